This is an optimization exercise on Yosys and OpenROAD, whose aim is small area, a short achievable clock period and few clock cycles per item, not a production implementation.
Where RTL was checked, it was by simulation tests only, not by an equivalence proof against the original.
Runs are listed by start time; runs that overlapped did not see each other's results, and the first one shown may already differ from the original design.
Some runs may be left out. An edit can pass the tests and still lose a function that they never use.
No functional check of the RTL was part of runs 1, 2, 7 to 9, 15, 18 and 19.
No activity file was given, so power comes from the tool's default toggle rates.

File: flow/run.sh
#!/bin/bash
# synth_recipe.tcl (not shown) runs the flow's synth.tcl, then flattens the netlist and writes it again
# the make line also repeats each setting of config.mk as NAME=value (left out here)
make -C /OpenROAD-flow-scripts/flow DESIGN_CONFIG=/design/flow/config.mk WORK_HOME=/design/flow/orfs CLKGATE_MAP_FILE= SYNTH_SCRIPT=/design/flow/synth_recipe.tcl finish
File: flow/config.mk
export PLATFORM = sky130hd
export DESIGN_NAME = mac_dsp_pipe
export DESIGN_NICKNAME = mac_dsp_pipe
export VERILOG_FILES = /design/flow/design.v
export SDC_FILE = /design/flow/constraint.sdc
export NUM_CORES = 4
export LEC_CHECK = 0
export CAP_MARGIN = 20
export CORE_MARGIN = 2
export CORE_UTILIZATION = 40
export PLACE_DENSITY = 0.6
export SLEW_MARGIN = 20
File: flow/constraint.sdc
create_clock -name core_clock -period 7.0 [get_ports {clk_i}]
set_input_delay 1.4000 -clock core_clock [delete_from_list [all_inputs] [get_ports {clk_i}]]
set_output_delay 1.4000 -clock core_clock [all_outputs]
set_load 0.01 [all_outputs]
File: flow/design.v
module mac_dsp_pipe #(
  parameter int A_WIDTH     = 25,
  parameter int B_WIDTH     = 18,
  parameter int ACC_WIDTH   = 48,
  parameter int PIPE_STAGES = 1
) (
  input  logic                 clk_i,
  input  logic                 rst_i,
  input  logic                 valid_i,
  output logic                 ready_o,
  input  logic [A_WIDTH-1:0]   a_i,
  input  logic [B_WIDTH-1:0]   b_i,
  input  logic                 clr_i,
  input  logic                 last_i,
  output logic                 valid_o,
  input  logic                 ready_i,
  output logic [ACC_WIDTH-1:0] acc_o,
  output logic                 ovf_o
);
  localparam int MSB = ACC_WIDTH - 1;
  logic                        take, start, add_ovf, new_frame;
  logic signed [ACC_WIDTH-1:0] acc, base, prod, sum;
  logic                        ovf;
  assign ready_o = !valid_o || ready_i;
  assign take    = valid_i && ready_o;
  assign start   = clr_i || new_frame;
  always_comb begin
    base    = start ? '0 : acc;
    prod    = ACC_WIDTH'($signed(a_i) * $signed(b_i));
    sum     = base + prod;
    add_ovf = (base[MSB] == prod[MSB]) && (sum[MSB] != base[MSB]);
  end
  always_ff @(posedge clk_i) begin
    if (rst_i) begin
      new_frame <= 1'b1;
      valid_o   <= 1'b0;
    end else begin
      if (take) new_frame <= last_i;
      if (ready_o) valid_o <= take && last_i;
    end
  end
  always_ff @(posedge clk_i) begin
    if (take) begin
      acc <= sum;
      ovf <= (ovf && !start) || add_ovf;
    end
  end
  assign acc_o = acc;
  assign ovf_o = ovf;
endmodule
==> results of run 1 <==
==> worst min-delay path, cell delays in order (launching register included) <==
cell,delay [ps]
dfxtp_1,320
nand2b_1,100
a21oi_1,70
==> final timing paths <==
path / from / endpoint / slack (ps)
worst min register to register: valid_o$_SDFFE_PP0N_ / valid_o$_SDFFE_PP0N_ / 530
worst max register to register: new_frame$_SDFFE_PP1P_ / ovf$_DFFE_PP_ / 2860
worst max-delay path: b_i[8] / acc[46]$_DFFE_PP_ / -1940
worst min-delay path: valid_o$_SDFFE_PP0N_ / valid_o$_SDFFE_PP0N_ / 530
==> flip-flops by register name, summed over array words and instances (netlist names) <==
name       cells
ovf            1
valid_o        1
new_frame      1
acc           48
==> stage by stage <==
step	setup slack (ps)	setup TNS, ps	hold slack [ps]
after global routing	-2190	-52070	589
after detailed placement	-2770	-73150	526
after global placement	-2670	-71620	501
final	-1940	-42690	535
after floorplan	-1860	-29520	554
after CTS	-1910	-42940	544
==> final cells by class <==
class / count / area, sq um / area share [%]
inverter: 515 / 1930 / 7.06
timing repair buffer: 578 / 5290 / 19.3
multi-input combinational: 1558 / 17600 / 64.4
clock buffer: 6 / 139 / 0.507
clock inverter: 2 / 35.0 / 0.128
tap: 672 / 841 / 3.07
sequential: 51 / 1510 / 5.52
==> metal layers <==
metal,up-vias,wire length (um),global-route usage [%]
met4,0,1480,5.59
met2,328,27500,37.1
met5,-,0,0
li1,7620,-,-
met1,8241,25500,32.4
met3,69,2180,1.79
==> synth_stat cells (13+ instances only) <==
cell / count
ha_1: 154
nor2_1: 48
xnor2_1: 60
o21ai_0: 28
xor2_1: 31
nand2b_1: 18
fa_1: 442
o21bai_1: 17
nand3_1: 13
edfxtp_1: 49
a21oi_1: 75
nand2_1: 315
a21o_1: 48
clkbuf_1: 87
and2_1: 196
inv_1: 514
==> timing repair <==
action / CTS / global route
endpoints found under the setup margin: 39 / 39
pin swaps: 144 / 152
setup buffers: 64 / 37
gates resized for setup: 312 / 193
gates cloned: 8 / 1
==> cells by family after synthesis <==
logic type	Yosys count	synth area share (%)
simple gates	640	15.5
buf+inv	603	11.3
fa+ha+maj	596	53.8
compound gates	231	7.86
xor+xnor	91	3.98
flops	51	7.54
==> results.json, run 1 <==
{
  "status": "complete, but fails checks",
  "so_faults": "setup timing",
  "synth_seq_cells": 51,
  "end_kind": "flop",
  "port_buffers": 99,
  "fin_area_sq_um": 27400,
  "synth-async-reset-ratio_pct": 0,
  "cts_root_buf": "clkbuf_16",
  "hpwl_um": 46700,
  "synth_cell_types": 63,
  "top_level_ports": 100,
  "cts_buffers": 5,
  "finClkSkew_ps": 4.85,
  "layout.cells.most_common": "inv_1",
  "dpl_cell_area_sq_um": 25100,
  "setup_viol": 36,
  "grt_max_degree": 43,
  "netlist.area_leader.share_pct": 44.2,
  "initial_core_util_pct": 40.3,
  "slowest_delay_ps": 580,
  "synthCells": 2212,
  "cpMaxStageDelayCell": "fa_1",
  "insertion_delay_ps": 310,
  "num_antenna_cells": 0,
  "synth_edf_count": 49,
  "ys_warn_count": 1,
  "firstDrtPassIters": 5,
  "layout_common_cells": "inv_1, fa_1, buf_4",
  "worst_slew_pin_slew_ps": 656,
  "vias": 16258,
  "slew_headroom_pct": 56.2,
  "crit_family": "adder cells",
  "ys_seq_area_share_pct": 7.54,
  "cts_sinks": 51,
  "area_growth_syn_to_layout_pct": 36.6,
  "worstPathRequired_ps": 7050,
  "drcViolationCount": 0,
  "crit_arrival_ps": 8990,
  "fmax_mhz": 112,
  "dp.cells": 3279,
  "gp_congestion": 0.903,
  "cts_tree": "built",
  "crit_type": "in2reg",
  "synth_nets": 2857,
  "postRouteAntennaNets": 0,
  "crit_top_cell": "fa_1",
  "rsz0062_at_grt": "true",
  "crit_cells": 32,
  "die_x_um": 228,
  "min_path_cells": 2,
  "antenna_found_initial": 0,
  "die_y_um": 228,
  "routed_via_density": 4.81,
  "coreArea_sq_um": 49800,
  "period_share_pct": 128,
  "setup.worst_path.start_class": "input pin",
  "min_path_type": "reg2reg",
  "cts.path.max_buffers": 2,
  "row_count": 82,
  "netlist_area_sq_um": 20000,
  "wire_per_inst_um": 16.8,
  "synth.area.top_cells": "fa_1, inv_1, ha_1, edfxtp_1, and2_1",
  "yosys.area.top_type": "fa_1",
  "synthFlopType": "edfxtp_1",
  "ff2ff_path_depth": 16,
  "drive_gt1_share_pct": 30.1,
  "grt_overflow": 0,
  "layout_setup_ws_ps": -1940,
  "dieArea_sq_um": 51900,
  "final_nets": 3354,
  "drt_iter0_markers": 793,
  "worst-path-buf-inv": 8,
  "fin_crit_ps": 8940,
  "cap_violations": 0,
  "fin_cells": 3382,
  "path_max_fanout": 6,
  "fill_cells": 4371,
  "htreeDepth": 2,
  "cts_hold_buffers": 0,
  "clkSlewWorstSetupHoldPaths_ps": 70,
  "fin_util_pct": 55.0,
  "first_global_vias": 17983,
  "slew_viol_final": 0,
  "routed_wl_um": 56700,
  "synth_area_per_cell_sq_um": 9.06,
  "hold_viol": 0,
  "grt_use_total_pct": 22.6,
  "grt_pass1_wl_um": 94700
}
Power of run 1 is left out: the tool's default activity adds up to more than one toggle a clock period on the data nets, which glitch-free logic cannot reach.
==> run 2: changes to the inputs <==
==> flow/design.v (replaced) <==
module mac_dsp_pipe #(
  parameter int A_WIDTH     = 25,
  parameter int B_WIDTH     = 18,
  parameter int ACC_WIDTH   = 48,
  parameter int PIPE_STAGES = 1
) (
  input  logic                 clk_i,
  input  logic                 rst_i,
  input  logic                 valid_i,
  output logic                 ready_o,
  input  logic [A_WIDTH-1:0]   a_i,
  input  logic [B_WIDTH-1:0]   b_i,
  input  logic                 clr_i,
  input  logic                 last_i,
  output logic                 valid_o,
  input  logic                 ready_i,
  output logic [ACC_WIDTH-1:0] acc_o,
  output logic                 ovf_o
);
  logic ce, take, start, clear, new_frame, ovf, add_ovf, basen47;
  logic [47:0] acc, base;
  logic [48:0] tsum, rx, ry;
  logic [25:0] am;    
  logic [18:0] bm;    
  logic one0, two0, neg0, ppn0, e_one0, e_two0, e_neg0;
  logic [24:0] pp0;
  logic one1, two1, neg1, ppn1, e_one1, e_two1, e_neg1;
  logic [24:0] pp1;
  logic one2, two2, neg2, ppn2, e_one2, e_two2, e_neg2;
  logic [24:0] pp2;
  logic one3, two3, neg3, ppn3, e_one3, e_two3, e_neg3;
  logic [24:0] pp3;
  logic one4, two4, neg4, ppn4, e_one4, e_two4, e_neg4;
  logic [24:0] pp4;
  logic one5, two5, neg5, ppn5, e_one5, e_two5, e_neg5;
  logic [24:0] pp5;
  logic one6, two6, neg6, ppn6, e_one6, e_two6, e_neg6;
  logic [24:0] pp6;
  logic one7, two7, neg7, ppn7, e_one7, e_two7, e_neg7;
  logic [24:0] pp7;
  logic one8, two8, neg8, ppn8, e_one8, e_two8, e_neg8;
  logic [24:0] pp8;
  logic fs0, fc0, fs1, fc1, fs2, fc2, fs3, fc3, fs4, fc4, fs5, fc5, fs6, fc6, fs7, fc7, fs8, fc8, fs9, fc9, fs10, fc10, fs11, fc11, fs12, fc12, fs13, fc13, fs14, fc14, fs15, fc15, fs16, fc16, fs17, fc17, fs18, fc18, fs19, fc19, fs20, fc20, fs21, fc21, fs22, fc22, fs23, fc23, fs24, fc24, fs25, fc25, fs26, fc26, fs27, fc27, fs28, fc28, fs29, fc29, fs30, fc30, fs31, fc31, fs32, fc32, fs33, fc33, fs34, fc34, fs35, fc35, fs36, fc36, fs37, fc37, fs38, fc38, fs39, fc39, fs40, fc40, fs41, fc41, fs42, fc42, fs43, fc43, fs44, fc44, fs45, fc45, fs46, fc46, fs47, fc47, fs48, fc48, fs49, fc49, fs50, fc50, fs51, fc51, fs52, fc52, fs53, fc53, fs54, fc54, fs55, fc55, fs56, fc56, fs57, fc57, fs58, fc58, fs59, fc59, fs60, fc60, fs61, fc61, fs62, fc62, fs63, fc63, fs64, fc64, fs65, fc65, fs66, fc66, fs67, fc67, fs68, fc68, fs69, fc69, fs70, fc70, fs71, fc71, fs72, fc72, fs73, fc73, fs74, fc74, fs75, fc75, fs76, fc76, fs77, fc77, fs78, fc78, fs79, fc79, fs80, fc80, fs81, fc81, fs82, fc82, fs83, fc83, fs84, fc84, fs85, fc85, fs86, fc86, fs87, fc87, fs88, fc88, fs89, fc89, fs90, fc90, fs91, fc91, fs92, fc92, fs93, fc93, fs94, fc94, fs95, fc95, fs96, fc96, fs97, fc97, fs98, fc98, fs99, fc99, fs100, fc100, fs101, fc101, fs102, fc102, fs103, fc103, fs104, fc104, fs105, fc105, fs106, fc106, fs107, fc107, fs108, fc108, fs109, fc109, fs110, fc110, fs111, fc111, fs112, fc112, fs113, fc113, fs114, fc114, fs115, fc115, fs116, fc116, fs117, fc117, fs118, fc118, fs119, fc119, fs120, fc120, fs121, fc121, fs122, fc122, fs123, fc123, fs124, fc124, fs125, fc125, fs126, fc126, fs127, fc127, fs128, fc128, fs129, fc129, fs130, fc130, fs131, fc131, fs132, fc132, fs133, fc133, fs134, fc134, fs135, fc135, fs136, fc136, fs137, fc137, fs138, fc138, fs139, fc139, fs140, fc140, fs141, fc141, fs142, fc142, fs143, fc143, fs144, fc144, fs145, fc145, fs146, fc146, fs147, fc147, fs148, fc148, fs149, fc149, fs150, fc150, fs151, fc151, fs152, fc152, fs153, fc153, fs154, fc154, fs155, fc155, fs156, fc156, fs157, fc157, fs158, fc158, fs159, fc159, fs160, fc160, fs161, fc161, fs162, fc162, fs163, fc163, fs164, fc164, fs165, fc165, fs166, fc166, fs167, fc167, fs168, fc168, fs169, fc169, fs170, fc170, fs171, fc171, fs172, fc172, fs173, fc173, fs174, fc174, fs175, fc175, fs176, fc176, fs177, fc177, fs178, fc178, fs179, fc179, fs180, fc180, fs181, fc181, fs182, fc182, fs183, fc183, fs184, fc184, fs185, fc185, fs186, fc186, fs187, fc187, fs188, fc188, fs189, fc189, fs190, fc190, fs191, fc191, fs192, fc192, fs193, fc193, fs194, fc194, fs195, fc195, fs196, fc196, fs197, fc197, fs198, fc198, fs199, fc199;
  logic [24:0] r_a;
  logic r_v, r_clr, r_last;
  logic [8:0] r_one, r_two, r_neg;
  logic [48:0] c_x, c_y, s3, c3;
  logic c_v, c_clr, c_last;
  logic [48:0] g_f, p_f;
  assign ce      = !valid_o || ready_i;
  assign ready_o = ce;
  assign take    = valid_i && ce;
  assign bm      = {b_i, 1'b0};
  assign e_neg0 = bm[2];
  assign e_one0 = (bm[1] ^ bm[0]);
  assign e_two0 = ((bm[2] & !bm[1] & !bm[0]) | (!bm[2] & bm[1] & bm[0]));
  assign e_neg1 = bm[4];
  assign e_one1 = (bm[3] ^ bm[2]);
  assign e_two1 = ((bm[4] & !bm[3] & !bm[2]) | (!bm[4] & bm[3] & bm[2]));
  assign e_neg2 = bm[6];
  assign e_one2 = (bm[5] ^ bm[4]);
  assign e_two2 = ((bm[6] & !bm[5] & !bm[4]) | (!bm[6] & bm[5] & bm[4]));
  assign e_neg3 = bm[8];
  assign e_one3 = (bm[7] ^ bm[6]);
  assign e_two3 = ((bm[8] & !bm[7] & !bm[6]) | (!bm[8] & bm[7] & bm[6]));
  assign e_neg4 = bm[10];
  assign e_one4 = (bm[9] ^ bm[8]);
  assign e_two4 = ((bm[10] & !bm[9] & !bm[8]) | (!bm[10] & bm[9] & bm[8]));
  assign e_neg5 = bm[12];
  assign e_one5 = (bm[11] ^ bm[10]);
  assign e_two5 = ((bm[12] & !bm[11] & !bm[10]) | (!bm[12] & bm[11] & bm[10]));
  assign e_neg6 = bm[14];
  assign e_one6 = (bm[13] ^ bm[12]);
  assign e_two6 = ((bm[14] & !bm[13] & !bm[12]) | (!bm[14] & bm[13] & bm[12]));
  assign e_neg7 = bm[16];
  assign e_one7 = (bm[15] ^ bm[14]);
  assign e_two7 = ((bm[16] & !bm[15] & !bm[14]) | (!bm[16] & bm[15] & bm[14]));
  assign e_neg8 = bm[18];
  assign e_one8 = (bm[17] ^ bm[16]);
  assign e_two8 = ((bm[18] & !bm[17] & !bm[16]) | (!bm[18] & bm[17] & bm[16]));
  always_ff @(posedge clk_i) begin
    if (rst_i) r_v <= 1'b0;
    else if (ce) r_v <= valid_i;
  end
  always_ff @(posedge clk_i) begin
    if (ce) begin
      r_a    <= a_i;
      r_clr  <= clr_i;
      r_last <= last_i;
      r_one[0] <= e_one0; r_two[0] <= e_two0; r_neg[0] <= e_neg0;
      r_one[1] <= e_one1; r_two[1] <= e_two1; r_neg[1] <= e_neg1;
      r_one[2] <= e_one2; r_two[2] <= e_two2; r_neg[2] <= e_neg2;
      r_one[3] <= e_one3; r_two[3] <= e_two3; r_neg[3] <= e_neg3;
      r_one[4] <= e_one4; r_two[4] <= e_two4; r_neg[4] <= e_neg4;
      r_one[5] <= e_one5; r_two[5] <= e_two5; r_neg[5] <= e_neg5;
      r_one[6] <= e_one6; r_two[6] <= e_two6; r_neg[6] <= e_neg6;
      r_one[7] <= e_one7; r_two[7] <= e_two7; r_neg[7] <= e_neg7;
      r_one[8] <= e_one8; r_two[8] <= e_two8; r_neg[8] <= e_neg8;
    end
  end
  assign am = {r_a, 1'b0};
  assign one0 = r_one[0]; assign two0 = r_two[0]; assign neg0 = r_neg[0];
  assign one1 = r_one[1]; assign two1 = r_two[1]; assign neg1 = r_neg[1];
  assign one2 = r_one[2]; assign two2 = r_two[2]; assign neg2 = r_neg[2];
  assign one3 = r_one[3]; assign two3 = r_two[3]; assign neg3 = r_neg[3];
  assign one4 = r_one[4]; assign two4 = r_two[4]; assign neg4 = r_neg[4];
  assign one5 = r_one[5]; assign two5 = r_two[5]; assign neg5 = r_neg[5];
  assign one6 = r_one[6]; assign two6 = r_two[6]; assign neg6 = r_neg[6];
  assign one7 = r_one[7]; assign two7 = r_two[7]; assign neg7 = r_neg[7];
  assign one8 = r_one[8]; assign two8 = r_two[8]; assign neg8 = r_neg[8];
  for (genvar j = 0; j < 25; j++) begin : g_pp0
    assign pp0[j] = ((one0 & am[j+1]) | (two0 & am[j])) ^ neg0;
  end
  assign ppn0 = !(((one0 & am[25]) | (two0 & am[25])) ^ neg0);
  for (genvar j = 0; j < 25; j++) begin : g_pp1
    assign pp1[j] = ((one1 & am[j+1]) | (two1 & am[j])) ^ neg1;
  end
  assign ppn1 = !(((one1 & am[25]) | (two1 & am[25])) ^ neg1);
  for (genvar j = 0; j < 25; j++) begin : g_pp2
    assign pp2[j] = ((one2 & am[j+1]) | (two2 & am[j])) ^ neg2;
  end
  assign ppn2 = !(((one2 & am[25]) | (two2 & am[25])) ^ neg2);
  for (genvar j = 0; j < 25; j++) begin : g_pp3
    assign pp3[j] = ((one3 & am[j+1]) | (two3 & am[j])) ^ neg3;
  end
  assign ppn3 = !(((one3 & am[25]) | (two3 & am[25])) ^ neg3);
  for (genvar j = 0; j < 25; j++) begin : g_pp4
    assign pp4[j] = ((one4 & am[j+1]) | (two4 & am[j])) ^ neg4;
  end
  assign ppn4 = !(((one4 & am[25]) | (two4 & am[25])) ^ neg4);
  for (genvar j = 0; j < 25; j++) begin : g_pp5
    assign pp5[j] = ((one5 & am[j+1]) | (two5 & am[j])) ^ neg5;
  end
  assign ppn5 = !(((one5 & am[25]) | (two5 & am[25])) ^ neg5);
  for (genvar j = 0; j < 25; j++) begin : g_pp6
    assign pp6[j] = ((one6 & am[j+1]) | (two6 & am[j])) ^ neg6;
  end
  assign ppn6 = !(((one6 & am[25]) | (two6 & am[25])) ^ neg6);
  for (genvar j = 0; j < 25; j++) begin : g_pp7
    assign pp7[j] = ((one7 & am[j+1]) | (two7 & am[j])) ^ neg7;
  end
  assign ppn7 = !(((one7 & am[25]) | (two7 & am[25])) ^ neg7);
  for (genvar j = 0; j < 25; j++) begin : g_pp8
    assign pp8[j] = ((one8 & am[j+1]) | (two8 & am[j])) ^ neg8;
  end
  assign ppn8 = !(((one8 & am[25]) | (two8 & am[25])) ^ neg8);
  assign fs0 = neg8 ^ pp0[16];
  assign fc0 = neg8 & pp0[16];
  assign fs1 = pp0[17] ^ pp1[15];
  assign fc1 = pp0[17] & pp1[15];
  assign fs2 = pp0[18] ^ pp1[16];
  assign fc2 = pp0[18] & pp1[16];
  assign fs3 = pp0[19] ^ pp1[17];
  assign fc3 = pp0[19] & pp1[17];
  assign fs4 = pp0[20] ^ pp1[18];
  assign fc4 = pp0[20] & pp1[18];
  assign fs5 = pp0[21] ^ pp1[19];
  assign fc5 = pp0[21] & pp1[19];
  assign fs6 = pp0[22] ^ pp1[20];
  assign fc6 = pp0[22] & pp1[20];
  assign fs7 = pp0[23] ^ pp1[21];
  assign fc7 = pp0[23] & pp1[21];
  assign fs8 = pp0[24] ^ pp1[22];
  assign fc8 = pp0[24] & pp1[22];
  assign fs9 = 1'b1 ^ ppn0 ^ pp1[23];
  assign fc9 = (1'b1 & ppn0) | (1'b1 & pp1[23]) | (ppn0 & pp1[23]);
  assign fs10 = 1'b1 ^ pp1[24];
  assign fc10 = 1'b1 & pp1[24];
  assign fs11 = neg5 ^ pp0[10];
  assign fc11 = neg5 & pp0[10];
  assign fs12 = pp0[11] ^ pp1[9];
  assign fc12 = pp0[11] & pp1[9];
  assign fs13 = neg6 ^ pp0[12] ^ pp1[10];
  assign fc13 = (neg6 & pp0[12]) | (neg6 & pp1[10]) | (pp0[12] & pp1[10]);
  assign fs14 = pp2[8] ^ pp3[6];
  assign fc14 = pp2[8] & pp3[6];
  assign fs15 = pp0[13] ^ pp1[11] ^ pp2[9];
  assign fc15 = (pp0[13] & pp1[11]) | (pp0[13] & pp2[9]) | (pp1[11] & pp2[9]);
  assign fs16 = pp3[7] ^ pp4[5];
  assign fc16 = pp3[7] & pp4[5];
  assign fs17 = neg7 ^ pp0[14] ^ pp1[12];
  assign fc17 = (neg7 & pp0[14]) | (neg7 & pp1[12]) | (pp0[14] & pp1[12]);
  assign fs18 = pp2[10] ^ pp3[8] ^ pp4[6];
  assign fc18 = (pp2[10] & pp3[8]) | (pp2[10] & pp4[6]) | (pp3[8] & pp4[6]);
  assign fs19 = pp5[4] ^ pp6[2];
  assign fc19 = pp5[4] & pp6[2];
  assign fs20 = pp0[15] ^ pp1[13] ^ pp2[11];
  assign fc20 = (pp0[15] & pp1[13]) | (pp0[15] & pp2[11]) | (pp1[13] & pp2[11]);
  assign fs21 = pp3[9] ^ pp4[7] ^ pp5[5];
  assign fc21 = (pp3[9] & pp4[7]) | (pp3[9] & pp5[5]) | (pp4[7] & pp5[5]);
  assign fs22 = pp6[3] ^ pp7[1];
  assign fc22 = pp6[3] & pp7[1];
  assign fs23 = pp1[14] ^ pp2[12] ^ pp3[10];
  assign fc23 = (pp1[14] & pp2[12]) | (pp1[14] & pp3[10]) | (pp2[12] & pp3[10]);
  assign fs24 = pp4[8] ^ pp5[6] ^ pp6[4];
  assign fc24 = (pp4[8] & pp5[6]) | (pp4[8] & pp6[4]) | (pp5[6] & pp6[4]);
  assign fs25 = pp7[2] ^ pp8[0] ^ fs0;
  assign fc25 = (pp7[2] & pp8[0]) | (pp7[2] & fs0) | (pp8[0] & fs0);
  assign fs26 = pp2[13] ^ pp3[11] ^ pp4[9];
  assign fc26 = (pp2[13] & pp3[11]) | (pp2[13] & pp4[9]) | (pp3[11] & pp4[9]);
  assign fs27 = pp5[7] ^ pp6[5] ^ pp7[3];
  assign fc27 = (pp5[7] & pp6[5]) | (pp5[7] & pp7[3]) | (pp6[5] & pp7[3]);
  assign fs28 = pp8[1] ^ fc0 ^ fs1;
  assign fc28 = (pp8[1] & fc0) | (pp8[1] & fs1) | (fc0 & fs1);
  assign fs29 = pp2[14] ^ pp3[12] ^ pp4[10];
  assign fc29 = (pp2[14] & pp3[12]) | (pp2[14] & pp4[10]) | (pp3[12] & pp4[10]);
  assign fs30 = pp5[8] ^ pp6[6] ^ pp7[4];
  assign fc30 = (pp5[8] & pp6[6]) | (pp5[8] & pp7[4]) | (pp6[6] & pp7[4]);
  assign fs31 = pp8[2] ^ fc1 ^ fs2;
  assign fc31 = (pp8[2] & fc1) | (pp8[2] & fs2) | (fc1 & fs2);
  assign fs32 = pp2[15] ^ pp3[13] ^ pp4[11];
  assign fc32 = (pp2[15] & pp3[13]) | (pp2[15] & pp4[11]) | (pp3[13] & pp4[11]);
  assign fs33 = pp5[9] ^ pp6[7] ^ pp7[5];
  assign fc33 = (pp5[9] & pp6[7]) | (pp5[9] & pp7[5]) | (pp6[7] & pp7[5]);
  assign fs34 = pp8[3] ^ fc2 ^ fs3;
  assign fc34 = (pp8[3] & fc2) | (pp8[3] & fs3) | (fc2 & fs3);
  assign fs35 = pp2[16] ^ pp3[14] ^ pp4[12];
  assign fc35 = (pp2[16] & pp3[14]) | (pp2[16] & pp4[12]) | (pp3[14] & pp4[12]);
  assign fs36 = pp5[10] ^ pp6[8] ^ pp7[6];
  assign fc36 = (pp5[10] & pp6[8]) | (pp5[10] & pp7[6]) | (pp6[8] & pp7[6]);
  assign fs37 = pp8[4] ^ fc3 ^ fs4;
  assign fc37 = (pp8[4] & fc3) | (pp8[4] & fs4) | (fc3 & fs4);
  assign fs38 = pp2[17] ^ pp3[15] ^ pp4[13];
  assign fc38 = (pp2[17] & pp3[15]) | (pp2[17] & pp4[13]) | (pp3[15] & pp4[13]);
  assign fs39 = pp5[11] ^ pp6[9] ^ pp7[7];
  assign fc39 = (pp5[11] & pp6[9]) | (pp5[11] & pp7[7]) | (pp6[9] & pp7[7]);
  assign fs40 = pp8[5] ^ fc4 ^ fs5;
  assign fc40 = (pp8[5] & fc4) | (pp8[5] & fs5) | (fc4 & fs5);
  assign fs41 = pp2[18] ^ pp3[16] ^ pp4[14];
  assign fc41 = (pp2[18] & pp3[16]) | (pp2[18] & pp4[14]) | (pp3[16] & pp4[14]);
  assign fs42 = pp5[12] ^ pp6[10] ^ pp7[8];
  assign fc42 = (pp5[12] & pp6[10]) | (pp5[12] & pp7[8]) | (pp6[10] & pp7[8]);
  assign fs43 = pp8[6] ^ fc5 ^ fs6;
  assign fc43 = (pp8[6] & fc5) | (pp8[6] & fs6) | (fc5 & fs6);
  assign fs44 = pp2[19] ^ pp3[17] ^ pp4[15];
  assign fc44 = (pp2[19] & pp3[17]) | (pp2[19] & pp4[15]) | (pp3[17] & pp4[15]);
  assign fs45 = pp5[13] ^ pp6[11] ^ pp7[9];
  assign fc45 = (pp5[13] & pp6[11]) | (pp5[13] & pp7[9]) | (pp6[11] & pp7[9]);
  assign fs46 = pp8[7] ^ fc6 ^ fs7;
  assign fc46 = (pp8[7] & fc6) | (pp8[7] & fs7) | (fc6 & fs7);
  assign fs47 = pp2[20] ^ pp3[18] ^ pp4[16];
  assign fc47 = (pp2[20] & pp3[18]) | (pp2[20] & pp4[16]) | (pp3[18] & pp4[16]);
  assign fs48 = pp5[14] ^ pp6[12] ^ pp7[10];
  assign fc48 = (pp5[14] & pp6[12]) | (pp5[14] & pp7[10]) | (pp6[12] & pp7[10]);
  assign fs49 = pp8[8] ^ fc7 ^ fs8;
  assign fc49 = (pp8[8] & fc7) | (pp8[8] & fs8) | (fc7 & fs8);
  assign fs50 = pp2[21] ^ pp3[19] ^ pp4[17];
  assign fc50 = (pp2[21] & pp3[19]) | (pp2[21] & pp4[17]) | (pp3[19] & pp4[17]);
  assign fs51 = pp5[15] ^ pp6[13] ^ pp7[11];
  assign fc51 = (pp5[15] & pp6[13]) | (pp5[15] & pp7[11]) | (pp6[13] & pp7[11]);
  assign fs52 = pp8[9] ^ fc8 ^ fs9;
  assign fc52 = (pp8[9] & fc8) | (pp8[9] & fs9) | (fc8 & fs9);
  assign fs53 = pp2[22] ^ pp3[20] ^ pp4[18];
  assign fc53 = (pp2[22] & pp3[20]) | (pp2[22] & pp4[18]) | (pp3[20] & pp4[18]);
  assign fs54 = pp5[16] ^ pp6[14] ^ pp7[12];
  assign fc54 = (pp5[16] & pp6[14]) | (pp5[16] & pp7[12]) | (pp6[14] & pp7[12]);
  assign fs55 = pp8[10] ^ fs10 ^ fc9;
  assign fc55 = (pp8[10] & fs10) | (pp8[10] & fc9) | (fs10 & fc9);
  assign fs56 = ppn1 ^ pp2[23] ^ pp3[21];
  assign fc56 = (ppn1 & pp2[23]) | (ppn1 & pp3[21]) | (pp2[23] & pp3[21]);
  assign fs57 = pp4[19] ^ pp5[17] ^ pp6[15];
  assign fc57 = (pp4[19] & pp5[17]) | (pp4[19] & pp6[15]) | (pp5[17] & pp6[15]);
  assign fs58 = pp7[13] ^ pp8[11] ^ fc10;
  assign fc58 = (pp7[13] & pp8[11]) | (pp7[13] & fc10) | (pp8[11] & fc10);
  assign fs59 = 1'b1 ^ pp2[24] ^ pp3[22];
  assign fc59 = (1'b1 & pp2[24]) | (1'b1 & pp3[22]) | (pp2[24] & pp3[22]);
  assign fs60 = pp4[20] ^ pp5[18] ^ pp6[16];
  assign fc60 = (pp4[20] & pp5[18]) | (pp4[20] & pp6[16]) | (pp5[18] & pp6[16]);
  assign fs61 = pp7[14] ^ pp8[12];
  assign fc61 = pp7[14] & pp8[12];
  assign fs62 = ppn2 ^ pp3[23] ^ pp4[21];
  assign fc62 = (ppn2 & pp3[23]) | (ppn2 & pp4[21]) | (pp3[23] & pp4[21]);
  assign fs63 = pp5[19] ^ pp6[17] ^ pp7[15];
  assign fc63 = (pp5[19] & pp6[17]) | (pp5[19] & pp7[15]) | (pp6[17] & pp7[15]);
  assign fs64 = 1'b1 ^ pp3[24] ^ pp4[22];
  assign fc64 = (1'b1 & pp3[24]) | (1'b1 & pp4[22]) | (pp3[24] & pp4[22]);
  assign fs65 = pp5[20] ^ pp6[18];
  assign fc65 = pp5[20] & pp6[18];
  assign fs66 = ppn3 ^ pp4[23] ^ pp5[21];
  assign fc66 = (ppn3 & pp4[23]) | (ppn3 & pp5[21]) | (pp4[23] & pp5[21]);
  assign fs67 = 1'b1 ^ pp4[24];
  assign fc67 = 1'b1 & pp4[24];
  assign fs68 = neg3 ^ pp0[6];
  assign fc68 = neg3 & pp0[6];
  assign fs69 = pp0[7] ^ pp1[5];
  assign fc69 = pp0[7] & pp1[5];
  assign fs70 = neg4 ^ pp0[8] ^ pp1[6];
  assign fc70 = (neg4 & pp0[8]) | (neg4 & pp1[6]) | (pp0[8] & pp1[6]);
  assign fs71 = pp2[4] ^ pp3[2];
  assign fc71 = pp2[4] & pp3[2];
  assign fs72 = pp0[9] ^ pp1[7] ^ pp2[5];
  assign fc72 = (pp0[9] & pp1[7]) | (pp0[9] & pp2[5]) | (pp1[7] & pp2[5]);
  assign fs73 = pp3[3] ^ pp4[1];
  assign fc73 = pp3[3] & pp4[1];
  assign fs74 = pp1[8] ^ pp2[6] ^ pp3[4];
  assign fc74 = (pp1[8] & pp2[6]) | (pp1[8] & pp3[4]) | (pp2[6] & pp3[4]);
  assign fs75 = pp4[2] ^ pp5[0] ^ fs11;
  assign fc75 = (pp4[2] & pp5[0]) | (pp4[2] & fs11) | (pp5[0] & fs11);
  assign fs76 = pp2[7] ^ pp3[5] ^ pp4[3];
  assign fc76 = (pp2[7] & pp3[5]) | (pp2[7] & pp4[3]) | (pp3[5] & pp4[3]);
  assign fs77 = pp5[1] ^ fc11 ^ fs12;
  assign fc77 = (pp5[1] & fc11) | (pp5[1] & fs12) | (fc11 & fs12);
  assign fs78 = pp4[4] ^ pp5[2] ^ pp6[0];
  assign fc78 = (pp4[4] & pp5[2]) | (pp4[4] & pp6[0]) | (pp5[2] & pp6[0]);
  assign fs79 = fc12 ^ fs14 ^ fs13;
  assign fc79 = (fc12 & fs14) | (fc12 & fs13) | (fs14 & fs13);
  assign fs80 = pp5[3] ^ pp6[1] ^ fc14;
  assign fc80 = (pp5[3] & pp6[1]) | (pp5[3] & fc14) | (pp6[1] & fc14);
  assign fs81 = fs16 ^ fc13 ^ fs15;
  assign fc81 = (fs16 & fc13) | (fs16 & fs15) | (fc13 & fs15);
  assign fs82 = pp7[0] ^ fc16 ^ fs19;
  assign fc82 = (pp7[0] & fc16) | (pp7[0] & fs19) | (fc16 & fs19);
  assign fs83 = fc15 ^ fs17 ^ fs18;
  assign fc83 = (fc15 & fs17) | (fc15 & fs18) | (fs17 & fs18);
  assign fs84 = fc19 ^ fs22 ^ fc17;
  assign fc84 = (fc19 & fs22) | (fc19 & fc17) | (fs22 & fc17);
  assign fs85 = fc18 ^ fs20 ^ fs21;
  assign fc85 = (fc18 & fs20) | (fc18 & fs21) | (fs20 & fs21);
  assign fs86 = fc22 ^ fc20 ^ fc21;
  assign fc86 = (fc22 & fc20) | (fc22 & fc21) | (fc20 & fc21);
  assign fs87 = fs23 ^ fs24 ^ fs25;
  assign fc87 = (fs23 & fs24) | (fs23 & fs25) | (fs24 & fs25);
  assign fs88 = fc23 ^ fc24 ^ fs26;
  assign fc88 = (fc23 & fc24) | (fc23 & fs26) | (fc24 & fs26);
  assign fs89 = fs27 ^ fc25 ^ fs28;
  assign fc89 = (fs27 & fc25) | (fs27 & fs28) | (fc25 & fs28);
  assign fs90 = fc26 ^ fc27 ^ fs29;
  assign fc90 = (fc26 & fc27) | (fc26 & fs29) | (fc27 & fs29);
  assign fs91 = fs30 ^ fc28 ^ fs31;
  assign fc91 = (fs30 & fc28) | (fs30 & fs31) | (fc28 & fs31);
  assign fs92 = fc29 ^ fc30 ^ fs32;
  assign fc92 = (fc29 & fc30) | (fc29 & fs32) | (fc30 & fs32);
  assign fs93 = fs33 ^ fc31 ^ fs34;
  assign fc93 = (fs33 & fc31) | (fs33 & fs34) | (fc31 & fs34);
  assign fs94 = fc32 ^ fc33 ^ fs35;
  assign fc94 = (fc32 & fc33) | (fc32 & fs35) | (fc33 & fs35);
  assign fs95 = fs36 ^ fc34 ^ fs37;
  assign fc95 = (fs36 & fc34) | (fs36 & fs37) | (fc34 & fs37);
  assign fs96 = fc35 ^ fc36 ^ fs38;
  assign fc96 = (fc35 & fc36) | (fc35 & fs38) | (fc36 & fs38);
  assign fs97 = fs39 ^ fc37 ^ fs40;
  assign fc97 = (fs39 & fc37) | (fs39 & fs40) | (fc37 & fs40);
  assign fs98 = fc38 ^ fc39 ^ fs41;
  assign fc98 = (fc38 & fc39) | (fc38 & fs41) | (fc39 & fs41);
  assign fs99 = fs42 ^ fc40 ^ fs43;
  assign fc99 = (fs42 & fc40) | (fs42 & fs43) | (fc40 & fs43);
  assign fs100 = fc41 ^ fc42 ^ fs44;
  assign fc100 = (fc41 & fc42) | (fc41 & fs44) | (fc42 & fs44);
  assign fs101 = fs45 ^ fc43 ^ fs46;
  assign fc101 = (fs45 & fc43) | (fs45 & fs46) | (fc43 & fs46);
  assign fs102 = fc44 ^ fc45 ^ fs47;
  assign fc102 = (fc44 & fc45) | (fc44 & fs47) | (fc45 & fs47);
  assign fs103 = fs48 ^ fc46 ^ fs49;
  assign fc103 = (fs48 & fc46) | (fs48 & fs49) | (fc46 & fs49);
  assign fs104 = fc47 ^ fc48 ^ fs50;
  assign fc104 = (fc47 & fc48) | (fc47 & fs50) | (fc48 & fs50);
  assign fs105 = fs51 ^ fc49 ^ fs52;
  assign fc105 = (fs51 & fc49) | (fs51 & fs52) | (fc49 & fs52);
  assign fs106 = fc50 ^ fc51 ^ fs53;
  assign fc106 = (fc50 & fc51) | (fc50 & fs53) | (fc51 & fs53);
  assign fs107 = fs54 ^ fc52 ^ fs55;
  assign fc107 = (fs54 & fc52) | (fs54 & fs55) | (fc52 & fs55);
  assign fs108 = fc53 ^ fc54 ^ fs56;
  assign fc108 = (fc53 & fc54) | (fc53 & fs56) | (fc54 & fs56);
  assign fs109 = fs57 ^ fs58 ^ fc55;
  assign fc109 = (fs57 & fs58) | (fs57 & fc55) | (fs58 & fc55);
  assign fs110 = fs61 ^ fc56 ^ fc57;
  assign fc110 = (fs61 & fc56) | (fs61 & fc57) | (fc56 & fc57);
  assign fs111 = fs59 ^ fs60 ^ fc58;
  assign fc111 = (fs59 & fs60) | (fs59 & fc58) | (fs60 & fc58);
  assign fs112 = pp8[13] ^ fc61 ^ fc59;
  assign fc112 = (pp8[13] & fc61) | (pp8[13] & fc59) | (fc61 & fc59);
  assign fs113 = fc60 ^ fs62 ^ fs63;
  assign fc113 = (fc60 & fs62) | (fc60 & fs63) | (fs62 & fs63);
  assign fs114 = pp7[16] ^ pp8[14] ^ fs65;
  assign fc114 = (pp7[16] & pp8[14]) | (pp7[16] & fs65) | (pp8[14] & fs65);
  assign fs115 = fc62 ^ fc63 ^ fs64;
  assign fc115 = (fc62 & fc63) | (fc62 & fs64) | (fc63 & fs64);
  assign fs116 = pp6[19] ^ pp7[17] ^ pp8[15];
  assign fc116 = (pp6[19] & pp7[17]) | (pp6[19] & pp8[15]) | (pp7[17] & pp8[15]);
  assign fs117 = fc65 ^ fc64 ^ fs66;
  assign fc117 = (fc65 & fc64) | (fc65 & fs66) | (fc64 & fs66);
  assign fs118 = pp5[22] ^ pp6[20] ^ pp7[18];
  assign fc118 = (pp5[22] & pp6[20]) | (pp5[22] & pp7[18]) | (pp6[20] & pp7[18]);
  assign fs119 = pp8[16] ^ fs67 ^ fc66;
  assign fc119 = (pp8[16] & fs67) | (pp8[16] & fc66) | (fs67 & fc66);
  assign fs120 = ppn4 ^ pp5[23] ^ pp6[21];
  assign fc120 = (ppn4 & pp5[23]) | (ppn4 & pp6[21]) | (pp5[23] & pp6[21]);
  assign fs121 = pp7[19] ^ pp8[17] ^ fc67;
  assign fc121 = (pp7[19] & pp8[17]) | (pp7[19] & fc67) | (pp8[17] & fc67);
  assign fs122 = 1'b1 ^ pp5[24] ^ pp6[22];
  assign fc122 = (1'b1 & pp5[24]) | (1'b1 & pp6[22]) | (pp5[24] & pp6[22]);
  assign fs123 = pp7[20] ^ pp8[18];
  assign fc123 = pp7[20] & pp8[18];
  assign fs124 = ppn5 ^ pp6[23] ^ pp7[21];
  assign fc124 = (ppn5 & pp6[23]) | (ppn5 & pp7[21]) | (pp6[23] & pp7[21]);
  assign fs125 = 1'b1 ^ pp6[24];
  assign fc125 = 1'b1 & pp6[24];
  assign fs126 = neg2 ^ pp0[4];
  assign fc126 = neg2 & pp0[4];
  assign fs127 = pp0[5] ^ pp1[3];
  assign fc127 = pp0[5] & pp1[3];
  assign fs128 = pp1[4] ^ pp2[2] ^ pp3[0];
  assign fc128 = (pp1[4] & pp2[2]) | (pp1[4] & pp3[0]) | (pp2[2] & pp3[0]);
  assign fs129 = pp2[3] ^ pp3[1] ^ fc68;
  assign fc129 = (pp2[3] & pp3[1]) | (pp2[3] & fc68) | (pp3[1] & fc68);
  assign fs130 = pp4[0] ^ fc69 ^ fs71;
  assign fc130 = (pp4[0] & fc69) | (pp4[0] & fs71) | (fc69 & fs71);
  assign fs131 = fc71 ^ fs73 ^ fc70;
  assign fc131 = (fc71 & fs73) | (fc71 & fc70) | (fs73 & fc70);
  assign fs132 = fc73 ^ fc72 ^ fs74;
  assign fc132 = (fc73 & fc72) | (fc73 & fs74) | (fc72 & fs74);
  assign fs133 = fc74 ^ fs76 ^ fc75;
  assign fc133 = (fc74 & fs76) | (fc74 & fc75) | (fs76 & fc75);
  assign fs134 = fc76 ^ fs78 ^ fc77;
  assign fc134 = (fc76 & fs78) | (fc76 & fc77) | (fs78 & fc77);
  assign fs135 = fc78 ^ fs80 ^ fc79;
  assign fc135 = (fc78 & fs80) | (fc78 & fc79) | (fs80 & fc79);
  assign fs136 = fc80 ^ fs82 ^ fc81;
  assign fc136 = (fc80 & fs82) | (fc80 & fc81) | (fs82 & fc81);
  assign fs137 = fc82 ^ fc83 ^ fs84;
  assign fc137 = (fc82 & fc83) | (fc82 & fs84) | (fc83 & fs84);
  assign fs138 = fc84 ^ fc85 ^ fs86;
  assign fc138 = (fc84 & fc85) | (fc84 & fs86) | (fc85 & fs86);
  assign fs139 = fc86 ^ fs88 ^ fc87;
  assign fc139 = (fc86 & fs88) | (fc86 & fc87) | (fs88 & fc87);
  assign fs140 = fc88 ^ fs90 ^ fc89;
  assign fc140 = (fc88 & fs90) | (fc88 & fc89) | (fs90 & fc89);
  assign fs141 = fc90 ^ fs92 ^ fc91;
  assign fc141 = (fc90 & fs92) | (fc90 & fc91) | (fs92 & fc91);
  assign fs142 = fc92 ^ fs94 ^ fc93;
  assign fc142 = (fc92 & fs94) | (fc92 & fc93) | (fs94 & fc93);
  assign fs143 = fc94 ^ fs96 ^ fc95;
  assign fc143 = (fc94 & fs96) | (fc94 & fc95) | (fs96 & fc95);
  assign fs144 = fc96 ^ fs98 ^ fc97;
  assign fc144 = (fc96 & fs98) | (fc96 & fc97) | (fs98 & fc97);
  assign fs145 = fc98 ^ fs100 ^ fc99;
  assign fc145 = (fc98 & fs100) | (fc98 & fc99) | (fs100 & fc99);
  assign fs146 = fc100 ^ fs102 ^ fc101;
  assign fc146 = (fc100 & fs102) | (fc100 & fc101) | (fs102 & fc101);
  assign fs147 = fc102 ^ fs104 ^ fc103;
  assign fc147 = (fc102 & fs104) | (fc102 & fc103) | (fs104 & fc103);
  assign fs148 = fc104 ^ fs106 ^ fc105;
  assign fc148 = (fc104 & fs106) | (fc104 & fc105) | (fs106 & fc105);
  assign fs149 = fc106 ^ fs108 ^ fc107;
  assign fc149 = (fc106 & fs108) | (fc106 & fc107) | (fs108 & fc107);
  assign fs150 = fc108 ^ fs110 ^ fs111;
  assign fc150 = (fc108 & fs110) | (fc108 & fs111) | (fs110 & fs111);
  assign fs151 = fc110 ^ fs112 ^ fs113;
  assign fc151 = (fc110 & fs112) | (fc110 & fs113) | (fs112 & fs113);
  assign fs152 = fs114 ^ fc112 ^ fc113;
  assign fc152 = (fs114 & fc112) | (fs114 & fc113) | (fc112 & fc113);
  assign fs153 = fs116 ^ fc114 ^ fc115;
  assign fc153 = (fs116 & fc114) | (fs116 & fc115) | (fc114 & fc115);
  assign fs154 = fc116 ^ fs118 ^ fc117;
  assign fc154 = (fc116 & fs118) | (fc116 & fc117) | (fs118 & fc117);
  assign fs155 = fc118 ^ fs120 ^ fs121;
  assign fc155 = (fc118 & fs120) | (fc118 & fs121) | (fs120 & fs121);
  assign fs156 = fs123 ^ fc120 ^ fs122;
  assign fc156 = (fs123 & fc120) | (fs123 & fs122) | (fc120 & fs122);
  assign fs157 = pp8[19] ^ fc123 ^ fc122;
  assign fc157 = (pp8[19] & fc123) | (pp8[19] & fc122) | (fc123 & fc122);
  assign fs158 = pp7[22] ^ pp8[20] ^ fs125;
  assign fc158 = (pp7[22] & pp8[20]) | (pp7[22] & fs125) | (pp8[20] & fs125);
  assign fs159 = ppn6 ^ pp7[23] ^ pp8[21];
  assign fc159 = (ppn6 & pp7[23]) | (ppn6 & pp8[21]) | (pp7[23] & pp8[21]);
  assign fs160 = 1'b1 ^ pp7[24];
  assign fc160 = 1'b1 & pp7[24];
  assign fs161 = neg1 ^ pp0[2];
  assign fc161 = neg1 & pp0[2];
  assign fs162 = pp0[3] ^ pp1[1];
  assign fc162 = pp0[3] & pp1[1];
  assign fs163 = pp1[2] ^ pp2[0] ^ fs126;
  assign fc163 = (pp1[2] & pp2[0]) | (pp1[2] & fs126) | (pp2[0] & fs126);
  assign fs164 = pp2[1] ^ fc126 ^ fs127;
  assign fc164 = (pp2[1] & fc126) | (pp2[1] & fs127) | (fc126 & fs127);
  assign fs165 = fc127 ^ fs68 ^ fs128;
  assign fc165 = (fc127 & fs68) | (fc127 & fs128) | (fs68 & fs128);
  assign fs166 = fs69 ^ fc128 ^ fs129;
  assign fc166 = (fs69 & fc128) | (fs69 & fs129) | (fc128 & fs129);
  assign fs167 = fs70 ^ fc129 ^ fs130;
  assign fc167 = (fs70 & fc129) | (fs70 & fs130) | (fc129 & fs130);
  assign fs168 = fs72 ^ fc130 ^ fs131;
  assign fc168 = (fs72 & fc130) | (fs72 & fs131) | (fc130 & fs131);
  assign fs169 = fs75 ^ fc131 ^ fs132;
  assign fc169 = (fs75 & fc131) | (fs75 & fs132) | (fc131 & fs132);
  assign fs170 = fs77 ^ fc132 ^ fs133;
  assign fc170 = (fs77 & fc132) | (fs77 & fs133) | (fc132 & fs133);
  assign fs171 = fs79 ^ fc133 ^ fs134;
  assign fc171 = (fs79 & fc133) | (fs79 & fs134) | (fc133 & fs134);
  assign fs172 = fs81 ^ fc134 ^ fs135;
  assign fc172 = (fs81 & fc134) | (fs81 & fs135) | (fc134 & fs135);
  assign fs173 = fs83 ^ fc135 ^ fs136;
  assign fc173 = (fs83 & fc135) | (fs83 & fs136) | (fc135 & fs136);
  assign fs174 = fs85 ^ fc136 ^ fs137;
  assign fc174 = (fs85 & fc136) | (fs85 & fs137) | (fc136 & fs137);
  assign fs175 = fs87 ^ fc137 ^ fs138;
  assign fc175 = (fs87 & fc137) | (fs87 & fs138) | (fc137 & fs138);
  assign fs176 = fs89 ^ fc138 ^ fs139;
  assign fc176 = (fs89 & fc138) | (fs89 & fs139) | (fc138 & fs139);
  assign fs177 = fs91 ^ fc139 ^ fs140;
  assign fc177 = (fs91 & fc139) | (fs91 & fs140) | (fc139 & fs140);
  assign fs178 = fs93 ^ fc140 ^ fs141;
  assign fc178 = (fs93 & fc140) | (fs93 & fs141) | (fc140 & fs141);
  assign fs179 = fs95 ^ fc141 ^ fs142;
  assign fc179 = (fs95 & fc141) | (fs95 & fs142) | (fc141 & fs142);
  assign fs180 = fs97 ^ fc142 ^ fs143;
  assign fc180 = (fs97 & fc142) | (fs97 & fs143) | (fc142 & fs143);
  assign fs181 = fs99 ^ fc143 ^ fs144;
  assign fc181 = (fs99 & fc143) | (fs99 & fs144) | (fc143 & fs144);
  assign fs182 = fs101 ^ fc144 ^ fs145;
  assign fc182 = (fs101 & fc144) | (fs101 & fs145) | (fc144 & fs145);
  assign fs183 = fs103 ^ fc145 ^ fs146;
  assign fc183 = (fs103 & fc145) | (fs103 & fs146) | (fc145 & fs146);
  assign fs184 = fs105 ^ fc146 ^ fs147;
  assign fc184 = (fs105 & fc146) | (fs105 & fs147) | (fc146 & fs147);
  assign fs185 = fs107 ^ fc147 ^ fs148;
  assign fc185 = (fs107 & fc147) | (fs107 & fs148) | (fc147 & fs148);
  assign fs186 = fs109 ^ fs149 ^ fc148;
  assign fc186 = (fs109 & fs149) | (fs109 & fc148) | (fs149 & fc148);
  assign fs187 = fc109 ^ fs150 ^ fc149;
  assign fc187 = (fc109 & fs150) | (fc109 & fc149) | (fs150 & fc149);
  assign fs188 = fc111 ^ fs151 ^ fc150;
  assign fc188 = (fc111 & fs151) | (fc111 & fc150) | (fs151 & fc150);
  assign fs189 = fs115 ^ fc151 ^ fs152;
  assign fc189 = (fs115 & fc151) | (fs115 & fs152) | (fc151 & fs152);
  assign fs190 = fs117 ^ fc152 ^ fs153;
  assign fc190 = (fs117 & fc152) | (fs117 & fs153) | (fc152 & fs153);
  assign fs191 = fs119 ^ fc153 ^ fs154;
  assign fc191 = (fs119 & fc153) | (fs119 & fs154) | (fc153 & fs154);
  assign fs192 = fc119 ^ fs155 ^ fc154;
  assign fc192 = (fc119 & fs155) | (fc119 & fc154) | (fs155 & fc154);
  assign fs193 = fc121 ^ fs156 ^ fc155;
  assign fc193 = (fc121 & fs156) | (fc121 & fc155) | (fs156 & fc155);
  assign fs194 = fs124 ^ fc156 ^ fs157;
  assign fc194 = (fs124 & fc156) | (fs124 & fs157) | (fc156 & fs157);
  assign fs195 = fc124 ^ fs158 ^ fc157;
  assign fc195 = (fc124 & fs158) | (fc124 & fc157) | (fs158 & fc157);
  assign fs196 = fc125 ^ fs159 ^ fc158;
  assign fc196 = (fc125 & fs159) | (fc125 & fc158) | (fs159 & fc158);
  assign fs197 = pp8[22] ^ fs160 ^ fc159;
  assign fc197 = (pp8[22] & fs160) | (pp8[22] & fc159) | (fs160 & fc159);
  assign fs198 = ppn7 ^ pp8[23] ^ fc160;
  assign fc198 = (ppn7 & pp8[23]) | (ppn7 & fc160) | (pp8[23] & fc160);
  assign fs199 = 1'b1 ^ pp8[24];
  assign fc199 = 1'b1 & pp8[24];
  assign rx = {1'b1, 1'b0, 1'b1, 1'b1, 1'b1, 1'b1, 1'b1, fc199, fc198, fc197, fc196, fc195, fc194, fc193, fc192, fc191, fc190, fc189, fc188, fc187, fc186, fc185, fc184, fc183, fc182, fc181, fc180, fc179, fc178, fc177, fc176, fc175, fc174, fc173, fc172, fc171, fc170, fc169, fc168, fc167, fc166, fc165, fc164, fc163, fc162, fc161, fs161, pp0[1], neg0};
  assign ry = {1'b0, 1'b0, 1'b0, 1'b0, 1'b0, 1'b0, 1'b0, ppn8, fs199, fs198, fs197, fs196, fs195, fs194, fs193, fs192, fs191, fs190, fs189, fs188, fs187, fs186, fs185, fs184, fs183, fs182, fs181, fs180, fs179, fs178, fs177, fs176, fs175, fs174, fs173, fs172, fs171, fs170, fs169, fs168, fs167, fs166, fs165, fs164, fs163, fs162, pp1[0], 1'b0, pp0[0]};
  always_ff @(posedge clk_i) begin
    if (rst_i) c_v <= 1'b0;
    else if (ce) c_v <= r_v;
  end
  always_ff @(posedge clk_i) begin
    if (ce) begin
      c_clr  <= r_clr;
      c_last <= r_last;
      c_x    <= rx;
      c_y    <= ry;
    end
  end
  assign start = c_clr || new_frame;
  assign clear = c_v && start;
  assign base = clear ? 48'd0 : acc;
  assign basen47 = !base[47];
  assign s3 = {1'b0, basen47, base[46:0]} ^ c_x ^ c_y;
  assign c3 = {(({1'b0, basen47, base[46:0]} & c_x) | ({1'b0, basen47, base[46:0]} & c_y) | (c_x & c_y)), 1'b0};
  assign g_f = s3 & c3;
  assign p_f = s3 ^ c3;
  wire gg_f0 = g_f[1] | (p_f[1] & g_f[0]);
  wire pg_f0 = p_f[1] & p_f[0];
  wire gg_f1 = g_f[3] | (p_f[3] & g_f[2]);
  wire pg_f1 = p_f[3] & p_f[2];
  wire gg_f2 = g_f[5] | (p_f[5] & g_f[4]);
  wire pg_f2 = p_f[5] & p_f[4];
  wire gg_f3 = g_f[7] | (p_f[7] & g_f[6]);
  wire pg_f3 = p_f[7] & p_f[6];
  wire gg_f4 = g_f[9] | (p_f[9] & g_f[8]);
  wire pg_f4 = p_f[9] & p_f[8];
  wire gg_f5 = g_f[11] | (p_f[11] & g_f[10]);
  wire pg_f5 = p_f[11] & p_f[10];
  wire gg_f6 = g_f[13] | (p_f[13] & g_f[12]);
  wire pg_f6 = p_f[13] & p_f[12];
  wire gg_f7 = g_f[15] | (p_f[15] & g_f[14]);
  wire pg_f7 = p_f[15] & p_f[14];
  wire gg_f8 = g_f[17] | (p_f[17] & g_f[16]);
  wire pg_f8 = p_f[17] & p_f[16];
  wire gg_f9 = g_f[19] | (p_f[19] & g_f[18]);
  wire pg_f9 = p_f[19] & p_f[18];
  wire gg_f10 = g_f[21] | (p_f[21] & g_f[20]);
  wire pg_f10 = p_f[21] & p_f[20];
  wire gg_f11 = g_f[23] | (p_f[23] & g_f[22]);
  wire pg_f11 = p_f[23] & p_f[22];
  wire gg_f12 = g_f[25] | (p_f[25] & g_f[24]);
  wire pg_f12 = p_f[25] & p_f[24];
  wire gg_f13 = g_f[27] | (p_f[27] & g_f[26]);
  wire pg_f13 = p_f[27] & p_f[26];
  wire gg_f14 = g_f[29] | (p_f[29] & g_f[28]);
  wire pg_f14 = p_f[29] & p_f[28];
  wire gg_f15 = g_f[31] | (p_f[31] & g_f[30]);
  wire pg_f15 = p_f[31] & p_f[30];
  wire gg_f16 = g_f[33] | (p_f[33] & g_f[32]);
  wire pg_f16 = p_f[33] & p_f[32];
  wire gg_f17 = g_f[35] | (p_f[35] & g_f[34]);
  wire pg_f17 = p_f[35] & p_f[34];
  wire gg_f18 = g_f[37] | (p_f[37] & g_f[36]);
  wire pg_f18 = p_f[37] & p_f[36];
  wire gg_f19 = g_f[39] | (p_f[39] & g_f[38]);
  wire pg_f19 = p_f[39] & p_f[38];
  wire gg_f20 = g_f[41] | (p_f[41] & g_f[40]);
  wire pg_f20 = p_f[41] & p_f[40];
  wire gg_f21 = g_f[43] | (p_f[43] & g_f[42]);
  wire pg_f21 = p_f[43] & p_f[42];
  wire gg_f22 = g_f[45] | (p_f[45] & g_f[44]);
  wire pg_f22 = p_f[45] & p_f[44];
  wire gg_f23 = g_f[47] | (p_f[47] & g_f[46]);
  wire pg_f23 = p_f[47] & p_f[46];
  wire gg_f24 = gg_f1 | (pg_f1 & gg_f0);
  wire pg_f24 = pg_f1 & pg_f0;
  wire gg_f25 = gg_f3 | (pg_f3 & gg_f2);
  wire pg_f25 = pg_f3 & pg_f2;
  wire gg_f26 = gg_f5 | (pg_f5 & gg_f4);
  wire pg_f26 = pg_f5 & pg_f4;
  wire gg_f27 = gg_f7 | (pg_f7 & gg_f6);
  wire pg_f27 = pg_f7 & pg_f6;
  wire gg_f28 = gg_f9 | (pg_f9 & gg_f8);
  wire pg_f28 = pg_f9 & pg_f8;
  wire gg_f29 = gg_f11 | (pg_f11 & gg_f10);
  wire pg_f29 = pg_f11 & pg_f10;
  wire gg_f30 = gg_f13 | (pg_f13 & gg_f12);
  wire pg_f30 = pg_f13 & pg_f12;
  wire gg_f31 = gg_f15 | (pg_f15 & gg_f14);
  wire pg_f31 = pg_f15 & pg_f14;
  wire gg_f32 = gg_f17 | (pg_f17 & gg_f16);
  wire pg_f32 = pg_f17 & pg_f16;
  wire gg_f33 = gg_f19 | (pg_f19 & gg_f18);
  wire pg_f33 = pg_f19 & pg_f18;
  wire gg_f34 = gg_f21 | (pg_f21 & gg_f20);
  wire pg_f34 = pg_f21 & pg_f20;
  wire gg_f35 = gg_f23 | (pg_f23 & gg_f22);
  wire pg_f35 = pg_f23 & pg_f22;
  wire gg_f36 = gg_f25 | (pg_f25 & gg_f24);
  wire pg_f36 = pg_f25 & pg_f24;
  wire gg_f37 = gg_f27 | (pg_f27 & gg_f26);
  wire pg_f37 = pg_f27 & pg_f26;
  wire gg_f38 = gg_f29 | (pg_f29 & gg_f28);
  wire pg_f38 = pg_f29 & pg_f28;
  wire gg_f39 = gg_f31 | (pg_f31 & gg_f30);
  wire pg_f39 = pg_f31 & pg_f30;
  wire gg_f40 = gg_f33 | (pg_f33 & gg_f32);
  wire pg_f40 = pg_f33 & pg_f32;
  wire gg_f41 = gg_f35 | (pg_f35 & gg_f34);
  wire pg_f41 = pg_f35 & pg_f34;
  wire gg_f42 = gg_f37 | (pg_f37 & gg_f36);
  wire pg_f42 = pg_f37 & pg_f36;
  wire gg_f43 = gg_f39 | (pg_f39 & gg_f38);
  wire pg_f43 = pg_f39 & pg_f38;
  wire gg_f44 = gg_f41 | (pg_f41 & gg_f40);
  wire pg_f44 = pg_f41 & pg_f40;
  wire gg_f45 = gg_f43 | (pg_f43 & gg_f42);
  wire pg_f45 = pg_f43 & pg_f42;
  wire gg_f46 = gg_f44 | (pg_f44 & gg_f45);
  wire pg_f46 = pg_f44 & pg_f45;
  wire gg_f47 = gg_f38 | (pg_f38 & gg_f42);
  wire pg_f47 = pg_f38 & pg_f42;
  wire gg_f48 = gg_f40 | (pg_f40 & gg_f45);
  wire pg_f48 = pg_f40 & pg_f45;
  wire gg_f49 = gg_f26 | (pg_f26 & gg_f36);
  wire pg_f49 = pg_f26 & pg_f36;
  wire gg_f50 = gg_f28 | (pg_f28 & gg_f42);
  wire pg_f50 = pg_f28 & pg_f42;
  wire gg_f51 = gg_f30 | (pg_f30 & gg_f47);
  wire pg_f51 = pg_f30 & pg_f47;
  wire gg_f52 = gg_f32 | (pg_f32 & gg_f45);
  wire pg_f52 = pg_f32 & pg_f45;
  wire gg_f53 = gg_f34 | (pg_f34 & gg_f48);
  wire pg_f53 = pg_f34 & pg_f48;
  wire gg_f54 = gg_f2 | (pg_f2 & gg_f24);
  wire pg_f54 = pg_f2 & pg_f24;
  wire gg_f55 = gg_f4 | (pg_f4 & gg_f36);
  wire pg_f55 = pg_f4 & pg_f36;
  wire gg_f56 = gg_f6 | (pg_f6 & gg_f49);
  wire pg_f56 = pg_f6 & pg_f49;
  wire gg_f57 = gg_f8 | (pg_f8 & gg_f42);
  wire pg_f57 = pg_f8 & pg_f42;
  wire gg_f58 = gg_f10 | (pg_f10 & gg_f50);
  wire pg_f58 = pg_f10 & pg_f50;
  wire gg_f59 = gg_f12 | (pg_f12 & gg_f47);
  wire pg_f59 = pg_f12 & pg_f47;
  wire gg_f60 = gg_f14 | (pg_f14 & gg_f51);
  wire pg_f60 = pg_f14 & pg_f51;
  wire gg_f61 = gg_f16 | (pg_f16 & gg_f45);
  wire pg_f61 = pg_f16 & pg_f45;
  wire gg_f62 = gg_f18 | (pg_f18 & gg_f52);
  wire pg_f62 = pg_f18 & pg_f52;
  wire gg_f63 = gg_f20 | (pg_f20 & gg_f48);
  wire pg_f63 = pg_f20 & pg_f48;
  wire gg_f64 = gg_f22 | (pg_f22 & gg_f53);
  wire pg_f64 = pg_f22 & pg_f53;
  wire gg_f65 = g_f[2] | (p_f[2] & gg_f0);
  wire pg_f65 = p_f[2] & pg_f0;
  wire gg_f66 = g_f[4] | (p_f[4] & gg_f24);
  wire pg_f66 = p_f[4] & pg_f24;
  wire gg_f67 = g_f[6] | (p_f[6] & gg_f54);
  wire pg_f67 = p_f[6] & pg_f54;
  wire gg_f68 = g_f[8] | (p_f[8] & gg_f36);
  wire pg_f68 = p_f[8] & pg_f36;
  wire gg_f69 = g_f[10] | (p_f[10] & gg_f55);
  wire pg_f69 = p_f[10] & pg_f55;
  wire gg_f70 = g_f[12] | (p_f[12] & gg_f49);
  wire pg_f70 = p_f[12] & pg_f49;
  wire gg_f71 = g_f[14] | (p_f[14] & gg_f56);
  wire pg_f71 = p_f[14] & pg_f56;
  wire gg_f72 = g_f[16] | (p_f[16] & gg_f42);
  wire pg_f72 = p_f[16] & pg_f42;
  wire gg_f73 = g_f[18] | (p_f[18] & gg_f57);
  wire pg_f73 = p_f[18] & pg_f57;
  wire gg_f74 = g_f[20] | (p_f[20] & gg_f50);
  wire pg_f74 = p_f[20] & pg_f50;
  wire gg_f75 = g_f[22] | (p_f[22] & gg_f58);
  wire pg_f75 = p_f[22] & pg_f58;
  wire gg_f76 = g_f[24] | (p_f[24] & gg_f47);
  wire pg_f76 = p_f[24] & pg_f47;
  wire gg_f77 = g_f[26] | (p_f[26] & gg_f59);
  wire pg_f77 = p_f[26] & pg_f59;
  wire gg_f78 = g_f[28] | (p_f[28] & gg_f51);
  wire pg_f78 = p_f[28] & pg_f51;
  wire gg_f79 = g_f[30] | (p_f[30] & gg_f60);
  wire pg_f79 = p_f[30] & pg_f60;
  wire gg_f80 = g_f[32] | (p_f[32] & gg_f45);
  wire pg_f80 = p_f[32] & pg_f45;
  wire gg_f81 = g_f[34] | (p_f[34] & gg_f61);
  wire pg_f81 = p_f[34] & pg_f61;
  wire gg_f82 = g_f[36] | (p_f[36] & gg_f52);
  wire pg_f82 = p_f[36] & pg_f52;
  wire gg_f83 = g_f[38] | (p_f[38] & gg_f62);
  wire pg_f83 = p_f[38] & pg_f62;
  wire gg_f84 = g_f[40] | (p_f[40] & gg_f48);
  wire pg_f84 = p_f[40] & pg_f48;
  wire gg_f85 = g_f[42] | (p_f[42] & gg_f63);
  wire pg_f85 = p_f[42] & pg_f63;
  wire gg_f86 = g_f[44] | (p_f[44] & gg_f53);
  wire pg_f86 = p_f[44] & pg_f53;
  wire gg_f87 = g_f[46] | (p_f[46] & gg_f64);
  wire pg_f87 = p_f[46] & pg_f64;
  wire gg_f88 = g_f[48] | (p_f[48] & gg_f46);
  wire pg_f88 = p_f[48] & pg_f46;
  assign tsum[0] = p_f[0];
  assign tsum[1] = p_f[1] ^ g_f[0];
  assign tsum[2] = p_f[2] ^ gg_f0;
  assign tsum[3] = p_f[3] ^ gg_f65;
  assign tsum[4] = p_f[4] ^ gg_f24;
  assign tsum[5] = p_f[5] ^ gg_f66;
  assign tsum[6] = p_f[6] ^ gg_f54;
  assign tsum[7] = p_f[7] ^ gg_f67;
  assign tsum[8] = p_f[8] ^ gg_f36;
  assign tsum[9] = p_f[9] ^ gg_f68;
  assign tsum[10] = p_f[10] ^ gg_f55;
  assign tsum[11] = p_f[11] ^ gg_f69;
  assign tsum[12] = p_f[12] ^ gg_f49;
  assign tsum[13] = p_f[13] ^ gg_f70;
  assign tsum[14] = p_f[14] ^ gg_f56;
  assign tsum[15] = p_f[15] ^ gg_f71;
  assign tsum[16] = p_f[16] ^ gg_f42;
  assign tsum[17] = p_f[17] ^ gg_f72;
  assign tsum[18] = p_f[18] ^ gg_f57;
  assign tsum[19] = p_f[19] ^ gg_f73;
  assign tsum[20] = p_f[20] ^ gg_f50;
  assign tsum[21] = p_f[21] ^ gg_f74;
  assign tsum[22] = p_f[22] ^ gg_f58;
  assign tsum[23] = p_f[23] ^ gg_f75;
  assign tsum[24] = p_f[24] ^ gg_f47;
  assign tsum[25] = p_f[25] ^ gg_f76;
  assign tsum[26] = p_f[26] ^ gg_f59;
  assign tsum[27] = p_f[27] ^ gg_f77;
  assign tsum[28] = p_f[28] ^ gg_f51;
  assign tsum[29] = p_f[29] ^ gg_f78;
  assign tsum[30] = p_f[30] ^ gg_f60;
  assign tsum[31] = p_f[31] ^ gg_f79;
  assign tsum[32] = p_f[32] ^ gg_f45;
  assign tsum[33] = p_f[33] ^ gg_f80;
  assign tsum[34] = p_f[34] ^ gg_f61;
  assign tsum[35] = p_f[35] ^ gg_f81;
  assign tsum[36] = p_f[36] ^ gg_f52;
  assign tsum[37] = p_f[37] ^ gg_f82;
  assign tsum[38] = p_f[38] ^ gg_f62;
  assign tsum[39] = p_f[39] ^ gg_f83;
  assign tsum[40] = p_f[40] ^ gg_f48;
  assign tsum[41] = p_f[41] ^ gg_f84;
  assign tsum[42] = p_f[42] ^ gg_f63;
  assign tsum[43] = p_f[43] ^ gg_f85;
  assign tsum[44] = p_f[44] ^ gg_f53;
  assign tsum[45] = p_f[45] ^ gg_f86;
  assign tsum[46] = p_f[46] ^ gg_f64;
  assign tsum[47] = p_f[47] ^ gg_f87;
  assign tsum[48] = p_f[48] ^ gg_f46;
  assign add_ovf = tsum[48] ^ tsum[47];
  always_ff @(posedge clk_i) begin
    if (rst_i) begin
      new_frame <= 1'b1;
      valid_o   <= 1'b0;
    end else if (ce) begin
      if (c_v) new_frame <= c_last;
      valid_o <= c_v && c_last;
    end
  end
  always_ff @(posedge clk_i) begin
    if (ce && c_v) begin
      acc <= tsum[47:0];
      ovf <= (ovf && !start) || add_ovf;
    end
  end
  assign acc_o = acc;
  assign ovf_o = ovf;
endmodule
--- a/flow/config.mk
+++ b/flow/config.mk
@@ -6,4 +6,5 @@
 export NUM_CORES = 4
 export LEC_CHECK = 0
+export ABC_AREA = 1
 export CAP_MARGIN = 20
 export CORE_MARGIN = 2
==> run 2 against run 1 <==
Compared with the run above: the run now finishes clean; first-iteration DRC count increased by 13%; critical path type is now reg2reg; final cell count is 30% lower; critical endpoint is now ovf$_DFFE_PP_; die area shrank 10%; synthesized cell count fell by 22%; core utilization shrank 9.8 points; sequential cell count is 141 higher; via count fell by 24%; clock skew rose by 7.2 ps; register-to-register slack worse by 500 ps.
==> results.json, run 2 <==
{
  "ys_seq_area_share_pct": 31.8,
  "synthFlopType": "edfxtp_1",
  "synth.area.top_cells": "edfxtp_1, fa_1, xor2_1, inv_1, o22ai_1",
  "fin_util_pct": 45.2,
  "insertion_delay_ps": 470,
  "final_nets": 2124,
  "synth_seq_cells": 192,
  "ys_warn_count": 1,
  "row_count": 77,
  "use_met2_pct": 32.8,
  "fill_cells": 4214,
  "min_path_type": "reg2reg",
  "crit_arrival_ps": 4870,
  "crit_type": "reg2reg",
  "top_level_ports": 100,
  "met3_usage_pct": 4.69,
  "dieArea_sq_um": 46700,
  "port_buffers": 99,
  "wire_per_inst_um": 18.8,
  "drcViolationCount": 0,
  "slew_headroom_pct": 29.9,
  "period_share_pct": 66.3,
  "finClkSkew_ps": 12.0,
  "top_regs": "acc x48, c_x x42, c_y x41",
  "synth_cell_types": 34,
  "cts_resized": 0,
  "setup_viol": 0,
  "worst_slew_pin_slew_ps": 1050,
  "setup.worst_path.start_class": "flop",
  "routed_wl_um": 44600,
  "first_global_vias": 13169,
  "cts_root_buf": "clkbuf_16",
  "cts_sinks": 192,
  "path_max_fanout": 37,
  "ff2ff_path_depth": 25,
  "routed_via_density": 5.20,
  "netlist.area_leader.share_pct": 31.3,
  "layout.cells.most_common": "inv_1",
  "grt_max_degree": 77,
  "netlist_area_sq_um": 18000,
  "synth-async-reset-ratio_pct": 0,
  "layout_common_cells": "inv_1, xor2_1, fa_1",
  "hold_viol": 0,
  "clkSlewWorstSetupHoldPaths_ps": 80,
  "synthCells": 1725,
  "slew_viol_final": 0,
  "rsz0062_at_grt": "false",
  "r2r_slack_ps": 2360,
  "die_x_um": 216,
  "grt_overflow": 0,
  "worstPathRequired_ps": 7230,
  "initial_core_util_pct": 40.6,
  "grt_pass1_wl_um": 71700,
  "die_y_um": 216,
  "post-cts-setup-buffers": 0,
  "htreeDepth": 4,
  "area_growth_syn_to_layout_pct": 11.2,
  "tns_ps": 0,
  "antenna_found_initial": 0,
  "min_path_cells": 0,
  "num_antenna_cells": 0,
  "yosys.area.top_type": "edfxtp_1",
  "cts_tree": "built",
  "top_usage_layer": "met2",
  "vias": 12345,
  "cap_violations": 0,
  "fin_crit_ps": 4640,
  "synth_nets": 2081,
  "use_met1_pct": 25.9,
  "drive_gt1_share_pct": 4.83,
  "synthTopCellsByCount": "inv_1, xor2_1, fa_1",
  "synth_edf_count": 188,
  "status": "no timing/DRC/antenna violations",
  "multiInputGateArea_sq_um": 10400,
  "drt_iter0_markers": 896,
  "largest-register": "acc",
  "end_kind": "flop",
  "fmax_mhz": 215,
  "yosysMostFrequentCell": "inv_1",
  "postRouteAntennaNets": 0,
  "grt_use_total_pct": 19.9,
  "seq_area_sq_um": 5730,
  "cts_buffers": 17,
  "gp_congestion": 0.886,
  "hpwl_um": 31900,
  "coreArea_sq_um": 44300,
  "firstDrtPassIters": 8,
  "synth_area_per_cell_sq_um": 10.4,
  "cts_hold_buffers": 0,
  "largest_reg_flops": 48,
  "cts.path.max_buffers": 2
}
[run 2: changes by cell type after synthesis, sizes merged, moves of 44 or more]
cell,before,now
inv,514,396
clkbuf,87,34
a21o,48,4
o22ai,3,216
nand2,315,122
a21oi,80,19
fa,442,229
xor2,31,242
xnor2,60,15
ha,154,78
and2,197,0
edfxtp,49,188
buf,1,53
[run 2: kinds of logic after synthesis]
kind of cell,Yosys count,share of synthesized area [%]
fa+ha+maj,307,30.9
buf+inv,509,10.7
simple gates,192,4.52
compound gates,260,9.08
mux,8,0.500
flops,192,31.8
xor+xnor,257,12.5
[run 2: cell type report]
cell class / instances / area share (%)
flip-flops and latches: 192 / 28.6
clock inverters: 15 / 0.556
repair buffers: 111 / 5.40
clock buffers: 17 / 2.12
inverters: 422 / 7.93
well taps: 592 / 3.70
multi-input cells: 1024 / 51.7
[run 2: worst paths after layout]
kind	start	endpoint
worst min-delay path	r_clr$_DFFE_PN_	c_clr$_DFFE_PN_
worst max register to register	c_clr$_DFFE_PN_	ovf$_DFFE_PP_
worst max-delay path	c_clr$_DFFE_PN_	ovf$_DFFE_PP_
worst min register to register	r_clr$_DFFE_PN_	c_clr$_DFFE_PN_
[run 2: per-stage QoR]
step | hold slack [ps] | worst slack (ps) | instance area, sq um | std cells
finish | 424 | 2360 | 20000 | 2373
global route | 445 | 2000 | 20000 | 2373
CTS | 427 | 2310 | 20000 | 2373
detailed placement | 409 | 2310 | 19500 | 2341
global placement | 403 | 2390 | 19500 | 2341
floorplan | 400 | 1350 | 18000 | 1725
[run 2: per-layer routing]
layer | wire, um | vias to the layer above
li1 | - | 5581
met1 | 19000 | 6196
met2 | 21400 | 494
met3 | 3120 | 74
met4 | 1090 | 0
met5 | 0 | -
[run 2: worst max-delay path, cell delays in order, from the launching register on]
cell,delay (ps)
edfxtp_1,370
inv_1,80
a21oi_1,60
buf_4,190
inv_2,550
nand2_1,150
fa_1,520
inv_1,40
ha_1,330
nand2_1,100
nor2_1,110
nand2_1,70
nand2_2,90
nand2_1,70
nand2_2,200
nand2_2,100
nand2_4,110
nand2_2,70
nand2_4,80
nand2_2,50
nand2_2,70
a21oi_2,60
fa_1,430
xnor2_1,240
nand3b_1,140
nand3_1,70
Power of run 2 is not shown: the default activity estimate is doubtful for this run.
==> run 3: changes to the inputs <==
--- a/flow/design.v
+++ b/flow/design.v
@@ -46,5 +46,5 @@
   logic [8:0] r_one, r_two, r_neg;
   logic [48:0] c_x, c_y, s3, c3;
-  logic c_v, c_clr, c_last;
+  logic c_v, c_last, c_start;
   logic [48:0] g_f, p_f;
   assign ce      = !valid_o || ready_i;
@@ -553,5 +553,5 @@
   always_ff @(posedge clk_i) begin
     if (ce) begin
-      c_clr  <= r_clr;
+      c_start <= r_clr || (c_v ? c_last : new_frame);
       c_last <= r_last;
       c_x    <= rx;
@@ -559,5 +559,5 @@
     end
   end
-  assign start = c_clr || new_frame;
+  assign start = c_start;
   assign clear = c_v && start;
   assign base = clear ? 48'd0 : acc;
@@ -615,183 +615,265 @@
   wire gg_f23 = g_f[47] | (p_f[47] & g_f[46]);
   wire pg_f23 = p_f[47] & p_f[46];
-  wire gg_f24 = gg_f1 | (pg_f1 & gg_f0);
-  wire pg_f24 = pg_f1 & pg_f0;
-  wire gg_f25 = gg_f3 | (pg_f3 & gg_f2);
-  wire pg_f25 = pg_f3 & pg_f2;
-  wire gg_f26 = gg_f5 | (pg_f5 & gg_f4);
-  wire pg_f26 = pg_f5 & pg_f4;
-  wire gg_f27 = gg_f7 | (pg_f7 & gg_f6);
-  wire pg_f27 = pg_f7 & pg_f6;
-  wire gg_f28 = gg_f9 | (pg_f9 & gg_f8);
-  wire pg_f28 = pg_f9 & pg_f8;
-  wire gg_f29 = gg_f11 | (pg_f11 & gg_f10);
-  wire pg_f29 = pg_f11 & pg_f10;
-  wire gg_f30 = gg_f13 | (pg_f13 & gg_f12);
-  wire pg_f30 = pg_f13 & pg_f12;
-  wire gg_f31 = gg_f15 | (pg_f15 & gg_f14);
-  wire pg_f31 = pg_f15 & pg_f14;
-  wire gg_f32 = gg_f17 | (pg_f17 & gg_f16);
-  wire pg_f32 = pg_f17 & pg_f16;
-  wire gg_f33 = gg_f19 | (pg_f19 & gg_f18);
-  wire pg_f33 = pg_f19 & pg_f18;
-  wire gg_f34 = gg_f21 | (pg_f21 & gg_f20);
-  wire pg_f34 = pg_f21 & pg_f20;
-  wire gg_f35 = gg_f23 | (pg_f23 & gg_f22);
-  wire pg_f35 = pg_f23 & pg_f22;
-  wire gg_f36 = gg_f25 | (pg_f25 & gg_f24);
-  wire pg_f36 = pg_f25 & pg_f24;
-  wire gg_f37 = gg_f27 | (pg_f27 & gg_f26);
-  wire pg_f37 = pg_f27 & pg_f26;
-  wire gg_f38 = gg_f29 | (pg_f29 & gg_f28);
-  wire pg_f38 = pg_f29 & pg_f28;
-  wire gg_f39 = gg_f31 | (pg_f31 & gg_f30);
-  wire pg_f39 = pg_f31 & pg_f30;
-  wire gg_f40 = gg_f33 | (pg_f33 & gg_f32);
-  wire pg_f40 = pg_f33 & pg_f32;
-  wire gg_f41 = gg_f35 | (pg_f35 & gg_f34);
-  wire pg_f41 = pg_f35 & pg_f34;
-  wire gg_f42 = gg_f37 | (pg_f37 & gg_f36);
-  wire pg_f42 = pg_f37 & pg_f36;
-  wire gg_f43 = gg_f39 | (pg_f39 & gg_f38);
-  wire pg_f43 = pg_f39 & pg_f38;
-  wire gg_f44 = gg_f41 | (pg_f41 & gg_f40);
-  wire pg_f44 = pg_f41 & pg_f40;
-  wire gg_f45 = gg_f43 | (pg_f43 & gg_f42);
-  wire pg_f45 = pg_f43 & pg_f42;
-  wire gg_f46 = gg_f44 | (pg_f44 & gg_f45);
-  wire pg_f46 = pg_f44 & pg_f45;
-  wire gg_f47 = gg_f38 | (pg_f38 & gg_f42);
-  wire pg_f47 = pg_f38 & pg_f42;
-  wire gg_f48 = gg_f40 | (pg_f40 & gg_f45);
-  wire pg_f48 = pg_f40 & pg_f45;
-  wire gg_f49 = gg_f26 | (pg_f26 & gg_f36);
-  wire pg_f49 = pg_f26 & pg_f36;
-  wire gg_f50 = gg_f28 | (pg_f28 & gg_f42);
-  wire pg_f50 = pg_f28 & pg_f42;
-  wire gg_f51 = gg_f30 | (pg_f30 & gg_f47);
-  wire pg_f51 = pg_f30 & pg_f47;
-  wire gg_f52 = gg_f32 | (pg_f32 & gg_f45);
-  wire pg_f52 = pg_f32 & pg_f45;
-  wire gg_f53 = gg_f34 | (pg_f34 & gg_f48);
-  wire pg_f53 = pg_f34 & pg_f48;
-  wire gg_f54 = gg_f2 | (pg_f2 & gg_f24);
-  wire pg_f54 = pg_f2 & pg_f24;
-  wire gg_f55 = gg_f4 | (pg_f4 & gg_f36);
-  wire pg_f55 = pg_f4 & pg_f36;
-  wire gg_f56 = gg_f6 | (pg_f6 & gg_f49);
-  wire pg_f56 = pg_f6 & pg_f49;
-  wire gg_f57 = gg_f8 | (pg_f8 & gg_f42);
-  wire pg_f57 = pg_f8 & pg_f42;
-  wire gg_f58 = gg_f10 | (pg_f10 & gg_f50);
-  wire pg_f58 = pg_f10 & pg_f50;
-  wire gg_f59 = gg_f12 | (pg_f12 & gg_f47);
-  wire pg_f59 = pg_f12 & pg_f47;
-  wire gg_f60 = gg_f14 | (pg_f14 & gg_f51);
-  wire pg_f60 = pg_f14 & pg_f51;
-  wire gg_f61 = gg_f16 | (pg_f16 & gg_f45);
-  wire pg_f61 = pg_f16 & pg_f45;
-  wire gg_f62 = gg_f18 | (pg_f18 & gg_f52);
-  wire pg_f62 = pg_f18 & pg_f52;
-  wire gg_f63 = gg_f20 | (pg_f20 & gg_f48);
-  wire pg_f63 = pg_f20 & pg_f48;
-  wire gg_f64 = gg_f22 | (pg_f22 & gg_f53);
-  wire pg_f64 = pg_f22 & pg_f53;
-  wire gg_f65 = g_f[2] | (p_f[2] & gg_f0);
-  wire pg_f65 = p_f[2] & pg_f0;
-  wire gg_f66 = g_f[4] | (p_f[4] & gg_f24);
-  wire pg_f66 = p_f[4] & pg_f24;
-  wire gg_f67 = g_f[6] | (p_f[6] & gg_f54);
-  wire pg_f67 = p_f[6] & pg_f54;
-  wire gg_f68 = g_f[8] | (p_f[8] & gg_f36);
-  wire pg_f68 = p_f[8] & pg_f36;
-  wire gg_f69 = g_f[10] | (p_f[10] & gg_f55);
-  wire pg_f69 = p_f[10] & pg_f55;
-  wire gg_f70 = g_f[12] | (p_f[12] & gg_f49);
-  wire pg_f70 = p_f[12] & pg_f49;
-  wire gg_f71 = g_f[14] | (p_f[14] & gg_f56);
-  wire pg_f71 = p_f[14] & pg_f56;
-  wire gg_f72 = g_f[16] | (p_f[16] & gg_f42);
-  wire pg_f72 = p_f[16] & pg_f42;
-  wire gg_f73 = g_f[18] | (p_f[18] & gg_f57);
-  wire pg_f73 = p_f[18] & pg_f57;
-  wire gg_f74 = g_f[20] | (p_f[20] & gg_f50);
-  wire pg_f74 = p_f[20] & pg_f50;
-  wire gg_f75 = g_f[22] | (p_f[22] & gg_f58);
-  wire pg_f75 = p_f[22] & pg_f58;
-  wire gg_f76 = g_f[24] | (p_f[24] & gg_f47);
-  wire pg_f76 = p_f[24] & pg_f47;
-  wire gg_f77 = g_f[26] | (p_f[26] & gg_f59);
-  wire pg_f77 = p_f[26] & pg_f59;
-  wire gg_f78 = g_f[28] | (p_f[28] & gg_f51);
-  wire pg_f78 = p_f[28] & pg_f51;
-  wire gg_f79 = g_f[30] | (p_f[30] & gg_f60);
-  wire pg_f79 = p_f[30] & pg_f60;
-  wire gg_f80 = g_f[32] | (p_f[32] & gg_f45);
-  wire pg_f80 = p_f[32] & pg_f45;
-  wire gg_f81 = g_f[34] | (p_f[34] & gg_f61);
-  wire pg_f81 = p_f[34] & pg_f61;
-  wire gg_f82 = g_f[36] | (p_f[36] & gg_f52);
-  wire pg_f82 = p_f[36] & pg_f52;
-  wire gg_f83 = g_f[38] | (p_f[38] & gg_f62);
-  wire pg_f83 = p_f[38] & pg_f62;
-  wire gg_f84 = g_f[40] | (p_f[40] & gg_f48);
-  wire pg_f84 = p_f[40] & pg_f48;
-  wire gg_f85 = g_f[42] | (p_f[42] & gg_f63);
-  wire pg_f85 = p_f[42] & pg_f63;
-  wire gg_f86 = g_f[44] | (p_f[44] & gg_f53);
-  wire pg_f86 = p_f[44] & pg_f53;
-  wire gg_f87 = g_f[46] | (p_f[46] & gg_f64);
-  wire pg_f87 = p_f[46] & pg_f64;
-  wire gg_f88 = g_f[48] | (p_f[48] & gg_f46);
-  wire pg_f88 = p_f[48] & pg_f46;
+  wire gg_f24 = g_f[2] | (p_f[2] & gg_f0);
+  wire pg_f24 = p_f[2] & pg_f0;
+  wire gg_f25 = gg_f1 | (pg_f1 & gg_f0);
+  wire pg_f25 = pg_f1 & pg_f0;
+  wire gg_f26 = g_f[6] | (p_f[6] & gg_f2);
+  wire pg_f26 = p_f[6] & pg_f2;
+  wire gg_f27 = gg_f3 | (pg_f3 & gg_f2);
+  wire pg_f27 = pg_f3 & pg_f2;
+  wire gg_f28 = g_f[10] | (p_f[10] & gg_f4);
+  wire pg_f28 = p_f[10] & pg_f4;
+  wire gg_f29 = gg_f5 | (pg_f5 & gg_f4);
+  wire pg_f29 = pg_f5 & pg_f4;
+  wire gg_f30 = g_f[14] | (p_f[14] & gg_f6);
+  wire pg_f30 = p_f[14] & pg_f6;
+  wire gg_f31 = gg_f7 | (pg_f7 & gg_f6);
+  wire pg_f31 = pg_f7 & pg_f6;
+  wire gg_f32 = g_f[18] | (p_f[18] & gg_f8);
+  wire pg_f32 = p_f[18] & pg_f8;
+  wire gg_f33 = gg_f9 | (pg_f9 & gg_f8);
+  wire pg_f33 = pg_f9 & pg_f8;
+  wire gg_f34 = g_f[22] | (p_f[22] & gg_f10);
+  wire pg_f34 = p_f[22] & pg_f10;
+  wire gg_f35 = gg_f11 | (pg_f11 & gg_f10);
+  wire pg_f35 = pg_f11 & pg_f10;
+  wire gg_f36 = g_f[26] | (p_f[26] & gg_f12);
+  wire pg_f36 = p_f[26] & pg_f12;
+  wire gg_f37 = gg_f13 | (pg_f13 & gg_f12);
+  wire pg_f37 = pg_f13 & pg_f12;
+  wire gg_f38 = g_f[30] | (p_f[30] & gg_f14);
+  wire pg_f38 = p_f[30] & pg_f14;
+  wire gg_f39 = gg_f15 | (pg_f15 & gg_f14);
+  wire pg_f39 = pg_f15 & pg_f14;
+  wire gg_f40 = g_f[34] | (p_f[34] & gg_f16);
+  wire pg_f40 = p_f[34] & pg_f16;
+  wire gg_f41 = gg_f17 | (pg_f17 & gg_f16);
+  wire pg_f41 = pg_f17 & pg_f16;
+  wire gg_f42 = g_f[38] | (p_f[38] & gg_f18);
+  wire pg_f42 = p_f[38] & pg_f18;
+  wire gg_f43 = gg_f19 | (pg_f19 & gg_f18);
+  wire pg_f43 = pg_f19 & pg_f18;
+  wire gg_f44 = g_f[42] | (p_f[42] & gg_f20);
+  wire pg_f44 = p_f[42] & pg_f20;
+  wire gg_f45 = gg_f21 | (pg_f21 & gg_f20);
+  wire pg_f45 = pg_f21 & pg_f20;
+  wire gg_f46 = g_f[46] | (p_f[46] & gg_f22);
+  wire pg_f46 = p_f[46] & pg_f22;
+  wire gg_f47 = gg_f23 | (pg_f23 & gg_f22);
+  wire pg_f47 = pg_f23 & pg_f22;
+  wire gg_f48 = g_f[4] | (p_f[4] & gg_f25);
+  wire pg_f48 = p_f[4] & pg_f25;
+  wire gg_f49 = gg_f2 | (pg_f2 & gg_f25);
+  wire pg_f49 = pg_f2 & pg_f25;
+  wire gg_f50 = gg_f26 | (pg_f26 & gg_f25);
+  wire pg_f50 = pg_f26 & pg_f25;
+  wire gg_f51 = gg_f27 | (pg_f27 & gg_f25);
+  wire pg_f51 = pg_f27 & pg_f25;
+  wire gg_f52 = g_f[12] | (p_f[12] & gg_f29);
+  wire pg_f52 = p_f[12] & pg_f29;
+  wire gg_f53 = gg_f6 | (pg_f6 & gg_f29);
+  wire pg_f53 = pg_f6 & pg_f29;
+  wire gg_f54 = gg_f30 | (pg_f30 & gg_f29);
+  wire pg_f54 = pg_f30 & pg_f29;
+  wire gg_f55 = gg_f31 | (pg_f31 & gg_f29);
+  wire pg_f55 = pg_f31 & pg_f29;
+  wire gg_f56 = g_f[20] | (p_f[20] & gg_f33);
+  wire pg_f56 = p_f[20] & pg_f33;
+  wire gg_f57 = gg_f10 | (pg_f10 & gg_f33);
+  wire pg_f57 = pg_f10 & pg_f33;
+  wire gg_f58 = gg_f34 | (pg_f34 & gg_f33);
+  wire pg_f58 = pg_f34 & pg_f33;
+  wire gg_f59 = gg_f35 | (pg_f35 & gg_f33);
+  wire pg_f59 = pg_f35 & pg_f33;
+  wire gg_f60 = g_f[28] | (p_f[28] & gg_f37);
+  wire pg_f60 = p_f[28] & pg_f37;
+  wire gg_f61 = gg_f14 | (pg_f14 & gg_f37);
+  wire pg_f61 = pg_f14 & pg_f37;
+  wire gg_f62 = gg_f38 | (pg_f38 & gg_f37);
+  wire pg_f62 = pg_f38 & pg_f37;
+  wire gg_f63 = gg_f39 | (pg_f39 & gg_f37);
+  wire pg_f63 = pg_f39 & pg_f37;
+  wire gg_f64 = g_f[36] | (p_f[36] & gg_f41);
+  wire pg_f64 = p_f[36] & pg_f41;
+  wire gg_f65 = gg_f18 | (pg_f18 & gg_f41);
+  wire pg_f65 = pg_f18 & pg_f41;
+  wire gg_f66 = gg_f42 | (pg_f42 & gg_f41);
+  wire pg_f66 = pg_f42 & pg_f41;
+  wire gg_f67 = gg_f43 | (pg_f43 & gg_f41);
+  wire pg_f67 = pg_f43 & pg_f41;
+  wire gg_f68 = g_f[44] | (p_f[44] & gg_f45);
+  wire pg_f68 = p_f[44] & pg_f45;
+  wire gg_f69 = gg_f22 | (pg_f22 & gg_f45);
+  wire pg_f69 = pg_f22 & pg_f45;
+  wire gg_f70 = gg_f46 | (pg_f46 & gg_f45);
+  wire pg_f70 = pg_f46 & pg_f45;
+  wire gg_f71 = gg_f47 | (pg_f47 & gg_f45);
+  wire pg_f71 = pg_f47 & pg_f45;
+  wire gg_f72 = g_f[8] | (p_f[8] & gg_f51);
+  wire pg_f72 = p_f[8] & pg_f51;
+  wire gg_f73 = gg_f4 | (pg_f4 & gg_f51);
+  wire pg_f73 = pg_f4 & pg_f51;
+  wire gg_f74 = gg_f28 | (pg_f28 & gg_f51);
+  wire pg_f74 = pg_f28 & pg_f51;
+  wire gg_f75 = gg_f29 | (pg_f29 & gg_f51);
+  wire pg_f75 = pg_f29 & pg_f51;
+  wire gg_f76 = gg_f52 | (pg_f52 & gg_f51);
+  wire pg_f76 = pg_f52 & pg_f51;
+  wire gg_f77 = gg_f53 | (pg_f53 & gg_f51);
+  wire pg_f77 = pg_f53 & pg_f51;
+  wire gg_f78 = gg_f54 | (pg_f54 & gg_f51);
+  wire pg_f78 = pg_f54 & pg_f51;
+  wire gg_f79 = gg_f55 | (pg_f55 & gg_f51);
+  wire pg_f79 = pg_f55 & pg_f51;
+  wire gg_f80 = g_f[24] | (p_f[24] & gg_f59);
+  wire pg_f80 = p_f[24] & pg_f59;
+  wire gg_f81 = gg_f12 | (pg_f12 & gg_f59);
+  wire pg_f81 = pg_f12 & pg_f59;
+  wire gg_f82 = gg_f36 | (pg_f36 & gg_f59);
+  wire pg_f82 = pg_f36 & pg_f59;
+  wire gg_f83 = gg_f37 | (pg_f37 & gg_f59);
+  wire pg_f83 = pg_f37 & pg_f59;
+  wire gg_f84 = gg_f60 | (pg_f60 & gg_f59);
+  wire pg_f84 = pg_f60 & pg_f59;
+  wire gg_f85 = gg_f61 | (pg_f61 & gg_f59);
+  wire pg_f85 = pg_f61 & pg_f59;
+  wire gg_f86 = gg_f62 | (pg_f62 & gg_f59);
+  wire pg_f86 = pg_f62 & pg_f59;
+  wire gg_f87 = gg_f63 | (pg_f63 & gg_f59);
+  wire pg_f87 = pg_f63 & pg_f59;
+  wire gg_f88 = g_f[40] | (p_f[40] & gg_f67);
+  wire pg_f88 = p_f[40] & pg_f67;
+  wire gg_f89 = gg_f20 | (pg_f20 & gg_f67);
+  wire pg_f89 = pg_f20 & pg_f67;
+  wire gg_f90 = gg_f44 | (pg_f44 & gg_f67);
+  wire pg_f90 = pg_f44 & pg_f67;
+  wire gg_f91 = gg_f45 | (pg_f45 & gg_f67);
+  wire pg_f91 = pg_f45 & pg_f67;
+  wire gg_f92 = gg_f68 | (pg_f68 & gg_f67);
+  wire pg_f92 = pg_f68 & pg_f67;
+  wire gg_f93 = gg_f69 | (pg_f69 & gg_f67);
+  wire pg_f93 = pg_f69 & pg_f67;
+  wire gg_f94 = gg_f70 | (pg_f70 & gg_f67);
+  wire pg_f94 = pg_f70 & pg_f67;
+  wire gg_f95 = gg_f71 | (pg_f71 & gg_f67);
+  wire pg_f95 = pg_f71 & pg_f67;
+  wire gg_f96 = g_f[16] | (p_f[16] & gg_f79);
+  wire pg_f96 = p_f[16] & pg_f79;
+  wire gg_f97 = gg_f8 | (pg_f8 & gg_f79);
+  wire pg_f97 = pg_f8 & pg_f79;
+  wire gg_f98 = gg_f32 | (pg_f32 & gg_f79);
+  wire pg_f98 = pg_f32 & pg_f79;
+  wire gg_f99 = gg_f33 | (pg_f33 & gg_f79);
+  wire pg_f99 = pg_f33 & pg_f79;
+  wire gg_f100 = gg_f56 | (pg_f56 & gg_f79);
+  wire pg_f100 = pg_f56 & pg_f79;
+  wire gg_f101 = gg_f57 | (pg_f57 & gg_f79);
+  wire pg_f101 = pg_f57 & pg_f79;
+  wire gg_f102 = gg_f58 | (pg_f58 & gg_f79);
+  wire pg_f102 = pg_f58 & pg_f79;
+  wire gg_f103 = gg_f59 | (pg_f59 & gg_f79);
+  wire pg_f103 = pg_f59 & pg_f79;
+  wire gg_f104 = gg_f80 | (pg_f80 & gg_f79);
+  wire pg_f104 = pg_f80 & pg_f79;
+  wire gg_f105 = gg_f81 | (pg_f81 & gg_f79);
+  wire pg_f105 = pg_f81 & pg_f79;
+  wire gg_f106 = gg_f82 | (pg_f82 & gg_f79);
+  wire pg_f106 = pg_f82 & pg_f79;
+  wire gg_f107 = gg_f83 | (pg_f83 & gg_f79);
+  wire pg_f107 = pg_f83 & pg_f79;
+  wire gg_f108 = gg_f84 | (pg_f84 & gg_f79);
+  wire pg_f108 = pg_f84 & pg_f79;
+  wire gg_f109 = gg_f85 | (pg_f85 & gg_f79);
+  wire pg_f109 = pg_f85 & pg_f79;
+  wire gg_f110 = gg_f86 | (pg_f86 & gg_f79);
+  wire pg_f110 = pg_f86 & pg_f79;
+  wire gg_f111 = gg_f87 | (pg_f87 & gg_f79);
+  wire pg_f111 = pg_f87 & pg_f79;
+  wire gg_f112 = g_f[48] | (p_f[48] & gg_f95);
+  wire pg_f112 = p_f[48] & pg_f95;
+  wire gg_f113 = g_f[32] | (p_f[32] & gg_f111);
+  wire pg_f113 = p_f[32] & pg_f111;
+  wire gg_f114 = gg_f16 | (pg_f16 & gg_f111);
+  wire pg_f114 = pg_f16 & pg_f111;
+  wire gg_f115 = gg_f40 | (pg_f40 & gg_f111);
+  wire pg_f115 = pg_f40 & pg_f111;
+  wire gg_f116 = gg_f41 | (pg_f41 & gg_f111);
+  wire pg_f116 = pg_f41 & pg_f111;
+  wire gg_f117 = gg_f64 | (pg_f64 & gg_f111);
+  wire pg_f117 = pg_f64 & pg_f111;
+  wire gg_f118 = gg_f65 | (pg_f65 & gg_f111);
+  wire pg_f118 = pg_f65 & pg_f111;
+  wire gg_f119 = gg_f66 | (pg_f66 & gg_f111);
+  wire pg_f119 = pg_f66 & pg_f111;
+  wire gg_f120 = gg_f67 | (pg_f67 & gg_f111);
+  wire pg_f120 = pg_f67 & pg_f111;
+  wire gg_f121 = gg_f88 | (pg_f88 & gg_f111);
+  wire pg_f121 = pg_f88 & pg_f111;
+  wire gg_f122 = gg_f89 | (pg_f89 & gg_f111);
+  wire pg_f122 = pg_f89 & pg_f111;
+  wire gg_f123 = gg_f90 | (pg_f90 & gg_f111);
+  wire pg_f123 = pg_f90 & pg_f111;
+  wire gg_f124 = gg_f91 | (pg_f91 & gg_f111);
+  wire pg_f124 = pg_f91 & pg_f111;
+  wire gg_f125 = gg_f92 | (pg_f92 & gg_f111);
+  wire pg_f125 = pg_f92 & pg_f111;
+  wire gg_f126 = gg_f93 | (pg_f93 & gg_f111);
+  wire pg_f126 = pg_f93 & pg_f111;
+  wire gg_f127 = gg_f94 | (pg_f94 & gg_f111);
+  wire pg_f127 = pg_f94 & pg_f111;
+  wire gg_f128 = gg_f95 | (pg_f95 & gg_f111);
+  wire pg_f128 = pg_f95 & pg_f111;
+  wire gg_f129 = gg_f112 | (pg_f112 & gg_f111);
+  wire pg_f129 = pg_f112 & pg_f111;
   assign tsum[0] = p_f[0];
   assign tsum[1] = p_f[1] ^ g_f[0];
   assign tsum[2] = p_f[2] ^ gg_f0;
-  assign tsum[3] = p_f[3] ^ gg_f65;
-  assign tsum[4] = p_f[4] ^ gg_f24;
-  assign tsum[5] = p_f[5] ^ gg_f66;
-  assign tsum[6] = p_f[6] ^ gg_f54;
-  assign tsum[7] = p_f[7] ^ gg_f67;
-  assign tsum[8] = p_f[8] ^ gg_f36;
-  assign tsum[9] = p_f[9] ^ gg_f68;
-  assign tsum[10] = p_f[10] ^ gg_f55;
-  assign tsum[11] = p_f[11] ^ gg_f69;
-  assign tsum[12] = p_f[12] ^ gg_f49;
-  assign tsum[13] = p_f[13] ^ gg_f70;
-  assign tsum[14] = p_f[14] ^ gg_f56;
-  assign tsum[15] = p_f[15] ^ gg_f71;
-  assign tsum[16] = p_f[16] ^ gg_f42;
-  assign tsum[17] = p_f[17] ^ gg_f72;
-  assign tsum[18] = p_f[18] ^ gg_f57;
-  assign tsum[19] = p_f[19] ^ gg_f73;
-  assign tsum[20] = p_f[20] ^ gg_f50;
-  assign tsum[21] = p_f[21] ^ gg_f74;
-  assign tsum[22] = p_f[22] ^ gg_f58;
-  assign tsum[23] = p_f[23] ^ gg_f75;
-  assign tsum[24] = p_f[24] ^ gg_f47;
-  assign tsum[25] = p_f[25] ^ gg_f76;
-  assign tsum[26] = p_f[26] ^ gg_f59;
-  assign tsum[27] = p_f[27] ^ gg_f77;
-  assign tsum[28] = p_f[28] ^ gg_f51;
-  assign tsum[29] = p_f[29] ^ gg_f78;
-  assign tsum[30] = p_f[30] ^ gg_f60;
-  assign tsum[31] = p_f[31] ^ gg_f79;
-  assign tsum[32] = p_f[32] ^ gg_f45;
-  assign tsum[33] = p_f[33] ^ gg_f80;
-  assign tsum[34] = p_f[34] ^ gg_f61;
-  assign tsum[35] = p_f[35] ^ gg_f81;
-  assign tsum[36] = p_f[36] ^ gg_f52;
-  assign tsum[37] = p_f[37] ^ gg_f82;
-  assign tsum[38] = p_f[38] ^ gg_f62;
-  assign tsum[39] = p_f[39] ^ gg_f83;
-  assign tsum[40] = p_f[40] ^ gg_f48;
-  assign tsum[41] = p_f[41] ^ gg_f84;
-  assign tsum[42] = p_f[42] ^ gg_f63;
-  assign tsum[43] = p_f[43] ^ gg_f85;
-  assign tsum[44] = p_f[44] ^ gg_f53;
-  assign tsum[45] = p_f[45] ^ gg_f86;
-  assign tsum[46] = p_f[46] ^ gg_f64;
-  assign tsum[47] = p_f[47] ^ gg_f87;
-  assign tsum[48] = p_f[48] ^ gg_f46;
+  assign tsum[3] = p_f[3] ^ gg_f24;
+  assign tsum[4] = p_f[4] ^ gg_f25;
+  assign tsum[5] = p_f[5] ^ gg_f48;
+  assign tsum[6] = p_f[6] ^ gg_f49;
+  assign tsum[7] = p_f[7] ^ gg_f50;
+  assign tsum[8] = p_f[8] ^ gg_f51;
+  assign tsum[9] = p_f[9] ^ gg_f72;
+  assign tsum[10] = p_f[10] ^ gg_f73;
+  assign tsum[11] = p_f[11] ^ gg_f74;
+  assign tsum[12] = p_f[12] ^ gg_f75;
+  assign tsum[13] = p_f[13] ^ gg_f76;
+  assign tsum[14] = p_f[14] ^ gg_f77;
+  assign tsum[15] = p_f[15] ^ gg_f78;
+  assign tsum[16] = p_f[16] ^ gg_f79;
+  assign tsum[17] = p_f[17] ^ gg_f96;
+  assign tsum[18] = p_f[18] ^ gg_f97;
+  assign tsum[19] = p_f[19] ^ gg_f98;
+  assign tsum[20] = p_f[20] ^ gg_f99;
+  assign tsum[21] = p_f[21] ^ gg_f100;
+  assign tsum[22] = p_f[22] ^ gg_f101;
+  assign tsum[23] = p_f[23] ^ gg_f102;
+  assign tsum[24] = p_f[24] ^ gg_f103;
+  assign tsum[25] = p_f[25] ^ gg_f104;
+  assign tsum[26] = p_f[26] ^ gg_f105;
+  assign tsum[27] = p_f[27] ^ gg_f106;
+  assign tsum[28] = p_f[28] ^ gg_f107;
+  assign tsum[29] = p_f[29] ^ gg_f108;
+  assign tsum[30] = p_f[30] ^ gg_f109;
+  assign tsum[31] = p_f[31] ^ gg_f110;
+  assign tsum[32] = p_f[32] ^ gg_f111;
+  assign tsum[33] = p_f[33] ^ gg_f113;
+  assign tsum[34] = p_f[34] ^ gg_f114;
+  assign tsum[35] = p_f[35] ^ gg_f115;
+  assign tsum[36] = p_f[36] ^ gg_f116;
+  assign tsum[37] = p_f[37] ^ gg_f117;
+  assign tsum[38] = p_f[38] ^ gg_f118;
+  assign tsum[39] = p_f[39] ^ gg_f119;
+  assign tsum[40] = p_f[40] ^ gg_f120;
+  assign tsum[41] = p_f[41] ^ gg_f121;
+  assign tsum[42] = p_f[42] ^ gg_f122;
+  assign tsum[43] = p_f[43] ^ gg_f123;
+  assign tsum[44] = p_f[44] ^ gg_f124;
+  assign tsum[45] = p_f[45] ^ gg_f125;
+  assign tsum[46] = p_f[46] ^ gg_f126;
+  assign tsum[47] = p_f[47] ^ gg_f127;
+  assign tsum[48] = p_f[48] ^ gg_f128;
   assign add_ovf = tsum[48] ^ tsum[47];
   always_ff @(posedge clk_i) begin
--- a/flow/config.mk
+++ b/flow/config.mk
@@ -6,8 +6,8 @@
 export NUM_CORES = 4
 export LEC_CHECK = 0
-export ABC_AREA = 1
 export CAP_MARGIN = 20
 export CORE_MARGIN = 2
 export CORE_UTILIZATION = 40
 export PLACE_DENSITY = 0.6
+export SETUP_SLACK_MARGIN = 3
 export SLEW_MARGIN = 20
==> run 3 against run 2 <==
Compared with the run above: critical endpoint is now ready_o; core utilization is 0.71 points higher; fmax is 18% higher; largest cell class unchanged; setup slack better by 720 ps; highest routed layer unchanged; clock skew is 3.6 ps lower.
==> results.json, run 3 <==
{
  "htreeDepth": 4,
  "worst-path-buf-inv": 2,
  "worstPathRequired_ps": 5600,
  "clkSlewWorstSetupHoldPaths_ps": 80,
  "fmax_mhz": 255,
  "port_buffers": 99,
  "die_y_um": 217,
  "synth-xor-area-share_pct": 13.3,
  "grt_use_total_pct": 20.0,
  "top_level_ports": 100,
  "cts_tree": "built",
  "num_antenna_cells": 0,
  "final_nets": 2079,
  "status": "no timing/DRC/antenna violations",
  "cpMaxStageDelayCell": "clkdlybuf4s50_1",
  "worst_slew_pin_slew_ps": 1050,
  "first_global_vias": 12693,
  "firstDrtPassIters": 6,
  "synthAdderAreaFrac_pct": 28.7,
  "cap_violations": 0,
  "hold_viol": 0,
  "synth-async-reset-ratio_pct": 0,
  "antenna_found_initial": 0,
  "crit_type": "in2out",
  "min_path_cells": 0,
  "coreArea_sq_um": 45100,
  "synthFlopType": "edfxtp_1",
  "finClkSkew_ps": 8.38,
  "ff2ff_path_depth": 8,
  "r2r_slack_ps": 3120,
  "slew_viol_final": 0,
  "drive_gt1_share_pct": 6.85,
  "end_kind": "primary output",
  "min_path_type": "reg2reg",
  "r2r-end": "c_y[22]$_DFFE_PN_",
  "slowest_delay_ps": 450,
  "cts.path.max_buffers": 2,
  "initial_core_util_pct": 40.2,
  "crit_family": "buffers and inverters",
  "cts_buffers": 17,
  "cts_root_buf": "clkbuf_16",
  "setup.worst_path.start_class": "input pin",
  "ys_seq_area_share_pct": 31.6,
  "synth_area_per_cell_sq_um": 10.7,
  "cts_sinks": 192,
  "synthSimpleGateAreaFrac_pct": 3.85,
  "die_x_um": 217,
  "row_count": 78,
  "grt_pass1_wl_um": 72600,
  "synthMuxAreaShare_pct": 0.110,
  "layout.cells.most_common": "inv_1",
  "netlist_area_sq_um": 18100,
  "synth_cell_types": 50,
  "synth_compound_area_share_pct": 12.5,
  "top_regs": "acc x48, c_x x42, c_y x41",
  "drt_iter0_markers": 1052,
  "yosysMostFrequentCell": "inv_1",
  "ys_warn_count": 1,
  "netlist.area_leader.share_pct": 31.1,
  "synth_seq_cells": 192,
  "gp_congestion": 0.859,
  "hpwl_um": 31900,
  "path_max_fanout": 11,
  "drcViolationCount": 0,
  "timing.rr.start": "r_a[13]$_DFFE_PN_",
  "synth_comb_area_leader": "adder cells",
  "yosys.area.top_type": "edfxtp_1",
  "slew_headroom_pct": 29.8,
  "synthTopCellsByCount": "inv_1, a22oi_1, fa_1",
  "synth_edf_count": 188,
  "grt_max_degree": 70,
  "insertion_delay_ps": 470,
  "largest_reg_flops": 48,
  "area_growth_syn_to_layout_pct": 14.2,
  "synth.area.top_cells": "edfxtp_1, fa_1, a22oi_1, xnor2_1, inv_1",
  "postRouteAntennaNets": 0,
  "setup_viol": 0,
  "holdPathEnd": "c_last$_DFFE_PN_",
  "routed_wl_um": 46000,
  "period_share_pct": 56.0,
  "vias": 12161,
  "rsz0062_at_grt": "true",
  "fill_cells": 4228,
  "worstPathCellList": "clkdlybuf4s50_1 -> nand2b_4 -> dlygate4sd2_1",
  "routed_via_density": 5.17,
  "synthCells": 1697,
  "wire_per_inst_um": 19.5,
  "tns_ps": 0,
  "layout_common_cells": "inv_1, a22oi_1, fa_1",
  "fin_crit_ps": 3920,
  "hp-start": "r_last$_DFFE_PN_",
  "dieArea_sq_um": 47000,
  "synth_nets": 2035,
  "largest-register": "acc",
  "crit_arrival_ps": 2520,
  "grt_overflow": 0
}
-- run 3: what timing repair did --
action	CTS	global route
gates resized for setup	11	11
pin swaps	1	6
endpoints found under the setup margin	35	37
setup buffers	2	35
hold buffers	0	0
-- run 3: worst max-delay path by stage --
stage | startpoint | cells after the start | to | slack (ps)
3_3_place_gp | c_start$_DFFE_PN_ | 15 | acc[38]$_DFFE_PP_ | 2450
5_1_grt | r_two[1]$_DFFE_PN_ | 12 | c_y[22]$_DFFE_PN_ | 2980
2_1_floorplan | ready_i | 2 | ready_o | 3010
6_report | ready_i | 3 | ready_o | 3080
3_5_place_dp | c_start$_DFFE_PN_ | 15 | acc[31]$_DFFE_PP_ | 2350
4_1_cts | r_two[4]$_DFFE_PN_ | 8 | c_y[22]$_DFFE_PN_ | 3010
-- run 3: worst register-to-register path, cell delays in order (launching register included) --
cell and delay [ps]:
edfxtp_1 930, a22oi_1 230, xnor2_1 190, fa_1 540
fa_1 550, inv_1 50, fa_1 500, inv_1 60
fa_1 540
-- run 3: metrics by stage --
step           hold WS [ps]  utilization (%)  cell area [sq um]  cells  setup WS (ps)
2_1_floorplan           400                -              18100   1697           3010
3_3_place_gp            407             43.4              19500   2284           2450
3_5_place_dp            416             43.4              19500   2284           2350
4_1_cts                 434             44.8              20200   2317           3010
5_1_grt                 456             45.9              20700   2353           2980
6_report                437             45.9              20700   2353           3080
-- run 3: area by class of cell --
class,instances,area [sq um],share of cell area (%)
multi-input combinational,1026,10700,51.7
sequential,192,5730,27.7
timing repair buffer,161,1640,7.90
inverter,343,1290,6.22
tap,600,751,3.63
clock buffer,17,425,2.06
clock inverter,14,179,0.864
-- run 3: cell families after synthesis --
| group | after synthesis |
|---|---|
| mux | 2 |
| simple gates | 147 |
| flops | 192 |
| compound gates | 312 |
| fa+ha+maj | 289 |
| xor+xnor | 276 |
| buf+inv | 479 |
-- run 3: routing by layer --
metal | GRT usage, % | vias up | part of all wire [%]
li1 | - | 5584 | -
met1 | 30.0 | 6027 | 47
met5 | 0 | - | 0
met3 | 4.18 | 70 | 7.8
met2 | 29.0 | 480 | 43
met4 | 5.80 | 0 | 2.4
Testbench counts for the RTL of run 3, summed over its fixed seeds: cycles 16,090, samples 16,066.
Power of run 3 is not shown: the default activity estimate is doubtful for this run.
==> run 4: changes to the inputs <==
==> flow/flow/run.sh (new file) <==
#!/bin/bash
# Standard layout, with one netlist step between synthesis and floorplan: fixinv.py removes the
# inverters that Yosys leaves between full-adder cells (a full adder is self-dual, so a cell can
# compute on complemented signals instead). The new netlist is used only if ABC's cec proves it
# equivalent to the standard synthesis (registers paired by name); else the standard one is kept.
set -uo pipefail
export PATH="$FLOW_HOME/../tools/install/yosys/bin:$FLOW_HOME/../tools/install/OpenROAD/bin:$PATH"
R=orfs/results/${FLOW_PLATFORM}/mac_dsp_pipe/base
bash standard.sh synth > synth.log 2>&1 || { echo "synthesis failed"; exit 1; }
cp "$R/1_2_yosys.v" standard_synth.v
if python3 flow/fixinv.py standard_synth.v fixed_synth.v > fixinv.log 2>&1 \
   && bash flow/cec.sh standard_synth.v fixed_synth.v > cec.log 2>&1 \
   && grep -q "Networks are equivalent" cec.log; then
  echo "using the netlist with full-adder polarities fixed"
  cp fixed_synth.v "$R/1_2_yosys.v"
  touch "$R/1_2_yosys.v"
else
  echo "keeping the standard netlist"
fi
bash standard.sh > layout.log 2>&1 || { echo "layout failed"; exit 1; }
test -f out/final.def
==> flow/flow/cec.sh (new file) <==
#!/bin/bash
# usage: cec.sh gold.v gate.v  -> combinational equivalence (registers matched by name) with ABC
set -e
t=$(mktemp -d)
cat $1 $2 > $t/both.v
python3 $(dirname "$0")/lib2v.py ${LIB:-/OpenROAD-flow-scripts/flow/platforms/sky130hd/lib/sky130_fd_sc_hd__tt_025C_1v80.lib} $t/both.v > $t/cells.v
for x in gold gate; do
  f=$1; [ $x = gate ] && f=$2
  python3 $(dirname "$0")/cutff.py $f > $t/$x.v
  yosys -q -p "read_verilog $t/cells.v; read_verilog $t/$x.v; hierarchy -top mac_dsp_pipe; flatten; techmap; opt -purge; write_blif $t/$x.blif" >/dev/null
done
yosys-abc -c "cec -n $t/gold.blif $t/gate.blif"
rm -rf $t
==> flow/flow/cutff.py (new file) <==
#!/usr/bin/env python3
"""Turn every flip-flop of a flat sky130 netlist into ports (Q an input, D/DE outputs) named after
the flip-flop instance, so two netlists with the same registers can be compared combinationally."""
import re, sys
src = open(sys.argv[1]).read()
inst_re = re.compile(r'^  (sky130_fd_sc_hd__\w*dfxtp\w*) +(\S+) +\((.*?)\n  \);\n', re.S | re.M)
pin_re = re.compile(r'\.(\w+)\((.*?)\)(?:,|\s*$)', re.S)
newports, decl, assigns = [], [], []
def san(n): return re.sub(r'[^A-Za-z0-9_]', '_', n)
def esc(n): return n + ' ' if n.startswith('\\') else n
def repl(m):
    typ, name, body = m.groups()
    s = san(name)
    for p, n in pin_re.findall(body):
        n = n.strip()
        if p == 'CLK': continue
        if p == 'Q':
            newports.append(f"ffq_{s}"); decl.append(f"  input ffq_{s};\n"); assigns.append(f"  assign {esc(n)} = ffq_{s};\n")
        else:
            newports.append(f"ff{p.lower()}_{s}"); decl.append(f"  output ff{p.lower()}_{s};\n"); assigns.append(f"  assign ff{p.lower()}_{s} = {esc(n)};\n")
    return ''
src = inst_re.sub(repl, src)
src = re.sub(r'(module mac_dsp_pipe\()', r'\1' + ', '.join(newports) + ', ', src, count=1)
i = src.index(';', src.index('module mac_dsp_pipe(')) + 2
src = src[:i] + ''.join(decl) + src[i:]
src = src.replace('endmodule', ''.join(assigns) + 'endmodule')
print(src)
==> flow/flow/fixinv.py (new file) <==
#!/usr/bin/env python3
"""Remove inverters around full adders in a Yosys netlist of sky130 cells.

A full adder is self-dual: FA(~a, ~b, ~c) = (~sum, ~carry). The script picks, for each fa cell,
whether it computes on complemented signals (a local search that minimises the number of
signals that then need an inverter), removes the netlist's inverters, and inserts one inverter
per signal whose complement some load needs. The function of the netlist is unchanged.
usage: fixinv.py in.v out.v
"""
import re, sys, random

src = open(sys.argv[1]).read()
OUT_PINS = {'X', 'Y', 'Q', 'Q_N', 'SUM', 'COUT', 'HI', 'LO'}
inst_re = re.compile(r'^  (sky130_fd_sc_hd__\w+) +(\S+) +\((.*?)\n  \);\n', re.S | re.M)
pin_re = re.compile(r'\.(\w+)\((.*?)\)(?:,|\s*$)', re.S)

insts = []
for m in inst_re.finditer(src):
    typ, name, body = m.group(1), m.group(2), m.group(3)
    pins = [(p, n.strip()) for p, n in pin_re.findall(body)]
    insts.append(dict(typ=typ, name=name, pins=pins, span=m.span()))
head = src[:insts[0]['span'][0]]
tail = src[insts[-1]['span'][1]:]
# the text between instances must be empty (only instances are rewritten)
for a, b in zip(insts, insts[1:]):
    assert src[a['span'][1]:b['span'][0]].strip() == '', 'unexpected text between cells'
ports = set()
for m in re.finditer(r'^\s*(input|output)\s+(\[[^\]]*\]\s*)?(\S+);', head, re.M):
    ports.add(m.group(3))
def base_net(n):
    n = n.strip()
    if n.startswith('\\'): return n.split(' ')[0]
    return re.sub(r'\[\d+\]$', '', n)
def is_port(n): return base_net(n) in ports

is_inv = lambda t: re.search(r'__(clk)?inv(lp)?_\d+$', t) is not None
is_fa = lambda t: re.search(r'__fa_\d+$', t) is not None

driver = {}
for i, c in enumerate(insts):
    for p, n in c['pins']:
        if p in OUT_PINS:
            driver[n] = (i, p)
# removable inverters: input and output not ports
inv_ok = set()
for i, c in enumerate(insts):
    if is_inv(c['typ']):
        d = dict(c['pins'])
        if not is_port(d['Y']) and not is_port(d['A']):
            inv_ok.add(i)
def root(n):
    pol = 0
    seen = 0
    while n in driver and driver[n][0] in inv_ok:
        n = dict(insts[driver[n][0]]['pins'])['A']; pol ^= 1; seen += 1
        assert seen < 100
    return n, pol

# loads: (inst index, pin idx, root, pol)
loads = []
for i, c in enumerate(insts):
    if i in inv_ok: continue
    for k, (p, n) in enumerate(c['pins']):
        if p in OUT_PINS or not n or n.startswith("1'b"): continue
        r, pol = root(n)
        loads.append((i, k, r, pol))
# root -> loads
from collections import defaultdict
by_root = defaultdict(list)
for L in loads: by_root[L[2]].append(L)
fa_idx = [i for i, c in enumerate(insts) if is_fa(c['typ'])]
flip = defaultdict(int)
def drv_flip(r):
    d = driver.get(r)
    return flip[d[0]] if d and is_fa(insts[d[0]]['typ']) else 0
def cost_root(r):
    ph = drv_flip(r)
    for (i, k, _, pol) in by_root[r]:
        if pol ^ flip[i] != ph: return 1
    return 0
# roots touched by each fa
touch = defaultdict(set)
for i in fa_idx:
    for p, n in insts[i]['pins']:
        if p in OUT_PINS: touch[i].add(n)
        elif n and not n.startswith("1'b"): touch[i].add(root(n)[0])
total = sum(cost_root(r) for r in by_root)
start_cost = total
random.seed(1)
for it in range(50):
    improved = False
    order = fa_idx[:]; random.shuffle(order)
    for i in order:
        before = sum(cost_root(r) for r in touch[i])
        flip[i] ^= 1
        after = sum(cost_root(r) for r in touch[i])
        if after < before or (after == before and random.random() < 0.1 and it < 25):
            total += after - before
            improved = improved or after < before
        else:
            flip[i] ^= 1
    if not improved and it >= 25: break
total = sum(cost_root(r) for r in by_root)
n_inv_before = len(inv_ok)

# rebuild
def esc(n): return n + ' ' if n.startswith('\\') else n
newpin = {}
neg_net = {}
extra = []
wires = []
cnt = 0
for r, Ls in by_root.items():
    ph = drv_flip(r)
    for (i, k, _, pol) in Ls:
        need = pol ^ flip[i]
        if need == ph:
            newpin[(i, k)] = r
        else:
            if r not in neg_net:
                nn = f"_fixinv_n{cnt}_"; cnt += 1
                neg_net[r] = nn
                wires.append(f"  wire {nn};\n")
                extra.append(f"  sky130_fd_sc_hd__inv_1 _fixinv_i{cnt}_ (\n    .A({esc(r)}),\n    .Y({nn})\n  );\n")
            newpin[(i, k)] = neg_net[r]
out = [head.replace('\nendmodule', '') if False else head]
out.extend(wires)
for i, c in enumerate(insts):
    if i in inv_ok: continue
    pins = []
    for k, (p, n) in enumerate(c['pins']):
        n2 = newpin.get((i, k), n)
        pins.append(f"    .{p}({esc(n2)})")
    out.append(f"  {c['typ']} {c['name']} (\n" + ",\n".join(pins) + "\n  );\n")
out.extend(extra)
out.append(tail)
open(sys.argv[2], 'w').write("".join(out))
sys.stderr.write(f"fixinv: {len(fa_idx)} full adders, {sum(flip[i] for i in fa_idx)} flipped; "
                 f"inverters {n_inv_before} -> {len(extra)}\n")
==> flow/flow/lib2v.py (new file) <==
#!/usr/bin/env python3
"""Write Verilog models of the sky130hd cells a netlist uses, from the liberty functions."""
import re, sys
lib = open(sys.argv[1]).read()
used = set(re.findall(r'(sky130_fd_sc_hd__\w+)\s+\S+\s*\(', open(sys.argv[2]).read()))
out = []
seen = set()
for m in re.finditer(r'\n\s*cell\s*\(\s*"?(sky130_fd_sc_hd__\w+)"?\s*\)\s*\{', lib):
    name = m.group(1)
    if name not in used or name in seen: continue
    seen.add(name)
    # cell body: up to next top-level cell
    start = m.end()
    nxt = lib.find('\n    cell (', start)
    body = lib[start:nxt if nxt > 0 else len(lib)]
    pins = re.findall(r'\n\s*pin\s*\(\s*"?(\w+)"?\s*\)\s*\{(.*?)(?=\n\s*pin\s*\(|\Z)', body, re.S)
    ins, outs = [], []
    for pn, pb in pins:
        d = re.search(r'direction\s*:\s*"?(\w+)"?', pb).group(1)
        f = re.search(r'\bfunction\s*:\s*"([^"]*)"', pb)
        if d == 'input': ins.append(pn)
        elif d == 'output': outs.append((pn, f.group(1) if f else None))
    if 'edfxtp' in name:
        out.append(f"module {name}(input CLK, input D, input DE, output reg Q); always @(posedge CLK) if (DE) Q <= D; endmodule")
        continue
    if 'dfxtp' in name:
        out.append(f"module {name}(input CLK, input D, output reg Q); always @(posedge CLK) Q <= D; endmodule")
        continue
    if 'XX' in name:
        out.append(f"module {name}(input CLK, input D, input DE, output reg Q); always @(posedge CLK) if (DE) Q <= D; endmodule")
        continue
    ports = ", ".join([f"input {p}" for p in ins] + [f"output {p}" for p, _ in outs])
    lines = [f"module {name}({ports});"]
    for p, f in outs:
        if f is None:
            lines.append(f"  assign {p} = 1'b0; // no function")
            continue
        e = f.replace('!', '~').replace('+', '|')
        e = re.sub(r"(\w+)'", r"(~\1)", e)
        e = re.sub(r'(\w|\))\s+(\w|\(|~)', r'\1 & \2', e)
        lines.append(f"  assign {p} = {e};")
    lines.append("endmodule")
    out.append("\n".join(lines))
print("\n".join(out))
==> flow/standard.sh (new file) <==
#!/bin/bash
# synth_recipe.tcl (not shown) runs the flow's synth.tcl, then flattens the netlist and writes it again
# the make line also repeats each setting of config.mk as NAME=value (left out here)
make -C /OpenROAD-flow-scripts/flow DESIGN_CONFIG=/design/flow/config.mk WORK_HOME=/design/flow/orfs CLKGATE_MAP_FILE= SYNTH_SCRIPT=/design/flow/synth_recipe.tcl "${@:-finish}"
removed: flow/run.sh
==> run 4 against run 3 <==
Compared with the run above: setup slack improved by 30 ps; fmax up 0.78%; global-route usage about the same; non-clock buffer count is 17 lower; final cell count is 11% lower; register-to-register slack about the same; worst hold slack better by 20 ps; synthesized cell count shrank 13%; die area shrank 4.6%; largest cell class unchanged.
==> results.json, run 4 <==
{
  "rsz0062_at_grt": "false",
  "worst-path-buf-inv": 1,
  "worst_slew_pin_slew_ps": 1110,
  "timing.rr.start": "r_one[7]$_DFFE_PN_",
  "crit_family": "adder cells",
  "grt_overflow": 0,
  "coreArea_sq_um": 42900,
  "top_level_ports": 100,
  "drt_iter0_markers": 953,
  "slew_headroom_pct": 26.1,
  "largest-register": "acc",
  "insertion_delay_ps": 470,
  "hold_viol": 0,
  "netlist_area_sq_um": 17300,
  "port_buffers": 99,
  "ys_warn_count": 1,
  "firstDrtPassIters": 7,
  "layout_setup_ws_ps": 3110,
  "slew_viol_final": 0,
  "end_kind": "flop",
  "holdWs_ps": 457,
  "synth_nets": 1809,
  "routed_wl_um": 43300,
  "cts_hold_buffers": 0,
  "gp_congestion": 0.855,
  "vias": 11343,
  "top_regs": "acc x48, c_x x42, c_y x41",
  "cts_root_buf": "clkbuf_16",
  "setup_viol": 0,
  "crit_type": "reg2reg",
  "preCtsSetupSlack_ps": 2150,
  "cts_sinks": 192,
  "cts.path.max_buffers": 2,
  "die_y_um": 212,
  "crit_start": "r_one[7]$_DFFE_PN_",
  "antenna_found_initial": 0,
  "drcViolationCount": 0,
  "worstPathRequired_ps": 7210,
  "num_antenna_cells": 0,
  "grt_pass1_wl_um": 68200,
  "cpMaxStageDelayCell": "edfxtp_1",
  "period_share_pct": 55.6,
  "fin_crit_ps": 3890,
  "area_growth_syn_to_layout_pct": 13.3,
  "cts_buffers": 17,
  "cap_violations": 0,
  "final_nets": 1837,
  "cts_tree": "built",
  "hp-start": "r_last$_DFFE_PN_",
  "largest_reg_flops": 48,
  "htreeDepth": 4,
  "slowest_delay_ps": 1080,
  "crit_top_cell": "fa_1",
  "grt_max_degree": 74,
  "dieArea_sq_um": 44900,
  "layout_common_cells": "a22oi_1, fa_1, edfxtp_1",
  "routed_via_density": 5.41,
  "layout.cells.most_common": "a22oi_1",
  "fmax_mhz": 257,
  "finClkSkew_ps": 14.6,
  "crit_arrival_ps": 4100,
  "min_path_type": "reg2reg",
  "hpwl_um": 29600,
  "drive_gt1_share_pct": 6.75,
  "row_count": 76,
  "path_max_fanout": 26,
  "tns_ps": 0,
  "initial_core_util_pct": 40.3,
  "postRouteAntennaNets": 0,
  "wire_per_inst_um": 20.7,
  "synthCells": 1471,
  "setup.worst_path.start_class": "flop",
  "synth_area_per_cell_sq_um": 11.7,
  "worstPathCellList": "a22oi_1 -> xor2_1 -> fa_1 -> inv_1 -> fa_1 -> fa_1 -> fa_1",
  "grt_use_total_pct": 20.0,
  "clkSlewWorstSetupHoldPaths_ps": 70,
  "status": "no timing/DRC/antenna violations",
  "first_global_vias": 11892,
  "die_x_um": 212
}
## run 4: cell type report
| class | instances | area (sq um) |
|---|---|---|
| sequential | 192 | 5730 |
| multi-input combinational | 1027 | 10700 |
| fill | 3881 | 23300 |
| clock buffer | 18 | 429 |
| timing repair buffer | 144 | 1400 |
| clock inverter | 14 | 134 |
| inverter | 117 | 439 |
| tap | 585 | 732 |
## run 4: repair_timing
item                                    in CTS  in global routing
gates resized for setup                     18                  7
setup buffers                                1                 20
gates cloned                                 1                  0
pin swaps                                    3                  6
endpoints found under the setup margin      38                 33
## run 4: per-layer routing
layer  vias up  wire (um)  share of wire [%]  track usage, %
li1       5098          -                  -               -
met1      5767      19600                 45            28.3
met2       427      19500                 45            30.2
met3        51       3450                8.0            4.97
met4         0        801                1.8            6.22
met5         -          0                  0               0
## run 4: stage by stage
stage | cell area (sq um) | util [%] | cells
3_5_place_dp | 18700 | 43.6 | 2043
3_3_place_gp | 18700 | 43.6 | 2043
4_1_cts | 19300 | 45.1 | 2077
6_report | 19600 | 45.7 | 2097
5_1_grt | 19600 | 45.7 | 2097
2_1_floorplan | 17300 | - | 1471
## run 4: worst register-to-register path, stage by stage (launching register included)
cell and delay [ps]:
edfxtp_1 1080, a22oi_1 250, xor2_1 220, fa_1 550, inv_1 90, fa_1 420
fa_1 520, fa_1 490
## run 4: final timing paths
path | to | slack (ps) | depth (start not counted)
setup / recovery | c_y[21]$_DFFE_PN_ | 3110 | 7
hold / removal | c_last$_DFFE_PN_ | 460 | 0
setup reg to reg | c_y[21]$_DFFE_PN_ | 3110 | 7
hold reg to reg | c_last$_DFFE_PN_ | 460 | 0
Power of run 4 is not shown: the default activity estimate is doubtful for this run.
==> run 5: changes to the inputs <==
--- a/flow/flow/cec.sh
+++ b/flow/flow/cec.sh
@@ -2,5 +2,5 @@
 # usage: cec.sh gold.v gate.v  -> combinational equivalence (registers matched by name) with ABC
 set -e
-t=$(mktemp -d)
+t=$(mktemp -d -p .)
 cat $1 $2 > $t/both.v
 python3 $(dirname "$0")/lib2v.py ${LIB:-/OpenROAD-flow-scripts/flow/platforms/sky130hd/lib/sky130_fd_sc_hd__tt_025C_1v80.lib} $t/both.v > $t/cells.v
--- a/flow/flow/fixinv.py
+++ b/flow/flow/fixinv.py
@@ -37,4 +37,13 @@
 is_fa = lambda t: re.search(r'__fa_\d+$', t) is not None
 
+# single-output cells with a complementary cell of the same inputs: (cell, its output pin)
+COMP = {}
+for a, b in [('nand2_1', 'and2_1'), ('nor2_1', 'or2_1'), ('xor2_1', 'xnor2_1'), ('a21oi_1', 'a21o_1'),
+             ('a22oi_1', 'a22o_1'), ('o21ai_1', 'o21a_1'), ('nand3_1', 'and3_1'), ('nor3_1', 'or3_1'),
+             ('a211oi_1', 'a211o_1'), ('o211ai_1', 'o211a_1'), ('a31oi_1', 'a31o_1'), ('o22ai_1', 'o22a_1')]:
+    COMP['sky130_fd_sc_hd__' + a] = 'sky130_fd_sc_hd__' + b
+    COMP['sky130_fd_sc_hd__' + b] = 'sky130_fd_sc_hd__' + a
+def outpin(t):
+    return 'Y' if re.search(r'__(nand|nor|xnor|a\d+oi|o\d+ai|inv|clkinv)', t) else 'X'
 driver = {}
 for i, c in enumerate(insts):
@@ -74,5 +83,11 @@
     d = driver.get(r)
     return flip[d[0]] if d and is_fa(insts[d[0]]['typ']) else 0
+def comp_root(r):
+    d = driver.get(r)
+    return d is not None and insts[d[0]]['typ'] in COMP and not is_port(r)
 def cost_root(r):
+    if comp_root(r):
+        needs = set(pol ^ flip[i] for (i, k, _, pol) in by_root[r])
+        return 1 if len(needs) > 1 else 0
     ph = drv_flip(r)
     for (i, k, _, pol) in by_root[r]:
@@ -108,9 +123,21 @@
 newpin = {}
 neg_net = {}
+swapped = 0
+for r, Ls in by_root.items():
+    if comp_root(r):
+        needs = set(pol ^ flip[i] for (i, k, _, pol) in Ls)
+        if needs == {1}:
+            di = driver[r][0]
+            c = insts[di]
+            t2 = COMP[c['typ']]
+            c['pins'] = [((outpin(t2) if p == outpin(c['typ']) else p), n) for p, n in c['pins']]
+            c['typ'] = t2
+            flip[('drv', r)] = 1
+            swapped += 1
 extra = []
 wires = []
 cnt = 0
 for r, Ls in by_root.items():
-    ph = drv_flip(r)
+    ph = drv_flip(r) ^ flip[('drv', r)]
     for (i, k, _, pol) in Ls:
         need = pol ^ flip[i]
@@ -137,3 +164,3 @@
 open(sys.argv[2], 'w').write("".join(out))
 sys.stderr.write(f"fixinv: {len(fa_idx)} full adders, {sum(flip[i] for i in fa_idx)} flipped; "
-                 f"inverters {n_inv_before} -> {len(extra)}\n")
+                 f"{swapped} cells complemented; inverters {n_inv_before} -> {len(extra)}\n")
--- a/flow/config.mk
+++ b/flow/config.mk
@@ -8,6 +8,6 @@
 export CAP_MARGIN = 20
 export CORE_MARGIN = 2
-export CORE_UTILIZATION = 40
-export PLACE_DENSITY = 0.6
-export SETUP_SLACK_MARGIN = 3
+export CORE_UTILIZATION = 60
+export PLACE_DENSITY = 0.75
+export SETUP_SLACK_MARGIN = 3.25
 export SLEW_MARGIN = 20
==> run 5 against run 4 <==
Compared with the run above: still clean on timing, DRC and antenna; global-route usage rose by 11 points; fmax is 0.71% higher; design area rose by 2.6%; register-to-register slack gained 30 ps; worst hold slack lost 18 ps; die area decreased by 34%.
==> results.json, run 5 <==
{
  "status": "no timing/DRC/antenna violations",
  "port_buffers": 99,
  "insertion_delay_ps": 460,
  "num_antenna_cells": 0,
  "cts_root_buf": "clkbuf_16",
  "setup.worst_path.start_class": "flop",
  "final_nets": 1821,
  "crit_arrival_ps": 4050,
  "wire_per_inst_um": 23.9,
  "worstPathRequired_ps": 7190,
  "min_path_type": "reg2reg",
  "setup_viol": 0,
  "postRouteAntennaNets": 0,
  "vias": 11884,
  "die_x_um": 172,
  "slew_viol_final": 0,
  "dieArea_sq_um": 29700,
  "grt_overflow": 0,
  "antenna_found_initial": 0,
  "grt_pass1_wl_um": 68300,
  "hold_viol": 0,
  "largest-register": "acc",
  "htreeDepth": 4,
  "grt_max_degree": 73,
  "grt_use_total_pct": 30.8,
  "cts_hold_buffers": 0,
  "ys_warn_count": 1,
  "finClkSkew_ps": 18.0,
  "routed_wl_um": 44700,
  "die_y_um": 172,
  "tns_ps": 0,
  "period_share_pct": 55.2,
  "cap_violations": 0,
  "area_growth_syn_to_layout_pct": 18.0,
  "synthCells": 1382,
  "cts_sinks": 192,
  "largest_reg_flops": 48,
  "synth_area_per_cell_sq_um": 12.3,
  "netlist_area_sq_um": 17000,
  "worst_slew_pin_slew_ps": 919,
  "holdWs_ps": 439,
  "fill_cells": 1875,
  "path_max_fanout": 7,
  "slew_headroom_pct": 38.7,
  "cts_tree": "built",
  "r2r_slack_ps": 3140,
  "gp_congestion": 0.908,
  "cts_buffers": 17,
  "drt_iter0_markers": 1770,
  "hpwl_um": 27400,
  "drcViolationCount": 0,
  "first_global_vias": 12257,
  "top_level_ports": 100,
  "row_count": 61,
  "layout_common_cells": "xnor2_1, a22oi_1, fa_1",
  "layout.cells.most_common": "xnor2_1",
  "fin_util_pct": 72.2,
  "firstDrtPassIters": 6,
  "drive_gt1_share_pct": 14.0,
  "cts.path.max_buffers": 2,
  "rsz0062_at_grt": "true",
  "top_regs": "acc x48, c_x x42, c_y x41",
  "coreArea_sq_um": 27900,
  "synth_nets": 1720,
  "routed_via_density": 6.34,
  "clkSlewWorstSetupHoldPaths_ps": 70,
  "fin_crit_ps": 3860,
  "fmax_mhz": 259,
  "end_kind": "flop",
  "initial_core_util_pct": 61.1,
  "crit_type": "reg2reg"
}
==> run 5: worst max-delay path: stages (launching register included) <==
cell and delay (ps):
edfxtp_1 460, nand2_4 140, buf_4 170, and2_1 160, fa_1 520, ha_4 310
nand4_1 140, buf_4 180, nor3_1 300, a221oi_2 110, o21ai_2 190, o211ai_4 160
a211oi_4 280, o22ai_2 150, xnor2_1 180, o221ai_1 150
==> run 5: worst paths after layout <==
check	start	to	depth (start not counted)
hold / removal	r_last$_DFFE_PN_	c_last$_DFFE_PN_	0
hold reg to reg	r_last$_DFFE_PN_	c_last$_DFFE_PN_	0
setup / recovery	c_start$_DFFE_PN_	ovf$_DFFE_PP_	15
setup reg to reg	c_start$_DFFE_PN_	ovf$_DFFE_PP_	15
==> run 5: routing by layer <==
metal	up-vias	track usage, %	part of all wire, %	wire (um)
met5	-	0	0	0
met4	0	10.1	2.7	1220
met3	120	7.74	11	4970
met2	727	46.1	45	20300
met1	5969	44.5	41	18200
li1	5068	-	-	-
==> run 5: final cells by class <==
cell class / count / area (sq um) / area share [%]
Inverter: 28 / 105 / 0.523
Tap cell: 378 / 473 / 2.35
Clock inverter: 14 / 150 / 0.747
Timing Repair Buffer: 216 / 2120 / 10.5
Multi-Input combinational cell: 1028 / 11100 / 55.2
Clock buffer: 18 / 429 / 2.14
Sequential cell: 192 / 5730 / 28.5
==> run 5: through the flow <==
step,worst slack [ps],instance area (sq um),cells
after floorplan,3270,17000,1382
after global placement,2490,18100,1744
after detailed placement,2370,18100,1744
after CTS,3230,19400,1836
after global routing,3020,20100,1874
final,3140,20100,1874
==> run 5: what timing repair did <==
action / CTS / global route
resized for setup: 28 / 39
pin swaps: 16 / 16
gates cloned: 2 / 2
setup buffers: 58 / 36
setup endpoints to repair: 67 / 110
Power of run 5 is not shown: the default activity estimate is doubtful for this run.
==> run 6: changes to the inputs <==
--- a/flow/design.v
+++ b/flow/design.v
@@ -46,5 +46,5 @@
   logic [8:0] r_one, r_two, r_neg;
   logic [48:0] c_x, c_y, s3, c3;
-  logic c_v, c_last, c_start;
+  logic c_v, c_last, c_start, c_start_nx;
   logic [48:0] g_f, p_f;
   assign ce      = !valid_o || ready_i;
@@ -551,7 +551,8 @@
     else if (ce) c_v <= r_v;
   end
+  assign c_start_nx = r_clr || (c_v ? c_last : new_frame);
   always_ff @(posedge clk_i) begin
     if (ce) begin
-      c_start <= r_clr || (c_v ? c_last : new_frame);
+      c_start <= c_start_nx;
       c_last <= r_last;
       c_x    <= rx;
@@ -561,5 +562,5 @@
   assign start = c_start;
   assign clear = c_v && start;
-  assign base = clear ? 48'd0 : acc;
+  assign base = start ? 48'd0 : acc;
   assign basen47 = !base[47];
   assign s3 = {1'b0, basen47, base[46:0]} ^ c_x ^ c_y;
--- a/flow/flow/run.sh
+++ b/flow/flow/run.sh
@@ -7,4 +7,6 @@
 export PATH="$FLOW_HOME/../tools/install/yosys/bin:$FLOW_HOME/../tools/install/OpenROAD/bin:$PATH"
 R=orfs/results/${FLOW_PLATFORM}/mac_dsp_pipe/base
+# port buffers: a plain buffer instead of the delay cell buffer_ports picks by itself
+export BUFFER_PORTS_ARGS="-buffer_cell sky130_fd_sc_hd__buf_1"
 bash standard.sh synth > synth.log 2>&1 || { echo "synthesis failed"; exit 1; }
 cp "$R/1_2_yosys.v" standard_synth.v
--- a/flow/config.mk
+++ b/flow/config.mk
@@ -8,6 +8,6 @@
 export CAP_MARGIN = 20
 export CORE_MARGIN = 2
-export CORE_UTILIZATION = 60
-export PLACE_DENSITY = 0.75
-export SETUP_SLACK_MARGIN = 3.25
+export CORE_UTILIZATION = 75
+export PLACE_DENSITY = 0.85
+export SETUP_SLACK_MARGIN = 3.0
 export SLEW_MARGIN = 20
==> run 6 against run 5 <==
Compared with the run above: routed wire length rose by 2.8%; design area fell by 6.0%; setup slack got worse by 130 ps; synthesized cell count rose by 4.8%; count of clock-buffer cells in the layout did not move; sequential share of layout area rose by 1.8 points; highest routed layer unchanged; largest cell class unchanged; final cell count fell by 4.3%; non-clock buffer count fell by 51; sequential cell count did not move; clock skew fell by 1.3 ps; critical endpoint is now c_y[19]$_DFFE_PN_.
==> results.json, run 6 <==
{
  "grt_overflow": 0,
  "wire_per_inst_um": 25.6,
  "end_kind": "flop",
  "crit_type": "reg2reg",
  "cts_sinks": 192,
  "antenna_found_initial": 0,
  "cts_root_buf": "clkbuf_16",
  "first_global_vias": 12686,
  "postRouteAntennaNets": 0,
  "hpwl_um": 29000,
  "insertion_delay_ps": 450,
  "htreeDepth": 4,
  "min_path_type": "reg2reg",
  "status": "no timing/DRC/antenna violations",
  "num_antenna_cells": 0,
  "power_density_nw_per_um2": 483,
  "slew_viol_final": 0,
  "top_level_ports": 100,
  "slew_headroom_pct": 20.6,
  "ys_warn_count": 1,
  "setup_viol": 0,
  "synth_nets": 1786,
  "period_share_pct": 57.1,
  "netlist_area_sq_um": 17400,
  "die_x_um": 156,
  "ff2ff_path_depth": 6,
  "drive_gt1_share_pct": 8.28,
  "grt_pass1_wl_um": 69100,
  "cts_tree": "built",
  "hp-start": "r_last$_DFFE_PN_",
  "timing.rr.start": "r_one[4]$_DFFE_PN_",
  "min_path_cells": 0,
  "cts.path.max_buffers": 2,
  "p_comb_share_pct": 62.9,
  "multiInputGateArea_sq_um": 11100,
  "cts_buffers": 17,
  "setup.worst_path.start_class": "flop",
  "synthCells": 1448,
  "die_y_um": 156,
  "ir_worst_vdd_mv": 0.293,
  "synth_area_per_cell_sq_um": 12.0,
  "vias": 12537,
  "largest_reg_flops": 48,
  "holdWs_ps": 444,
  "tns_ps": 0,
  "holdPathEnd": "c_last$_DFFE_PN_",
  "path_max_fanout": 26,
  "cap_violations": 0,
  "grt_use_total_pct": 37.5,
  "routed_wl_um": 46000,
  "top_regs": "acc x48, c_x x42, c_y x41",
  "fill_cells": 1230,
  "coreArea_sq_um": 22700,
  "gp_congestion": 0.919,
  "layout.cells.most_common": "xnor2_1",
  "dieArea_sq_um": 24400,
  "switching_share_pct": 43.6,
  "r2r_slack_ps": 3000,
  "total_leakage_power_nw": 7.28,
  "drt_iter0_markers": 2024,
  "crit_arrival_ps": 4170,
  "worst_slew_pin_slew_ps": 1190,
  "worstPathRequired_ps": 7180,
  "drcViolationCount": 0,
  "p_clk_share_pct": 10.5,
  "largest-register": "acc",
  "p_switching_mw": 3.98,
  "fin_crit_ps": 4000,
  "finClkSkew_ps": 16.7,
  "clkSlewWorstSetupHoldPaths_ps": 80,
  "layout_common_cells": "xnor2_1, a22oi_1, fa_1",
  "fmax_mhz": 250,
  "port_buffers": 99,
  "final_nets": 1834,
  "r2r-end": "c_y[19]$_DFFE_PN_",
  "initial_core_util_pct": 76.6,
  "routed_via_density": 6.99,
  "row_count": 55,
  "area_growth_syn_to_layout_pct": 8.62,
  "p_int_mw": 5.14,
  "seq_area_sq_um": 5730,
  "hold_viol": 0,
  "grt_max_degree": 77,
  "rsz0062_at_grt": "false",
  "seqPwrFrac_pct": 26.6,
  "firstDrtPassIters": 8
}
## run 6: cell types whose count changed in the layout (fill, tap and decap cells not counted), moves of 13 or more
| cell | before | now |
|---|---|---|
| buf_12 | 16 | 3 |
| inv_1 | 28 | 60 |
| ha_1 | 57 | 70 |
| nor2b_1 | 1 | 14 |
| buf_4 | 91 | 56 |
| clkdlybuf4s50_1 | 98 | 0 |
| buf_1 | 0 | 99 |
| nand2b_1 | 11 | 49 |
| and2_1 | 44 | 3 |
## run 6: per-layer routing
metal | track usage (%) | wire, um | share of wire [%] | up-vias
li1 | - | - | - | 5184
met1 | 53.3 | 16900 | 37 | 6111
met2 | 56.3 | 20500 | 45 | 1052
met3 | 10.9 | 6680 | 15 | 190
met4 | 12.6 | 1910 | 4.2 | 0
met5 | 1.45 | 0 | 0 | -
## run 6: layout make-up
| type | instances | area share [%] |
|---|---|---|
| flip-flops and latches | 192 | 30.3 |
| clock buffers | 18 | 2.27 |
| inverters | 61 | 1.23 |
| multi-input cells | 1059 | 58.6 |
| clock inverters | 14 | 0.682 |
| repair buffers | 165 | 4.99 |
| well taps | 285 | 1.89 |
## run 6: critical path, cell delays in order (launching register included)
cell	delay, ps
edfxtp_1	1060
a22oi_1	300
xor2_1	250
fa_1	530
fa_1	600
fa_1	490
fa_1	510
## run 6: power by group through the flow
stage,combinational (mW),sequential (mW),clock (mW)
2_1_floorplan,3.82,2.32,0
3_3_place_gp,4.90,2.45,0
3_5_place_dp,5.26,2.46,0
4_1_cts,5.37,2.44,0.959
5_1_grt,6.29,2.46,0.996
6_report,5.75,2.42,0.958
## run 6: worst max path at each step
| stage | startpoint | to | slack [ps] | cells after the start |
|---|---|---|---|---|
| floorplan | ready_i | ready_o | 3010 | 2 |
| global placement | c_start$_DFFE_PN_ | acc[39]$_DFFE_PP_ | 2700 | 13 |
| detailed placement | c_start$_DFFE_PN_ | acc[39]$_DFFE_PP_ | 2480 | 13 |
| CTS | c_start$_DFFE_PN_ | acc[39]$_DFFE_PP_ | 2980 | 13 |
| global route | c_start$_DFFE_PN_ | acc[45]$_DFFE_PP_ | 2940 | 13 |
| finish | r_one[4]$_DFFE_PN_ | c_y[19]$_DFFE_PN_ | 3000 | 6 |
## run 6: repair_timing
action	CTS	global route
hold buffers	0	0
resized for setup	8	16
setup endpoints to repair	52	25
pin swaps	3	11
setup buffers	8	35
## run 6: through the flow
step           utilization [%]  instances  worst slack (ps)  cell area, sq um  total power, mW
2_1_floorplan                -       1448              3010             17400             6.14
3_3_place_gp              78.3       1718              2700             17800             7.35
3_5_place_dp              78.3       1718              2480             17800             7.72
4_1_cts                   81.2       1758              2980             18400             8.77
5_1_grt                   83.2       1794              2940             18900             9.74
6_report                  83.2       1794              3000             18900             9.13
Testbench counts for the RTL of run 6, summed over its fixed seeds: cycles 16,090, samples 16,066.
==> run 7: changes to the inputs <==
--- a/flow/design.v
+++ b/flow/design.v
@@ -42,4 +42,5 @@
   logic [24:0] pp8;
   logic fs0, fc0, fs1, fc1, fs2, fc2, fs3, fc3, fs4, fc4, fs5, fc5, fs6, fc6, fs7, fc7, fs8, fc8, fs9, fc9, fs10, fc10, fs11, fc11, fs12, fc12, fs13, fc13, fs14, fc14, fs15, fc15, fs16, fc16, fs17, fc17, fs18, fc18, fs19, fc19, fs20, fc20, fs21, fc21, fs22, fc22, fs23, fc23, fs24, fc24, fs25, fc25, fs26, fc26, fs27, fc27, fs28, fc28, fs29, fc29, fs30, fc30, fs31, fc31, fs32, fc32, fs33, fc33, fs34, fc34, fs35, fc35, fs36, fc36, fs37, fc37, fs38, fc38, fs39, fc39, fs40, fc40, fs41, fc41, fs42, fc42, fs43, fc43, fs44, fc44, fs45, fc45, fs46, fc46, fs47, fc47, fs48, fc48, fs49, fc49, fs50, fc50, fs51, fc51, fs52, fc52, fs53, fc53, fs54, fc54, fs55, fc55, fs56, fc56, fs57, fc57, fs58, fc58, fs59, fc59, fs60, fc60, fs61, fc61, fs62, fc62, fs63, fc63, fs64, fc64, fs65, fc65, fs66, fc66, fs67, fc67, fs68, fc68, fs69, fc69, fs70, fc70, fs71, fc71, fs72, fc72, fs73, fc73, fs74, fc74, fs75, fc75, fs76, fc76, fs77, fc77, fs78, fc78, fs79, fc79, fs80, fc80, fs81, fc81, fs82, fc82, fs83, fc83, fs84, fc84, fs85, fc85, fs86, fc86, fs87, fc87, fs88, fc88, fs89, fc89, fs90, fc90, fs91, fc91, fs92, fc92, fs93, fc93, fs94, fc94, fs95, fc95, fs96, fc96, fs97, fc97, fs98, fc98, fs99, fc99, fs100, fc100, fs101, fc101, fs102, fc102, fs103, fc103, fs104, fc104, fs105, fc105, fs106, fc106, fs107, fc107, fs108, fc108, fs109, fc109, fs110, fc110, fs111, fc111, fs112, fc112, fs113, fc113, fs114, fc114, fs115, fc115, fs116, fc116, fs117, fc117, fs118, fc118, fs119, fc119, fs120, fc120, fs121, fc121, fs122, fc122, fs123, fc123, fs124, fc124, fs125, fc125, fs126, fc126, fs127, fc127, fs128, fc128, fs129, fc129, fs130, fc130, fs131, fc131, fs132, fc132, fs133, fc133, fs134, fc134, fs135, fc135, fs136, fc136, fs137, fc137, fs138, fc138, fs139, fc139, fs140, fc140, fs141, fc141, fs142, fc142, fs143, fc143, fs144, fc144, fs145, fc145, fs146, fc146, fs147, fc147, fs148, fc148, fs149, fc149, fs150, fc150, fs151, fc151, fs152, fc152, fs153, fc153, fs154, fc154, fs155, fc155, fs156, fc156, fs157, fc157, fs158, fc158, fs159, fc159, fs160, fc160, fs161, fc161, fs162, fc162, fs163, fc163, fs164, fc164, fs165, fc165, fs166, fc166, fs167, fc167, fs168, fc168, fs169, fc169, fs170, fc170, fs171, fc171, fs172, fc172, fs173, fc173, fs174, fc174, fs175, fc175, fs176, fc176, fs177, fc177, fs178, fc178, fs179, fc179, fs180, fc180, fs181, fc181, fs182, fc182, fs183, fc183, fs184, fc184, fs185, fc185, fs186, fc186, fs187, fc187, fs188, fc188, fs189, fc189, fs190, fc190, fs191, fc191, fs192, fc192, fs193, fc193, fs194, fc194, fs195, fc195, fs196, fc196, fs197, fc197, fs198, fc198, fs199, fc199;
+  logic [17:0] r_b;
   logic [24:0] r_a;
   logic r_v, r_clr, r_last;
@@ -51,5 +52,5 @@
   assign ready_o = ce;
   assign take    = valid_i && ce;
-  assign bm      = {b_i, 1'b0};
+  assign bm      = {r_b, 1'b0};    
   assign e_neg0 = bm[2];
   assign e_one0 = (bm[1] ^ bm[0]);
@@ -88,25 +89,17 @@
       r_clr  <= clr_i;
       r_last <= last_i;
-      r_one[0] <= e_one0; r_two[0] <= e_two0; r_neg[0] <= e_neg0;
-      r_one[1] <= e_one1; r_two[1] <= e_two1; r_neg[1] <= e_neg1;
-      r_one[2] <= e_one2; r_two[2] <= e_two2; r_neg[2] <= e_neg2;
-      r_one[3] <= e_one3; r_two[3] <= e_two3; r_neg[3] <= e_neg3;
-      r_one[4] <= e_one4; r_two[4] <= e_two4; r_neg[4] <= e_neg4;
-      r_one[5] <= e_one5; r_two[5] <= e_two5; r_neg[5] <= e_neg5;
-      r_one[6] <= e_one6; r_two[6] <= e_two6; r_neg[6] <= e_neg6;
-      r_one[7] <= e_one7; r_two[7] <= e_two7; r_neg[7] <= e_neg7;
-      r_one[8] <= e_one8; r_two[8] <= e_two8; r_neg[8] <= e_neg8;
+      r_b    <= b_i;
     end
   end
   assign am = {r_a, 1'b0};
-  assign one0 = r_one[0]; assign two0 = r_two[0]; assign neg0 = r_neg[0];
-  assign one1 = r_one[1]; assign two1 = r_two[1]; assign neg1 = r_neg[1];
-  assign one2 = r_one[2]; assign two2 = r_two[2]; assign neg2 = r_neg[2];
-  assign one3 = r_one[3]; assign two3 = r_two[3]; assign neg3 = r_neg[3];
-  assign one4 = r_one[4]; assign two4 = r_two[4]; assign neg4 = r_neg[4];
-  assign one5 = r_one[5]; assign two5 = r_two[5]; assign neg5 = r_neg[5];
-  assign one6 = r_one[6]; assign two6 = r_two[6]; assign neg6 = r_neg[6];
-  assign one7 = r_one[7]; assign two7 = r_two[7]; assign neg7 = r_neg[7];
-  assign one8 = r_one[8]; assign two8 = r_two[8]; assign neg8 = r_neg[8];
+  assign one0 = e_one0; assign two0 = e_two0; assign neg0 = e_neg0;
+  assign one1 = e_one1; assign two1 = e_two1; assign neg1 = e_neg1;
+  assign one2 = e_one2; assign two2 = e_two2; assign neg2 = e_neg2;
+  assign one3 = e_one3; assign two3 = e_two3; assign neg3 = e_neg3;
+  assign one4 = e_one4; assign two4 = e_two4; assign neg4 = e_neg4;
+  assign one5 = e_one5; assign two5 = e_two5; assign neg5 = e_neg5;
+  assign one6 = e_one6; assign two6 = e_two6; assign neg6 = e_neg6;
+  assign one7 = e_one7; assign two7 = e_two7; assign neg7 = e_neg7;
+  assign one8 = e_one8; assign two8 = e_two8; assign neg8 = e_neg8;
   for (genvar j = 0; j < 25; j++) begin : g_pp0
     assign pp0[j] = ((one0 & am[j+1]) | (two0 & am[j])) ^ neg0;
==> run 7 against run 6 <==
Compared with the run above: synthesized cell count grew 70%; core utilization is 2.2 points higher; total power down 5.2%; sequential cell count is 9 lower; final cell count increased by 57%; sequential share of layout area decreased by 7.5 points; setup slack got worse by 150 ps; critical path type unchanged; critical endpoint is now acc[23]$_DFFE_PP_.
==> results.json, run 7 <==
{
  "status": "no timing/DRC/antenna violations",
  "power_density_nw_per_um2": 362,
  "drt_iter0_markers": 4004,
  "period_share_pct": 59.3,
  "antenna_found_initial": 2,
  "min_path_type": "reg2reg",
  "drive_gt1_share_pct": 12.0,
  "grt_max_degree": 80,
  "synth_nets": 2800,
  "setup_viol": 0,
  "layout_common_cells": "a21oi_1, nand2_1, nor2_1",
  "p_switching_mw": 3.89,
  "worstPathRequired_ps": 7220,
  "layout.cells.most_common": "a21oi_1",
  "cts_buffers": 17,
  "largest-register": "acc",
  "r2r_slack_ps": 2850,
  "dp.cells": 2696,
  "finClkSkew_ps": 16.0,
  "seqPwrFrac_pct": 25.3,
  "synth_area_per_cell_sq_um": 8.71,
  "tns_ps": 0,
  "gp_congestion": 0.997,
  "rsz0062_at_grt": "true",
  "grt_use_total_pct": 44.9,
  "total_leakage_power_nw": 9.15,
  "crit_start": "c_start$_DFFE_PN_",
  "grt_pass1_wl_um": 104000,
  "power_mw": 8.65,
  "cts_tree": "built",
  "end_kind": "flop",
  "dpl_cell_area_sq_um": 21600,
  "insertion_delay_ps": 480,
  "fin_cells": 2821,
  "fin_area_sq_um": 23900,
  "postRouteAntennaNets": 0,
  "final_nets": 2768,
  "hp-start": "r_last$_DFFE_PN_",
  "grt_overflow": 0,
  "hpwl_um": 42600,
  "cts_sinks": 183,
  "crit_family": "compound AO/OA/AOI/OAI gates",
  "crit_arrival_ps": 4370,
  "cpMaxStageDelayCell": "edfxtp_1",
  "clkSlewWorstSetupHoldPaths_ps": 80,
  "worst-path-buf-inv": 5,
  "hold_viol": 0,
  "routed_wl_um": 71200,
  "area_growth_syn_to_layout_pct": 11.5,
  "slew_viol_final": 0,
  "netlist_area_sq_um": 21500,
  "cts.path.max_buffers": 2,
  "ys_warn_count": 1,
  "port_buffers": 99,
  "crit_type": "reg2reg",
  "cts_root_buf": "clkbuf_16",
  "worstPathCellList": "buf_4 -> bufbuf_16 -> nand2b_1 -> inv_1 -> fa_1 -> ha_1 -> nand4_1 -> nor2_1 -> o211ai_1 -> buf_4 -> buf_4 -> nand3b_1 -> a21oi_1 -> o21bai_1 -> a21oi_1 -> xnor2_1",
  "path_max_fanout": 24,
  "top_level_ports": 100,
  "slowest_delay_ps": 440,
  "coreArea_sq_um": 28000,
  "num_antenna_cells": 0,
  "switching_share_pct": 44.9,
  "vias": 20716,
  "top_regs": "acc x48, c_x x42, c_y x41",
  "first_global_vias": 18108,
  "row_count": 61,
  "die_x_um": 173,
  "initial_core_util_pct": 76.6,
  "p_clk_share_pct": 11.8,
  "cts_hold_buffers": 0,
  "setup.worst_path.start_class": "flop",
  "fin_crit_ps": 4150,
  "fill_cells": 1534,
  "cap_violations": 0,
  "timing.rr.start": "c_start$_DFFE_PN_",
  "htreeDepth": 4,
  "die_y_um": 173,
  "p_int_mw": 4.77,
  "wire_per_inst_um": 25.2,
  "drcViolationCount": 0,
  "worst_slew_pin_slew_ps": 788,
  "ir_worst_vdd_mv": 0.206,
  "largest_reg_flops": 48,
  "crit_top_cell": "buf_4",
  "synthCells": 2462,
  "routed_via_density": 7.34,
  "p_comb_share_pct": 62.9,
  "fmax_mhz": 241,
  "dieArea_sq_um": 30000,
  "firstDrtPassIters": 14,
  "slew_headroom_pct": 47.5
}
==> run 7: cell types whose count changed in the layout (fill, tap and decap cells not counted), moves of 40 or more <==
cell      previous run  this run
o21ai_0             26        98
o22ai_1              1       125
a22oi_1            216        52
nor2_1              30       202
a221oi_1             3        43
a211oi_1             2        47
o31ai_1              0        43
nand2_1             27       212
maj3_1               0        54
a21oi_1             30       332
xnor2_1            226        45
buf_4               56       102
==> run 7: stage by stage <==
stage	worst slack [ps]	utilization, %	hold slack [ps]
final	2850	85.4	449
after CTS	3000	82.4	444
after floorplan	3020	-	400
after detailed placement	2080	77.2	409
after global routing	2770	85.4	446
after global placement	2150	77.2	423
==> run 7: area by class of cell <==
type,instances,area (sq um),area share [%]
clock buffers,17,425,1.78
well taps,378,473,1.98
clock inverters,15,171,0.717
inverters,115,492,2.06
flip-flops and latches,183,5460,22.8
multi-input cells,1867,15000,62.6
repair buffers,243,1910,7.97
repair inverters,3,22.5,0.0942
==> run 7: worst paths after layout <==
kind	to	depth (start not counted)
worst max-delay path	acc[23]$_DFFE_PP_	16
worst min-delay path	c_last$_DFFE_PN_	0
worst max register to register	acc[23]$_DFFE_PP_	16
worst min register to register	c_last$_DFFE_PN_	0
==> run 7: power by group through the flow <==
stage	combinational (mW)	clock, mW	sequential [mW]
after floorplan	3.40	0	2.17
after global placement	4.30	0	2.19
after detailed placement	4.62	0	2.21
after CTS	4.87	1.01	2.18
after global routing	5.84	1.05	2.22
final	5.44	1.02	2.19
==> run 7: worst register-to-register path, cell delays in order (launching register included) <==
cell and delay, ps:
edfxtp_1 440, buf_4 180, bufbuf_16 290, nand2b_1 160
inv_1 90, fa_1 430, ha_1 360, nand4_1 160
nor2_1 200, o211ai_1 180, buf_4 180, buf_4 120
nand3b_1 240, a21oi_1 190, o21bai_1 370, a21oi_1 160
xnor2_1 140
==> run 7: what timing repair did <==
action                                 4_1_cts  5_1_grt
setup buffers                               49       31
setup endpoints to repair                   64       48
resized for setup                           78      115
pin swaps                                    9       28
endpoints found under the hold margin        0        0
cloned                                       7        6
==> run 7: routing by layer <==
| metal | vias up | wire length, um | global-route usage [%] |
|---|---|---|---|
| met5 | - | 28 | 0 |
| met2 | 1986 | 30400 | 67.4 |
| li1 | 8741 | - | - |
| met4 | 4 | 3720 | 11.8 |
| met1 | 9582 | 24800 | 63.3 |
| met3 | 403 | 12200 | 14.8 |
==> run 8: changes to the inputs <==
--- a/flow/design.v
+++ b/flow/design.v
@@ -19,4 +19,6 @@
 );
   logic ce, take, start, clear, new_frame, ovf, add_ovf, basen47;
+  logic zero, fin, ovf_nxt, out_ovf;
+  logic [47:0] out_acc;
   logic [47:0] acc, base;
   logic [48:0] tsum, rx, ry;
@@ -42,5 +44,4 @@
   logic [24:0] pp8;
   logic fs0, fc0, fs1, fc1, fs2, fc2, fs3, fc3, fs4, fc4, fs5, fc5, fs6, fc6, fs7, fc7, fs8, fc8, fs9, fc9, fs10, fc10, fs11, fc11, fs12, fc12, fs13, fc13, fs14, fc14, fs15, fc15, fs16, fc16, fs17, fc17, fs18, fc18, fs19, fc19, fs20, fc20, fs21, fc21, fs22, fc22, fs23, fc23, fs24, fc24, fs25, fc25, fs26, fc26, fs27, fc27, fs28, fc28, fs29, fc29, fs30, fc30, fs31, fc31, fs32, fc32, fs33, fc33, fs34, fc34, fs35, fc35, fs36, fc36, fs37, fc37, fs38, fc38, fs39, fc39, fs40, fc40, fs41, fc41, fs42, fc42, fs43, fc43, fs44, fc44, fs45, fc45, fs46, fc46, fs47, fc47, fs48, fc48, fs49, fc49, fs50, fc50, fs51, fc51, fs52, fc52, fs53, fc53, fs54, fc54, fs55, fc55, fs56, fc56, fs57, fc57, fs58, fc58, fs59, fc59, fs60, fc60, fs61, fc61, fs62, fc62, fs63, fc63, fs64, fc64, fs65, fc65, fs66, fc66, fs67, fc67, fs68, fc68, fs69, fc69, fs70, fc70, fs71, fc71, fs72, fc72, fs73, fc73, fs74, fc74, fs75, fc75, fs76, fc76, fs77, fc77, fs78, fc78, fs79, fc79, fs80, fc80, fs81, fc81, fs82, fc82, fs83, fc83, fs84, fc84, fs85, fc85, fs86, fc86, fs87, fc87, fs88, fc88, fs89, fc89, fs90, fc90, fs91, fc91, fs92, fc92, fs93, fc93, fs94, fc94, fs95, fc95, fs96, fc96, fs97, fc97, fs98, fc98, fs99, fc99, fs100, fc100, fs101, fc101, fs102, fc102, fs103, fc103, fs104, fc104, fs105, fc105, fs106, fc106, fs107, fc107, fs108, fc108, fs109, fc109, fs110, fc110, fs111, fc111, fs112, fc112, fs113, fc113, fs114, fc114, fs115, fc115, fs116, fc116, fs117, fc117, fs118, fc118, fs119, fc119, fs120, fc120, fs121, fc121, fs122, fc122, fs123, fc123, fs124, fc124, fs125, fc125, fs126, fc126, fs127, fc127, fs128, fc128, fs129, fc129, fs130, fc130, fs131, fc131, fs132, fc132, fs133, fc133, fs134, fc134, fs135, fc135, fs136, fc136, fs137, fc137, fs138, fc138, fs139, fc139, fs140, fc140, fs141, fc141, fs142, fc142, fs143, fc143, fs144, fc144, fs145, fc145, fs146, fc146, fs147, fc147, fs148, fc148, fs149, fc149, fs150, fc150, fs151, fc151, fs152, fc152, fs153, fc153, fs154, fc154, fs155, fc155, fs156, fc156, fs157, fc157, fs158, fc158, fs159, fc159, fs160, fc160, fs161, fc161, fs162, fc162, fs163, fc163, fs164, fc164, fs165, fc165, fs166, fc166, fs167, fc167, fs168, fc168, fs169, fc169, fs170, fc170, fs171, fc171, fs172, fc172, fs173, fc173, fs174, fc174, fs175, fc175, fs176, fc176, fs177, fc177, fs178, fc178, fs179, fc179, fs180, fc180, fs181, fc181, fs182, fc182, fs183, fc183, fs184, fc184, fs185, fc185, fs186, fc186, fs187, fc187, fs188, fc188, fs189, fc189, fs190, fc190, fs191, fc191, fs192, fc192, fs193, fc193, fs194, fc194, fs195, fc195, fs196, fc196, fs197, fc197, fs198, fc198, fs199, fc199;
-  logic [17:0] r_b;
   logic [24:0] r_a;
   logic r_v, r_clr, r_last;
@@ -49,8 +50,8 @@
   logic c_v, c_last, c_start, c_start_nx;
   logic [48:0] g_f, p_f;
-  assign ce      = !valid_o || ready_i;
+  assign ce      = !(c_v && c_last && valid_o && !ready_i);
   assign ready_o = ce;
   assign take    = valid_i && ce;
-  assign bm      = {r_b, 1'b0};    
+  assign bm      = {b_i, 1'b0};
   assign e_neg0 = bm[2];
   assign e_one0 = (bm[1] ^ bm[0]);
@@ -89,17 +90,25 @@
       r_clr  <= clr_i;
       r_last <= last_i;
-      r_b    <= b_i;
+      r_one[0] <= e_one0; r_two[0] <= e_two0; r_neg[0] <= e_neg0;
+      r_one[1] <= e_one1; r_two[1] <= e_two1; r_neg[1] <= e_neg1;
+      r_one[2] <= e_one2; r_two[2] <= e_two2; r_neg[2] <= e_neg2;
+      r_one[3] <= e_one3; r_two[3] <= e_two3; r_neg[3] <= e_neg3;
+      r_one[4] <= e_one4; r_two[4] <= e_two4; r_neg[4] <= e_neg4;
+      r_one[5] <= e_one5; r_two[5] <= e_two5; r_neg[5] <= e_neg5;
+      r_one[6] <= e_one6; r_two[6] <= e_two6; r_neg[6] <= e_neg6;
+      r_one[7] <= e_one7; r_two[7] <= e_two7; r_neg[7] <= e_neg7;
+      r_one[8] <= e_one8; r_two[8] <= e_two8; r_neg[8] <= e_neg8;
     end
   end
   assign am = {r_a, 1'b0};
-  assign one0 = e_one0; assign two0 = e_two0; assign neg0 = e_neg0;
-  assign one1 = e_one1; assign two1 = e_two1; assign neg1 = e_neg1;
-  assign one2 = e_one2; assign two2 = e_two2; assign neg2 = e_neg2;
-  assign one3 = e_one3; assign two3 = e_two3; assign neg3 = e_neg3;
-  assign one4 = e_one4; assign two4 = e_two4; assign neg4 = e_neg4;
-  assign one5 = e_one5; assign two5 = e_two5; assign neg5 = e_neg5;
-  assign one6 = e_one6; assign two6 = e_two6; assign neg6 = e_neg6;
-  assign one7 = e_one7; assign two7 = e_two7; assign neg7 = e_neg7;
-  assign one8 = e_one8; assign two8 = e_two8; assign neg8 = e_neg8;
+  assign one0 = r_one[0]; assign two0 = r_two[0]; assign neg0 = r_neg[0];
+  assign one1 = r_one[1]; assign two1 = r_two[1]; assign neg1 = r_neg[1];
+  assign one2 = r_one[2]; assign two2 = r_two[2]; assign neg2 = r_neg[2];
+  assign one3 = r_one[3]; assign two3 = r_two[3]; assign neg3 = r_neg[3];
+  assign one4 = r_one[4]; assign two4 = r_two[4]; assign neg4 = r_neg[4];
+  assign one5 = r_one[5]; assign two5 = r_two[5]; assign neg5 = r_neg[5];
+  assign one6 = r_one[6]; assign two6 = r_two[6]; assign neg6 = r_neg[6];
+  assign one7 = r_one[7]; assign two7 = r_two[7]; assign neg7 = r_neg[7];
+  assign one8 = r_one[8]; assign two8 = r_two[8]; assign neg8 = r_neg[8];
   for (genvar j = 0; j < 25; j++) begin : g_pp0
     assign pp0[j] = ((one0 & am[j+1]) | (two0 & am[j])) ^ neg0;
@@ -547,5 +556,4 @@
   always_ff @(posedge clk_i) begin
     if (ce) begin
-      c_start <= c_start_nx;
       c_last <= r_last;
       c_x    <= rx;
@@ -553,7 +561,5 @@
     end
   end
-  assign start = c_start;
-  assign clear = c_v && start;
-  assign base = start ? 48'd0 : acc;
+  assign base = acc;
   assign basen47 = !base[47];
   assign s3 = {1'b0, basen47, base[46:0]} ^ c_x ^ c_y;
@@ -871,20 +877,25 @@
   assign tsum[48] = p_f[48] ^ gg_f128;
   assign add_ovf = tsum[48] ^ tsum[47];
+  assign fin      = ce && c_v && c_last;
+  assign ovf_nxt  = ovf || add_ovf;
+  assign zero     = rst_i || fin || (ce && r_v && r_clr);
   always_ff @(posedge clk_i) begin
-    if (rst_i) begin
-      new_frame <= 1'b1;
-      valid_o   <= 1'b0;
-    end else if (ce) begin
-      if (c_v) new_frame <= c_last;
-      valid_o <= c_v && c_last;
+    if (zero || (ce && c_v)) begin
+      acc <= zero ? 48'd0 : tsum[47:0];
+      ovf <= !zero && ovf_nxt;
     end
   end
   always_ff @(posedge clk_i) begin
-    if (ce && c_v) begin
-      acc <= tsum[47:0];
-      ovf <= (ovf && !start) || add_ovf;
+    if (rst_i) valid_o <= 1'b0;
+    else if (fin) valid_o <= 1'b1;
+    else if (ready_i) valid_o <= 1'b0;
+  end
+  always_ff @(posedge clk_i) begin
+    if (fin) begin
+      out_acc <= tsum[47:0];
+      out_ovf <= ovf_nxt;
     end
   end
-  assign acc_o = acc;
-  assign ovf_o = ovf;
+  assign acc_o = out_acc;
+  assign ovf_o = out_ovf;
 endmodule
--- a/flow/config.mk
+++ b/flow/config.mk
@@ -10,4 +10,4 @@
 export CORE_UTILIZATION = 75
 export PLACE_DENSITY = 0.85
-export SETUP_SLACK_MARGIN = 3.0
+export SETUP_SLACK_MARGIN = 3.25
 export SLEW_MARGIN = 20
==> run 8 against run 7 <==
Compared with the run above: first-iteration DRC count down 42%; largest cell class unchanged; core utilization grew 0.60 points; global-route usage fell by 7.2 points; worst hold slack got worse by 12 ps; sequential share of layout area increased by 11 points; final cell count fell by 33%; die area fell by 13%; routed wire length fell by 30%; via count is 35% lower; area after synthesis down 13%; clock skew up 6.8 ps.
==> results.json, run 8 <==
{
  "path_max_fanout": 18,
  "insertion_delay_ps": 550,
  "first_global_vias": 13654,
  "top_regs": "acc x48, out_acc x48, c_x x42",
  "top_level_ports": 100,
  "gp_congestion": 0.931,
  "crit_arrival_ps": 4070,
  "grt_use_total_pct": 37.7,
  "htreeDepth": 1,
  "fin_crit_ps": 3830,
  "dieArea_sq_um": 26100,
  "port_buffers": 99,
  "die_x_um": 161,
  "tns_ps": 0,
  "cts_buffers": 26,
  "setup_viol": 0,
  "layout_common_cells": "edfxtp_1, xnor2_1, a22oi_1",
  "cts_tree": "built",
  "initial_core_util_pct": 76.4,
  "grt_overflow": 0,
  "grt_pass1_wl_um": 75300,
  "drt_iter0_markers": 2334,
  "coreArea_sq_um": 24300,
  "synth_area_per_cell_sq_um": 12.7,
  "slew_headroom_pct": 40.2,
  "worstPathRequired_ps": 7240,
  "crit_type": "reg2reg",
  "end_kind": "flop",
  "setup.worst_path.start_class": "flop",
  "synthCells": 1462,
  "cts_root_buf": "clkbuf_16",
  "firstDrtPassIters": 12,
  "clkSlewWorstSetupHoldPaths_ps": 60,
  "grt_max_degree": 72,
  "routed_via_density": 7.08,
  "worst_slew_pin_slew_ps": 897,
  "hold_viol": 0,
  "die_y_um": 161,
  "synth_nets": 1800,
  "rsz0062_at_grt": "true",
  "postRouteAntennaNets": 0,
  "num_antenna_cells": 0,
  "fmax_mhz": 261,
  "fill_cells": 1155,
  "vias": 13365,
  "slew_viol_final": 0,
  "hpwl_um": 28600,
  "final_nets": 1881,
  "status": "no timing/DRC/antenna violations",
  "drive_gt1_share_pct": 10.3,
  "layout.cells.most_common": "edfxtp_1",
  "cts_hold_buffers": 0,
  "netlist_area_sq_um": 18600,
  "routed_wl_um": 49600,
  "finClkSkew_ps": 22.8,
  "ff2ff_path_depth": 6,
  "ys_warn_count": 1,
  "area_growth_syn_to_layout_pct": 12.5,
  "min_path_cells": 0,
  "drcViolationCount": 0,
  "cts_sinks": 239,
  "cts.path.max_buffers": 3,
  "period_share_pct": 54.8,
  "min_path_type": "reg2reg",
  "row_count": 57,
  "cap_violations": 0,
  "antenna_found_initial": 0,
  "wire_per_inst_um": 26.3
}
run 8: layout make-up:
cell class,instances,area (sq um),area share (%)
sequential,239,7150,34.2
timing repair buffer,187,1270,6.07
clock inverter,12,191,0.916
multi-input combinational,1051,11000,52.6
inverter,38,146,0.700
tap,324,405,1.94
clock buffer,36,759,3.63
run 8: critical path, cell delays in order (launching register included):
cell and delay, ps:
edfxtp_1 890, a22oi_1 230, xnor2_1 190, fa_1 630
fa_1 560, fa_1 500, fa_1 530
run 8: path summary, 6_finish.rpt:
| check | slack (ps) | to | startpoint |
|---|---|---|---|
| max | 3170 | c_x[16]$_DFFE_PN_ | r_a[9]$_DFFE_PN_ |
| max reg2reg | 3170 | c_x[16]$_DFFE_PN_ | r_a[9]$_DFFE_PN_ |
| min | 440 | c_last$_DFFE_PN_ | r_last$_DFFE_PN_ |
| min reg2reg | 440 | c_last$_DFFE_PN_ | r_last$_DFFE_PN_ |
run 8: repair_timing:
| item | in CTS | in global routing |
|---|---|---|
| pin swaps | 0 | 12 |
| endpoints found under the setup margin | 69 | 72 |
| resized for setup | 10 | 21 |
| setup buffers | 37 | 30 |
| gates cloned | 0 | 0 |
run 8: stage by stage:
stage | hold WS [ps] | util, % | cell area, sq um | worst slack, ps | std cells
finish | 437 | 86.0 | 20900 | 3170 | 1887
global route | 446 | 86.0 | 20900 | 3120 | 1887
CTS | 433 | 83.9 | 20400 | 3250 | 1857
detailed placement | 413 | 78.4 | 19100 | 2810 | 1772
global placement | 407 | 78.4 | 19100 | 2920 | 1772
floorplan | 400 | - | 18600 | 2980 | 1462
run 8: routing by layer:
| metal | up-vias | track usage, % | share of wire [%] |
|---|---|---|---|
| met4 | 0 | 14.9 | 5.2 |
| met3 | 285 | 10.7 | 13 |
| met1 | 6566 | 51.8 | 36 |
| li1 | 5375 | - | - |
| met2 | 1139 | 58.1 | 46 |
| met5 | - | 0 | 0 |
Power of run 8 is not shown: the default activity estimate is doubtful for this run.
==> run 9: changes to the inputs <==
--- a/flow/design.v
+++ b/flow/design.v
@@ -568,312 +568,466 @@
   assign p_f = s3 ^ c3;
   wire gg_f0 = g_f[1] | (p_f[1] & g_f[0]);
-  wire pg_f0 = p_f[1] & p_f[0];
-  wire gg_f1 = g_f[3] | (p_f[3] & g_f[2]);
-  wire pg_f1 = p_f[3] & p_f[2];
-  wire gg_f2 = g_f[5] | (p_f[5] & g_f[4]);
-  wire pg_f2 = p_f[5] & p_f[4];
-  wire gg_f3 = g_f[7] | (p_f[7] & g_f[6]);
-  wire pg_f3 = p_f[7] & p_f[6];
-  wire gg_f4 = g_f[9] | (p_f[9] & g_f[8]);
-  wire pg_f4 = p_f[9] & p_f[8];
-  wire gg_f5 = g_f[11] | (p_f[11] & g_f[10]);
-  wire pg_f5 = p_f[11] & p_f[10];
-  wire gg_f6 = g_f[13] | (p_f[13] & g_f[12]);
-  wire pg_f6 = p_f[13] & p_f[12];
-  wire gg_f7 = g_f[15] | (p_f[15] & g_f[14]);
-  wire pg_f7 = p_f[15] & p_f[14];
-  wire gg_f8 = g_f[17] | (p_f[17] & g_f[16]);
-  wire pg_f8 = p_f[17] & p_f[16];
-  wire gg_f9 = g_f[19] | (p_f[19] & g_f[18]);
-  wire pg_f9 = p_f[19] & p_f[18];
-  wire gg_f10 = g_f[21] | (p_f[21] & g_f[20]);
-  wire pg_f10 = p_f[21] & p_f[20];
-  wire gg_f11 = g_f[23] | (p_f[23] & g_f[22]);
-  wire pg_f11 = p_f[23] & p_f[22];
-  wire gg_f12 = g_f[25] | (p_f[25] & g_f[24]);
-  wire pg_f12 = p_f[25] & p_f[24];
-  wire gg_f13 = g_f[27] | (p_f[27] & g_f[26]);
-  wire pg_f13 = p_f[27] & p_f[26];
-  wire gg_f14 = g_f[29] | (p_f[29] & g_f[28]);
-  wire pg_f14 = p_f[29] & p_f[28];
-  wire gg_f15 = g_f[31] | (p_f[31] & g_f[30]);
-  wire pg_f15 = p_f[31] & p_f[30];
-  wire gg_f16 = g_f[33] | (p_f[33] & g_f[32]);
-  wire pg_f16 = p_f[33] & p_f[32];
-  wire gg_f17 = g_f[35] | (p_f[35] & g_f[34]);
-  wire pg_f17 = p_f[35] & p_f[34];
-  wire gg_f18 = g_f[37] | (p_f[37] & g_f[36]);
-  wire pg_f18 = p_f[37] & p_f[36];
-  wire gg_f19 = g_f[39] | (p_f[39] & g_f[38]);
-  wire pg_f19 = p_f[39] & p_f[38];
-  wire gg_f20 = g_f[41] | (p_f[41] & g_f[40]);
-  wire pg_f20 = p_f[41] & p_f[40];
-  wire gg_f21 = g_f[43] | (p_f[43] & g_f[42]);
-  wire pg_f21 = p_f[43] & p_f[42];
-  wire gg_f22 = g_f[45] | (p_f[45] & g_f[44]);
-  wire pg_f22 = p_f[45] & p_f[44];
-  wire gg_f23 = g_f[47] | (p_f[47] & g_f[46]);
-  wire pg_f23 = p_f[47] & p_f[46];
-  wire gg_f24 = g_f[2] | (p_f[2] & gg_f0);
-  wire pg_f24 = p_f[2] & pg_f0;
-  wire gg_f25 = gg_f1 | (pg_f1 & gg_f0);
-  wire pg_f25 = pg_f1 & pg_f0;
-  wire gg_f26 = g_f[6] | (p_f[6] & gg_f2);
-  wire pg_f26 = p_f[6] & pg_f2;
-  wire gg_f27 = gg_f3 | (pg_f3 & gg_f2);
-  wire pg_f27 = pg_f3 & pg_f2;
-  wire gg_f28 = g_f[10] | (p_f[10] & gg_f4);
-  wire pg_f28 = p_f[10] & pg_f4;
-  wire gg_f29 = gg_f5 | (pg_f5 & gg_f4);
-  wire pg_f29 = pg_f5 & pg_f4;
-  wire gg_f30 = g_f[14] | (p_f[14] & gg_f6);
-  wire pg_f30 = p_f[14] & pg_f6;
-  wire gg_f31 = gg_f7 | (pg_f7 & gg_f6);
-  wire pg_f31 = pg_f7 & pg_f6;
-  wire gg_f32 = g_f[18] | (p_f[18] & gg_f8);
-  wire pg_f32 = p_f[18] & pg_f8;
-  wire gg_f33 = gg_f9 | (pg_f9 & gg_f8);
-  wire pg_f33 = pg_f9 & pg_f8;
-  wire gg_f34 = g_f[22] | (p_f[22] & gg_f10);
-  wire pg_f34 = p_f[22] & pg_f10;
-  wire gg_f35 = gg_f11 | (pg_f11 & gg_f10);
-  wire pg_f35 = pg_f11 & pg_f10;
-  wire gg_f36 = g_f[26] | (p_f[26] & gg_f12);
-  wire pg_f36 = p_f[26] & pg_f12;
-  wire gg_f37 = gg_f13 | (pg_f13 & gg_f12);
-  wire pg_f37 = pg_f13 & pg_f12;
-  wire gg_f38 = g_f[30] | (p_f[30] & gg_f14);
-  wire pg_f38 = p_f[30] & pg_f14;
-  wire gg_f39 = gg_f15 | (pg_f15 & gg_f14);
-  wire pg_f39 = pg_f15 & pg_f14;
-  wire gg_f40 = g_f[34] | (p_f[34] & gg_f16);
-  wire pg_f40 = p_f[34] & pg_f16;
-  wire gg_f41 = gg_f17 | (pg_f17 & gg_f16);
-  wire pg_f41 = pg_f17 & pg_f16;
-  wire gg_f42 = g_f[38] | (p_f[38] & gg_f18);
-  wire pg_f42 = p_f[38] & pg_f18;
-  wire gg_f43 = gg_f19 | (pg_f19 & gg_f18);
-  wire pg_f43 = pg_f19 & pg_f18;
-  wire gg_f44 = g_f[42] | (p_f[42] & gg_f20);
-  wire pg_f44 = p_f[42] & pg_f20;
-  wire gg_f45 = gg_f21 | (pg_f21 & gg_f20);
-  wire pg_f45 = pg_f21 & pg_f20;
-  wire gg_f46 = g_f[46] | (p_f[46] & gg_f22);
-  wire pg_f46 = p_f[46] & pg_f22;
-  wire gg_f47 = gg_f23 | (pg_f23 & gg_f22);
-  wire pg_f47 = pg_f23 & pg_f22;
-  wire gg_f48 = g_f[4] | (p_f[4] & gg_f25);
-  wire pg_f48 = p_f[4] & pg_f25;
-  wire gg_f49 = gg_f2 | (pg_f2 & gg_f25);
-  wire pg_f49 = pg_f2 & pg_f25;
-  wire gg_f50 = gg_f26 | (pg_f26 & gg_f25);
-  wire pg_f50 = pg_f26 & pg_f25;
-  wire gg_f51 = gg_f27 | (pg_f27 & gg_f25);
-  wire pg_f51 = pg_f27 & pg_f25;
-  wire gg_f52 = g_f[12] | (p_f[12] & gg_f29);
-  wire pg_f52 = p_f[12] & pg_f29;
-  wire gg_f53 = gg_f6 | (pg_f6 & gg_f29);
-  wire pg_f53 = pg_f6 & pg_f29;
-  wire gg_f54 = gg_f30 | (pg_f30 & gg_f29);
-  wire pg_f54 = pg_f30 & pg_f29;
-  wire gg_f55 = gg_f31 | (pg_f31 & gg_f29);
-  wire pg_f55 = pg_f31 & pg_f29;
-  wire gg_f56 = g_f[20] | (p_f[20] & gg_f33);
-  wire pg_f56 = p_f[20] & pg_f33;
-  wire gg_f57 = gg_f10 | (pg_f10 & gg_f33);
-  wire pg_f57 = pg_f10 & pg_f33;
-  wire gg_f58 = gg_f34 | (pg_f34 & gg_f33);
-  wire pg_f58 = pg_f34 & pg_f33;
-  wire gg_f59 = gg_f35 | (pg_f35 & gg_f33);
-  wire pg_f59 = pg_f35 & pg_f33;
-  wire gg_f60 = g_f[28] | (p_f[28] & gg_f37);
-  wire pg_f60 = p_f[28] & pg_f37;
-  wire gg_f61 = gg_f14 | (pg_f14 & gg_f37);
-  wire pg_f61 = pg_f14 & pg_f37;
-  wire gg_f62 = gg_f38 | (pg_f38 & gg_f37);
-  wire pg_f62 = pg_f38 & pg_f37;
-  wire gg_f63 = gg_f39 | (pg_f39 & gg_f37);
-  wire pg_f63 = pg_f39 & pg_f37;
-  wire gg_f64 = g_f[36] | (p_f[36] & gg_f41);
-  wire pg_f64 = p_f[36] & pg_f41;
-  wire gg_f65 = gg_f18 | (pg_f18 & gg_f41);
-  wire pg_f65 = pg_f18 & pg_f41;
-  wire gg_f66 = gg_f42 | (pg_f42 & gg_f41);
-  wire pg_f66 = pg_f42 & pg_f41;
-  wire gg_f67 = gg_f43 | (pg_f43 & gg_f41);
-  wire pg_f67 = pg_f43 & pg_f41;
-  wire gg_f68 = g_f[44] | (p_f[44] & gg_f45);
-  wire pg_f68 = p_f[44] & pg_f45;
-  wire gg_f69 = gg_f22 | (pg_f22 & gg_f45);
-  wire pg_f69 = pg_f22 & pg_f45;
-  wire gg_f70 = gg_f46 | (pg_f46 & gg_f45);
-  wire pg_f70 = pg_f46 & pg_f45;
-  wire gg_f71 = gg_f47 | (pg_f47 & gg_f45);
-  wire pg_f71 = pg_f47 & pg_f45;
-  wire gg_f72 = g_f[8] | (p_f[8] & gg_f51);
-  wire pg_f72 = p_f[8] & pg_f51;
-  wire gg_f73 = gg_f4 | (pg_f4 & gg_f51);
-  wire pg_f73 = pg_f4 & pg_f51;
-  wire gg_f74 = gg_f28 | (pg_f28 & gg_f51);
-  wire pg_f74 = pg_f28 & pg_f51;
-  wire gg_f75 = gg_f29 | (pg_f29 & gg_f51);
-  wire pg_f75 = pg_f29 & pg_f51;
-  wire gg_f76 = gg_f52 | (pg_f52 & gg_f51);
-  wire pg_f76 = pg_f52 & pg_f51;
-  wire gg_f77 = gg_f53 | (pg_f53 & gg_f51);
-  wire pg_f77 = pg_f53 & pg_f51;
-  wire gg_f78 = gg_f54 | (pg_f54 & gg_f51);
-  wire pg_f78 = pg_f54 & pg_f51;
-  wire gg_f79 = gg_f55 | (pg_f55 & gg_f51);
-  wire pg_f79 = pg_f55 & pg_f51;
-  wire gg_f80 = g_f[24] | (p_f[24] & gg_f59);
-  wire pg_f80 = p_f[24] & pg_f59;
-  wire gg_f81 = gg_f12 | (pg_f12 & gg_f59);
-  wire pg_f81 = pg_f12 & pg_f59;
-  wire gg_f82 = gg_f36 | (pg_f36 & gg_f59);
-  wire pg_f82 = pg_f36 & pg_f59;
-  wire gg_f83 = gg_f37 | (pg_f37 & gg_f59);
-  wire pg_f83 = pg_f37 & pg_f59;
-  wire gg_f84 = gg_f60 | (pg_f60 & gg_f59);
-  wire pg_f84 = pg_f60 & pg_f59;
-  wire gg_f85 = gg_f61 | (pg_f61 & gg_f59);
-  wire pg_f85 = pg_f61 & pg_f59;
-  wire gg_f86 = gg_f62 | (pg_f62 & gg_f59);
-  wire pg_f86 = pg_f62 & pg_f59;
-  wire gg_f87 = gg_f63 | (pg_f63 & gg_f59);
-  wire pg_f87 = pg_f63 & pg_f59;
-  wire gg_f88 = g_f[40] | (p_f[40] & gg_f67);
-  wire pg_f88 = p_f[40] & pg_f67;
-  wire gg_f89 = gg_f20 | (pg_f20 & gg_f67);
-  wire pg_f89 = pg_f20 & pg_f67;
-  wire gg_f90 = gg_f44 | (pg_f44 & gg_f67);
-  wire pg_f90 = pg_f44 & pg_f67;
-  wire gg_f91 = gg_f45 | (pg_f45 & gg_f67);
-  wire pg_f91 = pg_f45 & pg_f67;
-  wire gg_f92 = gg_f68 | (pg_f68 & gg_f67);
-  wire pg_f92 = pg_f68 & pg_f67;
-  wire gg_f93 = gg_f69 | (pg_f69 & gg_f67);
-  wire pg_f93 = pg_f69 & pg_f67;
-  wire gg_f94 = gg_f70 | (pg_f70 & gg_f67);
-  wire pg_f94 = pg_f70 & pg_f67;
-  wire gg_f95 = gg_f71 | (pg_f71 & gg_f67);
-  wire pg_f95 = pg_f71 & pg_f67;
-  wire gg_f96 = g_f[16] | (p_f[16] & gg_f79);
-  wire pg_f96 = p_f[16] & pg_f79;
-  wire gg_f97 = gg_f8 | (pg_f8 & gg_f79);
-  wire pg_f97 = pg_f8 & pg_f79;
-  wire gg_f98 = gg_f32 | (pg_f32 & gg_f79);
-  wire pg_f98 = pg_f32 & pg_f79;
-  wire gg_f99 = gg_f33 | (pg_f33 & gg_f79);
-  wire pg_f99 = pg_f33 & pg_f79;
-  wire gg_f100 = gg_f56 | (pg_f56 & gg_f79);
-  wire pg_f100 = pg_f56 & pg_f79;
-  wire gg_f101 = gg_f57 | (pg_f57 & gg_f79);
-  wire pg_f101 = pg_f57 & pg_f79;
-  wire gg_f102 = gg_f58 | (pg_f58 & gg_f79);
-  wire pg_f102 = pg_f58 & pg_f79;
-  wire gg_f103 = gg_f59 | (pg_f59 & gg_f79);
-  wire pg_f103 = pg_f59 & pg_f79;
-  wire gg_f104 = gg_f80 | (pg_f80 & gg_f79);
-  wire pg_f104 = pg_f80 & pg_f79;
-  wire gg_f105 = gg_f81 | (pg_f81 & gg_f79);
-  wire pg_f105 = pg_f81 & pg_f79;
-  wire gg_f106 = gg_f82 | (pg_f82 & gg_f79);
-  wire pg_f106 = pg_f82 & pg_f79;
-  wire gg_f107 = gg_f83 | (pg_f83 & gg_f79);
-  wire pg_f107 = pg_f83 & pg_f79;
-  wire gg_f108 = gg_f84 | (pg_f84 & gg_f79);
-  wire pg_f108 = pg_f84 & pg_f79;
-  wire gg_f109 = gg_f85 | (pg_f85 & gg_f79);
-  wire pg_f109 = pg_f85 & pg_f79;
-  wire gg_f110 = gg_f86 | (pg_f86 & gg_f79);
-  wire pg_f110 = pg_f86 & pg_f79;
-  wire gg_f111 = gg_f87 | (pg_f87 & gg_f79);
-  wire pg_f111 = pg_f87 & pg_f79;
-  wire gg_f112 = g_f[48] | (p_f[48] & gg_f95);
-  wire pg_f112 = p_f[48] & pg_f95;
-  wire gg_f113 = g_f[32] | (p_f[32] & gg_f111);
-  wire pg_f113 = p_f[32] & pg_f111;
-  wire gg_f114 = gg_f16 | (pg_f16 & gg_f111);
-  wire pg_f114 = pg_f16 & pg_f111;
-  wire gg_f115 = gg_f40 | (pg_f40 & gg_f111);
-  wire pg_f115 = pg_f40 & pg_f111;
-  wire gg_f116 = gg_f41 | (pg_f41 & gg_f111);
-  wire pg_f116 = pg_f41 & pg_f111;
-  wire gg_f117 = gg_f64 | (pg_f64 & gg_f111);
-  wire pg_f117 = pg_f64 & pg_f111;
-  wire gg_f118 = gg_f65 | (pg_f65 & gg_f111);
-  wire pg_f118 = pg_f65 & pg_f111;
-  wire gg_f119 = gg_f66 | (pg_f66 & gg_f111);
-  wire pg_f119 = pg_f66 & pg_f111;
-  wire gg_f120 = gg_f67 | (pg_f67 & gg_f111);
-  wire pg_f120 = pg_f67 & pg_f111;
-  wire gg_f121 = gg_f88 | (pg_f88 & gg_f111);
-  wire pg_f121 = pg_f88 & pg_f111;
-  wire gg_f122 = gg_f89 | (pg_f89 & gg_f111);
-  wire pg_f122 = pg_f89 & pg_f111;
-  wire gg_f123 = gg_f90 | (pg_f90 & gg_f111);
-  wire pg_f123 = pg_f90 & pg_f111;
-  wire gg_f124 = gg_f91 | (pg_f91 & gg_f111);
-  wire pg_f124 = pg_f91 & pg_f111;
-  wire gg_f125 = gg_f92 | (pg_f92 & gg_f111);
-  wire pg_f125 = pg_f92 & pg_f111;
-  wire gg_f126 = gg_f93 | (pg_f93 & gg_f111);
-  wire pg_f126 = pg_f93 & pg_f111;
-  wire gg_f127 = gg_f94 | (pg_f94 & gg_f111);
-  wire pg_f127 = pg_f94 & pg_f111;
-  wire gg_f128 = gg_f95 | (pg_f95 & gg_f111);
-  wire pg_f128 = pg_f95 & pg_f111;
-  wire gg_f129 = gg_f112 | (pg_f112 & gg_f111);
-  wire pg_f129 = pg_f112 & pg_f111;
+  wire gg_f1 = g_f[2] | (p_f[2] & g_f[1]);
+  wire pg_f1 = p_f[2] & p_f[1];
+  wire gg_f2 = g_f[3] | (p_f[3] & g_f[2]);
+  wire pg_f2 = p_f[3] & p_f[2];
+  wire gg_f3 = g_f[4] | (p_f[4] & g_f[3]);
+  wire pg_f3 = p_f[4] & p_f[3];
+  wire gg_f4 = g_f[5] | (p_f[5] & g_f[4]);
+  wire pg_f4 = p_f[5] & p_f[4];
+  wire gg_f5 = g_f[6] | (p_f[6] & g_f[5]);
+  wire pg_f5 = p_f[6] & p_f[5];
+  wire gg_f6 = g_f[7] | (p_f[7] & g_f[6]);
+  wire pg_f6 = p_f[7] & p_f[6];
+  wire gg_f7 = g_f[8] | (p_f[8] & g_f[7]);
+  wire pg_f7 = p_f[8] & p_f[7];
+  wire gg_f8 = g_f[9] | (p_f[9] & g_f[8]);
+  wire pg_f8 = p_f[9] & p_f[8];
+  wire gg_f9 = g_f[10] | (p_f[10] & g_f[9]);
+  wire pg_f9 = p_f[10] & p_f[9];
+  wire gg_f10 = g_f[11] | (p_f[11] & g_f[10]);
+  wire pg_f10 = p_f[11] & p_f[10];
+  wire gg_f11 = g_f[12] | (p_f[12] & g_f[11]);
+  wire pg_f11 = p_f[12] & p_f[11];
+  wire gg_f12 = g_f[13] | (p_f[13] & g_f[12]);
+  wire pg_f12 = p_f[13] & p_f[12];
+  wire gg_f13 = g_f[14] | (p_f[14] & g_f[13]);
+  wire pg_f13 = p_f[14] & p_f[13];
+  wire gg_f14 = g_f[15] | (p_f[15] & g_f[14]);
+  wire pg_f14 = p_f[15] & p_f[14];
+  wire gg_f15 = g_f[16] | (p_f[16] & g_f[15]);
+  wire pg_f15 = p_f[16] & p_f[15];
+  wire gg_f16 = g_f[17] | (p_f[17] & g_f[16]);
+  wire pg_f16 = p_f[17] & p_f[16];
+  wire gg_f17 = g_f[18] | (p_f[18] & g_f[17]);
+  wire pg_f17 = p_f[18] & p_f[17];
+  wire gg_f18 = g_f[19] | (p_f[19] & g_f[18]);
+  wire pg_f18 = p_f[19] & p_f[18];
+  wire gg_f19 = g_f[20] | (p_f[20] & g_f[19]);
+  wire pg_f19 = p_f[20] & p_f[19];
+  wire gg_f20 = g_f[21] | (p_f[21] & g_f[20]);
+  wire pg_f20 = p_f[21] & p_f[20];
+  wire gg_f21 = g_f[22] | (p_f[22] & g_f[21]);
+  wire pg_f21 = p_f[22] & p_f[21];
+  wire gg_f22 = g_f[23] | (p_f[23] & g_f[22]);
+  wire pg_f22 = p_f[23] & p_f[22];
+  wire gg_f23 = g_f[24] | (p_f[24] & g_f[23]);
+  wire pg_f23 = p_f[24] & p_f[23];
+  wire gg_f24 = g_f[25] | (p_f[25] & g_f[24]);
+  wire pg_f24 = p_f[25] & p_f[24];
+  wire gg_f25 = g_f[26] | (p_f[26] & g_f[25]);
+  wire pg_f25 = p_f[26] & p_f[25];
+  wire gg_f26 = g_f[27] | (p_f[27] & g_f[26]);
+  wire pg_f26 = p_f[27] & p_f[26];
+  wire gg_f27 = g_f[28] | (p_f[28] & g_f[27]);
+  wire pg_f27 = p_f[28] & p_f[27];
+  wire gg_f28 = g_f[29] | (p_f[29] & g_f[28]);
+  wire pg_f28 = p_f[29] & p_f[28];
+  wire gg_f29 = g_f[30] | (p_f[30] & g_f[29]);
+  wire pg_f29 = p_f[30] & p_f[29];
+  wire gg_f30 = g_f[31] | (p_f[31] & g_f[30]);
+  wire pg_f30 = p_f[31] & p_f[30];
+  wire gg_f31 = g_f[32] | (p_f[32] & g_f[31]);
+  wire pg_f31 = p_f[32] & p_f[31];
+  wire gg_f32 = g_f[33] | (p_f[33] & g_f[32]);
+  wire pg_f32 = p_f[33] & p_f[32];
+  wire gg_f33 = g_f[34] | (p_f[34] & g_f[33]);
+  wire pg_f33 = p_f[34] & p_f[33];
+  wire gg_f34 = g_f[35] | (p_f[35] & g_f[34]);
+  wire pg_f34 = p_f[35] & p_f[34];
+  wire gg_f35 = g_f[36] | (p_f[36] & g_f[35]);
+  wire pg_f35 = p_f[36] & p_f[35];
+  wire gg_f36 = g_f[37] | (p_f[37] & g_f[36]);
+  wire pg_f36 = p_f[37] & p_f[36];
+  wire gg_f37 = g_f[38] | (p_f[38] & g_f[37]);
+  wire pg_f37 = p_f[38] & p_f[37];
+  wire gg_f38 = g_f[39] | (p_f[39] & g_f[38]);
+  wire pg_f38 = p_f[39] & p_f[38];
+  wire gg_f39 = g_f[40] | (p_f[40] & g_f[39]);
+  wire pg_f39 = p_f[40] & p_f[39];
+  wire gg_f40 = g_f[41] | (p_f[41] & g_f[40]);
+  wire pg_f40 = p_f[41] & p_f[40];
+  wire gg_f41 = g_f[42] | (p_f[42] & g_f[41]);
+  wire pg_f41 = p_f[42] & p_f[41];
+  wire gg_f42 = g_f[43] | (p_f[43] & g_f[42]);
+  wire pg_f42 = p_f[43] & p_f[42];
+  wire gg_f43 = g_f[44] | (p_f[44] & g_f[43]);
+  wire pg_f43 = p_f[44] & p_f[43];
+  wire gg_f44 = g_f[45] | (p_f[45] & g_f[44]);
+  wire pg_f44 = p_f[45] & p_f[44];
+  wire gg_f45 = g_f[46] | (p_f[46] & g_f[45]);
+  wire pg_f45 = p_f[46] & p_f[45];
+  wire gg_f46 = g_f[47] | (p_f[47] & g_f[46]);
+  wire pg_f46 = p_f[47] & p_f[46];
+  wire gg_f47 = g_f[48] | (p_f[48] & g_f[47]);
+  wire pg_f47 = p_f[48] & p_f[47];
+  wire gg_f48 = gg_f1 | (pg_f1 & g_f[0]);
+  wire gg_f49 = gg_f2 | (pg_f2 & gg_f0);
+  wire gg_f50 = gg_f3 | (pg_f3 & gg_f1);
+  wire pg_f50 = pg_f3 & pg_f1;
+  wire gg_f51 = gg_f4 | (pg_f4 & gg_f2);
+  wire pg_f51 = pg_f4 & pg_f2;
+  wire gg_f52 = gg_f5 | (pg_f5 & gg_f3);
+  wire pg_f52 = pg_f5 & pg_f3;
+  wire gg_f53 = gg_f6 | (pg_f6 & gg_f4);
+  wire pg_f53 = pg_f6 & pg_f4;
+  wire gg_f54 = gg_f7 | (pg_f7 & gg_f5);
+  wire pg_f54 = pg_f7 & pg_f5;
+  wire gg_f55 = gg_f8 | (pg_f8 & gg_f6);
+  wire pg_f55 = pg_f8 & pg_f6;
+  wire gg_f56 = gg_f9 | (pg_f9 & gg_f7);
+  wire pg_f56 = pg_f9 & pg_f7;
+  wire gg_f57 = gg_f10 | (pg_f10 & gg_f8);
+  wire pg_f57 = pg_f10 & pg_f8;
+  wire gg_f58 = gg_f11 | (pg_f11 & gg_f9);
+  wire pg_f58 = pg_f11 & pg_f9;
+  wire gg_f59 = gg_f12 | (pg_f12 & gg_f10);
+  wire pg_f59 = pg_f12 & pg_f10;
+  wire gg_f60 = gg_f13 | (pg_f13 & gg_f11);
+  wire pg_f60 = pg_f13 & pg_f11;
+  wire gg_f61 = gg_f14 | (pg_f14 & gg_f12);
+  wire pg_f61 = pg_f14 & pg_f12;
+  wire gg_f62 = gg_f15 | (pg_f15 & gg_f13);
+  wire pg_f62 = pg_f15 & pg_f13;
+  wire gg_f63 = gg_f16 | (pg_f16 & gg_f14);
+  wire pg_f63 = pg_f16 & pg_f14;
+  wire gg_f64 = gg_f17 | (pg_f17 & gg_f15);
+  wire pg_f64 = pg_f17 & pg_f15;
+  wire gg_f65 = gg_f18 | (pg_f18 & gg_f16);
+  wire pg_f65 = pg_f18 & pg_f16;
+  wire gg_f66 = gg_f19 | (pg_f19 & gg_f17);
+  wire pg_f66 = pg_f19 & pg_f17;
+  wire gg_f67 = gg_f20 | (pg_f20 & gg_f18);
+  wire pg_f67 = pg_f20 & pg_f18;
+  wire gg_f68 = gg_f21 | (pg_f21 & gg_f19);
+  wire pg_f68 = pg_f21 & pg_f19;
+  wire gg_f69 = gg_f22 | (pg_f22 & gg_f20);
+  wire pg_f69 = pg_f22 & pg_f20;
+  wire gg_f70 = gg_f23 | (pg_f23 & gg_f21);
+  wire pg_f70 = pg_f23 & pg_f21;
+  wire gg_f71 = gg_f24 | (pg_f24 & gg_f22);
+  wire pg_f71 = pg_f24 & pg_f22;
+  wire gg_f72 = gg_f25 | (pg_f25 & gg_f23);
+  wire pg_f72 = pg_f25 & pg_f23;
+  wire gg_f73 = gg_f26 | (pg_f26 & gg_f24);
+  wire pg_f73 = pg_f26 & pg_f24;
+  wire gg_f74 = gg_f27 | (pg_f27 & gg_f25);
+  wire pg_f74 = pg_f27 & pg_f25;
+  wire gg_f75 = gg_f28 | (pg_f28 & gg_f26);
+  wire pg_f75 = pg_f28 & pg_f26;
+  wire gg_f76 = gg_f29 | (pg_f29 & gg_f27);
+  wire pg_f76 = pg_f29 & pg_f27;
+  wire gg_f77 = gg_f30 | (pg_f30 & gg_f28);
+  wire pg_f77 = pg_f30 & pg_f28;
+  wire gg_f78 = gg_f31 | (pg_f31 & gg_f29);
+  wire pg_f78 = pg_f31 & pg_f29;
+  wire gg_f79 = gg_f32 | (pg_f32 & gg_f30);
+  wire pg_f79 = pg_f32 & pg_f30;
+  wire gg_f80 = gg_f33 | (pg_f33 & gg_f31);
+  wire pg_f80 = pg_f33 & pg_f31;
+  wire gg_f81 = gg_f34 | (pg_f34 & gg_f32);
+  wire pg_f81 = pg_f34 & pg_f32;
+  wire gg_f82 = gg_f35 | (pg_f35 & gg_f33);
+  wire pg_f82 = pg_f35 & pg_f33;
+  wire gg_f83 = gg_f36 | (pg_f36 & gg_f34);
+  wire pg_f83 = pg_f36 & pg_f34;
+  wire gg_f84 = gg_f37 | (pg_f37 & gg_f35);
+  wire pg_f84 = pg_f37 & pg_f35;
+  wire gg_f85 = gg_f38 | (pg_f38 & gg_f36);
+  wire pg_f85 = pg_f38 & pg_f36;
+  wire gg_f86 = gg_f39 | (pg_f39 & gg_f37);
+  wire pg_f86 = pg_f39 & pg_f37;
+  wire gg_f87 = gg_f40 | (pg_f40 & gg_f38);
+  wire pg_f87 = pg_f40 & pg_f38;
+  wire gg_f88 = gg_f41 | (pg_f41 & gg_f39);
+  wire pg_f88 = pg_f41 & pg_f39;
+  wire gg_f89 = gg_f42 | (pg_f42 & gg_f40);
+  wire pg_f89 = pg_f42 & pg_f40;
+  wire gg_f90 = gg_f43 | (pg_f43 & gg_f41);
+  wire pg_f90 = pg_f43 & pg_f41;
+  wire gg_f91 = gg_f44 | (pg_f44 & gg_f42);
+  wire pg_f91 = pg_f44 & pg_f42;
+  wire gg_f92 = gg_f45 | (pg_f45 & gg_f43);
+  wire pg_f92 = pg_f45 & pg_f43;
+  wire gg_f93 = gg_f46 | (pg_f46 & gg_f44);
+  wire pg_f93 = pg_f46 & pg_f44;
+  wire gg_f94 = gg_f47 | (pg_f47 & gg_f45);
+  wire pg_f94 = pg_f47 & pg_f45;
+  wire gg_f95 = gg_f50 | (pg_f50 & g_f[0]);
+  wire gg_f96 = gg_f51 | (pg_f51 & gg_f0);
+  wire gg_f97 = gg_f52 | (pg_f52 & gg_f48);
+  wire gg_f98 = gg_f53 | (pg_f53 & gg_f49);
+  wire gg_f99 = gg_f54 | (pg_f54 & gg_f50);
+  wire pg_f99 = pg_f54 & pg_f50;
+  wire gg_f100 = gg_f55 | (pg_f55 & gg_f51);
+  wire pg_f100 = pg_f55 & pg_f51;
+  wire gg_f101 = gg_f56 | (pg_f56 & gg_f52);
+  wire pg_f101 = pg_f56 & pg_f52;
+  wire gg_f102 = gg_f57 | (pg_f57 & gg_f53);
+  wire pg_f102 = pg_f57 & pg_f53;
+  wire gg_f103 = gg_f58 | (pg_f58 & gg_f54);
+  wire pg_f103 = pg_f58 & pg_f54;
+  wire gg_f104 = gg_f59 | (pg_f59 & gg_f55);
+  wire pg_f104 = pg_f59 & pg_f55;
+  wire gg_f105 = gg_f60 | (pg_f60 & gg_f56);
+  wire pg_f105 = pg_f60 & pg_f56;
+  wire gg_f106 = gg_f61 | (pg_f61 & gg_f57);
+  wire pg_f106 = pg_f61 & pg_f57;
+  wire gg_f107 = gg_f62 | (pg_f62 & gg_f58);
+  wire pg_f107 = pg_f62 & pg_f58;
+  wire gg_f108 = gg_f63 | (pg_f63 & gg_f59);
+  wire pg_f108 = pg_f63 & pg_f59;
+  wire gg_f109 = gg_f64 | (pg_f64 & gg_f60);
+  wire pg_f109 = pg_f64 & pg_f60;
+  wire gg_f110 = gg_f65 | (pg_f65 & gg_f61);
+  wire pg_f110 = pg_f65 & pg_f61;
+  wire gg_f111 = gg_f66 | (pg_f66 & gg_f62);
+  wire pg_f111 = pg_f66 & pg_f62;
+  wire gg_f112 = gg_f67 | (pg_f67 & gg_f63);
+  wire pg_f112 = pg_f67 & pg_f63;
+  wire gg_f113 = gg_f68 | (pg_f68 & gg_f64);
+  wire pg_f113 = pg_f68 & pg_f64;
+  wire gg_f114 = gg_f69 | (pg_f69 & gg_f65);
+  wire pg_f114 = pg_f69 & pg_f65;
+  wire gg_f115 = gg_f70 | (pg_f70 & gg_f66);
+  wire pg_f115 = pg_f70 & pg_f66;
+  wire gg_f116 = gg_f71 | (pg_f71 & gg_f67);
+  wire pg_f116 = pg_f71 & pg_f67;
+  wire gg_f117 = gg_f72 | (pg_f72 & gg_f68);
+  wire pg_f117 = pg_f72 & pg_f68;
+  wire gg_f118 = gg_f73 | (pg_f73 & gg_f69);
+  wire pg_f118 = pg_f73 & pg_f69;
+  wire gg_f119 = gg_f74 | (pg_f74 & gg_f70);
+  wire pg_f119 = pg_f74 & pg_f70;
+  wire gg_f120 = gg_f75 | (pg_f75 & gg_f71);
+  wire pg_f120 = pg_f75 & pg_f71;
+  wire gg_f121 = gg_f76 | (pg_f76 & gg_f72);
+  wire pg_f121 = pg_f76 & pg_f72;
+  wire gg_f122 = gg_f77 | (pg_f77 & gg_f73);
+  wire pg_f122 = pg_f77 & pg_f73;
+  wire gg_f123 = gg_f78 | (pg_f78 & gg_f74);
+  wire pg_f123 = pg_f78 & pg_f74;
+  wire gg_f124 = gg_f79 | (pg_f79 & gg_f75);
+  wire pg_f124 = pg_f79 & pg_f75;
+  wire gg_f125 = gg_f80 | (pg_f80 & gg_f76);
+  wire pg_f125 = pg_f80 & pg_f76;
+  wire gg_f126 = gg_f81 | (pg_f81 & gg_f77);
+  wire pg_f126 = pg_f81 & pg_f77;
+  wire gg_f127 = gg_f82 | (pg_f82 & gg_f78);
+  wire pg_f127 = pg_f82 & pg_f78;
+  wire gg_f128 = gg_f83 | (pg_f83 & gg_f79);
+  wire pg_f128 = pg_f83 & pg_f79;
+  wire gg_f129 = gg_f84 | (pg_f84 & gg_f80);
+  wire pg_f129 = pg_f84 & pg_f80;
+  wire gg_f130 = gg_f85 | (pg_f85 & gg_f81);
+  wire pg_f130 = pg_f85 & pg_f81;
+  wire gg_f131 = gg_f86 | (pg_f86 & gg_f82);
+  wire pg_f131 = pg_f86 & pg_f82;
+  wire gg_f132 = gg_f87 | (pg_f87 & gg_f83);
+  wire pg_f132 = pg_f87 & pg_f83;
+  wire gg_f133 = gg_f88 | (pg_f88 & gg_f84);
+  wire pg_f133 = pg_f88 & pg_f84;
+  wire gg_f134 = gg_f89 | (pg_f89 & gg_f85);
+  wire pg_f134 = pg_f89 & pg_f85;
+  wire gg_f135 = gg_f90 | (pg_f90 & gg_f86);
+  wire pg_f135 = pg_f90 & pg_f86;
+  wire gg_f136 = gg_f91 | (pg_f91 & gg_f87);
+  wire pg_f136 = pg_f91 & pg_f87;
+  wire gg_f137 = gg_f92 | (pg_f92 & gg_f88);
+  wire pg_f137 = pg_f92 & pg_f88;
+  wire gg_f138 = gg_f93 | (pg_f93 & gg_f89);
+  wire pg_f138 = pg_f93 & pg_f89;
+  wire gg_f139 = gg_f94 | (pg_f94 & gg_f90);
+  wire pg_f139 = pg_f94 & pg_f90;
+  wire gg_f140 = gg_f99 | (pg_f99 & g_f[0]);
+  wire gg_f141 = gg_f100 | (pg_f100 & gg_f0);
+  wire gg_f142 = gg_f101 | (pg_f101 & gg_f48);
+  wire gg_f143 = gg_f102 | (pg_f102 & gg_f49);
+  wire gg_f144 = gg_f103 | (pg_f103 & gg_f95);
+  wire gg_f145 = gg_f104 | (pg_f104 & gg_f96);
+  wire gg_f146 = gg_f105 | (pg_f105 & gg_f97);
+  wire gg_f147 = gg_f106 | (pg_f106 & gg_f98);
+  wire gg_f148 = gg_f107 | (pg_f107 & gg_f99);
+  wire pg_f148 = pg_f107 & pg_f99;
+  wire gg_f149 = gg_f108 | (pg_f108 & gg_f100);
+  wire pg_f149 = pg_f108 & pg_f100;
+  wire gg_f150 = gg_f109 | (pg_f109 & gg_f101);
+  wire pg_f150 = pg_f109 & pg_f101;
+  wire gg_f151 = gg_f110 | (pg_f110 & gg_f102);
+  wire pg_f151 = pg_f110 & pg_f102;
+  wire gg_f152 = gg_f111 | (pg_f111 & gg_f103);
+  wire pg_f152 = pg_f111 & pg_f103;
+  wire gg_f153 = gg_f112 | (pg_f112 & gg_f104);
+  wire pg_f153 = pg_f112 & pg_f104;
+  wire gg_f154 = gg_f113 | (pg_f113 & gg_f105);
+  wire pg_f154 = pg_f113 & pg_f105;
+  wire gg_f155 = gg_f114 | (pg_f114 & gg_f106);
+  wire pg_f155 = pg_f114 & pg_f106;
+  wire gg_f156 = gg_f115 | (pg_f115 & gg_f107);
+  wire pg_f156 = pg_f115 & pg_f107;
+  wire gg_f157 = gg_f116 | (pg_f116 & gg_f108);
+  wire pg_f157 = pg_f116 & pg_f108;
+  wire gg_f158 = gg_f117 | (pg_f117 & gg_f109);
+  wire pg_f158 = pg_f117 & pg_f109;
+  wire gg_f159 = gg_f118 | (pg_f118 & gg_f110);
+  wire pg_f159 = pg_f118 & pg_f110;
+  wire gg_f160 = gg_f119 | (pg_f119 & gg_f111);
+  wire pg_f160 = pg_f119 & pg_f111;
+  wire gg_f161 = gg_f120 | (pg_f120 & gg_f112);
+  wire pg_f161 = pg_f120 & pg_f112;
+  wire gg_f162 = gg_f121 | (pg_f121 & gg_f113);
+  wire pg_f162 = pg_f121 & pg_f113;
+  wire gg_f163 = gg_f122 | (pg_f122 & gg_f114);
+  wire pg_f163 = pg_f122 & pg_f114;
+  wire gg_f164 = gg_f123 | (pg_f123 & gg_f115);
+  wire pg_f164 = pg_f123 & pg_f115;
+  wire gg_f165 = gg_f124 | (pg_f124 & gg_f116);
+  wire pg_f165 = pg_f124 & pg_f116;
+  wire gg_f166 = gg_f125 | (pg_f125 & gg_f117);
+  wire pg_f166 = pg_f125 & pg_f117;
+  wire gg_f167 = gg_f126 | (pg_f126 & gg_f118);
+  wire pg_f167 = pg_f126 & pg_f118;
+  wire gg_f168 = gg_f127 | (pg_f127 & gg_f119);
+  wire pg_f168 = pg_f127 & pg_f119;
+  wire gg_f169 = gg_f128 | (pg_f128 & gg_f120);
+  wire pg_f169 = pg_f128 & pg_f120;
+  wire gg_f170 = gg_f129 | (pg_f129 & gg_f121);
+  wire pg_f170 = pg_f129 & pg_f121;
+  wire gg_f171 = gg_f130 | (pg_f130 & gg_f122);
+  wire pg_f171 = pg_f130 & pg_f122;
+  wire gg_f172 = gg_f131 | (pg_f131 & gg_f123);
+  wire pg_f172 = pg_f131 & pg_f123;
+  wire gg_f173 = gg_f132 | (pg_f132 & gg_f124);
+  wire pg_f173 = pg_f132 & pg_f124;
+  wire gg_f174 = gg_f133 | (pg_f133 & gg_f125);
+  wire pg_f174 = pg_f133 & pg_f125;
+  wire gg_f175 = gg_f134 | (pg_f134 & gg_f126);
+  wire pg_f175 = pg_f134 & pg_f126;
+  wire gg_f176 = gg_f135 | (pg_f135 & gg_f127);
+  wire pg_f176 = pg_f135 & pg_f127;
+  wire gg_f177 = gg_f136 | (pg_f136 & gg_f128);
+  wire pg_f177 = pg_f136 & pg_f128;
+  wire gg_f178 = gg_f137 | (pg_f137 & gg_f129);
+  wire pg_f178 = pg_f137 & pg_f129;
+  wire gg_f179 = gg_f138 | (pg_f138 & gg_f130);
+  wire pg_f179 = pg_f138 & pg_f130;
+  wire gg_f180 = gg_f139 | (pg_f139 & gg_f131);
+  wire pg_f180 = pg_f139 & pg_f131;
+  wire gg_f181 = gg_f148 | (pg_f148 & g_f[0]);
+  wire gg_f182 = gg_f149 | (pg_f149 & gg_f0);
+  wire gg_f183 = gg_f150 | (pg_f150 & gg_f48);
+  wire gg_f184 = gg_f151 | (pg_f151 & gg_f49);
+  wire gg_f185 = gg_f152 | (pg_f152 & gg_f95);
+  wire gg_f186 = gg_f153 | (pg_f153 & gg_f96);
+  wire gg_f187 = gg_f154 | (pg_f154 & gg_f97);
+  wire gg_f188 = gg_f155 | (pg_f155 & gg_f98);
+  wire gg_f189 = gg_f156 | (pg_f156 & gg_f140);
+  wire gg_f190 = gg_f157 | (pg_f157 & gg_f141);
+  wire gg_f191 = gg_f158 | (pg_f158 & gg_f142);
+  wire gg_f192 = gg_f159 | (pg_f159 & gg_f143);
+  wire gg_f193 = gg_f160 | (pg_f160 & gg_f144);
+  wire gg_f194 = gg_f161 | (pg_f161 & gg_f145);
+  wire gg_f195 = gg_f162 | (pg_f162 & gg_f146);
+  wire gg_f196 = gg_f163 | (pg_f163 & gg_f147);
+  wire gg_f197 = gg_f164 | (pg_f164 & gg_f148);
+  wire pg_f197 = pg_f164 & pg_f148;
+  wire gg_f198 = gg_f165 | (pg_f165 & gg_f149);
+  wire pg_f198 = pg_f165 & pg_f149;
+  wire gg_f199 = gg_f166 | (pg_f166 & gg_f150);
+  wire pg_f199 = pg_f166 & pg_f150;
+  wire gg_f200 = gg_f167 | (pg_f167 & gg_f151);
+  wire pg_f200 = pg_f167 & pg_f151;
+  wire gg_f201 = gg_f168 | (pg_f168 & gg_f152);
+  wire pg_f201 = pg_f168 & pg_f152;
+  wire gg_f202 = gg_f169 | (pg_f169 & gg_f153);
+  wire pg_f202 = pg_f169 & pg_f153;
+  wire gg_f203 = gg_f170 | (pg_f170 & gg_f154);
+  wire pg_f203 = pg_f170 & pg_f154;
+  wire gg_f204 = gg_f171 | (pg_f171 & gg_f155);
+  wire pg_f204 = pg_f171 & pg_f155;
+  wire gg_f205 = gg_f172 | (pg_f172 & gg_f156);
+  wire pg_f205 = pg_f172 & pg_f156;
+  wire gg_f206 = gg_f173 | (pg_f173 & gg_f157);
+  wire pg_f206 = pg_f173 & pg_f157;
+  wire gg_f207 = gg_f174 | (pg_f174 & gg_f158);
+  wire pg_f207 = pg_f174 & pg_f158;
+  wire gg_f208 = gg_f175 | (pg_f175 & gg_f159);
+  wire pg_f208 = pg_f175 & pg_f159;
+  wire gg_f209 = gg_f176 | (pg_f176 & gg_f160);
+  wire pg_f209 = pg_f176 & pg_f160;
+  wire gg_f210 = gg_f177 | (pg_f177 & gg_f161);
+  wire pg_f210 = pg_f177 & pg_f161;
+  wire gg_f211 = gg_f178 | (pg_f178 & gg_f162);
+  wire pg_f211 = pg_f178 & pg_f162;
+  wire gg_f212 = gg_f179 | (pg_f179 & gg_f163);
+  wire pg_f212 = pg_f179 & pg_f163;
+  wire gg_f213 = gg_f180 | (pg_f180 & gg_f164);
+  wire pg_f213 = pg_f180 & pg_f164;
+  wire gg_f214 = gg_f197 | (pg_f197 & g_f[0]);
+  wire gg_f215 = gg_f198 | (pg_f198 & gg_f0);
+  wire gg_f216 = gg_f199 | (pg_f199 & gg_f48);
+  wire gg_f217 = gg_f200 | (pg_f200 & gg_f49);
+  wire gg_f218 = gg_f201 | (pg_f201 & gg_f95);
+  wire gg_f219 = gg_f202 | (pg_f202 & gg_f96);
+  wire gg_f220 = gg_f203 | (pg_f203 & gg_f97);
+  wire gg_f221 = gg_f204 | (pg_f204 & gg_f98);
+  wire gg_f222 = gg_f205 | (pg_f205 & gg_f140);
+  wire gg_f223 = gg_f206 | (pg_f206 & gg_f141);
+  wire gg_f224 = gg_f207 | (pg_f207 & gg_f142);
+  wire gg_f225 = gg_f208 | (pg_f208 & gg_f143);
+  wire gg_f226 = gg_f209 | (pg_f209 & gg_f144);
+  wire gg_f227 = gg_f210 | (pg_f210 & gg_f145);
+  wire gg_f228 = gg_f211 | (pg_f211 & gg_f146);
+  wire gg_f229 = gg_f212 | (pg_f212 & gg_f147);
+  wire gg_f230 = gg_f213 | (pg_f213 & gg_f181);
   assign tsum[0] = p_f[0];
   assign tsum[1] = p_f[1] ^ g_f[0];
   assign tsum[2] = p_f[2] ^ gg_f0;
-  assign tsum[3] = p_f[3] ^ gg_f24;
-  assign tsum[4] = p_f[4] ^ gg_f25;
-  assign tsum[5] = p_f[5] ^ gg_f48;
-  assign tsum[6] = p_f[6] ^ gg_f49;
-  assign tsum[7] = p_f[7] ^ gg_f50;
-  assign tsum[8] = p_f[8] ^ gg_f51;
-  assign tsum[9] = p_f[9] ^ gg_f72;
-  assign tsum[10] = p_f[10] ^ gg_f73;
-  assign tsum[11] = p_f[11] ^ gg_f74;
-  assign tsum[12] = p_f[12] ^ gg_f75;
-  assign tsum[13] = p_f[13] ^ gg_f76;
-  assign tsum[14] = p_f[14] ^ gg_f77;
-  assign tsum[15] = p_f[15] ^ gg_f78;
-  assign tsum[16] = p_f[16] ^ gg_f79;
-  assign tsum[17] = p_f[17] ^ gg_f96;
-  assign tsum[18] = p_f[18] ^ gg_f97;
-  assign tsum[19] = p_f[19] ^ gg_f98;
-  assign tsum[20] = p_f[20] ^ gg_f99;
-  assign tsum[21] = p_f[21] ^ gg_f100;
-  assign tsum[22] = p_f[22] ^ gg_f101;
-  assign tsum[23] = p_f[23] ^ gg_f102;
-  assign tsum[24] = p_f[24] ^ gg_f103;
-  assign tsum[25] = p_f[25] ^ gg_f104;
-  assign tsum[26] = p_f[26] ^ gg_f105;
-  assign tsum[27] = p_f[27] ^ gg_f106;
-  assign tsum[28] = p_f[28] ^ gg_f107;
-  assign tsum[29] = p_f[29] ^ gg_f108;
-  assign tsum[30] = p_f[30] ^ gg_f109;
-  assign tsum[31] = p_f[31] ^ gg_f110;
-  assign tsum[32] = p_f[32] ^ gg_f111;
-  assign tsum[33] = p_f[33] ^ gg_f113;
-  assign tsum[34] = p_f[34] ^ gg_f114;
-  assign tsum[35] = p_f[35] ^ gg_f115;
-  assign tsum[36] = p_f[36] ^ gg_f116;
-  assign tsum[37] = p_f[37] ^ gg_f117;
-  assign tsum[38] = p_f[38] ^ gg_f118;
-  assign tsum[39] = p_f[39] ^ gg_f119;
-  assign tsum[40] = p_f[40] ^ gg_f120;
-  assign tsum[41] = p_f[41] ^ gg_f121;
-  assign tsum[42] = p_f[42] ^ gg_f122;
-  assign tsum[43] = p_f[43] ^ gg_f123;
-  assign tsum[44] = p_f[44] ^ gg_f124;
-  assign tsum[45] = p_f[45] ^ gg_f125;
-  assign tsum[46] = p_f[46] ^ gg_f126;
-  assign tsum[47] = p_f[47] ^ gg_f127;
-  assign tsum[48] = p_f[48] ^ gg_f128;
+  assign tsum[3] = p_f[3] ^ gg_f48;
+  assign tsum[4] = p_f[4] ^ gg_f49;
+  assign tsum[5] = p_f[5] ^ gg_f95;
+  assign tsum[6] = p_f[6] ^ gg_f96;
+  assign tsum[7] = p_f[7] ^ gg_f97;
+  assign tsum[8] = p_f[8] ^ gg_f98;
+  assign tsum[9] = p_f[9] ^ gg_f140;
+  assign tsum[10] = p_f[10] ^ gg_f141;
+  assign tsum[11] = p_f[11] ^ gg_f142;
+  assign tsum[12] = p_f[12] ^ gg_f143;
+  assign tsum[13] = p_f[13] ^ gg_f144;
+  assign tsum[14] = p_f[14] ^ gg_f145;
+  assign tsum[15] = p_f[15] ^ gg_f146;
+  assign tsum[16] = p_f[16] ^ gg_f147;
+  assign tsum[17] = p_f[17] ^ gg_f181;
+  assign tsum[18] = p_f[18] ^ gg_f182;
+  assign tsum[19] = p_f[19] ^ gg_f183;
+  assign tsum[20] = p_f[20] ^ gg_f184;
+  assign tsum[21] = p_f[21] ^ gg_f185;
+  assign tsum[22] = p_f[22] ^ gg_f186;
+  assign tsum[23] = p_f[23] ^ gg_f187;
+  assign tsum[24] = p_f[24] ^ gg_f188;
+  assign tsum[25] = p_f[25] ^ gg_f189;
+  assign tsum[26] = p_f[26] ^ gg_f190;
+  assign tsum[27] = p_f[27] ^ gg_f191;
+  assign tsum[28] = p_f[28] ^ gg_f192;
+  assign tsum[29] = p_f[29] ^ gg_f193;
+  assign tsum[30] = p_f[30] ^ gg_f194;
+  assign tsum[31] = p_f[31] ^ gg_f195;
+  assign tsum[32] = p_f[32] ^ gg_f196;
+  assign tsum[33] = p_f[33] ^ gg_f214;
+  assign tsum[34] = p_f[34] ^ gg_f215;
+  assign tsum[35] = p_f[35] ^ gg_f216;
+  assign tsum[36] = p_f[36] ^ gg_f217;
+  assign tsum[37] = p_f[37] ^ gg_f218;
+  assign tsum[38] = p_f[38] ^ gg_f219;
+  assign tsum[39] = p_f[39] ^ gg_f220;
+  assign tsum[40] = p_f[40] ^ gg_f221;
+  assign tsum[41] = p_f[41] ^ gg_f222;
+  assign tsum[42] = p_f[42] ^ gg_f223;
+  assign tsum[43] = p_f[43] ^ gg_f224;
+  assign tsum[44] = p_f[44] ^ gg_f225;
+  assign tsum[45] = p_f[45] ^ gg_f226;
+  assign tsum[46] = p_f[46] ^ gg_f227;
+  assign tsum[47] = p_f[47] ^ gg_f228;
+  assign tsum[48] = p_f[48] ^ gg_f229;
   assign add_ovf = tsum[48] ^ tsum[47];
   assign fin      = ce && c_v && c_last;
==> run 9 against run 8 <==
Compared with the run above: highest routed layer unchanged; synthesized cell count is 9.5% higher; sequential share of layout area shrank 0.79 points; first-iteration DRC count is 5.5% lower; core utilization decreased by 1.5 points.
==> results.json, run 9 <==
{
  "finClkSkew_ps": 21.7,
  "wire_per_inst_um": 25.9,
  "synth_nets": 1935,
  "clkSlewWorstSetupHoldPaths_ps": 60,
  "slew_headroom_pct": 37.6,
  "drcViolationCount": 0,
  "synthCells": 1601,
  "grt_overflow": 0,
  "die_y_um": 165,
  "hpwl_um": 31700,
  "cts_root_buf": "clkbuf_16",
  "crit_top_cell": "fa_1",
  "drt_iter0_markers": 2206,
  "postRouteAntennaNets": 0,
  "gp_congestion": 0.953,
  "ys_warn_count": 1,
  "rsz0062_at_grt": "true",
  "path_max_fanout": 18,
  "synth_area_per_cell_sq_um": 12.2,
  "netlist_area_sq_um": 19500,
  "layout.cells.most_common": "edfxtp_1",
  "htreeDepth": 1,
  "tns_ps": 0,
  "cts_tree": "built",
  "num_antenna_cells": 0,
  "worstPathRequired_ps": 7300,
  "cts_buffers": 26,
  "cap_violations": 0,
  "worst-path-buf-inv": 0,
  "setup.worst_path.start_class": "flop",
  "insertion_delay_ps": 560,
  "slowest_delay_ps": 960,
  "routed_via_density": 7.07,
  "die_x_um": 165,
  "cts_sinks": 239,
  "first_global_vias": 14017,
  "cts.path.max_buffers": 3,
  "crit_family": "adder cells",
  "top_regs": "acc x48, out_acc x48, c_x x42",
  "top_level_ports": 100,
  "fin_crit_ps": 3840,
  "drive_gt1_share_pct": 10.2,
  "status": "no timing/DRC/antenna violations",
  "grt_pass1_wl_um": 78300,
  "hold_viol": 0,
  "port_buffers": 99,
  "grt_use_total_pct": 38.0,
  "cts_hold_buffers": 0,
  "antenna_found_initial": 0,
  "row_count": 58,
  "dieArea_sq_um": 27300,
  "period_share_pct": 54.8,
  "grt_max_degree": 69,
  "layout_common_cells": "edfxtp_1, xnor2_1, a22oi_1",
  "crit_type": "reg2reg",
  "final_nets": 1989,
  "fmax_mhz": 261,
  "min_path_type": "reg2reg",
  "vias": 14166,
  "firstDrtPassIters": 11,
  "setup_viol": 0,
  "fill_cells": 1308,
  "slew_viol_final": 0,
  "worstPathCellList": "a22oi_1 -> xnor2_1 -> fa_1 -> fa_1 -> fa_1 -> fa_1",
  "initial_core_util_pct": 76.9,
  "worst_slew_pin_slew_ps": 937,
  "cpMaxStageDelayCell": "edfxtp_1",
  "coreArea_sq_um": 25300,
  "area_growth_syn_to_layout_pct": 9.92,
  "end_kind": "flop",
  "crit_arrival_ps": 4130,
  "routed_wl_um": 51900
}
run 9: worst paths after layout:
| path | startpoint | endpoint | slack [ps] | depth (start not counted) |
|---|---|---|---|---|
| max | r_a[8]$_DFFE_PN_ | c_y[21]$_DFFE_PN_ | 3160 | 6 |
| min reg2reg | r_last$_DFFE_PN_ | c_last$_DFFE_PN_ | 450 | 0 |
| max reg2reg | r_a[8]$_DFFE_PN_ | c_y[21]$_DFFE_PN_ | 3160 | 6 |
| min | r_last$_DFFE_PN_ | c_last$_DFFE_PN_ | 450 | 0 |
run 9: cell type report:
type                            instances  area [sq um]  area share, %
Timing Repair Buffer                  183          1170           5.49
Clock buffer                           28           658           3.07
Multi-Input combinational cell       1164         11700           54.5
Sequential cell                       239          7150           33.4
Inverter                               41           158          0.737
Clock inverter                         19           186          0.871
Tap cell                              330           413           1.93
run 9: layer usage:
metal,wire length [um],GRT usage [%],part of all wire (%),vias to the layer above
met5,0,0,0,-
met4,2690,14.5,5.2,0
met3,7440,10.3,14,264
met2,22600,56.6,44,1234
met1,19200,54.3,37,6838
li1,-,-,-,5830
run 9: what timing repair did:
item,in CTS,in global routing
gates cloned,1,0
setup buffers,42,24
resized for setup,16,24
pin swaps,10,9
endpoints found under the setup margin,65,68
run 9: metrics by stage:
| stage | hold slack (ps) | instances | instance area, sq um | worst slack, ps | utilization (%) |
|---|---|---|---|---|---|
| floorplan | 400 | 1601 | 19500 | 2980 | - |
| global placement | 418 | 1890 | 19700 | 2810 | 77.7 |
| detailed placement | 432 | 1890 | 19700 | 2630 | 77.7 |
| CTS | 458 | 1980 | 21000 | 3210 | 82.9 |
| global route | 455 | 2004 | 21400 | 3180 | 84.5 |
| finish | 455 | 2004 | 21400 | 3160 | 84.5 |
Power of run 9 is not shown: the default activity estimate is doubtful for this run.
==> run 10: changes to the inputs <==
==> flow/design.v: back to that of run 6 <==
--- a/flow/flow/run.sh
+++ b/flow/flow/run.sh
@@ -1,6 +1,8 @@
 #!/bin/bash
-# Standard layout, with one netlist step between synthesis and floorplan: fixinv.py removes the
-# inverters that Yosys leaves between full-adder cells (a full adder is self-dual, so a cell can
-# compute on complemented signals instead). The new netlist is used only if ABC's cec proves it
+# Standard layout, with netlist steps between synthesis and floorplan: fanout.py takes out the
+# synthesis buffers (the flow removes them anyway); fixinv.py removes the inverters that Yosys
+# leaves between full-adder cells (a full adder is self-dual, so a cell can compute on complemented
+# signals instead; single-output gates can be swapped for their complement); fanout.py then gives
+# register outputs with many loads a driver (two inverters). The new netlist is used only if ABC's cec proves it
 # equivalent to the standard synthesis (registers paired by name); else the standard one is kept.
 set -uo pipefail
@@ -11,5 +13,7 @@
 bash standard.sh synth > synth.log 2>&1 || { echo "synthesis failed"; exit 1; }
 cp "$R/1_2_yosys.v" standard_synth.v
-if python3 flow/fixinv.py standard_synth.v fixed_synth.v > fixinv.log 2>&1 \
+if python3 flow/fanout.py standard_synth.v nobuf_synth.v 0 > fanout0.log 2>&1 \
+   && python3 flow/fixinv.py nobuf_synth.v inv_synth.v > fixinv.log 2>&1 \
+   && python3 flow/fanout.py inv_synth.v fixed_synth.v ${FANOUT_MAX:-20} > fanout.log 2>&1 \
    && bash flow/cec.sh standard_synth.v fixed_synth.v > cec.log 2>&1 \
    && grep -q "Networks are equivalent" cec.log; then
==> flow/flow/fanout.py (new file) <==
#!/usr/bin/env python3
"""Give high-fanout register outputs a driver. Buffers (which the layout flow removes anyway) are
taken out first; then every register output with more than MAX loads drives its loads through a
pair of inverters, so the register, whose cell the flow must keep, sees one small load.
usage: fanout.py in.v out.v MAX"""
import re, sys
from collections import defaultdict
src = open(sys.argv[1]).read()
MAX = int(sys.argv[3])
OUT_PINS = {'X', 'Y', 'Q', 'Q_N', 'SUM', 'COUT', 'HI', 'LO'}
inst_re = re.compile(r'^  (sky130_fd_sc_hd__\w+) +(\S+) +\((.*?)\n  \);\n', re.S | re.M)
pin_re = re.compile(r'\.(\w+)\((.*?)\)(?:,|\s*$)', re.S)
insts = []
for m in inst_re.finditer(src):
    insts.append([m.group(1), m.group(2), [(p, n.strip()) for p, n in pin_re.findall(m.group(3))], m.span()])
head = src[:insts[0][3][0]]
tail = src[insts[-1][3][1]:]
ports = set(m.group(3) for m in re.finditer(r'^\s*(input|output)\s+(\[[^\]]*\]\s*)?(\S+);', head, re.M))
def base_net(n): return n.split(' ')[0] if n.startswith('\\') else re.sub(r'\[\d+\]$', '', n)
def is_port(n): return base_net(n) in ports
def esc(n): return n + ' ' if n.startswith('\\') else n
# remove buffers whose output is not a port
alias = {}
keep = []
for c in insts:
    if re.search(r'__(clk)?buf_\d+$', c[0]):
        d = dict(c[2])
        if not is_port(d['X']):
            alias[d['X']] = d['A']
            continue
    keep.append(c)
def res(n):
    while n in alias: n = alias[n]
    return n
for c in keep:
    c[2] = [(p, n if p in OUT_PINS else res(n)) for p, n in c[2]]
loads = defaultdict(int)
for c in keep:
    for p, n in c[2]:
        if p not in OUT_PINS: loads[n] += 1
extra, wires = [], []
k = 0
for c in list(keep):
    if 'dfxtp' not in c[0]: continue
    q = dict(c[2]).get('Q')
    if MAX <= 0 or q is None or is_port(q) or loads[q] <= MAX: continue
    n1, n2 = f"_fixfo_a{k}_", f"_fixfo_b{k}_"
    wires.append(f"  wire {n1};\n  wire {n2};\n")
    for d in keep:
        if d is c: continue
        d[2] = [(p, n2 if (p not in OUT_PINS and n == q) else n) for p, n in d[2]]
    extra.append([ 'sky130_fd_sc_hd__inv_2', f"_fixfo_i{k}_", [('A', q), ('Y', n1)]])
    extra.append([ 'sky130_fd_sc_hd__inv_4', f"_fixfo_j{k}_", [('A', n1), ('Y', n2)]])
    k += 1
out = [head] + wires
for c in keep + extra:
    out.append(f"  {c[0]} {c[1]} (\n" + ",\n".join(f"    .{p}({esc(n)})" for p, n in c[2]) + "\n  );\n")
out.append(tail)
open(sys.argv[2], 'w').write("".join(out))
sys.stderr.write(f"fanout: {len(alias)} buffers removed, {k} register outputs given a driver\n")
--- a/flow/flow/fixinv.py
+++ b/flow/flow/fixinv.py
@@ -41,5 +41,6 @@
 for a, b in [('nand2_1', 'and2_1'), ('nor2_1', 'or2_1'), ('xor2_1', 'xnor2_1'), ('a21oi_1', 'a21o_1'),
              ('a22oi_1', 'a22o_1'), ('o21ai_1', 'o21a_1'), ('nand3_1', 'and3_1'), ('nor3_1', 'or3_1'),
-             ('a211oi_1', 'a211o_1'), ('o211ai_1', 'o211a_1'), ('a31oi_1', 'a31o_1'), ('o22ai_1', 'o22a_1')]:
+             ('a211oi_1', 'a211o_1'), ('o211ai_1', 'o211a_1'), ('a31oi_1', 'a31o_1'), ('o22ai_1', 'o22a_1'),
+             ('nand2b_1', 'and2b_1'), ('nor2b_1', 'or2b_1'), ('o21ai_0', 'o21a_1'), ('nand4_1', 'and4_1'), ('nor4_1', 'or4_1')]:
     COMP['sky130_fd_sc_hd__' + a] = 'sky130_fd_sc_hd__' + b
     COMP['sky130_fd_sc_hd__' + b] = 'sky130_fd_sc_hd__' + a
@@ -102,18 +103,24 @@
 total = sum(cost_root(r) for r in by_root)
 start_cost = total
-random.seed(1)
-for it in range(50):
-    improved = False
-    order = fa_idx[:]; random.shuffle(order)
-    for i in order:
-        before = sum(cost_root(r) for r in touch[i])
-        flip[i] ^= 1
-        after = sum(cost_root(r) for r in touch[i])
-        if after < before or (after == before and random.random() < 0.1 and it < 25):
-            total += after - before
-            improved = improved or after < before
-        else:
+best = None
+for seed in range(1, 13):
+    random.seed(seed)
+    for i in fa_idx: flip[i] = 0 if seed % 2 else random.randint(0, 1)
+    for it in range(80):
+        improved = False
+        order = fa_idx[:]; random.shuffle(order)
+        for i in order:
+            before = sum(cost_root(r) for r in touch[i])
             flip[i] ^= 1
-    if not improved and it >= 25: break
+            after = sum(cost_root(r) for r in touch[i])
+            if after < before or (after == before and random.random() < 0.2 and it < 50):
+                improved = improved or after < before
+            else:
+                flip[i] ^= 1
+        if not improved and it >= 50: break
+    tot = sum(cost_root(r) for r in by_root)
+    if best is None or tot < best[0]:
+        best = (tot, {i: flip[i] for i in fa_idx})
+for i in fa_idx: flip[i] = best[1][i]
 total = sum(cost_root(r) for r in by_root)
 n_inv_before = len(inv_ok)
--- a/flow/config.mk
+++ b/flow/config.mk
@@ -10,4 +10,4 @@
 export CORE_UTILIZATION = 75
 export PLACE_DENSITY = 0.85
-export SETUP_SLACK_MARGIN = 3.25
+export SETUP_SLACK_MARGIN = 3.0
 export SLEW_MARGIN = 20
==> run 10 against run 9 <==
Compared with the run above: area after synthesis shrank 12%; sequential cell count fell by 47; design area decreased by 11%; first-iteration DRC count is 14% lower.
==> results.json, run 10 <==
{
  "vias": 12562,
  "tns_ps": 0,
  "antenna_found_initial": 0,
  "min_path_type": "reg2reg",
  "htreeDepth": 4,
  "clkSlewWorstSetupHoldPaths_ps": 90,
  "layout.cells.most_common": "xnor2_1",
  "rsz0062_at_grt": "true",
  "cap_violations": 0,
  "drt_iter0_markers": 1903,
  "hold_viol": 0,
  "cts_buffers": 17,
  "wire_per_inst_um": 25.5,
  "fmax_mhz": 248,
  "grt_use_total_pct": 37.8,
  "layout_common_cells": "xnor2_1, a22oi_1, fa_1",
  "ir_worst_vdd_mv": 0.302,
  "postRouteAntennaNets": 0,
  "total_leakage_power_nw": 7.23,
  "initial_core_util_pct": 75.9,
  "insertion_delay_ps": 470,
  "layout_setup_ws_ps": 2970,
  "slew_headroom_pct": 33.5,
  "port_buffers": 99,
  "crit_arrival_ps": 4230,
  "grt_overflow": 0,
  "synth_nets": 1671,
  "worstPathRequired_ps": 7200,
  "die_y_um": 155,
  "firstDrtPassIters": 7,
  "ys_warn_count": 1,
  "drcViolationCount": 0,
  "cts_hold_buffers": 0,
  "final_nets": 1819,
  "largest_reg_flops": 48,
  "largest-register": "acc",
  "cts_sinks": 192,
  "end_kind": "flop",
  "fill_cells": 1203,
  "status": "no timing/DRC/antenna violations",
  "path_max_fanout": 18,
  "row_count": 55,
  "crit_type": "reg2reg",
  "synthCells": 1333,
  "top_level_ports": 100,
  "cts_tree": "built",
  "grt_max_degree": 72,
  "area_growth_syn_to_layout_pct": 11.0,
  "fin_crit_ps": 4030,
  "num_antenna_cells": 0,
  "hpwl_um": 28000,
  "cts.path.max_buffers": 2,
  "power_density_nw_per_um2": 482,
  "cts_root_buf": "clkbuf_16",
  "slew_viol_final": 0,
  "r2r_slack_ps": 2970,
  "routed_via_density": 7.06,
  "setup_viol": 0,
  "gp_congestion": 0.931,
  "netlist_area_sq_um": 17100,
  "first_global_vias": 12608,
  "top_regs": "acc x48, c_x x42, c_y x41",
  "worst_slew_pin_slew_ps": 997,
  "coreArea_sq_um": 22500,
  "grt_pass1_wl_um": 68700,
  "seq_area_sq_um": 5730,
  "setup.worst_path.start_class": "flop",
  "preCtsSetupSlack_ps": 2620,
  "multiInputGateArea_sq_um": 11200,
  "die_x_um": 155,
  "dieArea_sq_um": 24000,
  "routed_wl_um": 45300,
  "synth_area_per_cell_sq_um": 12.8,
  "period_share_pct": 57.6,
  "finClkSkew_ps": 18.4,
  "drive_gt1_share_pct": 10.2
}
## run 10: changes by cell type in the layout (fill, tap and decap cells not counted), moves of 14 or more
| cell | delta |
|---|---|
| and2_1 | -41 |
| o21ai_0 | -17 |
| inv_1 | -14 |
| a21oi_1 | -26 |
| nand4_1 | -20 |
| buf_4 | -36 |
| nand2_1 | -14 |
| inv_4 | +26 |
| and2b_1 | +33 |
| inv_2 | +26 |
| edfxtp_1 | -48 |
## run 10: area by class of cell
cell class / instances / area share [%]
Inverter: 81 / 2.08
Tap cell: 285 / 1.88
Clock buffer: 17 / 2.24
Timing Repair Buffer: 129 / 3.37
Timing Repair inverter: 1 / 0.0858
Clock inverter: 15 / 0.997
Sequential cell: 192 / 30.2
Multi-Input combinational cell: 1059 / 59.1
## run 10: power breakdown
group	switching, mW	internal [mW]
Sequential	0.269	2.11
Combinational	3.15	2.58
Clock	0.550	0.489
## run 10: critical path, stage by stage (launching register included)
cell	delay [ps]
edfxtp_1	1010
a22oi_1	260
xnor2_1	480
fa_1	560
fa_1	470
fa_1	500
fa_1	490
## run 10: final timing paths
check	from	end	depth (start not counted)
worst min register to register	r_last$_DFFE_PN_	c_last$_DFFE_PN_	0
worst min-delay path	r_last$_DFFE_PN_	c_last$_DFFE_PN_	0
worst max register to register	r_a[12]$_DFFE_PN_	c_y[15]$_DFFE_PN_	6
worst max-delay path	r_a[12]$_DFFE_PN_	c_y[15]$_DFFE_PN_	6
## run 10: what timing repair did
item,in CTS,in global routing
gates cloned,0,1
pin swaps,4,14
setup endpoints to repair,25,21
gates resized for setup,11,35
setup buffers,2,25
## run 10: routing by layer
metal | global-route usage [%] | routed length (um)
met4 | 13.6 | 1450
met3 | 11.2 | 6520
met2 | 56.7 | 20500
met5 | 0 | 0
met1 | 53.4 | 16900
## run 10: through the flow
step                power [mW]  util [%]  hold WS, ps  instances  cell area, sq um
floorplan                 6.13         -          400       1333             17100
global placement          7.20      79.2          406       1719             17800
detailed placement        7.51      79.2          418       1719             17800
CTS                       8.66      82.3          454       1753             18500
global route              9.79      84.2          471       1779             19000
finish                    9.14      84.2          451       1779             19000
Testbench counts for the RTL of run 10, summed over its fixed seeds: cycles 16,090, samples 16,066.
==> run 11: changes to the inputs <==
--- a/flow/flow/run.sh
+++ b/flow/flow/run.sh
@@ -15,5 +15,5 @@
 if python3 flow/fanout.py standard_synth.v nobuf_synth.v 0 > fanout0.log 2>&1 \
    && python3 flow/fixinv.py nobuf_synth.v inv_synth.v > fixinv.log 2>&1 \
-   && python3 flow/fanout.py inv_synth.v fixed_synth.v ${FANOUT_MAX:-20} > fanout.log 2>&1 \
+   && python3 flow/fanout.py inv_synth.v fixed_synth.v ${FANOUT_MAX:-12} > fanout.log 2>&1 \
    && bash flow/cec.sh standard_synth.v fixed_synth.v > cec.log 2>&1 \
    && grep -q "Networks are equivalent" cec.log; then
==> run 11 against run 10 <==
Compared with the run above: still clean; sequential cell count is the same; combinational power grew 2%; count of clock-buffer cells in the layout grew 1; register-to-register slack lost 130 ps; total power grew 0.62%; largest cell class unchanged; largest power group unchanged.
==> results.json, run 11 <==
{
  "status": "no timing/DRC/antenna violations",
  "setup_viol": 0,
  "hpwl_um": 28800,
  "total_leakage_power_nw": 7.34,
  "min_path_type": "reg2reg",
  "insertion_delay_ps": 470,
  "layout_common_cells": "xnor2_1, a22oi_1, fa_1",
  "fmax_mhz": 240,
  "tns_ps": 0,
  "wire_per_inst_um": 25.5,
  "cts_root_buf": "clkbuf_16",
  "slew_viol_final": 0,
  "top_regs": "acc x48, c_x x42, c_y x41",
  "die_y_um": 156,
  "worstPathRequired_ps": 7220,
  "synth_area_per_cell_sq_um": 12.5,
  "cts_sinks": 192,
  "cts_tree": "built",
  "grt_pass1_wl_um": 69800,
  "htreeDepth": 4,
  "ys_warn_count": 1,
  "fin_crit_ps": 4160,
  "initial_core_util_pct": 76.5,
  "slew_headroom_pct": 35.5,
  "seq_area_sq_um": 5730,
  "grt_use_total_pct": 38.2,
  "path_max_fanout": 25,
  "hold_viol": 0,
  "netlist_area_sq_um": 17300,
  "power_density_nw_per_um2": 485,
  "fin_util_pct": 83.8,
  "cts.path.max_buffers": 2,
  "area_growth_syn_to_layout_pct": 9.53,
  "postRouteAntennaNets": 0,
  "cts_hold_buffers": 0,
  "rsz0062_at_grt": "true",
  "cap_violations": 0,
  "synth_nets": 1721,
  "finClkSkew_ps": 17.8,
  "drt_iter0_markers": 2235,
  "final_nets": 1851,
  "multiInputGateArea_sq_um": 11200,
  "grt_max_degree": 74,
  "routed_via_density": 7.04,
  "drive_gt1_share_pct": 12.0,
  "crit_arrival_ps": 4380,
  "largest_reg_flops": 48,
  "first_global_vias": 12705,
  "power_mw": 9.19,
  "layout.cells.most_common": "xnor2_1",
  "port_buffers": 99,
  "largest-register": "acc",
  "die_x_um": 156,
  "drcViolationCount": 0,
  "routed_wl_um": 46200,
  "cts_buffers": 17,
  "top_level_ports": 100,
  "row_count": 55,
  "coreArea_sq_um": 22600,
  "grt_overflow": 0,
  "holdWs_ps": 435,
  "vias": 12752,
  "clkSlewWorstSetupHoldPaths_ps": 80,
  "dieArea_sq_um": 24300,
  "antenna_found_initial": 2,
  "fill_cells": 1239,
  "crit_type": "reg2reg",
  "setup.worst_path.start_class": "flop",
  "ir_worst_vdd_mv": 0.259,
  "synthCells": 1383,
  "period_share_pct": 59.5,
  "worst_slew_pin_slew_ps": 968,
  "gp_congestion": 0.921,
  "end_kind": "flop",
  "firstDrtPassIters": 8
}
[run 11: power by group]
part | switching (mW) | internal, mW
Clock | 0.528 | 0.481
Combinational | 3.31 | 2.54
Sequential | 0.222 | 2.11
Total | 4.06 | 5.13
[run 11: per-stage QoR]
| step | setup slack, ps | std cells | cell area (sq um) |
|---|---|---|---|
| after floorplan | 3010 | 1383 | 17300 |
| after global placement | 2780 | 1769 | 18100 |
| after detailed placement | 2670 | 1769 | 18100 |
| after CTS | 3000 | 1806 | 18800 |
| after global routing | 2710 | 1811 | 19000 |
| final | 2840 | 1812 | 19000 |
[run 11: worst paths after layout]
path | end | from | slack, ps | depth (start not counted)
max | acc[44]$_DFFE_PP_ | c_start$_DFFE_PN_ | 2840 | 14
min | c_last$_DFFE_PN_ | r_last$_DFFE_PN_ | 440 | 0
max reg2reg | acc[44]$_DFFE_PP_ | c_start$_DFFE_PN_ | 2840 | 14
min reg2reg | c_last$_DFFE_PN_ | r_last$_DFFE_PN_ | 440 | 0
[run 11: per-layer routing]
layer	part of all wire (%)	wire, um	global-route usage, %	vias to the layer above
li1	-	-	-	5222
met1	36	16600	52.5	6145
met2	45	21000	58.8	1144
met3	14	6530	11.3	239
met4	4.4	2040	13.8	2
met5	0.032	15	0	-
[run 11: cell type report]
type                            count  area share, %
Multi-Input combinational cell   1059           58.9
Sequential cell                   192           30.2
Inverter                          131           3.40
Timing Repair Buffer              111           2.45
Clock buffer                       18           2.26
Tap cell                          285           1.88
Clock inverter                     14          0.870
Timing Repair inverter              1         0.0594
Antenna cell                        1         0.0132
[run 11: worst max-delay path, stage by stage, from the launching register on]
cell       delay [ps]
edfxtp_1          390
clkinv_4          110
inv_16            120
and2b_1           220
fa_1              460
ha_2              420
nand2_1            80
o21ai_0           390
a221oi_2          140
buf_4             190
a211oi_4          410
o2111ai_4         290
o311ai_4          400
a21oi_1           140
xnor2_1           140
[run 11: timing repair]
action,CTS,global route
setup endpoints to repair,24,16
resized for setup,13,27
pin swaps,8,11
setup buffers,5,4
gates cloned,0,1
==> run 12: changes to the inputs <==
--- a/flow/config.mk
+++ b/flow/config.mk
@@ -8,6 +8,6 @@
 export CAP_MARGIN = 20
 export CORE_MARGIN = 2
-export CORE_UTILIZATION = 75
-export PLACE_DENSITY = 0.85
-export SETUP_SLACK_MARGIN = 3.0
+export CORE_UTILIZATION = 60
+export PLACE_DENSITY = 0.75
+export SETUP_SLACK_MARGIN = 3.4
 export SLEW_MARGIN = 20
==> run 12 against run 11 <==
Compared with the run above: critical path type unchanged; highest routed layer is now met4; design area increased by 0.53%; sequential share of layout area decreased by 0.16 points; total power decreased by 2.6%; largest power group unchanged; combinational power decreased by 4.9%; sequential cell count unchanged; worst hold slack got worse by 8.9 ps; fmax increased by 9.9%; core utilization decreased by 17 points; still clean on timing, DRC and antenna.
==> results.json, run 12 <==
{
  "status": "no timing/DRC/antenna violations",
  "tns_ps": 0,
  "first_global_vias": 12499,
  "seq_area_sq_um": 5730,
  "htreeDepth": 4,
  "initial_core_util_pct": 60.7,
  "end_kind": "flop",
  "setup.worst_path.start_class": "flop",
  "routed_via_density": 6.37,
  "cts.path.max_buffers": 2,
  "worstPathRequired_ps": 7210,
  "fin_area_sq_um": 19100,
  "die_y_um": 174,
  "firstDrtPassIters": 8,
  "worst-path-buf-inv": 2,
  "coreArea_sq_um": 28500,
  "drcViolationCount": 0,
  "slew_viol_final": 0,
  "port_buffers": 99,
  "crit_top_cell": "o2111ai_4",
  "path_max_fanout": 49,
  "total_leakage_power_nw": 7.29,
  "fmax_mhz": 264,
  "vias": 12130,
  "cts_root_buf": "clkbuf_16",
  "hpwl_um": 28500,
  "cpMaxStageDelayCell": "fa_1",
  "synth_area_per_cell_sq_um": 12.5,
  "wire_per_inst_um": 22.7,
  "gp_congestion": 0.904,
  "period_share_pct": 54.1,
  "crit_type": "reg2reg",
  "dp.cells": 1868,
  "cap_violations": 0,
  "cts_tree": "built",
  "min_path_type": "reg2reg",
  "num_antenna_cells": 0,
  "synth_nets": 1721,
  "area_growth_syn_to_layout_pct": 10.1,
  "layout_common_cells": "xnor2_1, fa_1, a22oi_1",
  "cts_sinks": 192,
  "layout.cells.most_common": "xnor2_1",
  "slew_headroom_pct": 36.0,
  "slowest_delay_ps": 490,
  "insertion_delay_ps": 460,
  "layout_setup_ws_ps": 3210,
  "crit_family": "compound AO/OA/AOI/OAI gates",
  "preCtsSetupSlack_ps": 2810,
  "fill_cells": 2141,
  "rsz0062_at_grt": "true",
  "multiInputGateArea_sq_um": 11200,
  "fin_crit_ps": 3790,
  "power_mw": 8.95,
  "finClkSkew_ps": 18.8,
  "worst_slew_pin_slew_ps": 961,
  "drive_gt1_share_pct": 12.3,
  "drt_iter0_markers": 1647,
  "setup_viol": 0,
  "ys_warn_count": 1,
  "largest-register": "acc",
  "top_regs": "acc x48, c_x x42, c_y x41",
  "antenna_found_initial": 0,
  "netlist_area_sq_um": 17300,
  "power_density_nw_per_um2": 469,
  "dpl_cell_area_sq_um": 18200,
  "cts_buffers": 17,
  "synthCells": 1383,
  "top_level_ports": 100,
  "grt_use_total_pct": 29.9,
  "fin_util_pct": 66.8,
  "fin_cells": 1905,
  "row_count": 62,
  "grt_pass1_wl_um": 69900,
  "worstPathCellList": "inv_2 -> inv_12 -> and2b_1 -> fa_1 -> ha_1 -> a211oi_2 -> nor3_2 -> o2111ai_4 -> a211oi_4 -> o2111ai_4 -> a21boi_4 -> or4_1 -> o2111a_1",
  "clkSlewWorstSetupHoldPaths_ps": 70,
  "postRouteAntennaNets": 0,
  "routed_wl_um": 43300,
  "largest_reg_flops": 48,
  "die_x_um": 174,
  "grt_max_degree": 75,
  "ir_worst_vdd_mv": 0.240,
  "crit_arrival_ps": 3990,
  "hold_viol": 0,
  "grt_overflow": 0,
  "holdWs_ps": 426,
  "dieArea_sq_um": 30200,
  "final_nets": 1847
}
run 12: worst register-to-register path, stage by stage (launching register included):
cell and delay (ps):
edfxtp_1 340, inv_2 70, inv_12 170, and2b_1 230
fa_1 490, ha_1 340, a211oi_2 280, nor3_2 120
o2111ai_4 280, a211oi_4 140, o2111ai_4 370, a21boi_4 130
or4_1 420, o2111a_1 150
run 12: final cells by class:
| type | instances | share of cell area, % |
|---|---|---|
| Multi-Input combinational cell | 1059 | 58.6 |
| Sequential cell | 192 | 30.0 |
| Inverter | 131 | 3.44 |
| Tap cell | 384 | 2.52 |
| Timing Repair Buffer | 108 | 2.30 |
| Clock buffer | 20 | 2.29 |
| Clock inverter | 11 | 0.813 |
run 12: repair_timing:
| action | CTS | global route |
|---|---|---|
| pin swaps | 10 | 4 |
| hold buffers | 0 | 0 |
| setup buffers | 5 | 1 |
| gates resized for setup | 20 | 31 |
| endpoints found under the setup margin | 71 | 51 |
run 12: per-layer routing:
layer  vias to the layer above  part of all wire, %  GRT usage, %
met5                         -                    0             0
met1                      6017                   41          43.4
met4                         0                  2.2          9.31
li1                       5215                    -             -
met3                        95                   12          7.92
met2                       803                   45          44.4
run 12: power by group:
part / switching, mW / internal [mW]
Sequential: 0.239 / 2.11
Combinational: 3.08 / 2.48
Clock: 0.473 / 0.567
run 12: final timing paths:
path / start / endpoint / slack (ps) / cells past startpoint
setup / recovery: c_start$_DFFE_PN_ / acc[39]$_DFFE_PP_ / 3210 / 13
hold / removal: r_last$_DFFE_PN_ / c_last$_DFFE_PN_ / 430 / 0
setup reg to reg: c_start$_DFFE_PN_ / acc[39]$_DFFE_PP_ / 3210 / 13
hold reg to reg: r_last$_DFFE_PN_ / c_last$_DFFE_PN_ / 430 / 0
==> run 13: changes to the inputs <==
--- a/flow/config.mk
+++ b/flow/config.mk
@@ -10,4 +10,4 @@
 export CORE_UTILIZATION = 60
 export PLACE_DENSITY = 0.75
-export SETUP_SLACK_MARGIN = 3.4
+export SETUP_SLACK_MARGIN = 3.2
 export SLEW_MARGIN = 20
==> run 13 against run 12 <==
Compared with the run above: sequential power hardly changed; count of clock-buffer cells in the layout stayed put; area after synthesis stayed put; synthesized cell count stayed put; routed wire length is 0.24% lower; clock skew hardly changed; clock power hardly changed; setup slack worse by 17 ps; largest power group unchanged; non-clock buffer count is 9 higher; global-route usage is 0.15 points lower; still clean; combinational power hardly changed; total power is 0.27% higher.
==> results.json, run 13 <==
{
  "clkSlewWorstSetupHoldPaths_ps": 70,
  "final_nets": 1856,
  "ir_worst_vdd_mv": 0.239,
  "dpl_cell_area_sq_um": 18200,
  "fin_crit_ps": 3800,
  "ff2ff_path_depth": 13,
  "p_int_mw": 5.18,
  "finClkSkew_ps": 19.2,
  "insertion_delay_ps": 460,
  "p_switching_mw": 3.80,
  "routed_wl_um": 43200,
  "worstPathRequired_ps": 7200,
  "grt_overflow": 0,
  "layout.cells.most_common": "xnor2_1",
  "grt_use_total_pct": 29.7,
  "p_clk_share_pct": 11.6,
  "cts_tree": "built",
  "drcViolationCount": 0,
  "power_density_nw_per_um2": 471,
  "routed_via_density": 6.34,
  "first_global_vias": 12467,
  "tns_ps": 0,
  "cap_violations": 0,
  "slew_headroom_pct": 35.3,
  "drive_gt1_share_pct": 11.7,
  "switching_share_pct": 42.3,
  "rsz0062_at_grt": "true",
  "antenna_found_initial": 0,
  "status": "no timing/DRC/antenna violations",
  "hpwl_um": 28500,
  "row_count": 62,
  "layout_common_cells": "xnor2_1, a22oi_1, fa_1",
  "cts.path.max_buffers": 2,
  "ys_warn_count": 1,
  "cts_root_buf": "clkbuf_16",
  "largest-register": "acc",
  "postRouteAntennaNets": 0,
  "vias": 12133,
  "synthCells": 1383,
  "top_regs": "acc x48, c_x x42, c_y x41",
  "path_max_fanout": 49,
  "timing.rr.start": "c_start$_DFFE_PN_",
  "setup.worst_path.start_class": "flop",
  "fmax_mhz": 263,
  "synth_nets": 1721,
  "die_y_um": 174,
  "wire_per_inst_um": 22.6,
  "seqPwrFrac_pct": 26.2,
  "fin_util_pct": 66.8,
  "crit_arrival_ps": 4000,
  "dieArea_sq_um": 30200,
  "grt_pass1_wl_um": 69600,
  "endpoint": "acc[45]$_DFFE_PP_",
  "hold_viol": 0,
  "cts_sinks": 192,
  "worst_slew_pin_slew_ps": 971,
  "period_share_pct": 54.3,
  "slew_viol_final": 0,
  "crit_start": "c_start$_DFFE_PN_",
  "initial_core_util_pct": 60.7,
  "fin_area_sq_um": 19100,
  "die_x_um": 174,
  "grt_max_degree": 75,
  "top_level_ports": 100,
  "drt_iter0_markers": 1584,
  "total_leakage_power_nw": 7.36,
  "area_growth_syn_to_layout_pct": 10.1,
  "r2r_slack_ps": 3200,
  "cts_hold_buffers": 0,
  "end_kind": "flop",
  "setup_viol": 0,
  "r2r-end": "acc[45]$_DFFE_PP_",
  "p_comb_share_pct": 62.3,
  "port_buffers": 99,
  "netlist_area_sq_um": 17300,
  "htreeDepth": 4,
  "crit_type": "reg2reg",
  "firstDrtPassIters": 7,
  "synth_area_per_cell_sq_um": 12.5,
  "min_path_type": "reg2reg",
  "cts_buffers": 17,
  "largest_reg_flops": 48,
  "coreArea_sq_um": 28500,
  "num_antenna_cells": 0,
  "gp_congestion": 0.904
}
run 13: cell count changes in the layout (fill, tap and decap cells not counted), moves of 4 or more:
cell	delta
a22oi_2	-12
fa_2	-4
buf_4	+9
fa_1	+4
inv_4	+7
a22oi_1	+12
inv_6	-6
run 13: power groups by stage:
| stage | clock [mW] | combinational, mW | sequential, mW |
|---|---|---|---|
| 2_1_floorplan | 0 | 3.82 | 2.32 |
| 3_3_place_gp | 0 | 4.93 | 2.36 |
| 3_5_place_dp | 0 | 5.27 | 2.37 |
| 4_1_cts | 1.05 | 5.37 | 2.35 |
| 5_1_grt | 1.09 | 6.23 | 2.39 |
| 6_report | 1.04 | 5.59 | 2.35 |
run 13: final cells by class:
class	instances	area, sq um
timing repair buffer	117	507
clock buffer	20	437
fill	2144	9480
tap	384	480
clock inverter	11	155
multi-input combinational	1059	11100
inverter	131	636
sequential	192	5730
run 13: critical path, cell delays in order, from the launching register on:
cell       delay, ps
edfxtp_1         380
inv_2            130
inv_12           100
and2b_1          230
fa_1             450
ha_4             310
nand4_1          240
nor3_4           300
o2111ai_4        180
a211oi_4         360
o2111ai_4        240
o311ai_4         330
a31oi_1          140
xnor2_1          140
run 13: metrics by stage:
stage               std cells  setup slack (ps)  hold slack, ps  power [mW]
floorplan                1383              3410             400        6.15
global placement         1868              2850             403        7.29
detailed placement       1868              2810             411        7.64
CTS                      1903              3200             429        8.77
global route             1914              3010             440        9.71
finish                   1914              3200             429        8.98
run 13: worst min path at each step:
stage	start	to	slack (ps)	cells after the start
after floorplan	r_last$_DFFE_PN_	c_last$_DFFE_PN_	400	0
after global placement	r_last$_DFFE_PN_	c_last$_DFFE_PN_	400	0
after detailed placement	r_last$_DFFE_PN_	c_last$_DFFE_PN_	410	0
after CTS	r_last$_DFFE_PN_	c_last$_DFFE_PN_	430	0
after global routing	r_last$_DFFE_PN_	c_last$_DFFE_PN_	440	0
final	r_last$_DFFE_PN_	c_last$_DFFE_PN_	430	0
run 13: what timing repair did:
item                                    in CTS  in global routing
setup buffers                                4                 11
pin swaps                                    7                  6
resized for setup                           13                 15
endpoints found under the setup margin      56                 20
run 13: routing by layer:
layer	vias up	wire, um	GRT usage [%]	part of all wire (%)
li1	5227	-	-	-
met1	5997	17600	43.3	41
met2	812	19100	44.2	44
met3	97	5500	7.68	13
met4	0	1010	9.17	2.3
met5	-	0	0	0
==> run 14: changes to the inputs <==
--- a/flow/config.mk
+++ b/flow/config.mk
@@ -8,6 +8,6 @@
 export CAP_MARGIN = 20
 export CORE_MARGIN = 2
-export CORE_UTILIZATION = 60
-export PLACE_DENSITY = 0.75
+export CORE_UTILIZATION = 50
+export PLACE_DENSITY = 0.65
 export SETUP_SLACK_MARGIN = 3.2
 export SLEW_MARGIN = 20
==> run 14 against run 13 <==
Compared with the run above: critical path type unchanged; final cell count is 4.5% higher; synthesized cell count unchanged; critical endpoint unchanged; non-clock buffer count is 13 higher; core utilization fell by 10 points; worst hold slack improved by 5.4 ps; setup slack lost 160 ps; still clean on timing, DRC and antenna; register-to-register slack lost 160 ps; total power increased by 1.9%; design area rose by 2.1%.
==> results.json, run 14 <==
{
  "layout.cells.most_common": "xnor2_1",
  "wl_met2_um": 19000,
  "firstDrtPassIters": 6,
  "first_global_vias": 12316,
  "htreeDepth": 4,
  "largest-register": "acc",
  "grt_pass1_wl_um": 70600,
  "dieArea_sq_um": 36100,
  "p_comb_share_pct": 63.5,
  "routed_wl_um": 44600,
  "cts_sinks": 192,
  "setup_viol": 0,
  "fmax_mhz": 253,
  "ys_warn_count": 1,
  "postRouteAntennaNets": 0,
  "drive_gt1_share_pct": 13.7,
  "rsz0062_at_grt": "true",
  "hpwl_um": 29800,
  "end_kind": "flop",
  "fill_cells": 2843,
  "finClkSkew_ps": 14.7,
  "gp_congestion": 0.899,
  "routed_via_density": 5.94,
  "cap_violations": 0,
  "power_mw": 9.15,
  "antenna_found_initial": 1,
  "topRoutingLayerUsed": "met5",
  "wl_met3_um": 4720,
  "num_antenna_cells": 0,
  "seqPwrFrac_pct": 25.3,
  "ff2ff_path_depth": 15,
  "insertion_delay_ps": 460,
  "coreArea_sq_um": 34300,
  "ir_worst_vdd_mv": 0.211,
  "row_count": 68,
  "switching_share_pct": 42.3,
  "p_switching_mw": 3.88,
  "top_level_ports": 100,
  "netlist_area_sq_um": 17300,
  "cts_root_buf": "clkbuf_16",
  "top_regs": "acc x48, c_x x42, c_y x41",
  "power_density_nw_per_um2": 470,
  "die_y_um": 190,
  "tns_ps": 0,
  "status": "no timing/DRC/antenna violations",
  "crit_type": "reg2reg",
  "hold_viol": 0,
  "grt_use_total_pct": 25.7,
  "grt_overflow": 0,
  "p_int_mw": 5.28,
  "drt_iter0_markers": 1252,
  "path_max_fanout": 25,
  "die_x_um": 190,
  "largest_reg_flops": 48,
  "fin_crit_ps": 3960,
  "slew_viol_final": 0,
  "min_path_cells": 0,
  "seq_area_sq_um": 5730,
  "wire_per_inst_um": 22.3,
  "p_clk_share_pct": 11.2,
  "min_path_type": "reg2reg",
  "crit_arrival_ps": 4180,
  "cpMaxStageDelayCell": "fa_2",
  "setup.worst_path.start_class": "flop",
  "cts_buffers": 17,
  "worstPathCellList": "inv_4 -> inv_12 -> and2b_1 -> fa_2 -> ha_4 -> nand4_1 -> buf_4 -> o22ai_4 -> o2111ai_4 -> a211oi_4 -> o2111ai_4 -> buf_4 -> o311ai_4 -> a31oi_2 -> xnor2_1",
  "clkSlewWorstSetupHoldPaths_ps": 80,
  "layout_common_cells": "xnor2_1, a22oi_1, fa_1",
  "cts_tree": "built",
  "total_leakage_power_nw": 7.46,
  "vias": 11871,
  "worstPathRequired_ps": 7220,
  "period_share_pct": 56.6,
  "area_growth_syn_to_layout_pct": 12.4,
  "port_buffers": 99,
  "cts.path.max_buffers": 2,
  "wl_met1_um": 20100,
  "worst_slew_pin_slew_ps": 967,
  "slew_headroom_pct": 35.5,
  "initial_core_util_pct": 50.5,
  "synthCells": 1383,
  "cts_hold_buffers": 0,
  "drcViolationCount": 0,
  "multiInputGateArea_sq_um": 11300,
  "final_nets": 1870,
  "synth_nets": 1721,
  "grt_max_degree": 77,
  "synth_area_per_cell_sq_um": 12.5,
  "slowest_delay_ps": 480
}
[run 14: cell count changes in the layout (fill, tap and decap cells not counted), moves of 3 or more]
cell | previous run | this run
ha_1 | 74 | 66
ha_4 | 3 | 10
inv_8 | 1 | 6
clkinv_8 | 0 | 3
buf_6 | 0 | 3
buf_4 | 18 | 26
clkbuf_1 | 3 | 0
[run 14: metal layers]
metal  track usage (%)  vias up
met3              6.18       63
met4              7.10        2
met5                 0        -
met2              36.6      611
li1                  -     5262
met1              39.0     5933
[run 14: critical path, delay by kind of cell (launching register included)]
| kind | cells | cell delay, ps |
|---|---|---|
| flip-flops | 1 | 420 |
| buffers and inverters | 4 | 620 |
| AO/OA/AOI/OAI | 6 | 1340 |
| AND/OR/NAND/NOR | 2 | 400 |
| XOR/XNOR | 1 | 140 |
| adder cells (fa/ha/maj) | 2 | 770 |
[run 14: final timing paths]
| path | from | end | slack, ps |
|---|---|---|---|
| min | r_last$_DFFE_PN_ | c_last$_DFFE_PN_ | 430 |
| max | c_start$_DFFE_PN_ | acc[45]$_DFFE_PP_ | 3040 |
| min reg2reg | r_last$_DFFE_PN_ | c_last$_DFFE_PN_ | 430 |
| max reg2reg | c_start$_DFFE_PN_ | acc[45]$_DFFE_PP_ | 3040 |
[run 14: through the flow]
step	instances	util, %	hold WS [ps]	area [sq um]	setup WS [ps]
finish	2000	56.8	434	19500	3040
detailed placement	1939	53.3	418	18300	2610
CTS	1983	56.0	437	19200	3070
floorplan	1383	-	400	17300	3410
global route	2000	56.8	437	19500	2890
global placement	1939	53.3	401	18300	2740
[run 14: area by class of cell]
cell class	instances	share of cell area, %
timing repair buffer	130	3.29
tap	455	2.93
inverter	131	3.28
multi-input combinational	1059	57.9
clock buffer	17	2.19
timing repair inverter	1	0.0579
clock inverter	15	0.945
sequential	192	29.4
[run 14: what timing repair did]
item / 4_1_cts / 5_1_grt
cloned: 1 / 0
pin swaps: 16 / 17
endpoints found under the setup margin: 59 / 38
resized for setup: 29 / 22
setup buffers: 11 / 17
[run 14: power groups by stage]
stage	logic (mW)	registers [mW]	clock network [mW]
finish	5.81	2.32	1.02
global route	6.55	2.36	1.09
CTS	5.53	2.33	1.05
detailed placement	5.30	2.35	0
global placement	5.06	2.35	0
floorplan	3.82	2.32	0
==> run 15: changes to the inputs <==
--- a/flow/design.v
+++ b/flow/design.v
@@ -569,312 +569,466 @@
   assign p_f = s3 ^ c3;
   wire gg_f0 = g_f[1] | (p_f[1] & g_f[0]);
-  wire pg_f0 = p_f[1] & p_f[0];
-  wire gg_f1 = g_f[3] | (p_f[3] & g_f[2]);
-  wire pg_f1 = p_f[3] & p_f[2];
-  wire gg_f2 = g_f[5] | (p_f[5] & g_f[4]);
-  wire pg_f2 = p_f[5] & p_f[4];
-  wire gg_f3 = g_f[7] | (p_f[7] & g_f[6]);
-  wire pg_f3 = p_f[7] & p_f[6];
-  wire gg_f4 = g_f[9] | (p_f[9] & g_f[8]);
-  wire pg_f4 = p_f[9] & p_f[8];
-  wire gg_f5 = g_f[11] | (p_f[11] & g_f[10]);
-  wire pg_f5 = p_f[11] & p_f[10];
-  wire gg_f6 = g_f[13] | (p_f[13] & g_f[12]);
-  wire pg_f6 = p_f[13] & p_f[12];
-  wire gg_f7 = g_f[15] | (p_f[15] & g_f[14]);
-  wire pg_f7 = p_f[15] & p_f[14];
-  wire gg_f8 = g_f[17] | (p_f[17] & g_f[16]);
-  wire pg_f8 = p_f[17] & p_f[16];
-  wire gg_f9 = g_f[19] | (p_f[19] & g_f[18]);
-  wire pg_f9 = p_f[19] & p_f[18];
-  wire gg_f10 = g_f[21] | (p_f[21] & g_f[20]);
-  wire pg_f10 = p_f[21] & p_f[20];
-  wire gg_f11 = g_f[23] | (p_f[23] & g_f[22]);
-  wire pg_f11 = p_f[23] & p_f[22];
-  wire gg_f12 = g_f[25] | (p_f[25] & g_f[24]);
-  wire pg_f12 = p_f[25] & p_f[24];
-  wire gg_f13 = g_f[27] | (p_f[27] & g_f[26]);
-  wire pg_f13 = p_f[27] & p_f[26];
-  wire gg_f14 = g_f[29] | (p_f[29] & g_f[28]);
-  wire pg_f14 = p_f[29] & p_f[28];
-  wire gg_f15 = g_f[31] | (p_f[31] & g_f[30]);
-  wire pg_f15 = p_f[31] & p_f[30];
-  wire gg_f16 = g_f[33] | (p_f[33] & g_f[32]);
-  wire pg_f16 = p_f[33] & p_f[32];
-  wire gg_f17 = g_f[35] | (p_f[35] & g_f[34]);
-  wire pg_f17 = p_f[35] & p_f[34];
-  wire gg_f18 = g_f[37] | (p_f[37] & g_f[36]);
-  wire pg_f18 = p_f[37] & p_f[36];
-  wire gg_f19 = g_f[39] | (p_f[39] & g_f[38]);
-  wire pg_f19 = p_f[39] & p_f[38];
-  wire gg_f20 = g_f[41] | (p_f[41] & g_f[40]);
-  wire pg_f20 = p_f[41] & p_f[40];
-  wire gg_f21 = g_f[43] | (p_f[43] & g_f[42]);
-  wire pg_f21 = p_f[43] & p_f[42];
-  wire gg_f22 = g_f[45] | (p_f[45] & g_f[44]);
-  wire pg_f22 = p_f[45] & p_f[44];
-  wire gg_f23 = g_f[47] | (p_f[47] & g_f[46]);
-  wire pg_f23 = p_f[47] & p_f[46];
-  wire gg_f24 = g_f[2] | (p_f[2] & gg_f0);
-  wire pg_f24 = p_f[2] & pg_f0;
-  wire gg_f25 = gg_f1 | (pg_f1 & gg_f0);
-  wire pg_f25 = pg_f1 & pg_f0;
-  wire gg_f26 = g_f[6] | (p_f[6] & gg_f2);
-  wire pg_f26 = p_f[6] & pg_f2;
-  wire gg_f27 = gg_f3 | (pg_f3 & gg_f2);
-  wire pg_f27 = pg_f3 & pg_f2;
-  wire gg_f28 = g_f[10] | (p_f[10] & gg_f4);
-  wire pg_f28 = p_f[10] & pg_f4;
-  wire gg_f29 = gg_f5 | (pg_f5 & gg_f4);
-  wire pg_f29 = pg_f5 & pg_f4;
-  wire gg_f30 = g_f[14] | (p_f[14] & gg_f6);
-  wire pg_f30 = p_f[14] & pg_f6;
-  wire gg_f31 = gg_f7 | (pg_f7 & gg_f6);
-  wire pg_f31 = pg_f7 & pg_f6;
-  wire gg_f32 = g_f[18] | (p_f[18] & gg_f8);
-  wire pg_f32 = p_f[18] & pg_f8;
-  wire gg_f33 = gg_f9 | (pg_f9 & gg_f8);
-  wire pg_f33 = pg_f9 & pg_f8;
-  wire gg_f34 = g_f[22] | (p_f[22] & gg_f10);
-  wire pg_f34 = p_f[22] & pg_f10;
-  wire gg_f35 = gg_f11 | (pg_f11 & gg_f10);
-  wire pg_f35 = pg_f11 & pg_f10;
-  wire gg_f36 = g_f[26] | (p_f[26] & gg_f12);
-  wire pg_f36 = p_f[26] & pg_f12;
-  wire gg_f37 = gg_f13 | (pg_f13 & gg_f12);
-  wire pg_f37 = pg_f13 & pg_f12;
-  wire gg_f38 = g_f[30] | (p_f[30] & gg_f14);
-  wire pg_f38 = p_f[30] & pg_f14;
-  wire gg_f39 = gg_f15 | (pg_f15 & gg_f14);
-  wire pg_f39 = pg_f15 & pg_f14;
-  wire gg_f40 = g_f[34] | (p_f[34] & gg_f16);
-  wire pg_f40 = p_f[34] & pg_f16;
-  wire gg_f41 = gg_f17 | (pg_f17 & gg_f16);
-  wire pg_f41 = pg_f17 & pg_f16;
-  wire gg_f42 = g_f[38] | (p_f[38] & gg_f18);
-  wire pg_f42 = p_f[38] & pg_f18;
-  wire gg_f43 = gg_f19 | (pg_f19 & gg_f18);
-  wire pg_f43 = pg_f19 & pg_f18;
-  wire gg_f44 = g_f[42] | (p_f[42] & gg_f20);
-  wire pg_f44 = p_f[42] & pg_f20;
-  wire gg_f45 = gg_f21 | (pg_f21 & gg_f20);
-  wire pg_f45 = pg_f21 & pg_f20;
-  wire gg_f46 = g_f[46] | (p_f[46] & gg_f22);
-  wire pg_f46 = p_f[46] & pg_f22;
-  wire gg_f47 = gg_f23 | (pg_f23 & gg_f22);
-  wire pg_f47 = pg_f23 & pg_f22;
-  wire gg_f48 = g_f[4] | (p_f[4] & gg_f25);
-  wire pg_f48 = p_f[4] & pg_f25;
-  wire gg_f49 = gg_f2 | (pg_f2 & gg_f25);
-  wire pg_f49 = pg_f2 & pg_f25;
-  wire gg_f50 = gg_f26 | (pg_f26 & gg_f25);
-  wire pg_f50 = pg_f26 & pg_f25;
-  wire gg_f51 = gg_f27 | (pg_f27 & gg_f25);
-  wire pg_f51 = pg_f27 & pg_f25;
-  wire gg_f52 = g_f[12] | (p_f[12] & gg_f29);
-  wire pg_f52 = p_f[12] & pg_f29;
-  wire gg_f53 = gg_f6 | (pg_f6 & gg_f29);
-  wire pg_f53 = pg_f6 & pg_f29;
-  wire gg_f54 = gg_f30 | (pg_f30 & gg_f29);
-  wire pg_f54 = pg_f30 & pg_f29;
-  wire gg_f55 = gg_f31 | (pg_f31 & gg_f29);
-  wire pg_f55 = pg_f31 & pg_f29;
-  wire gg_f56 = g_f[20] | (p_f[20] & gg_f33);
-  wire pg_f56 = p_f[20] & pg_f33;
-  wire gg_f57 = gg_f10 | (pg_f10 & gg_f33);
-  wire pg_f57 = pg_f10 & pg_f33;
-  wire gg_f58 = gg_f34 | (pg_f34 & gg_f33);
-  wire pg_f58 = pg_f34 & pg_f33;
-  wire gg_f59 = gg_f35 | (pg_f35 & gg_f33);
-  wire pg_f59 = pg_f35 & pg_f33;
-  wire gg_f60 = g_f[28] | (p_f[28] & gg_f37);
-  wire pg_f60 = p_f[28] & pg_f37;
-  wire gg_f61 = gg_f14 | (pg_f14 & gg_f37);
-  wire pg_f61 = pg_f14 & pg_f37;
-  wire gg_f62 = gg_f38 | (pg_f38 & gg_f37);
-  wire pg_f62 = pg_f38 & pg_f37;
-  wire gg_f63 = gg_f39 | (pg_f39 & gg_f37);
-  wire pg_f63 = pg_f39 & pg_f37;
-  wire gg_f64 = g_f[36] | (p_f[36] & gg_f41);
-  wire pg_f64 = p_f[36] & pg_f41;
-  wire gg_f65 = gg_f18 | (pg_f18 & gg_f41);
-  wire pg_f65 = pg_f18 & pg_f41;
-  wire gg_f66 = gg_f42 | (pg_f42 & gg_f41);
-  wire pg_f66 = pg_f42 & pg_f41;
-  wire gg_f67 = gg_f43 | (pg_f43 & gg_f41);
-  wire pg_f67 = pg_f43 & pg_f41;
-  wire gg_f68 = g_f[44] | (p_f[44] & gg_f45);
-  wire pg_f68 = p_f[44] & pg_f45;
-  wire gg_f69 = gg_f22 | (pg_f22 & gg_f45);
-  wire pg_f69 = pg_f22 & pg_f45;
-  wire gg_f70 = gg_f46 | (pg_f46 & gg_f45);
-  wire pg_f70 = pg_f46 & pg_f45;
-  wire gg_f71 = gg_f47 | (pg_f47 & gg_f45);
-  wire pg_f71 = pg_f47 & pg_f45;
-  wire gg_f72 = g_f[8] | (p_f[8] & gg_f51);
-  wire pg_f72 = p_f[8] & pg_f51;
-  wire gg_f73 = gg_f4 | (pg_f4 & gg_f51);
-  wire pg_f73 = pg_f4 & pg_f51;
-  wire gg_f74 = gg_f28 | (pg_f28 & gg_f51);
-  wire pg_f74 = pg_f28 & pg_f51;
-  wire gg_f75 = gg_f29 | (pg_f29 & gg_f51);
-  wire pg_f75 = pg_f29 & pg_f51;
-  wire gg_f76 = gg_f52 | (pg_f52 & gg_f51);
-  wire pg_f76 = pg_f52 & pg_f51;
-  wire gg_f77 = gg_f53 | (pg_f53 & gg_f51);
-  wire pg_f77 = pg_f53 & pg_f51;
-  wire gg_f78 = gg_f54 | (pg_f54 & gg_f51);
-  wire pg_f78 = pg_f54 & pg_f51;
-  wire gg_f79 = gg_f55 | (pg_f55 & gg_f51);
-  wire pg_f79 = pg_f55 & pg_f51;
-  wire gg_f80 = g_f[24] | (p_f[24] & gg_f59);
-  wire pg_f80 = p_f[24] & pg_f59;
-  wire gg_f81 = gg_f12 | (pg_f12 & gg_f59);
-  wire pg_f81 = pg_f12 & pg_f59;
-  wire gg_f82 = gg_f36 | (pg_f36 & gg_f59);
-  wire pg_f82 = pg_f36 & pg_f59;
-  wire gg_f83 = gg_f37 | (pg_f37 & gg_f59);
-  wire pg_f83 = pg_f37 & pg_f59;
-  wire gg_f84 = gg_f60 | (pg_f60 & gg_f59);
-  wire pg_f84 = pg_f60 & pg_f59;
-  wire gg_f85 = gg_f61 | (pg_f61 & gg_f59);
-  wire pg_f85 = pg_f61 & pg_f59;
-  wire gg_f86 = gg_f62 | (pg_f62 & gg_f59);
-  wire pg_f86 = pg_f62 & pg_f59;
-  wire gg_f87 = gg_f63 | (pg_f63 & gg_f59);
-  wire pg_f87 = pg_f63 & pg_f59;
-  wire gg_f88 = g_f[40] | (p_f[40] & gg_f67);
-  wire pg_f88 = p_f[40] & pg_f67;
-  wire gg_f89 = gg_f20 | (pg_f20 & gg_f67);
-  wire pg_f89 = pg_f20 & pg_f67;
-  wire gg_f90 = gg_f44 | (pg_f44 & gg_f67);
-  wire pg_f90 = pg_f44 & pg_f67;
-  wire gg_f91 = gg_f45 | (pg_f45 & gg_f67);
-  wire pg_f91 = pg_f45 & pg_f67;
-  wire gg_f92 = gg_f68 | (pg_f68 & gg_f67);
-  wire pg_f92 = pg_f68 & pg_f67;
-  wire gg_f93 = gg_f69 | (pg_f69 & gg_f67);
-  wire pg_f93 = pg_f69 & pg_f67;
-  wire gg_f94 = gg_f70 | (pg_f70 & gg_f67);
-  wire pg_f94 = pg_f70 & pg_f67;
-  wire gg_f95 = gg_f71 | (pg_f71 & gg_f67);
-  wire pg_f95 = pg_f71 & pg_f67;
-  wire gg_f96 = g_f[16] | (p_f[16] & gg_f79);
-  wire pg_f96 = p_f[16] & pg_f79;
-  wire gg_f97 = gg_f8 | (pg_f8 & gg_f79);
-  wire pg_f97 = pg_f8 & pg_f79;
-  wire gg_f98 = gg_f32 | (pg_f32 & gg_f79);
-  wire pg_f98 = pg_f32 & pg_f79;
-  wire gg_f99 = gg_f33 | (pg_f33 & gg_f79);
-  wire pg_f99 = pg_f33 & pg_f79;
-  wire gg_f100 = gg_f56 | (pg_f56 & gg_f79);
-  wire pg_f100 = pg_f56 & pg_f79;
-  wire gg_f101 = gg_f57 | (pg_f57 & gg_f79);
-  wire pg_f101 = pg_f57 & pg_f79;
-  wire gg_f102 = gg_f58 | (pg_f58 & gg_f79);
-  wire pg_f102 = pg_f58 & pg_f79;
-  wire gg_f103 = gg_f59 | (pg_f59 & gg_f79);
-  wire pg_f103 = pg_f59 & pg_f79;
-  wire gg_f104 = gg_f80 | (pg_f80 & gg_f79);
-  wire pg_f104 = pg_f80 & pg_f79;
-  wire gg_f105 = gg_f81 | (pg_f81 & gg_f79);
-  wire pg_f105 = pg_f81 & pg_f79;
-  wire gg_f106 = gg_f82 | (pg_f82 & gg_f79);
-  wire pg_f106 = pg_f82 & pg_f79;
-  wire gg_f107 = gg_f83 | (pg_f83 & gg_f79);
-  wire pg_f107 = pg_f83 & pg_f79;
-  wire gg_f108 = gg_f84 | (pg_f84 & gg_f79);
-  wire pg_f108 = pg_f84 & pg_f79;
-  wire gg_f109 = gg_f85 | (pg_f85 & gg_f79);
-  wire pg_f109 = pg_f85 & pg_f79;
-  wire gg_f110 = gg_f86 | (pg_f86 & gg_f79);
-  wire pg_f110 = pg_f86 & pg_f79;
-  wire gg_f111 = gg_f87 | (pg_f87 & gg_f79);
-  wire pg_f111 = pg_f87 & pg_f79;
-  wire gg_f112 = g_f[48] | (p_f[48] & gg_f95);
-  wire pg_f112 = p_f[48] & pg_f95;
-  wire gg_f113 = g_f[32] | (p_f[32] & gg_f111);
-  wire pg_f113 = p_f[32] & pg_f111;
-  wire gg_f114 = gg_f16 | (pg_f16 & gg_f111);
-  wire pg_f114 = pg_f16 & pg_f111;
-  wire gg_f115 = gg_f40 | (pg_f40 & gg_f111);
-  wire pg_f115 = pg_f40 & pg_f111;
-  wire gg_f116 = gg_f41 | (pg_f41 & gg_f111);
-  wire pg_f116 = pg_f41 & pg_f111;
-  wire gg_f117 = gg_f64 | (pg_f64 & gg_f111);
-  wire pg_f117 = pg_f64 & pg_f111;
-  wire gg_f118 = gg_f65 | (pg_f65 & gg_f111);
-  wire pg_f118 = pg_f65 & pg_f111;
-  wire gg_f119 = gg_f66 | (pg_f66 & gg_f111);
-  wire pg_f119 = pg_f66 & pg_f111;
-  wire gg_f120 = gg_f67 | (pg_f67 & gg_f111);
-  wire pg_f120 = pg_f67 & pg_f111;
-  wire gg_f121 = gg_f88 | (pg_f88 & gg_f111);
-  wire pg_f121 = pg_f88 & pg_f111;
-  wire gg_f122 = gg_f89 | (pg_f89 & gg_f111);
-  wire pg_f122 = pg_f89 & pg_f111;
-  wire gg_f123 = gg_f90 | (pg_f90 & gg_f111);
-  wire pg_f123 = pg_f90 & pg_f111;
-  wire gg_f124 = gg_f91 | (pg_f91 & gg_f111);
-  wire pg_f124 = pg_f91 & pg_f111;
-  wire gg_f125 = gg_f92 | (pg_f92 & gg_f111);
-  wire pg_f125 = pg_f92 & pg_f111;
-  wire gg_f126 = gg_f93 | (pg_f93 & gg_f111);
-  wire pg_f126 = pg_f93 & pg_f111;
-  wire gg_f127 = gg_f94 | (pg_f94 & gg_f111);
-  wire pg_f127 = pg_f94 & pg_f111;
-  wire gg_f128 = gg_f95 | (pg_f95 & gg_f111);
-  wire pg_f128 = pg_f95 & pg_f111;
-  wire gg_f129 = gg_f112 | (pg_f112 & gg_f111);
-  wire pg_f129 = pg_f112 & pg_f111;
+  wire gg_f1 = g_f[2] | (p_f[2] & g_f[1]);
+  wire pg_f1 = p_f[2] & p_f[1];
+  wire gg_f2 = g_f[3] | (p_f[3] & g_f[2]);
+  wire pg_f2 = p_f[3] & p_f[2];
+  wire gg_f3 = g_f[4] | (p_f[4] & g_f[3]);
+  wire pg_f3 = p_f[4] & p_f[3];
+  wire gg_f4 = g_f[5] | (p_f[5] & g_f[4]);
+  wire pg_f4 = p_f[5] & p_f[4];
+  wire gg_f5 = g_f[6] | (p_f[6] & g_f[5]);
+  wire pg_f5 = p_f[6] & p_f[5];
+  wire gg_f6 = g_f[7] | (p_f[7] & g_f[6]);
+  wire pg_f6 = p_f[7] & p_f[6];
+  wire gg_f7 = g_f[8] | (p_f[8] & g_f[7]);
+  wire pg_f7 = p_f[8] & p_f[7];
+  wire gg_f8 = g_f[9] | (p_f[9] & g_f[8]);
+  wire pg_f8 = p_f[9] & p_f[8];
+  wire gg_f9 = g_f[10] | (p_f[10] & g_f[9]);
+  wire pg_f9 = p_f[10] & p_f[9];
+  wire gg_f10 = g_f[11] | (p_f[11] & g_f[10]);
+  wire pg_f10 = p_f[11] & p_f[10];
+  wire gg_f11 = g_f[12] | (p_f[12] & g_f[11]);
+  wire pg_f11 = p_f[12] & p_f[11];
+  wire gg_f12 = g_f[13] | (p_f[13] & g_f[12]);
+  wire pg_f12 = p_f[13] & p_f[12];
+  wire gg_f13 = g_f[14] | (p_f[14] & g_f[13]);
+  wire pg_f13 = p_f[14] & p_f[13];
+  wire gg_f14 = g_f[15] | (p_f[15] & g_f[14]);
+  wire pg_f14 = p_f[15] & p_f[14];
+  wire gg_f15 = g_f[16] | (p_f[16] & g_f[15]);
+  wire pg_f15 = p_f[16] & p_f[15];
+  wire gg_f16 = g_f[17] | (p_f[17] & g_f[16]);
+  wire pg_f16 = p_f[17] & p_f[16];
+  wire gg_f17 = g_f[18] | (p_f[18] & g_f[17]);
+  wire pg_f17 = p_f[18] & p_f[17];
+  wire gg_f18 = g_f[19] | (p_f[19] & g_f[18]);
+  wire pg_f18 = p_f[19] & p_f[18];
+  wire gg_f19 = g_f[20] | (p_f[20] & g_f[19]);
+  wire pg_f19 = p_f[20] & p_f[19];
+  wire gg_f20 = g_f[21] | (p_f[21] & g_f[20]);
+  wire pg_f20 = p_f[21] & p_f[20];
+  wire gg_f21 = g_f[22] | (p_f[22] & g_f[21]);
+  wire pg_f21 = p_f[22] & p_f[21];
+  wire gg_f22 = g_f[23] | (p_f[23] & g_f[22]);
+  wire pg_f22 = p_f[23] & p_f[22];
+  wire gg_f23 = g_f[24] | (p_f[24] & g_f[23]);
+  wire pg_f23 = p_f[24] & p_f[23];
+  wire gg_f24 = g_f[25] | (p_f[25] & g_f[24]);
+  wire pg_f24 = p_f[25] & p_f[24];
+  wire gg_f25 = g_f[26] | (p_f[26] & g_f[25]);
+  wire pg_f25 = p_f[26] & p_f[25];
+  wire gg_f26 = g_f[27] | (p_f[27] & g_f[26]);
+  wire pg_f26 = p_f[27] & p_f[26];
+  wire gg_f27 = g_f[28] | (p_f[28] & g_f[27]);
+  wire pg_f27 = p_f[28] & p_f[27];
+  wire gg_f28 = g_f[29] | (p_f[29] & g_f[28]);
+  wire pg_f28 = p_f[29] & p_f[28];
+  wire gg_f29 = g_f[30] | (p_f[30] & g_f[29]);
+  wire pg_f29 = p_f[30] & p_f[29];
+  wire gg_f30 = g_f[31] | (p_f[31] & g_f[30]);
+  wire pg_f30 = p_f[31] & p_f[30];
+  wire gg_f31 = g_f[32] | (p_f[32] & g_f[31]);
+  wire pg_f31 = p_f[32] & p_f[31];
+  wire gg_f32 = g_f[33] | (p_f[33] & g_f[32]);
+  wire pg_f32 = p_f[33] & p_f[32];
+  wire gg_f33 = g_f[34] | (p_f[34] & g_f[33]);
+  wire pg_f33 = p_f[34] & p_f[33];
+  wire gg_f34 = g_f[35] | (p_f[35] & g_f[34]);
+  wire pg_f34 = p_f[35] & p_f[34];
+  wire gg_f35 = g_f[36] | (p_f[36] & g_f[35]);
+  wire pg_f35 = p_f[36] & p_f[35];
+  wire gg_f36 = g_f[37] | (p_f[37] & g_f[36]);
+  wire pg_f36 = p_f[37] & p_f[36];
+  wire gg_f37 = g_f[38] | (p_f[38] & g_f[37]);
+  wire pg_f37 = p_f[38] & p_f[37];
+  wire gg_f38 = g_f[39] | (p_f[39] & g_f[38]);
+  wire pg_f38 = p_f[39] & p_f[38];
+  wire gg_f39 = g_f[40] | (p_f[40] & g_f[39]);
+  wire pg_f39 = p_f[40] & p_f[39];
+  wire gg_f40 = g_f[41] | (p_f[41] & g_f[40]);
+  wire pg_f40 = p_f[41] & p_f[40];
+  wire gg_f41 = g_f[42] | (p_f[42] & g_f[41]);
+  wire pg_f41 = p_f[42] & p_f[41];
+  wire gg_f42 = g_f[43] | (p_f[43] & g_f[42]);
+  wire pg_f42 = p_f[43] & p_f[42];
+  wire gg_f43 = g_f[44] | (p_f[44] & g_f[43]);
+  wire pg_f43 = p_f[44] & p_f[43];
+  wire gg_f44 = g_f[45] | (p_f[45] & g_f[44]);
+  wire pg_f44 = p_f[45] & p_f[44];
+  wire gg_f45 = g_f[46] | (p_f[46] & g_f[45]);
+  wire pg_f45 = p_f[46] & p_f[45];
+  wire gg_f46 = g_f[47] | (p_f[47] & g_f[46]);
+  wire pg_f46 = p_f[47] & p_f[46];
+  wire gg_f47 = g_f[48] | (p_f[48] & g_f[47]);
+  wire pg_f47 = p_f[48] & p_f[47];
+  wire gg_f48 = gg_f1 | (pg_f1 & g_f[0]);
+  wire gg_f49 = gg_f2 | (pg_f2 & gg_f0);
+  wire gg_f50 = gg_f3 | (pg_f3 & gg_f1);
+  wire pg_f50 = pg_f3 & pg_f1;
+  wire gg_f51 = gg_f4 | (pg_f4 & gg_f2);
+  wire pg_f51 = pg_f4 & pg_f2;
+  wire gg_f52 = gg_f5 | (pg_f5 & gg_f3);
+  wire pg_f52 = pg_f5 & pg_f3;
+  wire gg_f53 = gg_f6 | (pg_f6 & gg_f4);
+  wire pg_f53 = pg_f6 & pg_f4;
+  wire gg_f54 = gg_f7 | (pg_f7 & gg_f5);
+  wire pg_f54 = pg_f7 & pg_f5;
+  wire gg_f55 = gg_f8 | (pg_f8 & gg_f6);
+  wire pg_f55 = pg_f8 & pg_f6;
+  wire gg_f56 = gg_f9 | (pg_f9 & gg_f7);
+  wire pg_f56 = pg_f9 & pg_f7;
+  wire gg_f57 = gg_f10 | (pg_f10 & gg_f8);
+  wire pg_f57 = pg_f10 & pg_f8;
+  wire gg_f58 = gg_f11 | (pg_f11 & gg_f9);
+  wire pg_f58 = pg_f11 & pg_f9;
+  wire gg_f59 = gg_f12 | (pg_f12 & gg_f10);
+  wire pg_f59 = pg_f12 & pg_f10;
+  wire gg_f60 = gg_f13 | (pg_f13 & gg_f11);
+  wire pg_f60 = pg_f13 & pg_f11;
+  wire gg_f61 = gg_f14 | (pg_f14 & gg_f12);
+  wire pg_f61 = pg_f14 & pg_f12;
+  wire gg_f62 = gg_f15 | (pg_f15 & gg_f13);
+  wire pg_f62 = pg_f15 & pg_f13;
+  wire gg_f63 = gg_f16 | (pg_f16 & gg_f14);
+  wire pg_f63 = pg_f16 & pg_f14;
+  wire gg_f64 = gg_f17 | (pg_f17 & gg_f15);
+  wire pg_f64 = pg_f17 & pg_f15;
+  wire gg_f65 = gg_f18 | (pg_f18 & gg_f16);
+  wire pg_f65 = pg_f18 & pg_f16;
+  wire gg_f66 = gg_f19 | (pg_f19 & gg_f17);
+  wire pg_f66 = pg_f19 & pg_f17;
+  wire gg_f67 = gg_f20 | (pg_f20 & gg_f18);
+  wire pg_f67 = pg_f20 & pg_f18;
+  wire gg_f68 = gg_f21 | (pg_f21 & gg_f19);
+  wire pg_f68 = pg_f21 & pg_f19;
+  wire gg_f69 = gg_f22 | (pg_f22 & gg_f20);
+  wire pg_f69 = pg_f22 & pg_f20;
+  wire gg_f70 = gg_f23 | (pg_f23 & gg_f21);
+  wire pg_f70 = pg_f23 & pg_f21;
+  wire gg_f71 = gg_f24 | (pg_f24 & gg_f22);
+  wire pg_f71 = pg_f24 & pg_f22;
+  wire gg_f72 = gg_f25 | (pg_f25 & gg_f23);
+  wire pg_f72 = pg_f25 & pg_f23;
+  wire gg_f73 = gg_f26 | (pg_f26 & gg_f24);
+  wire pg_f73 = pg_f26 & pg_f24;
+  wire gg_f74 = gg_f27 | (pg_f27 & gg_f25);
+  wire pg_f74 = pg_f27 & pg_f25;
+  wire gg_f75 = gg_f28 | (pg_f28 & gg_f26);
+  wire pg_f75 = pg_f28 & pg_f26;
+  wire gg_f76 = gg_f29 | (pg_f29 & gg_f27);
+  wire pg_f76 = pg_f29 & pg_f27;
+  wire gg_f77 = gg_f30 | (pg_f30 & gg_f28);
+  wire pg_f77 = pg_f30 & pg_f28;
+  wire gg_f78 = gg_f31 | (pg_f31 & gg_f29);
+  wire pg_f78 = pg_f31 & pg_f29;
+  wire gg_f79 = gg_f32 | (pg_f32 & gg_f30);
+  wire pg_f79 = pg_f32 & pg_f30;
+  wire gg_f80 = gg_f33 | (pg_f33 & gg_f31);
+  wire pg_f80 = pg_f33 & pg_f31;
+  wire gg_f81 = gg_f34 | (pg_f34 & gg_f32);
+  wire pg_f81 = pg_f34 & pg_f32;
+  wire gg_f82 = gg_f35 | (pg_f35 & gg_f33);
+  wire pg_f82 = pg_f35 & pg_f33;
+  wire gg_f83 = gg_f36 | (pg_f36 & gg_f34);
+  wire pg_f83 = pg_f36 & pg_f34;
+  wire gg_f84 = gg_f37 | (pg_f37 & gg_f35);
+  wire pg_f84 = pg_f37 & pg_f35;
+  wire gg_f85 = gg_f38 | (pg_f38 & gg_f36);
+  wire pg_f85 = pg_f38 & pg_f36;
+  wire gg_f86 = gg_f39 | (pg_f39 & gg_f37);
+  wire pg_f86 = pg_f39 & pg_f37;
+  wire gg_f87 = gg_f40 | (pg_f40 & gg_f38);
+  wire pg_f87 = pg_f40 & pg_f38;
+  wire gg_f88 = gg_f41 | (pg_f41 & gg_f39);
+  wire pg_f88 = pg_f41 & pg_f39;
+  wire gg_f89 = gg_f42 | (pg_f42 & gg_f40);
+  wire pg_f89 = pg_f42 & pg_f40;
+  wire gg_f90 = gg_f43 | (pg_f43 & gg_f41);
+  wire pg_f90 = pg_f43 & pg_f41;
+  wire gg_f91 = gg_f44 | (pg_f44 & gg_f42);
+  wire pg_f91 = pg_f44 & pg_f42;
+  wire gg_f92 = gg_f45 | (pg_f45 & gg_f43);
+  wire pg_f92 = pg_f45 & pg_f43;
+  wire gg_f93 = gg_f46 | (pg_f46 & gg_f44);
+  wire pg_f93 = pg_f46 & pg_f44;
+  wire gg_f94 = gg_f47 | (pg_f47 & gg_f45);
+  wire pg_f94 = pg_f47 & pg_f45;
+  wire gg_f95 = gg_f50 | (pg_f50 & g_f[0]);
+  wire gg_f96 = gg_f51 | (pg_f51 & gg_f0);
+  wire gg_f97 = gg_f52 | (pg_f52 & gg_f48);
+  wire gg_f98 = gg_f53 | (pg_f53 & gg_f49);
+  wire gg_f99 = gg_f54 | (pg_f54 & gg_f50);
+  wire pg_f99 = pg_f54 & pg_f50;
+  wire gg_f100 = gg_f55 | (pg_f55 & gg_f51);
+  wire pg_f100 = pg_f55 & pg_f51;
+  wire gg_f101 = gg_f56 | (pg_f56 & gg_f52);
+  wire pg_f101 = pg_f56 & pg_f52;
+  wire gg_f102 = gg_f57 | (pg_f57 & gg_f53);
+  wire pg_f102 = pg_f57 & pg_f53;
+  wire gg_f103 = gg_f58 | (pg_f58 & gg_f54);
+  wire pg_f103 = pg_f58 & pg_f54;
+  wire gg_f104 = gg_f59 | (pg_f59 & gg_f55);
+  wire pg_f104 = pg_f59 & pg_f55;
+  wire gg_f105 = gg_f60 | (pg_f60 & gg_f56);
+  wire pg_f105 = pg_f60 & pg_f56;
+  wire gg_f106 = gg_f61 | (pg_f61 & gg_f57);
+  wire pg_f106 = pg_f61 & pg_f57;
+  wire gg_f107 = gg_f62 | (pg_f62 & gg_f58);
+  wire pg_f107 = pg_f62 & pg_f58;
+  wire gg_f108 = gg_f63 | (pg_f63 & gg_f59);
+  wire pg_f108 = pg_f63 & pg_f59;
+  wire gg_f109 = gg_f64 | (pg_f64 & gg_f60);
+  wire pg_f109 = pg_f64 & pg_f60;
+  wire gg_f110 = gg_f65 | (pg_f65 & gg_f61);
+  wire pg_f110 = pg_f65 & pg_f61;
+  wire gg_f111 = gg_f66 | (pg_f66 & gg_f62);
+  wire pg_f111 = pg_f66 & pg_f62;
+  wire gg_f112 = gg_f67 | (pg_f67 & gg_f63);
+  wire pg_f112 = pg_f67 & pg_f63;
+  wire gg_f113 = gg_f68 | (pg_f68 & gg_f64);
+  wire pg_f113 = pg_f68 & pg_f64;
+  wire gg_f114 = gg_f69 | (pg_f69 & gg_f65);
+  wire pg_f114 = pg_f69 & pg_f65;
+  wire gg_f115 = gg_f70 | (pg_f70 & gg_f66);
+  wire pg_f115 = pg_f70 & pg_f66;
+  wire gg_f116 = gg_f71 | (pg_f71 & gg_f67);
+  wire pg_f116 = pg_f71 & pg_f67;
+  wire gg_f117 = gg_f72 | (pg_f72 & gg_f68);
+  wire pg_f117 = pg_f72 & pg_f68;
+  wire gg_f118 = gg_f73 | (pg_f73 & gg_f69);
+  wire pg_f118 = pg_f73 & pg_f69;
+  wire gg_f119 = gg_f74 | (pg_f74 & gg_f70);
+  wire pg_f119 = pg_f74 & pg_f70;
+  wire gg_f120 = gg_f75 | (pg_f75 & gg_f71);
+  wire pg_f120 = pg_f75 & pg_f71;
+  wire gg_f121 = gg_f76 | (pg_f76 & gg_f72);
+  wire pg_f121 = pg_f76 & pg_f72;
+  wire gg_f122 = gg_f77 | (pg_f77 & gg_f73);
+  wire pg_f122 = pg_f77 & pg_f73;
+  wire gg_f123 = gg_f78 | (pg_f78 & gg_f74);
+  wire pg_f123 = pg_f78 & pg_f74;
+  wire gg_f124 = gg_f79 | (pg_f79 & gg_f75);
+  wire pg_f124 = pg_f79 & pg_f75;
+  wire gg_f125 = gg_f80 | (pg_f80 & gg_f76);
+  wire pg_f125 = pg_f80 & pg_f76;
+  wire gg_f126 = gg_f81 | (pg_f81 & gg_f77);
+  wire pg_f126 = pg_f81 & pg_f77;
+  wire gg_f127 = gg_f82 | (pg_f82 & gg_f78);
+  wire pg_f127 = pg_f82 & pg_f78;
+  wire gg_f128 = gg_f83 | (pg_f83 & gg_f79);
+  wire pg_f128 = pg_f83 & pg_f79;
+  wire gg_f129 = gg_f84 | (pg_f84 & gg_f80);
+  wire pg_f129 = pg_f84 & pg_f80;
+  wire gg_f130 = gg_f85 | (pg_f85 & gg_f81);
+  wire pg_f130 = pg_f85 & pg_f81;
+  wire gg_f131 = gg_f86 | (pg_f86 & gg_f82);
+  wire pg_f131 = pg_f86 & pg_f82;
+  wire gg_f132 = gg_f87 | (pg_f87 & gg_f83);
+  wire pg_f132 = pg_f87 & pg_f83;
+  wire gg_f133 = gg_f88 | (pg_f88 & gg_f84);
+  wire pg_f133 = pg_f88 & pg_f84;
+  wire gg_f134 = gg_f89 | (pg_f89 & gg_f85);
+  wire pg_f134 = pg_f89 & pg_f85;
+  wire gg_f135 = gg_f90 | (pg_f90 & gg_f86);
+  wire pg_f135 = pg_f90 & pg_f86;
+  wire gg_f136 = gg_f91 | (pg_f91 & gg_f87);
+  wire pg_f136 = pg_f91 & pg_f87;
+  wire gg_f137 = gg_f92 | (pg_f92 & gg_f88);
+  wire pg_f137 = pg_f92 & pg_f88;
+  wire gg_f138 = gg_f93 | (pg_f93 & gg_f89);
+  wire pg_f138 = pg_f93 & pg_f89;
+  wire gg_f139 = gg_f94 | (pg_f94 & gg_f90);
+  wire pg_f139 = pg_f94 & pg_f90;
+  wire gg_f140 = gg_f99 | (pg_f99 & g_f[0]);
+  wire gg_f141 = gg_f100 | (pg_f100 & gg_f0);
+  wire gg_f142 = gg_f101 | (pg_f101 & gg_f48);
+  wire gg_f143 = gg_f102 | (pg_f102 & gg_f49);
+  wire gg_f144 = gg_f103 | (pg_f103 & gg_f95);
+  wire gg_f145 = gg_f104 | (pg_f104 & gg_f96);
+  wire gg_f146 = gg_f105 | (pg_f105 & gg_f97);
+  wire gg_f147 = gg_f106 | (pg_f106 & gg_f98);
+  wire gg_f148 = gg_f107 | (pg_f107 & gg_f99);
+  wire pg_f148 = pg_f107 & pg_f99;
+  wire gg_f149 = gg_f108 | (pg_f108 & gg_f100);
+  wire pg_f149 = pg_f108 & pg_f100;
+  wire gg_f150 = gg_f109 | (pg_f109 & gg_f101);
+  wire pg_f150 = pg_f109 & pg_f101;
+  wire gg_f151 = gg_f110 | (pg_f110 & gg_f102);
+  wire pg_f151 = pg_f110 & pg_f102;
+  wire gg_f152 = gg_f111 | (pg_f111 & gg_f103);
+  wire pg_f152 = pg_f111 & pg_f103;
+  wire gg_f153 = gg_f112 | (pg_f112 & gg_f104);
+  wire pg_f153 = pg_f112 & pg_f104;
+  wire gg_f154 = gg_f113 | (pg_f113 & gg_f105);
+  wire pg_f154 = pg_f113 & pg_f105;
+  wire gg_f155 = gg_f114 | (pg_f114 & gg_f106);
+  wire pg_f155 = pg_f114 & pg_f106;
+  wire gg_f156 = gg_f115 | (pg_f115 & gg_f107);
+  wire pg_f156 = pg_f115 & pg_f107;
+  wire gg_f157 = gg_f116 | (pg_f116 & gg_f108);
+  wire pg_f157 = pg_f116 & pg_f108;
+  wire gg_f158 = gg_f117 | (pg_f117 & gg_f109);
+  wire pg_f158 = pg_f117 & pg_f109;
+  wire gg_f159 = gg_f118 | (pg_f118 & gg_f110);
+  wire pg_f159 = pg_f118 & pg_f110;
+  wire gg_f160 = gg_f119 | (pg_f119 & gg_f111);
+  wire pg_f160 = pg_f119 & pg_f111;
+  wire gg_f161 = gg_f120 | (pg_f120 & gg_f112);
+  wire pg_f161 = pg_f120 & pg_f112;
+  wire gg_f162 = gg_f121 | (pg_f121 & gg_f113);
+  wire pg_f162 = pg_f121 & pg_f113;
+  wire gg_f163 = gg_f122 | (pg_f122 & gg_f114);
+  wire pg_f163 = pg_f122 & pg_f114;
+  wire gg_f164 = gg_f123 | (pg_f123 & gg_f115);
+  wire pg_f164 = pg_f123 & pg_f115;
+  wire gg_f165 = gg_f124 | (pg_f124 & gg_f116);
+  wire pg_f165 = pg_f124 & pg_f116;
+  wire gg_f166 = gg_f125 | (pg_f125 & gg_f117);
+  wire pg_f166 = pg_f125 & pg_f117;
+  wire gg_f167 = gg_f126 | (pg_f126 & gg_f118);
+  wire pg_f167 = pg_f126 & pg_f118;
+  wire gg_f168 = gg_f127 | (pg_f127 & gg_f119);
+  wire pg_f168 = pg_f127 & pg_f119;
+  wire gg_f169 = gg_f128 | (pg_f128 & gg_f120);
+  wire pg_f169 = pg_f128 & pg_f120;
+  wire gg_f170 = gg_f129 | (pg_f129 & gg_f121);
+  wire pg_f170 = pg_f129 & pg_f121;
+  wire gg_f171 = gg_f130 | (pg_f130 & gg_f122);
+  wire pg_f171 = pg_f130 & pg_f122;
+  wire gg_f172 = gg_f131 | (pg_f131 & gg_f123);
+  wire pg_f172 = pg_f131 & pg_f123;
+  wire gg_f173 = gg_f132 | (pg_f132 & gg_f124);
+  wire pg_f173 = pg_f132 & pg_f124;
+  wire gg_f174 = gg_f133 | (pg_f133 & gg_f125);
+  wire pg_f174 = pg_f133 & pg_f125;
+  wire gg_f175 = gg_f134 | (pg_f134 & gg_f126);
+  wire pg_f175 = pg_f134 & pg_f126;
+  wire gg_f176 = gg_f135 | (pg_f135 & gg_f127);
+  wire pg_f176 = pg_f135 & pg_f127;
+  wire gg_f177 = gg_f136 | (pg_f136 & gg_f128);
+  wire pg_f177 = pg_f136 & pg_f128;
+  wire gg_f178 = gg_f137 | (pg_f137 & gg_f129);
+  wire pg_f178 = pg_f137 & pg_f129;
+  wire gg_f179 = gg_f138 | (pg_f138 & gg_f130);
+  wire pg_f179 = pg_f138 & pg_f130;
+  wire gg_f180 = gg_f139 | (pg_f139 & gg_f131);
+  wire pg_f180 = pg_f139 & pg_f131;
+  wire gg_f181 = gg_f148 | (pg_f148 & g_f[0]);
+  wire gg_f182 = gg_f149 | (pg_f149 & gg_f0);
+  wire gg_f183 = gg_f150 | (pg_f150 & gg_f48);
+  wire gg_f184 = gg_f151 | (pg_f151 & gg_f49);
+  wire gg_f185 = gg_f152 | (pg_f152 & gg_f95);
+  wire gg_f186 = gg_f153 | (pg_f153 & gg_f96);
+  wire gg_f187 = gg_f154 | (pg_f154 & gg_f97);
+  wire gg_f188 = gg_f155 | (pg_f155 & gg_f98);
+  wire gg_f189 = gg_f156 | (pg_f156 & gg_f140);
+  wire gg_f190 = gg_f157 | (pg_f157 & gg_f141);
+  wire gg_f191 = gg_f158 | (pg_f158 & gg_f142);
+  wire gg_f192 = gg_f159 | (pg_f159 & gg_f143);
+  wire gg_f193 = gg_f160 | (pg_f160 & gg_f144);
+  wire gg_f194 = gg_f161 | (pg_f161 & gg_f145);
+  wire gg_f195 = gg_f162 | (pg_f162 & gg_f146);
+  wire gg_f196 = gg_f163 | (pg_f163 & gg_f147);
+  wire gg_f197 = gg_f164 | (pg_f164 & gg_f148);
+  wire pg_f197 = pg_f164 & pg_f148;
+  wire gg_f198 = gg_f165 | (pg_f165 & gg_f149);
+  wire pg_f198 = pg_f165 & pg_f149;
+  wire gg_f199 = gg_f166 | (pg_f166 & gg_f150);
+  wire pg_f199 = pg_f166 & pg_f150;
+  wire gg_f200 = gg_f167 | (pg_f167 & gg_f151);
+  wire pg_f200 = pg_f167 & pg_f151;
+  wire gg_f201 = gg_f168 | (pg_f168 & gg_f152);
+  wire pg_f201 = pg_f168 & pg_f152;
+  wire gg_f202 = gg_f169 | (pg_f169 & gg_f153);
+  wire pg_f202 = pg_f169 & pg_f153;
+  wire gg_f203 = gg_f170 | (pg_f170 & gg_f154);
+  wire pg_f203 = pg_f170 & pg_f154;
+  wire gg_f204 = gg_f171 | (pg_f171 & gg_f155);
+  wire pg_f204 = pg_f171 & pg_f155;
+  wire gg_f205 = gg_f172 | (pg_f172 & gg_f156);
+  wire pg_f205 = pg_f172 & pg_f156;
+  wire gg_f206 = gg_f173 | (pg_f173 & gg_f157);
+  wire pg_f206 = pg_f173 & pg_f157;
+  wire gg_f207 = gg_f174 | (pg_f174 & gg_f158);
+  wire pg_f207 = pg_f174 & pg_f158;
+  wire gg_f208 = gg_f175 | (pg_f175 & gg_f159);
+  wire pg_f208 = pg_f175 & pg_f159;
+  wire gg_f209 = gg_f176 | (pg_f176 & gg_f160);
+  wire pg_f209 = pg_f176 & pg_f160;
+  wire gg_f210 = gg_f177 | (pg_f177 & gg_f161);
+  wire pg_f210 = pg_f177 & pg_f161;
+  wire gg_f211 = gg_f178 | (pg_f178 & gg_f162);
+  wire pg_f211 = pg_f178 & pg_f162;
+  wire gg_f212 = gg_f179 | (pg_f179 & gg_f163);
+  wire pg_f212 = pg_f179 & pg_f163;
+  wire gg_f213 = gg_f180 | (pg_f180 & gg_f164);
+  wire pg_f213 = pg_f180 & pg_f164;
+  wire gg_f214 = gg_f197 | (pg_f197 & g_f[0]);
+  wire gg_f215 = gg_f198 | (pg_f198 & gg_f0);
+  wire gg_f216 = gg_f199 | (pg_f199 & gg_f48);
+  wire gg_f217 = gg_f200 | (pg_f200 & gg_f49);
+  wire gg_f218 = gg_f201 | (pg_f201 & gg_f95);
+  wire gg_f219 = gg_f202 | (pg_f202 & gg_f96);
+  wire gg_f220 = gg_f203 | (pg_f203 & gg_f97);
+  wire gg_f221 = gg_f204 | (pg_f204 & gg_f98);
+  wire gg_f222 = gg_f205 | (pg_f205 & gg_f140);
+  wire gg_f223 = gg_f206 | (pg_f206 & gg_f141);
+  wire gg_f224 = gg_f207 | (pg_f207 & gg_f142);
+  wire gg_f225 = gg_f208 | (pg_f208 & gg_f143);
+  wire gg_f226 = gg_f209 | (pg_f209 & gg_f144);
+  wire gg_f227 = gg_f210 | (pg_f210 & gg_f145);
+  wire gg_f228 = gg_f211 | (pg_f211 & gg_f146);
+  wire gg_f229 = gg_f212 | (pg_f212 & gg_f147);
+  wire gg_f230 = gg_f213 | (pg_f213 & gg_f181);
   assign tsum[0] = p_f[0];
   assign tsum[1] = p_f[1] ^ g_f[0];
   assign tsum[2] = p_f[2] ^ gg_f0;
-  assign tsum[3] = p_f[3] ^ gg_f24;
-  assign tsum[4] = p_f[4] ^ gg_f25;
-  assign tsum[5] = p_f[5] ^ gg_f48;
-  assign tsum[6] = p_f[6] ^ gg_f49;
-  assign tsum[7] = p_f[7] ^ gg_f50;
-  assign tsum[8] = p_f[8] ^ gg_f51;
-  assign tsum[9] = p_f[9] ^ gg_f72;
-  assign tsum[10] = p_f[10] ^ gg_f73;
-  assign tsum[11] = p_f[11] ^ gg_f74;
-  assign tsum[12] = p_f[12] ^ gg_f75;
-  assign tsum[13] = p_f[13] ^ gg_f76;
-  assign tsum[14] = p_f[14] ^ gg_f77;
-  assign tsum[15] = p_f[15] ^ gg_f78;
-  assign tsum[16] = p_f[16] ^ gg_f79;
-  assign tsum[17] = p_f[17] ^ gg_f96;
-  assign tsum[18] = p_f[18] ^ gg_f97;
-  assign tsum[19] = p_f[19] ^ gg_f98;
-  assign tsum[20] = p_f[20] ^ gg_f99;
-  assign tsum[21] = p_f[21] ^ gg_f100;
-  assign tsum[22] = p_f[22] ^ gg_f101;
-  assign tsum[23] = p_f[23] ^ gg_f102;
-  assign tsum[24] = p_f[24] ^ gg_f103;
-  assign tsum[25] = p_f[25] ^ gg_f104;
-  assign tsum[26] = p_f[26] ^ gg_f105;
-  assign tsum[27] = p_f[27] ^ gg_f106;
-  assign tsum[28] = p_f[28] ^ gg_f107;
-  assign tsum[29] = p_f[29] ^ gg_f108;
-  assign tsum[30] = p_f[30] ^ gg_f109;
-  assign tsum[31] = p_f[31] ^ gg_f110;
-  assign tsum[32] = p_f[32] ^ gg_f111;
-  assign tsum[33] = p_f[33] ^ gg_f113;
-  assign tsum[34] = p_f[34] ^ gg_f114;
-  assign tsum[35] = p_f[35] ^ gg_f115;
-  assign tsum[36] = p_f[36] ^ gg_f116;
-  assign tsum[37] = p_f[37] ^ gg_f117;
-  assign tsum[38] = p_f[38] ^ gg_f118;
-  assign tsum[39] = p_f[39] ^ gg_f119;
-  assign tsum[40] = p_f[40] ^ gg_f120;
-  assign tsum[41] = p_f[41] ^ gg_f121;
-  assign tsum[42] = p_f[42] ^ gg_f122;
-  assign tsum[43] = p_f[43] ^ gg_f123;
-  assign tsum[44] = p_f[44] ^ gg_f124;
-  assign tsum[45] = p_f[45] ^ gg_f125;
-  assign tsum[46] = p_f[46] ^ gg_f126;
-  assign tsum[47] = p_f[47] ^ gg_f127;
-  assign tsum[48] = p_f[48] ^ gg_f128;
+  assign tsum[3] = p_f[3] ^ gg_f48;
+  assign tsum[4] = p_f[4] ^ gg_f49;
+  assign tsum[5] = p_f[5] ^ gg_f95;
+  assign tsum[6] = p_f[6] ^ gg_f96;
+  assign tsum[7] = p_f[7] ^ gg_f97;
+  assign tsum[8] = p_f[8] ^ gg_f98;
+  assign tsum[9] = p_f[9] ^ gg_f140;
+  assign tsum[10] = p_f[10] ^ gg_f141;
+  assign tsum[11] = p_f[11] ^ gg_f142;
+  assign tsum[12] = p_f[12] ^ gg_f143;
+  assign tsum[13] = p_f[13] ^ gg_f144;
+  assign tsum[14] = p_f[14] ^ gg_f145;
+  assign tsum[15] = p_f[15] ^ gg_f146;
+  assign tsum[16] = p_f[16] ^ gg_f147;
+  assign tsum[17] = p_f[17] ^ gg_f181;
+  assign tsum[18] = p_f[18] ^ gg_f182;
+  assign tsum[19] = p_f[19] ^ gg_f183;
+  assign tsum[20] = p_f[20] ^ gg_f184;
+  assign tsum[21] = p_f[21] ^ gg_f185;
+  assign tsum[22] = p_f[22] ^ gg_f186;
+  assign tsum[23] = p_f[23] ^ gg_f187;
+  assign tsum[24] = p_f[24] ^ gg_f188;
+  assign tsum[25] = p_f[25] ^ gg_f189;
+  assign tsum[26] = p_f[26] ^ gg_f190;
+  assign tsum[27] = p_f[27] ^ gg_f191;
+  assign tsum[28] = p_f[28] ^ gg_f192;
+  assign tsum[29] = p_f[29] ^ gg_f193;
+  assign tsum[30] = p_f[30] ^ gg_f194;
+  assign tsum[31] = p_f[31] ^ gg_f195;
+  assign tsum[32] = p_f[32] ^ gg_f196;
+  assign tsum[33] = p_f[33] ^ gg_f214;
+  assign tsum[34] = p_f[34] ^ gg_f215;
+  assign tsum[35] = p_f[35] ^ gg_f216;
+  assign tsum[36] = p_f[36] ^ gg_f217;
+  assign tsum[37] = p_f[37] ^ gg_f218;
+  assign tsum[38] = p_f[38] ^ gg_f219;
+  assign tsum[39] = p_f[39] ^ gg_f220;
+  assign tsum[40] = p_f[40] ^ gg_f221;
+  assign tsum[41] = p_f[41] ^ gg_f222;
+  assign tsum[42] = p_f[42] ^ gg_f223;
+  assign tsum[43] = p_f[43] ^ gg_f224;
+  assign tsum[44] = p_f[44] ^ gg_f225;
+  assign tsum[45] = p_f[45] ^ gg_f226;
+  assign tsum[46] = p_f[46] ^ gg_f227;
+  assign tsum[47] = p_f[47] ^ gg_f228;
+  assign tsum[48] = p_f[48] ^ gg_f229;
   assign add_ovf = tsum[48] ^ tsum[47];
   always_ff @(posedge clk_i) begin
--- a/flow/config.mk
+++ b/flow/config.mk
@@ -8,6 +8,6 @@
 export CAP_MARGIN = 20
 export CORE_MARGIN = 2
-export CORE_UTILIZATION = 50
-export PLACE_DENSITY = 0.65
+export CORE_UTILIZATION = 60
+export PLACE_DENSITY = 0.75
 export SETUP_SLACK_MARGIN = 3.2
 export SLEW_MARGIN = 20
==> run 15 against run 14 <==
Compared with the run above: design area up 3.0%; sequential share of layout area down 0.87 points; non-clock buffer count up 8; critical path type unchanged; setup slack better by 110 ps; area after synthesis up 2.9%; die area down 14%; first-iteration DRC count up 31%; routed wire length up 3.6%; sequential cell count unchanged; count of clock-buffer cells in the layout unchanged; highest routed layer is now met4; final cell count up 2.1%; core utilization up 11 points.
==> results.json, run 15 <==
{
  "layout_setup_ws_ps": 3150,
  "rsz0062_at_grt": "true",
  "cap_violations": 0,
  "final_nets": 1973,
  "end_kind": "flop",
  "ys_warn_count": 1,
  "num_antenna_cells": 0,
  "slew_headroom_pct": 46.8,
  "synth_nets": 1816,
  "crit_arrival_ps": 4050,
  "seq_area_sq_um": 5730,
  "area_growth_syn_to_layout_pct": 12.5,
  "grt_use_total_pct": 30.5,
  "cts_sinks": 192,
  "gp_congestion": 0.915,
  "first_global_vias": 12831,
  "initial_core_util_pct": 60.6,
  "drt_iter0_markers": 1646,
  "antenna_found_initial": 0,
  "largest-register": "acc",
  "cts.path.max_buffers": 2,
  "setup.worst_path.start_class": "flop",
  "cts_tree": "built",
  "period_share_pct": 55.0,
  "firstDrtPassIters": 6,
  "port_buffers": 99,
  "drcViolationCount": 0,
  "fmax_mhz": 260,
  "setup_viol": 0,
  "grt_max_degree": 61,
  "path_max_fanout": 8,
  "postRouteAntennaNets": 0,
  "layout.cells.most_common": "xnor2_1",
  "layout_common_cells": "xnor2_1, a22oi_1, fa_1",
  "row_count": 63,
  "clkSlewWorstSetupHoldPaths_ps": 90,
  "multiInputGateArea_sq_um": 11900,
  "cts_buffers": 17,
  "finClkSkew_ps": 17.2,
  "slew_viol_final": 0,
  "cts_hold_buffers": 0,
  "worst_slew_pin_slew_ps": 798,
  "drive_gt1_share_pct": 14.8,
  "htreeDepth": 4,
  "routed_via_density": 6.32,
  "grt_pass1_wl_um": 72700,
  "worstPathRequired_ps": 7200,
  "holdWs_ps": 445,
  "routed_wl_um": 46100,
  "crit_type": "reg2reg",
  "hpwl_um": 30600,
  "die_y_um": 176,
  "dieArea_sq_um": 31100,
  "preCtsSetupSlack_ps": 2330,
  "top_regs": "acc x48, c_x x42, c_y x41",
  "top_level_ports": 100,
  "netlist_area_sq_um": 17800,
  "insertion_delay_ps": 460,
  "largest_reg_flops": 48,
  "fill_cells": 2203,
  "cts_root_buf": "clkbuf_16",
  "grt_overflow": 0,
  "synthCells": 1482,
  "coreArea_sq_um": 29400,
  "min_path_type": "reg2reg",
  "hold_viol": 0,
  "wire_per_inst_um": 22.6,
  "tns_ps": 0,
  "fin_crit_ps": 3850,
  "die_x_um": 176,
  "synth_area_per_cell_sq_um": 12.0,
  "status": "no timing/DRC/antenna violations",
  "vias": 12901
}
-- run 15: area by class of cell --
cell class,instances,area share (%)
Clock buffer,17,2.12
Clock inverter,15,0.849
Inverter,134,3.22
Multi-Input combinational cell,1155,59.3
Sequential cell,192,28.6
Tap cell,390,2.43
Timing Repair Buffer,138,3.46
Timing Repair inverter,1,0.0374
-- run 15: timing repair --
| item | in CTS | in global routing |
|---|---|---|
| pin swaps | 13 | 24 |
| cloned | 1 | 0 |
| setup endpoints to repair | 59 | 18 |
| setup buffers | 22 | 12 |
| resized for setup | 33 | 43 |
| hold endpoints to repair | 0 | 0 |
-- run 15: per-layer routing --
layer	up-vias	track usage [%]	wire [um]
met1	6384	46.3	20100
met4	0	7.47	927
li1	5681	-	-
met2	750	45.6	20800
met5	-	0	0
met3	86	5.73	4360
-- run 15: final timing paths --
kind	cells after the start	start	slack (ps)	end
worst max-delay path	17	c_start$_DFFE_PN_	3150	acc[44]$_DFFE_PP_
worst min-delay path	0	r_last$_DFFE_PN_	450	c_last$_DFFE_PN_
worst max register to register	17	c_start$_DFFE_PN_	3150	acc[44]$_DFFE_PP_
worst min register to register	0	r_last$_DFFE_PN_	450	c_last$_DFFE_PN_
-- run 15: metrics by stage --
stage          area (sq um)  util, %  cells
5_1_grt               20100     68.2   2042
6_report              20100     68.2   2042
3_5_place_dp          18700     63.7   1975
2_1_floorplan         17800        -   1482
4_1_cts               19700     67.1   2030
3_3_place_gp          18700     63.7   1975
-- run 15: worst max-delay path, cell delays in order, from the launching register on --
cell and delay (ps):
edfxtp_1 360, inv_2 60, inv_8 70, clkinvlp_4 130
buf_4 200, and2_1 150, fa_1 480, ha_4 330
a21o_1 160, a211o_1 160, a211oi_2 80, or2_1 260
a211o_1 340, o31ai_4 310, a31oi_2 120, buf_4 140
buf_4 130, xnor2_1 110
Power of run 15 is not shown: the default activity estimate is doubtful for this run.
==> run 16: changes to the inputs <==
==> flow/design.v: back to that of run 6 <==
--- a/flow/config.mk
+++ b/flow/config.mk
@@ -9,4 +9,5 @@
 export CORE_MARGIN = 2
 export CORE_UTILIZATION = 60
+export GPL_TIMING_DRIVEN = 0
 export PLACE_DENSITY = 0.75
 export SETUP_SLACK_MARGIN = 3.2
==> run 16 against run 15 <==
Compared with the run above: worst hold slack got worse by 24 ps; first-iteration DRC count fell by 15%; clock skew fell by 2.1 ps; synthesized cell count fell by 6.7%; highest routed layer unchanged.
==> results.json, run 16 <==
{
  "firstDrtPassIters": 7,
  "drt_iter0_markers": 1404,
  "ir_worst_vdd_mv": 0.235,
  "cts.path.max_buffers": 2,
  "hp-start": "r_last$_DFFE_PN_",
  "die_x_um": 174,
  "synth_nets": 1721,
  "drcViolationCount": 0,
  "p_switching_mw": 3.96,
  "crit_type": "reg2reg",
  "cts_tree": "built",
  "p_int_mw": 5.40,
  "seqPwrFrac_pct": 24.4,
  "r2r_slack_ps": 3130,
  "port_buffers": 99,
  "cts_sinks": 192,
  "layout.cells.most_common": "xnor2_1",
  "crit_arrival_ps": 4190,
  "grt_use_total_pct": 29.2,
  "routed_via_density": 6.23,
  "coreArea_sq_um": 28500,
  "top_level_ports": 100,
  "synth_area_per_cell_sq_um": 12.5,
  "fmax_mhz": 258,
  "slew_viol_final": 0,
  "clkSlewWorstSetupHoldPaths_ps": 70,
  "worstPathCellList": "inv_2 -> inv_12 -> and2b_1 -> fa_1 -> ha_4 -> a211oi_4 -> nor3_4 -> buf_4 -> buf_4 -> o31a_1 -> o21a_1 -> o21a_1 -> o21a_1 -> or4_1 -> nand3_1",
  "htreeDepth": 4,
  "top_regs": "acc x48, c_x x42, c_y x41",
  "total_leakage_power_nw": 7.42,
  "cap_violations": 0,
  "ys_warn_count": 1,
  "first_global_vias": 12240,
  "largest_reg_flops": 48,
  "worst_slew_pin_slew_ps": 682,
  "synthCells": 1383,
  "holdPathEnd": "c_last$_DFFE_PN_",
  "vias": 11972,
  "layout_common_cells": "xnor2_1, a22oi_1, fa_1",
  "finClkSkew_ps": 15.1,
  "cts_root_buf": "clkbuf_16",
  "worstPathRequired_ps": 7320,
  "slowest_delay_ps": 590,
  "grt_overflow": 0,
  "fin_crit_ps": 3870,
  "dieArea_sq_um": 30200,
  "area_growth_syn_to_layout_pct": 11.6,
  "crit_top_cell": "o21a_1",
  "end_kind": "flop",
  "cpMaxStageDelayCell": "fa_1",
  "crit_family": "compound AO/OA/AOI/OAI gates",
  "holdWs_ps": 421,
  "status": "no timing/DRC/antenna violations",
  "r2r-end": "acc[15]$_DFFE_PP_",
  "largest-register": "acc",
  "drive_gt1_share_pct": 13.1,
  "p_comb_share_pct": 64.4,
  "netlist_area_sq_um": 17300,
  "routed_wl_um": 42900,
  "worst-path-buf-inv": 4,
  "antenna_found_initial": 1,
  "layout_setup_ws_ps": 3130,
  "period_share_pct": 55.3,
  "final_nets": 1861,
  "postRouteAntennaNets": 0,
  "grt_pass1_wl_um": 67900,
  "insertion_delay_ps": 460,
  "p_clk_share_pct": 11.2,
  "path_max_fanout": 49,
  "row_count": 62,
  "min_path_cells": 0,
  "timing.rr.start": "c_start$_DFFE_PN_",
  "switching_share_pct": 42.3,
  "rsz0062_at_grt": "true",
  "wire_per_inst_um": 22.3,
  "tns_ps": 0,
  "hold_viol": 0,
  "setup.worst_path.start_class": "flop",
  "cts_buffers": 17,
  "hpwl_um": 26500,
  "power_density_nw_per_um2": 484,
  "preCtsSetupSlack_ps": 2670,
  "ff2ff_path_depth": 15,
  "grt_max_degree": 73,
  "slew_headroom_pct": 54.5,
  "min_path_type": "reg2reg",
  "initial_core_util_pct": 60.7,
  "setup_viol": 0,
  "gp_congestion": 0.913,
  "die_y_um": 174
}
## run 16: cell count changes in the layout (fill, tap and decap cells not counted), moves of 13 or more
cell     previous run  this run
and2_1             30         3
nand2_1            43        26
a21o_1             27        14
and2b_1             0        33
a21oi_1            47        26
buf_4              36        18
## run 16: power groups by stage
| stage | clock [mW] | combinational (mW) | sequential [mW] |
|---|---|---|---|
| after CTS | 1.06 | 5.65 | 2.30 |
| after floorplan | 0 | 3.82 | 2.32 |
| final | 1.04 | 6.02 | 2.29 |
| after global placement | 0 | 5.21 | 2.31 |
| after detailed placement | 0 | 5.42 | 2.32 |
| after global routing | 1.10 | 6.66 | 2.33 |
## run 16: worst max-delay path by stage
stage,startpoint,end,slack (ps),cells after the start
2_1_floorplan,r_neg[4]$_DFFE_PN_,c_y[17]$_DFFE_PN_,3410,6
3_3_place_gp,r_neg[4]$_DFFE_PN_,c_y[22]$_DFFE_PN_,2720,6
3_5_place_dp,c_start$_DFFE_PN_,acc[46]$_DFFE_PP_,2670,13
4_1_cts,c_start$_DFFE_PN_,acc[45]$_DFFE_PP_,3110,15
5_1_grt,c_start$_DFFE_PN_,acc[45]$_DFFE_PP_,2960,15
6_report,c_start$_DFFE_PN_,acc[15]$_DFFE_PP_,3130,15
## run 16: cell type report
| class | count | area, sq um |
|---|---|---|
| multi-input cells | 1059 | 11300 |
| fillers | 2152 | 9220 |
| flip-flops and latches | 192 | 5730 |
| inverters | 131 | 638 |
| repair buffers | 121 | 574 |
| well taps | 384 | 480 |
| clock buffers | 22 | 464 |
| clock inverters | 10 | 153 |
| plain buffers | 1 | 25.0 |
| diodes | 1 | 2.50 |
## run 16: through the flow
| stage | cell area, sq um | utilization (%) | std cells | total power [mW] |
|---|---|---|---|---|
| after floorplan | 17300 | - | 1383 | 6.15 |
| after global placement | 18200 | 63.7 | 1866 | 7.51 |
| after detailed placement | 18200 | 63.7 | 1866 | 7.74 |
| after CTS | 19100 | 67.0 | 1914 | 9.00 |
| after global routing | 19300 | 67.7 | 1920 | 10.1 |
| final | 19300 | 67.7 | 1921 | 9.35 |
## run 16: what timing repair did
action / CTS / global route
setup buffers: 14 / 6
endpoints found under the hold margin: 0 / 0
hold buffers: 0 / 0
resized for setup: 23 / 27
setup endpoints to repair: 63 / 23
pin swaps: 12 / 7
gates cloned: 2 / 0
## run 16: per-layer routing
| layer | wire length, um | global-route usage [%] |
|---|---|---|
| met1 | 17800 | 41.4 |
| met2 | 19400 | 44.4 |
| met3 | 4630 | 8.14 |
| met4 | 975 | 9.03 |
| met5 | 0 | 0 |
Testbench counts for the RTL of run 16, summed over its fixed seeds: cycles 16,090, samples 16,066.
==> run 17: changes to the inputs <==
--- a/flow/config.mk
+++ b/flow/config.mk
@@ -6,9 +6,8 @@
 export NUM_CORES = 4
 export LEC_CHECK = 0
-export CAP_MARGIN = 20
+export CAP_MARGIN = 5
 export CORE_MARGIN = 2
 export CORE_UTILIZATION = 60
-export GPL_TIMING_DRIVEN = 0
 export PLACE_DENSITY = 0.75
 export SETUP_SLACK_MARGIN = 3.2
-export SLEW_MARGIN = 20
+export SLEW_MARGIN = 5
==> run 17 against run 16 <==
Compared with the run above: still clean; clock skew up 4.1 ps; setup slack improved by 66 ps; sequential share of layout area rose by 0.40 points; global-route usage rose by 0.50 points; worst hold slack improved by 7.7 ps; area after synthesis unchanged; via count grew 1.3%; fmax up 1.7%; total power shrank 4.0%; critical path type unchanged; critical endpoint is now acc[45]$_DFFE_PP_.
==> results.json, run 17 <==
{
  "drt_iter0_markers": 1584,
  "topRoutingLayerUsed": "met4",
  "cts_sinks": 192,
  "fmax_mhz": 263,
  "setup_viol": 0,
  "insertion_delay_ps": 460,
  "cts_hold_buffers": 0,
  "coreArea_sq_um": 28500,
  "dieArea_sq_um": 30200,
  "cts_tree": "built",
  "ff2ff_path_depth": 13,
  "ir_worst_vdd_mv": 0.239,
  "fill_cells": 2144,
  "layout.cells.most_common": "xnor2_1",
  "drive_gt1_share_pct": 11.7,
  "top_level_ports": 100,
  "hpwl_um": 28500,
  "fin_util_pct": 66.8,
  "fin_cells": 1914,
  "min_path_cells": 0,
  "setup.worst_path.start_class": "flop",
  "end_kind": "flop",
  "tns_ps": 0,
  "synth_nets": 1721,
  "dp.cells": 1868,
  "period_share_pct": 54.3,
  "initial_core_util_pct": 60.7,
  "slew_headroom_pct": 35.3,
  "r2r-end": "acc[45]$_DFFE_PP_",
  "final_nets": 1856,
  "crit_arrival_ps": 4000,
  "routed_wl_um": 43200,
  "wl_met3_um": 5500,
  "row_count": 62,
  "num_antenna_cells": 0,
  "timing.rr.start": "c_start$_DFFE_PN_",
  "finClkSkew_ps": 19.2,
  "htreeDepth": 4,
  "clkSlewWorstSetupHoldPaths_ps": 70,
  "r2r_slack_ps": 3200,
  "worstPathRequired_ps": 7200,
  "antenna_found_initial": 0,
  "drcViolationCount": 0,
  "area_growth_syn_to_layout_pct": 10.1,
  "grt_use_total_pct": 29.7,
  "grt_pass1_wl_um": 69600,
  "power_density_nw_per_um2": 471,
  "total_leakage_power_nw": 7.36,
  "holdWs_ps": 429,
  "port_buffers": 99,
  "rsz0062_at_grt": "true",
  "grt_overflow": 0,
  "synth_area_per_cell_sq_um": 12.5,
  "cap_violations": 0,
  "synthCells": 1383,
  "hp-start": "r_last$_DFFE_PN_",
  "netlist_area_sq_um": 17300,
  "cts_buffers": 17,
  "cts.path.max_buffers": 2,
  "firstDrtPassIters": 7,
  "postRouteAntennaNets": 0,
  "largest-register": "acc",
  "holdPathEnd": "c_last$_DFFE_PN_",
  "largest_reg_flops": 48,
  "hold_viol": 0,
  "min_path_type": "reg2reg",
  "grt_max_degree": 75,
  "first_global_vias": 12467,
  "routed_via_density": 6.34,
  "fin_crit_ps": 3800,
  "vias": 12133,
  "path_max_fanout": 49,
  "die_x_um": 174,
  "layout_common_cells": "xnor2_1, a22oi_1, fa_1",
  "slew_viol_final": 0,
  "gp_congestion": 0.904,
  "wl_met2_um": 19100,
  "wire_per_inst_um": 22.6,
  "wl_met1_um": 17600,
  "ys_warn_count": 1,
  "worst_slew_pin_slew_ps": 971,
  "top_regs": "acc x48, c_x x42, c_y x41",
  "status": "no timing/DRC/antenna violations",
  "die_y_um": 174,
  "crit_type": "reg2reg",
  "cts_root_buf": "clkbuf_16"
}
## run 17: worst max-delay path, stage by stage, from the launching register on
cell and delay, ps:
edfxtp_1 380, inv_2 130, inv_12 100, and2b_1 230, fa_1 450, ha_4 310, nand4_1 240, nor3_4 300
o2111ai_4 180, a211oi_4 360, o2111ai_4 240, o311ai_4 330, a31oi_1 140, xnor2_1 140
## run 17: layout make-up
type / instances / area, sq um / share of cell area [%]
timing repair buffer: 117 / 507 / 2.66
clock buffer: 20 / 437 / 2.29
inverter: 131 / 636 / 3.33
clock inverter: 11 / 155 / 0.814
multi-input combinational: 1059 / 11100 / 58.4
sequential: 192 / 5730 / 30.0
tap: 384 / 480 / 2.52
## run 17: metrics by stage
stage               power [mW]  area (sq um)  worst slack [ps]
floorplan                 6.15         17300              3410
global placement          7.29         18200              2850
detailed placement        7.64         18200              2810
CTS                       8.77         18900              3200
global route              9.71         19100              3010
finish                    8.98         19100              3200
## run 17: repair_timing
| action | CTS | global route |
|---|---|---|
| endpoints found under the setup margin | 56 | 20 |
| pin swaps | 7 | 6 |
| gates resized for setup | 13 | 15 |
| hold endpoints to repair | 0 | 0 |
| setup buffers | 4 | 11 |
## run 17: worst max-delay path by stage
stage / start / end / depth (start not counted)
floorplan: r_neg[4]$_DFFE_PN_ / c_y[17]$_DFFE_PN_ / 6
global placement: c_start$_DFFE_PN_ / acc[39]$_DFFE_PP_ / 13
detailed placement: c_start$_DFFE_PN_ / acc[46]$_DFFE_PP_ / 13
CTS: c_start$_DFFE_PN_ / acc[46]$_DFFE_PP_ / 13
global route: c_start$_DFFE_PN_ / acc[47]$_DFFE_PP_ / 13
finish: c_start$_DFFE_PN_ / acc[45]$_DFFE_PP_ / 13
## run 17: power by group
part	internal [mW]	switching [mW]
logic	2.50	3.09
clock network	0.567	0.471
registers	2.11	0.240
total	5.18	3.80
## run 17: per-layer routing
layer | GRT usage, % | vias to the layer above
met1 | 43.3 | 5997
met2 | 44.2 | 812
met5 | 0 | -
met3 | 7.68 | 97
li1 | - | 5227
met4 | 9.17 | 0
==> run 18: changes to the inputs <==
--- a/flow/design.v
+++ b/flow/design.v
@@ -616,265 +616,183 @@
   wire gg_f23 = g_f[47] | (p_f[47] & g_f[46]);
   wire pg_f23 = p_f[47] & p_f[46];
-  wire gg_f24 = g_f[2] | (p_f[2] & gg_f0);
-  wire pg_f24 = p_f[2] & pg_f0;
-  wire gg_f25 = gg_f1 | (pg_f1 & gg_f0);
-  wire pg_f25 = pg_f1 & pg_f0;
-  wire gg_f26 = g_f[6] | (p_f[6] & gg_f2);
-  wire pg_f26 = p_f[6] & pg_f2;
-  wire gg_f27 = gg_f3 | (pg_f3 & gg_f2);
-  wire pg_f27 = pg_f3 & pg_f2;
-  wire gg_f28 = g_f[10] | (p_f[10] & gg_f4);
-  wire pg_f28 = p_f[10] & pg_f4;
-  wire gg_f29 = gg_f5 | (pg_f5 & gg_f4);
-  wire pg_f29 = pg_f5 & pg_f4;
-  wire gg_f30 = g_f[14] | (p_f[14] & gg_f6);
-  wire pg_f30 = p_f[14] & pg_f6;
-  wire gg_f31 = gg_f7 | (pg_f7 & gg_f6);
-  wire pg_f31 = pg_f7 & pg_f6;
-  wire gg_f32 = g_f[18] | (p_f[18] & gg_f8);
-  wire pg_f32 = p_f[18] & pg_f8;
-  wire gg_f33 = gg_f9 | (pg_f9 & gg_f8);
-  wire pg_f33 = pg_f9 & pg_f8;
-  wire gg_f34 = g_f[22] | (p_f[22] & gg_f10);
-  wire pg_f34 = p_f[22] & pg_f10;
-  wire gg_f35 = gg_f11 | (pg_f11 & gg_f10);
-  wire pg_f35 = pg_f11 & pg_f10;
-  wire gg_f36 = g_f[26] | (p_f[26] & gg_f12);
-  wire pg_f36 = p_f[26] & pg_f12;
-  wire gg_f37 = gg_f13 | (pg_f13 & gg_f12);
-  wire pg_f37 = pg_f13 & pg_f12;
-  wire gg_f38 = g_f[30] | (p_f[30] & gg_f14);
-  wire pg_f38 = p_f[30] & pg_f14;
-  wire gg_f39 = gg_f15 | (pg_f15 & gg_f14);
-  wire pg_f39 = pg_f15 & pg_f14;
-  wire gg_f40 = g_f[34] | (p_f[34] & gg_f16);
-  wire pg_f40 = p_f[34] & pg_f16;
-  wire gg_f41 = gg_f17 | (pg_f17 & gg_f16);
-  wire pg_f41 = pg_f17 & pg_f16;
-  wire gg_f42 = g_f[38] | (p_f[38] & gg_f18);
-  wire pg_f42 = p_f[38] & pg_f18;
-  wire gg_f43 = gg_f19 | (pg_f19 & gg_f18);
-  wire pg_f43 = pg_f19 & pg_f18;
-  wire gg_f44 = g_f[42] | (p_f[42] & gg_f20);
-  wire pg_f44 = p_f[42] & pg_f20;
-  wire gg_f45 = gg_f21 | (pg_f21 & gg_f20);
-  wire pg_f45 = pg_f21 & pg_f20;
-  wire gg_f46 = g_f[46] | (p_f[46] & gg_f22);
-  wire pg_f46 = p_f[46] & pg_f22;
-  wire gg_f47 = gg_f23 | (pg_f23 & gg_f22);
-  wire pg_f47 = pg_f23 & pg_f22;
-  wire gg_f48 = g_f[4] | (p_f[4] & gg_f25);
-  wire pg_f48 = p_f[4] & pg_f25;
-  wire gg_f49 = gg_f2 | (pg_f2 & gg_f25);
-  wire pg_f49 = pg_f2 & pg_f25;
-  wire gg_f50 = gg_f26 | (pg_f26 & gg_f25);
-  wire pg_f50 = pg_f26 & pg_f25;
-  wire gg_f51 = gg_f27 | (pg_f27 & gg_f25);
-  wire pg_f51 = pg_f27 & pg_f25;
-  wire gg_f52 = g_f[12] | (p_f[12] & gg_f29);
-  wire pg_f52 = p_f[12] & pg_f29;
-  wire gg_f53 = gg_f6 | (pg_f6 & gg_f29);
-  wire pg_f53 = pg_f6 & pg_f29;
-  wire gg_f54 = gg_f30 | (pg_f30 & gg_f29);
-  wire pg_f54 = pg_f30 & pg_f29;
-  wire gg_f55 = gg_f31 | (pg_f31 & gg_f29);
-  wire pg_f55 = pg_f31 & pg_f29;
-  wire gg_f56 = g_f[20] | (p_f[20] & gg_f33);
-  wire pg_f56 = p_f[20] & pg_f33;
-  wire gg_f57 = gg_f10 | (pg_f10 & gg_f33);
-  wire pg_f57 = pg_f10 & pg_f33;
-  wire gg_f58 = gg_f34 | (pg_f34 & gg_f33);
-  wire pg_f58 = pg_f34 & pg_f33;
-  wire gg_f59 = gg_f35 | (pg_f35 & gg_f33);
-  wire pg_f59 = pg_f35 & pg_f33;
-  wire gg_f60 = g_f[28] | (p_f[28] & gg_f37);
-  wire pg_f60 = p_f[28] & pg_f37;
-  wire gg_f61 = gg_f14 | (pg_f14 & gg_f37);
-  wire pg_f61 = pg_f14 & pg_f37;
-  wire gg_f62 = gg_f38 | (pg_f38 & gg_f37);
-  wire pg_f62 = pg_f38 & pg_f37;
-  wire gg_f63 = gg_f39 | (pg_f39 & gg_f37);
-  wire pg_f63 = pg_f39 & pg_f37;
-  wire gg_f64 = g_f[36] | (p_f[36] & gg_f41);
-  wire pg_f64 = p_f[36] & pg_f41;
-  wire gg_f65 = gg_f18 | (pg_f18 & gg_f41);
-  wire pg_f65 = pg_f18 & pg_f41;
-  wire gg_f66 = gg_f42 | (pg_f42 & gg_f41);
-  wire pg_f66 = pg_f42 & pg_f41;
-  wire gg_f67 = gg_f43 | (pg_f43 & gg_f41);
-  wire pg_f67 = pg_f43 & pg_f41;
-  wire gg_f68 = g_f[44] | (p_f[44] & gg_f45);
-  wire pg_f68 = p_f[44] & pg_f45;
-  wire gg_f69 = gg_f22 | (pg_f22 & gg_f45);
-  wire pg_f69 = pg_f22 & pg_f45;
-  wire gg_f70 = gg_f46 | (pg_f46 & gg_f45);
-  wire pg_f70 = pg_f46 & pg_f45;
-  wire gg_f71 = gg_f47 | (pg_f47 & gg_f45);
-  wire pg_f71 = pg_f47 & pg_f45;
-  wire gg_f72 = g_f[8] | (p_f[8] & gg_f51);
-  wire pg_f72 = p_f[8] & pg_f51;
-  wire gg_f73 = gg_f4 | (pg_f4 & gg_f51);
-  wire pg_f73 = pg_f4 & pg_f51;
-  wire gg_f74 = gg_f28 | (pg_f28 & gg_f51);
-  wire pg_f74 = pg_f28 & pg_f51;
-  wire gg_f75 = gg_f29 | (pg_f29 & gg_f51);
-  wire pg_f75 = pg_f29 & pg_f51;
-  wire gg_f76 = gg_f52 | (pg_f52 & gg_f51);
-  wire pg_f76 = pg_f52 & pg_f51;
-  wire gg_f77 = gg_f53 | (pg_f53 & gg_f51);
-  wire pg_f77 = pg_f53 & pg_f51;
-  wire gg_f78 = gg_f54 | (pg_f54 & gg_f51);
-  wire pg_f78 = pg_f54 & pg_f51;
-  wire gg_f79 = gg_f55 | (pg_f55 & gg_f51);
-  wire pg_f79 = pg_f55 & pg_f51;
-  wire gg_f80 = g_f[24] | (p_f[24] & gg_f59);
-  wire pg_f80 = p_f[24] & pg_f59;
-  wire gg_f81 = gg_f12 | (pg_f12 & gg_f59);
-  wire pg_f81 = pg_f12 & pg_f59;
-  wire gg_f82 = gg_f36 | (pg_f36 & gg_f59);
-  wire pg_f82 = pg_f36 & pg_f59;
-  wire gg_f83 = gg_f37 | (pg_f37 & gg_f59);
-  wire pg_f83 = pg_f37 & pg_f59;
-  wire gg_f84 = gg_f60 | (pg_f60 & gg_f59);
-  wire pg_f84 = pg_f60 & pg_f59;
-  wire gg_f85 = gg_f61 | (pg_f61 & gg_f59);
-  wire pg_f85 = pg_f61 & pg_f59;
-  wire gg_f86 = gg_f62 | (pg_f62 & gg_f59);
-  wire pg_f86 = pg_f62 & pg_f59;
-  wire gg_f87 = gg_f63 | (pg_f63 & gg_f59);
-  wire pg_f87 = pg_f63 & pg_f59;
-  wire gg_f88 = g_f[40] | (p_f[40] & gg_f67);
-  wire pg_f88 = p_f[40] & pg_f67;
-  wire gg_f89 = gg_f20 | (pg_f20 & gg_f67);
-  wire pg_f89 = pg_f20 & pg_f67;
-  wire gg_f90 = gg_f44 | (pg_f44 & gg_f67);
-  wire pg_f90 = pg_f44 & pg_f67;
-  wire gg_f91 = gg_f45 | (pg_f45 & gg_f67);
-  wire pg_f91 = pg_f45 & pg_f67;
-  wire gg_f92 = gg_f68 | (pg_f68 & gg_f67);
-  wire pg_f92 = pg_f68 & pg_f67;
-  wire gg_f93 = gg_f69 | (pg_f69 & gg_f67);
-  wire pg_f93 = pg_f69 & pg_f67;
-  wire gg_f94 = gg_f70 | (pg_f70 & gg_f67);
-  wire pg_f94 = pg_f70 & pg_f67;
-  wire gg_f95 = gg_f71 | (pg_f71 & gg_f67);
-  wire pg_f95 = pg_f71 & pg_f67;
-  wire gg_f96 = g_f[16] | (p_f[16] & gg_f79);
-  wire pg_f96 = p_f[16] & pg_f79;
-  wire gg_f97 = gg_f8 | (pg_f8 & gg_f79);
-  wire pg_f97 = pg_f8 & pg_f79;
-  wire gg_f98 = gg_f32 | (pg_f32 & gg_f79);
-  wire pg_f98 = pg_f32 & pg_f79;
-  wire gg_f99 = gg_f33 | (pg_f33 & gg_f79);
-  wire pg_f99 = pg_f33 & pg_f79;
-  wire gg_f100 = gg_f56 | (pg_f56 & gg_f79);
-  wire pg_f100 = pg_f56 & pg_f79;
-  wire gg_f101 = gg_f57 | (pg_f57 & gg_f79);
-  wire pg_f101 = pg_f57 & pg_f79;
-  wire gg_f102 = gg_f58 | (pg_f58 & gg_f79);
-  wire pg_f102 = pg_f58 & pg_f79;
-  wire gg_f103 = gg_f59 | (pg_f59 & gg_f79);
-  wire pg_f103 = pg_f59 & pg_f79;
-  wire gg_f104 = gg_f80 | (pg_f80 & gg_f79);
-  wire pg_f104 = pg_f80 & pg_f79;
-  wire gg_f105 = gg_f81 | (pg_f81 & gg_f79);
-  wire pg_f105 = pg_f81 & pg_f79;
-  wire gg_f106 = gg_f82 | (pg_f82 & gg_f79);
-  wire pg_f106 = pg_f82 & pg_f79;
-  wire gg_f107 = gg_f83 | (pg_f83 & gg_f79);
-  wire pg_f107 = pg_f83 & pg_f79;
-  wire gg_f108 = gg_f84 | (pg_f84 & gg_f79);
-  wire pg_f108 = pg_f84 & pg_f79;
-  wire gg_f109 = gg_f85 | (pg_f85 & gg_f79);
-  wire pg_f109 = pg_f85 & pg_f79;
-  wire gg_f110 = gg_f86 | (pg_f86 & gg_f79);
-  wire pg_f110 = pg_f86 & pg_f79;
-  wire gg_f111 = gg_f87 | (pg_f87 & gg_f79);
-  wire pg_f111 = pg_f87 & pg_f79;
-  wire gg_f112 = g_f[48] | (p_f[48] & gg_f95);
-  wire pg_f112 = p_f[48] & pg_f95;
-  wire gg_f113 = g_f[32] | (p_f[32] & gg_f111);
-  wire pg_f113 = p_f[32] & pg_f111;
-  wire gg_f114 = gg_f16 | (pg_f16 & gg_f111);
-  wire pg_f114 = pg_f16 & pg_f111;
-  wire gg_f115 = gg_f40 | (pg_f40 & gg_f111);
-  wire pg_f115 = pg_f40 & pg_f111;
-  wire gg_f116 = gg_f41 | (pg_f41 & gg_f111);
-  wire pg_f116 = pg_f41 & pg_f111;
-  wire gg_f117 = gg_f64 | (pg_f64 & gg_f111);
-  wire pg_f117 = pg_f64 & pg_f111;
-  wire gg_f118 = gg_f65 | (pg_f65 & gg_f111);
-  wire pg_f118 = pg_f65 & pg_f111;
-  wire gg_f119 = gg_f66 | (pg_f66 & gg_f111);
-  wire pg_f119 = pg_f66 & pg_f111;
-  wire gg_f120 = gg_f67 | (pg_f67 & gg_f111);
-  wire pg_f120 = pg_f67 & pg_f111;
-  wire gg_f121 = gg_f88 | (pg_f88 & gg_f111);
-  wire pg_f121 = pg_f88 & pg_f111;
-  wire gg_f122 = gg_f89 | (pg_f89 & gg_f111);
-  wire pg_f122 = pg_f89 & pg_f111;
-  wire gg_f123 = gg_f90 | (pg_f90 & gg_f111);
-  wire pg_f123 = pg_f90 & pg_f111;
-  wire gg_f124 = gg_f91 | (pg_f91 & gg_f111);
-  wire pg_f124 = pg_f91 & pg_f111;
-  wire gg_f125 = gg_f92 | (pg_f92 & gg_f111);
-  wire pg_f125 = pg_f92 & pg_f111;
-  wire gg_f126 = gg_f93 | (pg_f93 & gg_f111);
-  wire pg_f126 = pg_f93 & pg_f111;
-  wire gg_f127 = gg_f94 | (pg_f94 & gg_f111);
-  wire pg_f127 = pg_f94 & pg_f111;
-  wire gg_f128 = gg_f95 | (pg_f95 & gg_f111);
-  wire pg_f128 = pg_f95 & pg_f111;
-  wire gg_f129 = gg_f112 | (pg_f112 & gg_f111);
-  wire pg_f129 = pg_f112 & pg_f111;
+  wire gg_f24 = gg_f1 | (pg_f1 & gg_f0);
+  wire pg_f24 = pg_f1 & pg_f0;
+  wire gg_f25 = gg_f3 | (pg_f3 & gg_f2);
+  wire pg_f25 = pg_f3 & pg_f2;
+  wire gg_f26 = gg_f5 | (pg_f5 & gg_f4);
+  wire pg_f26 = pg_f5 & pg_f4;
+  wire gg_f27 = gg_f7 | (pg_f7 & gg_f6);
+  wire pg_f27 = pg_f7 & pg_f6;
+  wire gg_f28 = gg_f9 | (pg_f9 & gg_f8);
+  wire pg_f28 = pg_f9 & pg_f8;
+  wire gg_f29 = gg_f11 | (pg_f11 & gg_f10);
+  wire pg_f29 = pg_f11 & pg_f10;
+  wire gg_f30 = gg_f13 | (pg_f13 & gg_f12);
+  wire pg_f30 = pg_f13 & pg_f12;
+  wire gg_f31 = gg_f15 | (pg_f15 & gg_f14);
+  wire pg_f31 = pg_f15 & pg_f14;
+  wire gg_f32 = gg_f17 | (pg_f17 & gg_f16);
+  wire pg_f32 = pg_f17 & pg_f16;
+  wire gg_f33 = gg_f19 | (pg_f19 & gg_f18);
+  wire pg_f33 = pg_f19 & pg_f18;
+  wire gg_f34 = gg_f21 | (pg_f21 & gg_f20);
+  wire pg_f34 = pg_f21 & pg_f20;
+  wire gg_f35 = gg_f23 | (pg_f23 & gg_f22);
+  wire pg_f35 = pg_f23 & pg_f22;
+  wire gg_f36 = gg_f25 | (pg_f25 & gg_f24);
+  wire pg_f36 = pg_f25 & pg_f24;
+  wire gg_f37 = gg_f27 | (pg_f27 & gg_f26);
+  wire pg_f37 = pg_f27 & pg_f26;
+  wire gg_f38 = gg_f29 | (pg_f29 & gg_f28);
+  wire pg_f38 = pg_f29 & pg_f28;
+  wire gg_f39 = gg_f31 | (pg_f31 & gg_f30);
+  wire pg_f39 = pg_f31 & pg_f30;
+  wire gg_f40 = gg_f33 | (pg_f33 & gg_f32);
+  wire pg_f40 = pg_f33 & pg_f32;
+  wire gg_f41 = gg_f35 | (pg_f35 & gg_f34);
+  wire pg_f41 = pg_f35 & pg_f34;
+  wire gg_f42 = gg_f37 | (pg_f37 & gg_f36);
+  wire pg_f42 = pg_f37 & pg_f36;
+  wire gg_f43 = gg_f39 | (pg_f39 & gg_f38);
+  wire pg_f43 = pg_f39 & pg_f38;
+  wire gg_f44 = gg_f41 | (pg_f41 & gg_f40);
+  wire pg_f44 = pg_f41 & pg_f40;
+  wire gg_f45 = gg_f43 | (pg_f43 & gg_f42);
+  wire pg_f45 = pg_f43 & pg_f42;
+  wire gg_f46 = gg_f44 | (pg_f44 & gg_f45);
+  wire pg_f46 = pg_f44 & pg_f45;
+  wire gg_f47 = gg_f38 | (pg_f38 & gg_f42);
+  wire pg_f47 = pg_f38 & pg_f42;
+  wire gg_f48 = gg_f40 | (pg_f40 & gg_f45);
+  wire pg_f48 = pg_f40 & pg_f45;
+  wire gg_f49 = gg_f26 | (pg_f26 & gg_f36);
+  wire pg_f49 = pg_f26 & pg_f36;
+  wire gg_f50 = gg_f28 | (pg_f28 & gg_f42);
+  wire pg_f50 = pg_f28 & pg_f42;
+  wire gg_f51 = gg_f30 | (pg_f30 & gg_f47);
+  wire pg_f51 = pg_f30 & pg_f47;
+  wire gg_f52 = gg_f32 | (pg_f32 & gg_f45);
+  wire pg_f52 = pg_f32 & pg_f45;
+  wire gg_f53 = gg_f34 | (pg_f34 & gg_f48);
+  wire pg_f53 = pg_f34 & pg_f48;
+  wire gg_f54 = gg_f2 | (pg_f2 & gg_f24);
+  wire pg_f54 = pg_f2 & pg_f24;
+  wire gg_f55 = gg_f4 | (pg_f4 & gg_f36);
+  wire pg_f55 = pg_f4 & pg_f36;
+  wire gg_f56 = gg_f6 | (pg_f6 & gg_f49);
+  wire pg_f56 = pg_f6 & pg_f49;
+  wire gg_f57 = gg_f8 | (pg_f8 & gg_f42);
+  wire pg_f57 = pg_f8 & pg_f42;
+  wire gg_f58 = gg_f10 | (pg_f10 & gg_f50);
+  wire pg_f58 = pg_f10 & pg_f50;
+  wire gg_f59 = gg_f12 | (pg_f12 & gg_f47);
+  wire pg_f59 = pg_f12 & pg_f47;
+  wire gg_f60 = gg_f14 | (pg_f14 & gg_f51);
+  wire pg_f60 = pg_f14 & pg_f51;
+  wire gg_f61 = gg_f16 | (pg_f16 & gg_f45);
+  wire pg_f61 = pg_f16 & pg_f45;
+  wire gg_f62 = gg_f18 | (pg_f18 & gg_f52);
+  wire pg_f62 = pg_f18 & pg_f52;
+  wire gg_f63 = gg_f20 | (pg_f20 & gg_f48);
+  wire pg_f63 = pg_f20 & pg_f48;
+  wire gg_f64 = gg_f22 | (pg_f22 & gg_f53);
+  wire pg_f64 = pg_f22 & pg_f53;
+  wire gg_f65 = g_f[2] | (p_f[2] & gg_f0);
+  wire pg_f65 = p_f[2] & pg_f0;
+  wire gg_f66 = g_f[4] | (p_f[4] & gg_f24);
+  wire pg_f66 = p_f[4] & pg_f24;
+  wire gg_f67 = g_f[6] | (p_f[6] & gg_f54);
+  wire pg_f67 = p_f[6] & pg_f54;
+  wire gg_f68 = g_f[8] | (p_f[8] & gg_f36);
+  wire pg_f68 = p_f[8] & pg_f36;
+  wire gg_f69 = g_f[10] | (p_f[10] & gg_f55);
+  wire pg_f69 = p_f[10] & pg_f55;
+  wire gg_f70 = g_f[12] | (p_f[12] & gg_f49);
+  wire pg_f70 = p_f[12] & pg_f49;
+  wire gg_f71 = g_f[14] | (p_f[14] & gg_f56);
+  wire pg_f71 = p_f[14] & pg_f56;
+  wire gg_f72 = g_f[16] | (p_f[16] & gg_f42);
+  wire pg_f72 = p_f[16] & pg_f42;
+  wire gg_f73 = g_f[18] | (p_f[18] & gg_f57);
+  wire pg_f73 = p_f[18] & pg_f57;
+  wire gg_f74 = g_f[20] | (p_f[20] & gg_f50);
+  wire pg_f74 = p_f[20] & pg_f50;
+  wire gg_f75 = g_f[22] | (p_f[22] & gg_f58);
+  wire pg_f75 = p_f[22] & pg_f58;
+  wire gg_f76 = g_f[24] | (p_f[24] & gg_f47);
+  wire pg_f76 = p_f[24] & pg_f47;
+  wire gg_f77 = g_f[26] | (p_f[26] & gg_f59);
+  wire pg_f77 = p_f[26] & pg_f59;
+  wire gg_f78 = g_f[28] | (p_f[28] & gg_f51);
+  wire pg_f78 = p_f[28] & pg_f51;
+  wire gg_f79 = g_f[30] | (p_f[30] & gg_f60);
+  wire pg_f79 = p_f[30] & pg_f60;
+  wire gg_f80 = g_f[32] | (p_f[32] & gg_f45);
+  wire pg_f80 = p_f[32] & pg_f45;
+  wire gg_f81 = g_f[34] | (p_f[34] & gg_f61);
+  wire pg_f81 = p_f[34] & pg_f61;
+  wire gg_f82 = g_f[36] | (p_f[36] & gg_f52);
+  wire pg_f82 = p_f[36] & pg_f52;
+  wire gg_f83 = g_f[38] | (p_f[38] & gg_f62);
+  wire pg_f83 = p_f[38] & pg_f62;
+  wire gg_f84 = g_f[40] | (p_f[40] & gg_f48);
+  wire pg_f84 = p_f[40] & pg_f48;
+  wire gg_f85 = g_f[42] | (p_f[42] & gg_f63);
+  wire pg_f85 = p_f[42] & pg_f63;
+  wire gg_f86 = g_f[44] | (p_f[44] & gg_f53);
+  wire pg_f86 = p_f[44] & pg_f53;
+  wire gg_f87 = g_f[46] | (p_f[46] & gg_f64);
+  wire pg_f87 = p_f[46] & pg_f64;
+  wire gg_f88 = g_f[48] | (p_f[48] & gg_f46);
+  wire pg_f88 = p_f[48] & pg_f46;
   assign tsum[0] = p_f[0];
   assign tsum[1] = p_f[1] ^ g_f[0];
   assign tsum[2] = p_f[2] ^ gg_f0;
-  assign tsum[3] = p_f[3] ^ gg_f24;
-  assign tsum[4] = p_f[4] ^ gg_f25;
-  assign tsum[5] = p_f[5] ^ gg_f48;
-  assign tsum[6] = p_f[6] ^ gg_f49;
-  assign tsum[7] = p_f[7] ^ gg_f50;
-  assign tsum[8] = p_f[8] ^ gg_f51;
-  assign tsum[9] = p_f[9] ^ gg_f72;
-  assign tsum[10] = p_f[10] ^ gg_f73;
-  assign tsum[11] = p_f[11] ^ gg_f74;
-  assign tsum[12] = p_f[12] ^ gg_f75;
-  assign tsum[13] = p_f[13] ^ gg_f76;
-  assign tsum[14] = p_f[14] ^ gg_f77;
-  assign tsum[15] = p_f[15] ^ gg_f78;
-  assign tsum[16] = p_f[16] ^ gg_f79;
-  assign tsum[17] = p_f[17] ^ gg_f96;
-  assign tsum[18] = p_f[18] ^ gg_f97;
-  assign tsum[19] = p_f[19] ^ gg_f98;
-  assign tsum[20] = p_f[20] ^ gg_f99;
-  assign tsum[21] = p_f[21] ^ gg_f100;
-  assign tsum[22] = p_f[22] ^ gg_f101;
-  assign tsum[23] = p_f[23] ^ gg_f102;
-  assign tsum[24] = p_f[24] ^ gg_f103;
-  assign tsum[25] = p_f[25] ^ gg_f104;
-  assign tsum[26] = p_f[26] ^ gg_f105;
-  assign tsum[27] = p_f[27] ^ gg_f106;
-  assign tsum[28] = p_f[28] ^ gg_f107;
-  assign tsum[29] = p_f[29] ^ gg_f108;
-  assign tsum[30] = p_f[30] ^ gg_f109;
-  assign tsum[31] = p_f[31] ^ gg_f110;
-  assign tsum[32] = p_f[32] ^ gg_f111;
-  assign tsum[33] = p_f[33] ^ gg_f113;
-  assign tsum[34] = p_f[34] ^ gg_f114;
-  assign tsum[35] = p_f[35] ^ gg_f115;
-  assign tsum[36] = p_f[36] ^ gg_f116;
-  assign tsum[37] = p_f[37] ^ gg_f117;
-  assign tsum[38] = p_f[38] ^ gg_f118;
-  assign tsum[39] = p_f[39] ^ gg_f119;
-  assign tsum[40] = p_f[40] ^ gg_f120;
-  assign tsum[41] = p_f[41] ^ gg_f121;
-  assign tsum[42] = p_f[42] ^ gg_f122;
-  assign tsum[43] = p_f[43] ^ gg_f123;
-  assign tsum[44] = p_f[44] ^ gg_f124;
-  assign tsum[45] = p_f[45] ^ gg_f125;
-  assign tsum[46] = p_f[46] ^ gg_f126;
-  assign tsum[47] = p_f[47] ^ gg_f127;
-  assign tsum[48] = p_f[48] ^ gg_f128;
+  assign tsum[3] = p_f[3] ^ gg_f65;
+  assign tsum[4] = p_f[4] ^ gg_f24;
+  assign tsum[5] = p_f[5] ^ gg_f66;
+  assign tsum[6] = p_f[6] ^ gg_f54;
+  assign tsum[7] = p_f[7] ^ gg_f67;
+  assign tsum[8] = p_f[8] ^ gg_f36;
+  assign tsum[9] = p_f[9] ^ gg_f68;
+  assign tsum[10] = p_f[10] ^ gg_f55;
+  assign tsum[11] = p_f[11] ^ gg_f69;
+  assign tsum[12] = p_f[12] ^ gg_f49;
+  assign tsum[13] = p_f[13] ^ gg_f70;
+  assign tsum[14] = p_f[14] ^ gg_f56;
+  assign tsum[15] = p_f[15] ^ gg_f71;
+  assign tsum[16] = p_f[16] ^ gg_f42;
+  assign tsum[17] = p_f[17] ^ gg_f72;
+  assign tsum[18] = p_f[18] ^ gg_f57;
+  assign tsum[19] = p_f[19] ^ gg_f73;
+  assign tsum[20] = p_f[20] ^ gg_f50;
+  assign tsum[21] = p_f[21] ^ gg_f74;
+  assign tsum[22] = p_f[22] ^ gg_f58;
+  assign tsum[23] = p_f[23] ^ gg_f75;
+  assign tsum[24] = p_f[24] ^ gg_f47;
+  assign tsum[25] = p_f[25] ^ gg_f76;
+  assign tsum[26] = p_f[26] ^ gg_f59;
+  assign tsum[27] = p_f[27] ^ gg_f77;
+  assign tsum[28] = p_f[28] ^ gg_f51;
+  assign tsum[29] = p_f[29] ^ gg_f78;
+  assign tsum[30] = p_f[30] ^ gg_f60;
+  assign tsum[31] = p_f[31] ^ gg_f79;
+  assign tsum[32] = p_f[32] ^ gg_f45;
+  assign tsum[33] = p_f[33] ^ gg_f80;
+  assign tsum[34] = p_f[34] ^ gg_f61;
+  assign tsum[35] = p_f[35] ^ gg_f81;
+  assign tsum[36] = p_f[36] ^ gg_f52;
+  assign tsum[37] = p_f[37] ^ gg_f82;
+  assign tsum[38] = p_f[38] ^ gg_f62;
+  assign tsum[39] = p_f[39] ^ gg_f83;
+  assign tsum[40] = p_f[40] ^ gg_f48;
+  assign tsum[41] = p_f[41] ^ gg_f84;
+  assign tsum[42] = p_f[42] ^ gg_f63;
+  assign tsum[43] = p_f[43] ^ gg_f85;
+  assign tsum[44] = p_f[44] ^ gg_f53;
+  assign tsum[45] = p_f[45] ^ gg_f86;
+  assign tsum[46] = p_f[46] ^ gg_f64;
+  assign tsum[47] = p_f[47] ^ gg_f87;
+  assign tsum[48] = p_f[48] ^ gg_f46;
   assign add_ovf = tsum[48] ^ tsum[47];
   always_ff @(posedge clk_i) begin
--- a/flow/config.mk
+++ b/flow/config.mk
@@ -6,8 +6,8 @@
 export NUM_CORES = 4
 export LEC_CHECK = 0
-export CAP_MARGIN = 5
+export CAP_MARGIN = 20
 export CORE_MARGIN = 2
 export CORE_UTILIZATION = 60
 export PLACE_DENSITY = 0.75
 export SETUP_SLACK_MARGIN = 3.2
-export SLEW_MARGIN = 5
+export SLEW_MARGIN = 20
==> run 18 against run 17 <==
Compared with the run above: area after synthesis down 0.20%; sequential power about the same; critical path depth up 3; critical path type unchanged; highest routed layer unchanged; clock power down 6%; via count down 4.8%; non-clock buffer count down 11.
==> results.json, run 18 <==
{
  "status": "no timing/DRC/antenna violations",
  "path_max_fanout": 49,
  "seq_area_sq_um": 5730,
  "largest-register": "acc",
  "multiInputGateArea_sq_um": 11000,
  "top_level_ports": 100,
  "crit_type": "reg2reg",
  "slew_viol_final": 0,
  "p_comb_share_pct": 62.6,
  "row_count": 62,
  "end_kind": "flop",
  "min_path_cells": 0,
  "crit_family": "compound AO/OA/AOI/OAI gates",
  "tns_ps": 0,
  "grt_pass1_wl_um": 66400,
  "crit_start": "c_start$_DFFE_PN_",
  "first_global_vias": 12302,
  "crit_cells": 16,
  "hold_viol": 0,
  "crit_arrival_ps": 4560,
  "p_clk_share_pct": 11.1,
  "power_density_nw_per_um2": 465,
  "final_nets": 1832,
  "grt_use_total_pct": 28.3,
  "total_leakage_power_nw": 7.31,
  "drcViolationCount": 0,
  "ys_warn_count": 1,
  "timing.rr.start": "c_start$_DFFE_PN_",
  "r2r-end": "ovf$_DFFE_PP_",
  "hpwl_um": 27400,
  "insertion_delay_ps": 450,
  "hp-start": "r_last$_DFFE_PN_",
  "area_growth_syn_to_layout_pct": 9.63,
  "postRouteAntennaNets": 0,
  "drt_iter0_markers": 1202,
  "netlist_area_sq_um": 17300,
  "antenna_found_initial": 0,
  "port_buffers": 99,
  "p_int_mw": 5.08,
  "worstPathCellList": "inv_2 -> inv_12 -> and2b_1 -> fa_1 -> ha_4 -> o21ai_0 -> a21oi_1 -> o31ai_4 -> o21ai_4 -> a22oi_2 -> o2111a_2 -> nor2_2 -> nor2b_1 -> fa_2 -> or4b_4 -> o221a_1",
  "cap_violations": 0,
  "worstPathRequired_ps": 7210,
  "power_mw": 8.81,
  "cpMaxStageDelayCell": "fa_1",
  "endpoint": "ovf$_DFFE_PP_",
  "synthCells": 1352,
  "routed_via_density": 6.16,
  "setup_viol": 0,
  "worst-path-buf-inv": 2,
  "clkSlewWorstSetupHoldPaths_ps": 70,
  "seqPwrFrac_pct": 26.3,
  "initial_core_util_pct": 60.6,
  "grt_max_degree": 72,
  "wire_per_inst_um": 22.1,
  "slowest_delay_ps": 540,
  "ff2ff_path_depth": 16,
  "cts.path.max_buffers": 2,
  "r2r_slack_ps": 2650,
  "fmax_mhz": 230,
  "synth_nets": 1708,
  "setup.worst_path.start_class": "flop",
  "p_switching_mw": 3.72,
  "largest_reg_flops": 48,
  "die_y_um": 174,
  "cts_sinks": 192,
  "grt_overflow": 0,
  "gp_congestion": 0.914,
  "cts_root_buf": "clkbuf_16",
  "switching_share_pct": 42.3,
  "period_share_pct": 62.1,
  "drive_gt1_share_pct": 11.8,
  "ir_worst_vdd_mv": 0.199,
  "fill_cells": 2171,
  "layout_common_cells": "xnor2_1, fa_1, a22oi_1",
  "slew_headroom_pct": 42.8,
  "num_antenna_cells": 0,
  "top_regs": "acc x48, c_x x42, c_y x41",
  "die_x_um": 174,
  "dieArea_sq_um": 30200,
  "routed_wl_um": 41300,
  "firstDrtPassIters": 7,
  "rsz0062_at_grt": "true",
  "synth_area_per_cell_sq_um": 12.8,
  "worst_slew_pin_slew_ps": 858,
  "htreeDepth": 4,
  "cts_buffers": 17,
  "fin_crit_ps": 4350,
  "finClkSkew_ps": 12.7,
  "vias": 11545,
  "coreArea_sq_um": 28500,
  "cts_tree": "built",
  "min_path_type": "reg2reg"
}
run 18: area by class of cell:
cell class              instances  share of cell area, %
multi-input cells            1005                   58.2
flip-flops and latches        192                   30.2
inverters                     154                   3.80
well taps                     384                   2.53
clock buffers                  17                   2.24
repair buffers                106                   2.24
clock inverters                15                  0.779
run 18: layer usage:
layer  GRT usage, %  wire length (um)  vias up  share of wire [%]
met2           43.2             19000      622                 46
met5              0                 0        -                  0
met1           39.5             17300     5842                 42
met4           9.10               860        0                2.1
met3           8.22              4130       71                 10
li1               -                 -     5010                  -
run 18: repair_timing:
action / CTS / global route
pin swaps: 3 / 6
hold buffers: 0 / 0
setup buffers: 3 / 1
endpoints found under the setup margin: 34 / 31
cloned: 0 / 0
gates resized for setup: 10 / 6
run 18: metrics by stage:
stage          hold WS (ps)  instances  util [%]  setup slack (ps)  area [sq um]
4_1_cts                 427       1872      66.2              2730         18900
2_1_floorplan           400       1352         -              3120         17400
5_1_grt                 439       1873      66.4              2510         19000
6_report                427       1873      66.4              2650         19000
3_3_place_gp            404       1837      63.9              2480         18200
3_5_place_dp            410       1837      63.9              2330         18200
run 18: power by group through the flow:
stage               Combinational, mW  Sequential (mW)  Clock (mW)
finish                           5.51             2.32       0.977
floorplan                        3.68             2.35           0
detailed placement               5.22             2.35           0
CTS                              5.38             2.33       0.988
global route                     6.18             2.37        1.03
global placement                 4.94             2.34           0
run 18: how the worst min path moves through the flow:
stage / slack (ps) / endpoint
finish: 430 / c_last$_DFFE_PN_
global route: 440 / c_last$_DFFE_PN_
CTS: 430 / c_last$_DFFE_PN_
detailed placement: 410 / c_last$_DFFE_PN_
global placement: 400 / c_last$_DFFE_PN_
floorplan: 400 / c_last$_DFFE_PN_
==> run 19: changes to the inputs <==
--- a/flow/design.v
+++ b/flow/design.v
@@ -47,5 +47,4 @@
   logic [48:0] c_x, c_y, s3, c3;
   logic c_v, c_last, c_start, c_start_nx;
-  logic [48:0] g_f, p_f;
   assign ce      = !valid_o || ready_i;
   assign ready_o = ce;
@@ -566,233 +565,5 @@
   assign s3 = {1'b0, basen47, base[46:0]} ^ c_x ^ c_y;
   assign c3 = {(({1'b0, basen47, base[46:0]} & c_x) | ({1'b0, basen47, base[46:0]} & c_y) | (c_x & c_y)), 1'b0};
-  assign g_f = s3 & c3;
-  assign p_f = s3 ^ c3;
-  wire gg_f0 = g_f[1] | (p_f[1] & g_f[0]);
-  wire pg_f0 = p_f[1] & p_f[0];
-  wire gg_f1 = g_f[3] | (p_f[3] & g_f[2]);
-  wire pg_f1 = p_f[3] & p_f[2];
-  wire gg_f2 = g_f[5] | (p_f[5] & g_f[4]);
-  wire pg_f2 = p_f[5] & p_f[4];
-  wire gg_f3 = g_f[7] | (p_f[7] & g_f[6]);
-  wire pg_f3 = p_f[7] & p_f[6];
-  wire gg_f4 = g_f[9] | (p_f[9] & g_f[8]);
-  wire pg_f4 = p_f[9] & p_f[8];
-  wire gg_f5 = g_f[11] | (p_f[11] & g_f[10]);
-  wire pg_f5 = p_f[11] & p_f[10];
-  wire gg_f6 = g_f[13] | (p_f[13] & g_f[12]);
-  wire pg_f6 = p_f[13] & p_f[12];
-  wire gg_f7 = g_f[15] | (p_f[15] & g_f[14]);
-  wire pg_f7 = p_f[15] & p_f[14];
-  wire gg_f8 = g_f[17] | (p_f[17] & g_f[16]);
-  wire pg_f8 = p_f[17] & p_f[16];
-  wire gg_f9 = g_f[19] | (p_f[19] & g_f[18]);
-  wire pg_f9 = p_f[19] & p_f[18];
-  wire gg_f10 = g_f[21] | (p_f[21] & g_f[20]);
-  wire pg_f10 = p_f[21] & p_f[20];
-  wire gg_f11 = g_f[23] | (p_f[23] & g_f[22]);
-  wire pg_f11 = p_f[23] & p_f[22];
-  wire gg_f12 = g_f[25] | (p_f[25] & g_f[24]);
-  wire pg_f12 = p_f[25] & p_f[24];
-  wire gg_f13 = g_f[27] | (p_f[27] & g_f[26]);
-  wire pg_f13 = p_f[27] & p_f[26];
-  wire gg_f14 = g_f[29] | (p_f[29] & g_f[28]);
-  wire pg_f14 = p_f[29] & p_f[28];
-  wire gg_f15 = g_f[31] | (p_f[31] & g_f[30]);
-  wire pg_f15 = p_f[31] & p_f[30];
-  wire gg_f16 = g_f[33] | (p_f[33] & g_f[32]);
-  wire pg_f16 = p_f[33] & p_f[32];
-  wire gg_f17 = g_f[35] | (p_f[35] & g_f[34]);
-  wire pg_f17 = p_f[35] & p_f[34];
-  wire gg_f18 = g_f[37] | (p_f[37] & g_f[36]);
-  wire pg_f18 = p_f[37] & p_f[36];
-  wire gg_f19 = g_f[39] | (p_f[39] & g_f[38]);
-  wire pg_f19 = p_f[39] & p_f[38];
-  wire gg_f20 = g_f[41] | (p_f[41] & g_f[40]);
-  wire pg_f20 = p_f[41] & p_f[40];
-  wire gg_f21 = g_f[43] | (p_f[43] & g_f[42]);
-  wire pg_f21 = p_f[43] & p_f[42];
-  wire gg_f22 = g_f[45] | (p_f[45] & g_f[44]);
-  wire pg_f22 = p_f[45] & p_f[44];
-  wire gg_f23 = g_f[47] | (p_f[47] & g_f[46]);
-  wire pg_f23 = p_f[47] & p_f[46];
-  wire gg_f24 = gg_f1 | (pg_f1 & gg_f0);
-  wire pg_f24 = pg_f1 & pg_f0;
-  wire gg_f25 = gg_f3 | (pg_f3 & gg_f2);
-  wire pg_f25 = pg_f3 & pg_f2;
-  wire gg_f26 = gg_f5 | (pg_f5 & gg_f4);
-  wire pg_f26 = pg_f5 & pg_f4;
-  wire gg_f27 = gg_f7 | (pg_f7 & gg_f6);
-  wire pg_f27 = pg_f7 & pg_f6;
-  wire gg_f28 = gg_f9 | (pg_f9 & gg_f8);
-  wire pg_f28 = pg_f9 & pg_f8;
-  wire gg_f29 = gg_f11 | (pg_f11 & gg_f10);
-  wire pg_f29 = pg_f11 & pg_f10;
-  wire gg_f30 = gg_f13 | (pg_f13 & gg_f12);
-  wire pg_f30 = pg_f13 & pg_f12;
-  wire gg_f31 = gg_f15 | (pg_f15 & gg_f14);
-  wire pg_f31 = pg_f15 & pg_f14;
-  wire gg_f32 = gg_f17 | (pg_f17 & gg_f16);
-  wire pg_f32 = pg_f17 & pg_f16;
-  wire gg_f33 = gg_f19 | (pg_f19 & gg_f18);
-  wire pg_f33 = pg_f19 & pg_f18;
-  wire gg_f34 = gg_f21 | (pg_f21 & gg_f20);
-  wire pg_f34 = pg_f21 & pg_f20;
-  wire gg_f35 = gg_f23 | (pg_f23 & gg_f22);
-  wire pg_f35 = pg_f23 & pg_f22;
-  wire gg_f36 = gg_f25 | (pg_f25 & gg_f24);
-  wire pg_f36 = pg_f25 & pg_f24;
-  wire gg_f37 = gg_f27 | (pg_f27 & gg_f26);
-  wire pg_f37 = pg_f27 & pg_f26;
-  wire gg_f38 = gg_f29 | (pg_f29 & gg_f28);
-  wire pg_f38 = pg_f29 & pg_f28;
-  wire gg_f39 = gg_f31 | (pg_f31 & gg_f30);
-  wire pg_f39 = pg_f31 & pg_f30;
-  wire gg_f40 = gg_f33 | (pg_f33 & gg_f32);
-  wire pg_f40 = pg_f33 & pg_f32;
-  wire gg_f41 = gg_f35 | (pg_f35 & gg_f34);
-  wire pg_f41 = pg_f35 & pg_f34;
-  wire gg_f42 = gg_f37 | (pg_f37 & gg_f36);
-  wire pg_f42 = pg_f37 & pg_f36;
-  wire gg_f43 = gg_f39 | (pg_f39 & gg_f38);
-  wire pg_f43 = pg_f39 & pg_f38;
-  wire gg_f44 = gg_f41 | (pg_f41 & gg_f40);
-  wire pg_f44 = pg_f41 & pg_f40;
-  wire gg_f45 = gg_f43 | (pg_f43 & gg_f42);
-  wire pg_f45 = pg_f43 & pg_f42;
-  wire gg_f46 = gg_f44 | (pg_f44 & gg_f45);
-  wire pg_f46 = pg_f44 & pg_f45;
-  wire gg_f47 = gg_f38 | (pg_f38 & gg_f42);
-  wire pg_f47 = pg_f38 & pg_f42;
-  wire gg_f48 = gg_f40 | (pg_f40 & gg_f45);
-  wire pg_f48 = pg_f40 & pg_f45;
-  wire gg_f49 = gg_f26 | (pg_f26 & gg_f36);
-  wire pg_f49 = pg_f26 & pg_f36;
-  wire gg_f50 = gg_f28 | (pg_f28 & gg_f42);
-  wire pg_f50 = pg_f28 & pg_f42;
-  wire gg_f51 = gg_f30 | (pg_f30 & gg_f47);
-  wire pg_f51 = pg_f30 & pg_f47;
-  wire gg_f52 = gg_f32 | (pg_f32 & gg_f45);
-  wire pg_f52 = pg_f32 & pg_f45;
-  wire gg_f53 = gg_f34 | (pg_f34 & gg_f48);
-  wire pg_f53 = pg_f34 & pg_f48;
-  wire gg_f54 = gg_f2 | (pg_f2 & gg_f24);
-  wire pg_f54 = pg_f2 & pg_f24;
-  wire gg_f55 = gg_f4 | (pg_f4 & gg_f36);
-  wire pg_f55 = pg_f4 & pg_f36;
-  wire gg_f56 = gg_f6 | (pg_f6 & gg_f49);
-  wire pg_f56 = pg_f6 & pg_f49;
-  wire gg_f57 = gg_f8 | (pg_f8 & gg_f42);
-  wire pg_f57 = pg_f8 & pg_f42;
-  wire gg_f58 = gg_f10 | (pg_f10 & gg_f50);
-  wire pg_f58 = pg_f10 & pg_f50;
-  wire gg_f59 = gg_f12 | (pg_f12 & gg_f47);
-  wire pg_f59 = pg_f12 & pg_f47;
-  wire gg_f60 = gg_f14 | (pg_f14 & gg_f51);
-  wire pg_f60 = pg_f14 & pg_f51;
-  wire gg_f61 = gg_f16 | (pg_f16 & gg_f45);
-  wire pg_f61 = pg_f16 & pg_f45;
-  wire gg_f62 = gg_f18 | (pg_f18 & gg_f52);
-  wire pg_f62 = pg_f18 & pg_f52;
-  wire gg_f63 = gg_f20 | (pg_f20 & gg_f48);
-  wire pg_f63 = pg_f20 & pg_f48;
-  wire gg_f64 = gg_f22 | (pg_f22 & gg_f53);
-  wire pg_f64 = pg_f22 & pg_f53;
-  wire gg_f65 = g_f[2] | (p_f[2] & gg_f0);
-  wire pg_f65 = p_f[2] & pg_f0;
-  wire gg_f66 = g_f[4] | (p_f[4] & gg_f24);
-  wire pg_f66 = p_f[4] & pg_f24;
-  wire gg_f67 = g_f[6] | (p_f[6] & gg_f54);
-  wire pg_f67 = p_f[6] & pg_f54;
-  wire gg_f68 = g_f[8] | (p_f[8] & gg_f36);
-  wire pg_f68 = p_f[8] & pg_f36;
-  wire gg_f69 = g_f[10] | (p_f[10] & gg_f55);
-  wire pg_f69 = p_f[10] & pg_f55;
-  wire gg_f70 = g_f[12] | (p_f[12] & gg_f49);
-  wire pg_f70 = p_f[12] & pg_f49;
-  wire gg_f71 = g_f[14] | (p_f[14] & gg_f56);
-  wire pg_f71 = p_f[14] & pg_f56;
-  wire gg_f72 = g_f[16] | (p_f[16] & gg_f42);
-  wire pg_f72 = p_f[16] & pg_f42;
-  wire gg_f73 = g_f[18] | (p_f[18] & gg_f57);
-  wire pg_f73 = p_f[18] & pg_f57;
-  wire gg_f74 = g_f[20] | (p_f[20] & gg_f50);
-  wire pg_f74 = p_f[20] & pg_f50;
-  wire gg_f75 = g_f[22] | (p_f[22] & gg_f58);
-  wire pg_f75 = p_f[22] & pg_f58;
-  wire gg_f76 = g_f[24] | (p_f[24] & gg_f47);
-  wire pg_f76 = p_f[24] & pg_f47;
-  wire gg_f77 = g_f[26] | (p_f[26] & gg_f59);
-  wire pg_f77 = p_f[26] & pg_f59;
-  wire gg_f78 = g_f[28] | (p_f[28] & gg_f51);
-  wire pg_f78 = p_f[28] & pg_f51;
-  wire gg_f79 = g_f[30] | (p_f[30] & gg_f60);
-  wire pg_f79 = p_f[30] & pg_f60;
-  wire gg_f80 = g_f[32] | (p_f[32] & gg_f45);
-  wire pg_f80 = p_f[32] & pg_f45;
-  wire gg_f81 = g_f[34] | (p_f[34] & gg_f61);
-  wire pg_f81 = p_f[34] & pg_f61;
-  wire gg_f82 = g_f[36] | (p_f[36] & gg_f52);
-  wire pg_f82 = p_f[36] & pg_f52;
-  wire gg_f83 = g_f[38] | (p_f[38] & gg_f62);
-  wire pg_f83 = p_f[38] & pg_f62;
-  wire gg_f84 = g_f[40] | (p_f[40] & gg_f48);
-  wire pg_f84 = p_f[40] & pg_f48;
-  wire gg_f85 = g_f[42] | (p_f[42] & gg_f63);
-  wire pg_f85 = p_f[42] & pg_f63;
-  wire gg_f86 = g_f[44] | (p_f[44] & gg_f53);
-  wire pg_f86 = p_f[44] & pg_f53;
-  wire gg_f87 = g_f[46] | (p_f[46] & gg_f64);
-  wire pg_f87 = p_f[46] & pg_f64;
-  wire gg_f88 = g_f[48] | (p_f[48] & gg_f46);
-  wire pg_f88 = p_f[48] & pg_f46;
-  assign tsum[0] = p_f[0];
-  assign tsum[1] = p_f[1] ^ g_f[0];
-  assign tsum[2] = p_f[2] ^ gg_f0;
-  assign tsum[3] = p_f[3] ^ gg_f65;
-  assign tsum[4] = p_f[4] ^ gg_f24;
-  assign tsum[5] = p_f[5] ^ gg_f66;
-  assign tsum[6] = p_f[6] ^ gg_f54;
-  assign tsum[7] = p_f[7] ^ gg_f67;
-  assign tsum[8] = p_f[8] ^ gg_f36;
-  assign tsum[9] = p_f[9] ^ gg_f68;
-  assign tsum[10] = p_f[10] ^ gg_f55;
-  assign tsum[11] = p_f[11] ^ gg_f69;
-  assign tsum[12] = p_f[12] ^ gg_f49;
-  assign tsum[13] = p_f[13] ^ gg_f70;
-  assign tsum[14] = p_f[14] ^ gg_f56;
-  assign tsum[15] = p_f[15] ^ gg_f71;
-  assign tsum[16] = p_f[16] ^ gg_f42;
-  assign tsum[17] = p_f[17] ^ gg_f72;
-  assign tsum[18] = p_f[18] ^ gg_f57;
-  assign tsum[19] = p_f[19] ^ gg_f73;
-  assign tsum[20] = p_f[20] ^ gg_f50;
-  assign tsum[21] = p_f[21] ^ gg_f74;
-  assign tsum[22] = p_f[22] ^ gg_f58;
-  assign tsum[23] = p_f[23] ^ gg_f75;
-  assign tsum[24] = p_f[24] ^ gg_f47;
-  assign tsum[25] = p_f[25] ^ gg_f76;
-  assign tsum[26] = p_f[26] ^ gg_f59;
-  assign tsum[27] = p_f[27] ^ gg_f77;
-  assign tsum[28] = p_f[28] ^ gg_f51;
-  assign tsum[29] = p_f[29] ^ gg_f78;
-  assign tsum[30] = p_f[30] ^ gg_f60;
-  assign tsum[31] = p_f[31] ^ gg_f79;
-  assign tsum[32] = p_f[32] ^ gg_f45;
-  assign tsum[33] = p_f[33] ^ gg_f80;
-  assign tsum[34] = p_f[34] ^ gg_f61;
-  assign tsum[35] = p_f[35] ^ gg_f81;
-  assign tsum[36] = p_f[36] ^ gg_f52;
-  assign tsum[37] = p_f[37] ^ gg_f82;
-  assign tsum[38] = p_f[38] ^ gg_f62;
-  assign tsum[39] = p_f[39] ^ gg_f83;
-  assign tsum[40] = p_f[40] ^ gg_f48;
-  assign tsum[41] = p_f[41] ^ gg_f84;
-  assign tsum[42] = p_f[42] ^ gg_f63;
-  assign tsum[43] = p_f[43] ^ gg_f85;
-  assign tsum[44] = p_f[44] ^ gg_f53;
-  assign tsum[45] = p_f[45] ^ gg_f86;
-  assign tsum[46] = p_f[46] ^ gg_f64;
-  assign tsum[47] = p_f[47] ^ gg_f87;
-  assign tsum[48] = p_f[48] ^ gg_f46;
+  assign tsum = s3 + c3;
   assign add_ovf = tsum[48] ^ tsum[47];
   always_ff @(posedge clk_i) begin
==> run 19 against run 18 <==
Compared with the run above: still clean; routed wire length grew 9.9%; critical path depth shrank 2; synthesized cell count grew 9.5%; combinational power grew 23%; count of clock-buffer cells in the layout is the same; first-iteration DRC count grew 19%; worst hold slack gained 13 ps; design area grew 4.3%; global-route usage grew 1.4 points; critical endpoint unchanged; largest power group unchanged.
==> results.json, run 19 <==
{
  "crit_type": "reg2reg",
  "cap_violations": 0,
  "cts_tree": "built",
  "dpl_cell_area_sq_um": 18700,
  "synthCells": 1481,
  "vias": 12860,
  "cts_buffers": 17,
  "coreArea_sq_um": 29500,
  "path_max_fanout": 49,
  "min_path_type": "reg2reg",
  "top_level_ports": 100,
  "routed_wl_um": 45400,
  "first_global_vias": 12794,
  "slew_headroom_pct": 50.6,
  "synth_area_per_cell_sq_um": 12.1,
  "num_antenna_cells": 0,
  "tns_ps": 0,
  "fin_crit_ps": 3820,
  "crit_arrival_ps": 4030,
  "routed_via_density": 6.36,
  "gp_congestion": 0.936,
  "status": "no timing/DRC/antenna violations",
  "htreeDepth": 4,
  "switching_share_pct": 45.1,
  "hpwl_um": 30800,
  "top_regs": "acc x48, c_x x42, c_y x41",
  "p_int_mw": 5.60,
  "end_kind": "flop",
  "drt_iter0_markers": 1433,
  "finClkSkew_ps": 16.2,
  "synth_nets": 1815,
  "firstDrtPassIters": 6,
  "initial_core_util_pct": 60.6,
  "postRouteAntennaNets": 0,
  "power_density_nw_per_um2": 516,
  "die_x_um": 177,
  "rsz0062_at_grt": "true",
  "wire_per_inst_um": 22.5,
  "p_comb_share_pct": 66.4,
  "slew_viol_final": 0,
  "total_leakage_power_nw": 7.67,
  "fin_area_sq_um": 19800,
  "port_buffers": 99,
  "dieArea_sq_um": 31200,
  "cts_hold_buffers": 0,
  "layout.cells.most_common": "xnor2_1",
  "insertion_delay_ps": 450,
  "grt_overflow": 0,
  "worst_slew_pin_slew_ps": 740,
  "die_y_um": 177,
  "row_count": 63,
  "clkSlewWorstSetupHoldPaths_ps": 80,
  "grt_max_degree": 63,
  "cts.path.max_buffers": 2,
  "netlist_area_sq_um": 17900,
  "drcViolationCount": 0,
  "period_share_pct": 54.5,
  "layout_common_cells": "xnor2_1, a22oi_1, fa_1",
  "grt_pass1_wl_um": 71300,
  "ys_warn_count": 1,
  "fmax_mhz": 262,
  "grt_use_total_pct": 29.7,
  "antenna_found_initial": 0,
  "seqPwrFrac_pct": 23.3,
  "largest-register": "acc",
  "p_switching_mw": 4.59,
  "setup.worst_path.start_class": "flop",
  "area_growth_syn_to_layout_pct": 10.7,
  "largest_reg_flops": 48,
  "cts_sinks": 192,
  "final_nets": 1953,
  "worstPathRequired_ps": 7210,
  "ir_worst_vdd_mv": 0.233,
  "hold_viol": 0,
  "drive_gt1_share_pct": 12.9,
  "fin_util_pct": 67.0,
  "setup_viol": 0,
  "p_clk_share_pct": 10.3,
  "cts_root_buf": "clkbuf_16",
  "fill_cells": 2246
}
-- run 19: cell type report --
cell class	instances	area, sq um	area share, %
multi-input cells	1158	11800	59.6
flip-flops and latches	192	5730	29.0
inverters	131	636	3.22
repair buffers	119	522	2.64
well taps	390	488	2.47
clock buffers	17	425	2.15
clock inverters	15	195	0.988
-- run 19: power by group through the flow --
stage / clock network [mW] / registers (mW) / logic (mW)
after detailed placement: 0 / 2.41 / 6.19
after CTS: 1.06 / 2.39 / 6.38
after global routing: 1.09 / 2.42 / 7.52
final: 1.05 / 2.38 / 6.77
after floorplan: 0 / 2.36 / 4.53
after global placement: 0 / 2.41 / 6.00
-- run 19: worst paths after layout --
kind	end	slack, ps	start	cells past startpoint
max reg2reg	ovf$_DFFE_PP_	3180	c_start$_DFFE_PN_	14
max	ovf$_DFFE_PP_	3180	c_start$_DFFE_PN_	14
min	c_last$_DFFE_PN_	440	r_last$_DFFE_PN_	0
min reg2reg	c_last$_DFFE_PN_	440	r_last$_DFFE_PN_	0
-- run 19: worst max-delay path, cell delays in order, from the launching register on --
cell and delay [ps]:
edfxtp_1 380, inv_2 130, inv_12 100, and2b_1 230
fa_1 460, ha_4 270, a21o_1 200, o21bai_1 200
nor4_2 420, o311ai_4 210, a311oi_2 330, o21ai_2 170
a211oi_4 260, xnor2_1 140, o21ai_1 70
-- run 19: routing by layer --
| metal | wire length [um] | global-route usage [%] | vias up |
|---|---|---|---|
| met1 | 20000 | 45.7 | 6358 |
| met2 | 19700 | 42.3 | 789 |
| li1 | - | - | 5624 |
| met5 | 0 | 0 | - |
| met3 | 4830 | 6.93 | 89 |
| met4 | 881 | 8.30 | 0 |
-- run 19: stage by stage --
| step | power [mW] | instances | setup slack (ps) | hold WS, ps |
|---|---|---|---|---|
| CTS | 9.82 | 2008 | 3090 | 438 |
| global placement | 8.41 | 1972 | 2760 | 411 |
| global route | 11.0 | 2022 | 3010 | 439 |
| detailed placement | 8.60 | 1972 | 2750 | 419 |
| floorplan | 6.89 | 1481 | 3400 | 400 |
| finish | 10.2 | 2022 | 3180 | 440 |
-- run 19: timing repair --
action | in CTS | in global routing
pin swaps | 8 | 6
setup endpoints to repair | 49 | 20
resized for setup | 23 | 33
setup buffers | 4 | 13
gates cloned | 0 | 1

## separate check: timing with driven ports
In the flow no input, the clock included, has a driving cell. The finished layouts below were timed again as built, in two steps. Step 1 sets driving cells, clkbuf_16 on the clock port and buf_2 on the other inputs (assumed; they add their load-dependent delay and slew). Step 2 adds t to the input delays and takes it off the output delays; t is the mean of the earliest and latest rising clock arrival at the registers after step 1. Input paths then give back, and output paths get back, about the clock's delay inside the block. Slacks: ideal ports / drivers / drivers and shift; pairs: ideal ports / drivers.
run | shift t [ns] | setup slack, ns | slew at the worst register clock pin (ns) | worst data-port slew with drivers (ns)
run 1 | 0.346 | -1.936 / -1.953 / -2.299 | 0.07 / 0.07 | 0.06
run 2 | 0.518 | 2.358 / 2.358 / 2.358 | 0.08 / 0.08 | 0.04
run 3 | 0.530 | 3.078 / 3.053 / 2.886 | 0.08 / 0.08 | 0.04
run 4 | 0.520 | 3.108 / 3.108 / 3.040 | 0.08 / 0.08 | 0.04
run 5 | 0.500 | 3.135 / 3.135 / 2.943 | 0.08 / 0.08 | 0.04
run 6 | 0.491 | 3.004 / 3.004 / 3.004 | 0.08 / 0.08 | 0.05
run 7 | 0.524 | 2.851 / 2.851 / 2.851 | 0.09 / 0.09 | 0.04
run 8 | 0.591 | 3.166 / 3.166 / 3.166 | 0.07 / 0.07 | 0.04
run 9 | 0.605 | 3.163 / 3.163 / 3.163 | 0.07 / 0.07 | 0.06
run 10 | 0.507 | 2.968 / 2.968 / 2.968 | 0.09 / 0.09 | 0.04
run 11 | 0.514 | 2.838 / 2.838 / 2.838 | 0.09 / 0.09 | 0.04
run 12 | 0.498 | 3.213 / 3.213 / 3.213 | 0.09 / 0.09 | 0.03
run 13 | 0.503 | 3.196 / 3.196 / 3.196 | 0.09 / 0.09 | 0.03
run 14 | 0.508 | 3.040 / 3.040 / 3.040 | 0.08 / 0.08 | 0.04
run 15 | 0.502 | 3.152 / 3.152 / 3.152 | 0.09 / 0.09 | 0.03
run 16 | 0.496 | 3.131 / 3.131 / 3.131 | 0.07 / 0.07 | 0.03
run 17 | 0.503 | 3.196 / 3.196 / 3.196 | 0.09 / 0.09 | 0.03
run 18 | 0.497 | 2.654 / 2.654 / 2.654 | 0.08 / 0.08 | 0.04
run 19 | 0.499 | 3.182 / 3.182 / 3.182 | 0.08 / 0.08 | 0.04
The setup slack of run 1, which loses most, moves by -0.017 ns with the drivers and by -0.363 ns with both steps.
